Context: an optimization exercise on an open-source flow, tuned for small area. The choices shown serve that exercise and are no tape-out recipe. Where RTL was checked, it was by simulation tests only, not by an equivalence proof against the original. Order is by start time. A run may have started before the one above it ended, and the first run may already hold edits. Not every run is shown, and edits may drop behaviour that the tests do not exercise. Only the layout flow was run in runs 12 to 15; the RTL was not checked for function there. Power and IR drop assume default switching activity.

[config.mk]
export PLATFORM = sky130hd
export DESIGN_NAME = nn_accel
export DESIGN_NICKNAME = nn_accel
export VERILOG_FILES = /design/flow/design.v
export SDC_FILE = /design/flow/constraint.sdc
export NUM_CORES = 4
export LEC_CHECK = 0
export CAP_MARGIN = 20
export CORE_MARGIN = 2
export CORE_UTILIZATION = 40
export SLEW_MARGIN = 20
[constraint.sdc]
create_clock -name core_clock -period 12.0 [get_ports {clk_i}]
set_input_delay 2.4000 -clock core_clock [delete_from_list [all_inputs] [get_ports {clk_i}]]
set_output_delay 2.4000 -clock core_clock [all_outputs]
set_load 0.01 [all_outputs]
[design.v]
package nn_accel_pkg;
    localparam int XLEN           = 32;
    localparam int WORDS_PER_LINE = 4;
    localparam int LINE_W         = XLEN * WORDS_PER_LINE;    
    localparam int FRAC_BITS      = 16;                       
    localparam int MAX_LAYERS     = 4;
    typedef logic [XLEN-1:0] word_t;
    localparam word_t FX_ONE = word_t'(1) << FRAC_BITS;       
    typedef struct packed {
        word_t spare;
        word_t total_layers;
        word_t weights_base;
        word_t neurons_base;
    } desc_hdr_t;
    typedef union packed {
        word_t [WORDS_PER_LINE-1:0] words;    
        desc_hdr_t                  hdr;      
    } line_u;
    typedef struct packed {
        logic  strobe;    
        logic  rw;        
        word_t addr;      
        word_t wdata;
    } mem_req_t;
    typedef struct packed {
        logic  ready;
        line_u line;      
    } mem_rsp_t;
    typedef struct packed {
        logic  valid;
        logic  first;     
        logic  last;      
        word_t neuron;
        word_t weight;
    } mac_op_t;
endpackage
`timescale 1ns/1ps
module word_stream (
    input  logic                clk_i,
    input  logic                rst_i,
    input  logic                load_i,
    input  nn_accel_pkg::line_u line_i,
    input  logic [1:0]          pos_i,
    input  logic                pop_i,
    output nn_accel_pkg::word_t word_o,
    output logic                has_word_o
);
    nn_accel_pkg::line_u      line_q;    
    logic [2:0] ptr_q;     
    always_ff @(posedge clk_i) begin
        if (rst_i) begin
            ptr_q <= 3'd4;
        end else if (load_i) begin
            ptr_q <= {1'b0, pos_i};    
        end else if (pop_i) begin
            ptr_q <= ptr_q + 3'd1;
        end
    end
    always_ff @(posedge clk_i) begin
        if (load_i) begin
            line_q <= line_i;
        end
    end
    assign has_word_o = !ptr_q[2];              
    assign word_o     = line_q.words[ptr_q[1:0]];
endmodule
`timescale 1ns/1ps
module mac_pipeline (
    input  logic                  clk_i,
    input  logic                  rst_i,
    input  nn_accel_pkg::mac_op_t op_i,
    output logic                  sum_valid_o,
    output nn_accel_pkg::word_t   sum_o
);
    logic signed [2*nn_accel_pkg::XLEN-1:0] prod_full;
    logic  s1_valid_q;
    logic  s1_first_q;
    logic  s1_last_q;
    nn_accel_pkg::word_t s1_prod_q;
    nn_accel_pkg::word_t acc_q;
    nn_accel_pkg::word_t acc_next;
    assign prod_full = $signed(op_i.neuron) * $signed(op_i.weight);
    always_ff @(posedge clk_i) begin
        if (rst_i) begin
            s1_valid_q <= 1'b0;
        end else begin
            s1_valid_q <= op_i.valid;
        end
    end
    always_ff @(posedge clk_i) begin
        s1_first_q <= op_i.first;
        s1_last_q  <= op_i.last;
        s1_prod_q  <= nn_accel_pkg::word_t'(prod_full >>> nn_accel_pkg::FRAC_BITS);    
    end
    assign acc_next = s1_first_q ? s1_prod_q : acc_q + s1_prod_q;    
    always_ff @(posedge clk_i) begin
        if (rst_i) begin
            sum_valid_o <= 1'b0;
        end else begin
            sum_valid_o <= s1_valid_q && s1_last_q;
        end
    end
    always_ff @(posedge clk_i) begin
        if (s1_valid_q) begin
            acc_q <= acc_next;
        end
        if (s1_valid_q && s1_last_q) begin
            sum_o <= acc_next[nn_accel_pkg::XLEN-1] ? '0 : acc_next;    
        end
    end
endmodule
`timescale 1ns/1ps
module argmax_unit #(
    parameter int MAX_NEURONS = 64
) (
    input  logic                clk_i,
    input  logic                rst_i,
    input  logic                value_valid_i,
    input  nn_accel_pkg::word_t value_i,
    input  logic                last_i,
    output logic                done_o,
    output nn_accel_pkg::word_t class_o
);
    localparam int IDX_W = $clog2(MAX_NEURONS);
    logic [IDX_W-1:0] idx_q;         
    logic [IDX_W-1:0] best_idx_q;
    nn_accel_pkg::word_t            best_q;
    logic             take;
    assign take = (idx_q == '0) || ($signed(value_i) > $signed(best_q));
    always_ff @(posedge clk_i) begin
        if (rst_i) begin
            idx_q   <= '0;
            done_o  <= 1'b0;
            class_o <= '0;
        end else begin
            done_o <= 1'b0;
            if (value_valid_i) begin
                if (last_i) begin
                    done_o  <= 1'b1;
                    class_o <= nn_accel_pkg::word_t'(take ? idx_q : best_idx_q);
                    idx_q   <= '0;                
                end else begin
                    idx_q <= idx_q + 1'b1;
                end
            end
        end
    end
    always_ff @(posedge clk_i) begin
        if (value_valid_i && take) begin
            best_q     <= value_i;
            best_idx_q <= idx_q;
        end
    end
endmodule
`timescale 1ns/1ps
module nn_sequencer #(
    parameter int MAX_NEURONS = 64
) (
    input  logic                   clk_i,
    input  logic                   rst_i,
    input  logic                   cmd_strobe_i,
    input  nn_accel_pkg::word_t    cmd_addr_i,
    output nn_accel_pkg::mem_req_t mem_req_o,
    input  nn_accel_pkg::mem_rsp_t mem_rsp_i,
    output logic                   wload_o,
    output logic                   nload_o,
    output nn_accel_pkg::line_u    load_line_o,
    output logic [1:0]             load_pos_o,
    output logic                   wpop_o,
    output logic                   npop_o,
    input  nn_accel_pkg::word_t    wword_i,
    input  nn_accel_pkg::word_t    nword_i,
    input  logic                   whas_i,
    input  logic                   nhas_i,
    output nn_accel_pkg::mac_op_t  mac_op_o,
    input  logic                   sum_valid_i,
    input  nn_accel_pkg::word_t    sum_i,
    output logic                   amax_valid_o,
    output nn_accel_pkg::word_t    amax_value_o,
    output logic                   amax_last_o
);
    localparam int CNT_W = $clog2(MAX_NEURONS) + 1;    
    localparam int LAY_W = $clog2(nn_accel_pkg::MAX_LAYERS);
    typedef enum logic [2:0] {
        S_IDLE, S_HDR, S_SIZE, S_RUN, S_WFILL, S_NFILL, S_SUM, S_WB
    } state_e;
    state_e           state_q;
    logic             pend_q;                   
    logic [CNT_W-1:0] sizes_q [nn_accel_pkg::MAX_LAYERS];
    logic [LAY_W:0]   total_layers_q;
    logic [LAY_W-1:0] layer_q;                  
    logic [CNT_W-1:0] neuron_q;                 
    logic [CNT_W-1:0] in_cnt_q;                 
    logic             n_stale_q;                
    logic             w_stale_q;                
    nn_accel_pkg::word_t            nbase_q;
    nn_accel_pkg::word_t            waddr_q;                  
    nn_accel_pkg::word_t            naddr_q;                  
    nn_accel_pkg::word_t            prev_base_q;
    nn_accel_pkg::word_t            cur_base_q;
    logic [CNT_W-1:0] n_prev;
    logic             bias_step;
    logic             n_need;
    logic             w_ok;
    logic             issue;
    logic             last_neuron;
    logic             last_layer;
    function automatic nn_accel_pkg::mem_req_t rd_req(input nn_accel_pkg::word_t addr);
        rd_req = {1'b1, 1'b0, addr, 32'h0};    
    endfunction
    assign n_prev      = sizes_q[layer_q - 1'b1];
    assign bias_step   = (in_cnt_q == n_prev);           
    assign n_need      = !bias_step && (n_stale_q || !nhas_i);
    assign w_ok        = whas_i && !w_stale_q;           
    assign issue       = (state_q == S_RUN) && w_ok && !n_need;
    assign last_neuron = (neuron_q == sizes_q[layer_q] - 1'b1);
    assign last_layer  = ({1'b0, layer_q} == total_layers_q - 1'b1);
    assign wpop_o = issue;
    assign npop_o = issue && !bias_step;
    always_comb begin
        mac_op_o.valid  = issue;
        mac_op_o.first  = (in_cnt_q == '0);
        mac_op_o.last   = bias_step;
        mac_op_o.neuron = bias_step ? nn_accel_pkg::FX_ONE : nword_i;
        mac_op_o.weight = wword_i;
    end
    assign wload_o     = (state_q == S_WFILL) && mem_rsp_i.ready;
    assign nload_o     = (state_q == S_NFILL) && mem_rsp_i.ready;
    assign load_line_o = mem_rsp_i.line;
    assign load_pos_o  = (state_q == S_WFILL) ? waddr_q[3:2] : naddr_q[3:2];
    assign amax_valid_o = (state_q == S_WB) && mem_rsp_i.ready && last_layer;
    assign amax_value_o = mem_req_o.wdata;
    assign amax_last_o  = last_neuron;
    always_ff @(posedge clk_i) begin
        if (rst_i) begin
            state_q          <= S_IDLE;
            mem_req_o.strobe <= 1'b0;
            pend_q           <= 1'b0;
        end else begin
            mem_req_o.strobe <= 1'b0;                       
            if (mem_req_o.strobe) begin
                pend_q <= 1'b1;
            end else if (mem_rsp_i.ready) begin
                pend_q <= 1'b0;
            end
            case (state_q)
                S_IDLE: if (cmd_strobe_i) begin             
                    mem_req_o <= rd_req(cmd_addr_i);
                    state_q   <= S_HDR;
                end
                S_HDR: if (mem_rsp_i.ready) begin
                    nbase_q        <= mem_rsp_i.line.hdr.neurons_base;
                    waddr_q        <= mem_rsp_i.line.hdr.weights_base;
                    total_layers_q <= mem_rsp_i.line.hdr.total_layers[LAY_W:0];
                    mem_req_o      <= rd_req(mem_req_o.addr + nn_accel_pkg::word_t'(16));    
                    state_q        <= S_SIZE;
                end
                S_SIZE: if (mem_rsp_i.ready) begin
                    for (int k = 0; k < nn_accel_pkg::MAX_LAYERS; k++) begin
                        sizes_q[k] <= mem_rsp_i.line.words[k][CNT_W-1:0];
                    end
                    layer_q     <= LAY_W'(1);
                    neuron_q    <= '0;
                    in_cnt_q    <= '0;
                    n_stale_q   <= 1'b1;
                    w_stale_q   <= 1'b1;                    
                    prev_base_q <= nbase_q;
                    naddr_q     <= nbase_q;
                    cur_base_q  <= nbase_q + (nn_accel_pkg::word_t'(mem_rsp_i.line.words[0][CNT_W-1:0]) << 2);
                    state_q     <= S_RUN;
                end
                S_RUN: begin
                    if (issue) begin
                        in_cnt_q <= in_cnt_q + 1'b1;
                        waddr_q  <= waddr_q + nn_accel_pkg::word_t'(4);
                        if (!bias_step) begin
                            naddr_q <= naddr_q + nn_accel_pkg::word_t'(4);
                        end else begin
                            state_q <= S_SUM;               
                        end
                    end else if (!w_ok) begin
                        mem_req_o <= rd_req(waddr_q);
                        state_q   <= S_WFILL;
                    end else begin
                        mem_req_o <= rd_req(naddr_q);
                        state_q   <= S_NFILL;
                    end
                end
                S_WFILL: if (mem_rsp_i.ready) begin
                    w_stale_q <= 1'b0;
                    state_q   <= S_RUN;
                end
                S_NFILL: if (mem_rsp_i.ready) begin
                    n_stale_q <= 1'b0;
                    state_q   <= S_RUN;
                end
                S_SUM: if (sum_valid_i) begin
                    mem_req_o <= {1'b1, 1'b1,
                                   cur_base_q + (nn_accel_pkg::word_t'(neuron_q) << 2),
                                   sum_i};
                    state_q   <= S_WB;
                end
                S_WB: if (mem_rsp_i.ready) begin
                    in_cnt_q  <= '0;
                    n_stale_q <= 1'b1;                      
                    if (!last_neuron) begin
                        neuron_q <= neuron_q + 1'b1;
                        naddr_q  <= prev_base_q;
                        state_q  <= S_RUN;
                    end else if (!last_layer) begin
                        layer_q     <= layer_q + 1'b1;
                        neuron_q    <= '0;
                        prev_base_q <= cur_base_q;
                        naddr_q     <= cur_base_q;
                        cur_base_q  <= cur_base_q + (nn_accel_pkg::word_t'(sizes_q[layer_q]) << 2);
                        state_q     <= S_RUN;
                    end else begin
                        state_q <= S_IDLE;                  
                    end
                end
                default: state_q <= S_IDLE;
            endcase
        end
    end
endmodule
`timescale 1ns/1ps
module nn_accel_top #(
    parameter int MAX_NEURONS = 64
) (
    input  logic                   clk_i,
    input  logic                   rst_i,
    input  logic                   cmd_strobe_i,
    input  nn_accel_pkg::word_t    cmd_addr_i,
    output nn_accel_pkg::mem_req_t mem_req_o,
    input  nn_accel_pkg::mem_rsp_t mem_rsp_i,
    output logic                   done_o,
    output nn_accel_pkg::word_t    class_o
);
    logic       wload;
    logic       nload;
    nn_accel_pkg::line_u      load_line;
    logic [1:0] load_pos;
    logic       wpop;
    logic       npop;
    nn_accel_pkg::word_t      wword;
    nn_accel_pkg::word_t      nword;
    logic       whas;
    logic       nhas;
    nn_accel_pkg::mac_op_t    mac_op;
    logic       sum_valid;
    nn_accel_pkg::word_t      sum;
    logic       amax_valid;
    nn_accel_pkg::word_t      amax_value;
    logic       amax_last;
    nn_sequencer #(
        .MAX_NEURONS (MAX_NEURONS)
    ) u_sequencer (
        .clk_i        (clk_i),
        .rst_i        (rst_i),
        .cmd_strobe_i (cmd_strobe_i),
        .cmd_addr_i   (cmd_addr_i),
        .mem_req_o    (mem_req_o),
        .mem_rsp_i    (mem_rsp_i),
        .wload_o      (wload),
        .nload_o      (nload),
        .load_line_o  (load_line),
        .load_pos_o   (load_pos),
        .wpop_o       (wpop),
        .npop_o       (npop),
        .wword_i      (wword),
        .nword_i      (nword),
        .whas_i       (whas),
        .nhas_i       (nhas),
        .mac_op_o     (mac_op),
        .sum_valid_i  (sum_valid),
        .sum_i        (sum),
        .amax_valid_o (amax_valid),
        .amax_value_o (amax_value),
        .amax_last_o  (amax_last)
    );
    word_stream u_weights (
        .clk_i      (clk_i),
        .rst_i      (rst_i),
        .load_i     (wload),
        .line_i     (load_line),
        .pos_i      (load_pos),
        .pop_i      (wpop),
        .word_o     (wword),
        .has_word_o (whas)
    );
    word_stream u_neurons (
        .clk_i      (clk_i),
        .rst_i      (rst_i),
        .load_i     (nload),
        .line_i     (load_line),
        .pos_i      (load_pos),
        .pop_i      (npop),
        .word_o     (nword),
        .has_word_o (nhas)
    );
    mac_pipeline u_mac (
        .clk_i       (clk_i),
        .rst_i       (rst_i),
        .op_i        (mac_op),
        .sum_valid_o (sum_valid),
        .sum_o       (sum)
    );
    argmax_unit #(
        .MAX_NEURONS (MAX_NEURONS)
    ) u_argmax (
        .clk_i         (clk_i),
        .rst_i         (rst_i),
        .value_valid_i (amax_valid),
        .value_i       (amax_value),
        .last_i        (amax_last),
        .done_o        (done_o),
        .class_o       (class_o)
    );
endmodule
`timescale 1ns/1ps
module nn_accel (
    input  logic         clk_i,
    input  logic         rst_i,
    input  logic         cmd_strobe_i,
    input  logic [31:0]  cmd_addr_i,
    output logic         mem_req_strobe_o,
    output logic         mem_req_rw_o,
    output logic [31:0]  mem_req_addr_o,
    output logic [31:0]  mem_req_wdata_o,
    input  logic         mem_rsp_ready_i,
    input  logic [127:0] mem_rsp_line_i,
    output logic         done_o,
    output logic [31:0]  class_o
);
    nn_accel_pkg::mem_req_t req;
    nn_accel_pkg::mem_rsp_t rsp;
    assign mem_req_strobe_o = req.strobe;
    assign mem_req_rw_o     = req.rw;
    assign mem_req_addr_o   = req.addr;
    assign mem_req_wdata_o  = req.wdata;
    assign rsp.ready        = mem_rsp_ready_i;
    assign rsp.line         = mem_rsp_line_i;
    nn_accel_top #(
        .MAX_NEURONS (64)
    ) u_top (
        .clk_i        (clk_i),
        .rst_i        (rst_i),
        .cmd_strobe_i (cmd_strobe_i),
        .cmd_addr_i   (cmd_addr_i),
        .mem_req_o    (req),
        .mem_rsp_i    (rsp),
        .done_o       (done_o),
        .class_o      (class_o)
    );
endmodule
[run.sh]
#!/bin/bash
# synth_recipe.tcl (not shown) runs the flow's synth.tcl, then flattens the netlist and writes it again
# the make line also repeats each setting of config.mk as NAME=value (left out here)
make -C /OpenROAD-flow-scripts/flow DESIGN_CONFIG=/design/flow/config.mk WORK_HOME=/design/flow/orfs CLKGATE_MAP_FILE= SYNTH_SCRIPT=/design/flow/synth_recipe.tcl finish
==> summary.md, run 1 <==
| Metric | Value |
|---|---|
| WL per Instance | `22.7 µm` |
| Worst hold path depth | `0` |
| FF-to-FF setup slack | `1.14 ns` |
| Depth of the CTS H-tree | `3` |
| Syn Area/Cell | `10.3 µm²` |
| MaxCap Viol Count | `0` |
| Die footprint | `157,000 µm²` |
| Minimum clock period | `10.86 ns` |
| FF-to-FF Start | `u_top.u_sequencer.layer_q[0]` |
| Delay-heaviest family, CP | `adder cells` |
| Final Skew | `0.0399 ns` |
| #FFs+latches synth | `688` |
| First-pass GRT wire length | `281,000 µm` |
| Yosys cell types | `84` |
| Core Footprint | `152,000 µm²` |
| Crit. Startpoint | `u_top.u_sequencer.layer_q[0]` |
| Fmax achieved | `0.0921 GHz` |
| Via Count | `43,900` |
| Clock-pin slew on the worst setup and hold paths | `0.06 ns` |
| Crit path buf inv count | `3` |
| Share of cells above drive strength 1 | `5.53%` |
| Largest cells by area after synthesis | `edfxtp_1 31%, fa_1 27%, inv_1 5.4%` |
| Root buf cell | `clkbuf_16` |
| Ys async rst share | `0%` |
| Mux share of post-synthesis cell area | `3.18%` |
| Hold EP | `u_top.u_argmax.best_idx_q[4]` |
| Finished Cell Area | `68,500 µm²` |
| All-layer global routing usage | `23.8%` |
| Reg2reg path depth | `30` |
| Synth Instances | `5,978` |
| Setup Buffers After CTS | `0` |
| Ys flop type | `edfxtp_1` |
| Hold buffer count at cts | `0` |
| Die X | `396 µm` |
| Cell Area, Placed | `66,100 µm²` |
| Simple-Gate Fraction of Synth Area | `13.3%` |
| Cell mode on critical path | `fa_1` |
| Global placement routability congestion | `0.973` |
| Mapped cell area | `61,500 µm²` |
| Syn-to-layout area delta | `11.4%` |
| Vias in the first global route | `45,200` |
| Total gr overflow | `0` |
| Pre-antenna DRT Iters | `7` |
| Post-synth EDFFs | `629` |
| Top cells by count, synth | `891 x inv_1, 889 x nand2_1, 842 x fa_1` |
| Peak fanout along the critical path | `45` |
| Total Wirelength | `185,000 µm` |
| Clock sinks | `688` |
| Critical path's slowest cell | `and2_1` |
| Core Rows | `143` |
| Number of port buffers | `235` |
| Hold Slack | `0.434 ns` |
| Worst Path Required | `12.53 ns` |
| Worst-Margin Slew | `1.15 ns` |
| Min-delay src | `u_top.u_argmax.idx_q[4]` |
| Most numerous cell in the Yosys netlist | `inv_1` |
| Hold WC Path Type | `flop to flop` |
| CTS max path bufs | `3` |
| CP startpoint kind | `flop` |
| Status | `complete, no violations` |
| CP max stage delay | `0.71 ns` |
| Adder-Cell Fraction of Synth Area | `32.8%` |
| Post-synthesis compound-gate area fraction | `6.29%` |
| RSZ-0062 raised after global routing | `false` |
| Worst rel slew slack | `23.2%` |
| Final period util | `90.5%` |
| Final Util | `45.0%` |
| Synth area leader | `edfxtp_1` |
| Largest family of logic cells by synthesized area | `adder cells` |
| CTS resizes | `0` |
| Initial antenna violation count | `6` |
| Worst-Skew Late Latency | `0.69 ns` |
| Post-synthesis sequential area ratio | `32.6%` |
| CTS tree | `done` |
| Total CTS buffers | `76` |
| CP Capture Type | `flop` |
| Yosys warns | `5` |
| Final Max Tran Viols | `0` |
| Initial DRC Count | `4,159` |
| Drt drc | `0` |
| Nets@finish | `7,364` |
| Yosys top cell area share | `30.7%` |
| Setup violations, final | `0` |
| Post-synthesis xor/xnor area fraction | `4.12%` |
| Boundary Pins | `263` |
| Worst r2r dst | `u_top.u_mac.s1_prod_q[31]` |
| Arrival @ worst endpoint | `11.40 ns` |
| Final hold viol count | `0` |
| Vias per cell | `5.36` |
| Detailed placement HPWL | `147,000 µm` |
| Setup TNS | `0 ns` |
| Starting Density | `40.4%` |
| Critical path type | `flop to flop` |
| Largest net degree at the start of global routing | `94` |
| Antenna Nets Post-Route | `0` |
| Die Height | `396 µm` |
worst max-delay path by stage:
stage               slack [ns]                             end  depth (start not counted)
floorplan                 1.73  u_top.u_sequencer.mem_req_o[0]                          4
finish                    1.14       u_top.u_mac.s1_prod_q[31]                         30
detailed placement        1.16       u_top.u_mac.s1_prod_q[31]                         33
CTS                       1.12       u_top.u_mac.s1_prod_q[31]                         33
global placement          1.39       u_top.u_mac.s1_prod_q[31]                         33
global route              0.61       u_top.u_mac.s1_prod_q[31]                         33
flip-flops by register name (all words and copies together) (netlist names), 2 cells and up:
signal and flops:
u_top.u_neurons.line_q 128, u_top.u_weights.line_q 128, u_top.u_sequencer.mem_req_o 65, u_top.u_mac.acc_q 32
u_top.u_mac.s1_prod_q 32, u_top.u_sequencer.cur_base_q 32, u_top.u_sequencer.naddr_q 32, u_top.u_sequencer.nbase_q 32
u_top.u_sequencer.prev_base_q 32, u_top.u_sequencer.waddr_q 32, u_top.u_argmax.best_q 31, u_top.u_mac.sum_o 31
u_top.u_sequencer.sizes_q 28, u_top.u_sequencer.in_cnt_q 7, u_top.u_sequencer.neuron_q 7, u_top.u_argmax.best_idx_q 6
u_top.u_argmax.class_o 6, u_top.u_argmax.idx_q 6, u_top.u_neurons.ptr_q 3, u_top.u_sequencer.state_q 3
u_top.u_sequencer.total_layers_q 3, u_top.u_weights.ptr_q 3, u_top.u_sequencer.layer_q 2
per-stage QoR:
stage                     cells  worst slack, ns
after detailed placement   8046             1.16
after global placement     8046             1.39
after CTS                  8183             1.12
final                      8185             1.14
after floorplan            6004             1.73
after global routing       8185            0.607
metal layers:
metal	vias to the layer above	share of wire [%]	wire [µm]	track usage [%]
met2	1928	45	83300	37.1
met3	326	8.9	16500	5.18
met4	2	4.1	7600	8.70
li1	19500	-	-	-
met5	-	0.0086	16	0
met1	22100	42	78000	32.5
cell type report:
class                   instances  area (µm²)
clock buffers                  86        1960
flip-flops and latches        688       20100
multi-input cells            4098       37000
clock inverters                51         495
well taps                    2030        2540
inverters                     894        3360
diodes                          2        5.00
repair buffers                336        3110
fillers                     14300       83700
kinds of logic (layout without fill, tap and decap cells):
logic type                 Yosys count  after routing
and+or+nand+nor                   1926           1926
AOI/OAI and AO/OA                  592            592
xor gates and xnor gates           288            288
muxes                              159            159
DFF                                688            688
adders and majority gates         1106           1106
other                                1             29
buffers and inverters             1218           1367
layout by cell type, fill, tap and decap left out, types with 13 or more instances in the layout:
cell,synthesis,final
clkinv_1,3,21
mux2_2,46,46
xnor2_1,175,175
mux2i_1,85,83
or2_2,19,19
a222oi_1,13,13
nor4_1,17,16
a21oi_1,174,172
inv_1,891,890
xor2_1,112,112
mux4_2,24,24
edfxtp_1,629,629
nand3_1,88,86
o21ai_0,125,120
and4_1,16,16
a21o_1,58,58
nand4_1,43,43
ha_1,264,264
o21a_1,33,32
a311oi_1,24,24
nor3_1,50,50
nor2_1,610,605
and2_1,38,38
dfxtp_1,59,53
clkinv_2,0,15
and3_1,74,74
o21bai_1,16,16
conb_1,1,27
or3_1,13,13
o221ai_1,15,15
nand2_1,889,888
nor2b_1,34,34
buf_4,32,101
clkdlybuf4s50_1,0,235
clkbuf_16,0,77
fa_1,842,842
Power of run 1 is not shown: default switching activity piles up to over one toggle a cycle in this logic, so the estimate is an artifact.
==> run 2: changes to the inputs <==
==> design.v (replaced) <==
package nn_accel_pkg;
    localparam int XLEN           = 32;
    localparam int WORDS_PER_LINE = 4;
    localparam int LINE_W         = XLEN * WORDS_PER_LINE;    
    localparam int FRAC_BITS      = 16;                       
    localparam int MAX_LAYERS     = 4;
    typedef logic [XLEN-1:0] word_t;
    localparam word_t FX_ONE = word_t'(1) << FRAC_BITS;       
    typedef struct packed {
        word_t spare;
        word_t total_layers;
        word_t weights_base;
        word_t neurons_base;
    } desc_hdr_t;
    typedef union packed {
        word_t [WORDS_PER_LINE-1:0] words;    
        desc_hdr_t                  hdr;      
    } line_u;
    typedef struct packed {
        logic  strobe;    
        logic  rw;        
        word_t addr;      
        word_t wdata;
    } mem_req_t;
    typedef struct packed {
        logic  ready;
        line_u line;      
    } mem_rsp_t;
    typedef struct packed {
        logic  valid;
        logic  first;     
        logic  last;      
        word_t neuron;
        word_t weight;
    } mac_op_t;
endpackage
`timescale 1ns/1ps
module nn_accel (
    input  logic         clk_i,
    input  logic         rst_i,
    input  logic         cmd_strobe_i,
    input  logic [31:0]  cmd_addr_i,
    output logic         mem_req_strobe_o,
    output logic         mem_req_rw_o,
    output logic [31:0]  mem_req_addr_o,
    output logic [31:0]  mem_req_wdata_o,
    input  logic         mem_rsp_ready_i,
    input  logic [127:0] mem_rsp_line_i,
    output logic         done_o,
    output logic [31:0]  class_o
);
    localparam logic [2:0] S_IDLE = 3'd0,    
                           S_SIZE = 3'd1,    
                           S_HDR  = 3'd2,    
                           S_WRD  = 3'd3,    
                           S_STEP = 3'd4,    
                           S_WR   = 3'd5,    
                           S_AMAX = 3'd6;    
    logic [2:0]  st_q;
    logic        wait_q;       
    logic        done_q;
    logic [29:0] nb_q;         
    logic [29:0] wp_q;         
    logic [5:0]  sp_q;         
    logic [5:0]  sc_q;         
    logic [5:0]  s2_q;         
    logic [5:0]  s3_q;
    logic [1:0]  nl_q;         
    logic [6:0]  ii_q;         
    logic [5:0]  jj_q;         
    logic [5:0]  bi_q;         
    logic [5:0]  kk_q;         
    logic [47:0] w_q;          
    logic [47:0] a_q;          
    logic [6:0] sp_full;
    logic       bias;
    logic       last_n;
    logic       last_l;
    logic       k_end;
    logic       rdy;
    logic       need;
    logic       step_en;
    logic       adv;
    assign sp_full = {sp_q == 6'd0, sp_q};
    assign bias    = (ii_q == sp_full);
    assign last_n  = (6'(jj_q + 6'd1) == sc_q);
    assign last_l  = (nl_q == 2'd0);
    assign k_end   = (kk_q == 6'd47);
    assign rdy     = mem_rsp_ready_i;
    always_comb begin
        case (st_q)
            S_SIZE, S_HDR, S_WRD, S_WR: need = 1'b1;
            S_STEP: need = !bias;
            S_AMAX: need = (jj_q != 6'd0);
            default: need = 1'b0;
        endcase
    end
    assign step_en = (st_q == S_STEP) && (bias || rdy);
    assign adv     = ((st_q == S_WR) && rdy && !last_l) ||
                     ((st_q == S_AMAX) && ((jj_q == 6'd0) || rdy));
    logic [29:0] base;
    logic        use_sp;
    logic [6:0]  off_b;
    logic        cin;
    logic [6:0]  off;
    logic [29:0] sum;
    always_comb begin
        base   = nb_q;
        use_sp = 1'b0;
        off_b  = 7'd0;
        cin    = 1'b0;
        case (st_q)
            S_SIZE: off_b = 7'd4;
            S_WRD:  begin base = wp_q; cin = rdy; end
            S_STEP: off_b = ii_q;
            S_WR:   begin use_sp = 1'b1; off_b = rdy ? 7'd0 : {1'b0, jj_q}; end
            S_AMAX: begin use_sp = 1'b1; off_b = {1'b0, bi_q}; end
            default: ;
        endcase
    end
    assign off = (use_sp ? sp_full : 7'd0) + off_b;
    assign sum = base + {23'd0, off} + {29'd0, cin};
    logic [1:0]  wsel;
    logic [31:0] ws;           
    logic        xbit;
    assign wsel = (st_q == S_WRD) ? wp_q[1:0] : sum[1:0];
    assign ws   = mem_rsp_line_i[32*wsel +: 32];
    assign xbit = bias ? (kk_q == 6'd16) : ws[kk_q[5] ? 5'd31 : kk_q[4:0]];
    assign mem_req_strobe_o = need && !wait_q;
    assign mem_req_rw_o     = (st_q == S_WR);
    assign mem_req_addr_o   = {sum, 2'b00};
    assign mem_req_wdata_o  = a_q[47:16];
    assign done_o           = done_q;
    assign class_o          = {26'd0, bi_q};
    always_ff @(posedge clk_i) begin
        if (rst_i) begin
            st_q   <= S_IDLE;
            wait_q <= 1'b0;
            done_q <= 1'b0;
        end else begin
            done_q <= 1'b0;
            if (mem_req_strobe_o) begin
                wait_q <= 1'b1;
            end else if (rdy) begin
                wait_q <= 1'b0;
            end
            case (st_q)
                S_IDLE: if (cmd_strobe_i) st_q <= S_SIZE;
                S_SIZE: if (rdy) st_q <= S_HDR;
                S_HDR:  if (rdy) st_q <= S_WRD;
                S_WRD:  if (rdy) st_q <= S_STEP;
                S_STEP: if (step_en && k_end) st_q <= bias ? S_WR : S_WRD;
                S_WR:   if (rdy && last_l) st_q <= S_AMAX;
                default: ;
            endcase
            if (adv) begin
                if (last_n && last_l) begin
                    st_q   <= S_IDLE;
                    done_q <= 1'b1;
                end else begin
                    st_q   <= S_WRD;
                end
            end
        end
    end
    always_ff @(posedge clk_i) begin
        if (st_q == S_IDLE && cmd_strobe_i) begin
            nb_q <= cmd_addr_i[31:2];
        end
        if (st_q == S_SIZE && rdy) begin
            sp_q <= mem_rsp_line_i[5:0];
            sc_q <= mem_rsp_line_i[37:32];
            s2_q <= mem_rsp_line_i[69:64];
            s3_q <= mem_rsp_line_i[101:96];
        end
        if (st_q == S_HDR && rdy) begin
            nb_q <= mem_rsp_line_i[31:2];
            wp_q <= mem_rsp_line_i[63:34];
            nl_q <= {mem_rsp_line_i[66], mem_rsp_line_i[64]};
            ii_q <= 7'd0;
            jj_q <= 6'd0;
        end
        if (st_q == S_WRD && rdy) begin
            wp_q       <= sum;
            w_q        <= {{16{ws[31]}}, ws};
            kk_q       <= 6'd0;
            a_q[15:0]  <= 16'd0;
            if (ii_q == 7'd0) begin
                a_q[47:16] <= 32'd0;
            end
        end
        if (step_en) begin
            kk_q <= kk_q + 6'd1;
            w_q  <= {w_q[46:0], 1'b0};
            if (xbit) begin
                a_q <= a_q + w_q;
            end
            if (k_end) begin
                if (!bias) begin
                    ii_q <= ii_q + 7'd1;
                end else if (a_q[47]) begin
                    a_q[47:16] <= 32'd0;           
                end
            end
        end
        if (st_q == S_AMAX) begin
            if (jj_q == 6'd0) begin
                bi_q <= 6'd0;
            end else if (rdy && (a_q[46:16] > ws[30:0])) begin
                bi_q <= jj_q;
            end
        end
        if (adv) begin
            ii_q <= 7'd0;
            if (last_n) begin
                jj_q <= 6'd0;
                if (!last_l) begin
                    nb_q <= sum;
                    sp_q <= sc_q;
                    sc_q <= s2_q;
                    s2_q <= s3_q;
                    nl_q <= nl_q - 2'd1;
                end
            end else begin
                jj_q <= jj_q + 6'd1;
            end
        end
    end
endmodule
==> run 2 against run 1 <==
  * Still clean
  * Cell count is 69% lower
  * Synthesized area shrank 73%
  * Die area decreased by 73%
  * Synthesized cell count decreased by 69%
  * First-iteration DRC count decreased by 67%
==> summary.md, run 2 <==
| Metric | Value |
|---|---|
| Status | `complete, no violations (unchanged)` |
| Clock sinks | `212 (was 688)` |
| Place WS | `1.66 ns (was 1.16 ns)` |
| Setup violations, final | `0 (unchanged)` |
| Depth of the CTS H-tree | `1 (was 3)` |
| Starting Density | `40.3% (was 40.4%)` |
| Leak | `8.22 nW` |
| Hold buffer count at cts | `0 (unchanged)` |
| CP max stage delay | `0.80 ns (was 0.71 ns)` |
| Syn-to-layout area delta | `20.1% (was 11.4%)` |
| Yosys warns | `1 (was 5)` |
| Yosys top cell area share | `18.6% (was 30.7%)` |
| Ys async rst share | `0% (unchanged)` |
| Power Internal | `2.89 mW` |
| Sw power | `2.49 mW` |
| Worst-path cell chain | `clkdlybuf4s50_1, nor2_1, a222oi_1, inv_1, ha_1, a21o_1, a21oi_1, xnor2_1, ha_1, o21ai_0, a21boi_0, o21a_1, o21ai_0, a2111oi_1, buf_4, nand2_1, nor3_1, xnor2_1, clkdlybuf4s50_1` |
| CTS max path bufs | `3 (unchanged)` |
| Core Rows | `74 (was 143)` |
| Largest cells by area after synthesis | `edfxtp_1 19%, dfxtp_1 14%, ha_1 7.4% (was edfxtp_1 31%, fa_1 27%, inv_1 5.4%)` |
| #FFs+latches synth | `212 (was 688)` |
| Critical Path Sink | `mem_req_addr_o[28] (was u_top.u_mac.s1_prod_q[31])` |
| Arrival @ worst endpoint | `8.04 ns (was 11.40 ns)` |
| Number of port buffers | `232 (was 235)` |
| Final Util | `48.3% (was 45.0%)` |
| Pre-antenna DRT Iters | `7 (unchanged)` |
| Gate power share | `60.7%` |
| Setup TNS | `0 ns (unchanged)` |
| Final Skew | `0.0120 ns (was 0.0399 ns)` |
| Setup Buffers After CTS | `0 (unchanged)` |
| Minimum clock period | `10.44 ns (was 10.86 ns)` |
| Worst r2r dst | `bi_q[1] (was u_top.u_mac.s1_prod_q[31])` |
| Total CTS buffers | `26 (was 76)` |
| Die footprint | `42,400 µm² (was 157,000 µm²)` |
| Hold Slack | `0.448 ns (was 0.434 ns)` |
| Final Max Tran Viols | `0 (unchanged)` |
| MaxCap Viol Count | `0 (unchanged)` |
| Yosys cell types | `80 (was 84)` |
| Share of cells above drive strength 1 | `6.09% (was 5.53%)` |
| FF-to-FF Start | `st_q[2] (was u_top.u_sequencer.layer_q[0])` |
| Fmax achieved | `0.0958 GHz (was 0.0921 GHz)` |
| Flop pwr share | `24.1%` |
| Regs by FF count | `a_q (48), w_q (48) (was u_top.u_neurons.line_q (128), u_top.u_weights.line_q (128), u_top.u_sequencer.mem_req_o (65))` |
| All-layer global routing usage | `26.0% (was 23.8%)` |
| Most common cell after layout, fill and taps aside | `clkdlybuf4s50_1 (was inv_1)` |
| Worst Path Required | `9.60 ns (was 12.53 ns)` |
| Vias in the first global route | `14,300 (was 45,200)` |
| Switching share of power | `46.2%` |
| WL per Instance | `21.7 µm (was 22.7 µm)` |
| Crit. Startpoint | `mem_rsp_ready_i (was u_top.u_sequencer.layer_q[0])` |
| Final period util | `87.0% (was 90.5%)` |
| Syn Area/Cell | `8.68 µm² (was 10.3 µm²)` |
| Total Wirelength | `55,800 µm (was 185,000 µm)` |
| Clock-pin slew on the worst setup and hold paths | `0.06 ns (about the same)` |
| Largest net degree at the start of global routing | `102 (was 94)` |
| Drt drc | `0 (unchanged)` |
| Critical path type | `input pin to output port (was flop to flop)` |
| Via Count | `14,800 (was 43,900)` |
| Final worst slack | `1.56 ns (was 1.14 ns)` |
| Clock power frac | `15.2%` |
| Top cells by count, synth | `232 x nand2_1, 161 x o21ai_0, 111 x dfxtp_1 (was 891 x inv_1, 889 x nand2_1, 842 x fa_1)` |
| Hold WC Path Type | `flop to flop (unchanged)` |
| Reg2reg path depth | `25 (was 30)` |
| VDD IR max | `0.000142 V` |
| Synth area leader | `edfxtp_1 (unchanged)` |
| Nets@finish | `2,281 (was 7,364)` |
| Most numerous cell in the Yosys netlist | `nand2_1 (was inv_1)` |
| Post-synthesis sequential area ratio | `32.2% (was 32.6%)` |
| Initial antenna violation count | `3 (was 6)` |
| Die X | `206 µm (was 396 µm)` |
| Worst hold path depth | `2 (was 0)` |
| Synth Instances | `1,880 (was 5,978)` |
| CTS resizes | `0 (unchanged)` |
| First-pass GRT wire length | `85,000 µm (was 281,000 µm)` |
| Critical path's slowest cell | `clkdlybuf4s50_1 (was and2_1)` |
| Core Footprint | `40,600 µm² (was 152,000 µm²)` |
| Peak fanout along the critical path | `13 (was 45)` |
| # diodes | `0 (was 2)` |
| Vias per cell | `5.77 (was 5.36)` |
| Total gr overflow | `0 (unchanged)` |
| Die Height | `206 µm (was 396 µm)` |
| CTS tree | `done (unchanged)` |
| Power Density | `274 nW/µm²` |
| CP startpoint kind | `input pin (was flop)` |
| Boundary Pins | `263 (unchanged)` |
| Global placement routability congestion | `0.935 (was 0.973)` |
| FF-to-FF setup slack | `4.63 ns (was 1.14 ns)` |
| Ys flop type | `dfxtp_1 (was edfxtp_1)` |
| Post-synth EDFFs | `101 (was 629)` |
| CP Capture Type | `output port (was flop)` |
| Mapped cell area | `16,300 µm² (was 61,500 µm²)` |
| Most frequent cells in the layout | `232 x clkdlybuf4s50_1, 230 x nand2_1, 160 x o21ai_0 (was 890 x inv_1, 888 x nand2_1, 842 x fa_1)` |
| Final hold viol count | `0 (unchanged)` |
| Antenna Nets Post-Route | `0 (unchanged)` |
| Root buf cell | `clkbuf_16 (unchanged)` |
| Initial DRC Count | `1,385 (was 4,159)` |
| Worst rel slew slack | `24.4% (was 23.2%)` |
| Worst-Margin Slew | `1.13 ns (was 1.15 ns)` |
| RSZ-0062 raised after global routing | `false (unchanged)` |
| Detailed placement HPWL | `42,600 µm (was 147,000 µm)` |
| Worst-Skew Late Latency | `0.55 ns (was 0.69 ns)` |
run 2: final cells by class:
cell class	count	area (µm²)
clock buffer	39	772
clock inverter	9	105
fill	3942	20900
inverter	87	332
multi-input combinational	1440	10000
sequential	212	5260
tap	532	666
timing repair buffer	250	2460
run 2: power groups by stage:
| stage | Clock [mW] | Sequential, mW | Combinational (mW) |
|---|---|---|---|
| finish | 0.818 | 1.29 | 3.26 |
| global route | 0.858 | 1.32 | 3.55 |
| CTS | 0.829 | 1.29 | 3.24 |
| detailed placement | 0 | 1.30 | 3.21 |
| global placement | 0 | 1.30 | 3.17 |
| floorplan | 0 | 1.16 | 2.26 |
run 2: kinds of logic after synthesis:
logic type	Yosys count	synth area share [%]
and+or+nand+nor	551	15.7
AOI/OAI and AO/OA	515	20.4
buffers and inverters	255	7.53
DFF	212	32.2
muxes	140	10.7
xor gates and xnor gates	106	5.69
adders and majority gates	100	7.85
other	1	0.0230
run 2: how the worst min path moves through the flow:
stage               startpoint       to  slack [ns]
finish                 s3_q[1]  s2_q[1]        0.45
CTS                    s3_q[1]  s2_q[1]        0.45
detailed placement     s3_q[1]  s2_q[1]        0.44
global route           s2_q[3]  sc_q[3]        0.48
global placement       s3_q[3]  s2_q[3]        0.42
floorplan              s3_q[0]  s2_q[0]        0.42
run 2: per-layer routing:
layer / GRT usage (%) / part of all wire, %
met1: 34.9 / 43
met5: 0 / 0.045
met4: 6.53 / 2.3
met3: 4.97 / 8.3
met2: 42.9 / 46
run 2: worst max-delay path, delay by kind of cell:
| family | cells | cell delay [ns] |
|---|---|---|
| XOR/XNOR | 2 | 0.33 |
| buffers and inverters | 4 | 1.73 |
| adder cells (fa/ha/maj) | 2 | 0.64 |
| AND/OR/NAND/NOR | 3 | 0.70 |
| AO/OA/AOI/OAI | 8 | 2.23 |
run 2: metrics by stage:
step | area (µm²) | power, mW | std cells
after CTS | 19600 | 5.35 | 2569
after floorplan | 16400 | 3.42 | 1907
final | 19600 | 5.38 | 2569
after global placement | 18700 | 4.47 | 2521
after detailed placement | 18700 | 4.52 | 2521
after global routing | 19600 | 5.73 | 2569
==> run 3: changes to the inputs <==
--- a/design.v
+++ b/design.v
@@ -57,3 +57,4 @@
                            S_WR   = 3'd5,    
-                           S_AMAX = 3'd6;    
+                           S_AMAX = 3'd6,    
+                           S_ACMP = 3'd7;    
     logic [2:0]  st_q;
@@ -74,2 +75,5 @@
     logic [47:0] a_q;          
+    logic [1:0]  c_q;          
+    logic        xb_q;         
+    logic        sv_q;         
     logic [6:0] sp_full;
@@ -80,11 +84,15 @@
     logic       rdy;
+    logic       skip_cmp;
     logic       need;
     logic       step_en;
+    logic       ld;
+    logic       cmp_end;
     logic       adv;
-    assign sp_full = {sp_q == 6'd0, sp_q};
-    assign bias    = (ii_q == sp_full);
-    assign last_n  = (6'(jj_q + 6'd1) == sc_q);
-    assign last_l  = (nl_q == 2'd0);
-    assign k_end   = (kk_q == 6'd47);
-    assign rdy     = mem_rsp_ready_i;
+    assign sp_full  = {sp_q == 6'd0, sp_q};
+    assign bias     = (ii_q == sp_full);
+    assign last_n   = (6'(jj_q + 6'd1) == sc_q);
+    assign last_l   = (nl_q == 2'd0);
+    assign k_end    = (kk_q == 6'd47);
+    assign rdy      = mem_rsp_ready_i;
+    assign skip_cmp = (jj_q == 6'd0) || a_q[47];
     always_comb begin
@@ -93,3 +101,3 @@
             S_STEP: need = !bias;
-            S_AMAX: need = (jj_q != 6'd0);
+            S_AMAX: need = !skip_cmp;
             default: need = 1'b0;
@@ -97,5 +105,7 @@
     end
-    assign step_en = (st_q == S_STEP) && (bias || rdy);
+    assign step_en = ((st_q == S_STEP) && (bias || rdy)) || (st_q == S_ACMP);
+    assign ld      = ((st_q == S_WRD) || (st_q == S_AMAX)) && rdy;
+    assign cmp_end = (st_q == S_ACMP) && (kk_q == 6'd56);    
     assign adv     = ((st_q == S_WR) && rdy && !last_l) ||
-                     ((st_q == S_AMAX) && ((jj_q == 6'd0) || rdy));
+                     ((st_q == S_AMAX) && skip_cmp) || cmp_end;
     logic [29:0] base;
@@ -105,2 +115,3 @@
     logic [6:0]  off;
+    logic [7:0]  lo;
     logic [29:0] sum;
@@ -121,3 +132,4 @@
     assign off = (use_sp ? sp_full : 7'd0) + off_b;
-    assign sum = base + {23'd0, off} + {29'd0, cin};
+    assign lo  = {1'b0, base[6:0]} + {1'b0, off} + {7'd0, cin};
+    assign sum = {base[29:7] + {22'd0, lo[7]}, lo[6:0]};
     logic [1:0]  wsel;
@@ -127,3 +139,11 @@
     assign ws   = mem_rsp_line_i[32*wsel +: 32];
-    assign xbit = bias ? (kk_q == 6'd16) : ws[kk_q[5] ? 5'd31 : kk_q[4:0]];
+    always_comb begin
+        if (st_q == S_ACMP) begin
+            xbit = kk_q[5] ^ kk_q[4];                         
+        end else if (bias) begin
+            xbit = (kk_q == 6'd16);                           
+        end else begin
+            xbit = ws[kk_q[5] ? 5'd31 : kk_q[4:0]];           
+        end
+    end
     assign mem_req_strobe_o = need && !wait_q;
@@ -131,5 +151,22 @@
     assign mem_req_addr_o   = {sum, 2'b00};
-    assign mem_req_wdata_o  = a_q[47:16];
+    assign mem_req_wdata_o  = a_q[47] ? 32'd0 : a_q[47:16];    
     assign done_o           = done_q;
     assign class_o          = {26'd0, bi_q};
+    logic [47:0] op;
+    logic [47:0] a_nx;
+    logic [1:0]  c_nx;
+    logic [48:0] cy;
+    assign op = xb_q ? w_q : 48'd0;
+    always_comb begin
+        cy[0] = 1'b0;
+        for (int b = 0; b < 48; b++) begin
+            logic ci;
+            if (b == 16)      ci = c_q[0];
+            else if (b == 32) ci = c_q[1];
+            else              ci = cy[b];
+            a_nx[b]   = a_q[b] ^ op[b] ^ ci;
+            cy[b + 1] = (a_q[b] & op[b]) | (a_q[b] & ci) | (op[b] & ci);
+        end
+        c_nx = {cy[32], cy[16]};
+    end
     always_ff @(posedge clk_i) begin
@@ -139,4 +176,6 @@
             done_q <= 1'b0;
+            sv_q   <= 1'b0;
         end else begin
             done_q <= 1'b0;
+            sv_q   <= step_en;
             if (mem_req_strobe_o) begin
@@ -153,2 +192,3 @@
                 S_WR:   if (rdy && last_l) st_q <= S_AMAX;
+                S_AMAX: if (rdy) st_q <= S_ACMP;
                 default: ;
@@ -182,9 +222,18 @@
         end
-        if (st_q == S_WRD && rdy) begin
-            wp_q       <= sum;
-            w_q        <= {{16{ws[31]}}, ws};
-            kk_q       <= 6'd0;
-            a_q[15:0]  <= 16'd0;
-            if (ii_q == 7'd0) begin
-                a_q[47:16] <= 32'd0;
+        xb_q <= xbit;
+        if (sv_q) begin
+            w_q <= {w_q[46:0], 1'b0};
+            a_q <= a_nx;
+            c_q <= c_nx;
+        end
+        if (ld) begin
+            w_q       <= {{16{ws[31]}}, ws};
+            kk_q      <= 6'd0;
+            a_q[15:0] <= 16'd0;
+            if (st_q == S_WRD) begin
+                wp_q <= sum;
+                if (ii_q == 7'd0) begin
+                    a_q[47:16] <= 32'd0;
+                    c_q        <= 2'd0;
+                end
             end
@@ -193,20 +242,11 @@
             kk_q <= kk_q + 6'd1;
-            w_q  <= {w_q[46:0], 1'b0};
-            if (xbit) begin
-                a_q <= a_q + w_q;
-            end
-            if (k_end) begin
-                if (!bias) begin
-                    ii_q <= ii_q + 7'd1;
-                end else if (a_q[47]) begin
-                    a_q[47:16] <= 32'd0;           
-                end
-            end
-        end
-        if (st_q == S_AMAX) begin
-            if (jj_q == 6'd0) begin
-                bi_q <= 6'd0;
-            end else if (rdy && (a_q[46:16] > ws[30:0])) begin
-                bi_q <= jj_q;
-            end
+            if (k_end && st_q == S_STEP && !bias) begin
+                ii_q <= ii_q + 7'd1;
+            end
+        end
+        if (st_q == S_AMAX && jj_q == 6'd0) begin
+            bi_q <= 6'd0;
+        end
+        if (cmp_end && !a_q[47] && (a_q[47:16] != 32'd0)) begin
+            bi_q <= jj_q;                                     
         end
==> run 3 against run 2 <==
  * Count of clock-buffer cells in the layout up 7
  * Critical path depth up 4
  * Routed wire length down 23%
  * Worst hold slack better by 0.00083 ns
  * Final area down 10%
  * Synthesized cell count down 13%
  * First-iteration DRC count down 33%
  * Still clean
  * Combinational power down 39%
  * Global-route usage down 2.6 points
  * Core utilization up 2.4 points
==> summary.md, run 3 <==
| Metric | Value |
|---|---|
| Status | `complete, no violations (unchanged)` |
| Final Total Pwr | `4.02 mW (was 5.38 mW)` |
| CTS resizes | `0 (unchanged)` |
| CTS tree | `done (unchanged)` |
| Hold WC Path Type | `flop to flop (unchanged)` |
| Synth area leader | `dfxtp_1 (was edfxtp_1)` |
| Critical path's slowest cell | `clkdlybuf4s50_1 (unchanged)` |
| Mapped cell area | `14,100 µm² (was 16,300 µm²)` |
| Setup TNS | `0 ns (unchanged)` |
| VDD IR max | `0.000111 V (was 0.000142 V)` |
| Power Density | `228 nW/µm² (was 274 nW/µm²)` |
| Yosys cell types | `77 (was 80)` |
| Core Rows | `68 (was 74)` |
| MaxCap Viol Count | `0 (unchanged)` |
| Most numerous cell in the Yosys netlist | `nand2_1 (unchanged)` |
| WL per Instance | `18.8 µm (was 21.7 µm)` |
| Final Skew | `0.0156 ns (was 0.0120 ns)` |
| Total CTS buffers | `26 (unchanged)` |
| # fillers | `3,302 (was 3,942)` |
| Critical path type | `input pin to output port (unchanged)` |
| Initial DRC Count | `924 (was 1,385)` |
| CP startpoint kind | `input pin (unchanged)` |
| Worst Path Required | `9.60 ns (about the same)` |
| Ys async rst share | `0% (unchanged)` |
| Yosys warns | `1 (unchanged)` |
| Starting Density | `40.7% (was 40.3%)` |
| Syn Area/Cell | `8.60 µm² (was 8.68 µm²)` |
| Minimum clock period | `10.97 ns (was 10.44 ns)` |
| Global placement routability congestion | `0.915 (was 0.935)` |
| CP max stage delay | `0.68 ns (was 0.80 ns)` |
| Share of cells above drive strength 1 | `6.42% (was 6.09%)` |
| Largest cells by area after synthesis | `dfxtp_1 20%, edfxtp_1 15%, mux2i_1 8.6% (was edfxtp_1 19%, dfxtp_1 14%, ha_1 7.4%)` |
| Post-synthesis sequential area ratio | `35.7% (was 32.2%)` |
| Setup Buffers After CTS | `0 (unchanged)` |
| Depth of the CTS H-tree | `1 (unchanged)` |
| Top cells by count, synth | `299 x nand2_1, 175 x nor2_1, 144 x dfxtp_1 (was 232 x nand2_1, 161 x o21ai_0, 111 x dfxtp_1)` |
| CTS max path bufs | `3 (unchanged)` |
| Synth Instances | `1,644 (was 1,880)` |
| Register area | `5050 µm² (was 5260 µm²)` |
| Vias per cell | `5.35 (was 5.77)` |
| Largest net degree at the start of global routing | `71 (was 102)` |
| Core Footprint | `34,700 µm² (was 40,600 µm²)` |
| # diodes | `0 (unchanged)` |
| All-layer global routing usage | `23.4% (was 26.0%)` |
| Final hold viol count | `0 (unchanged)` |
| First-pass GRT wire length | `67,600 µm (was 85,000 µm)` |
| Worst-Margin Slew | `0.844 ns (was 1.13 ns)` |
| Worst-Skew Late Latency | `0.53 ns (was 0.55 ns)` |
| Initial antenna violation count | `4 (was 3)` |
| Setup violations, final | `0 (unchanged)` |
| Hold buffer count at cts | `0 (unchanged)` |
| Die footprint | `36,900 µm² (was 42,400 µm²)` |
| Worst rel slew slack | `43.7% (was 24.4%)` |
| Via Count | `12,300 (was 14,800)` |
| Die X | `192 µm (was 206 µm)` |
| Boundary Pins | `263 (unchanged)` |
| Number of port buffers | `231 (was 232)` |
| Fmax achieved | `0.0912 GHz (was 0.0958 GHz)` |
| Vias in the first global route | `12,000 (was 14,300)` |
| RSZ-0062 raised after global routing | `false (unchanged)` |
| Syn-to-layout area delta | `24.5% (was 20.1%)` |
| Nets@finish | `2,056 (was 2,281)` |
| Clock-pin slew on the worst setup and hold paths | `0.06 ns (about the same)` |
| Ys flop type | `dfxtp_1 (unchanged)` |
| Die Height | `192 µm (was 206 µm)` |
| Pre-antenna DRT Iters | `7 (unchanged)` |
| Crit path buf inv count | `6 (was 4)` |
| Arrival @ worst endpoint | `8.57 ns (was 8.04 ns)` |
| Clock sinks | `216 (was 212)` |
| Worst-path cell chain | `clkdlybuf4s50_1, nor2_1, a222oi_1, inv_1, ha_1, inv_1, fa_1, inv_1, a21oi_1, o21bai_1, xor2_1, ha_1, inv_1, o21bai_1, a21o_1, a21o_1, ha_1, ha_1, nor3b_1, nand4b_1, nor4_1, xnor2_1, clkdlybuf4s50_1 (was clkdlybuf4s50_1, nor2_1, a222oi_1, inv_1, ha_1, a21o_1, a21oi_1, xnor2_1, ha_1, o21ai_0, a21boi_0, o21a_1, o21ai_0, a2111oi_1, buf_4, nand2_1, nor3_1, xnor2_1, clkdlybuf4s50_1)` |
| CP Capture Type | `output port (unchanged)` |
| Final period util | `91.4% (was 87.0%)` |
| Regs by FF count | `a_q (48), w_q (48) (unchanged)` |
| Total Wirelength | `43,200 µm (was 55,800 µm)` |
| Delay-heaviest family, CP | `simple AND/OR/NAND/NOR gates (was compound AO/OA/AOI/OAI gates)` |
| Most common cell after layout, fill and taps aside | `nand2_1 (was clkdlybuf4s50_1)` |
| Most frequent cells in the layout | `297 x nand2_1, 231 x clkdlybuf4s50_1, 175 x nor2_1 (was 232 x clkdlybuf4s50_1, 230 x nand2_1, 160 x o21ai_0)` |
| Post-synth EDFFs | `72 (was 101)` |
| Drt drc | `0 (unchanged)` |
| Leak | `7.25 nW (was 8.22 nW)` |
| Final Max Tran Viols | `0 (unchanged)` |
| FF-to-FF setup slack | `4.38 ns (was 4.63 ns)` |
| Yosys top cell area share | `20.4% (was 18.6%)` |
| #FFs+latches synth | `216 (was 212)` |
| Peak fanout along the critical path | `9 (was 13)` |
| Detailed placement HPWL | `32,300 µm (was 42,600 µm)` |
| Total gr overflow | `0 (unchanged)` |
| Root buf cell | `clkbuf_16 (unchanged)` |
| Multi-input gate area | `8290 µm² (was 10,000 µm²)` |
| Antenna Nets Post-Route | `0 (unchanged)` |
## run 3: changes by cell type in the layout (fill, tap and decap cells not counted), moves of 19 or more
cell / change
a21o_1: -48
a21oi_1: -44
dfxtp_1: +32
edfxtp_1: -29
fa_1: +45
ha_1: -71
mux2i_1: +23
nand2_1: +67
nand3_1: -22
nand4_1: -19
nor2_1: +75
o21ai_0: -82
xnor2_1: -35
## run 3: where the power goes
group          switching, mW  internal [mW]  total, mW  leakage [nW]
Clock                  0.314          0.499      0.812         0.441
Combinational           1.12          0.871       1.99          4.96
Sequential             0.205           1.01       1.22          1.85
## run 3: area by class of cell
cell class,instances,share of cell area (%)
Clock buffer,46,5.06
Clock inverter,1,0.0284
Inverter,87,1.86
Multi-Input combinational cell,1235,47.1
Sequential cell,216,28.7
Tap cell,455,3.23
Timing Repair Buffer,252,14.0
## run 3: stage by stage
| step | worst slack, ns | hold slack, ns | std cells | area [µm²] | utilization [%] |
|---|---|---|---|---|---|
| 5_1_grt | 0.548 | 0.477 | 2292 | 17600 | 50.7 |
| 6_report | 1.03 | 0.449 | 2292 | 17600 | 50.7 |
| 3_3_place_gp | 1.21 | 0.420 | 2245 | 16700 | 48.1 |
| 2_1_floorplan | 3.22 | 0.418 | 1672 | 14200 | - |
| 3_5_place_dp | 1.11 | 0.437 | 2245 | 16700 | 48.1 |
| 4_1_cts | 1.10 | 0.451 | 2292 | 17600 | 50.7 |
## run 3: cell families (layout without fill, tap and decap cells)
| kind of cell | count (synthesis) | in the layout | synth area share (%) |
|---|---|---|---|
| AND/OR/NAND/NOR | 623 | 623 | 19.3 |
| flip-flops | 216 | 216 | 35.7 |
| AO/OA/AOI/OAI | 293 | 293 | 13.4 |
| adder cells (fa/ha/maj) | 74 | 74 | 9.15 |
| other | 1 | 29 | 0.0265 |
| multiplexers | 155 | 155 | 11.6 |
| XOR/XNOR | 61 | 61 | 3.93 |
| buffers and inverters | 221 | 386 | 6.94 |
## run 3: per-layer routing
layer	global-route usage, %	up-vias	wire length (µm)
met5	0	-	53
met4	4.84	8	689
met3	5.50	57	3250
met2	39.7	416	20600
met1	30.3	5800	18600
li1	-	5973	-
## run 3: final timing paths
check                                startpoint            endpoint  depth (start not counted)
worst max-delay path            mem_rsp_ready_i  mem_req_addr_o[31]                         23
worst min-delay path                    s3_q[4]             s2_q[4]                          2
worst max register to register             xb_q             a_q[31]                         19
worst min register to register          s3_q[4]             s2_q[4]                          2
## run 3: worst reg2reg max path: cells and delay by family (launching register included)
family / cells / cell delay [ns]
fa+ha+maj: 16 / 6.44
compound gates: 1 / 0.26
buf+inv: 1 / 0.38
flops: 1 / 0.30
simple gates: 1 / 0.15
==> run 4: changes to the inputs <==
--- a/config.mk
+++ b/config.mk
@@ -10,2 +10,3 @@
 export CORE_UTILIZATION = 40
+export CTS_BUF_LIST = sky130_fd_sc_hd__clkbuf_4
 export SLEW_MARGIN = 20
==> run 4 against run 3 <==
  * Final area about the same
  * Synthesized cell count stayed put
  * Core utilization hardly changed
  * Via count grew 2.1%
  * First-iteration DRC count decreased by 4.4%
  * Global-route usage increased by 0.45 points
  * Die area is the same
  * Critical path type unchanged
  * Critical endpoint unchanged
==> summary.md, run 4 <==
| Metric | Value |
|---|---|
| Clock sinks | `216 (unchanged)` |
| Largest cells by area after synthesis | `dfxtp_1 20%, edfxtp_1 15%, mux2i_1 8.6% (unchanged)` |
| Clock-pin slew on the worst setup and hold paths | `0.06 ns (about the same)` |
| Post-synth EDFFs | `72 (unchanged)` |
| Share of cells above drive strength 1 | `9.79% (was 6.42%)` |
| First-pass GRT wire length | `68,100 µm (was 67,600 µm)` |
| Post-synthesis sequential area ratio | `35.7% (unchanged)` |
| FF-to-FF Start | `xb_q (unchanged)` |
| Final hold viol count | `0 (unchanged)` |
| Initial antenna violation count | `6 (was 4)` |
| Number of port buffers | `231 (unchanged)` |
| Crit. Startpoint | `mem_rsp_ready_i (unchanged)` |
| Yosys warns | `1 (unchanged)` |
| Vias per cell | `5.29 (was 5.35)` |
| FF-to-FF setup slack | `4.35 ns (was 4.38 ns)` |
| Drt drc | `0 (unchanged)` |
| Vias in the first global route | `12,300 (was 12,000)` |
| Register area | `5050 µm² (unchanged)` |
| Peak fanout along the critical path | `9 (unchanged)` |
| Ys async rst share | `0% (unchanged)` |
| Arrival @ worst endpoint | `8.55 ns (was 8.57 ns)` |
| All-layer global routing usage | `23.8% (was 23.4%)` |
| MaxCap Viol Count | `0 (unchanged)` |
| RSZ-0062 raised after global routing | `false (unchanged)` |
| Largest net degree at the start of global routing | `71 (unchanged)` |
| Syn-to-layout area delta | `24.6% (was 24.5%)` |
| Worst Path Required | `9.60 ns (about the same)` |
| Depth of the CTS H-tree | `3 (was 1)` |
| Final Skew | `0.0607 ns (was 0.0156 ns)` |
| Top cells by count, synth | `299 x nand2_1, 175 x nor2_1, 144 x dfxtp_1 (unchanged)` |
| Total CTS buffers | `68 (was 26)` |
| Yosys top cell area share | `20.4% (unchanged)` |
| Via Count | `12,500 (was 12,300)` |
| Power Density | `226 nW/µm² (was 228 nW/µm²)` |
| Final period util | `91.3% (was 91.4%)` |
| Leak | `7.33 nW (was 7.25 nW)` |
| Total Wirelength | `43,700 µm (was 43,200 µm)` |
| Synth Instances | `1,644 (unchanged)` |
| Setup violations, final | `0 (unchanged)` |
| Final Max Tran Viols | `0 (unchanged)` |
| WL per Instance | `18.5 µm (was 18.8 µm)` |
| Root buf cell | `clkbuf_4 (was clkbuf_16)` |
| Initial DRC Count | `883 (was 924)` |
| Most frequent cells in the layout | `297 x nand2_1, 231 x clkdlybuf4s50_1, 175 x nor2_1 (unchanged)` |
| Critical path type | `input pin to output port (unchanged)` |
| Core Footprint | `34,700 µm² (unchanged)` |
| CP Capture Type | `output port (unchanged)` |
| Antenna Nets Post-Route | `0 (unchanged)` |
| CTS max path bufs | `3 (unchanged)` |
| Pre-antenna DRT Iters | `7 (unchanged)` |
| Final worst slack | `1.05 ns (was 1.03 ns)` |
| Critical Path Sink | `mem_req_addr_o[31] (unchanged)` |
| Hold WC Path Type | `flop to flop (unchanged)` |
| Worst rel slew slack | `43.8% (was 43.7%)` |
| Setup TNS | `0 ns (unchanged)` |
| Ys flop type | `dfxtp_1 (unchanged)` |
| Die Height | `192 µm (unchanged)` |
| Die footprint | `36,900 µm² (unchanged)` |
| #FFs+latches synth | `216 (unchanged)` |
| Yosys cell types | `77 (unchanged)` |
| CTS tree | `done (unchanged)` |
| Starting Density | `40.7% (unchanged)` |
| Status | `complete, no violations (unchanged)` |
| CTS resizes | `0 (unchanged)` |
| Hold buffer count at cts | `0 (unchanged)` |
| Global placement routability congestion | `0.915 (unchanged)` |
| CP startpoint kind | `input pin (unchanged)` |
| Fmax achieved | `0.0913 GHz (was 0.0912 GHz)` |
| Most numerous cell in the Yosys netlist | `nand2_1 (unchanged)` |
| Syn Area/Cell | `8.60 µm² (unchanged)` |
| Worst-Margin Slew | `0.840 ns (was 0.844 ns)` |
| Worst-Skew Late Latency | `0.73 ns (was 0.53 ns)` |
| Mapped cell area | `14,100 µm² (unchanged)` |
| Die X | `192 µm (unchanged)` |
| Synth area leader | `dfxtp_1 (unchanged)` |
| Regs by FF count | `a_q (48), w_q (48) (unchanged)` |
| Reg2reg path depth | `19 (unchanged)` |
| Worst r2r dst | `a_q[31] (unchanged)` |
| Total gr overflow | `0 (unchanged)` |
| Most common cell after layout, fill and taps aside | `nand2_1 (unchanged)` |
| Nets@finish | `2,098 (was 2,056)` |
| Multi-input gate area | `8290 µm² (unchanged)` |
| VDD IR max | `0.000108 V (was 0.000111 V)` |
| Place WS | `1.11 ns (unchanged)` |
| Detailed placement HPWL | `32,300 µm (unchanged)` |
| Minimum clock period | `10.95 ns (was 10.97 ns)` |
| Setup Buffers After CTS | `0 (unchanged)` |
| # fillers | `3,360 (was 3,302)` |
| Core Rows | `68 (unchanged)` |
| Boundary Pins | `263 (unchanged)` |
run 4: cell counts after synthesis:
No cell type changed its count.
run 4: report_power, final:
part | internal [mW] | leakage (nW) | switching (mW)
Clock | 0.427 | 0.522 | 0.353
Combinational | 0.871 | 4.96 | 1.12
Sequential | 1.01 | 1.85 | 0.204
run 4: layer usage:
metal | GRT usage, % | vias to the layer above | wire length [µm]
met5 | 0 | - | 55
met4 | 6.87 | 8 | 771
met3 | 6.96 | 71 | 3510
met2 | 39.7 | 463 | 20600
met1 | 29.9 | 5885 | 18700
li1 | - | 6090 | -
run 4: worst max-delay path: stages:
cell and delay (ns):
clkdlybuf4s50_1 0.67, nor2_1 0.20, a222oi_1 0.53, inv_1 0.09
ha_1 0.21, inv_1 0.08, fa_1 0.21, inv_1 0.05
a21oi_1 0.16, o21bai_1 0.12, xor2_1 0.17, ha_1 0.32
inv_1 0.06, o21bai_1 0.21, a21o_1 0.15, a21o_1 0.11
ha_1 0.16, ha_1 0.25, nor3b_1 0.63, nand4b_1 0.45
nor4_1 0.49, xnor2_1 0.23, clkdlybuf4s50_1 0.59
run 4: worst min-delay path by stage:
| stage | startpoint | endpoint | slack (ns) | cells after the start |
|---|---|---|---|---|
| after global routing | s2_q[5] | sc_q[5] | 0.48 | 2 |
| after floorplan | s3_q[0] | s2_q[0] | 0.42 | 2 |
| after global placement | s3_q[0] | s2_q[0] | 0.42 | 2 |
| after CTS | s3_q[4] | s2_q[4] | 0.45 | 2 |
| after detailed placement | s3_q[4] | s2_q[4] | 0.44 | 2 |
| final | s2_q[0] | sc_q[0] | 0.45 | 2 |
run 4: per-stage QoR:
stage / total power [mW] / utilization [%] / hold slack (ns) / area (µm²) / instances
final: 3.98 / 50.7 / 0.448 / 17600 / 2368
after global routing: 4.32 / 50.7 / 0.477 / 17600 / 2367
after CTS: 4.01 / 50.7 / 0.452 / 17600 / 2366
after detailed placement: 3.21 / 48.1 / 0.437 / 16700 / 2245
after global placement: 3.16 / 48.1 / 0.420 / 16700 / 2245
after floorplan: 2.48 / - / 0.418 / 14200 / 1672
run 4: cell type report:
class	instances	area share [%]
multi-input cells	1235	47.1
flip-flops and latches	216	28.6
repair buffers	252	14.0
clock buffers	100	4.26
well taps	455	3.23
inverters	87	1.85
clock inverters	21	0.874
diodes	2	0.0284
run 4: cell families (layout without fill, tap and decap cells):
kind of cell,after synthesis,count (layout),share of synthesized area [%]
DFF,216,216,35.7
and+or+nand+nor,623,623,19.3
buffers and inverters,221,460,6.94
AOI/OAI and AO/OA,293,293,13.4
xor gates and xnor gates,61,61,3.93
muxes,155,155,11.6
adders and majority gates,74,74,9.15
other,1,31,0.0265
==> run 5: changes to the inputs <==
--- a/design.v
+++ b/design.v
@@ -94,3 +94,3 @@
     assign last_l   = (nl_q == 2'd0);
-    assign k_end    = (kk_q == 6'd47);
+    assign k_end    = bias ? (kk_q == 6'd49) : (kk_q == 6'd47);
     assign rdy      = mem_rsp_ready_i;
@@ -107,3 +107,3 @@
     assign ld      = ((st_q == S_WRD) || (st_q == S_AMAX)) && rdy;
-    assign cmp_end = (st_q == S_ACMP) && (kk_q == 6'd56);    
+    assign cmp_end = (st_q == S_ACMP) && (kk_q == 6'd51);    
     assign adv     = ((st_q == S_WR) && rdy && !last_l) ||
@@ -141,5 +141,5 @@
         if (st_q == S_ACMP) begin
-            xbit = kk_q[5] ^ kk_q[4];                         
+            xbit = kk_q[5] | kk_q[4];                         
         end else if (bias) begin
-            xbit = (kk_q == 6'd16);                           
+            xbit = (kk_q == 6'd16) || (kk_q[5:4] == 2'b11);   
         end else begin
@@ -158,3 +158,3 @@
     logic [48:0] cy;
-    assign op = xb_q ? w_q : 48'd0;
+    assign op = w_q;
     always_comb begin
@@ -225,2 +225,4 @@
             w_q <= {w_q[46:0], 1'b0};
+        end
+        if (sv_q && xb_q) begin
             a_q <= a_nx;
--- a/config.mk
+++ b/config.mk
@@ -10,3 +10,2 @@
 export CORE_UTILIZATION = 40
-export CTS_BUF_LIST = sky130_fd_sc_hd__clkbuf_4
 export SLEW_MARGIN = 20
==> run 5 against run 4 <==
  * Critical path type unchanged
  * Power increased by 6.2%
  * Register-to-register slack improved by 0.73 ns
  * Count of clock-buffer cells in the layout decreased by 67
  * Global-route usage about the same
  * Maximum frequency increased by 2.6%
  * Synthesized area decreased by 2.4%
  * Sequential cell count unchanged
  * Critical path depth increased by 2
  * Worst setup slack improved by 0.28 ns
  * Via count decreased by 4.4%
==> summary.md, run 5 <==
| Metric | Value |
|---|---|
| Core Rows | `68 (unchanged)` |
| Most numerous cell in the Yosys netlist | `nand2_1 (unchanged)` |
| Regs by FF count | `a_q (48), w_q (48) (unchanged)` |
| Status | `complete, no violations (unchanged)` |
| RSZ-0062 raised after global routing | `false (unchanged)` |
| Minimum clock period | `10.67 ns (was 10.95 ns)` |
| Mapped cell area | `13,800 µm² (was 14,100 µm²)` |
| Pre-antenna DRT Iters | `8 (was 7)` |
| Core Footprint | `34,300 µm² (was 34,700 µm²)` |
| Power Density | `246 nW/µm² (was 226 nW/µm²)` |
| Syn-to-layout area delta | `24.5% (was 24.6%)` |
| Synth Instances | `1,569 (was 1,644)` |
| Global placement routability congestion | `0.899 (was 0.915)` |
| Nets@finish | `1,983 (was 2,098)` |
| Worst-Skew Late Latency | `0.54 ns (was 0.73 ns)` |
| Hold buffer count at cts | `0 (unchanged)` |
| Setup TNS | `0 ns (unchanged)` |
| Root buf cell | `clkbuf_16 (was clkbuf_4)` |
| Hold Slack | `0.464 ns (was 0.448 ns)` |
| Drt drc | `0 (unchanged)` |
| Leak | `6.87 nW (was 7.33 nW)` |
| Initial DRC Count | `965 (was 883)` |
| Final Total Pwr | `4.23 mW (was 3.98 mW)` |
| CTS resizes | `0 (unchanged)` |
| Final Max Tran Viols | `0 (unchanged)` |
| Clock-pin slew on the worst setup and hold paths | `0.05 ns (was 0.06 ns)` |
| Fmax achieved | `0.0937 GHz (was 0.0913 GHz)` |
| Die footprint | `36,000 µm² (was 36,900 µm²)` |
| All-layer global routing usage | `23.8% (about the same)` |
| Yosys cell types | `78 (was 77)` |
| VDD IR max | `0.000175 V (was 0.000108 V)` |
| Initial antenna violation count | `7 (was 6)` |
| Final Skew | `0.0308 ns (was 0.0607 ns)` |
| Top cells by count, synth | `215 x nand2_1, 167 x nor2_1, 144 x dfxtp_1 (was 299 x nand2_1, 175 x nor2_1, 144 x dfxtp_1)` |
| Final hold viol count | `0 (unchanged)` |
| Post-synth EDFFs | `72 (unchanged)` |
| Antenna Nets Post-Route | `0 (unchanged)` |
| Largest cells by area after synthesis | `dfxtp_1 21%, edfxtp_1 16%, mux2i_1 7.5% (was dfxtp_1 20%, edfxtp_1 15%, mux2i_1 8.6%)` |
| Final Util | `50.1% (was 50.7%)` |
| CP startpoint kind | `input pin (unchanged)` |
| Setup Buffers After CTS | `0 (unchanged)` |
| Starting Density | `40.3% (was 40.7%)` |
| Ys async rst share | `0% (unchanged)` |
| Total CTS buffers | `25 (was 68)` |
| Die X | `190 µm (was 192 µm)` |
| Worst Path Required | `9.60 ns (about the same)` |
| Clock sinks | `216 (unchanged)` |
| Largest net degree at the start of global routing | `79 (was 71)` |
| Placed insts | `2,177 (was 2,245)` |
| Boundary Pins | `263 (unchanged)` |
| Final period util | `88.9% (was 91.3%)` |
| Setup violations, final | `0 (unchanged)` |
| Vias per cell | `5.37 (was 5.29)` |
| Via Count | `12,000 (was 12,500)` |
| Share of cells above drive strength 1 | `6.79% (was 9.79%)` |
| CP Capture Type | `output port (unchanged)` |
| Syn Area/Cell | `8.80 µm² (was 8.60 µm²)` |
| Hold WC Path Type | `flop to flop (unchanged)` |
| Finished Cell Area | `17,200 µm² (was 17,600 µm²)` |
| Arrival @ worst endpoint | `8.27 ns (was 8.55 ns)` |
| Yosys top cell area share | `20.9% (was 20.4%)` |
| Ys flop type | `dfxtp_1 (unchanged)` |
| Worst rel slew slack | `35.1% (was 43.8%)` |
| Total gr overflow | `0 (unchanged)` |
| Detailed placement HPWL | `31,500 µm (was 32,300 µm)` |
| Final worst slack | `1.33 ns (was 1.05 ns)` |
| #FFs+latches synth | `216 (unchanged)` |
| Cell Area, Placed | `16,400 µm² (was 16,700 µm²)` |
| Number of port buffers | `231 (unchanged)` |
| Peak fanout along the critical path | `14 (was 9)` |
| CTS tree | `done (unchanged)` |
| Final Non-Filler Cells | `2,226 (was 2,368)` |
| Worst-Margin Slew | `0.974 ns (was 0.840 ns)` |
| Total Wirelength | `42,700 µm (was 43,700 µm)` |
| MaxCap Viol Count | `0 (unchanged)` |
| Die Height | `190 µm (was 192 µm)` |
| Post-synthesis sequential area ratio | `36.5% (was 35.7%)` |
| CTS max path bufs | `3 (unchanged)` |
| Place WS | `1.37 ns (was 1.11 ns)` |
| Synth area leader | `dfxtp_1 (unchanged)` |
| Vias in the first global route | `12,000 (was 12,300)` |
| # fillers | `3,228 (was 3,360)` |
| Most frequent cells in the layout | `231 x clkdlybuf4s50_1, 214 x nand2_1, 167 x nor2_1 (was 297 x nand2_1, 231 x clkdlybuf4s50_1, 175 x nor2_1)` |
| WL per Instance | `19.2 µm (was 18.5 µm)` |
| First-pass GRT wire length | `67,200 µm (was 68,100 µm)` |
| Critical path type | `input pin to output port (unchanged)` |
| Depth of the CTS H-tree | `1 (was 3)` |
| Yosys warns | `1 (unchanged)` |
| Most common cell after layout, fill and taps aside | `clkdlybuf4s50_1 (was nand2_1)` |
-- run 5: cell type report --
class | count | area [µm²] | share of cell area, %
clock inverter | 12 | 131 | 0.764
multi-input combinational | 1146 | 7890 | 45.9
tap | 455 | 569 | 3.31
clock buffer | 33 | 656 | 3.81
inverter | 105 | 394 | 2.29
sequential | 216 | 5040 | 29.3
antenna | 4 | 10.0 | 0.0582
timing repair buffer | 255 | 2490 | 14.5
-- run 5: worst max-delay path, stage by stage --
cell and delay, ns:
clkdlybuf4s50_1 0.39, buf_4 0.20, nor3_1 0.58, a222oi_1 0.14, inv_1 0.10, ha_1 0.17
inv_1 0.06, fa_1 0.45, inv_1 0.07, a21o_1 0.10, a21oi_1 0.09, xnor2_1 0.16
ha_1 0.32, inv_1 0.06, o21bai_1 0.22, a21o_1 0.15, a21o_1 0.12, ha_1 0.22
ha_1 0.20, nor3b_2 0.34, and4b_1 0.37, nand2b_1 0.24, nor3b_2 0.31, xnor2_1 0.18
clkdlybuf4s50_1 0.62
-- run 5: cell families (layout without fill, tap and decap cells) --
kind of cell | count (synthesis) | after routing | synth area share (%)
other | 1 | 33 | 0.0272
AO/OA/AOI/OAI | 335 | 335 | 15.5
multiplexers | 147 | 147 | 11.3
adder cells (fa/ha/maj) | 70 | 70 | 9.01
buffers and inverters | 235 | 405 | 7.48
AND/OR/NAND/NOR | 509 | 509 | 16.3
flip-flops | 216 | 216 | 36.5
XOR/XNOR | 56 | 56 | 3.85
-- run 5: power by group --
part	total, mW	leakage, nW	switching [mW]	internal (mW)
Combinational	2.25	4.65	1.26	0.991
Clock	0.747	0.371	0.317	0.431
Sequential	1.23	1.85	0.207	1.03
-- run 5: worst paths after layout --
kind                   startpoint                  to  slack [ns]  depth (start not counted)
hold / removal             a_q[0]              a_q[0]        0.46                          2
hold reg to reg            a_q[0]              a_q[0]        0.46                          2
setup reg to reg           w_q[0]             a_q[15]        5.08                         18
setup / recovery  mem_rsp_ready_i  mem_req_addr_o[29]        1.33                         25
-- run 5: per-layer routing --
layer / GRT usage, % / part of all wire, % / routed length [µm]
met5: 0 / 0.063 / 27
met4: 7.01 / 2.8 / 1180
met1: 31.9 / 45 / 19000
met3: 3.80 / 6.2 / 2630
met2: 39.8 / 46 / 19800
==> run 6: changes to the inputs <==
==> flow/run.sh (new file) <==
#!/bin/bash
# The standard layout, with two changes:
#  - synthesis maps the logic with an area-oriented ABC script (flow/area.abc);
#    every other synthesis step, and so every register, is the standard one
#  - the ports are buffered with the smallest buffer cell
#  - the clock tree uses fewer, larger register clusters
set -euo pipefail
here=$(pwd)
cat > "$here/synth_area.tcl" <<EOT
proc synth {args} { yosys synth -nofsm -noshare {*}\$args }
proc abc {args} {
  set i [lsearch \$args -script]
  set args [lreplace \$args [expr {\$i + 1}] [expr {\$i + 1}] $here/flow/area.abc]
  yosys abc {*}\$args
}
EOT
# the rest is the standard flow's own synthesis script, unchanged
tail -n +2 "$here/synth_recipe.tcl" >> "$here/synth_area.tcl"
export BUFFER_PORTS_ARGS="-buffer_cell sky130_fd_sc_hd__buf_1"
# a few large clusters of registers per clock buffer, no dummy loads
export CTS_ARGS="-sink_clustering_enable -repair_clock_nets -sink_clustering_size 16 -sink_clustering_max_diameter 60 -buf_list sky130_fd_sc_hd__clkbuf_8 -dont_use_dummy_load"
bash standard.sh "SYNTH_SCRIPT=$here/synth_area.tcl" finish > "$here/flow_make.log" 2>&1
==> flow/area.abc (new file) <==
strash
dc2
dch -f
amap
strash
dc2
dch -f
amap
strash
dch -f
amap
==> standard.sh (new file) <==
#!/bin/bash
# synth_recipe.tcl (not shown) runs the flow's synth.tcl, then flattens the netlist and writes it again
# the make line also repeats each setting of config.mk as NAME=value (left out here)
make -C /OpenROAD-flow-scripts/flow DESIGN_CONFIG=/design/flow/config.mk WORK_HOME=/design/flow/orfs CLKGATE_MAP_FILE= SYNTH_SCRIPT=/design/flow/synth_recipe.tcl "${@:-finish}"
removed: run.sh
==> run 6 against run 5 <==
  * Highest routed layer is now met4
  * Clock skew grew 0.013 ns
  * Largest cell class unchanged
  * Critical path type unchanged
  * Combinational power fell by 8%
  * First-iteration DRC count grew 4.8%
  * Global-route usage grew 0.22 points
  * Clock power down 44%
==> summary.md, run 6 <==
| Metric | Value |
|---|---|
| # diodes | `0 (was 4)` |
| Global placement routability congestion | `0.890 (was 0.899)` |
| VDD IR max | `0.000233 V (was 0.000175 V)` |
| # fillers | `3,013 (was 3,228)` |
| CP max stage delay | `0.45 ns (was 0.62 ns)` |
| Total gr overflow | `0 (unchanged)` |
| Worst Path Required | `9.60 ns (about the same)` |
| Worst rel slew slack | `29.0% (was 35.1%)` |
| Minimum clock period | `11.03 ns (was 10.67 ns)` |
| WL per Instance | `19.1 µm (was 19.2 µm)` |
| Fmax achieved | `0.0907 GHz (was 0.0937 GHz)` |
| Finished Cell Area | `13,900 µm² (was 17,200 µm²)` |
| Hold WC Path Type | `flop to flop (unchanged)` |
| Most frequent cells in the layout | `249 x o22ai_1, 231 x buf_1, 197 x nor2_1 (was 231 x clkdlybuf4s50_1, 214 x nand2_1, 167 x nor2_1)` |
| FF-to-FF setup slack | `4.64 ns (was 5.08 ns)` |
| FF-to-FF Start | `st_q[2] (was w_q[0])` |
| Most common cell after layout, fill and taps aside | `o22ai_1 (was clkdlybuf4s50_1)` |
| Worst r2r dst | `wp_q[29] (was a_q[15])` |
| Root buf cell | `clkbuf_8 (was clkbuf_16)` |
| RSZ-0062 raised after global routing | `false (unchanged)` |
| Ys async rst share | `0% (unchanged)` |
| Leak | `4.77 nW (was 6.87 nW)` |
| Regs by FF count | `a_q (48), w_q (48) (unchanged)` |
| Die Height | `177 µm (was 190 µm)` |
| Worst hold path depth | `2 (unchanged)` |
| Post-synthesis sequential area ratio | `41.9% (was 36.5%)` |
| Die X | `177 µm (was 190 µm)` |
| Yosys warns | `1 (unchanged)` |
| Starting Density | `40.6% (was 40.3%)` |
| Final Max Tran Viols | `0 (unchanged)` |
| Share of cells above drive strength 1 | `3.56% (was 6.79%)` |
| Die footprint | `31,500 µm² (was 36,000 µm²)` |
| Setup Buffers After CTS | `0 (unchanged)` |
| Clock-pin slew on the worst setup and hold paths | `0.10 ns (was 0.05 ns)` |
| Setup TNS | `0 ns (unchanged)` |
| Hold Slack | `0.411 ns (was 0.464 ns)` |
| Initial antenna violation count | `0 (was 7)` |
| All-layer global routing usage | `24.0% (was 23.8%)` |
| Min-delay src | `s3_q[4] (was a_q[0])` |
| Total Wirelength | `38,600 µm (was 42,700 µm)` |
| Top cells by count, synth | `249 x o22ai_1, 199 x nor2_1, 174 x clkinv_1 (was 215 x nand2_1, 167 x nor2_1, 144 x dfxtp_1)` |
| Initial DRC Count | `1,011 (was 965)` |
| Synth Instances | `1,350 (was 1,569)` |
| Cell Area, Placed | `13,500 µm² (was 16,400 µm²)` |
| Worst-Margin Slew | `1.06 ns (was 0.974 ns)` |
| Power Density | `265 nW/µm² (was 246 nW/µm²)` |
| Mapped cell area | `12,000 µm² (was 13,800 µm²)` |
| CP Capture Type | `output port (unchanged)` |
| Crit. Startpoint | `mem_rsp_ready_i (unchanged)` |
| Worst-Skew Late Latency | `0.56 ns (was 0.54 ns)` |
| CTS tree | `done (unchanged)` |
| Pre-antenna DRT Iters | `5 (was 8)` |
| Cell mode on critical path | `nand2_1` |
| Detailed placement HPWL | `27,000 µm (was 31,500 µm)` |
| Clock sinks | `216 (unchanged)` |
| Number of port buffers | `231 (unchanged)` |
| Vias in the first global route | `11,000 (was 12,000)` |
| Yosys top cell area share | `24.0% (was 20.9%)` |
| Critical path type | `input pin to output port (unchanged)` |
| Most numerous cell in the Yosys netlist | `o22ai_1 (was nand2_1)` |
| #FFs+latches synth | `216 (unchanged)` |
| Antenna Nets Post-Route | `0 (unchanged)` |
| Synth area leader | `dfxtp_1 (unchanged)` |
| Nets@finish | `1,865 (was 1,983)` |
| Arrival @ worst endpoint | `8.63 ns (was 8.27 ns)` |
| Total CTS buffers | `23 (was 25)` |
| Largest cells by area after synthesis | `dfxtp_1 24%, edfxtp_1 18%, o22ai_1 13% (was dfxtp_1 21%, edfxtp_1 16%, mux2i_1 7.5%)` |
| CTS resizes | `0 (unchanged)` |
| Critical path's slowest cell | `fa_1 (was clkdlybuf4s50_1)` |
| CTS max path bufs | `3 (unchanged)` |
| Final period util | `91.9% (was 88.9%)` |
| Via Count | `11,700 (was 12,000)` |
| Peak fanout along the critical path | `6 (was 14)` |
| Boundary Pins | `263 (unchanged)` |
| Setup violations, final | `0 (unchanged)` |
| Syn Area/Cell | `8.91 µm² (was 8.80 µm²)` |
| Hold EP | `s2_q[4] (was a_q[0])` |
| MaxCap Viol Count | `0 (unchanged)` |
| First-pass GRT wire length | `60,400 µm (was 67,200 µm)` |
| Largest net degree at the start of global routing | `93 (was 79)` |
| Reg2reg path depth | `42 (was 18)` |
| Vias per cell | `5.79 (was 5.37)` |
| Drt drc | `0 (unchanged)` |
| Ys flop type | `dfxtp_1 (unchanged)` |
| CP startpoint kind | `input pin (unchanged)` |
| Depth of the CTS H-tree | `1 (unchanged)` |
| Core Rows | `63 (was 68)` |
| Final Skew | `0.0436 ns (was 0.0308 ns)` |
| Post-synth EDFFs | `72 (unchanged)` |
| Yosys cell types | `43 (was 78)` |
| Final hold viol count | `0 (unchanged)` |
| Syn-to-layout area delta | `15.2% (was 24.5%)` |
| Status | `complete, no violations (unchanged)` |
| Core Footprint | `29,600 µm² (was 34,300 µm²)` |
| Hold buffer count at cts | `0 (unchanged)` |
==> run 6: cell count changes after synthesis, sizes merged, moves of 54 or more <==
cell    delta
clkinv   +173
o22ai    +245
inv      -104
mux2i    -104
o21ai     -54
nand2    -159
clkbuf    -75
==> run 6: worst max-delay path by stage <==
stage	end	slack, ns
floorplan	xb_q	0.37
global route	mem_req_addr_o[31]	0.04
detailed placement	mem_req_addr_o[31]	1.03
finish	mem_req_addr_o[31]	0.97
CTS	mem_req_addr_o[31]	1.00
global placement	mem_req_addr_o[31]	1.19
==> run 6: kinds of logic after synthesis <==
logic type	after synthesis	share of synthesized area, %
other	1	0.0312
adders and majority gates	70	10.3
AOI/OAI and AO/OA	537	29.2
and+or+nand+nor	322	11.2
xor gates and xnor gates	1	0.0728
buffers and inverters	203	7.24
DFF	216	41.9
==> run 6: worst max-delay path, delay by kind of cell <==
family                     cells  cell delay (ns)
AOI/OAI and AO/OA              6             1.05
buffers and inverters          8             0.79
and+or+nand+nor               24             2.96
adders and majority gates      5             1.43
==> run 6: cell type report <==
cell class / instances / area [µm²] / share of cell area [%]
clock buffer: 23 / 317 / 2.28
inverter: 174 / 653 / 4.71
multi-input combinational: 959 / 6270 / 45.3
sequential: 216 / 5040 / 36.4
tap: 390 / 488 / 3.52
timing repair buffer: 257 / 1090 / 7.84
==> run 6: per-stage QoR <==
step                util (%)  power (mW)  setup slack (ns)  cells
floorplan                  -        2.57             0.368   1378
global placement        45.6        3.19              1.19   1994
detailed placement      45.6        3.24              1.03   1995
CTS                     46.7        3.67              1.00   2018
global route            46.8        3.97            0.0431   2019
finish                  46.8        3.68             0.969   2019
==> run 6: report_power, final <==
group / internal [mW] / switching, mW / leakage (nW)
sequential: 1.03 / 0.163 / 1.85
combinational: 0.745 / 1.32 / 2.75
clock: 0.171 / 0.252 / 0.165
total: 1.95 / 1.73 / 4.77
==> run 6: per-layer routing <==
layer	GRT usage (%)	up-vias	routed length [µm]
li1	-	5623	-
met1	34.6	5552	17600
met2	38.4	482	17500
met3	3.19	42	2870
met4	5.33	0	603
met5	0	-	0
==> run 7: changes to the inputs <==
--- a/design.v
+++ b/design.v
@@ -124,5 +124,5 @@
             S_SIZE: off_b = 7'd4;
-            S_WRD:  begin base = wp_q; cin = rdy; end
+            S_WRD:  begin base = wp_q; cin = wait_q; end
             S_STEP: off_b = ii_q;
-            S_WR:   begin use_sp = 1'b1; off_b = rdy ? 7'd0 : {1'b0, jj_q}; end
+            S_WR:   begin use_sp = 1'b1; off_b = wait_q ? 7'd0 : {1'b0, jj_q}; end
             S_AMAX: begin use_sp = 1'b1; off_b = {1'b0, bi_q}; end
@@ -207,3 +207,3 @@
         if (st_q == S_IDLE && cmd_strobe_i) begin
-            nb_q <= cmd_addr_i[31:2];
+            nb_q <= {cmd_addr_i[31:4], 2'b00};    
         end
--- a/flow/run.sh
+++ b/flow/run.sh
@@ -20,3 +20,3 @@
 # a few large clusters of registers per clock buffer, no dummy loads
-export CTS_ARGS="-sink_clustering_enable -repair_clock_nets -sink_clustering_size 16 -sink_clustering_max_diameter 60 -buf_list sky130_fd_sc_hd__clkbuf_8 -dont_use_dummy_load"
-bash standard.sh "SYNTH_SCRIPT=$here/synth_area.tcl" finish > "$here/flow_make.log" 2>&1
+export CTS_ARGS="-sink_clustering_enable -repair_clock_nets -sink_clustering_size 30 -sink_clustering_max_diameter 60 -buf_list sky130_fd_sc_hd__clkbuf_16 -dont_use_dummy_load"
+bash standard.sh "SYNTH_SCRIPT=$here/synth_area.tcl" SKIP_REPAIR_TIE_FANOUT=1 finish > "$here/flow_make.log" 2>&1
--- a/config.mk
+++ b/config.mk
@@ -9,3 +9,3 @@
 export CORE_MARGIN = 2
-export CORE_UTILIZATION = 40
+export CORE_UTILIZATION = 60
 export SLEW_MARGIN = 20
==> run 7 against run 6 <==
  * Critical path type is now flop to output port
  * Global-route usage is 11 points higher
  * Cell count shrank 8.5%
  * Worst hold slack better by 0.043 ns
  * Still clean
  * Core utilization rose by 23 points
  * Largest power group unchanged
  * Critical endpoint unchanged
==> summary.md, run 7 <==
| Metric | Value |
|---|---|
| Status | `complete, no violations (unchanged)` |
| # diodes | `0 (unchanged)` |
| First-pass GRT wire length | `59,500 µm (was 60,400 µm)` |
| RSZ-0062 raised after global routing | `false (unchanged)` |
| Placed insts | `1,828 (was 1,995)` |
| Post-synthesis sequential area ratio | `42.0% (was 41.9%)` |
| Syn-to-layout area delta | `13.8% (was 15.2%)` |
| Yosys warns | `1 (unchanged)` |
| Global placement routability congestion | `0.978 (was 0.890)` |
| Number of port buffers | `229 (was 231)` |
| Setup violations, final | `0 (unchanged)` |
| Leak | `4.66 nW (was 4.77 nW)` |
| Final hold viol count | `0 (unchanged)` |
| Power Density | `263 nW/µm² (was 265 nW/µm²)` |
| Hold WC Path Type | `flop to flop (unchanged)` |
| Starting Density | `61.5% (was 40.6%)` |
| Synth area leader | `dfxtp_1 (unchanged)` |
| Cell mode on critical path | `nand2_1 (unchanged)` |
| Arrival @ worst endpoint | `7.69 ns (was 8.63 ns)` |
| Fmax achieved | `0.0991 GHz (was 0.0907 GHz)` |
| Total gr overflow | `0 (unchanged)` |
| Nets@finish | `1,818 (was 1,865)` |
| Most frequent cells in the layout | `246 x o22ai_1, 229 x buf_1, 182 x nor2_1 (was 249 x o22ai_1, 231 x buf_1, 197 x nor2_1)` |
| CTS max path bufs | `3 (unchanged)` |
| Ys async rst share | `0% (unchanged)` |
| CP Capture Type | `output port (unchanged)` |
| Post-synth EDFFs | `72 (unchanged)` |
| Hold buffer count at cts | `0 (unchanged)` |
| Syn Area/Cell | `8.94 µm² (was 8.91 µm²)` |
| Final Max Tran Viols | `0 (unchanged)` |
| Largest net degree at the start of global routing | `81 (was 93)` |
| Die X | `145 µm (was 177 µm)` |
| Boundary Pins | `263 (unchanged)` |
| Core Rows | `51 (was 63)` |
| Share of cells above drive strength 1 | `3.16% (was 3.56%)` |
| CP max stage delay | `0.51 ns (was 0.45 ns)` |
| Critical path's slowest cell | `dfxtp_1 (was fa_1)` |
| Vias in the first global route | `11,200 (was 11,000)` |
| Largest cells by area after synthesis | `dfxtp_1 24%, edfxtp_1 18%, o22ai_1 13% (unchanged)` |
| Synth Instances | `1,343 (was 1,350)` |
| Top cells by count, synth | `246 x o22ai_1, 184 x nor2_1, 178 x clkinv_1 (was 249 x o22ai_1, 199 x nor2_1, 174 x clkinv_1)` |
| Root buf cell | `clkbuf_16 (was clkbuf_8)` |
| MaxCap Viol Count | `0 (unchanged)` |
| Final Non-Filler Cells | `1,847 (was 2,019)` |
| Final Skew | `0.0425 ns (was 0.0436 ns)` |
| Total Wirelength | `37,400 µm (was 38,600 µm)` |
| Critical path type | `flop to output port (was input pin to output port)` |
| VDD IR max | `0.000179 V (was 0.000233 V)` |
| Most common cell after layout, fill and taps aside | `o22ai_1 (unchanged)` |
| Worst-Margin Slew | `1.02 ns (was 1.06 ns)` |
| Regs by FF count | `a_q (48), w_q (48) (unchanged)` |
| Pre-antenna DRT Iters | `6 (was 5)` |
| Minimum clock period | `10.09 ns (was 11.03 ns)` |
| Worst Path Required | `9.60 ns (about the same)` |
| CTS resizes | `0 (unchanged)` |
| Worst rel slew slack | `31.3% (was 29.0%)` |
| Yosys cell types | `40 (was 43)` |
| Yosys top cell area share | `24.0% (about the same)` |
| Die Height | `145 µm (was 177 µm)` |
| Die footprint | `21,200 µm² (was 31,500 µm²)` |
| Total CTS buffers | `19 (was 23)` |
| WL per Instance | `20.2 µm (was 19.1 µm)` |
| CTS tree | `done (unchanged)` |
| Clock sinks | `216 (unchanged)` |
| Clock-pin slew on the worst setup and hold paths | `0.08 ns (was 0.10 ns)` |
| Setup TNS | `0 ns (unchanged)` |
| Mapped cell area | `12,000 µm² (about the same)` |
| Antenna Nets Post-Route | `0 (unchanged)` |
| Initial antenna violation count | `1 (was 0)` |
| #FFs+latches synth | `216 (unchanged)` |
| Vias per cell | `6.41 (was 5.79)` |
| Ys flop type | `dfxtp_1 (unchanged)` |
| CP startpoint kind | `flop (was input pin)` |
| Core Footprint | `19,500 µm² (was 29,600 µm²)` |
| Depth of the CTS H-tree | `1 (unchanged)` |
| Most numerous cell in the Yosys netlist | `o22ai_1 (unchanged)` |
| Initial DRC Count | `1,219 (was 1,011)` |
| Setup Buffers After CTS | `0 (unchanged)` |
| Detailed placement HPWL | `26,200 µm (was 27,000 µm)` |
| Drt drc | `0 (unchanged)` |
| All-layer global routing usage | `34.6% (was 24.0%)` |
| Peak fanout along the critical path | `7 (was 6)` |
| Worst-Skew Late Latency | `0.51 ns (was 0.56 ns)` |
| Final period util | `84.1% (was 91.9%)` |
| Via Count | `11,800 (was 11,700)` |
-- run 7: worst max-delay path, delay by kind of cell, from the launching register on --
family                     cells  cell delay, ns
and+or+nand+nor               26            3.44
AOI/OAI and AO/OA              6            1.05
buffers and inverters          6            0.75
DFF                            1            0.51
adders and majority gates      5            1.42
-- run 7: routing by layer --
layer | routed length [µm] | part of all wire, % | vias up | GRT usage, %
met3 | 3940 | 11 | 87 | 7.21
met4 | 1020 | 2.7 | 2 | 10.8
li1 | - | - | 5536 | -
met2 | 17300 | 46 | 654 | 55.2
met5 | 12 | 0.032 | - | 0
met1 | 15100 | 40 | 5556 | 47.8
-- run 7: kinds of logic (layout without fill, tap and decap cells) --
group / Yosys count / in the layout / synth area share, %
fa+ha+maj: 70 / 70 / 10.4
buf+inv: 207 / 446 / 7.38
compound gates: 540 / 540 / 29.6
flops: 216 / 216 / 42.0
simple gates: 309 / 309 / 10.7
other cells: 1 / 1 / 0.0312
-- run 7: final timing paths --
path / start / endpoint / slack, ns / depth (start not counted)
hold / removal: s3_q[5] / s2_q[5] / 0.45 / 2
setup / recovery: st_q[0] / mem_req_addr_o[31] / 1.91 / 43
setup reg to reg: st_q[0] / nb_q[29] / 4.63 / 44
hold reg to reg: s3_q[5] / s2_q[5] / 0.45 / 2
-- run 7: stage by stage --
stage	util [%]	worst slack, ns	cell area [µm²]	power (mW)	hold slack, ns
6_report	70.0	1.91	13700	3.59	0.454
5_1_grt	70.0	1.05	13700	3.84	0.461
4_1_cts	70.0	2.04	13700	3.56	0.453
3_5_place_dp	67.6	2.62	13200	3.02	0.438
3_3_place_gp	67.5	2.89	13200	2.95	0.420
2_1_floorplan	-	3.25	12000	2.45	0.418
-- run 7: final cells by class --
type                            instances  area, µm²
Clock buffer                           19        475
Sequential cell                       216       5040
Inverter                              178        668
Fill cell                            1639       5860
Multi-Input combinational cell        920       6140
Tap cell                              265        332
Timing Repair Buffer                  249       1010
-- run 7: where the power goes --
group	internal [mW]	leakage (nW)	switching [mW]	total, mW
Sequential	1.03	1.85	0.172	1.20
Combinational	0.680	2.57	1.17	1.85
Clock	0.280	0.234	0.263	0.542
==> run 8: changes to the inputs <==
--- a/flow/run.sh
+++ b/flow/run.sh
@@ -20,3 +20,3 @@
 # a few large clusters of registers per clock buffer, no dummy loads
-export CTS_ARGS="-sink_clustering_enable -repair_clock_nets -sink_clustering_size 30 -sink_clustering_max_diameter 60 -buf_list sky130_fd_sc_hd__clkbuf_16 -dont_use_dummy_load"
-bash standard.sh "SYNTH_SCRIPT=$here/synth_area.tcl" SKIP_REPAIR_TIE_FANOUT=1 finish > "$here/flow_make.log" 2>&1
+export CTS_ARGS="-sink_clustering_enable -repair_clock_nets -sink_clustering_size 16 -sink_clustering_max_diameter 60 -buf_list sky130_fd_sc_hd__clkbuf_8 -dont_use_dummy_load"
+bash standard.sh "SYNTH_SCRIPT=$here/synth_area.tcl" finish > "$here/flow_make.log" 2>&1
--- a/config.mk
+++ b/config.mk
@@ -9,3 +9,3 @@
 export CORE_MARGIN = 2
-export CORE_UTILIZATION = 60
+export CORE_UTILIZATION = 40
 export SLEW_MARGIN = 20
==> run 8 against run 7 <==
  * Critical path depth unchanged
  * Worst hold slack got worse by 0.0055 ns
  * Still clean
  * Power is 3.1% lower
  * Worst setup slack gained 0.19 ns
  * Non-clock buffer count grew 2
  * Global-route usage fell by 11 points
  * Synthesized cell count stayed put
==> summary.md, run 8 <==
| Metric | Value |
|---|---|
| FF-to-FF setup slack | `4.87 ns (was 4.63 ns)` |
| #FFs+latches synth | `216 (unchanged)` |
| Worst r2r dst | `a_q[31] (was nb_q[29])` |
| Arrival @ worst endpoint | `7.50 ns (was 7.69 ns)` |
| Via Count | `11,700 (was 11,800)` |
| Vias in the first global route | `10,800 (was 11,200)` |
| Worst Path Required | `9.60 ns (about the same)` |
| Ys flop type | `dfxtp_1 (unchanged)` |
| Root buf cell | `clkbuf_8 (was clkbuf_16)` |
| # diodes | `0 (unchanged)` |
| Drt drc | `0 (unchanged)` |
| Total CTS buffers | `23 (was 19)` |
| Final Skew | `0.0584 ns (was 0.0425 ns)` |
| Cell mode on critical path | `nand2_1 (unchanged)` |
| Final hold viol count | `0 (unchanged)` |
| All-layer global routing usage | `24.1% (was 34.6%)` |
| Detailed placement HPWL | `27,500 µm (was 26,200 µm)` |
| # fillers | `2,996 (was 1,639)` |
| Mapped cell area | `12,000 µm² (unchanged)` |
| Largest cells by area after synthesis | `dfxtp_1 24%, edfxtp_1 18%, o22ai_1 13% (unchanged)` |
| Regs by FF count | `a_q (48), w_q (48) (unchanged)` |
| Total Wirelength | `38,900 µm (was 37,400 µm)` |
| CTS tree | `done (unchanged)` |
| Worst-Margin Slew | `1.03 ns (was 1.02 ns)` |
| Syn Area/Cell | `8.94 µm² (unchanged)` |
| Clock-pin slew on the worst setup and hold paths | `0.11 ns (was 0.08 ns)` |
| Die footprint | `31,400 µm² (was 21,200 µm²)` |
| Worst rel slew slack | `31.1% (was 31.3%)` |
| Most numerous cell in the Yosys netlist | `o22ai_1 (unchanged)` |
| Setup violations, final | `0 (unchanged)` |
| Minimum clock period | `9.90 ns (was 10.09 ns)` |
| Boundary Pins | `263 (unchanged)` |
| Setup Buffers After CTS | `0 (unchanged)` |
| Core Footprint | `29,600 µm² (was 19,500 µm²)` |
| RSZ-0062 raised after global routing | `false (unchanged)` |
| Clock sinks | `216 (unchanged)` |
| Nets@finish | `1,852 (was 1,818)` |
| Die X | `177 µm (was 145 µm)` |
| Yosys warns | `1 (unchanged)` |
| Global placement routability congestion | `0.904 (was 0.978)` |
| Peak fanout along the critical path | `7 (unchanged)` |
| Hold buffer count at cts | `0 (unchanged)` |
| Pre-antenna DRT Iters | `5 (was 6)` |
| Die Height | `177 µm (was 145 µm)` |
| First-pass GRT wire length | `59,800 µm (was 59,500 µm)` |
| Hold WC Path Type | `flop to flop (unchanged)` |
| Most common cell after layout, fill and taps aside | `o22ai_1 (unchanged)` |
| Depth of the CTS H-tree | `1 (unchanged)` |
| Starting Density | `40.5% (was 61.5%)` |
| Synth Instances | `1,343 (unchanged)` |
| Most frequent cells in the layout | `246 x o22ai_1, 229 x buf_1, 182 x nor2_1 (unchanged)` |
| Worst-Skew Late Latency | `0.57 ns (was 0.51 ns)` |
| CP Capture Type | `output port (unchanged)` |
| Hold EP | `sc_q[2] (was s2_q[5])` |
| Fmax achieved | `0.101 GHz (was 0.0991 GHz)` |
| Min-delay src | `s2_q[2] (was s3_q[5])` |
| WL per Instance | `19.4 µm (was 20.2 µm)` |
| Synth area leader | `dfxtp_1 (unchanged)` |
| Vias per cell | `5.83 (was 6.41)` |
| CP max stage delay | `0.49 ns (was 0.51 ns)` |
| Setup TNS | `0 ns (unchanged)` |
| Final period util | `82.5% (was 84.1%)` |
| Yosys top cell area share | `24.0% (unchanged)` |
| CTS resizes | `0 (unchanged)` |
| Multi-input gate area | `6240 µm² (was 6140 µm²)` |
| Critical path's slowest cell | `dfxtp_1 (unchanged)` |
| Hold Slack | `0.448 ns (was 0.454 ns)` |
| VDD IR max | `0.000148 V (was 0.000179 V)` |
| MaxCap Viol Count | `0 (unchanged)` |
| Total gr overflow | `0 (unchanged)` |
| Register area | `5040 µm² (unchanged)` |
| Power Density | `252 nW/µm² (was 263 nW/µm²)` |
| Share of cells above drive strength 1 | `3.40% (was 3.16%)` |
| FF-to-FF Start | `a_q[16] (was st_q[0])` |
| Number of port buffers | `229 (unchanged)` |
| Core Rows | `63 (was 51)` |
| Top cells by count, synth | `246 x o22ai_1, 184 x nor2_1, 178 x clkinv_1 (unchanged)` |
| Final Max Tran Viols | `0 (unchanged)` |
| Syn-to-layout area delta | `14.8% (was 13.8%)` |
| Critical path type | `flop to output port (unchanged)` |
| Initial antenna violation count | `0 (was 1)` |
| Largest net degree at the start of global routing | `80 (was 81)` |
| CTS max path bufs | `3 (unchanged)` |
| CP startpoint kind | `flop (unchanged)` |
| Worst hold path depth | `2 (unchanged)` |
| Post-synthesis sequential area ratio | `42.0% (unchanged)` |
| Yosys cell types | `40 (unchanged)` |
| Status | `complete, no violations (unchanged)` |
| Ys async rst share | `0% (unchanged)` |
| Antenna Nets Post-Route | `0 (unchanged)` |
| Leak | `4.69 nW (was 4.66 nW)` |
| Initial DRC Count | `1,023 (was 1,219)` |
| Post-synth EDFFs | `72 (unchanged)` |
| Reg2reg path depth | `20 (was 44)` |
## run 8: worst max path at each step
stage / start / end / slack (ns) / depth (start not counted)
global route: st_q[0] / mem_req_addr_o[31] / 1.16 / 43
floorplan: st_q[2] / xb_q / 3.25 / 18
finish: st_q[0] / mem_req_addr_o[31] / 2.10 / 43
CTS: st_q[0] / mem_req_addr_o[31] / 2.17 / 43
global placement: st_q[0] / mem_req_addr_o[31] / 2.96 / 43
detailed placement: st_q[0] / mem_req_addr_o[31] / 2.78 / 43
## run 8: report_power, final
| group | total (mW) | switching [mW] | internal, mW | leakage [nW] |
|---|---|---|---|---|
| clock network | 0.427 | 0.256 | 0.171 | 0.165 |
| logic | 1.86 | 1.18 | 0.680 | 2.68 |
| registers | 1.20 | 0.169 | 1.03 | 1.85 |
## run 8: cells by family after synthesis
family                     after synthesis  share of synthesized area, %
AOI/OAI and AO/OA                      540                          29.6
and+or+nand+nor                        309                          10.7
DFF                                    216                          42.0
buffers and inverters                  207                          7.38
adders and majority gates               70                          10.4
other                                    1                        0.0312
## run 8: final cells by class
type | instances | area share, %
well taps | 390 | 3.54
multi-input cells | 948 | 45.3
clock buffers | 23 | 2.30
repair buffers | 251 | 7.43
flip-flops and latches | 216 | 36.6
inverters | 178 | 4.85
## run 8: per-stage QoR
| stage | util [%] | std cells | setup WS [ns] | cell area, µm² | power, mW |
|---|---|---|---|---|---|
| floorplan | - | 1371 | 3.25 | 12100 | 2.45 |
| global placement | 45.4 | 1983 | 2.96 | 13500 | 3.01 |
| detailed placement | 45.4 | 1983 | 2.78 | 13500 | 3.05 |
| CTS | 46.5 | 2006 | 2.17 | 13800 | 3.48 |
| global route | 46.5 | 2006 | 1.16 | 13800 | 3.75 |
| finish | 46.5 | 2006 | 2.10 | 13800 | 3.48 |
## run 8: worst max-delay path: cells and delay by family (launching register included)
family                     cells  cell delay [ns]
and+or+nand+nor               26             3.36
adders and majority gates      5             1.40
AOI/OAI and AO/OA              6             0.95
buffers and inverters          6             0.75
DFF                            1             0.49
## run 8: per-layer routing
| layer | share of wire, % | vias up | GRT usage, % |
|---|---|---|---|
| met2 | 46 | 490 | 37.9 |
| met4 | 2.2 | 0 | 7.10 |
| met3 | 6.9 | 51 | 2.90 |
| met5 | 0 | - | 0 |
| li1 | - | 5579 | - |
| met1 | 45 | 5568 | 34.8 |
==> run 9: changes to the inputs <==
--- a/design.v
+++ b/design.v
@@ -73,7 +73,9 @@
     logic [5:0]  kk_q;         
-    logic [47:0] w_q;          
-    logic [47:0] a_q;          
-    logic [1:0]  c_q;          
+    logic [31:0] w_q;          
+    logic [47:0] r_q;          
     logic        xb_q;         
-    logic        sv_q;         
+    logic        lo_q;         
+    logic        hi_q;         
+    logic        cm_q;         
+    logic [1:0]  pp_q;         
     logic [6:0] sp_full;
@@ -82,7 +84,8 @@
     logic       last_l;
-    logic       k_end;
     logic       rdy;
     logic       skip_cmp;
+    logic       rd_mode;
     logic       need;
-    logic       step_en;
+    logic       cap;
+    logic       mac_end;
     logic       ld;
@@ -94,5 +97,5 @@
     assign last_l   = (nl_q == 2'd0);
-    assign k_end    = bias ? (kk_q == 6'd49) : (kk_q == 6'd47);
     assign rdy      = mem_rsp_ready_i;
-    assign skip_cmp = (jj_q == 6'd0) || a_q[47];
+    assign skip_cmp = (jj_q == 6'd0) || r_q[47];
+    assign rd_mode  = (st_q == S_STEP) && !bias && !kk_q[5];
     always_comb begin
@@ -100,3 +103,3 @@
             S_SIZE, S_HDR, S_WRD, S_WR: need = 1'b1;
-            S_STEP: need = !bias;
+            S_STEP: need = rd_mode;
             S_AMAX: need = !skip_cmp;
@@ -105,5 +108,7 @@
     end
-    assign step_en = ((st_q == S_STEP) && (bias || rdy)) || (st_q == S_ACMP);
+    assign cap     = ((st_q == S_STEP) || (st_q == S_ACMP)) && (kk_q != 6'd48) &&
+                     (rd_mode ? rdy : !lo_q);
+    assign mac_end = (kk_q == 6'd48) && !lo_q && !hi_q;
     assign ld      = ((st_q == S_WRD) || (st_q == S_AMAX)) && rdy;
-    assign cmp_end = (st_q == S_ACMP) && (kk_q == 6'd51);    
+    assign cmp_end = (st_q == S_ACMP) && mac_end;
     assign adv     = ((st_q == S_WR) && rdy && !last_l) ||
@@ -141,7 +146,9 @@
         if (st_q == S_ACMP) begin
-            xbit = kk_q[5] | kk_q[4];                         
+            xbit = kk_q[4] || (kk_q == 6'd32);              
         end else if (bias) begin
-            xbit = (kk_q == 6'd16) || (kk_q[5:4] == 2'b11);   
+            xbit = (kk_q == 6'd16);                          
+        end else if (!kk_q[5]) begin
+            xbit = ws[kk_q[4:0]];
         end else begin
-            xbit = ws[kk_q[5] ? 5'd31 : kk_q[4:0]];           
+            xbit = (kk_q == 6'd32) && xb_q;                  
         end
@@ -151,22 +158,32 @@
     assign mem_req_addr_o   = {sum, 2'b00};
-    assign mem_req_wdata_o  = a_q[47] ? 32'd0 : a_q[47:16];    
+    assign mem_req_wdata_o  = r_q[47] ? 32'd0 : r_q[47:16];    
     assign done_o           = done_q;
     assign class_o          = {26'd0, bi_q};
-    logic [47:0] op;
-    logic [47:0] a_nx;
-    logic [1:0]  c_nx;
-    logic [48:0] cy;
-    assign op = w_q;
-    always_comb begin
-        cy[0] = 1'b0;
-        for (int b = 0; b < 48; b++) begin
-            logic ci;
-            if (b == 16)      ci = c_q[0];
-            else if (b == 32) ci = c_q[1];
-            else              ci = cy[b];
-            a_nx[b]   = a_q[b] ^ op[b] ^ ci;
-            cy[b + 1] = (a_q[b] & op[b]) | (a_q[b] & ci) | (op[b] & ci);
-        end
-        c_nx = {cy[32], cy[16]};
-    end
+    logic        sub;          
+    logic [15:0] op_lo;
+    logic [15:0] op_hi;
+    logic [16:0] s_lo;
+    logic [16:0] s_hi;
+    logic [16:0] cl;
+    logic [16:0] ch;
+    logic        near;         
+    logic [2:0]  t3;           
+    assign sub   = (kk_q == 6'd33);
+    assign op_lo = xb_q ? (w_q[15:0] ^ {16{sub}}) : 16'd0;
+    assign op_hi = xb_q ? w_q[31:16] : 16'd0;
+    always_comb begin
+        cl[0] = xb_q && sub;
+        ch[0] = cm_q;
+        for (int b = 0; b < 16; b++) begin
+            s_lo[b]   = r_q[b] ^ op_lo[b] ^ cl[b];
+            cl[b + 1] = (r_q[b] & op_lo[b]) | (r_q[b] & cl[b]) | (op_lo[b] & cl[b]);
+            s_hi[b]   = r_q[b + 16] ^ op_hi[b] ^ ch[b];
+            ch[b + 1] = (r_q[b + 16] & op_hi[b]) | (r_q[b + 16] & ch[b]) | (op_hi[b] & ch[b]);
+        end
+        s_lo[16] = cl[16];
+        s_hi[16] = ch[16];
+    end
+    assign near = (kk_q <= 6'd16);
+    assign t3   = {2'b00, r_q[32]} + {pp_q[1], pp_q} + {2'b00, ch[16]}
+                  - {2'b00, xb_q && w_q[31]};
     always_ff @(posedge clk_i) begin
@@ -176,6 +193,8 @@
             done_q <= 1'b0;
-            sv_q   <= 1'b0;
+            lo_q   <= 1'b0;
+            hi_q   <= 1'b0;
         end else begin
             done_q <= 1'b0;
-            sv_q   <= step_en;
+            lo_q   <= cap;
+            hi_q   <= lo_q;
             if (mem_req_strobe_o) begin
@@ -190,3 +209,3 @@
                 S_WRD:  if (rdy) st_q <= S_STEP;
-                S_STEP: if (step_en && k_end) st_q <= bias ? S_WR : S_WRD;
+                S_STEP: if (mac_end) st_q <= bias ? S_WR : S_WRD;
                 S_WR:   if (rdy && last_l) st_q <= S_AMAX;
@@ -222,14 +241,19 @@
         end
-        xb_q <= xbit;
-        if (sv_q) begin
-            w_q <= {w_q[46:0], 1'b0};
-        end
-        if (sv_q && xb_q) begin
-            a_q <= a_nx;
-            c_q <= c_nx;
+        if (cap) begin
+            xb_q <= xbit;
+            kk_q <= kk_q + 6'd1;
+        end
+        if (lo_q) begin
+            r_q[15:0] <= s_lo[15:0];
+            cm_q      <= s_lo[16];
+        end
+        if (hi_q) begin
+            r_q  <= {r_q[0], r_q[47:33], near ? t3[0] : r_q[32], s_hi[15:0], r_q[15:1]};
+            pp_q <= near ? t3[2:1] : 2'b00;
         end
         if (ld) begin
-            w_q       <= {{16{ws[31]}}, ws};
+            w_q       <= ws;
             kk_q      <= 6'd0;
-            a_q[15:0] <= 16'd0;
+            pp_q      <= 2'b00;
+            r_q[15:0] <= 16'd0;
             if (st_q == S_WRD) begin
@@ -237,4 +261,3 @@
                 if (ii_q == 7'd0) begin
-                    a_q[47:16] <= 32'd0;
-                    c_q        <= 2'd0;
+                    r_q[47:16] <= 32'd0;
                 end
@@ -242,7 +265,4 @@
         end
-        if (step_en) begin
-            kk_q <= kk_q + 6'd1;
-            if (k_end && st_q == S_STEP && !bias) begin
-                ii_q <= ii_q + 7'd1;
-            end
+        if (mac_end && st_q == S_STEP && !bias) begin
+            ii_q <= ii_q + 7'd1;
         end
@@ -251,3 +271,3 @@
         end
-        if (cmp_end && !a_q[47] && (a_q[47:16] != 32'd0)) begin
+        if (cmp_end && !r_q[47] && (r_q[47:16] != 32'd0)) begin
             bi_q <= jj_q;                                     
--- a/flow/run.sh
+++ b/flow/run.sh
@@ -6,2 +6,3 @@
 #  - the clock tree uses fewer, larger register clusters
+#  - one tie cell drives all the constant outputs
 set -euo pipefail
@@ -21,2 +22,2 @@
 export CTS_ARGS="-sink_clustering_enable -repair_clock_nets -sink_clustering_size 16 -sink_clustering_max_diameter 60 -buf_list sky130_fd_sc_hd__clkbuf_8 -dont_use_dummy_load"
-bash standard.sh "SYNTH_SCRIPT=$here/synth_area.tcl" finish > "$here/flow_make.log" 2>&1
+bash standard.sh "SYNTH_SCRIPT=$here/synth_area.tcl" SKIP_REPAIR_TIE_FANOUT=1 finish > "$here/flow_make.log" 2>&1
==> run 9 against run 8 <==
  * Still clean
  * Via count decreased by 2.4%
  * Maximum frequency decreased by 3.1%
  * Clock skew decreased by 0.0011 ns
  * Largest cell class unchanged
  * Largest power group unchanged
==> summary.md, run 9 <==
| Metric | Value |
|---|---|
| Status | `complete, no violations (unchanged)` |
| Flop pwr share | `35.9% (was 34.4%)` |
| Post-synth EDFFs | `52 (was 72)` |
| Die X | `173 µm (was 177 µm)` |
| Syn Area/Cell | `8.42 µm² (was 8.94 µm²)` |
| Number of port buffers | `229 (unchanged)` |
| Gate power share | `51.9% (was 53.4%)` |
| Clock sinks | `202 (was 216)` |
| Worst r2r dst | `pp_q[0] (was a_q[31])` |
| Core Footprint | `27,900 µm² (was 29,600 µm²)` |
| Mapped cell area | `11,400 µm² (was 12,000 µm²)` |
| Reg with most FFs | `r_q` |
| Switching share of power | `45.8% (was 46.0%)` |
| All-layer global routing usage | `24.3% (was 24.1%)` |
| Antenna Nets Post-Route | `0 (unchanged)` |
| Cell mode on critical path | `nor2_1 (was nand2_1)` |
| Arrival @ worst endpoint | `7.81 ns (was 7.50 ns)` |
| Placed insts | `1,955 (was 1,983)` |
| Core Rows | `61 (was 63)` |
| Synth Instances | `1,356 (was 1,343)` |
| Yosys warns | `1 (unchanged)` |
| Final hold viol count | `0 (unchanged)` |
| Setup violations, final | `0 (unchanged)` |
| Final period util | `85.1% (was 82.5%)` |
| Worst rel slew slack | `24.6% (was 31.1%)` |
| #FFs+latches synth | `202 (was 216)` |
| Max reg flops | `48` |
| Drt drc | `0 (unchanged)` |
| Worst-Margin Slew | `1.13 ns (was 1.03 ns)` |
| Worst hold path depth | `2 (unchanged)` |
| Clock-pin slew on the worst setup and hold paths | `0.09 ns (was 0.11 ns)` |
| Yosys top cell area share | `26.3% (was 24.0%)` |
| Hold buffer count at cts | `0 (unchanged)` |
| Initial antenna violation count | `0 (unchanged)` |
| Most numerous cell in the Yosys netlist | `o22ai_1 (unchanged)` |
| Minimum clock period | `10.21 ns (was 9.90 ns)` |
| Leak | `4.41 nW (was 4.69 nW)` |
| CTS resizes | `0 (unchanged)` |
| Starting Density | `40.9% (was 40.5%)` |
| Sw power | `1.50 mW (was 1.60 mW)` |
| Die footprint | `29,900 µm² (was 31,400 µm²)` |
| CTS max path bufs | `3 (unchanged)` |
| Final Util | `46.7% (was 46.5%)` |
| CTS tree | `done (unchanged)` |
| Vias in the first global route | `10,700 (was 10,800)` |
| Total Wirelength | `37,500 µm (was 38,900 µm)` |
| CP Capture Type | `output port (unchanged)` |
| Hold EP | `s2_q[4] (was sc_q[2])` |
| VDD IR max | `0.000177 V (was 0.000148 V)` |
| Die Height | `173 µm (was 177 µm)` |
| CP startpoint kind | `flop (unchanged)` |
| RSZ-0062 raised after global routing | `false (unchanged)` |
| Reg2reg path depth | `24 (was 20)` |
| Pre-antenna DRT Iters | `7 (was 5)` |
| Setup Buffers After CTS | `0 (unchanged)` |
| Share of cells above drive strength 1 | `3.38% (was 3.40%)` |
| Vias per cell | `5.77 (was 5.83)` |
| Setup TNS | `0 ns (unchanged)` |
| WL per Instance | `19.0 µm (was 19.4 µm)` |
| Worst-Skew Late Latency | `0.55 ns (was 0.57 ns)` |
| First-pass GRT wire length | `58,900 µm (was 59,800 µm)` |
| Largest cells by area after synthesis | `dfxtp_1 26%, edfxtp_1 14%, o22ai_1 11% (was dfxtp_1 24%, edfxtp_1 18%, o22ai_1 13%)` |
| Root buf cell | `clkbuf_8 (unchanged)` |
| Final Non-Filler Cells | `1,977 (was 2,006)` |
| Peak fanout along the critical path | `7 (unchanged)` |
| Initial DRC Count | `893 (was 1,023)` |
| Power Density | `251 nW/µm² (was 252 nW/µm²)` |
| Boundary Pins | `263 (unchanged)` |
| Hold WC Path Type | `flop to flop (unchanged)` |
| Critical path type | `flop to output port (unchanged)` |
| Synth area leader | `dfxtp_1 (unchanged)` |
| Power Internal | `1.78 mW (was 1.88 mW)` |
| CP max stage delay | `0.48 ns (was 0.49 ns)` |
| Top cells by count, synth | `202 x o22ai_1, 182 x nor2_1, 150 x dfxtp_1 (was 246 x o22ai_1, 184 x nor2_1, 178 x clkinv_1)` |
| Ys async rst share | `0% (unchanged)` |
| Regs by FF count | `r_q (48), w_q (32) (was a_q (48), w_q (48))` |
| Detailed placement HPWL | `26,700 µm (was 27,500 µm)` |
| Depth of the CTS H-tree | `1 (unchanged)` |
| Largest net degree at the start of global routing | `68 (was 80)` |
| Total CTS buffers | `22 (was 23)` |
| Fmax achieved | `0.0979 GHz (was 0.101 GHz)` |
| Total gr overflow | `0 (unchanged)` |
| Worst Path Required | `9.60 ns (about the same)` |
| FF-to-FF Start | `xb_q (was a_q[16])` |
| Critical path's slowest cell | `dfxtp_1 (unchanged)` |
| Most common cell after layout, fill and taps aside | `buf_1 (was o22ai_1)` |
| Via Count | `11,400 (was 11,700)` |
| Final Skew | `0.0574 ns (was 0.0584 ns)` |
| Ys flop type | `dfxtp_1 (unchanged)` |
| Nets@finish | `1,824 (was 1,852)` |
| Final Max Tran Viols | `0 (unchanged)` |
| MaxCap Viol Count | `0 (unchanged)` |
| Post-synthesis sequential area ratio | `40.0% (was 42.0%)` |
| Yosys cell types | `42 (was 40)` |
| Min-delay src | `s3_q[4] (was s2_q[2])` |
| # diodes | `0 (unchanged)` |
| Syn-to-layout area delta | `14.3% (was 14.8%)` |
| FF-to-FF setup slack | `3.41 ns (was 4.87 ns)` |
| Clock power frac | `12.3% (about the same)` |
| Global placement routability congestion | `0.926 (was 0.904)` |
| Most frequent cells in the layout | `229 x buf_1, 201 x o22ai_1, 178 x nor2_1 (was 246 x o22ai_1, 229 x buf_1, 182 x nor2_1)` |
run 9: final cells by class:
class | instances | area [µm²]
multi-input combinational | 979 | 6150
clock buffer | 22 | 303
sequential | 202 | 4560
inverter | 146 | 548
tap | 378 | 473
timing repair buffer | 250 | 1020
fill | 2849 | 14900
run 9: how the worst max path moves through the flow:
stage / start / end / slack (ns) / cells past startpoint
2_1_floorplan: mem_rsp_ready_i / jj_q[0] / 2.65 / 4
6_report: st_q[0] / mem_req_addr_o[31] / 1.79 / 44
3_3_place_gp: st_q[0] / mem_req_addr_o[31] / 2.57 / 44
4_1_cts: st_q[0] / mem_req_addr_o[31] / 1.79 / 44
3_5_place_dp: st_q[0] / mem_req_addr_o[31] / 2.41 / 44
5_1_grt: st_q[0] / mem_req_addr_o[31] / 0.95 / 44
run 9: worst max-delay path: cells and delay by family, from the launching register on:
kind / cells / cell delay [ns]
adders and majority gates: 5 / 1.33
AOI/OAI and AO/OA: 6 / 1.03
and+or+nand+nor: 27 / 3.74
DFF: 1 / 0.48
buffers and inverters: 6 / 0.69
run 9: cell families after synthesis:
logic type | Yosys count | synth area share [%]
other cells | 1 | 0.0328
flops | 202 | 40.0
buf+inv | 175 | 6.70
fa+ha+maj | 59 | 8.89
compound gates | 482 | 28.0
simple gates | 436 | 16.3
xor+xnor | 1 | 0.0767
run 9: stage by stage:
stage / setup slack, ns / hold slack, ns / instance area [µm²] / power (mW)
after global placement: 2.57 / 0.423 / 12700 / 2.83
after floorplan: 2.65 / 0.418 / 11400 / 2.31
after detailed placement: 2.41 / 0.435 / 12700 / 2.86
after CTS: 1.79 / 0.457 / 13100 / 3.27
after global routing: 0.947 / 0.482 / 13100 / 3.53
final: 1.79 / 0.456 / 13100 / 3.27
run 9: power by group through the flow:
| stage | Combinational [mW] | Clock [mW] | Sequential (mW) |
|---|---|---|---|
| 2_1_floorplan | 1.16 | 0 | 1.15 |
| 3_3_place_gp | 1.65 | 0 | 1.18 |
| 3_5_place_dp | 1.68 | 0 | 1.19 |
| 4_1_cts | 1.69 | 0.412 | 1.17 |
| 5_1_grt | 1.88 | 0.438 | 1.21 |
| 6_report | 1.70 | 0.402 | 1.17 |
run 9: routing by layer:
layer	part of all wire [%]	global-route usage, %
met5	0	0
met4	3.1	7.91
met3	8.0	4.18
met2	45	38.1
met1	44	34.0
==> run 10: changes to the inputs <==
==> flow/area.abc (replaced) <==
strash
dc2
dch -f
amap
strash
dc2
dch -f
amap
strash
dch -f
amap -A 10 -F 4
==> run 10 against run 9 <==
  * Die area decreased by 1.7%
  * Maximum frequency down 9.4%
  * Still clean on timing, DRC and antenna
  * Via count down 1.6%
  * Synthesized cell count down 4.5%
  * Register-to-register slack better by 0.23 ns
  * Global-route usage rose by 0.80 points
  * Worst hold slack got worse by 0.0031 ns
  * Final area decreased by 1.4%
  * Clock skew fell by 0.0074 ns
  * Combinational power rose by 26%
==> summary.md, run 10 <==
| Metric | Value |
|---|---|
| Power Density | `294 nW/µm² (was 251 nW/µm²)` |
| Arrival @ worst endpoint | `8.87 ns (was 7.81 ns)` |
| Final hold viol count | `0 (unchanged)` |
| Root buf cell | `clkbuf_8 (unchanged)` |
| Final Max Tran Viols | `0 (unchanged)` |
| Pre-antenna DRT Iters | `8 (was 7)` |
| Most numerous cell in the Yosys netlist | `nor2_1 (was o22ai_1)` |
| Min-delay src | `s3_q[0] (was s3_q[4])` |
| Setup Buffers After CTS | `0 (unchanged)` |
| Boundary Pins | `263 (unchanged)` |
| Hold Slack | `0.453 ns (was 0.456 ns)` |
| Worst r2r dst | `nb_q[29] (was pp_q[0])` |
| Critical path's slowest cell | `dfxtp_2 (was dfxtp_1)` |
| Mapped cell area | `11,200 µm² (was 11,400 µm²)` |
| Placed insts | `1,894 (was 1,955)` |
| Leak | `4.37 nW (was 4.41 nW)` |
| Syn Area/Cell | `8.67 µm² (was 8.42 µm²)` |
| Total Wirelength | `37,600 µm (was 37,500 µm)` |
| MaxCap Viol Count | `0 (unchanged)` |
| Post-synth EDFFs | `52 (unchanged)` |
| Hold EP | `s2_q[0] (was s2_q[4])` |
| Final Non-Filler Cells | `1,918 (was 1,977)` |
| Ys flop type | `dfxtp_1 (unchanged)` |
| Most frequent cells in the layout | `229 x buf_1, 187 x nor2_1, 184 x o22ai_1 (was 229 x buf_1, 201 x o22ai_1, 178 x nor2_1)` |
| Die Height | `172 µm (was 173 µm)` |
| Final period util | `93.9% (was 85.1%)` |
| Largest cells by area after synthesis | `dfxtp_1 27%, edfxtp_1 14%, o22ai_1 10% (was dfxtp_1 26%, edfxtp_1 14%, o22ai_1 11%)` |
| Worst hold path depth | `2 (unchanged)` |
| Drt drc | `0 (unchanged)` |
| RSZ-0062 raised after global routing | `false (unchanged)` |
| Total gr overflow | `0 (unchanged)` |
| Post-synthesis sequential area ratio | `40.7% (was 40.0%)` |
| Clock-pin slew on the worst setup and hold paths | `0.08 ns (was 0.09 ns)` |
| Final Skew | `0.0500 ns (was 0.0574 ns)` |
| Vias per cell | `5.85 (was 5.77)` |
| Clock sinks | `202 (unchanged)` |
| Final Util | `46.5% (was 46.7%)` |
| Hold WC Path Type | `flop to flop (unchanged)` |
| Vias in the first global route | `10,500 (was 10,700)` |
| Synth area leader | `dfxtp_1 (unchanged)` |
| #FFs+latches synth | `202 (unchanged)` |
| Peak fanout along the critical path | `9 (was 7)` |
| Setup TNS | `0 ns (unchanged)` |
| Top cells by count, synth | `192 x nor2_1, 185 x o22ai_1, 150 x dfxtp_1 (was 202 x o22ai_1, 182 x nor2_1, 150 x dfxtp_1)` |
| Worst-Margin Slew | `1.05 ns (was 1.13 ns)` |
| Core Footprint | `27,700 µm² (was 27,900 µm²)` |
| Place WS | `1.07 ns (was 2.41 ns)` |
| Most common cell after layout, fill and taps aside | `buf_1 (unchanged)` |
| Synth Instances | `1,295 (was 1,356)` |
| Reg2reg path depth | `37 (was 24)` |
| Max reg flops | `48 (unchanged)` |
| Cell mode on critical path | `nor2_1 (unchanged)` |
| FF-to-FF setup slack | `3.64 ns (was 3.41 ns)` |
| CP Capture Type | `output port (unchanged)` |
| WL per Instance | `19.6 µm (was 19.0 µm)` |
| Die X | `172 µm (was 173 µm)` |
| Number of port buffers | `229 (unchanged)` |
| Nets@finish | `1,764 (was 1,824)` |
| Initial antenna violation count | `1 (was 0)` |
| Regs by FF count | `r_q (48), w_q (32) (unchanged)` |
| FF-to-FF Start | `st_q[0] (was xb_q)` |
| Share of cells above drive strength 1 | `3.90% (was 3.38%)` |
| Ys async rst share | `0% (unchanged)` |
| Via Count | `11,200 (was 11,400)` |
| Reg with most FFs | `r_q (unchanged)` |
| Syn-to-layout area delta | `14.7% (was 14.3%)` |
| First-pass GRT wire length | `58,000 µm (was 58,900 µm)` |
| Die footprint | `29,400 µm² (was 29,900 µm²)` |
| Depth of the CTS H-tree | `1 (unchanged)` |
| Yosys cell types | `42 (unchanged)` |
| VDD IR max | `0.000163 V (was 0.000177 V)` |
| Largest net degree at the start of global routing | `70 (was 68)` |
| Total CTS buffers | `22 (unchanged)` |
| Antenna Nets Post-Route | `0 (unchanged)` |
| Yosys top cell area share | `26.8% (was 26.3%)` |
| Minimum clock period | `11.27 ns (was 10.21 ns)` |
| Worst Path Required | `9.60 ns (about the same)` |
| Status | `complete, no violations (unchanged)` |
| Global placement routability congestion | `0.901 (was 0.926)` |
| Starting Density | `40.5% (was 40.9%)` |
| Detailed placement HPWL | `26,700 µm (about the same)` |
| Worst-Skew Late Latency | `0.56 ns (was 0.55 ns)` |
| CP max stage delay | `0.44 ns (was 0.48 ns)` |
| Fmax achieved | `0.0887 GHz (was 0.0979 GHz)` |
| Initial DRC Count | `1,014 (was 893)` |
| All-layer global routing usage | `25.1% (was 24.3%)` |
| CTS max path bufs | `3 (unchanged)` |
| Core Rows | `61 (unchanged)` |
| Setup violations, final | `0 (unchanged)` |
| Worst rel slew slack | `29.6% (was 24.6%)` |
| Critical path type | `flop to output port (unchanged)` |
| Final worst slack | `0.728 ns (was 1.79 ns)` |
| Yosys warns | `1 (unchanged)` |
| CTS tree | `done (unchanged)` |
| CP startpoint kind | `flop (unchanged)` |
-- run 10: cell count changes after synthesis, sizes merged, moves of 15 or more --
cell	change
a21oi	+29
nor2b	-15
a222oi	+19
nand3	-28
a211oi	-19
nand2	-41
o22ai	-17
-- run 10: how the worst max path moves through the flow --
| stage | startpoint | end | slack, ns |
|---|---|---|---|
| after floorplan | st_q[0] | mem_req_addr_o[31] | 0.27 |
| after global placement | st_q[0] | mem_req_addr_o[31] | 1.21 |
| after detailed placement | st_q[0] | mem_req_addr_o[31] | 1.07 |
| after CTS | st_q[0] | mem_req_addr_o[31] | 0.49 |
| after global routing | st_q[2] | mem_req_addr_o[31] | 0.04 |
| final | st_q[0] | mem_req_addr_o[31] | 0.73 |
-- run 10: through the flow --
step	power, mW	instance area [µm²]
6_report	3.78	12900
5_1_grt	4.07	12900
4_1_cts	3.76	12800
3_5_place_dp	3.35	12500
3_3_place_gp	3.31	12500
2_1_floorplan	2.65	11200
-- run 10: layout make-up --
class	count	area, µm²
Inverter	133	499
Multi-Input combinational cell	931	6000
Clock buffer	22	303
Antenna cell	1	2.50
Fill cell	2798	14800
Timing Repair Buffer	251	1030
Tap cell	378	473
Sequential cell	202	4570
-- run 10: worst max-delay path: cells and delay by family (launching register included) --
family / cells / cell delay (ns)
adder cells (fa/ha/maj): 5 / 1.32
buffers and inverters: 7 / 0.82
flip-flops: 1 / 0.44
AND/OR/NAND/NOR: 21 / 4.95
AO/OA/AOI/OAI: 5 / 0.81
-- run 10: routing by layer --
metal / up-vias / track usage (%) / share of wire [%]
met5: - / 0 / 0
li1: 5408 / - / -
met1: 5266 / 34.0 / 43
met2: 476 / 40.0 / 45
met4: 0 / 9.32 / 3.2
met3: 72 / 4.49 / 8.2
-- run 10: logic make-up after synthesis --
| group | Yosys count | share of synthesized area (%) |
|---|---|---|
| simple gates | 364 | 13.6 |
| other cells | 1 | 0.0334 |
| buf+inv | 162 | 6.39 |
| compound gates | 506 | 30.2 |
| fa+ha+maj | 59 | 9.05 |
| xor+xnor | 1 | 0.0780 |
| flops | 202 | 40.7 |
-- run 10: timing repair --
action	in CTS	in global routing
hold buffers	0	0
endpoints found under the setup margin	0	1
resized for setup	0	6
-- run 10: report_power, final --
group          switching (mW)  total (mW)  internal [mW]
Clock                   0.239       0.402          0.163
Sequential              0.203        1.23           1.02
Combinational            1.39        2.15          0.767
Total                    1.83        3.78           1.95
==> run 11: changes to the inputs <==
--- a/config.mk
+++ b/config.mk
@@ -7,5 +7,5 @@
 export LEC_CHECK = 0
-export CAP_MARGIN = 20
+export CAP_MARGIN = 0
 export CORE_MARGIN = 2
 export CORE_UTILIZATION = 40
-export SLEW_MARGIN = 20
+export SLEW_MARGIN = 0
==> run 11 against run 10 <==
  * Still clean on timing, DRC and antenna
  * Maximum frequency about the same
  * Combinational power is essentially flat
  * Final area is 0.13% lower
  * Die area unchanged
  * Critical path type unchanged
==> summary.md, run 11 <==
| Metric | Value |
|---|---|
| Initial antenna violation count | `1 (unchanged)` |
| Nets@finish | `1,763 (was 1,764)` |
| Global placement routability congestion | `0.901 (unchanged)` |
| Most numerous cell in the Yosys netlist | `nor2_1 (unchanged)` |
| Share of cells above drive strength 1 | `3.84% (was 3.90%)` |
| MaxCap Viol Count | `0 (unchanged)` |
| Drt drc | `0 (unchanged)` |
| Ys async rst share | `0% (unchanged)` |
| Final hold viol count | `0 (unchanged)` |
| Power Density | `294 nW/µm² (about the same)` |
| CP Capture Type | `output port (unchanged)` |
| Yosys cell types | `42 (unchanged)` |
| Largest net degree at the start of global routing | `70 (unchanged)` |
| Regs by FF count | `r_q (48), w_q (32) (unchanged)` |
| Syn Area/Cell | `8.67 µm² (unchanged)` |
| Gr busiest metal | `met2 (unchanged)` |
| Most common cell after layout, fill and taps aside | `buf_1 (unchanged)` |
| Vias per cell | `5.83 (was 5.85)` |
| Final Util | `46.4% (was 46.5%)` |
| Worst-Margin Slew | `1.14 ns (was 1.05 ns)` |
| CTS max path bufs | `3 (unchanged)` |
| Total CTS buffers | `22 (unchanged)` |
| Pre-antenna DRT Iters | `7 (was 8)` |
| Hold buffer count at cts | `0 (unchanged)` |
| Fmax achieved | `0.0887 GHz (about the same)` |
| Mapped cell area | `11,200 µm² (unchanged)` |
| Clock sinks | `202 (unchanged)` |
| Peak fanout along the critical path | `9 (unchanged)` |
| Boundary Pins | `263 (unchanged)` |
| Core Footprint | `27,700 µm² (unchanged)` |
| WL per Instance | `19.6 µm (about the same)` |
| FF-to-FF setup slack | `3.64 ns (about the same)` |
| Synth area leader | `dfxtp_1 (unchanged)` |
| VDD IR max | `0.000161 V (was 0.000163 V)` |
| Die footprint | `29,400 µm² (unchanged)` |
| Cell mode on critical path | `nor2_1 (unchanged)` |
| Root buf cell | `clkbuf_8 (unchanged)` |
| Initial DRC Count | `1,070 (was 1,014)` |
| Vias in the first global route | `10,500 (unchanged)` |
| Worst Path Required | `9.60 ns (about the same)` |
| Leak | `4.36 nW (was 4.37 nW)` |
| Total gr overflow | `0 (unchanged)` |
| Reg with most FFs | `r_q (unchanged)` |
| Setup Buffers After CTS | `0 (unchanged)` |
| Clock-pin slew on the worst setup and hold paths | `0.08 ns (about the same)` |
| Max reg flops | `48 (unchanged)` |
| Arrival @ worst endpoint | `8.88 ns (was 8.87 ns)` |
| Synth Instances | `1,295 (unchanged)` |
| Final period util | `94.0% (was 93.9%)` |
| CP startpoint kind | `flop (unchanged)` |
| CTS resizes | `0 (unchanged)` |
| Global-route track usage on met1 | `34.0% (unchanged)` |
| Setup TNS | `0 ns (unchanged)` |
| Core Rows | `61 (unchanged)` |
| RSZ-0062 raised after global routing | `false (unchanged)` |
| Post-synth EDFFs | `52 (unchanged)` |
| Via Count | `11,200 (about the same)` |
| CP max stage delay | `0.44 ns (about the same)` |
| Hold WC Path Type | `flop to flop (unchanged)` |
| Number of port buffers | `229 (unchanged)` |
| Most frequent cells in the layout | `229 x buf_1, 187 x nor2_1, 184 x o22ai_1 (unchanged)` |
| #FFs+latches synth | `202 (unchanged)` |
| Top cells by count, synth | `192 x nor2_1, 185 x o22ai_1, 150 x dfxtp_1 (unchanged)` |
| Depth of the CTS H-tree | `1 (unchanged)` |
| Ys flop type | `dfxtp_1 (unchanged)` |
| Post-synthesis sequential area ratio | `40.7% (unchanged)` |
| Syn-to-layout area delta | `14.5% (was 14.7%)` |
| Largest cells by area after synthesis | `dfxtp_1 27%, edfxtp_1 14%, o22ai_1 10% (unchanged)` |
| Die Height | `172 µm (unchanged)` |
| First-pass GRT wire length | `58,000 µm (unchanged)` |
| All-layer global routing usage | `25.1% (unchanged)` |
| Total Wirelength | `37,600 µm (about the same)` |
| Critical path type | `flop to output port (unchanged)` |
| M3 GR Usage | `4.49% (unchanged)` |
| Starting Density | `40.5% (unchanged)` |
| Hold Slack | `0.452 ns (was 0.453 ns)` |
| Minimum clock period | `11.28 ns (was 11.27 ns)` |
| Final Skew | `0.0526 ns (was 0.0500 ns)` |
| Final Total Pwr | `3.78 mW (about the same)` |
| Worst rel slew slack | `22.1% (was 29.6%)` |
| Final Max Tran Viols | `0 (unchanged)` |
| Yosys warns | `1 (unchanged)` |
| CTS tree | `done (unchanged)` |
| Worst-Skew Late Latency | `0.56 ns (about the same)` |
| Setup violations, final | `0 (unchanged)` |
| Critical path's slowest cell | `dfxtp_2 (unchanged)` |
| Antenna Nets Post-Route | `0 (unchanged)` |
| Detailed placement HPWL | `26,700 µm (unchanged)` |
| Yosys top cell area share | `26.8% (unchanged)` |
| Die X | `172 µm (unchanged)` |
| Met2 GRT Util | `40.0% (unchanged)` |
| Status | `complete, no violations (unchanged)` |
==> run 11: cell count changes in the layout (fill, tap and decap cells not counted) <==
cell	change
a2111oi_0	+1
a2111oi_1	-1
buf_8	-1
==> run 11: report_power, final <==
group          internal [mW]  switching (mW)  total, mW
clock network          0.163           0.239      0.402
registers               1.02           0.202       1.23
logic                  0.766            1.39       2.15
==> run 11: path summary, 6_finish.rpt <==
path	startpoint	endpoint	cells after the start
worst max-delay path	st_q[0]	mem_req_addr_o[31]	38
worst min-delay path	s3_q[2]	s2_q[2]	2
worst max register to register	st_q[0]	nb_q[29]	37
worst min register to register	s3_q[2]	s2_q[2]	2
==> run 11: cells by family after synthesis <==
family          Yosys count  synth area share (%)
other cells               1                0.0334
compound gates          506                  30.2
fa+ha+maj                59                  9.05
flops                   202                  40.7
simple gates            364                  13.6
buf+inv                 162                  6.39
xor+xnor                  1                0.0780
==> run 11: metrics by stage <==
step	area, µm²	std cells	worst slack (ns)
4_1_cts	12800	1916	0.486
6_report	12900	1917	0.721
2_1_floorplan	11200	1295	0.270
3_5_place_dp	12500	1894	1.07
3_3_place_gp	12500	1894	1.21
5_1_grt	12900	1916	0.0367
==> run 11: worst max-delay path: cells and delay by family (launching register included) <==
family / cells / cell delay [ns]
buffers and inverters: 7 / 0.82
AND/OR/NAND/NOR: 21 / 4.96
AO/OA/AOI/OAI: 5 / 0.80
adder cells (fa/ha/maj): 5 / 1.32
flip-flops: 1 / 0.44
==> run 11: final cells by class <==
class,instances,area [µm²]
antenna,1,2.50
clock buffer,22,303
fill,2795,14800
inverter,133,499
multi-input combinational,931,5990
sequential,202,4570
tap,378,473
timing repair buffer,250,1020
==> run 11: layer usage <==
layer | wire (µm) | share of wire, % | up-vias
met1 | 16600 | 44 | 5235
met5 | 0 | 0 | -
li1 | - | - | 5409
met4 | 1200 | 3.2 | 0
met3 | 2890 | 7.7 | 76
met2 | 17000 | 45 | 449
==> run 12: changes to the inputs <==
--- a/design.v
+++ b/design.v
@@ -89,2 +89,3 @@
     logic       cap;
+    logic       skip_lo;
     logic       mac_end;
@@ -110,2 +111,3 @@
                      (rd_mode ? rdy : !lo_q);
+    assign skip_lo = cap && !rd_mode && !xbit;
     assign mac_end = (kk_q == 6'd48) && !lo_q && !hi_q;
@@ -197,4 +199,4 @@
             done_q <= 1'b0;
-            lo_q   <= cap;
-            hi_q   <= lo_q;
+            lo_q   <= cap && !skip_lo;
+            hi_q   <= lo_q || skip_lo;
             if (mem_req_strobe_o) begin
@@ -249,2 +251,5 @@
         end
+        if (skip_lo) begin
+            cm_q      <= 1'b0;
+        end
         if (hi_q) begin
--- a/config.mk
+++ b/config.mk
@@ -7,5 +7,5 @@
 export LEC_CHECK = 0
-export CAP_MARGIN = 0
+export CAP_MARGIN = 10
 export CORE_MARGIN = 2
 export CORE_UTILIZATION = 40
-export SLEW_MARGIN = 0
+export SLEW_MARGIN = 10
==> run 12 against run 11 <==
  * Combinational power is 11% lower
  * Non-clock buffer count is 2 lower
  * Routed wire length up 0.53%
  * Largest cell class unchanged
  * Highest routed layer unchanged
  * Still clean on timing, DRC and antenna
  * Global-route usage rose by 0.14 points
  * Clock skew increased by 0.016 ns
==> summary.md, run 12 <==
| Metric | Value |
|---|---|
| Final hold viol count | `0 (unchanged)` |
| Die X | `172 µm (about the same)` |
| CP max stage delay | `0.57 ns (was 0.44 ns)` |
| Core Rows | `61 (unchanged)` |
| Initial antenna violation count | `0 (was 1)` |
| Core Footprint | `27,700 µm² (unchanged)` |
| Reg with most FFs | `r_q (unchanged)` |
| Final period util | `94.8% (was 94.0%)` |
| Syn-to-layout area delta | `14.3% (was 14.5%)` |
| Drt drc | `0 (unchanged)` |
| WL per Instance | `19.8 µm (was 19.6 µm)` |
| Critical path type | `flop to output port (unchanged)` |
| Boundary Pins | `263 (unchanged)` |
| Mapped cell area | `11,200 µm² (about the same)` |
| VDD IR max | `0.000124 V (was 0.000161 V)` |
| # fillers | `2,776 (was 2,795)` |
| Worst rel slew slack | `21.2% (was 22.1%)` |
| Largest cells by area after synthesis | `dfxtp_1 27%, edfxtp_1 14%, o22ai_1 11% (was dfxtp_1 27%, edfxtp_1 14%, o22ai_1 10%)` |
| Fmax achieved | `0.0879 GHz (was 0.0887 GHz)` |
| Nets@finish | `1,754 (was 1,763)` |
| Top cells by count, synth | `193 x o22ai_1, 190 x nor2_1, 151 x dfxtp_1 (was 192 x nor2_1, 185 x o22ai_1, 150 x dfxtp_1)` |
| Syn Area/Cell | `8.70 µm² (was 8.67 µm²)` |
| Ys flop type | `dfxtp_1 (unchanged)` |
| Detailed placement HPWL | `27,000 µm (was 26,700 µm)` |
| Final Skew | `0.0683 ns (was 0.0526 ns)` |
| DR WL met2 | `16,800 µm (was 17,000 µm)` |
| CTS tree | `done (unchanged)` |
| Worst-Skew Late Latency | `0.54 ns (was 0.56 ns)` |
| Die Height | `172 µm (about the same)` |
| #FFs+latches synth | `202 (unchanged)` |
| Yosys warns | `1 (unchanged)` |
| Top routing layer in use | `met4 (unchanged)` |
| Minimum clock period | `11.38 ns (was 11.28 ns)` |
| Met3 Routed Length | `3000 µm (was 2890 µm)` |
| Most common cell after layout, fill and taps aside | `buf_1 (unchanged)` |
| Peak fanout along the critical path | `8 (was 9)` |
| Regs by FF count | `r_q (48), w_q (32) (unchanged)` |
| Clock-pin slew on the worst setup and hold paths | `0.09 ns (was 0.08 ns)` |
| CTS resizes | `1 (was 0)` |
| Starting Density | `40.5% (about the same)` |
| Post-synth EDFFs | `51 (was 52)` |
| Pre-antenna DRT Iters | `9 (was 7)` |
| Total gr overflow | `0 (unchanged)` |
| DRT met1 WL | `17,200 µm (was 16,600 µm)` |
| Yosys cell types | `42 (unchanged)` |
| Largest net degree at the start of global routing | `71 (was 70)` |
| Vias per cell | `5.95 (was 5.83)` |
| All-layer global routing usage | `25.2% (was 25.1%)` |
| Via Count | `11,400 (was 11,200)` |
| Most numerous cell in the Yosys netlist | `o22ai_1 (was nor2_1)` |
| Setup violations, final | `0 (unchanged)` |
| CTS max path bufs | `3 (unchanged)` |
| Cell mode on critical path | `or3_1 (was nor2_1)` |
| Ys async rst share | `0% (unchanged)` |
| # diodes | `0 (was 1)` |
| CP Capture Type | `output port (unchanged)` |
| Share of cells above drive strength 1 | `3.73% (was 3.84%)` |
| Setup TNS | `0 ns (unchanged)` |
| Power Density | `274 nW/µm² (was 294 nW/µm²)` |
| Hold buffer count at cts | `0 (unchanged)` |
| Max reg flops | `48 (unchanged)` |
| Global placement routability congestion | `0.894 (was 0.901)` |
| Antenna Nets Post-Route | `0 (unchanged)` |
| Status | `complete, no violations (unchanged)` |
| Vias in the first global route | `10,300 (was 10,500)` |
| Post-synthesis sequential area ratio | `40.6% (was 40.7%)` |
| Most frequent cells in the layout | `229 x buf_1, 193 x o22ai_1, 184 x nor2_1 (was 229 x buf_1, 187 x nor2_1, 184 x o22ai_1)` |
| CP startpoint kind | `flop (unchanged)` |
| First-pass GRT wire length | `58,500 µm (was 58,000 µm)` |
| Synth Instances | `1,290 (was 1,295)` |
| Synth area leader | `dfxtp_1 (unchanged)` |
| Worst-Margin Slew | `1.18 ns (was 1.14 ns)` |
| Worst Path Required | `9.60 ns (about the same)` |
| Hold WC Path Type | `flop to flop (unchanged)` |
| Root buf cell | `clkbuf_8 (unchanged)` |
| Clock sinks | `202 (unchanged)` |
| Critical path's slowest cell | `fa_1 (was dfxtp_2)` |
| Die footprint | `29,400 µm² (about the same)` |
| Total Wirelength | `37,800 µm (was 37,600 µm)` |
| Setup Buffers After CTS | `0 (unchanged)` |
| Final Util | `46.3% (was 46.4%)` |
| MaxCap Viol Count | `0 (unchanged)` |
| Initial DRC Count | `1,122 (was 1,070)` |
| Total CTS buffers | `20 (was 22)` |
| Leak | `4.35 nW (was 4.36 nW)` |
| Arrival @ worst endpoint | `8.98 ns (was 8.88 ns)` |
| Final Max Tran Viols | `0 (unchanged)` |
| Depth of the CTS H-tree | `1 (unchanged)` |
| Number of port buffers | `229 (unchanged)` |
| Yosys top cell area share | `26.9% (was 26.8%)` |
[run 12: changes by cell type in the layout (fill, tap and decap cells not counted), sizes merged, moves of 7 or more]
cell and change:
or3 +7, a221oi -10, a222oi +7, o22ai +8, a32oi +7, o21ai -8
[run 12: cell families after synthesis]
logic type | synth area share [%]
AND/OR/NAND/NOR | 13.8
other | 0.0334
AO/OA/AOI/OAI | 30.3
flip-flops | 40.6
adder cells (fa/ha/maj) | 9.05
buffers and inverters | 6.35
[run 12: worst max-delay path, delay by kind of cell, from the launching register on]
family	cells	cell delay, ns
buf+inv	7	0.74
flops	1	0.45
fa+ha+maj	5	1.47
compound gates	5	0.76
simple gates	20	5.07
[run 12: area by class of cell]
type | count | area, µm² | share of cell area [%]
Clock buffer | 20 | 275 | 2.14
Inverter | 132 | 499 | 3.89
Multi-Input combinational cell | 927 | 6030 | 47.0
Sequential cell | 202 | 4560 | 35.5
Tap cell | 378 | 473 | 3.68
Timing Repair Buffer | 248 | 1000 | 7.81
[run 12: where the power goes]
| part | internal [mW] | total, mW | switching (mW) |
|---|---|---|---|
| sequential | 1.00 | 1.22 | 0.219 |
| clock | 0.149 | 0.381 | 0.232 |
| combinational | 0.711 | 1.92 | 1.21 |
| total | 1.86 | 3.52 | 1.66 |
[run 12: path summary, 6_finish.rpt]
path              depth (start not counted)  startpoint  slack [ns]                 end
setup / recovery                         37     st_q[0]        0.62  mem_req_addr_o[31]
setup reg to reg                         26     kk_q[1]        3.05             r_q[15]
hold reg to reg                           2     s3_q[2]        0.42             s2_q[2]
hold / removal                            2     s3_q[2]        0.42             s2_q[2]
[run 12: through the flow]
stage | cell area [µm²] | hold WS [ns] | setup WS, ns | power [mW] | cells
final | 12800 | 0.417 | 0.623 | 3.52 | 1907
after global routing | 12800 | 0.471 | -0.00234 | 3.81 | 1907
after CTS | 12800 | 0.429 | 0.138 | 3.50 | 1907
after detailed placement | 12500 | 0.432 | 0.565 | 3.11 | 1887
after global placement | 12500 | 0.419 | 0.680 | 3.07 | 1887
after floorplan | 11200 | 0.418 | 0.214 | 2.49 | 1290
[run 12: per-layer routing]
| layer | GRT usage [%] | up-vias |
|---|---|---|
| li1 | - | 5400 |
| met1 | 37.4 | 5350 |
| met2 | 39.0 | 546 |
| met3 | 3.24 | 54 |
| met4 | 5.97 | 0 |
| met5 | 0 | - |
==> run 13: changes to the inputs <==
--- a/design.v
+++ b/design.v
@@ -130,2 +130,3 @@
         case (st_q)
+            S_IDLE: base = {cmd_addr_i[31:4], 2'b00};    
             S_SIZE: off_b = 7'd4;
@@ -228,3 +229,3 @@
         if (st_q == S_IDLE && cmd_strobe_i) begin
-            nb_q <= {cmd_addr_i[31:4], 2'b00};    
+            nb_q <= sum;
         end
--- a/flow/run.sh
+++ b/flow/run.sh
@@ -21,3 +21,3 @@
 # a few large clusters of registers per clock buffer, no dummy loads
-export CTS_ARGS="-sink_clustering_enable -repair_clock_nets -sink_clustering_size 16 -sink_clustering_max_diameter 60 -buf_list sky130_fd_sc_hd__clkbuf_8 -dont_use_dummy_load"
+export CTS_ARGS="-sink_clustering_enable -repair_clock_nets -sink_clustering_size 16 -sink_clustering_max_diameter 100 -buf_list sky130_fd_sc_hd__clkbuf_8 -dont_use_dummy_load"
 bash standard.sh "SYNTH_SCRIPT=$here/synth_area.tcl" SKIP_REPAIR_TIE_FANOUT=1 finish > "$here/flow_make.log" 2>&1
==> run 13 against run 12 <==
  * Combinational power rose by 4%
  * Via count fell by 1.6%
  * Sequential power fell by 5%
  * First-iteration DRC count fell by 5.1%
  * Largest cell class unchanged
  * Routed wire length fell by 2.4%
  * Cell count fell by 0.16%
  * Non-clock buffer count rose by 3
  * Synthesized cell count fell by 0.16%
  * Still clean on timing, DRC and antenna
  * Sequential share of layout area rose by 0.27 points
  * Worst hold slack improved by 0.036 ns
  * Clock skew fell by 0.038 ns
  * Final area fell by 0.82%
  * Critical path type unchanged
==> summary.md, run 13 <==
| Metric | Value |
|---|---|
| Status | `complete, no violations (unchanged)` |
| Yosys warns | `1 (unchanged)` |
| FF-to-FF setup slack | `3.64 ns (was 3.05 ns)` |
| Arrival @ worst endpoint | `8.52 ns (was 8.98 ns)` |
| # diodes | `0 (unchanged)` |
| Setup violations, final | `0 (unchanged)` |
| Detailed placement HPWL | `26,700 µm (was 27,000 µm)` |
| Antenna Nets Post-Route | `0 (unchanged)` |
| Clock sinks | `202 (unchanged)` |
| Hold WC Path Type | `flop to flop (unchanged)` |
| Cell mode on critical path | `nor2_1 (was or3_1)` |
| Ys async rst share | `0% (unchanged)` |
| Final worst slack | `1.08 ns (was 0.623 ns)` |
| Most frequent cells in the layout | `229 x buf_1, 188 x nor2_1, 165 x o22ai_1 (was 229 x buf_1, 193 x o22ai_1, 184 x nor2_1)` |
| CTS resizes | `0 (was 1)` |
| Core Rows | `61 (unchanged)` |
| Worst rel slew slack | `26.5% (was 21.2%)` |
| Vias per cell | `5.86 (was 5.95)` |
| #FFs+latches synth | `202 (unchanged)` |
| CP max stage delay | `0.56 ns (was 0.57 ns)` |
| Share of cells above drive strength 1 | `3.28% (was 3.73%)` |
| Depth of the CTS H-tree | `1 (unchanged)` |
| Register area | `4550 µm² (was 4560 µm²)` |
| CTS tree | `done (unchanged)` |
| Starting Density | `40.5% (about the same)` |
| Post-synthesis sequential area ratio | `40.7% (was 40.6%)` |
| Global placement routability congestion | `0.869 (was 0.894)` |
| All-layer global routing usage | `24.7% (was 25.2%)` |
| Via Count | `11,200 (was 11,400)` |
| CTS max path bufs | `3 (unchanged)` |
| Mapped cell area | `11,200 µm² (about the same)` |
| Number of port buffers | `229 (unchanged)` |
| First-pass GRT wire length | `57,100 µm (was 58,500 µm)` |
| Final period util | `91.0% (was 94.8%)` |
| Post-synth EDFFs | `51 (unchanged)` |
| Boundary Pins | `263 (unchanged)` |
| Yosys cell types | `42 (unchanged)` |
| Worst-Margin Slew | `1.10 ns (was 1.18 ns)` |
| Max reg flops | `48 (unchanged)` |
| Hold buffer count at cts | `0 (unchanged)` |
| # fillers | `2,828 (was 2,776)` |
| Worst Path Required | `9.60 ns (about the same)` |
| MaxCap Viol Count | `0 (unchanged)` |
| Final Max Tran Viols | `0 (unchanged)` |
| Critical path type | `flop to output port (unchanged)` |
| Final hold viol count | `0 (unchanged)` |
| Total gr overflow | `0 (unchanged)` |
| Critical path's slowest cell | `fa_1 (unchanged)` |
| Total CTS buffers | `16 (was 20)` |
| Peak fanout along the critical path | `6 (was 8)` |
| Syn-to-layout area delta | `13.9% (was 14.3%)` |
| Power Density | `275 nW/µm² (was 274 nW/µm²)` |
| Nets@finish | `1,751 (was 1,754)` |
| Ys flop type | `dfxtp_1 (unchanged)` |
| Synth Instances | `1,288 (was 1,290)` |
| Die footprint | `29,300 µm² (was 29,400 µm²)` |
| Total Wirelength | `36,900 µm (was 37,800 µm)` |
| Die X | `171 µm (was 172 µm)` |
| Finished Cell Area | `12,700 µm² (was 12,800 µm²)` |
| Multi-input gate area | `5850 µm² (was 6030 µm²)` |
| Minimum clock period | `10.92 ns (was 11.38 ns)` |
| Die Height | `171 µm (was 172 µm)` |
| Final Skew | `0.0307 ns (was 0.0683 ns)` |
| Reg with most FFs | `r_q (unchanged)` |
| Vias in the first global route | `10,200 (was 10,300)` |
| Core Footprint | `27,600 µm² (was 27,700 µm²)` |
| Initial DRC Count | `1,065 (was 1,122)` |
| CP Capture Type | `output port (unchanged)` |
| VDD IR max | `0.000225 V (was 0.000124 V)` |
| Most common cell after layout, fill and taps aside | `buf_1 (unchanged)` |
| CP startpoint kind | `flop (unchanged)` |
| Setup Buffers After CTS | `0 (unchanged)` |
| Worst-Skew Late Latency | `0.54 ns (about the same)` |
| WL per Instance | `19.4 µm (was 19.8 µm)` |
| Pre-antenna DRT Iters | `6 (was 9)` |
| Largest net degree at the start of global routing | `67 (was 71)` |
| Place WS | `1.70 ns (was 0.565 ns)` |
| Largest cells by area after synthesis | `dfxtp_1 27%, edfxtp_1 14%, o22ai_1 9.2% (was dfxtp_1 27%, edfxtp_1 14%, o22ai_1 11%)` |
| Leak | `4.33 nW (was 4.35 nW)` |
| Initial antenna violation count | `0 (unchanged)` |
| Top cells by count, synth | `193 x nor2_1, 165 x o22ai_1, 163 x clkinv_1 (was 193 x o22ai_1, 190 x nor2_1, 151 x dfxtp_1)` |
| Setup TNS | `0 ns (unchanged)` |
| Synth area leader | `dfxtp_1 (unchanged)` |
| RSZ-0062 raised after global routing | `false` |
| Drt drc | `0 (unchanged)` |
| Most numerous cell in the Yosys netlist | `nor2_1 (was o22ai_1)` |
| Fmax achieved | `0.0916 GHz (was 0.0879 GHz)` |
| Syn Area/Cell | `8.68 µm² (was 8.70 µm²)` |
| Cell Area, Placed | `12,500 µm² (about the same)` |
| Clock-pin slew on the worst setup and hold paths | `0.11 ns (was 0.09 ns)` |
| Yosys top cell area share | `27.0% (was 26.9%)` |
| Regs by FF count | `r_q (48), w_q (32) (unchanged)` |
| Root buf cell | `clkbuf_8 (unchanged)` |
[run 13: cell types whose count changed in the layout (fill, tap and decap cells not counted), moves of 8 or more]
cell      delta
nor3_1      +10
or3_1       -12
o22ai_1     -28
o22a_1      -24
clkinv_1    +33
nand2_1     -21
a31oi_1      -8
a21oi_1     +18
a32oi_1      -9
a221oi_1     +9
a222oi_1    +31
[run 13: metal layers]
| metal | up-vias | part of all wire [%] | global-route usage, % |
|---|---|---|---|
| met4 | 0 | 2.0 | 5.60 |
| met5 | - | 0 | 0 |
| met3 | 47 | 8.5 | 3.75 |
| met2 | 483 | 45 | 38.7 |
| met1 | 5266 | 45 | 36.0 |
| li1 | 5370 | - | - |
[run 13: area by class of cell]
type	count	area share (%)
tap	378	3.71
inverter	163	4.81
multi-input combinational	894	45.9
clock buffer	16	1.73
sequential	202	35.8
timing repair buffer	251	8.05
[run 13: critical path: cells and delay by family, from the launching register on]
kind | cells | cell delay (ns)
adders and majority gates | 5 | 1.47
buffers and inverters | 7 | 0.93
AOI/OAI and AO/OA | 5 | 0.92
DFF | 1 | 0.47
and+or+nand+nor | 20 | 4.22
[run 13: path summary, 6_finish.rpt]
kind | startpoint | end | cells past startpoint
setup / recovery | st_q[0] | mem_req_addr_o[31] | 37
hold / removal | s3_q[4] | s2_q[4] | 2
setup reg to reg | kk_q[1] | r_q[15] | 27
hold reg to reg | s3_q[4] | s2_q[4] | 2
[run 13: per-stage QoR]
step | std cells | power [mW] | hold WS (ns) | utilization (%)
CTS | 1904 | 3.49 | 0.456 | 46.1
detailed placement | 1888 | 3.13 | 0.430 | 45.3
global route | 1904 | 3.76 | 0.479 | 46.1
finish | 1904 | 3.50 | 0.453 | 46.1
floorplan | 1288 | 2.47 | 0.418 | -
global placement | 1888 | 3.10 | 0.422 | 45.3
[run 13: power by group]
group,switching (mW),internal [mW],total (mW)
clock,0.229,0.121,0.350
sequential,0.170,0.986,1.16
combinational,1.30,0.692,1.99
[run 13: kinds of logic after synthesis]
family,share of synthesized area [%]
DFF,40.7
other,0.0335
and+or+nand+nor,12.8
adders and majority gates,9.09
buffers and inverters,7.42
AOI/OAI and AO/OA,29.9
==> run 14: changes to the inputs <==
--- a/flow/area.abc
+++ b/flow/area.abc
@@ -9,2 +9,5 @@
 strash
+&get -n
+&deepsyn -T 60
+&put
 dch -f
==> run 14 against run 13 <==
  * Still clean
  * First-iteration DRC count up 16%
  * Critical path depth down 7
  * Final area down 1.5%
  * Global-route usage up 0.27 points
  * Worst setup slack worse by 0.59 ns
  * Clock skew up 0.034 ns
  * Cell count down 3.3%
  * Sequential share of layout area up 0.60 points
  * Largest power group unchanged
==> summary.md, run 14 <==
| Metric | Value |
|---|---|
| Drt drc | `0 (unchanged)` |
| Most common cell after layout, fill and taps aside | `clkinv_1 (was buf_1)` |
| Starting Density | `40.7% (was 40.5%)` |
| Setup TNS | `0 ns (unchanged)` |
| Final Non-Filler Cells | `1,841 (was 1,904)` |
| All-layer global routing usage | `25.0% (was 24.7%)` |
| Top cells by count, synth | `277 x clkinv_1, 175 x nor2_1, 151 x dfxtp_1 (was 193 x nor2_1, 165 x o22ai_1, 163 x clkinv_1)` |
| Ys async rst share | `0% (unchanged)` |
| Worst-Skew Late Latency | `0.54 ns (about the same)` |
| Nets@finish | `1,725 (was 1,751)` |
| FF-to-FF setup slack | `2.96 ns (was 3.64 ns)` |
| Fmax achieved | `0.0869 GHz (was 0.0916 GHz)` |
| Clock-pin slew on the worst setup and hold paths | `0.10 ns (was 0.11 ns)` |
| CP startpoint kind | `input pin (was flop)` |
| Ys flop type | `dfxtp_1 (unchanged)` |
| Share of cells above drive strength 1 | `4.40% (was 3.28%)` |
| Total gr overflow | `0 (unchanged)` |
| Core Footprint | `27,000 µm² (was 27,600 µm²)` |
| Vias in the first global route | `9,904 (was 10,200)` |
| Yosys top cell area share | `27.6% (was 27.0%)` |
| CP Capture Type | `output port (unchanged)` |
| Largest cells by area after synthesis | `dfxtp_1 28%, edfxtp_1 14%, clkinv_1 9.5% (was dfxtp_1 27%, edfxtp_1 14%, o22ai_1 9.2%)` |
| Worst rel slew slack | `24.5% (was 26.5%)` |
| Depth of the CTS H-tree | `1 (unchanged)` |
| Number of port buffers | `229 (unchanged)` |
| Die footprint | `28,700 µm² (was 29,300 µm²)` |
| Yosys cell types | `40 (was 42)` |
| Final period util | `95.9% (was 91.0%)` |
| WL per Instance | `19.8 µm (was 19.4 µm)` |
| Antenna Nets Post-Route | `0 (unchanged)` |
| Leak | `4.33 nW (about the same)` |
| Pre-antenna DRT Iters | `7 (was 6)` |
| Worst Path Required | `9.60 ns (about the same)` |
| Via Count | `10,600 (was 11,200)` |
| FF-to-FF Start | `xb_q (was kk_q[1])` |
| Yosys warns | `1 (unchanged)` |
| Critical path type | `input pin to output port (was flop to output port)` |
| Boundary Pins | `263 (unchanged)` |
| Final Skew | `0.0647 ns (was 0.0307 ns)` |
| Die X | `170 µm (was 171 µm)` |
| Max reg flops | `48 (unchanged)` |
| Most numerous cell in the Yosys netlist | `clkinv_1 (was nor2_1)` |
| # fillers | `2,639 (was 2,828)` |
| First-pass GRT wire length | `55,800 µm (was 57,100 µm)` |
| Vias per cell | `5.75 (was 5.86)` |
| Setup violations, final | `0 (unchanged)` |
| Total Wirelength | `36,400 µm (was 36,900 µm)` |
| CTS max path bufs | `3 (unchanged)` |
| MaxCap Viol Count | `0 (unchanged)` |
| Minimum clock period | `11.50 ns (was 10.92 ns)` |
| Die Height | `170 µm (was 171 µm)` |
| Detailed placement HPWL | `27,600 µm (was 26,700 µm)` |
| Root buf cell | `clkbuf_8 (unchanged)` |
| Min-delay src | `s2_q[1] (was s3_q[4])` |
| Clock sinks | `202 (unchanged)` |
| Syn Area/Cell | `8.70 µm² (was 8.68 µm²)` |
| Critical path's slowest cell | `or3_1 (was fa_1)` |
| Synth Instances | `1,259 (was 1,288)` |
| Total CTS buffers | `16 (unchanged)` |
| Initial antenna violation count | `0 (unchanged)` |
| Global placement routability congestion | `0.958 (was 0.869)` |
| Core Rows | `60 (was 61)` |
| Synth area leader | `dfxtp_1 (unchanged)` |
| CTS tree | `done (unchanged)` |
| Post-synthesis sequential area ratio | `41.6% (was 40.7%)` |
| Arrival @ worst endpoint | `9.10 ns (was 8.52 ns)` |
| Most frequent cells in the layout | `273 x clkinv_1, 229 x buf_1, 168 x nor2_1 (was 229 x buf_1, 188 x nor2_1, 165 x o22ai_1)` |
| Initial DRC Count | `1,233 (was 1,065)` |
| Power Density | `236 nW/µm² (was 275 nW/µm²)` |
| Placed insts | `1,823 (was 1,888)` |
| VDD IR max | `0.000115 V (was 0.000225 V)` |
| Worst r2r dst | `r_q[15] (unchanged)` |
| CP max stage delay | `0.44 ns (was 0.56 ns)` |
| Post-synth EDFFs | `51 (unchanged)` |
| Reg with most FFs | `r_q (unchanged)` |
| Worst-Margin Slew | `1.13 ns (was 1.10 ns)` |
| Regs by FF count | `r_q (48), w_q (32) (unchanged)` |
| Crit. Startpoint | `cmd_addr_i[4] (was st_q[0])` |
| # diodes | `0 (unchanged)` |
| Largest net degree at the start of global routing | `49 (was 67)` |
| Hold WC Path Type | `flop to flop (unchanged)` |
| Final Max Tran Viols | `0 (unchanged)` |
| Status | `complete, no violations (unchanged)` |
| #FFs+latches synth | `202 (unchanged)` |
| Peak fanout along the critical path | `4 (was 6)` |
| Reg2reg path depth | `24 (was 27)` |
| Mapped cell area | `11,000 µm² (was 11,200 µm²)` |
| Critical Path Sink | `mem_req_addr_o[31] (unchanged)` |
| Syn-to-layout area delta | `14.4% (was 13.9%)` |
| Final hold viol count | `0 (unchanged)` |
==> run 14: critical path: cells and delay by family <==
family	cells	cell delay, ns
AND/OR/NAND/NOR	18	4.59
AO/OA/AOI/OAI	4	0.84
adder cells (fa/ha/maj)	3	0.68
buffers and inverters	5	0.57
==> run 14: through the flow <==
step           util [%]  hold slack (ns)  cell area (µm²)  total power, mW  setup slack, ns
6_report           46.5            0.459            12500             2.96            0.496
5_1_grt            46.5            0.473            12500             3.17         -0.00824
4_1_cts            46.3            0.457            12500             2.93           0.0411
3_5_place_dp       45.4            0.442            12200             2.59            0.236
3_3_place_gp       45.4            0.437            12200             2.56            0.325
2_1_floorplan         -            0.428            11000             2.06            0.837
==> run 14: final cells by class <==
type,instances,area [µm²],share of cell area [%]
Multi-Input combinational cell,751,5240,41.8
Tap cell,341,427,3.40
Timing Repair Buffer,254,1050,8.35
Inverter,277,1040,8.32
Sequential cell,202,4560,36.4
Clock buffer,16,220,1.76
==> run 14: power breakdown <==
part	leakage [nW]	switching, mW	internal (mW)
logic	2.51	0.972	0.518
registers	1.71	0.162	0.959
clock network	0.115	0.224	0.121
==> run 14: cells by family (layout without fill, tap and decap cells) <==
group	Yosys count	count (layout)	share of synthesized area, %
adder cells (fa/ha/maj)	59	59	9.27
other	1	1	0.0342
AND/OR/NAND/NOR	288	288	11.3
AO/OA/AOI/OAI	403	403	26.4
flip-flops	202	202	41.6
buffers and inverters	306	547	11.5
==> run 14: how the worst min path moves through the flow <==
| stage | to | slack (ns) | cells past startpoint |
|---|---|---|---|
| 6_report | sc_q[1] | 0.46 | 2 |
| 5_1_grt | sc_q[1] | 0.47 | 2 |
| 4_1_cts | sc_q[1] | 0.46 | 2 |
| 3_5_place_dp | sc_q[1] | 0.44 | 2 |
| 3_3_place_gp | sc_q[4] | 0.44 | 2 |
| 2_1_floorplan | sc_q[0] | 0.43 | 2 |
==> run 14: per-layer routing <==
metal	share of wire (%)	vias up	track usage, %
li1	-	5071	-
met4	2.5	0	6.09
met2	45	514	40.9
met5	0	-	0
met1	43	4955	35.0
met3	9.1	54	3.50
==> run 14: timing repair <==
item	CTS	global route
setup buffers	0	2
pin swaps	0	3
hold buffers	0	0
endpoints found under the setup margin	1	2
gates resized for setup	1	17
==> run 15: changes to the inputs <==
==> flow/area.abc (replaced) <==
strash
dc2
dch -f
amap
strash
dc2
dch -f
amap
strash
dch -f
amap -A 10 -F 4
--- a/config.mk
+++ b/config.mk
@@ -10,2 +10,3 @@
 export CORE_UTILIZATION = 40
+export GPL_TIMING_DRIVEN = 0
 export SLEW_MARGIN = 10
==> run 15 against run 14 <==
  * Still clean on timing, DRC and antenna
  * Clock skew down 0.035 ns
  * Final area up 5.3%
  * Power up 21%
  * Critical endpoint unchanged
  * Largest cell class unchanged
  * Largest power group unchanged
==> summary.md, run 15 <==
| Metric | Value |
|---|---|
| Syn-to-layout area delta | `18.1% (was 14.4%)` |
| Final Total Pwr | `3.58 mW (was 2.96 mW)` |
| RSZ-0062 raised after global routing | `false` |
| Pre-antenna DRT Iters | `6 (was 7)` |
| Worst-Margin Slew | `1.18 ns (was 1.13 ns)` |
| Worst rel slew slack | `20.7% (was 24.5%)` |
| Status | `complete, no violations (unchanged)` |
| CP max stage delay | `0.47 ns (was 0.44 ns)` |
| Worst hold path depth | `2 (unchanged)` |
| MaxCap Viol Count | `0 (unchanged)` |
| Largest cells by area after synthesis | `dfxtp_1 27%, edfxtp_1 14%, o22ai_1 9.2% (was dfxtp_1 28%, edfxtp_1 14%, clkinv_1 9.5%)` |
| Setup TNS | `0 ns (unchanged)` |
| Most frequent cells in the layout | `229 x buf_1, 187 x nor2_1, 165 x o22ai_1 (was 273 x clkinv_1, 229 x buf_1, 168 x nor2_1)` |
| Power Density | `271 nW/µm² (was 236 nW/µm²)` |
| #FFs+latches synth | `202 (unchanged)` |
| Final period util | `91.6% (was 95.9%)` |
| Hold WC Path Type | `flop to flop (unchanged)` |
| Worst-Skew Late Latency | `0.53 ns (was 0.54 ns)` |
| Yosys warns | `1 (unchanged)` |
| Post-synthesis sequential area ratio | `40.7% (was 41.6%)` |
| Vias in the first global route | `10,200 (was 9,904)` |
| Arrival @ worst endpoint | `8.59 ns (was 9.10 ns)` |
| # diodes | `0 (unchanged)` |
| Yosys top cell area share | `27.0% (was 27.6%)` |
| Boundary Pins | `263 (unchanged)` |
| Starting Density | `40.5% (was 40.7%)` |
| Ys flop type | `dfxtp_1 (unchanged)` |
| Largest net degree at the start of global routing | `54 (was 49)` |
| Mapped cell area | `11,200 µm² (was 11,000 µm²)` |
| Drt drc | `0 (unchanged)` |
| Initial antenna violation count | `0 (unchanged)` |
| Die footprint | `29,300 µm² (was 28,700 µm²)` |
| Top cells by count, synth | `193 x nor2_1, 165 x o22ai_1, 163 x clkinv_1 (was 277 x clkinv_1, 175 x nor2_1, 151 x dfxtp_1)` |
| Regs by FF count | `r_q (48), w_q (32) (unchanged)` |
| Clock-pin slew on the worst setup and hold paths | `0.10 ns (about the same)` |
| # fillers | `2,771 (was 2,639)` |
| VDD IR max | `0.000150 V (was 0.000115 V)` |
| CP Capture Type | `output port (unchanged)` |
| Via Count | `11,300 (was 10,600)` |
| Initial DRC Count | `1,184 (was 1,233)` |
| Depth of the CTS H-tree | `1 (unchanged)` |
| Nets@finish | `1,786 (was 1,725)` |
| CTS tree | `done (unchanged)` |
| Syn Area/Cell | `8.68 µm² (was 8.70 µm²)` |
| Leak | `4.59 nW (was 4.33 nW)` |
| Reg with most FFs | `r_q (unchanged)` |
| Final worst slack | `1.01 ns (was 0.496 ns)` |
| Minimum clock period | `10.99 ns (was 11.50 ns)` |
| WL per Instance | `19.3 µm (was 19.8 µm)` |
| Yosys cell types | `42 (was 40)` |
| Max reg flops | `48 (unchanged)` |
| Worst Path Required | `9.60 ns (about the same)` |
| Most common cell after layout, fill and taps aside | `buf_1 (was clkinv_1)` |
| Post-synth EDFFs | `51 (unchanged)` |
| Number of port buffers | `229 (unchanged)` |
| Synth area leader | `dfxtp_1 (unchanged)` |
| First-pass GRT wire length | `57,900 µm (was 55,800 µm)` |
| Antenna Nets Post-Route | `0 (unchanged)` |
| Synth Instances | `1,288 (was 1,259)` |
| Share of cells above drive strength 1 | `5.77% (was 4.40%)` |
| Final Max Tran Viols | `0 (unchanged)` |
| Setup Buffers After CTS | `0 (unchanged)` |
| Global placement routability congestion | `0.866 (was 0.958)` |
| CP startpoint kind | `flop (was input pin)` |
| Die X | `171 µm (was 170 µm)` |
| Placed insts | `1,921 (was 1,823)` |
| Total CTS buffers | `16 (unchanged)` |
| Peak fanout along the critical path | `6 (was 4)` |
| Final Skew | `0.0297 ns (was 0.0647 ns)` |
| Die Height | `171 µm (was 170 µm)` |
| Ys async rst share | `0% (unchanged)` |
| Clock sinks | `202 (unchanged)` |
| Fmax achieved | `0.0910 GHz (was 0.0869 GHz)` |
| Critical path type | `flop to output port (was input pin to output port)` |
| Core Rows | `61 (was 60)` |
| Core Footprint | `27,600 µm² (was 27,000 µm²)` |
| Setup violations, final | `0 (unchanged)` |
| Final Non-Filler Cells | `1,939 (was 1,841)` |
| Critical path's slowest cell | `dfxtp_1 (was or3_1)` |
| All-layer global routing usage | `25.1% (was 25.0%)` |
| Vias per cell | `5.82 (was 5.75)` |
| Root buf cell | `clkbuf_8 (unchanged)` |
| Total gr overflow | `0 (unchanged)` |
| Place WS | `0.995 ns (was 0.236 ns)` |
| Detailed placement HPWL | `28,100 µm (was 27,600 µm)` |
| Total Wirelength | `37,500 µm (was 36,400 µm)` |
| Final hold viol count | `0 (unchanged)` |
| CTS max path bufs | `3 (unchanged)` |
| Reg2reg path depth | `25 (was 24)` |
| Cell mode on critical path | `nor2_1` |
| Most numerous cell in the Yosys netlist | `nor2_1 (was clkinv_1)` |
==> run 15: metrics by stage <==
step / hold WS, ns / area, µm² / utilization, %
3_3_place_gp: 0.421 / 12500 / 45.3
2_1_floorplan: 0.418 / 11200 / -
3_5_place_dp: 0.435 / 12900 / 46.8
5_1_grt: 0.486 / 13200 / 47.8
4_1_cts: 0.463 / 13100 / 47.6
6_report: 0.458 / 13200 / 47.8
==> run 15: final timing paths <==
check,startpoint,to,slack (ns)
max,st_q[0],mem_req_addr_o[31],1.01
min,pp_q[0],pp_q[0],0.46
max reg2reg,xb_q,pp_q[0],3.25
min reg2reg,pp_q[0],pp_q[0],0.46
==> run 15: worst max-delay path: cells and delay by family, from the launching register on <==
| kind | cells | cell delay [ns] |
|---|---|---|
| buffers and inverters | 8 | 0.99 |
| flip-flops | 1 | 0.47 |
| adder cells (fa/ha/maj) | 5 | 1.40 |
| AO/OA/AOI/OAI | 5 | 0.96 |
| AND/OR/NAND/NOR | 21 | 4.25 |
==> run 15: cell families (layout without fill, tap and decap cells) <==
kind of cell    Yosys count  after routing  synth area share (%)
other cells               1              1                0.0335
simple gates            341            341                  12.8
buf+inv                 192            465                  7.42
compound gates          493            493                  29.9
fa+ha+maj                59             59                  9.09
flops                   202            202                  40.7
==> run 15: cell type report <==
cell class	instances	area, µm²	share of cell area [%]
Timing Repair Buffer	257	1250	9.48
Tap cell	378	473	3.58
Inverter	163	614	4.65
Sequential cell	202	4560	34.5
Buffer	29	218	1.65
Multi-Input combinational cell	894	5870	44.5
Clock buffer	16	220	1.67
==> run 15: power breakdown <==
group,internal (mW),switching [mW],leakage [nW]
combinational,0.753,1.30,2.77
clock,0.121,0.226,0.115
sequential,0.986,0.188,1.71
==> run 15: per-layer routing <==
layer / vias to the layer above / global-route usage [%] / part of all wire, %
li1: 5425 / - / -
met1: 5276 / 37.2 / 45
met2: 535 / 38.1 / 44
met3: 56 / 3.87 / 8.5
met4: 0 / 6.48 / 2.5
met5: - / 0 / 0
==> run 15: repair_timing <==
action / CTS / global route
resized for setup: 0 / 1
hold buffers: 0 / 0
endpoints found under the setup margin: 0 / 1
==> run 16: changes to the inputs <==
--- a/design.v
+++ b/design.v
@@ -121,3 +121,2 @@
     logic        cin;
-    logic [6:0]  off;
     logic [7:0]  lo;
@@ -139,5 +138,30 @@
     end
-    assign off = (use_sp ? sp_full : 7'd0) + off_b;
-    assign lo  = {1'b0, base[6:0]} + {1'b0, off} + {7'd0, cin};
-    assign sum = {base[29:7] + {22'd0, lo[7]}, lo[6:0]};
+    logic [6:0]  spo;
+    logic [6:0]  cs_s;         
+    logic [7:0]  cs_c;
+    logic [7:0]  lc;
+    logic [23:0] hc;
+    assign spo = use_sp ? sp_full : 7'd0;
+    always_comb begin
+        cs_c[0] = cin;
+        for (int b = 0; b < 7; b++) begin
+            cs_s[b]     = base[b] ^ spo[b] ^ off_b[b];
+            cs_c[b + 1] = (base[b] & spo[b]) | (base[b] & off_b[b]) | (spo[b] & off_b[b]);
+        end
+        lc[0] = 1'b0;
+        for (int b = 0; b < 7; b++) begin
+            lo[b]     = cs_s[b] ^ cs_c[b] ^ lc[b];
+            lc[b + 1] = (cs_s[b] & cs_c[b]) | (cs_s[b] & lc[b]) | (cs_c[b] & lc[b]);
+        end
+        lo[7] = lc[7] | cs_c[7];    
+        for (int b = 0; b < 23; b++) begin
+            if (b % 6 == 0) begin
+                hc[b] = lo[7];
+                for (int k = 7; k < b + 7; k++) hc[b] = hc[b] & base[k];
+            end
+            sum[b + 7] = base[b + 7] ^ hc[b];
+            hc[b + 1]  = base[b + 7] & hc[b];
+        end
+        sum[6:0] = lo[6:0];
+    end
     logic [1:0]  wsel;
--- a/flow/run.sh
+++ b/flow/run.sh
@@ -21,3 +21,3 @@
 # a few large clusters of registers per clock buffer, no dummy loads
-export CTS_ARGS="-sink_clustering_enable -repair_clock_nets -sink_clustering_size 16 -sink_clustering_max_diameter 100 -buf_list sky130_fd_sc_hd__clkbuf_8 -dont_use_dummy_load"
+export CTS_ARGS="-sink_clustering_enable -repair_clock_nets -sink_clustering_size 16 -sink_clustering_max_diameter 60 -buf_list sky130_fd_sc_hd__clkbuf_8 -dont_use_dummy_load"
 bash standard.sh "SYNTH_SCRIPT=$here/synth_area.tcl" SKIP_REPAIR_TIE_FANOUT=1 finish > "$here/flow_make.log" 2>&1
--- a/config.mk
+++ b/config.mk
@@ -10,3 +10,2 @@
 export CORE_UTILIZATION = 40
-export GPL_TIMING_DRIVEN = 0
 export SLEW_MARGIN = 10
==> run 16 against run 15 <==
  * Still clean on timing, DRC and antenna
  * Combinational power fell by 15%
  * Maximum frequency decreased by 5.7%
  * Synthesized area down 1.6%
  * First-iteration DRC count down 2.4%
  * Core utilization down 0.74 points
  * Non-clock buffer count down 29
  * Count of clock-buffer cells in the layout is 5 higher
  * Critical path depth fell by 1
  * Die area is 1.6% lower
  * Final area down 4.0%
  * Synthesized cell count decreased by 7.9%
  * Critical path type is now input pin to output port
  * Critical endpoint unchanged
  * Largest power group unchanged
==> summary.md, run 16 <==
| Metric | Value |
|---|---|
| Minimum clock period | `11.66 ns (was 10.99 ns)` |
| Antenna Nets Post-Route | `0 (unchanged)` |
| RSZ-0062 raised after global routing | `false (unchanged)` |
| Clock-pin slew on the worst setup and hold paths | `0.07 ns (was 0.10 ns)` |
| Largest net degree at the start of global routing | `67 (was 54)` |
| Cell Area, Placed | `12,300 µm² (was 12,900 µm²)` |
| Ys flop type | `dfxtp_1 (unchanged)` |
| Hold WC Path Type | `flop to flop (unchanged)` |
| Synth Instances | `1,186 (was 1,288)` |
| #FFs+latches synth | `202 (unchanged)` |
| Clock sinks | `202 (unchanged)` |
| Top cells by count, synth | `192 x o22ai_1, 159 x clkinv_1, 151 x dfxtp_1 (was 193 x nor2_1, 165 x o22ai_1, 163 x clkinv_1)` |
| Peak fanout along the critical path | `2 (was 6)` |
| Worst rel slew slack | `23.5% (was 20.7%)` |
| Global placement routability congestion | `0.966 (was 0.866)` |
| Final period util | `97.2% (was 91.6%)` |
| Fmax achieved | `0.0858 GHz (was 0.0910 GHz)` |
| CTS max path bufs | `3 (unchanged)` |
| All-layer global routing usage | `25.9% (was 25.1%)` |
| CP startpoint kind | `input pin (was flop)` |
| Leak | `4.34 nW (was 4.59 nW)` |
| Final Max Tran Viols | `0 (unchanged)` |
| Root buf cell | `clkbuf_8 (unchanged)` |
| Arrival @ worst endpoint | `9.26 ns (was 8.59 ns)` |
| Place WS | `-0.248 ns (was 0.995 ns)` |
| Boundary Pins | `263 (unchanged)` |
| Finished Cell Area | `12,700 µm² (was 13,200 µm²)` |
| CP Capture Type | `output port (unchanged)` |
| Depth of the CTS H-tree | `1 (unchanged)` |
| Yosys cell types | `41 (was 42)` |
| Share of cells above drive strength 1 | `5.92% (was 5.77%)` |
| Syn-to-layout area delta | `15.3% (was 18.1%)` |
| Total gr overflow | `0 (unchanged)` |
| CP max stage delay | `0.47 ns (about the same)` |
| Regs by FF count | `r_q (48), w_q (32) (unchanged)` |
| Total CTS buffers | `21 (was 16)` |
| FF-to-FF setup slack | `3.19 ns (was 3.25 ns)` |
| Mapped cell area | `11,000 µm² (was 11,200 µm²)` |
| Vias per cell | `6.09 (was 5.82)` |
| Die footprint | `28,800 µm² (was 29,300 µm²)` |
| Worst-Skew Late Latency | `0.54 ns (was 0.53 ns)` |
| Die X | `170 µm (was 171 µm)` |
| Power Density | `262 nW/µm² (was 271 nW/µm²)` |
| Most common cell after layout, fill and taps aside | `buf_1 (unchanged)` |
| Initial antenna violation count | `0 (unchanged)` |
| CTS tree | `done (unchanged)` |
| Worst Path Required | `9.60 ns (about the same)` |
| Most numerous cell in the Yosys netlist | `o22ai_1 (was nor2_1)` |
| MaxCap Viol Count | `0 (unchanged)` |
| Most frequent cells in the layout | `228 x buf_1, 192 x o22ai_1, 154 x clkinv_1 (was 229 x buf_1, 187 x nor2_1, 165 x o22ai_1)` |
| Post-synthesis sequential area ratio | `41.4% (was 40.7%)` |
| Critical path type | `input pin to output port (was flop to output port)` |
| Critical path's slowest cell | `fa_1 (was dfxtp_1)` |
| First-pass GRT wire length | `58,400 µm (was 57,900 µm)` |
| Synth area leader | `dfxtp_1 (unchanged)` |
| Largest cells by area after synthesis | `dfxtp_1 27%, edfxtp_1 14%, o22ai_1 11% (was dfxtp_1 27%, edfxtp_1 14%, o22ai_1 9.2%)` |
| Final Total Pwr | `3.32 mW (was 3.58 mW)` |
| Detailed placement HPWL | `27,400 µm (was 28,100 µm)` |
| Final hold viol count | `0 (unchanged)` |
| Setup Buffers After CTS | `0 (unchanged)` |
| WL per Instance | `21.5 µm (was 19.3 µm)` |
| VDD IR max | `0.000137 V (was 0.000150 V)` |
| Total Wirelength | `38,200 µm (was 37,500 µm)` |
| Post-synth EDFFs | `51 (unchanged)` |
| Reg with most FFs | `r_q (unchanged)` |
| Cell mode on critical path | `ha_2 (was nor2_1)` |
| Syn Area/Cell | `9.28 µm² (was 8.68 µm²)` |
| Vias in the first global route | `10,200 (about the same)` |
| Core Footprint | `27,000 µm² (was 27,600 µm²)` |
| Initial DRC Count | `1,155 (was 1,184)` |
| Status | `complete, no violations (unchanged)` |
| Yosys warns | `1 (unchanged)` |
| Hold buffer count at cts | `0 (unchanged)` |
| Nets@finish | `1,679 (was 1,786)` |
| Final Util | `47.0% (was 47.8%)` |
| Core Rows | `60 (was 61)` |
| Yosys top cell area share | `27.5% (was 27.0%)` |
| Die Height | `170 µm (was 171 µm)` |
| # diodes | `0 (unchanged)` |
| Final Skew | `0.0378 ns (was 0.0297 ns)` |
| Worst-Margin Slew | `1.15 ns (was 1.18 ns)` |
| Via Count | `10,800 (was 11,300)` |
| Pre-antenna DRT Iters | `6 (unchanged)` |
| Starting Density | `40.8% (was 40.5%)` |
| Setup violations, final | `0 (unchanged)` |
| Max reg flops | `48 (unchanged)` |
| Drt drc | `0 (unchanged)` |
| Final worst slack | `0.341 ns (was 1.01 ns)` |
| Ys async rst share | `0% (unchanged)` |
| Number of port buffers | `229 (unchanged)` |
run 16: cell type report:
| class | instances | area, µm² |
|---|---|---|
| Fill cell | 2690 | 14300 |
| Inverter | 159 | 598 |
| Multi-Input combinational cell | 796 | 5740 |
| Sequential cell | 202 | 4550 |
| Timing Repair Buffer | 257 | 1070 |
| Clock buffer | 21 | 289 |
| Tap cell | 341 | 427 |
run 16: layer usage:
metal	GRT usage (%)	up-vias	routed length, µm
li1	-	5055	-
met1	36.2	5145	16400
met2	40.2	539	17200
met3	5.67	71	3520
met4	7.51	0	1100
met5	0	-	0
run 16: final timing paths:
path,start,endpoint,cells after the start
setup / recovery,cmd_addr_i[4],mem_req_addr_o[31],38
hold / removal,pp_q[0],pp_q[0],2
setup reg to reg,xb_q,pp_q[0],26
hold reg to reg,pp_q[0],pp_q[0],2
run 16: per-stage QoR:
| step | instances | hold slack (ns) | TNS (ns) |
|---|---|---|---|
| final | 1776 | 0.452 | 0 |
| after floorplan | 1186 | 0.418 | 0 |
| after global placement | 1755 | 0.420 | -0.309 |
| after CTS | 1776 | 0.455 | 0 |
| after detailed placement | 1755 | 0.428 | -0.315 |
| after global routing | 1776 | 0.472 | 0 |
run 16: logic make-up (layout without fill, tap and decap cells):
kind of cell / count (synthesis) / count (layout) / synth area share (%)
compound gates: 464 / 464 / 29.2
fa+ha+maj: 78 / 78 / 12.1
buf+inv: 188 / 437 / 7.40
flops: 202 / 202 / 41.4
other cells: 1 / 1 / 0.0341
simple gates: 253 / 253 / 9.88
run 16: worst max-delay path: cells and delay by family:
kind,cells,cell delay (ns)
adder cells (fa/ha/maj),28,5.84
AND/OR/NAND/NOR,2,0.15
AO/OA/AOI/OAI,2,0.33
buffers and inverters,6,0.53
run 16: timing repair:
action | in CTS | in global routing
gates resized for setup | 11 | 14
gates cloned | 0 | 0
pin swaps | 4 | 5
endpoints found under the setup margin | 2 | 3
run 16: power by group:
part           leakage, nW  internal [mW]  switching (mW)
Clock                0.151          0.156           0.237
Combinational         2.48          0.658            1.10
Sequential            1.71          0.976           0.187
Total                 4.34           1.79            1.53
==> run 17: changes to the inputs <==
--- a/flow/run.sh
+++ b/flow/run.sh
@@ -21,3 +21,3 @@
 # a few large clusters of registers per clock buffer, no dummy loads
-export CTS_ARGS="-sink_clustering_enable -repair_clock_nets -sink_clustering_size 16 -sink_clustering_max_diameter 60 -buf_list sky130_fd_sc_hd__clkbuf_8 -dont_use_dummy_load"
+export CTS_ARGS="-sink_clustering_enable -repair_clock_nets -sink_clustering_size 8 -sink_clustering_max_diameter 40 -buf_list sky130_fd_sc_hd__clkbuf_4 -dont_use_dummy_load"
 bash standard.sh "SYNTH_SCRIPT=$here/synth_area.tcl" SKIP_REPAIR_TIE_FANOUT=1 finish > "$here/flow_make.log" 2>&1
==> run 17 against run 16 <==
  * Power rose by 0.17%
  * Cell count rose by 1.1%
  * Final area barely moved
  * Core utilization barely moved
  * Synthesized cell count did not move
==> summary.md, run 17 <==
| Metric | Value |
|---|---|
| Clock-pin slew on the worst setup and hold paths | `0.09 ns (was 0.07 ns)` |
| Finished Cell Area | `12,700 µm² (about the same)` |
| Core Rows | `60 (unchanged)` |
| Post-synthesis sequential area ratio | `41.4% (unchanged)` |
| Final Max Tran Viols | `0 (unchanged)` |
| FF-to-FF Start | `kk_q[1] (was xb_q)` |
| Setup violations, final | `0 (unchanged)` |
| Hold Slack | `0.431 ns (was 0.452 ns)` |
| First-pass GRT wire length | `58,900 µm (was 58,400 µm)` |
| Crit. Startpoint | `cmd_addr_i[4] (unchanged)` |
| Starting Density | `40.8% (unchanged)` |
| Root buf cell | `clkbuf_4 (was clkbuf_8)` |
| MaxCap Viol Count | `0 (unchanged)` |
| Yosys warns | `1 (unchanged)` |
| Final Non-Filler Cells | `1,795 (was 1,776)` |
| Max reg flops | `48 (unchanged)` |
| Global placement routability congestion | `0.966 (unchanged)` |
| Total CTS buffers | `39 (was 21)` |
| Cell Area, Placed | `12,300 µm² (unchanged)` |
| Peak fanout along the critical path | `2 (unchanged)` |
| Arrival @ worst endpoint | `9.25 ns (was 9.26 ns)` |
| Sw power | `1.54 mW (was 1.53 mW)` |
| Leak | `4.37 nW (was 4.34 nW)` |
| CTS max path bufs | `3 (unchanged)` |
| Nets@finish | `1,697 (was 1,679)` |
| Synth area leader | `dfxtp_1 (unchanged)` |
| Die Height | `170 µm (unchanged)` |
| Initial DRC Count | `1,094 (was 1,155)` |
| Crit path buf inv count | `6 (unchanged)` |
| Post-synth EDFFs | `51 (unchanged)` |
| Ys async rst share | `0% (unchanged)` |
| Power Internal | `1.78 mW (was 1.79 mW)` |
| Depth of the CTS H-tree | `2 (was 1)` |
| Mapped cell area | `11,000 µm² (unchanged)` |
| Critical path's slowest cell | `fa_1 (unchanged)` |
| Most common cell after layout, fill and taps aside | `buf_1 (unchanged)` |
| Final Util | `47.1% (was 47.0%)` |
| Flop pwr share | `35.0% (about the same)` |
| Switching share of power | `46.4% (was 46.1%)` |
| Critical Path Sink | `mem_req_addr_o[31] (unchanged)` |
| Via Count | `10,900 (was 10,800)` |
| Reg with most FFs | `r_q (unchanged)` |
| All-layer global routing usage | `26.3% (was 25.9%)` |
| Delay-heaviest family, CP | `adder cells (unchanged)` |
| Syn Area/Cell | `9.28 µm² (unchanged)` |
| Reg2reg path depth | `27 (was 26)` |
| Largest cells by area after synthesis | `dfxtp_1 27%, edfxtp_1 14%, o22ai_1 11% (unchanged)` |
| Pre-antenna DRT Iters | `6 (unchanged)` |
| Gate power share | `52.9% (was 53.1%)` |
| FF-to-FF setup slack | `3.17 ns (was 3.19 ns)` |
| Status | `complete, no violations (unchanged)` |
| Minimum clock period | `11.65 ns (was 11.66 ns)` |
| Critical path type | `input pin to output port (unchanged)` |
| Total gr overflow | `0 (unchanged)` |
| Syn-to-layout area delta | `15.3% (about the same)` |
| RSZ-0062 raised after global routing | `false (unchanged)` |
| Worst r2r dst | `r_q[15] (was pp_q[0])` |
| Final hold viol count | `0 (unchanged)` |
| Clock sinks | `202 (unchanged)` |
| Boundary Pins | `263 (unchanged)` |
| Placed insts | `1,755 (unchanged)` |
| Detailed placement HPWL | `27,400 µm (unchanged)` |
| Vias per cell | `6.07 (was 6.09)` |
| Final period util | `97.1% (was 97.2%)` |
| Total Wirelength | `38,600 µm (was 38,200 µm)` |
| Vias in the first global route | `10,300 (was 10,200)` |
| Core Footprint | `27,000 µm² (unchanged)` |
| CP max stage delay | `0.47 ns (about the same)` |
| Share of cells above drive strength 1 | `7.16% (was 5.92%)` |
| Power Density | `262 nW/µm² (about the same)` |
| Synth Instances | `1,186 (unchanged)` |
| Clock power frac | `12.1% (was 11.9%)` |
| Drt drc | `0 (unchanged)` |
| CP Capture Type | `output port (unchanged)` |
| Worst Path Required | `9.60 ns (about the same)` |
| Top cells by count, synth | `192 x o22ai_1, 159 x clkinv_1, 151 x dfxtp_1 (unchanged)` |
| Regs by FF count | `r_q (48), w_q (32) (unchanged)` |
| CP startpoint kind | `input pin (unchanged)` |
| Yosys cell types | `41 (unchanged)` |
| Antenna Nets Post-Route | `0 (unchanged)` |
| CTS tree | `done (unchanged)` |
| Die footprint | `28,800 µm² (unchanged)` |
| Number of port buffers | `229 (unchanged)` |
| Largest net degree at the start of global routing | `67 (unchanged)` |
| Fmax achieved | `0.0859 GHz (was 0.0858 GHz)` |
| Initial antenna violation count | `1 (was 0)` |
| WL per Instance | `21.5 µm (about the same)` |
| #FFs+latches synth | `202 (unchanged)` |
| Setup Buffers After CTS | `0 (unchanged)` |
| Hold WC Path Type | `flop to flop (unchanged)` |
| Ys flop type | `dfxtp_1 (unchanged)` |
| Worst-Margin Slew | `1.15 ns (about the same)` |
| Yosys top cell area share | `27.5% (unchanged)` |
| Final Skew | `0.0956 ns (was 0.0378 ns)` |
| Most numerous cell in the Yosys netlist | `o22ai_1 (unchanged)` |
| Worst rel slew slack | `23.4% (was 23.5%)` |
| Cell count along the critical path | `38 (unchanged)` |
| Cell mode on critical path | `ha_2 (unchanged)` |
| VDD IR max | `0.000139 V (was 0.000137 V)` |
| Most frequent cells in the layout | `228 x buf_1, 192 x o22ai_1, 154 x clkinv_1 (unchanged)` |
| Worst-Skew Late Latency | `0.65 ns (was 0.54 ns)` |
| Die X | `170 µm (unchanged)` |
[run 17: final cells by class]
type | count | area, µm²
tap | 341 | 427
multi-input combinational | 796 | 5740
antenna | 1 | 2.50
sequential | 202 | 4550
inverter | 159 | 598
clock buffer | 39 | 293
timing repair buffer | 257 | 1070
fill | 2708 | 14300
[run 17: tightest hold or removal path, stage by stage (launching register included)]
cell	delay, ns
dfxtp_1	0.33
nand2_1	0.05
o21ai_0	0.05
[run 17: kinds of logic (layout without fill, tap and decap cells)]
family	after synthesis	count (layout)	synth area share, %
AO/OA/AOI/OAI	464	464	29.2
AND/OR/NAND/NOR	253	253	9.88
flip-flops	202	202	41.4
buffers and inverters	188	455	7.40
adder cells (fa/ha/maj)	78	78	12.1
other	1	2	0.0341
[run 17: layer usage]
metal  global-route usage [%]  vias up  wire (µm)
li1                         -     5104          -
met1                     36.3     5174      16300
met5                        0        -          0
met4                     8.84        0       1120
met2                     40.4      542      17400
met3                     6.40       76       3710
[run 17: worst min path at each step]
stage	from	slack, ns	cells after the start	endpoint
floorplan	s3_q[0]	0.42	2	s2_q[0]
global placement	s3_q[5]	0.42	2	s2_q[5]
detailed placement	s3_q[4]	0.43	2	s2_q[4]
CTS	s2_q[5]	0.43	2	sc_q[5]
global route	s3_q[1]	0.46	2	s2_q[1]
finish	s2_q[5]	0.43	2	sc_q[5]
[run 17: metrics by stage]
step	power [mW]	setup TNS (ns)	worst slack (ns)
floorplan	2.29	0	0.222
global placement	2.87	-0.309	-0.238
detailed placement	2.89	-0.315	-0.248
CTS	3.30	0	0.0129
global route	3.58	0	0.00448
finish	3.32	0	0.352
[run 17: repair_timing]
action	CTS	global route
pin swaps	4	6
cloned	0	0
endpoints found under the setup margin	2	4
hold buffers	0	0
resized for setup	11	15
[run 17: power groups by stage]
stage	Combinational, mW	Clock (mW)	Sequential (mW)
2_1_floorplan	1.17	0	1.12
3_3_place_gp	1.70	0	1.17
3_5_place_dp	1.72	0	1.17
4_1_cts	1.73	0.411	1.16
5_1_grt	1.94	0.442	1.20
6_report	1.76	0.401	1.16
==> run 18: changes to the inputs <==
--- a/flow/run.sh
+++ b/flow/run.sh
@@ -21,3 +21,3 @@
 # a few large clusters of registers per clock buffer, no dummy loads
-export CTS_ARGS="-sink_clustering_enable -repair_clock_nets -sink_clustering_size 8 -sink_clustering_max_diameter 40 -buf_list sky130_fd_sc_hd__clkbuf_4 -dont_use_dummy_load"
+export CTS_ARGS="-sink_clustering_enable -repair_clock_nets -sink_clustering_size 16 -sink_clustering_max_diameter 60 -buf_list sky130_fd_sc_hd__clkbuf_8 -dont_use_dummy_load"
 bash standard.sh "SYNTH_SCRIPT=$here/synth_area.tcl" SKIP_REPAIR_TIE_FANOUT=1 finish > "$here/flow_make.log" 2>&1
--- a/flow/area.abc
+++ b/flow/area.abc
@@ -9,2 +9,5 @@
 strash
+&get -n
+&deepsyn -T 60
+&put
 dch -f
==> run 18 against run 17 <==
  * Critical path type unchanged
  * Combinational power fell by 44%
  * Non-clock buffer count did not move
  * Still clean
  * Power shrank 28%
  * Critical endpoint unchanged
  * Largest power group is now sequential cells
  * Worst hold slack worse by 0.00080 ns
  * Final area shrank 3.3%
  * Sequential share of layout area increased by 1.2 points
  * Sequential cell count unchanged
  * Highest routed layer unchanged
  * Synthesized cell count fell by 2.1%
  * Via count fell by 7.5%
  * Maximum frequency decreased by 0.28%
  * Synthesized area is 2.9% lower
==> summary.md, run 18 <==
| Metric | Value |
|---|---|
| Switching share of power | `40.4% (was 46.4%)` |
| Antenna Nets Post-Route | `0 (unchanged)` |
| Via Count | `10,100 (was 10,900)` |
| Starting Density | `40.9% (was 40.8%)` |
| Post-synth EDFFs | `51 (unchanged)` |
| Minimum clock period | `11.68 ns (was 11.65 ns)` |
| Gate power share | `41.3% (was 52.9%)` |
| Sw power | `964 µW (was 1.54 mW)` |
| MaxCap Viol Count | `0 (unchanged)` |
| Worst rel slew slack | `18.7% (was 23.4%)` |
| Hold WC Path Type | `flop to flop (unchanged)` |
| Multi-input gate area | `5120 µm² (was 5740 µm²)` |
| Initial antenna violation count | `0 (was 1)` |
| Yosys warns | `1 (unchanged)` |
| Final Max Tran Viols | `0 (unchanged)` |
| Global-route track usage on met1 | `33.8% (was 36.3%)` |
| #FFs+latches synth | `202 (unchanged)` |
| Reg with most FFs | `r_q (unchanged)` |
| Setup TNS | `0 ns (unchanged)` |
| All-layer global routing usage | `24.8% (was 26.3%)` |
| Share of cells above drive strength 1 | `4.97% (was 7.16%)` |
| Largest family of logic cells by synthesized area | `compound AO/OA/AOI/OAI gates (unchanged)` |
| Synth area leader | `dfxtp_1 (unchanged)` |
| Global placement routability congestion | `0.924 (was 0.966)` |
| Met2 GRT Util | `41.6% (was 40.4%)` |
| Mux share of post-synthesis cell area | `0% (unchanged)` |
| Worst Path Required | `9.60 ns (about the same)` |
| Most numerous cell in the Yosys netlist | `clkinv_1 (was o22ai_1)` |
| Core Footprint | `26,100 µm² (was 27,000 µm²)` |
| Worst-Margin Slew | `1.22 ns (was 1.15 ns)` |
| Adder-Cell Fraction of Synth Area | `12.4% (was 12.1%)` |
| Most common cell after layout, fill and taps aside | `buf_1 (unchanged)` |
| Regs by FF count | `r_q (48), w_q (32) (unchanged)` |
| Finished Cell Area | `12,300 µm² (was 12,700 µm²)` |
| Status | `complete, no violations (unchanged)` |
| Number of port buffers | `229 (unchanged)` |
| Yosys cell types | `40 (was 41)` |
| Nets@finish | `1,652 (was 1,697)` |
| Yosys top cell area share | `28.3% (was 27.5%)` |
| Simple-Gate Fraction of Synth Area | `11.3% (was 9.88%)` |
| Final Skew | `0.0622 ns (was 0.0956 ns)` |
| Syn-to-layout area delta | `14.9% (was 15.3%)` |
| Final hold viol count | `0 (unchanged)` |
| Synth Instances | `1,161 (was 1,186)` |
| # diodes | `0 (was 1)` |
| Detailed placement HPWL | `26,400 µm (was 27,400 µm)` |
| Clock-pin slew on the worst setup and hold paths | `0.10 ns (was 0.09 ns)` |
| M3 GR Usage | `3.45% (was 6.40%)` |
| Final period util | `97.3% (was 97.1%)` |
| Register area | `4560 µm² (was 4550 µm²)` |
| Clock power frac | `15.6% (was 12.1%)` |
| Critical path type | `input pin to output port (unchanged)` |
| Vias in the first global route | `9,636 (was 10,300)` |
| Peak fanout along the critical path | `2 (unchanged)` |
| CTS tree | `done (unchanged)` |
| VDD IR max | `0.0000855 V (was 0.000139 V)` |
| Vias per cell | `5.78 (was 6.07)` |
| Total gr overflow | `0 (unchanged)` |
| Top cells by count, synth | `223 x clkinv_1, 151 x dfxtp_1, 124 x nor2_1 (was 192 x o22ai_1, 159 x clkinv_1, 151 x dfxtp_1)` |
| Worst-Skew Late Latency | `0.55 ns (was 0.65 ns)` |
| Ys async rst share | `0% (unchanged)` |
| Power Density | `194 nW/µm² (was 262 nW/µm²)` |
| Die footprint | `28,000 µm² (was 28,800 µm²)` |
| CP startpoint kind | `input pin (unchanged)` |
| Syn Area/Cell | `9.20 µm² (was 9.28 µm²)` |
| Mapped cell area | `10,700 µm² (was 11,000 µm²)` |
| Setup Buffers After CTS | `0 (unchanged)` |
| First-pass GRT wire length | `54,500 µm (was 58,900 µm)` |
| Arrival @ worst endpoint | `9.28 ns (was 9.25 ns)` |
| Leak | `4.47 nW (was 4.37 nW)` |
| Power Internal | `1.42 mW (was 1.78 mW)` |
| Boundary Pins | `263 (unchanged)` |
| Die Height | `167 µm (was 170 µm)` |
| Gr busiest metal | `met2 (unchanged)` |
| Largest cells by area after synthesis | `dfxtp_1 28%, edfxtp_1 14%, a222oi_1 8.8% (was dfxtp_1 27%, edfxtp_1 14%, o22ai_1 11%)` |
| Largest net degree at the start of global routing | `39 (was 67)` |
| Root buf cell | `clkbuf_8 (was clkbuf_4)` |
| # fillers | `2,646 (was 2,708)` |
| Depth of the CTS H-tree | `1 (was 2)` |
| Fmax achieved | `0.0856 GHz (was 0.0859 GHz)` |
| Drt drc | `0 (unchanged)` |
| Die X | `167 µm (was 170 µm)` |
| Total Wirelength | `35,300 µm (was 38,600 µm)` |
| Most frequent cells in the layout | `227 x buf_1, 221 x clkinv_1, 150 x dfxtp_1 (was 228 x buf_1, 192 x o22ai_1, 154 x clkinv_1)` |
| Flop pwr share | `43.1% (was 35.0%)` |
| Setup violations, final | `0 (unchanged)` |
| Total CTS buffers | `19 (was 39)` |
| Cell Area, Placed | `12,000 µm² (was 12,300 µm²)` |
| Clock sinks | `202 (unchanged)` |
| Critical path's slowest cell | `fa_1 (unchanged)` |
| Post-synthesis xor/xnor area fraction | `0.164% (was 0%)` |
| CP max stage delay | `0.50 ns (was 0.47 ns)` |
| Post-synthesis compound-gate area fraction | `23.5% (was 29.2%)` |
| Initial DRC Count | `1,160 (was 1,094)` |
| Core Rows | `59 (was 60)` |
| Post-synthesis sequential area ratio | `42.6% (was 41.4%)` |
| Pre-antenna DRT Iters | `26 (was 6)` |
| WL per Instance | `20.2 µm (was 21.5 µm)` |
| Final Util | `47.0% (was 47.1%)` |
| Max reg flops | `48 (unchanged)` |
| Cell mode on critical path | `ha_1 (was ha_2)` |
| Ys flop type | `dfxtp_1 (unchanged)` |
| CP Capture Type | `output port (unchanged)` |
| CTS max path bufs | `3 (unchanged)` |
## run 18: changes by cell type in the layout (fill, tap and decap cells not counted), sizes merged, moves of 16 or more
cell | previous run | this run
a21oi | 41 | 60
o221ai | 3 | 19
a22oi | 56 | 20
a222oi | 49 | 94
nor2 | 143 | 124
o32ai | 22 | 0
o22ai | 192 | 63
clkinv | 155 | 221
nand2 | 46 | 102
clkbuf | 39 | 20
## run 18: what timing repair did
item	CTS	global route
gates resized for setup	5	11
setup endpoints to repair	2	3
hold buffers	0	0
hold endpoints to repair	0	0
pin swaps	0	3
gates cloned	0	0
## run 18: area by class of cell
cell class / instances / area share, %
multi-input cells: 707 / 41.8
flip-flops and latches: 202 / 37.1
repair buffers: 257 / 8.74
inverters: 223 / 6.82
well taps: 335 / 3.42
clock buffers: 19 / 2.13
## run 18: through the flow
| step | hold WS [ns] | std cells | power (mW) | setup WS [ns] |
|---|---|---|---|---|
| final | 0.430 | 1743 | 2.38 | 0.320 |
| after global routing | 0.463 | 1743 | 2.55 | -0.00958 |
| after CTS | 0.437 | 1743 | 2.38 | 0.0401 |
| after detailed placement | 0.429 | 1724 | 2.01 | -0.0876 |
| after global placement | 0.423 | 1724 | 1.99 | 0.0267 |
| after floorplan | 0.417 | 1161 | 1.68 | 0.222 |
## run 18: path summary, 6_finish.rpt
check	start	endpoint	slack, ns	cells past startpoint
max	cmd_addr_i[4]	mem_req_addr_o[31]	0.32	38
min reg2reg	s3_q[3]	s2_q[3]	0.43	2
max reg2reg	st_q[0]	nb_q[29]	3.04	47
min	s3_q[3]	s2_q[3]	0.43	2
## run 18: cells by family (layout without fill, tap and decap cells)
kind of cell	count (synthesis)	count (layout)
AND/OR/NAND/NOR	287	287
AO/OA/AOI/OAI	339	339
XOR/XNOR	2	2
other	1	1
adder cells (fa/ha/maj)	78	78
buffers and inverters	252	499
flip-flops	202	202
## run 18: power by group through the flow
stage                     registers, mW  clock network [mW]  logic [mW]
after floorplan                    1.02                   0       0.657
after global placement             1.04                   0       0.955
after detailed placement           1.04                   0       0.975
after CTS                          1.03               0.381       0.978
after global routing               1.05               0.404        1.10
final                              1.03               0.371       0.985
## run 18: metal layers
layer  up-vias  share of wire [%]
met4         0                2.5
met5         -                  0
li1       4735                  -
met2       501                 46
met3        56                8.1
met1      4790                 43
## run 18: critical path: cells and delay by family
| family | cells | cell delay (ns) |
|---|---|---|
| AOI/OAI and AO/OA | 3 | 0.33 |
| adders and majority gates | 28 | 6.00 |
| buffers and inverters | 5 | 0.43 |
| and+or+nand+nor | 2 | 0.13 |
==> run 19: changes to the inputs <==
--- a/design.v
+++ b/design.v
@@ -103,3 +103,4 @@
         case (st_q)
-            S_SIZE, S_HDR, S_WRD, S_WR: need = 1'b1;
+            S_SIZE, S_WRD, S_WR: need = 1'b1;
+            S_HDR:  need = !lo_q;
             S_STEP: need = rd_mode;
@@ -113,3 +114,3 @@
     assign mac_end = (kk_q == 6'd48) && !lo_q && !hi_q;
-    assign ld      = ((st_q == S_WRD) || (st_q == S_AMAX)) && rdy;
+    assign ld      = ((st_q == S_WRD) || (st_q == S_AMAX) || (st_q == S_HDR)) && rdy;
     assign cmp_end = (st_q == S_ACMP) && mac_end;
@@ -117,2 +118,4 @@
                      ((st_q == S_AMAX) && skip_cmp) || cmp_end;
+    logic [1:0]  wsel;
+    logic [31:0] ws;           
     logic [29:0] base;
@@ -131,2 +134,3 @@
             S_SIZE: off_b = 7'd4;
+            S_HDR:  if (lo_q) base = w_q[31:2]; else off_b = ii_q;
             S_WRD:  begin base = wp_q; cin = wait_q; end
@@ -166,4 +170,2 @@
     end
-    logic [1:0]  wsel;
-    logic [31:0] ws;           
     logic        xbit;
@@ -224,3 +226,3 @@
             done_q <= 1'b0;
-            lo_q   <= cap && !skip_lo;
+            lo_q   <= (cap && !skip_lo) || (st_q == S_HDR && rdy);
             hi_q   <= lo_q || skip_lo;
@@ -234,3 +236,3 @@
                 S_SIZE: if (rdy) st_q <= S_HDR;
-                S_HDR:  if (rdy) st_q <= S_WRD;
+                S_HDR:  if (lo_q && !ii_q[0]) st_q <= S_WRD;
                 S_WRD:  if (rdy) st_q <= S_STEP;
@@ -260,7 +262,13 @@
             s3_q <= mem_rsp_line_i[101:96];
+            ii_q <= 7'd1;
         end
         if (st_q == S_HDR && rdy) begin
-            nb_q <= mem_rsp_line_i[31:2];
-            wp_q <= mem_rsp_line_i[63:34];
             nl_q <= {mem_rsp_line_i[66], mem_rsp_line_i[64]};
+        end
+        if (st_q == S_HDR && lo_q) begin
+            if (ii_q[0]) begin
+                wp_q <= sum;
+            end else begin
+                nb_q <= sum;
+            end
             ii_q <= 7'd0;
@@ -298,7 +306,5 @@
         end
-        if (st_q == S_AMAX && jj_q == 6'd0) begin
-            bi_q <= 6'd0;
-        end
-        if (cmp_end && !r_q[47] && (r_q[47:16] != 32'd0)) begin
-            bi_q <= jj_q;                                     
+        if ((st_q == S_AMAX && jj_q == 6'd0) ||
+            (cmp_end && !r_q[47] && (r_q[47:16] != 32'd0))) begin
+            bi_q <= jj_q;
         end
==> run 19 against run 18 <==
  * Still clean on timing, DRC and antenna
  * Clock skew decreased by 0.022 ns
  * Sequential cell count unchanged
  * Non-clock buffer count decreased by 3
  * Worst hold slack improved by 0.0048 ns
  * Die area increased by 1.0%
  * Combinational power increased by 98%
  * Cell count increased by 0.17%
  * Maximum frequency increased by 1.4%
  * Highest routed layer unchanged
==> summary.md, run 19 <==
| Metric | Value |
|---|---|
| Total gr overflow | `0 (unchanged)` |
| Final period util | `96.0% (was 97.3%)` |
| Most numerous cell in the Yosys netlist | `clkinv_1 (unchanged)` |
| Clock sinks | `202 (unchanged)` |
| Nets@finish | `1,648 (was 1,652)` |
| Status | `complete, no violations (unchanged)` |
| Total Wirelength | `34,200 µm (was 35,300 µm)` |
| Top cells by count, synth | `245 x clkinv_1, 151 x dfxtp_1, 122 x nor2_1 (was 223 x clkinv_1, 151 x dfxtp_1, 124 x nor2_1)` |
| Peak fanout along the critical path | `3 (was 2)` |
| Vias in the first global route | `9,240 (was 9,636)` |
| Core Rows | `60 (was 59)` |
| CP max stage delay | `0.46 ns (was 0.50 ns)` |
| Worst Path Required | `9.60 ns (about the same)` |
| Hold WC Path Type | `flop to flop (unchanged)` |
| First-pass GRT wire length | `52,000 µm (was 54,500 µm)` |
| Yosys cell types | `46 (was 40)` |
| Leak | `4.31 nW (was 4.47 nW)` |
| Power Density | `286 nW/µm² (was 194 nW/µm²)` |
| Root buf cell | `clkbuf_8 (unchanged)` |
| Critical path type | `input pin to output port (unchanged)` |
| Vias per cell | `5.66 (was 5.78)` |
| RSZ-0062 raised after global routing | `false` |
| Number of port buffers | `229 (unchanged)` |
| FF-to-FF Start | `xb_q (was st_q[0])` |
| Most common cell after layout, fill and taps aside | `clkinv_1 (was buf_1)` |
| Setup TNS | `0 ns (unchanged)` |
| CTS tree | `done (unchanged)` |
| Total CTS buffers | `21 (was 19)` |
| Worst-Margin Slew | `1.20 ns (was 1.22 ns)` |
| Min-delay src | `nb_q[14] (was s3_q[3])` |
| Ys flop type | `dfxtp_1 (unchanged)` |
| Synth Instances | `1,158 (was 1,161)` |
| Antenna Nets Post-Route | `0 (unchanged)` |
| Largest net degree at the start of global routing | `48 (was 39)` |
| Post-synthesis sequential area ratio | `42.2% (was 42.6%)` |
| Yosys top cell area share | `28.0% (was 28.3%)` |
| Ys async rst share | `0% (unchanged)` |
| Crit. Startpoint | `cmd_addr_i[4] (unchanged)` |
| Drt drc | `0 (unchanged)` |
| Fmax achieved | `0.0868 GHz (was 0.0856 GHz)` |
| Final Max Tran Viols | `0 (unchanged)` |
| Critical path's slowest cell | `fa_1 (unchanged)` |
| Arrival @ worst endpoint | `9.12 ns (was 9.28 ns)` |
| Die X | `168 µm (was 167 µm)` |
| # fillers | `2,655 (was 2,646)` |
| Yosys warns | `1 (unchanged)` |
| Mapped cell area | `10,800 µm² (was 10,700 µm²)` |
| Most frequent cells in the layout | `242 x clkinv_1, 229 x buf_1, 150 x dfxtp_1 (was 227 x buf_1, 221 x clkinv_1, 150 x dfxtp_1)` |
| Share of cells above drive strength 1 | `4.63% (was 4.97%)` |
| Initial antenna violation count | `1 (was 0)` |
| Syn Area/Cell | `9.32 µm² (was 9.20 µm²)` |
| WL per Instance | `19.6 µm (was 20.2 µm)` |
| Die footprint | `28,300 µm² (was 28,000 µm²)` |
| Synth area leader | `dfxtp_1 (unchanged)` |
| Pre-antenna DRT Iters | `7 (was 26)` |
| CTS max path bufs | `3 (unchanged)` |
| Core Footprint | `26,700 µm² (was 26,100 µm²)` |
| Worst rel slew slack | `20.0% (was 18.7%)` |
| Initial DRC Count | `1,098 (was 1,160)` |
| Detailed placement HPWL | `25,600 µm (was 26,400 µm)` |
| Syn-to-layout area delta | `15.0% (was 14.9%)` |
| Final Skew | `0.0400 ns (was 0.0622 ns)` |
| CP Capture Type | `output port (unchanged)` |
| Cell mode on critical path | `ha_1 (unchanged)` |
| Crit path buf inv count | `5 (unchanged)` |
| CP startpoint kind | `input pin (unchanged)` |
| Hold buffer count at cts | `0 (unchanged)` |
| Post-synth EDFFs | `51 (unchanged)` |
| MaxCap Viol Count | `0 (unchanged)` |
| Largest cells by area after synthesis | `dfxtp_1 28%, edfxtp_1 14%, fa_1 8.7% (was dfxtp_1 28%, edfxtp_1 14%, a222oi_1 8.8%)` |
| Minimum clock period | `11.52 ns (was 11.68 ns)` |
| #FFs+latches synth | `202 (unchanged)` |
| VDD IR max | `0.000138 V (was 0.0000855 V)` |
| Clock-pin slew on the worst setup and hold paths | `0.06 ns (was 0.10 ns)` |
| Via Count | `9,881 (was 10,100)` |
| Boundary Pins | `263 (unchanged)` |
| Final Util | `46.4% (was 47.0%)` |
| Final hold viol count | `0 (unchanged)` |
| Delay-heaviest family, CP | `adder cells (unchanged)` |
| Regs by FF count | `r_q (48), w_q (32) (unchanged)` |
| Die Height | `168 µm (was 167 µm)` |
| Setup violations, final | `0 (unchanged)` |
| All-layer global routing usage | `23.4% (was 24.8%)` |
| Starting Density | `40.4% (was 40.9%)` |
| Reg with most FFs | `r_q (unchanged)` |
| Worst-Skew Late Latency | `0.54 ns (was 0.55 ns)` |
| Depth of the CTS H-tree | `1 (unchanged)` |
| Global placement routability congestion | `0.889 (was 0.924)` |
| Max reg flops | `48 (unchanged)` |
==> run 19: changes by cell type after synthesis, moves of 14 or more <==
cell      change
a22oi_1      +18
nand2_1      -51
o221a_1      +26
clkinv_1     +22
a21oi_1      -14
a222oi_1     -29
o22a_1       +28
==> run 19: logic make-up (layout without fill, tap and decap cells) <==
logic type	after synthesis	after routing	synth area share, %
AO/OA/AOI/OAI	358	358	25.0
XOR/XNOR	1	1	0.0812
adder cells (fa/ha/maj)	78	78	12.3
buffers and inverters	274	520	10.5
flip-flops	202	202	42.2
other	1	2	0.0348
AND/OR/NAND/NOR	244	244	9.78
==> run 19: layout make-up <==
cell class	instances	area, µm²	share of cell area (%)
inverters	245	920	7.41
diodes	1	2.50	0.0202
repair buffers	254	1050	8.44
well taps	341	427	3.44
clock buffers	21	289	2.33
flip-flops and latches	202	4560	36.7
multi-input cells	682	5170	41.7
==> run 19: worst paths after layout <==
kind	end	slack [ns]	cells past startpoint
setup / recovery	mem_req_addr_o[31]	0.48	38
hold / removal	nb_q[14]	0.43	2
setup reg to reg	r_q[15]	2.43	27
hold reg to reg	nb_q[14]	0.43	2
==> run 19: stage by stage <==
stage               area (µm²)  hold slack (ns)  setup slack [ns]  total power, mW  instances
finish                   12400            0.435             0.479             3.55       1746
global route             12400            0.462            0.0479             3.81       1745
floorplan                10800            0.416             0.439             2.45       1158
CTS                      12400            0.439            0.0402             3.54       1743
global placement         12100            0.423             0.278             3.11       1722
detailed placement       12100            0.427             0.247             3.15       1722
==> run 19: where the power goes <==
| part | total (mW) | switching, mW | internal [mW] |
|---|---|---|---|
| clock network | 0.391 | 0.234 | 0.156 |
| logic | 1.95 | 1.22 | 0.735 |
| registers | 1.21 | 0.189 | 1.02 |
==> run 19: layer usage <==
| metal | vias to the layer above | routed length [µm] | track usage, % |
|---|---|---|---|
| met2 | 429 | 16500 | 40.3 |
| li1 | 4709 | - | - |
| met5 | - | 0 | 0 |
| met4 | 0 | 854 | 6.15 |
| met1 | 4693 | 14300 | 30.8 |
| met3 | 50 | 2520 | 3.41 |
==> run 19: worst reg2reg max path: stages, from the launching register on <==
cell	delay, ns
edfxtp_1	0.78
clkinv_1	0.30
nor3_1	0.23
buf_4	0.24
clkinv_1	0.18
nand2_1	0.47
nand2_1	0.10
o21ai_0	0.13
fa_1	0.22
clkinv_1	0.08
fa_1	0.42
fa_1	0.43
fa_1	0.42
fa_1	0.42
fa_1	0.43
fa_1	0.43
fa_1	0.44
fa_1	0.44
fa_1	0.44
fa_1	0.44
fa_1	0.44
fa_1	0.44
fa_1	0.43
fa_1	0.41
clkinv_1	0.07
fa_1	0.40
nor3_1	0.15
a221o_1	0.13
==> run 19: repair_timing <==
item,in CTS,in global routing
resized for setup,0,16
setup endpoints to repair,0,4
setup buffers,0,2
==> run 20: changes to the inputs <==
==> flow/area.abc (replaced) <==
strash
dc2
dch -f
amap
strash
dc2
dch -f
amap
strash
dch -f
amap -A 10 -F 4
==> run 20 against run 19 <==
  * Worst hold slack better by 0.0044 ns
  * Via count is 3.8% higher
  * Critical path depth is 1 lower
  * Clock skew up 0.043 ns
==> summary.md, run 20 <==
| Metric | Value |
|---|---|
| Die footprint | `28,400 µm² (was 28,300 µm²)` |
| WL per Instance | `19.9 µm (was 19.6 µm)` |
| First-pass GRT wire length | `54,300 µm (was 52,000 µm)` |
| Final Total Pwr | `3.37 mW (was 3.55 mW)` |
| Total Wirelength | `35,000 µm (was 34,200 µm)` |
| Simple-Gate Fraction of Synth Area | `10.9% (was 9.78%)` |
| MaxCap Viol Count | `0 (unchanged)` |
| RSZ-0062 raised after global routing | `false (unchanged)` |
| FF-to-FF Start | `kk_q[1] (was xb_q)` |
| Final hold viol count | `0 (unchanged)` |
| Hold Slack | `0.439 ns (was 0.435 ns)` |
| Critical path type | `input pin to output port (unchanged)` |
| Detailed placement HPWL | `25,600 µm (about the same)` |
| VDD IR max | `0.000191 V (was 0.000138 V)` |
| Final period util | `96.1% (was 96.0%)` |
| Fmax achieved | `0.0867 GHz (was 0.0868 GHz)` |
| Ys flop type | `dfxtp_1 (unchanged)` |
| Status | `complete, no violations (unchanged)` |
| Most numerous cell in the Yosys netlist | `dfxtp_1 (was clkinv_1)` |
| Placed insts | `1,733 (was 1,722)` |
| Largest net degree at the start of global routing | `66 (was 48)` |
| Die Height | `168 µm (about the same)` |
| Worst Path Required | `9.60 ns (about the same)` |
| CTS tree | `done (unchanged)` |
| Setup TNS | `0 ns (unchanged)` |
| Core Footprint | `26,700 µm² (unchanged)` |
| Worst rel slew slack | `23.6% (was 20.0%)` |
| Synth Instances | `1,167 (was 1,158)` |
| Mux share of post-synthesis cell area | `0% (unchanged)` |
| FF-to-FF setup slack | `2.38 ns (was 2.43 ns)` |
| Starting Density | `40.5% (was 40.4%)` |
| CTS max path bufs | `3 (unchanged)` |
| Place WS | `0.193 ns (was 0.247 ns)` |
| Post-synthesis xor/xnor area fraction | `0% (was 0.0812%)` |
| All-layer global routing usage | `24.2% (was 23.4%)` |
| Syn Area/Cell | `9.27 µm² (was 9.32 µm²)` |
| Boundary Pins | `263 (unchanged)` |
| Reg with most FFs | `r_q (unchanged)` |
| Crit. Startpoint | `cmd_addr_i[4] (unchanged)` |
| Core Rows | `60 (unchanged)` |
| Leak | `4.34 nW (was 4.31 nW)` |
| Vias in the first global route | `9,435 (was 9,240)` |
| Cell mode on critical path | `ha_1 (unchanged)` |
| Hold buffer count at cts | `0 (unchanged)` |
| Antenna Nets Post-Route | `0 (unchanged)` |
| Post-synthesis compound-gate area fraction | `27.5% (was 25.0%)` |
| Nets@finish | `1,656 (was 1,648)` |
| CP max stage delay | `0.49 ns (was 0.46 ns)` |
| Final Skew | `0.0826 ns (was 0.0400 ns)` |
| Clock sinks | `202 (unchanged)` |
| Worst-Margin Slew | `1.14 ns (was 1.20 ns)` |
| Adder-Cell Fraction of Synth Area | `12.3% (about the same)` |
| Setup violations, final | `0 (unchanged)` |
| Largest family of logic cells by synthesized area | `compound AO/OA/AOI/OAI gates (unchanged)` |
| Initial antenna violation count | `0 (was 1)` |
| Worst-Skew Late Latency | `0.56 ns (was 0.54 ns)` |
| Total CTS buffers | `20 (was 21)` |
| Number of port buffers | `229 (unchanged)` |
| Ys async rst share | `0% (unchanged)` |
| Final Non-Filler Cells | `1,753 (was 1,746)` |
| Share of cells above drive strength 1 | `4.67% (was 4.63%)` |
| Peak fanout along the critical path | `2 (was 3)` |
| Max reg flops | `48 (unchanged)` |
| Top cells by count, synth | `151 x dfxtp_1, 149 x clkinv_1, 138 x nor2_1 (was 245 x clkinv_1, 151 x dfxtp_1, 122 x nor2_1)` |
| Depth of the CTS H-tree | `1 (unchanged)` |
| Syn-to-layout area delta | `14.9% (was 15.0%)` |
| Yosys cell types | `43 (was 46)` |
| Post-synthesis sequential area ratio | `42.1% (was 42.2%)` |
| Post-synth EDFFs | `51 (unchanged)` |
| Total gr overflow | `0 (unchanged)` |
| CP startpoint kind | `input pin (unchanged)` |
| Hold WC Path Type | `flop to flop (unchanged)` |
| Mapped cell area | `10,800 µm² (about the same)` |
| Most frequent cells in the layout | `228 x buf_1, 149 x dfxtp_1, 147 x clkinv_1 (was 242 x clkinv_1, 229 x buf_1, 150 x dfxtp_1)` |
| Pre-antenna DRT Iters | `8 (was 7)` |
| Arrival @ worst endpoint | `9.14 ns (was 9.12 ns)` |
| Synth area leader | `dfxtp_1 (unchanged)` |
| Clock-pin slew on the worst setup and hold paths | `0.09 ns (was 0.06 ns)` |
| Die X | `168 µm (about the same)` |
| Setup Buffers After CTS | `0 (unchanged)` |
| CP Capture Type | `output port (unchanged)` |
| Vias per cell | `5.85 (was 5.66)` |
| Final worst slack | `0.463 ns (was 0.479 ns)` |
| Min-delay src | `wp_q[22] (was nb_q[14])` |
| Most common cell after layout, fill and taps aside | `buf_1 (was clkinv_1)` |
| Yosys warns | `1 (unchanged)` |
| Yosys top cell area share | `27.9% (was 28.0%)` |
| Final Max Tran Viols | `0 (unchanged)` |
| Minimum clock period | `11.54 ns (was 11.52 ns)` |
| Largest cells by area after synthesis | `dfxtp_1 28%, edfxtp_1 14%, fa_1 8.7% (unchanged)` |
| Drt drc | `0 (unchanged)` |
| Critical path's slowest cell | `fa_1 (unchanged)` |
| Regs by FF count | `r_q (48), w_q (32) (unchanged)` |
| Root buf cell | `clkbuf_8 (unchanged)` |
| # diodes | `0 (was 1)` |
| Power Density | `271 nW/µm² (was 286 nW/µm²)` |
| Via Count | `10,300 (was 9,881)` |
| Global placement routability congestion | `0.924 (was 0.889)` |
| Initial DRC Count | `1,366 (was 1,098)` |
| #FFs+latches synth | `202 (unchanged)` |
[run 20: cell count changes after synthesis, sizes merged, moves of 12 or more]
| cell | delta |
|---|---|
| a21oi | +13 |
| a221oi | +20 |
| a222oi | -14 |
| a22oi | -12 |
| clkinv | -96 |
| nand2 | +13 |
| nor2 | +16 |
| nor2b | +12 |
| o21ai | +21 |
| o221a | -25 |
| o22ai | +79 |
[run 20: final timing paths]
| path | endpoint | cells after the start |
|---|---|---|
| worst max-delay path | mem_req_addr_o[31] | 37 |
| worst min-delay path | wp_q[22] | 2 |
| worst max register to register | r_q[15] | 26 |
| worst min register to register | wp_q[22] | 2 |
[run 20: timing repair]
action                                 CTS  global route
resized for setup                        0            17
setup endpoints to repair                0             3
endpoints found under the hold margin    0             0
[run 20: layout make-up]
type | instances | area [µm²]
well taps | 341 | 427
flip-flops and latches | 202 | 4560
clock buffers | 20 | 275
multi-input cells | 787 | 5550
fillers | 2692 | 14300
repair buffers | 254 | 1050
inverters | 149 | 567
[run 20: worst max-delay path: cells and delay by family]
kind	cells	cell delay, ns
fa+ha+maj	28	5.87
compound gates	3	0.30
simple gates	2	0.23
buf+inv	4	0.35
[run 20: cells by family after synthesis]
family | Yosys count
flops | 202
simple gates | 274
buf+inv | 178
other cells | 1
compound gates | 434
fa+ha+maj | 78
[run 20: through the flow]
step                cell area [µm²]  utilization [%]
detailed placement            12100             45.3
floorplan                     10800                -
global route                  12400             46.5
CTS                           12400             46.4
finish                        12400             46.5
global placement              12100             45.3
[run 20: layer usage]
metal	track usage, %	vias up	share of wire [%]
met5	0	-	0
met1	35.4	4843	45
li1	-	4887	-
met2	37.4	478	44
met4	6.18	0	2.1
met3	4.21	51	8.8
[run 20: where the power goes]
| group | internal [mW] | leakage [nW] | switching, mW |
|---|---|---|---|
| logic | 0.678 | 2.48 | 1.11 |
| clock network | 0.149 | 0.144 | 0.229 |
| registers | 1.01 | 1.72 | 0.194 |
| total | 1.83 | 4.34 | 1.53 |
==> run 21: changes to the inputs <==
==> flow/area.abc (replaced) <==
strash
dc2
dch -f
amap
strash
dc2
dch -f
amap
strash
dch -f
amap -A 10 -F 4
topo
stime -c
buffer -c
upsize -c
dnsize -c
==> run 21 against run 20 <==
  * Critical path type unchanged
  * Largest power group unchanged
  * Via count grew 1.4%
  * Sequential power about the same
  * Sequential cell count unchanged
  * Die area is 3.2% higher
==> summary.md, run 21 <==
| Metric | Value |
|---|---|
| CTS max path bufs | `3 (unchanged)` |
| Arrival @ worst endpoint | `9.13 ns (was 9.14 ns)` |
| Setup TNS | `0 ns (unchanged)` |
| All-layer global routing usage | `25.2% (was 24.2%)` |
| Switching share of power | `46.7% (was 45.5%)` |
| Clock sinks | `202 (unchanged)` |
| Regs by FF count | `r_q (48), w_q (32) (unchanged)` |
| Hold WC Path Type | `flop to flop (unchanged)` |
| Post-synthesis compound-gate area fraction | `26.8% (was 27.5%)` |
| Most frequent cells in the layout | `228 x buf_1, 149 x dfxtp_1, 136 x inv_1, 136 x nor2_1, 133 x o22ai_1 (was 228 x buf_1, 149 x dfxtp_1, 147 x clkinv_1)` |
| First-pass GRT wire length | `55,700 µm (was 54,300 µm)` |
| Peak fanout along the critical path | `3 (was 2)` |
| Vias per cell | `5.80 (was 5.85)` |
| # fillers | `2,869 (was 2,692)` |
| Reg with most FFs | `r_q (unchanged)` |
| Clock-pin slew on the worst setup and hold paths | `0.08 ns (was 0.09 ns)` |
| Hold Slack | `0.429 ns (was 0.439 ns)` |
| Synth area leader | `dfxtp_1 (unchanged)` |
| Total Wirelength | `37,900 µm (was 35,000 µm)` |
| Synth Instances | `1,243 (was 1,167)` |
| Ys flop type | `dfxtp_1 (unchanged)` |
| Gate power share | `53.8% (was 53.1%)` |
| VDD IR max | `0.000136 V (was 0.000191 V)` |
| Depth of the CTS H-tree | `1 (unchanged)` |
| RSZ-0062 raised after global routing | `false (unchanged)` |
| Final Util | `45.4% (was 46.5%)` |
| Status | `complete, no violations (unchanged)` |
| Most common cell after layout, fill and taps aside | `buf_1 (unchanged)` |
| Via Count | `10,400 (was 10,300)` |
| Yosys top cell area share | `27.1% (was 27.9%)` |
| Syn Area/Cell | `8.99 µm² (was 9.27 µm²)` |
| Reg2reg path depth | `26 (unchanged)` |
| Flop pwr share | `34.7% (was 35.7%)` |
| Root buf cell | `clkbuf_8 (unchanged)` |
| Final period util | `96.1% (about the same)` |
| Worst-Skew Late Latency | `0.57 ns (was 0.56 ns)` |
| Die Height | `171 µm (was 168 µm)` |
| Pre-antenna DRT Iters | `8 (unchanged)` |
| Mapped cell area | `11,200 µm² (was 10,800 µm²)` |
| FF-to-FF Start | `kk_q[1] (unchanged)` |
| Hold EP | `s2_q[1] (was wp_q[22])` |
| Initial DRC Count | `1,177 (was 1,366)` |
| Most numerous cell in the Yosys netlist | `dfxtp_1 (unchanged)` |
| Critical path type | `input pin to output port (unchanged)` |
| Multi-input gate area | `5580 µm² (was 5550 µm²)` |
| Yosys warns | `1 (unchanged)` |
| Max reg flops | `48 (unchanged)` |
| Post-synth EDFFs | `51 (unchanged)` |
| Vias in the first global route | `9,428 (was 9,435)` |
| Clock power frac | `11.4% (was 11.2%)` |
| Share of cells above drive strength 1 | `5.58% (was 4.67%)` |
| Global placement routability congestion | `0.911 (was 0.924)` |
| Antenna Nets Post-Route | `0 (unchanged)` |
| Register area | `4560 µm² (about the same)` |
| Power Internal | `1.85 mW (was 1.83 mW)` |
| Worst r2r dst | `r_q[15] (unchanged)` |
| Total gr overflow | `0 (unchanged)` |
| Boundary Pins | `263 (unchanged)` |
| Starting Density | `40.4% (was 40.5%)` |
| Hold buffer count at cts | `0 (unchanged)` |
| Largest net degree at the start of global routing | `66 (unchanged)` |
| Minimum clock period | `11.53 ns (was 11.54 ns)` |
| Setup violations, final | `0 (unchanged)` |
| CTS tree | `done (unchanged)` |
| FF-to-FF setup slack | `2.86 ns (was 2.38 ns)` |
| CP Capture Type | `output port (unchanged)` |
| Power Density | `277 nW/µm² (was 271 nW/µm²)` |
| CP max stage delay | `0.48 ns (was 0.49 ns)` |
| Number of port buffers | `229 (unchanged)` |
| Cell mode on critical path | `ha_1 (unchanged)` |
| Largest family of logic cells by synthesized area | `compound AO/OA/AOI/OAI gates (unchanged)` |
| Min-delay src | `s3_q[1] (was wp_q[22])` |
| Final Max Tran Viols | `0 (unchanged)` |
| Critical path's slowest cell | `fa_1 (unchanged)` |
| Fmax achieved | `0.0868 GHz (was 0.0867 GHz)` |
| Final Total Pwr | `3.47 mW (was 3.37 mW)` |
| Mux share of post-synthesis cell area | `0% (unchanged)` |
| Final Skew | `0.0923 ns (was 0.0826 ns)` |
| MaxCap Viol Count | `0 (unchanged)` |
| Final hold viol count | `0 (unchanged)` |
| Syn-to-layout area delta | `12.2% (was 14.9%)` |
| Yosys cell types | `54 (was 43)` |
| Die footprint | `29,300 µm² (was 28,400 µm²)` |
| Post-synthesis xor/xnor area fraction | `0% (unchanged)` |
| Die X | `171 µm (was 168 µm)` |
| Worst-Margin Slew | `1.24 ns (was 1.14 ns)` |
| Detailed placement HPWL | `28,400 µm (was 25,600 µm)` |
| WL per Instance | `21.1 µm (was 19.9 µm)` |
| Largest cells by area after synthesis | `dfxtp_1 27%, edfxtp_1 14%, fa_1 8.4% (was dfxtp_1 28%, edfxtp_1 14%, fa_1 8.7%)` |
| Worst hold path depth | `2 (unchanged)` |
| Simple-Gate Fraction of Synth Area | `10.7% (was 10.9%)` |
| Worst rel slew slack | `17.1% (was 23.6%)` |
| Nets@finish | `1,659 (was 1,656)` |
| Drt drc | `0 (unchanged)` |
| Worst Path Required | `9.60 ns (about the same)` |
| Post-synthesis sequential area ratio | `40.8% (was 42.1%)` |
| Top cells by count, synth | `151 x dfxtp_1, 138 x nor2_1, 137 x inv_1 (was 151 x dfxtp_1, 149 x clkinv_1, 138 x nor2_1)` |
| Leak | `4.78 nW (was 4.34 nW)` |
| Sw power | `1.62 mW (was 1.53 mW)` |
| Ys async rst share | `0% (unchanged)` |
| Core Rows | `61 (was 60)` |
| CP startpoint kind | `input pin (unchanged)` |
| Total CTS buffers | `22 (was 20)` |
| Adder-Cell Fraction of Synth Area | `11.9% (was 12.3%)` |
| Core Footprint | `27,600 µm² (was 26,700 µm²)` |
| Initial antenna violation count | `1 (was 0)` |
| #FFs+latches synth | `202 (unchanged)` |
run 21: cell types whose count changed in the layout (fill, tap and decap cells not counted), moves of 2 or more:
cell / change
clkbuf_8: +2
clkinv_1: -142
clkinvlp_4: -2
ha_1: -2
inv_1: +136
inv_2: +8
nor3_2: -2
o221a_1: -2
o221a_2: +2
run 21: critical path: cells and delay by family:
family,cells,cell delay (ns)
AOI/OAI and AO/OA,3,0.46
buffers and inverters,4,0.42
adders and majority gates,28,5.78
and+or+nand+nor,1,0.09
run 21: what timing repair did:
action | in CTS | in global routing
cloned | 0 | 0
pin swaps | 0 | 0
resized for setup | 1 | 14
setup endpoints to repair | 1 | 2
setup buffers | 0 | 2
run 21: how the worst max path moves through the flow:
| stage | start | to | slack (ns) | depth (start not counted) |
|---|---|---|---|---|
| 2_1_floorplan | cmd_addr_i[4] | mem_req_addr_o[31] | 1.01 | 35 |
| 3_3_place_gp | cmd_addr_i[4] | mem_req_addr_o[31] | 0.18 | 37 |
| 3_5_place_dp | cmd_addr_i[4] | mem_req_addr_o[31] | 0.03 | 37 |
| 4_1_cts | cmd_addr_i[4] | mem_req_addr_o[31] | 0.05 | 37 |
| 5_1_grt | cmd_addr_i[4] | mem_req_addr_o[31] | 0.02 | 37 |
| 6_report | cmd_addr_i[4] | mem_req_addr_o[31] | 0.47 | 36 |
run 21: layout make-up:
cell class	instances	share of cell area, %
Multi-Input combinational cell	787	44.5
Antenna cell	1	0.0200
Timing Repair Buffer	255	8.46
Sequential cell	202	36.4
Inverter	149	4.46
Clock buffer	22	2.42
Tap cell	378	3.77
run 21: cell families (layout without fill, tap and decap cells):
family                     after synthesis  after routing
and+or+nand+nor                        274            274
adders and majority gates               78             78
DFF                                    202            202
buffers and inverters                  254            426
other                                    1              2
AOI/OAI and AO/OA                      434            434
run 21: per-layer routing:
metal / up-vias / track usage, % / wire (µm)
li1: 4870 / - / -
met5: - / 0 / 0
met3: 73 / 5.48 / 3760
met2: 528 / 39.6 / 17000
met1: 4932 / 34.6 / 15800
met4: 0 / 7.81 / 1330
run 21: through the flow:
step                instances  setup WS, ns  area, µm²
floorplan                1243          1.01      11200
global route             1793        0.0207      12500
finish                   1794         0.474      12500
CTS                      1791        0.0525      12500
global placement         1769         0.178      12200
detailed placement       1769        0.0288      12200
run 21: power groups by stage:
stage | Sequential [mW] | Combinational (mW) | Clock, mW
floorplan | 1.13 | 1.31 | 0
global placement | 1.21 | 1.80 | 0
detailed placement | 1.21 | 1.82 | 0
CTS | 1.20 | 1.83 | 0.407
global route | 1.23 | 2.05 | 0.430
finish | 1.20 | 1.87 | 0.396
==> run 22: changes to the inputs <==
--- a/design.v
+++ b/design.v
@@ -103,4 +103,3 @@
         case (st_q)
-            S_SIZE, S_WRD, S_WR: need = 1'b1;
-            S_HDR:  need = !lo_q;
+            S_SIZE, S_HDR, S_WRD, S_WR: need = 1'b1;
             S_STEP: need = rd_mode;
@@ -114,3 +113,3 @@
     assign mac_end = (kk_q == 6'd48) && !lo_q && !hi_q;
-    assign ld      = ((st_q == S_WRD) || (st_q == S_AMAX) || (st_q == S_HDR)) && rdy;
+    assign ld      = ((st_q == S_WRD) || (st_q == S_AMAX)) && rdy;
     assign cmp_end = (st_q == S_ACMP) && mac_end;
@@ -118,4 +117,2 @@
                      ((st_q == S_AMAX) && skip_cmp) || cmp_end;
-    logic [1:0]  wsel;
-    logic [31:0] ws;           
     logic [29:0] base;
@@ -134,3 +131,2 @@
             S_SIZE: off_b = 7'd4;
-            S_HDR:  if (lo_q) base = w_q[31:2]; else off_b = ii_q;
             S_WRD:  begin base = wp_q; cin = wait_q; end
@@ -170,2 +166,4 @@
     end
+    logic [1:0]  wsel;
+    logic [31:0] ws;           
     logic        xbit;
@@ -226,3 +224,3 @@
             done_q <= 1'b0;
-            lo_q   <= (cap && !skip_lo) || (st_q == S_HDR && rdy);
+            lo_q   <= cap && !skip_lo;
             hi_q   <= lo_q || skip_lo;
@@ -236,3 +234,3 @@
                 S_SIZE: if (rdy) st_q <= S_HDR;
-                S_HDR:  if (lo_q && !ii_q[0]) st_q <= S_WRD;
+                S_HDR:  if (rdy) st_q <= S_WRD;
                 S_WRD:  if (rdy) st_q <= S_STEP;
@@ -262,13 +260,7 @@
             s3_q <= mem_rsp_line_i[101:96];
-            ii_q <= 7'd1;
         end
         if (st_q == S_HDR && rdy) begin
+            nb_q <= mem_rsp_line_i[31:2];
+            wp_q <= mem_rsp_line_i[63:34];
             nl_q <= {mem_rsp_line_i[66], mem_rsp_line_i[64]};
-        end
-        if (st_q == S_HDR && lo_q) begin
-            if (ii_q[0]) begin
-                wp_q <= sum;
-            end else begin
-                nb_q <= sum;
-            end
             ii_q <= 7'd0;
@@ -306,5 +298,7 @@
         end
-        if ((st_q == S_AMAX && jj_q == 6'd0) ||
-            (cmp_end && !r_q[47] && (r_q[47:16] != 32'd0))) begin
-            bi_q <= jj_q;
+        if (st_q == S_AMAX && jj_q == 6'd0) begin
+            bi_q <= 6'd0;
+        end
+        if (cmp_end && !r_q[47] && (r_q[47:16] != 32'd0)) begin
+            bi_q <= jj_q;                                     
         end
==> flow/area.abc (replaced) <==
strash
dc2
dch -f
amap
strash
dc2
dch -f
amap
strash
&get -n
&deepsyn -T 60
&put
dch -f
amap -A 10 -F 4
--- a/config.mk
+++ b/config.mk
@@ -9,3 +9,4 @@
 export CORE_MARGIN = 2
-export CORE_UTILIZATION = 40
+export CORE_UTILIZATION = 50
+export PLACE_DENSITY = 0.65
 export SLEW_MARGIN = 10
==> run 22 against run 21 <==
  * Routed wire length down 9.9%
  * Die area down 23%
  * Sequential cell count unchanged
  * Global-route usage up 5.1 points
  * Cell count down 6.3%
  * Critical endpoint unchanged
==> summary.md, run 22 <==
| Metric | Value |
|---|---|
| Crit path buf inv count | `5 (was 4)` |
| Critical path type | `input pin to output port (unchanged)` |
| Drt drc | `0 (unchanged)` |
| Starting Density | `50.8% (was 40.4%)` |
| Worst-Margin Slew | `1.18 ns (was 1.24 ns)` |
| Power Internal | `1.42 mW (was 1.85 mW)` |
| Hold Slack | `0.435 ns (was 0.429 ns)` |
| CP max stage delay | `0.48 ns (about the same)` |
| Final hold viol count | `0 (unchanged)` |
| Cell count along the critical path | `38 (was 36)` |
| # diodes | `0 (was 1)` |
| First-pass GRT wire length | `52,300 µm (was 55,700 µm)` |
| Regs by FF count | `r_q (48), w_q (32) (unchanged)` |
| Nets@finish | `1,650 (was 1,659)` |
| Largest net degree at the start of global routing | `36 (was 66)` |
| Yosys warns | `1 (unchanged)` |
| All-layer global routing usage | `30.3% (was 25.2%)` |
| Worst rel slew slack | `20.8% (was 17.1%)` |
| #FFs+latches synth | `202 (unchanged)` |
| Pre-antenna DRT Iters | `7 (was 8)` |
| MaxCap Viol Count | `0 (unchanged)` |
| Max reg flops | `48 (unchanged)` |
| Met2 GRT Util | `47.6% (was 39.6%)` |
| FF-to-FF Start | `st_q[0] (was kk_q[1])` |
| Switching share of power | `40.2% (was 46.7%)` |
| Final period util | `97.5% (was 96.1%)` |
| Global placement routability congestion | `0.943 (was 0.911)` |
| Most common cell after layout, fill and taps aside | `buf_1 (unchanged)` |
| Detailed placement HPWL | `25,700 µm (was 28,400 µm)` |
| Boundary Pins | `263 (unchanged)` |
| Yosys cell types | `40 (was 54)` |
| Hold WC Path Type | `flop to flop (unchanged)` |
| Top cells by count, synth | `223 x clkinv_1, 151 x dfxtp_1, 124 x nor2_1 (was 151 x dfxtp_1, 138 x nor2_1, 137 x inv_1)` |
| Leak | `4.46 nW (was 4.78 nW)` |
| Number of port buffers | `229 (unchanged)` |
| Initial DRC Count | `1,061 (was 1,177)` |
| Reg with most FFs | `r_q (unchanged)` |
| Worst Path Required | `9.60 ns (about the same)` |
| Largest cells by area after synthesis | `dfxtp_1 28%, edfxtp_1 14%, a222oi_1 8.8% (was dfxtp_1 27%, edfxtp_1 14%, fa_1 8.4%)` |
| Most numerous cell in the Yosys netlist | `clkinv_1 (was dfxtp_1)` |
| Clock sinks | `202 (unchanged)` |
| Total CTS buffers | `19 (was 22)` |
| Total gr overflow | `0 (unchanged)` |
| Placed insts | `1,661 (was 1,769)` |
| Hold EP | `wp_q[16] (was s2_q[1])` |
| Root buf cell | `clkbuf_8 (unchanged)` |
| Finished Cell Area | `12,200 µm² (was 12,500 µm²)` |
| CTS tree | `done (unchanged)` |
| Peak fanout along the critical path | `2 (was 3)` |
| Mapped cell area | `10,700 µm² (was 11,200 µm²)` |
| Reg2reg path depth | `48 (was 26)` |
| Clock power frac | `15.5% (was 11.4%)` |
| Power Density | `195 nW/µm² (was 277 nW/µm²)` |
| FF-to-FF setup slack | `2.85 ns (was 2.86 ns)` |
| Total Wirelength | `34,100 µm (was 37,900 µm)` |
| CTS max path bufs | `3 (unchanged)` |
| Synth area leader | `dfxtp_1 (unchanged)` |
| Clock-pin slew on the worst setup and hold paths | `0.05 ns (was 0.08 ns)` |
| Arrival @ worst endpoint | `9.30 ns (was 9.13 ns)` |
| CP startpoint kind | `input pin (unchanged)` |
| Status | `complete, no violations (unchanged)` |
| RSZ-0062 raised after global routing | `false (unchanged)` |
| Post-synthesis sequential area ratio | `42.6% (was 40.8%)` |
| Gate power share | `41.4% (was 53.8%)` |
| Delay-heaviest family, CP | `adder cells (unchanged)` |
| Cell mode on critical path | `ha_1 (unchanged)` |
| Worst r2r dst | `nb_q[29] (was r_q[15])` |
| M3 GR Usage | `6.88% (was 5.48%)` |
| Depth of the CTS H-tree | `1 (unchanged)` |
| Vias per cell | `5.97 (was 5.80)` |
| Critical path's slowest cell | `fa_1 (unchanged)` |
| Worst-Skew Late Latency | `0.53 ns (was 0.57 ns)` |
| Setup violations, final | `0 (unchanged)` |
| Final Max Tran Viols | `0 (unchanged)` |
| CP Capture Type | `output port (unchanged)` |
| Gr busiest metal | `met2 (unchanged)` |
| Ys flop type | `dfxtp_1 (unchanged)` |
| Min-delay src | `wp_q[16] (was s3_q[1])` |
| Die Height | `150 µm (was 171 µm)` |
| Minimum clock period | `11.70 ns (was 11.53 ns)` |
| Flop pwr share | `43.2% (was 34.7%)` |
| Setup TNS | `0 ns (unchanged)` |
| Share of cells above drive strength 1 | `5.12% (was 5.58%)` |
| VDD IR max | `0.000107 V (was 0.000136 V)` |
| Via Count | `10,000 (was 10,400)` |
| Yosys top cell area share | `28.3% (was 27.1%)` |
| Antenna Nets Post-Route | `0 (unchanged)` |
| Final Total Pwr | `2.38 mW (was 3.47 mW)` |
| Final Non-Filler Cells | `1,681 (was 1,794)` |
| Sw power | `956 µW (was 1.62 mW)` |
| Initial antenna violation count | `0 (was 1)` |
| Syn Area/Cell | `9.20 µm² (was 8.99 µm²)` |
| Worst hold path depth | `2 (unchanged)` |
| Post-synth EDFFs | `51 (unchanged)` |
| Final Skew | `0.0394 ns (was 0.0923 ns)` |
| Die X | `150 µm (was 171 µm)` |
| Vias in the first global route | `9,460 (was 9,428)` |
| Syn-to-layout area delta | `14.2% (was 12.2%)` |
| Most frequent cells in the layout | `227 x buf_1, 219 x clkinv_1, 151 x dfxtp_1 (was 228 x buf_1, 149 x dfxtp_1, 136 x inv_1, 136 x nor2_1, 133 x o22ai_1)` |
| Synth Instances | `1,161 (was 1,243)` |
| Fmax achieved | `0.0855 GHz (was 0.0868 GHz)` |
| WL per Instance | `20.3 µm (was 21.1 µm)` |
| Cell Area, Placed | `11,900 µm² (was 12,200 µm²)` |
| Global-route track usage on met1 | `41.2% (was 34.6%)` |
| Die footprint | `22,500 µm² (was 29,300 µm²)` |
| Ys async rst share | `0% (unchanged)` |
| Core Rows | `53 (was 61)` |
| Core Footprint | `21,000 µm² (was 27,600 µm²)` |
[run 22: layer usage]
metal / wire [µm] / share of wire [%] / up-vias
met3: 3470 / 10 / 71
met2: 15400 / 45 / 510
met1: 14000 / 41 / 4706
met4: 1280 / 3.7 / 0
li1: - / - / 4745
met5: 0 / 0 / -
[run 22: cells by family (layout without fill, tap and decap cells)]
| kind of cell | after synthesis | after routing | share of synthesized area (%) |
|---|---|---|---|
| AND/OR/NAND/NOR | 287 | 287 | 11.3 |
| XOR/XNOR | 2 | 2 | 0.164 |
| AO/OA/AOI/OAI | 339 | 339 | 23.5 |
| buffers and inverters | 252 | 497 | 9.88 |
| flip-flops | 202 | 202 | 42.6 |
| adder cells (fa/ha/maj) | 78 | 78 | 12.4 |
| other | 1 | 1 | 0.0351 |
[run 22: how the worst max path moves through the flow]
stage / startpoint / end / slack (ns)
floorplan: st_q[0] / mem_req_addr_o[31] / 0.22
global placement: cmd_addr_i[4] / mem_req_addr_o[31] / 0.02
detailed placement: cmd_addr_i[4] / mem_req_addr_o[31] / -0.07
CTS: cmd_addr_i[4] / mem_req_addr_o[31] / 0.04
global route: cmd_addr_i[4] / mem_req_addr_o[31] / 0.001
finish: cmd_addr_i[4] / mem_req_addr_o[31] / 0.30
[run 22: power by group through the flow]
stage / logic, mW / clock network [mW] / registers (mW)
after floorplan: 0.657 / 0 / 1.02
after global placement: 0.954 / 0 / 1.04
after detailed placement: 0.973 / 0 / 1.04
after CTS: 0.976 / 0.373 / 1.02
after global routing: 1.10 / 0.395 / 1.05
final: 0.983 / 0.367 / 1.03
[run 22: repair_timing]
item,in CTS,in global routing
setup endpoints to repair,1,3
setup buffers,0,1
resized for setup,3,18
pin swaps,0,4
hold buffers,0,0
[run 22: worst register-to-register path, delay by kind of cell (launching register included)]
| kind | cells | cell delay, ns |
|---|---|---|
| simple gates | 4 | 0.55 |
| compound gates | 3 | 0.56 |
| buf+inv | 11 | 1.12 |
| fa+ha+maj | 30 | 6.37 |
| flops | 1 | 0.43 |
[run 22: per-stage QoR]
step	setup slack [ns]	util, %
floorplan	0.222	-
global placement	0.0198	56.5
detailed placement	-0.0691	56.5
CTS	0.0416	57.8
global route	0.00111	58.0
finish	0.302	58.0
[run 22: final cells by class]
type / instances / area [µm²]
timing repair buffer: 255 / 1060
fill: 1983 / 8830
sequential: 202 / 4550
clock buffer: 19 / 262
tap: 275 / 344
inverter: 223 / 837
multi-input combinational: 707 / 5140
==> run 23: changes to the inputs <==
--- a/config.mk
+++ b/config.mk
@@ -9,4 +9,4 @@
 export CORE_MARGIN = 2
-export CORE_UTILIZATION = 50
-export PLACE_DENSITY = 0.65
+export CORE_UTILIZATION = 55
+export PLACE_DENSITY = 0.75
 export SLEW_MARGIN = 10
==> run 23 against run 22 <==
  * Power decreased by 0.34%
  * Synthesized cell count unchanged
  * Critical path type unchanged
  * Sequential power about the same
  * Maximum frequency increased by 0.16%
  * Non-clock buffer count decreased by 3
  * Combinational power about the same
  * First-iteration DRC count increased by 32%
  * Sequential cell count unchanged
  * Still clean
  * Die area decreased by 8.9%
  * Register-to-register slack improved by 0.14 ns
  * Final area decreased by 0.45%
  * Highest routed layer unchanged
==> summary.md, run 23 <==
| Metric | Value |
|---|---|
| Status | `complete, no violations (unchanged)` |
| Yosys warns | `1 (unchanged)` |
| Most frequent cells in the layout | `227 x buf_1, 219 x clkinv_1, 151 x dfxtp_1 (unchanged)` |
| Boundary Pins | `263 (unchanged)` |
| MaxCap Viol Count | `0 (unchanged)` |
| Cell mode on critical path | `ha_1 (unchanged)` |
| Nets@finish | `1,646 (was 1,650)` |
| Vias in the first global route | `9,500 (was 9,460)` |
| Max reg flops | `48 (unchanged)` |
| Final Skew | `0.0405 ns (was 0.0394 ns)` |
| All-layer global routing usage | `32.5% (was 30.3%)` |
| Mapped cell area | `10,700 µm² (unchanged)` |
| Pre-antenna DRT Iters | `9 (was 7)` |
| Largest net degree at the start of global routing | `39 (was 36)` |
| Critical path's slowest cell | `fa_1 (unchanged)` |
| Post-synthesis sequential area ratio | `42.6% (unchanged)` |
| Peak fanout along the critical path | `3 (was 2)` |
| CP Capture Type | `output port (unchanged)` |
| Antenna Nets Post-Route | `0 (unchanged)` |
| Starting Density | `56.5% (was 50.8%)` |
| Leak | `4.43 nW (was 4.46 nW)` |
| Post-synth EDFFs | `51 (unchanged)` |
| Regs by FF count | `r_q (48), w_q (32) (unchanged)` |
| Core Footprint | `18,900 µm² (was 21,000 µm²)` |
| Depth of the CTS H-tree | `1 (unchanged)` |
| Core Rows | `50 (was 53)` |
| Most numerous cell in the Yosys netlist | `clkinv_1 (unchanged)` |
| # fillers | `1,673 (was 1,983)` |
| Drt drc | `0 (unchanged)` |
| # diodes | `0 (unchanged)` |
| Power Density | `195 nW/µm² (about the same)` |
| CP max stage delay | `0.50 ns (was 0.48 ns)` |
| Place WS | `-0.108 ns (was -0.0691 ns)` |
| Reg with most FFs | `r_q (unchanged)` |
| First-pass GRT wire length | `51,600 µm (was 52,300 µm)` |
| Final Max Tran Viols | `0 (unchanged)` |
| Minimum clock period | `11.68 ns (was 11.70 ns)` |
| Detailed placement HPWL | `25,000 µm (was 25,700 µm)` |
| Clock sinks | `202 (unchanged)` |
| Arrival @ worst endpoint | `9.28 ns (was 9.30 ns)` |
| CTS max path bufs | `3 (unchanged)` |
| Hold Slack | `0.443 ns (was 0.435 ns)` |
| Root buf cell | `clkbuf_8 (unchanged)` |
| WL per Instance | `20.1 µm (was 20.3 µm)` |
| Hold buffer count at cts | `0 (unchanged)` |
| Worst-Margin Slew | `1.17 ns (was 1.18 ns)` |
| Critical path type | `input pin to output port (unchanged)` |
| Worst Path Required | `9.60 ns (about the same)` |
| Ys flop type | `dfxtp_1 (unchanged)` |
| #FFs+latches synth | `202 (unchanged)` |
| Global placement routability congestion | `0.961 (was 0.943)` |
| Synth Instances | `1,161 (unchanged)` |
| Clock-pin slew on the worst setup and hold paths | `0.08 ns (was 0.05 ns)` |
| Syn-to-layout area delta | `13.6% (was 14.2%)` |
| Total Wirelength | `33,500 µm (was 34,100 µm)` |
| Syn Area/Cell | `9.20 µm² (unchanged)` |
| Delay-heaviest family, CP | `adder cells (unchanged)` |
| Fmax achieved | `0.0856 GHz (was 0.0855 GHz)` |
| Initial DRC Count | `1,396 (was 1,061)` |
| Number of port buffers | `229 (unchanged)` |
| Final hold viol count | `0 (unchanged)` |
| Die X | `143 µm (was 150 µm)` |
| Yosys cell types | `40 (unchanged)` |
| Worst rel slew slack | `21.4% (was 20.8%)` |
| Worst-Skew Late Latency | `0.52 ns (was 0.53 ns)` |
| Finished Cell Area | `12,100 µm² (was 12,200 µm²)` |
| Die footprint | `20,500 µm² (was 22,500 µm²)` |
| CP startpoint kind | `input pin (unchanged)` |
| Share of cells above drive strength 1 | `4.99% (was 5.12%)` |
| CTS tree | `done (unchanged)` |
| Most common cell after layout, fill and taps aside | `buf_1 (unchanged)` |
| Largest cells by area after synthesis | `dfxtp_1 28%, edfxtp_1 14%, a222oi_1 8.8% (unchanged)` |
| Final worst slack | `0.321 ns (was 0.302 ns)` |
| Yosys top cell area share | `28.3% (unchanged)` |
| Total gr overflow | `0 (unchanged)` |
| Synth area leader | `dfxtp_1 (unchanged)` |
| VDD IR max | `0.000102 V (was 0.000107 V)` |
| Die Height | `143 µm (was 150 µm)` |
| Crit path buf inv count | `5 (unchanged)` |
| Initial antenna violation count | `0 (unchanged)` |
| Cell Area, Placed | `11,800 µm² (was 11,900 µm²)` |
| Via Count | `10,200 (was 10,000)` |
| Hold WC Path Type | `flop to flop (unchanged)` |
| Setup violations, final | `0 (unchanged)` |
| Vias per cell | `6.16 (was 5.97)` |
| Final period util | `97.3% (was 97.5%)` |
| Ys async rst share | `0% (unchanged)` |
| Top cells by count, synth | `223 x clkinv_1, 151 x dfxtp_1, 124 x nor2_1 (unchanged)` |
| Total CTS buffers | `18 (was 19)` |
[run 23: stage by stage]
step                      total power [mW]  cells  setup TNS (ns)  utilization [%]
after floorplan                       1.68   1161               0                -
after global placement                1.97   1644               0             62.7
after detailed placement              2.00   1644          -0.108             62.7
after CTS                             2.36   1662               0             64.0
after global routing                  2.53   1662        -0.00493             64.2
final                                 2.37   1662               0             64.2
[run 23: final cells by class]
class	instances	area, µm²	share of cell area [%]
multi-input combinational	707	5140	42.3
sequential	202	4550	37.5
timing repair buffer	252	1030	8.52
inverter	223	837	6.90
tap	260	325	2.68
clock buffer	18	248	2.04
[run 23: worst min-delay path: stages (launching register included)]
cell and delay, ns:
dfxtp_1 0.31, clkinv_1 0.05, a21oi_1 0.05
[run 23: report_power, final]
part           total, mW  switching (mW)  internal (mW)
sequential          1.02           0.116          0.908
clock              0.359           0.224          0.135
combinational      0.985           0.615          0.370
[run 23: final timing paths]
path	startpoint	end	slack, ns	depth (start not counted)
setup / recovery	cmd_addr_i[4]	mem_req_addr_o[30]	0.32	36
hold reg to reg	wp_q[17]	wp_q[17]	0.44	2
hold / removal	wp_q[17]	wp_q[17]	0.44	2
setup reg to reg	xb_q	r_q[15]	2.99	25
[run 23: routing by layer]
layer	routed length [µm]	vias up	global-route usage [%]
met1	13300	4790	44.6
met3	3620	89	6.26
met4	1200	0	11.4
met2	15300	615	51.9
met5	0	-	0
li1	-	4736	-
[run 23: logic make-up (layout without fill, tap and decap cells)]
family | Yosys count | count (layout) | share of synthesized area, %
simple gates | 287 | 287 | 11.3
other cells | 1 | 1 | 0.0351
compound gates | 339 | 339 | 23.5
buf+inv | 252 | 493 | 9.88
fa+ha+maj | 78 | 78 | 12.4
xor+xnor | 2 | 2 | 0.164
flops | 202 | 202 | 42.6
[run 23: repair_timing]
| item | CTS | global route |
|---|---|---|
| gates resized for setup | 3 | 20 |
| pin swaps | 0 | 5 |
| setup buffers | 0 | 0 |
| setup endpoints to repair | 1 | 4 |
==> run 24: changes to the inputs <==
==> flow/area.abc (replaced) <==
strash
&get -n
&deepsyn -T 150
&put
dc2
dch -f
amap
strash
dch -f
amap -A 10 -F 4
==> run 24 against run 23 <==
  * Power shrank 4.0%
  * Worst setup slack lost 0.074 ns
  * Worst hold slack lost 0.042 ns
  * Register-to-register slack lost 0.18 ns
  * Clock power is essentially flat
  * Synthesized cell count is the same
  * Highest routed layer unchanged
==> summary.md, run 24 <==
| Metric | Value |
|---|---|
| Status | `complete, no violations (unchanged)` |
| Min-delay src | `s3_q[1] (was wp_q[17])` |
| Pre-antenna DRT Iters | `9 (unchanged)` |
| Clock-pin slew on the worst setup and hold paths | `0.10 ns (was 0.08 ns)` |
| Largest cells by area after synthesis | `dfxtp_1 29%, edfxtp_1 14%, fa_1 8.9% (was dfxtp_1 28%, edfxtp_1 14%, a222oi_1 8.8%)` |
| Yosys warns | `1 (unchanged)` |
| Initial antenna violation count | `0 (unchanged)` |
| Die X | `143 µm (about the same)` |
| Boundary Pins | `263 (unchanged)` |
| Mux share of post-synthesis cell area | `0% (unchanged)` |
| Ys async rst share | `0% (unchanged)` |
| RSZ-0062 raised after global routing | `false` |
| CP startpoint kind | `input pin (unchanged)` |
| FF-to-FF Start | `xb_q (unchanged)` |
| Multi-input gate area | `5150 µm² (was 5140 µm²)` |
| Final hold viol count | `0 (unchanged)` |
| Yosys top cell area share | `28.5% (was 28.3%)` |
| Final Total Pwr | `2.27 mW (was 2.37 mW)` |
| CTS tree | `done (unchanged)` |
| Max reg flops | `48 (unchanged)` |
| Post-synth EDFFs | `51 (unchanged)` |
| Regs by FF count | `r_q (48), w_q (32) (unchanged)` |
| Post-synthesis xor/xnor area fraction | `0.0827% (was 0.164%)` |
| Minimum clock period | `11.75 ns (was 11.68 ns)` |
| Critical path's slowest cell | `fa_1 (unchanged)` |
| Most numerous cell in the Yosys netlist | `clkinv_1 (unchanged)` |
| #FFs+latches synth | `202 (unchanged)` |
| Initial DRC Count | `1,354 (was 1,396)` |
| Global placement routability congestion | `0.967 (was 0.961)` |
| Synth Instances | `1,161 (unchanged)` |
| Total CTS buffers | `19 (was 18)` |
| Depth of the CTS H-tree | `1 (unchanged)` |
| Synth area leader | `dfxtp_1 (unchanged)` |
| Final Util | `64.4% (was 64.2%)` |
| Most frequent cells in the layout | `227 x buf_1, 200 x clkinv_1, 176 x nor2_1 (was 227 x buf_1, 219 x clkinv_1, 151 x dfxtp_1)` |
| Syn-to-layout area delta | `14.4% (was 13.6%)` |
| Vias per cell | `6.15 (was 6.16)` |
| Ys flop type | `dfxtp_1 (unchanged)` |
| Worst r2r dst | `r_q[15] (unchanged)` |
| Vias in the first global route | `9,377 (was 9,500)` |
| Top cells by count, synth | `203 x clkinv_1, 185 x nor2_1, 151 x dfxtp_1 (was 223 x clkinv_1, 151 x dfxtp_1, 124 x nor2_1)` |
| CP max stage delay | `0.44 ns (was 0.50 ns)` |
| Worst-Skew Late Latency | `0.52 ns (about the same)` |
| First-pass GRT wire length | `51,700 µm (was 51,600 µm)` |
| Die footprint | `20,400 µm² (was 20,500 µm²)` |
| Mapped cell area | `10,600 µm² (was 10,700 µm²)` |
| Antenna Nets Post-Route | `0 (unchanged)` |
| Leak | `4.31 nW (was 4.43 nW)` |
| Post-synthesis sequential area ratio | `43.0% (was 42.6%)` |
| Setup violations, final | `0 (unchanged)` |
| CP Capture Type | `output port (unchanged)` |
| Worst Path Required | `9.60 ns (about the same)` |
| Yosys cell types | `41 (was 40)` |
| Die Height | `143 µm (about the same)` |
| Hold EP | `s2_q[1] (was wp_q[17])` |
| Setup TNS | `0 ns (unchanged)` |
| Power Density | `188 nW/µm² (was 195 nW/µm²)` |
| Root buf cell | `clkbuf_8 (unchanged)` |
| WL per Instance | `20.5 µm (was 20.1 µm)` |
| Final period util | `97.9% (was 97.3%)` |
| Share of cells above drive strength 1 | `5.33% (was 4.99%)` |
| Arrival @ worst endpoint | `9.35 ns (was 9.28 ns)` |
| Hold Slack | `0.401 ns (was 0.443 ns)` |
| Total gr overflow | `0 (unchanged)` |
| Peak fanout along the critical path | `3 (unchanged)` |
| # fillers | `1,643 (was 1,673)` |
| Critical path type | `input pin to output port (unchanged)` |
| Syn Area/Cell | `9.13 µm² (was 9.20 µm²)` |
| Via Count | `10,300 (was 10,200)` |
| Cell mode on critical path | `ha_1 (unchanged)` |
| VDD IR max | `0.000120 V (was 0.000102 V)` |
| MaxCap Viol Count | `0 (unchanged)` |
| All-layer global routing usage | `32.6% (was 32.5%)` |
| Hold WC Path Type | `flop to flop (unchanged)` |
| Register area | `4560 µm² (was 4550 µm²)` |
| Starting Density | `56.3% (was 56.5%)` |
| Most common cell after layout, fill and taps aside | `buf_1 (unchanged)` |
| Largest net degree at the start of global routing | `44 (was 39)` |
| Worst hold path depth | `2 (unchanged)` |
| Detailed placement HPWL | `25,300 µm (was 25,000 µm)` |
| Final Skew | `0.0622 ns (was 0.0405 ns)` |
| FF-to-FF setup slack | `2.81 ns (was 2.99 ns)` |
| Worst rel slew slack | `20.3% (was 21.4%)` |
| Largest family of logic cells by synthesized area | `compound AO/OA/AOI/OAI gates (unchanged)` |
| Number of port buffers | `229 (unchanged)` |
| Core Rows | `50 (unchanged)` |
| Post-synthesis compound-gate area fraction | `23.6% (was 23.5%)` |
| Worst-Margin Slew | `1.19 ns (was 1.17 ns)` |
| Final Max Tran Viols | `0 (unchanged)` |
| Reg2reg path depth | `25 (unchanged)` |
| CTS max path bufs | `3 (unchanged)` |
| Nets@finish | `1,652 (was 1,646)` |
| Fmax achieved | `0.0851 GHz (was 0.0856 GHz)` |
| Simple-Gate Fraction of Synth Area | `11.5% (was 11.3%)` |
| Clock sinks | `202 (unchanged)` |
| Core Footprint | `18,800 µm² (was 18,900 µm²)` |
| Total Wirelength | `34,200 µm (was 33,500 µm)` |
| # diodes | `0 (unchanged)` |
| Adder-Cell Fraction of Synth Area | `12.5% (was 12.4%)` |
| Drt drc | `0 (unchanged)` |
| Reg with most FFs | `r_q (unchanged)` |
-- run 24: changes by cell type after synthesis, sizes merged, moves of 13 or more --
| cell | change |
|---|---|
| o22ai | +72 |
| a222oi | -13 |
| nand2 | -44 |
| nor2 | +61 |
| clkinv | -20 |
| o221ai | -13 |
| a21oi | -29 |
-- run 24: metal layers --
| layer | track usage, % | up-vias | wire length (µm) |
|---|---|---|---|
| met4 | 10.8 | 0 | 1150 |
| met5 | 0 | - | 0 |
| li1 | - | 4746 | - |
| met3 | 7.38 | 92 | 3770 |
| met2 | 51.1 | 601 | 15500 |
| met1 | 44.9 | 4811 | 13800 |
-- run 24: timing repair --
item	4_1_cts	5_1_grt
hold buffers	0	0
pin swaps	3	8
resized for setup	6	20
setup endpoints to repair	2	3
setup buffers	0	1
-- run 24: cell type report --
| type | count | share of cell area (%) |
|---|---|---|
| timing repair buffer | 257 | 8.84 |
| clock buffer | 19 | 2.16 |
| tap | 260 | 2.68 |
| inverter | 203 | 6.28 |
| sequential | 202 | 37.6 |
| multi-input combinational | 727 | 42.5 |
-- run 24: per-stage QoR --
step,std cells,worst slack [ns],cell area (µm²)
floorplan,1161,0.513,10600
global placement,1648,-0.132,11800
detailed placement,1648,-0.154,11800
CTS,1667,0.0000879,12100
global route,1668,0.000791,12100
finish,1668,0.247,12100
-- run 24: how the worst max path moves through the flow --
stage	start	end	cells past startpoint
2_1_floorplan	st_q[0]	mem_req_addr_o[31]	44
3_3_place_gp	cmd_addr_i[4]	mem_req_addr_o[31]	38
3_5_place_dp	cmd_addr_i[4]	mem_req_addr_o[31]	38
4_1_cts	cmd_addr_i[4]	mem_req_addr_o[31]	38
5_1_grt	cmd_addr_i[4]	mem_req_addr_o[31]	38
6_report	cmd_addr_i[4]	mem_req_addr_o[31]	38
-- run 24: report_power, final --
group / total, mW / internal, mW / leakage (nW) / switching [mW]
sequential: 1.03 / 0.895 / 1.71 / 0.130
combinational: 0.886 / 0.339 / 2.46 / 0.547
clock: 0.362 / 0.142 / 0.137 / 0.221
total: 2.27 / 1.38 / 4.31 / 0.898
-- run 24: worst max-delay path: cells and delay by family --
kind            cells  cell delay [ns]
fa+ha+maj          28             6.05
compound gates      1             0.17
simple gates        3             0.28
buf+inv             6             0.46
-- run 24: logic make-up after synthesis --
kind of cell    count (synthesis)
buf+inv                       232
compound gates                350
other cells                     1
simple gates                  297
xor+xnor                        1
flops                         202
fa+ha+maj                      78
==> run 25: changes to the inputs <==
--- a/design.v
+++ b/design.v
@@ -103,3 +103,4 @@
         case (st_q)
-            S_SIZE, S_HDR, S_WRD, S_WR: need = 1'b1;
+            S_SIZE, S_WRD, S_WR: need = 1'b1;
+            S_HDR:  need = !lo_q;
             S_STEP: need = rd_mode;
@@ -113,3 +114,3 @@
     assign mac_end = (kk_q == 6'd48) && !lo_q && !hi_q;
-    assign ld      = ((st_q == S_WRD) || (st_q == S_AMAX)) && rdy;
+    assign ld      = ((st_q == S_WRD) || (st_q == S_AMAX) || (st_q == S_HDR)) && rdy;
     assign cmp_end = (st_q == S_ACMP) && mac_end;
@@ -117,2 +118,4 @@
                      ((st_q == S_AMAX) && skip_cmp) || cmp_end;
+    logic [1:0]  wsel;
+    logic [31:0] ws;           
     logic [29:0] base;
@@ -131,2 +134,3 @@
             S_SIZE: off_b = 7'd4;
+            S_HDR:  if (lo_q) base = w_q[31:2]; else off_b = ii_q;
             S_WRD:  begin base = wp_q; cin = wait_q; end
@@ -166,4 +170,2 @@
     end
-    logic [1:0]  wsel;
-    logic [31:0] ws;           
     logic        xbit;
@@ -224,3 +226,3 @@
             done_q <= 1'b0;
-            lo_q   <= cap && !skip_lo;
+            lo_q   <= (cap && !skip_lo) || (st_q == S_HDR && rdy);
             hi_q   <= lo_q || skip_lo;
@@ -234,3 +236,3 @@
                 S_SIZE: if (rdy) st_q <= S_HDR;
-                S_HDR:  if (rdy) st_q <= S_WRD;
+                S_HDR:  if (lo_q && !ii_q[0]) st_q <= S_WRD;
                 S_WRD:  if (rdy) st_q <= S_STEP;
@@ -260,7 +262,13 @@
             s3_q <= mem_rsp_line_i[101:96];
+            ii_q <= 7'd1;
         end
         if (st_q == S_HDR && rdy) begin
-            nb_q <= mem_rsp_line_i[31:2];
-            wp_q <= mem_rsp_line_i[63:34];
             nl_q <= {mem_rsp_line_i[66], mem_rsp_line_i[64]};
+        end
+        if (st_q == S_HDR && lo_q) begin
+            if (ii_q[0]) begin
+                wp_q <= sum;
+            end else begin
+                nb_q <= sum;
+            end
             ii_q <= 7'd0;
@@ -298,7 +306,5 @@
         end
-        if (st_q == S_AMAX && jj_q == 6'd0) begin
-            bi_q <= 6'd0;
-        end
-        if (cmp_end && !r_q[47] && (r_q[47:16] != 32'd0)) begin
-            bi_q <= jj_q;                                     
+        if ((st_q == S_AMAX && jj_q == 6'd0) ||
+            (cmp_end && !r_q[47] && (r_q[47:16] != 32'd0))) begin
+            bi_q <= jj_q;
         end
==> run 25 against run 24 <==
  * Die area up 0.39%
  * Count of clock-buffer cells in the layout down 1
  * Still clean on timing, DRC and antenna
  * Sequential cell count unchanged
  * Worst setup slack better by 0.15 ns
==> summary.md, run 25 <==
| Metric | Value |
|---|---|
| Yosys cell types | `47 (was 41)` |
| Nets@finish | `1,620 (was 1,652)` |
| Setup Buffers After CTS | `0 (unchanged)` |
| CTS max path bufs | `3 (unchanged)` |
| Core Footprint | `18,800 µm² (unchanged)` |
| Total CTS buffers | `18 (was 19)` |
| Pre-antenna DRT Iters | `7 (was 9)` |
| Post-synthesis xor/xnor area fraction | `0% (was 0.0827%)` |
| Vias in the first global route | `9,011 (was 9,377)` |
| Status | `complete, no violations (unchanged)` |
| Mux share of post-synthesis cell area | `0% (unchanged)` |
| Regs by FF count | `r_q (48), w_q (32) (unchanged)` |
| Initial antenna violation count | `0 (unchanged)` |
| Clock-pin slew on the worst setup and hold paths | `0.10 ns (about the same)` |
| First-pass GRT wire length | `47,700 µm (was 51,700 µm)` |
| Worst Path Required | `9.60 ns (about the same)` |
| Ys async rst share | `0% (unchanged)` |
| Yosys warns | `1 (unchanged)` |
| Largest family of logic cells by synthesized area | `compound AO/OA/AOI/OAI gates (unchanged)` |
| Post-synth EDFFs | `51 (unchanged)` |
| Final period util | `96.7% (was 97.9%)` |
| Depth of the CTS H-tree | `1 (unchanged)` |
| Post-synthesis sequential area ratio | `42.8% (was 43.0%)` |
| Worst hold path depth | `2 (unchanged)` |
| CTS tree | `done (unchanged)` |
| Share of cells above drive strength 1 | `3.92% (was 5.33%)` |
| Die X | `143 µm (about the same)` |
| Vias per cell | `5.98 (was 6.15)` |
| Setup TNS | `0 ns (unchanged)` |
| Boundary Pins | `263 (unchanged)` |
| WL per Instance | `19.0 µm (was 20.5 µm)` |
| Setup violations, final | `0 (unchanged)` |
| Total Wirelength | `31,100 µm (was 34,200 µm)` |
| Arrival @ worst endpoint | `9.20 ns (was 9.35 ns)` |
| Fmax achieved | `0.0862 GHz (was 0.0851 GHz)` |
| Yosys top cell area share | `28.4% (was 28.5%)` |
| Via Count | `9,778 (was 10,300)` |
| Minimum clock period | `11.60 ns (was 11.75 ns)` |
| Most numerous cell in the Yosys netlist | `clkinv_1 (unchanged)` |
| Cell mode on critical path | `ha_1 (unchanged)` |
| #FFs+latches synth | `202 (unchanged)` |
| Number of port buffers | `229 (unchanged)` |
| CP startpoint kind | `input pin (unchanged)` |
| Peak fanout along the critical path | `2 (was 3)` |
| Synth area leader | `dfxtp_1 (unchanged)` |
| Critical path's slowest cell | `fa_1 (unchanged)` |
| Root buf cell | `clkbuf_8 (unchanged)` |
| Worst-Margin Slew | `1.20 ns (was 1.19 ns)` |
| Final Skew | `0.0508 ns (was 0.0622 ns)` |
| Adder-Cell Fraction of Synth Area | `12.5% (about the same)` |
| CP Capture Type | `output port (unchanged)` |
| Global placement routability congestion | `0.981 (was 0.967)` |
| Largest cells by area after synthesis | `dfxtp_1 28%, edfxtp_1 14%, fa_1 8.8% (was dfxtp_1 29%, edfxtp_1 14%, fa_1 8.9%)` |
| Ys flop type | `dfxtp_1 (unchanged)` |
| Largest net degree at the start of global routing | `48 (was 44)` |
| Reg2reg path depth | `26 (was 25)` |
| Core Rows | `50 (unchanged)` |
| All-layer global routing usage | `30.1% (was 32.6%)` |
| Syn-to-layout area delta | `13.5% (was 14.4%)` |
| # diodes | `0 (unchanged)` |
| Synth Instances | `1,140 (was 1,161)` |
| Die Height | `143 µm (about the same)` |
| Top cells by count, synth | `238 x clkinv_1, 151 x dfxtp_1, 114 x nor2_1 (was 203 x clkinv_1, 185 x nor2_1, 151 x dfxtp_1)` |
| Simple-Gate Fraction of Synth Area | `9.22% (was 11.5%)` |
| Most common cell after layout, fill and taps aside | `clkinv_1 (was buf_1)` |
| MaxCap Viol Count | `0 (unchanged)` |
| Starting Density | `56.5% (was 56.3%)` |
| Antenna Nets Post-Route | `0 (unchanged)` |
| Drt drc | `0 (unchanged)` |
| Syn Area/Cell | `9.33 µm² (was 9.13 µm²)` |
| Critical path type | `input pin to output port (unchanged)` |
| Hold WC Path Type | `flop to flop (unchanged)` |
| Detailed placement HPWL | `23,200 µm (was 25,300 µm)` |
| Die footprint | `20,500 µm² (was 20,400 µm²)` |
| Final hold viol count | `0 (unchanged)` |
| FF-to-FF setup slack | `2.74 ns (was 2.81 ns)` |
| Post-synthesis compound-gate area fraction | `25.0% (was 23.6%)` |
| Max reg flops | `48 (unchanged)` |
| Final Max Tran Viols | `0 (unchanged)` |
| Most frequent cells in the layout | `237 x clkinv_1, 228 x buf_1, 149 x dfxtp_1 (was 227 x buf_1, 200 x clkinv_1, 176 x nor2_1)` |
| Total gr overflow | `0 (unchanged)` |
| Initial DRC Count | `926 (was 1,354)` |
| RSZ-0062 raised after global routing | `false (unchanged)` |
| CP max stage delay | `0.49 ns (was 0.44 ns)` |
| Clock sinks | `202 (unchanged)` |
| Worst-Skew Late Latency | `0.52 ns (about the same)` |
| Worst rel slew slack | `20.0% (was 20.3%)` |
| Reg with most FFs | `r_q (unchanged)` |
| Mapped cell area | `10,600 µm² (about the same)` |
## run 25: changes by cell type after synthesis, sizes merged, moves of 7 or more
cell    delta
a221oi    +27
o22a      +28
nor2      -71
o22ai     -50
o21ai      +7
clkinv    +35
a21oi      +7
a22oi      -9
a222oi    -12
## run 25: final cells by class
class,count,area [µm²]
inverters,238,893
flip-flops and latches,202,4560
fillers,1643,6750
repair buffers,247,1000
multi-input cells,671,5050
clock buffers,18,248
well taps,260,325
## run 25: worst max-delay path, delay by kind of cell
family / cells / cell delay (ns)
AO/OA/AOI/OAI: 3 / 0.52
adder cells (fa/ha/maj): 28 / 5.80
buffers and inverters: 4 / 0.41
AND/OR/NAND/NOR: 1 / 0.09
## run 25: cell families after synthesis
logic type | count (synthesis)
DFF | 202
buffers and inverters | 267
and+or+nand+nor | 232
adders and majority gates | 78
other | 1
AOI/OAI and AO/OA | 360
## run 25: path summary, 6_finish.rpt
path | end | start
setup / recovery | mem_req_addr_o[31] | cmd_addr_i[4]
hold / removal | s2_q[2] | s3_q[2]
setup reg to reg | r_q[15] | xb_q
hold reg to reg | s2_q[2] | s3_q[2]
## run 25: routing by layer
metal  track usage (%)  wire (µm)  vias to the layer above  share of wire (%)
li1                  -          -                     4648                  -
met1              39.3      12600                     4586                 40
met2              49.1      14500                      457                 46
met3              3.76       2380                       87                7.6
met4              15.5       1680                        0                5.4
met5                 0          0                        -                  0
## run 25: timing repair
| action | 4_1_cts | 5_1_grt |
|---|---|---|
| hold endpoints to repair | 0 | 0 |
| hold buffers | 0 | 0 |
| resized for setup | 0 | 13 |
| setup endpoints to repair | 0 | 2 |
## run 25: metrics by stage
stage,cells,setup WS [ns],instance area (µm²),hold WS [ns],util (%)
finish,1636,0.399,12100,0.426,64.1
global route,1636,0.0337,12100,0.456,64.1
CTS,1636,0.162,12100,0.430,64.0
detailed placement,1618,0.200,11800,0.429,62.7
global placement,1618,0.367,11800,0.422,62.7
floorplan,1140,0.227,10600,0.416,-
Power of run 25 is not shown: the default activity estimate is doubtful for this run.
==> run 26: changes to the inputs <==
--- a/flow/run.sh
+++ b/flow/run.sh
@@ -21,3 +21,3 @@
 # a few large clusters of registers per clock buffer, no dummy loads
-export CTS_ARGS="-sink_clustering_enable -repair_clock_nets -sink_clustering_size 16 -sink_clustering_max_diameter 60 -buf_list sky130_fd_sc_hd__clkbuf_8 -dont_use_dummy_load"
+export CTS_ARGS="-sink_clustering_enable -repair_clock_nets -sink_clustering_size 18 -sink_clustering_max_diameter 70 -buf_list sky130_fd_sc_hd__clkbuf_8 -dont_use_dummy_load"
 bash standard.sh "SYNTH_SCRIPT=$here/synth_area.tcl" SKIP_REPAIR_TIE_FANOUT=1 finish > "$here/flow_make.log" 2>&1
==> flow/area.abc (replaced) <==
strash
&get -n
&deepsyn -T 300
&put
dc2
dch -f
amap
strash
dch -f
amap -A 10 -F 4
==> run 26 against run 25 <==
  * Count of clock-buffer cells in the layout decreased by 3
  * Core utilization fell by 0.22 points
  * Worst setup slack better by 0.0054 ns
  * Register-to-register slack got worse by 0.02 ns
  * Largest cell class unchanged
  * Routed wire length is 0.22% lower
  * Still clean on timing, DRC and antenna
  * Clock skew down 0.026 ns
==> summary.md, run 26 <==
| Metric | Value |
|---|---|
| Boundary Pins | `263 (unchanged)` |
| Global placement routability congestion | `0.981 (unchanged)` |
| #FFs+latches synth | `202 (unchanged)` |
| Yosys warns | `1 (unchanged)` |
| Syn Area/Cell | `9.33 µm² (unchanged)` |
| Hold WC Path Type | `flop to flop (unchanged)` |
| Global-route track usage on met1 | `38.9% (was 39.3%)` |
| Largest cells by area after synthesis | `dfxtp_1 28%, edfxtp_1 14%, fa_1 8.8% (unchanged)` |
| Met2 GRT Util | `49.6% (was 49.1%)` |
| Total gr overflow | `0 (unchanged)` |
| Post-synth EDFFs | `51 (unchanged)` |
| RSZ-0062 raised after global routing | `false (unchanged)` |
| Setup violations, final | `0 (unchanged)` |
| Delay-heaviest family, CP | `adder cells (unchanged)` |
| Worst-Margin Slew | `1.18 ns (was 1.20 ns)` |
| Drt drc | `0 (unchanged)` |
| # fillers | `1,642 (was 1,643)` |
| Pre-antenna DRT Iters | `9 (was 7)` |
| Status | `complete, no violations (unchanged)` |
| CTS max path bufs | `3 (unchanged)` |
| Total Wirelength | `31,100 µm (about the same)` |
| First-pass GRT wire length | `47,700 µm (about the same)` |
| Mapped cell area | `10,600 µm² (unchanged)` |
| Cell count along the critical path | `36 (unchanged)` |
| CTS tree | `done (unchanged)` |
| Hold buffer count at cts | `0 (unchanged)` |
| Arrival @ worst endpoint | `9.20 ns (about the same)` |
| Cell Area, Placed | `11,800 µm² (unchanged)` |
| All-layer global routing usage | `30.0% (was 30.1%)` |
| Synth area leader | `dfxtp_1 (unchanged)` |
| Most frequent cells in the layout | `237 x clkinv_1, 228 x buf_1, 149 x dfxtp_1 (unchanged)` |
| Ys async rst share | `0% (unchanged)` |
| Die footprint | `20,500 µm² (unchanged)` |
| Vias per cell | `6.00 (was 5.98)` |
| CP startpoint kind | `input pin (unchanged)` |
| Largest net degree at the start of global routing | `48 (unchanged)` |
| CP max stage delay | `0.49 ns (about the same)` |
| Nets@finish | `1,617 (was 1,620)` |
| Max reg flops | `48 (unchanged)` |
| # diodes | `0 (unchanged)` |
| Worst rel slew slack | `21.7% (was 20.0%)` |
| Ys flop type | `dfxtp_1 (unchanged)` |
| Die Height | `143 µm (unchanged)` |
| Final Skew | `0.0251 ns (was 0.0508 ns)` |
| Critical path's slowest cell | `fa_1 (unchanged)` |
| WL per Instance | `19.0 µm (about the same)` |
| Hold Slack | `0.436 ns (was 0.426 ns)` |
| CP Capture Type | `output port (unchanged)` |
| Most numerous cell in the Yosys netlist | `clkinv_1 (unchanged)` |
| Setup TNS | `0 ns (unchanged)` |
| Reg2reg path depth | `26 (unchanged)` |
| Via Count | `9,795 (was 9,778)` |
| Syn-to-layout area delta | `13.1% (was 13.5%)` |
| Final Max Tran Viols | `0 (unchanged)` |
| Peak fanout along the critical path | `2 (unchanged)` |
| Crit. Startpoint | `cmd_addr_i[4] (unchanged)` |
| Worst r2r dst | `r_q[15] (unchanged)` |
| Share of cells above drive strength 1 | `3.71% (was 3.92%)` |
| Clock sinks | `202 (unchanged)` |
| Worst-Skew Late Latency | `0.52 ns (about the same)` |
| Most common cell after layout, fill and taps aside | `clkinv_1 (unchanged)` |
| Top cells by count, synth | `238 x clkinv_1, 151 x dfxtp_1, 114 x nor2_1 (unchanged)` |
| Final hold viol count | `0 (unchanged)` |
| Die X | `143 µm (unchanged)` |
| Detailed placement HPWL | `23,200 µm (unchanged)` |
| Starting Density | `56.5% (unchanged)` |
| Clock-pin slew on the worst setup and hold paths | `0.11 ns (was 0.10 ns)` |
| Initial antenna violation count | `0 (unchanged)` |
| Core Footprint | `18,800 µm² (unchanged)` |
| Finished Cell Area | `12,000 µm² (was 12,100 µm²)` |
| Setup Buffers After CTS | `0 (unchanged)` |
| Critical Path Sink | `mem_req_addr_o[31] (unchanged)` |
| Synth Instances | `1,140 (unchanged)` |
| Total CTS buffers | `15 (was 18)` |
| Root buf cell | `clkbuf_8 (unchanged)` |
| Antenna Nets Post-Route | `0 (unchanged)` |
| Core Rows | `50 (unchanged)` |
| Yosys cell types | `47 (unchanged)` |
| Vias in the first global route | `9,031 (was 9,011)` |
| Worst Path Required | `9.60 ns (about the same)` |
| Reg with most FFs | `r_q (unchanged)` |
| M3 GR Usage | `3.39% (was 3.76%)` |
| Fmax achieved | `0.0862 GHz (about the same)` |
| FF-to-FF Start | `xb_q (unchanged)` |
| Post-synthesis sequential area ratio | `42.8% (unchanged)` |
| Critical path type | `input pin to output port (unchanged)` |
| Yosys top cell area share | `28.4% (unchanged)` |
| Number of port buffers | `229 (unchanged)` |
| FF-to-FF setup slack | `2.72 ns (was 2.74 ns)` |
| Initial DRC Count | `988 (was 926)` |
| Regs by FF count | `r_q (48), w_q (32) (unchanged)` |
| Minimum clock period | `11.60 ns (about the same)` |
| Crit path buf inv count | `4 (unchanged)` |
| Cell mode on critical path | `ha_1 (unchanged)` |
| MaxCap Viol Count | `0 (unchanged)` |
| Depth of the CTS H-tree | `1 (unchanged)` |
| Gr busiest metal | `met2 (unchanged)` |
| Final period util | `96.6% (was 96.7%)` |
run 26: cell counts after synthesis:
No cell type changed its count.
run 26: worst min path at each step:
stage          startpoint  endpoint  slack [ns]  depth (start not counted)
2_1_floorplan    nb_q[11]  nb_q[11]        0.42                          2
3_3_place_gp     nb_q[11]  nb_q[11]        0.42                          2
3_5_place_dp     wp_q[25]  wp_q[25]        0.43                          2
4_1_cts           s3_q[3]   s2_q[3]        0.44                          2
5_1_grt          wp_q[15]  wp_q[15]        0.46                          2
6_report          s3_q[3]   s2_q[3]        0.44                          2
run 26: repair_timing:
action | CTS | global route
gates resized for setup | 0 | 13
setup endpoints to repair | 0 | 2
endpoints found under the hold margin | 0 | 0
run 26: tightest hold or removal path: stages, from the launching register on:
cell and delay, ns:
edfxtp_1 0.33, a222oi_1 0.06, clkinv_1 0.05
run 26: cells by family after synthesis:
family | count (synthesis) | synth area share, %
other | 1 | 0.0353
AOI/OAI and AO/OA | 360 | 25.0
adders and majority gates | 78 | 12.5
buffers and inverters | 267 | 10.4
and+or+nand+nor | 232 | 9.22
DFF | 202 | 42.8
run 26: cell type report:
cell class | count | area [µm²] | area share [%]
inverter | 238 | 893 | 7.42
clock buffer | 15 | 206 | 1.72
sequential | 202 | 4560 | 37.9
multi-input combinational | 671 | 5050 | 42.0
tap | 260 | 325 | 2.70
timing repair buffer | 247 | 1000 | 8.31
run 26: stage by stage:
stage / instances / utilization, % / setup WS (ns)
CTS: 1633 / 63.8 / 0.162
detailed placement: 1618 / 62.7 / 0.200
global route: 1633 / 63.9 / 0.0339
finish: 1633 / 63.9 / 0.404
floorplan: 1140 / - / 0.227
global placement: 1618 / 62.7 / 0.367
run 26: routing by layer:
metal / wire length (µm) / vias to the layer above / share of wire (%)
met4: 1700 / 0 / 5.5
met2: 14500 / 464 / 47
met5: 0 / - / 0
li1: - / 4642 / -
met3: 2380 / 82 / 7.7
met1: 12500 / 4607 / 40
Power of run 26 is not shown: the default activity estimate is doubtful for this run.

## static timing again, ports no longer ideal
The results above use ideal ports. As a check the final layouts listed here were re-extracted and re-timed, cells and wires unchanged.
Step 1: set_driving_cell puts a clkbuf_16 on clk_i and a buf_2 on each other input, an assumption about the parent block.
Step 2, shift: input delay + t, output delay - t, t = (earliest + latest rising clock arrival at the registers) / 2. This alone moves slack from input paths to output paths.
a / b / c = ideal ports / drivers / drivers and shift; a / b = the first two.
run | t (ns) | slack for setup (ns) | worst setup path after step 2 | latest minus earliest clock arrival (ns)
run 1 | 0.734 | 1.139 / 1.139 / 1.139 | register to register | 0.044 / 0.045
run 2 | 0.604 | 1.561 / 1.507 / 1.507 | input to output | 0.012 / 0.012
run 3 | 0.583 | 1.032 / 0.963 / 0.963 | input to output | 0.015 / 0.016
run 4 | 0.745 | 1.049 / 0.978 / 0.978 | input to output | 0.061 / 0.060
run 5 | 0.573 | 1.330 / 1.307 / 1.307 | input to output | 0.031 / 0.031
run 6 | 0.586 | 0.969 / 0.922 / 0.922 | input to output | 0.044 / 0.044
run 7 | 0.534 | 1.908 / 1.864 / 2.397 | register to output | 0.043 / 0.043
run 8 | 0.585 | 2.101 / 2.058 / 2.642 | register to output | 0.060 / 0.059
run 9 | 0.569 | 1.788 / 1.744 / 2.313 | register to output | 0.057 / 0.058
run 10 | 0.584 | 0.728 / 0.680 / 1.264 | register to output | 0.053 / 0.054
run 11 | 0.584 | 0.721 / 0.672 / 1.256 | register to output | 0.057 / 0.056
run 12 | 0.552 | 0.623 / 0.579 / 1.131 | register to output | 0.068 / 0.068
run 13 | 0.567 | 1.084 / 1.039 / 1.606 | register to output | 0.031 / 0.031
run 14 | 0.545 | 0.496 / 0.461 / 0.461 | input to output | 0.065 / 0.065
run 15 | 0.556 | 1.006 / 0.961 / 1.517 | register to output | 0.030 / 0.030
run 16 | 0.570 | 0.341 / 0.316 / 0.316 | input to output | 0.038 / 0.038
run 17 | 0.648 | 0.352 / 0.327 / 0.327 | input to output | 0.096 / 0.096
run 18 | 0.563 | 0.320 / 0.300 / 0.300 | input to output | 0.062 / 0.062
run 19 | 0.564 | 0.479 / 0.460 / 0.460 | input to output | 0.039 / 0.040
run 20 | 0.568 | 0.463 / 0.418 / 0.440 | input to output | 0.083 / 0.082
run 21 | 0.569 | 0.474 / 0.448 / 0.448 | input to output | 0.093 / 0.093
run 22 | 0.557 | 0.302 / 0.282 / 0.282 | input to output | 0.040 / 0.039
run 23 | 0.547 | 0.321 / 0.298 / 0.298 | input to output | 0.040 / 0.041
run 24 | 0.534 | 0.247 / 0.210 / 0.210 | input to output | 0.062 / 0.062
run 25 | 0.536 | 0.399 / 0.375 / 0.375 | input to output | 0.051 / 0.051
run 26 | 0.546 | 0.404 / 0.380 / 0.380 | input to output | 0.025 / 0.025
After both steps setup and hold are still met in every run listed. The setup slack of run 4, which loses most, moves by -0.071 ns with the drivers and by -0.071 ns with both steps.
